This is an optimization exercise on Yosys and OpenROAD, whose aim is small area, a short achievable clock period and few clock cycles per item, not a production implementation.
At most, simulation tests tie the RTL to the original design; equivalence was not proved.
Order is by start time. A run may have started before the one above it ended, and the first run may already hold edits.
Not every run is shown, and edits may drop behaviour that the tests do not exercise.
Only the layout flow was run in runs 2 to 5, 8 to 13, 18 to 20, 29 to 32 and 34; the RTL was not checked for function there.

<file path="flow/config.mk">
export PLATFORM = sky130hd
export DESIGN_NAME = subbytes_pipe
export DESIGN_NICKNAME = subbytes_pipe
export VERILOG_FILES = /design/flow/design.v
export SDC_FILE = /design/flow/constraint.sdc
export NUM_CORES = 4
export LEC_CHECK = 0
export CAP_MARGIN = 20
export CORE_MARGIN = 2
export CORE_UTILIZATION = 45
export PLACE_DENSITY = 0.6
export SLEW_MARGIN = 20
</file>
<file path="flow/constraint.sdc">
create_clock -name core_clock -period 13.0 [get_ports {clk_i}]
set_input_delay 2.6000 -clock core_clock [delete_from_list [all_inputs] [get_ports {clk_i}]]
set_output_delay 2.6000 -clock core_clock [all_outputs]
set_load 0.01 [all_outputs]
</file>
<file path="flow/design.v">
module subbytes_pipe #(
    parameter int NUM_BYTES = 16,
    parameter int LANE_W    = 8
) (
    input  logic                   clk_i,
    input  logic                   rst_ni,
    input  logic                   in_valid_i,
    output logic                   in_ready_o,
    input  logic [8*NUM_BYTES-1:0] in_data_i,
    input  logic                   inv_i,
    output logic                   out_valid_o,
    input  logic                   out_ready_i,
    output logic [8*NUM_BYTES-1:0] out_data_o,
    output logic                   busy_o
);
    if (LANE_W != 8) begin : g_bad_lane_w
        $error("subbytes_pipe: LANE_W must be 8");
    end
    if (NUM_BYTES < 1 || NUM_BYTES > 16) begin : g_bad_num_bytes
        $error("subbytes_pipe: NUM_BYTES must be in 1..16");
    end
    function automatic logic [7:0] gf_mul(input logic [7:0] a, input logic [7:0] b);
        logic [7:0] acc;
        logic [7:0] sh;
        acc = 8'h00;
        sh  = a;
        for (int i = 0; i < 8; i++) begin
            if (b[i]) acc = acc ^ sh;
            sh = {sh[6:0], 1'b0} ^ (sh[7] ? 8'h1B : 8'h00);
        end
        gf_mul = acc;
    endfunction
    function automatic logic [7:0] aff_fwd(input logic [7:0] b);
        aff_fwd = b ^ {b[6:0], b[7]} ^ {b[5:0], b[7:6]} ^ {b[4:0], b[7:5]}
                 ^ {b[3:0], b[7:4]} ^ 8'h63;
    endfunction
    function automatic logic [7:0] aff_inv(input logic [7:0] b);
        aff_inv = {b[6:0], b[7]} ^ {b[4:0], b[7:5]} ^ {b[1:0], b[7:2]} ^ 8'h05;
    endfunction
    logic s1_inv;
    logic s2_inv;
    logic                               advance;
    logic                               s1_valid;
    logic                               s2_valid;
    logic [NUM_BYTES-1:0][6:0][7:0]     sq_d;
    logic [NUM_BYTES-1:0][6:0][7:0]     s1_sq;
    logic [NUM_BYTES-1:0][7:0]          pa_d;
    logic [NUM_BYTES-1:0][7:0]          pb_d;
    logic [NUM_BYTES-1:0][7:0]          s2_pa;
    logic [NUM_BYTES-1:0][7:0]          s2_pb;
    logic [8*NUM_BYTES-1:0]             out_d;
    assign advance    = !out_valid_o || out_ready_i;
    assign in_ready_o = advance;
    assign busy_o     = s1_valid || s2_valid || out_valid_o;
    always_comb begin : p_s1
        logic [7:0] b;
        sq_d = '0;
        b    = 8'h00;
        for (int k = 0; k < NUM_BYTES; k++) begin
            b = inv_i ? aff_inv(in_data_i[8*k +: 8]) : in_data_i[8*k +: 8];
            sq_d[k][0] = gf_mul(b, b);
            for (int i = 1; i < 7; i++) begin
                sq_d[k][i] = gf_mul(sq_d[k][i-1], sq_d[k][i-1]);
            end
        end
    end
    always_comb begin : p_s2
        pa_d = '0;
        pb_d = '0;
        for (int k = 0; k < NUM_BYTES; k++) begin
            pa_d[k] = gf_mul(gf_mul(s1_sq[k][6], s1_sq[k][5]), s1_sq[k][4]);
            pb_d[k] = gf_mul(gf_mul(s1_sq[k][3], s1_sq[k][2]),
                             gf_mul(s1_sq[k][1], s1_sq[k][0]));
        end
    end
    always_comb begin : p_s3
        logic [7:0] prod;
        out_d = '0;
        prod  = 8'h00;
        for (int k = 0; k < NUM_BYTES; k++) begin
            prod = gf_mul(s2_pa[k], s2_pb[k]);
            out_d[8*k +: 8] = s2_inv ? prod : aff_fwd(prod);
        end
    end
    always_ff @(posedge clk_i or negedge rst_ni) begin
        if (!rst_ni) begin
            s1_valid    <= 1'b0;
            s2_valid    <= 1'b0;
            out_valid_o <= 1'b0;
            out_data_o  <= '0;
        end else if (advance) begin
            s1_valid    <= in_valid_i;
            s2_valid    <= s1_valid;
            out_valid_o <= s2_valid;
            if (s2_valid) out_data_o <= out_d;
        end
    end
    always_ff @(posedge clk_i) begin
        if (advance && in_valid_i) begin
            s1_sq <= sq_d;
            s1_inv <= inv_i;
        end
        if (advance && s1_valid) begin
            s2_pa <= pa_d;
            s2_pb <= pb_d;
            s2_inv <= s1_inv;
        end
    end
endmodule
</file>
<file path="flow/run.sh">
#!/bin/bash
# synth_recipe.tcl (not shown) runs the flow's synth.tcl, then flattens the netlist and writes it again
# the make line also repeats each setting of config.mk as NAME=value (left out here)
make -C /OpenROAD-flow-scripts/flow DESIGN_CONFIG=/design/flow/config.mk WORK_HOME=/design/flow/orfs CLKGATE_MAP_FILE= SYNTH_SCRIPT=/design/flow/synth_recipe.tcl finish
</file>
==> summary.md, run 1 <==
| Metric | Value |
|---|---|
| DRC errors left | 0 |
| Status | timing/DRC/antenna clean |
| Synthesized flop and latch total | 1285 |
| HP Start | out_data_o[19]$_DFFE_PN0P_ |
| Starting Density | 45.1% |
| Critical R2R Launch | s1_sq[813]$_DFFE_PP_ |
| Router iterations before antenna repair | 6 |
| Critical path's slowest cell | xor3_1 |
| Async SR Flop Fraction | 10.2% |
| Max cap viols | 0 |
| Period utilisation layout | 95.0% |
| CP dominant cell by count | xor2_1 |
| Avg Cell Area, Syn | 7.76 um^2 |
| Clk_skew | 47.0 ps |
| Mapped cell area | 0.217 mm^2 |
| Number of flops mapped to enable cells by yosys | 1154 |
| Share of cells above drive strength 1 | 6.86% |
| Crit-path max cell delay | 490 ps |
| Slew @ Worst Pin | 1140 ps |
| Syn_nets | 28300 |
| Max-slew headroom at the worst pin | 24.0% |
| Initial antenna violation count | 12 |
| Finished Layout Cells | 34300 |
| I/O pin total | 264 |
| Commonest non-fill, non-tap cell in the layout | xnor2_1 |
| Largest cells by area after synthesis | xnor2_1 30%, edfxtp_1 16%, xor2_1 10% |
| Clk buf depth | 4 |
| Worst Path Arrival | 12990 ps |
| CP Class | in -> reg |
| Placed instance count | 34000 |
| Die area | 0.489 mm^2 |
| # rows | 255 |
| Die width | 699 um |
| Vias | 177000 |
| Post-synthesis cell type count | 134 |
| Routed vias/inst | 5.17 |
| Crit path launch | in_data_i[111] |
| Fin crit period | 12360 ps |
| Cell family with the largest share of critical-path delay | XOR/XNOR gates |
| Required @ worst endpoint | 13630 ps |
| 1st-iter DRT viols | 11400 |
| Ys flop type | edfxtp_1 |
| Max Freq | 80.9 MHz |
| Setup Viol. Count Final | 0 |
| Final HPWL DP | 389 mm |
| Largest net degree at the start of global routing | 169 |
| CTS root buf | clkbuf_16 |
| Unrepaired setup endpoints after global routing | true |
| Synth area leader | xnor2_1 |
| Most frequent cells in the layout | 7406 x xnor2_1, 5609 x nand2_1, 2518 x xor2_1, 1931 x nor2_1, 1154 x edfxtp_1 |
| CTS tree | built |
| Nets@finish | 28000 |
| Worst path bufs/invs | 5 |
| Final wirelength | 517 mm |
| Fin util | 48.8% |
| Clock Pin Slew Worst Setup and Hold Paths | 50 ps |
| Die H | 699 um |
| CP Max Fanout | 13 |
| Fin. max-slew vios | 0 |
| First-pass GRT wire length | 861 mm |
| Hold Vio Cnt, Final | 0 |
| Share of the synthesized area in the top cell type | 30.1% |
| Area Overhead vs Synth | 8.20% |
| Insertion delay to the later sink of the worst-skew pair | 890 ps |
| Sequential share of the synthesized area | 17.5% |
| Final antenna-violating net count | 0 |
| IO Port Bufs | 263 |
| CTS Hold Buffers Added | 0 |
| Number of clock sinks | 1285 |
| Min-Delay Path Class | reg -> reg |
| Gr ovfl total | 0 |
| Yosys Warn Count | 1 |
| Synthesized instance count | 28000 |
| GPL Wtd Cong | 0.868 |
| Crit end category | flip-flop |
| CTS H-tree depth | 4 |
| Final Hold Slack | 476 ps |
| Vias in the first global route | 167000 |
| Gr usage total | 20.3% |
| Core ar. | 0.482 mm^2 |
| Num CTS Buffers | 172 |
| Setup crit start kind | primary input |
| Drt wl/cell | 15.1 um |
## stage by stage
| stage | instance area [um^2] | setup slack (ps) | TNS, ps |
|---|---|---|---|
| after floorplan | 218000 | 0.944 | 0 |
| after global placement | 229000 | -281 | -459 |
| after detailed placement | 229000 | -378 | -4320 |
| after CTS | 235000 | 607 | 0 |
| after global routing | 235000 | -149 | -168 |
| final | 235000 | 644 | 0 |
## flip-flops by register name (all words and copies together) (netlist names)
register	flops
out_valid_o	1
s2_valid	1
s1_valid	1
s2_pb	128
s2_pa	128
s1_sq	896
s2_inv	1
out_data_o	128
s1_inv	1
## timing repair
action	CTS	global route
setup buffers	0	1
setup endpoints to repair	0	17
gates resized for setup	0	13
## cell families after synthesis
logic type | share of synthesized area (%)
multiplexers | 3.55
AND/OR/NAND/NOR | 17.8
flip-flops | 17.5
adder cells (fa/ha/maj) | 0.663
buffers and inverters | 4.45
AO/OA/AOI/OAI | 10.7
XOR/XNOR | 45.4
## cells in the mapped netlist, drive strengths merged (131+ instances only)
cell type and count:
a21oi 1114, a31oi 155, buf 406, mux2i 627
inv 670, o211ai 148, o22ai 254, o21ai 1026
edfxtp 1154, nand2b 271, nor2b 339, nor3 218
nor2 1938, xor2 2567, dfrtp 131, clkbuf 1267
xnor2 7613, nand2 5612, xor3 132, xnor3 211
o221ai 132, a211oi 156, nand3 389
## final timing paths
path                                              endpoint  slack, ps  depth (start not counted)
worst max-delay path                  s1_sq[780]$_DFFE_PP_        640                         43
worst min-delay path            out_data_o[19]$_DFFE_PN0P_        480                          2
worst max register to register        s2_pb[116]$_DFFE_PP_       7600                         13
worst min register to register  out_data_o[19]$_DFFE_PN0P_        480                          2
max in group asynchronous       out_data_o[23]$_DFFE_PN0P_      10060                          2
min in group asynchronous        out_data_o[1]$_DFFE_PN0P_       1700                          1
## per-layer routing
layer  vias to the layer above  wire length [um]  global-route usage (%)  share of wire (%)
met4                         8              9220                    3.92                1.8
met2                      2660            246000                    35.1                 48
met3                       492             17100                    1.77                3.3
met1                     83300            245000                    27.7                 47
met5                         -                51                       0             0.0099
li1                      91000                 -                       -                  -
## final cells by class
type	instances	area (um^2)
multi-input combinational	24300	170000
sequential	1285	37900
clock inverter	112	1110
clock buffer	205	4590
tap	6425	8040
inverter	715	2700
timing repair buffer	1258	10300
fill	46700	247000
antenna	6	15.0
## worst register-to-register path: stages (launching register included)
cell and delay [ps]:
edfxtp_1 750, xor2_1 360, xor2_1 580, nand2_1 150
xnor2_1 210, xnor2_1 110, xnor2_1 820, xor2_1 410
xor2_1 690, xnor2_1 190, xnor2_1 190, a21oi_1 110
xnor2_1 340, xnor2_1 190
Testbench counts, summed over its fixed seeds: cycles 6,012, items 6,000.
Power of run 1 is left out: the tool's default activity adds up to more than one toggle a clock period on the data nets, which glitch-free logic cannot reach.
==> run 2: changes to the inputs <==
==> flow/design.v (replaced) <==
module subbytes_pipe #(
    parameter int NUM_BYTES = 16,
    parameter int LANE_W    = 8
) (
    input  logic                   clk_i,
    input  logic                   rst_ni,
    input  logic                   in_valid_i,
    output logic                   in_ready_o,
    input  logic [8*NUM_BYTES-1:0] in_data_i,
    input  logic                   inv_i,
    output logic                   out_valid_o,
    input  logic                   out_ready_i,
    output logic [8*NUM_BYTES-1:0] out_data_o,
    output logic                   busy_o
);
    if (LANE_W != 8) begin : g_bad_lane_w
        $error("subbytes_pipe: LANE_W must be 8");
    end
    if (NUM_BYTES < 1 || NUM_BYTES > 16) begin : g_bad_num_bytes
        $error("subbytes_pipe: NUM_BYTES must be in 1..16");
    end
    localparam int NB = NUM_BYTES;
    logic            adv;         
    logic            acc;         
    logic            inc;         
    logic            o_free;      
    logic            sp_valid;    
    logic [8*NB-1:0] sp_data;
    logic [8*NB-1:0] res;         
    logic            sp_valid_d;
    logic            o_valid_d;
    logic            v1;
    logic            inv1;
    logic [8*NB-1:0] b1_d, b1_q;
    logic            v2;
    logic            inv2;
    logic [12*NB-1:0] b2_d, b2_q;
    logic            busy_q;
    logic            stall_q;     
    assign in_ready_o = !stall_q;
    assign acc        = in_valid_i && adv;
    assign inc        = adv && v2;
    assign o_free     = !out_valid_o || out_ready_i;
    assign busy_o     = busy_q;
    for (genvar k = 0; k < NB; k++) begin : g_lane
        sb_x_td u_x_td (.a(b1_q[8*k +: 8]), .inv(inv1), .b(b2_d[12*k +: 12]));
        sb_td_y u_td_y (.a(b2_q[12*k +: 12]), .inv(inv2), .b(res[8*k +: 8]));
    end
    assign b1_d = in_data_i;
    assign o_valid_d  = o_free ? (sp_valid || inc) : 1'b1;
    assign sp_valid_d = o_free ? (sp_valid && inc) : (sp_valid || inc);
    always_ff @(posedge clk_i or negedge rst_ni) begin
        if (!rst_ni) begin
            adv         <= 1'b1;
            stall_q     <= 1'b0;
            busy_q      <= 1'b0;
            sp_valid    <= 1'b0;
            out_valid_o <= 1'b0;
            v1          <= 1'b0;
            v2          <= 1'b0;
        end else begin
            adv         <= !sp_valid_d;
            stall_q     <= sp_valid_d;
            sp_valid    <= sp_valid_d;
            out_valid_o <= o_valid_d;
            busy_q      <= o_valid_d || sp_valid_d || (adv ? (acc || v1) : (v1 || v2));
            if (adv) begin
                v1 <= acc;
                v2 <= v1;
            end
        end
    end
    always_ff @(posedge clk_i) begin
        if (adv) begin
            b1_q <= b1_d;
            inv1 <= inv_i;
            b2_q <= b2_d;
            inv2 <= inv1;
        end
        if (!sp_valid) sp_data <= res;
        if (o_free) out_data_o <= sp_valid ? sp_data : res;
    end
endmodule
module gf16_inv_forms (
    input  logic [3:0] d,
    output logic [8:0] f
);
    always_comb begin
        case (d)
            4'd0: f = 9'h000;
            4'd1: f = 9'h0cc;
            4'd2: f = 9'h1a8;
            4'd3: f = 9'h164;
            4'd4: f = 9'h0c3;
            4'd5: f = 9'h03a;
            4'd6: f = 9'h1a7;
            4'd7: f = 9'h0f6;
            4'd8: f = 9'h192;
            4'd9: f = 9'h19d;
            4'd10: f = 9'h035;
            4'd11: f = 9'h15e;
            4'd12: f = 9'h151;
            4'd13: f = 9'h0f9;
            4'd14: f = 9'h16b;
            4'd15: f = 9'h00f;
            default: f = 9'h000;
        endcase
    end
endmodule
module sb_x_td (
    input  logic [7:0]  a,
    input  logic        inv,
    output logic [11:0] b
);
    logic n0;
    g_xor2 u1 (.a(a[0]), .b(a[6]), .y(n0));
    logic n1;
    g_xnor2 u3 (.a(a[5]), .b(n0), .y(n1));
    logic n2;
    g_xor2 u5 (.a(a[1]), .b(a[3]), .y(n2));
    logic n3;
    g_xnor2 u7 (.a(a[4]), .b(a[7]), .y(n3));
    logic n4;
    g_xor2 u9 (.a(a[1]), .b(n1), .y(n4));
    logic n5;
    g_xor2 u11 (.a(a[2]), .b(a[7]), .y(n5));
    logic n6;
    g_xor2 u13 (.a(n0), .b(n2), .y(n6));
    logic n7;
    g_xor2 u15 (.a(a[7]), .b(n1), .y(n7));
    logic n8;
    g_xor2 u17 (.a(a[4]), .b(n1), .y(n8));
    logic n9;
    g_xor2 u19 (.a(n4), .b(n5), .y(n9));
    logic n10;
    g_xnor2 u21 (.a(a[2]), .b(n6), .y(n10));
    logic n11;
    g_xor2 u23 (.a(a[0]), .b(n2), .y(n11));
    logic n12;
    g_xor2 u25 (.a(n3), .b(n11), .y(n12));
    logic n13;
    g_xor2 u27 (.a(a[4]), .b(a[6]), .y(n13));
    logic n14;
    g_xor2 u29 (.a(a[1]), .b(a[4]), .y(n14));
    logic n15;
    g_xor2 u31 (.a(n0), .b(n14), .y(n15));
    logic n16;
    g_xor2 u33 (.a(a[4]), .b(n4), .y(n16));
    logic n17;
    g_xor2 u35 (.a(a[0]), .b(a[3]), .y(n17));
    logic n18;
    g_xor2 u37 (.a(a[4]), .b(n17), .y(n18));
    logic n19;
    g_xor2 u39 (.a(a[5]), .b(n5), .y(n19));
    logic n20;
    g_xnor2 u41 (.a(a[6]), .b(n3), .y(n20));
    logic n21;
    g_mux2i u43 (.s(inv), .a0(n7), .a1(n6), .y(n21));
    logic n22;
    g_mux2i u45 (.s(inv), .a0(n4), .a1(n13), .y(n22));
    logic n23;
    g_mux2i u47 (.s(inv), .a0(n8), .a1(n15), .y(n23));
    logic n24;
    g_mux2i u49 (.s(inv), .a0(n9), .a1(n3), .y(n24));
    logic n25;
    g_mux2i u51 (.s(inv), .a0(n10), .a1(n16), .y(n25));
    logic n26;
    g_mux2i u53 (.s(inv), .a0(n1), .a1(n18), .y(n26));
    logic n27;
    logic n28;
    g_inv u56 (.a(a[0]), .y(n28));
    g_mux2i u57 (.s(inv), .a0(n28), .a1(n19), .y(n27));
    logic n29;
    g_mux2i u59 (.s(inv), .a0(n12), .a1(n20), .y(n29));
    logic n30;
    g_xor2 u61 (.a(n21), .b(n22), .y(n30));
    logic n31;
    g_xor2 u63 (.a(n23), .b(n24), .y(n31));
    logic n32;
    g_xor2 u65 (.a(n21), .b(n23), .y(n32));
    logic n33;
    g_xor2 u67 (.a(n22), .b(n24), .y(n33));
    logic n34;
    g_xor2 u69 (.a(n30), .b(n31), .y(n34));
    logic n35;
    g_xor2 u71 (.a(n27), .b(n29), .y(n35));
    logic n36;
    g_xor2 u73 (.a(n25), .b(n26), .y(n36));
    logic n37;
    g_xor2 u75 (.a(n25), .b(n27), .y(n37));
    logic n38;
    g_xor2 u77 (.a(n26), .b(n29), .y(n38));
    logic n39;
    g_xor2 u79 (.a(n35), .b(n36), .y(n39));
    logic n40;
    g_nand2 u81 (.a(n21), .b(n25), .y(n40));
    logic n41;
    g_nand2 u83 (.a(n22), .b(n26), .y(n41));
    logic n42;
    g_nand2 u85 (.a(n23), .b(n27), .y(n42));
    logic n43;
    g_nand2 u87 (.a(n24), .b(n29), .y(n43));
    logic n44;
    g_nand2 u89 (.a(n30), .b(n36), .y(n44));
    logic n45;
    g_nand2 u91 (.a(n31), .b(n35), .y(n45));
    logic n46;
    g_nand2 u93 (.a(n32), .b(n37), .y(n46));
    logic n47;
    g_nand2 u95 (.a(n33), .b(n38), .y(n47));
    logic n48;
    g_nand2 u97 (.a(n34), .b(n39), .y(n48));
    logic n49;
    g_xor2 u99 (.a(n21), .b(n25), .y(n49));
    logic n50;
    g_xnor2 u101 (.a(n46), .b(n49), .y(n50));
    logic n51;
    g_xor2 u103 (.a(n22), .b(n26), .y(n51));
    logic n52;
    g_xnor2 u105 (.a(n44), .b(n50), .y(n52));
    logic n53;
    g_xor2 u107 (.a(n40), .b(n47), .y(n53));
    logic n54;
    g_xor2 u109 (.a(n52), .b(n53), .y(n54));
    logic n55;
    g_xnor2 u111 (.a(n41), .b(n51), .y(n55));
    logic n56;
    g_xnor2 u113 (.a(n48), .b(n55), .y(n56));
    logic n57;
    g_xor2 u115 (.a(n52), .b(n56), .y(n57));
    logic n58;
    g_xnor2 u117 (.a(n29), .b(n42), .y(n58));
    logic n59;
    g_xor2 u119 (.a(n24), .b(n51), .y(n59));
    logic n60;
    g_xor2 u121 (.a(n58), .b(n59), .y(n60));
    logic n61;
    g_xor2 u123 (.a(n45), .b(n46), .y(n61));
    logic n62;
    g_xnor2 u125 (.a(n47), .b(n60), .y(n62));
    logic n63;
    g_xor2 u127 (.a(n61), .b(n62), .y(n63));
    logic n64;
    g_xor2 u129 (.a(n23), .b(n27), .y(n64));
    logic n65;
    g_xnor2 u131 (.a(n43), .b(n64), .y(n65));
    logic n66;
    g_xnor2 u133 (.a(n45), .b(n65), .y(n66));
    logic n67;
    g_xnor2 u135 (.a(n48), .b(n50), .y(n67));
    logic n68;
    g_xor2 u137 (.a(n66), .b(n67), .y(n68));
    assign b[0] = n21;
    assign b[1] = n22;
    assign b[2] = n23;
    assign b[3] = n24;
    assign b[4] = n25;
    assign b[5] = n26;
    assign b[6] = n27;
    assign b[7] = n29;
    assign b[8] = n54;
    assign b[9] = n57;
    assign b[10] = n63;
    assign b[11] = n68;
endmodule
module sb_td_y (
    input  logic [11:0] a,
    input  logic        inv,
    output logic [7:0]  b
);
    logic [8:0] ef;
    gf16_inv_forms u_einv (.d(a[11:8]), .f(ef));
    logic n0;
    g_xor2 u1 (.a(a[0]), .b(a[1]), .y(n0));
    logic n1;
    g_xor2 u3 (.a(a[2]), .b(a[3]), .y(n1));
    logic n2;
    g_xor2 u5 (.a(a[0]), .b(a[2]), .y(n2));
    logic n3;
    g_xor2 u7 (.a(a[1]), .b(a[3]), .y(n3));
    logic n4;
    g_xor2 u9 (.a(n0), .b(n1), .y(n4));
    logic n5;
    g_xor2 u11 (.a(a[6]), .b(a[7]), .y(n5));
    logic n6;
    g_xor2 u13 (.a(a[4]), .b(a[5]), .y(n6));
    logic n7;
    g_xor2 u15 (.a(a[4]), .b(a[6]), .y(n7));
    logic n8;
    g_xor2 u17 (.a(a[5]), .b(a[7]), .y(n8));
    logic n9;
    g_xor2 u19 (.a(n5), .b(n6), .y(n9));
    logic n10;
    g_nand2 u21 (.a(a[0]), .b(ef[0]), .y(n10));
    logic n11;
    g_nand2 u23 (.a(a[1]), .b(ef[1]), .y(n11));
    logic n12;
    g_nand2 u25 (.a(a[2]), .b(ef[2]), .y(n12));
    logic n13;
    g_nand2 u27 (.a(a[3]), .b(ef[3]), .y(n13));
    logic n14;
    g_nand2 u29 (.a(n0), .b(ef[4]), .y(n14));
    logic n15;
    g_nand2 u31 (.a(n1), .b(ef[5]), .y(n15));
    logic n16;
    g_nand2 u33 (.a(n2), .b(ef[6]), .y(n16));
    logic n17;
    g_nand2 u35 (.a(n3), .b(ef[7]), .y(n17));
    logic n18;
    g_nand2 u37 (.a(n4), .b(ef[8]), .y(n18));
    logic n19;
    g_nand2 u39 (.a(a[4]), .b(ef[0]), .y(n19));
    logic n20;
    g_nand2 u41 (.a(a[5]), .b(ef[1]), .y(n20));
    logic n21;
    g_nand2 u43 (.a(a[6]), .b(ef[2]), .y(n21));
    logic n22;
    g_nand2 u45 (.a(a[7]), .b(ef[3]), .y(n22));
    logic n23;
    g_nand2 u47 (.a(n6), .b(ef[4]), .y(n23));
    logic n24;
    g_nand2 u49 (.a(n5), .b(ef[5]), .y(n24));
    logic n25;
    g_nand2 u51 (.a(n7), .b(ef[6]), .y(n25));
    logic n26;
    g_nand2 u53 (.a(n8), .b(ef[7]), .y(n26));
    logic n27;
    g_nand2 u55 (.a(n9), .b(ef[8]), .y(n27));
    logic n28;
    g_xor2 u57 (.a(n23), .b(n25), .y(n28));
    logic n29;
    g_xor2 u59 (.a(n24), .b(n25), .y(n29));
    logic n30;
    g_xor2 u61 (.a(n14), .b(n16), .y(n30));
    logic n31;
    g_xor2 u63 (.a(n15), .b(n16), .y(n31));
    logic n32;
    g_xor2 u65 (.a(n19), .b(n26), .y(n32));
    logic n33;
    g_xor2 u67 (.a(n28), .b(n32), .y(n33));
    logic n34;
    g_xor2 u69 (.a(n20), .b(n27), .y(n34));
    logic n35;
    g_xor2 u71 (.a(n28), .b(n34), .y(n35));
    logic n36;
    g_xor2 u73 (.a(n21), .b(n26), .y(n36));
    logic n37;
    g_xor2 u75 (.a(n29), .b(n36), .y(n37));
    logic n38;
    g_xor2 u77 (.a(n22), .b(n27), .y(n38));
    logic n39;
    g_xor2 u79 (.a(n29), .b(n38), .y(n39));
    logic n40;
    g_xor2 u81 (.a(n10), .b(n17), .y(n40));
    logic n41;
    g_xor2 u83 (.a(n30), .b(n40), .y(n41));
    logic n42;
    g_xor2 u85 (.a(n11), .b(n18), .y(n42));
    logic n43;
    g_xor2 u87 (.a(n30), .b(n42), .y(n43));
    logic n44;
    g_xor2 u89 (.a(n12), .b(n17), .y(n44));
    logic n45;
    g_xnor2 u91 (.a(n31), .b(n44), .y(n45));
    logic n46;
    g_xor2 u93 (.a(n13), .b(n18), .y(n46));
    logic n47;
    g_xor2 u95 (.a(n31), .b(n46), .y(n47));
    logic n48;
    g_xnor2 u97 (.a(n35), .b(n47), .y(n48));
    logic n49;
    g_xnor2 u99 (.a(n33), .b(n43), .y(n49));
    logic n50;
    g_xnor2 u101 (.a(n37), .b(n48), .y(n50));
    logic n51;
    g_xor2 u103 (.a(n41), .b(n50), .y(n51));
    logic n52;
    g_xnor2 u105 (.a(n35), .b(n49), .y(n52));
    logic n53;
    g_xor2 u107 (.a(n45), .b(n51), .y(n53));
    logic n54;
    g_xnor2 u109 (.a(n37), .b(n49), .y(n54));
    logic n55;
    g_xor2 u111 (.a(n33), .b(n39), .y(n55));
    logic n56;
    g_xnor2 u113 (.a(n50), .b(n55), .y(n56));
    logic n57;
    g_xor2 u115 (.a(n39), .b(n48), .y(n57));
    logic n58;
    g_xor2 u117 (.a(n37), .b(n41), .y(n58));
    logic n59;
    g_xor2 u119 (.a(n39), .b(n47), .y(n59));
    logic n60;
    g_xnor2 u121 (.a(n35), .b(n43), .y(n60));
    logic n61;
    g_xnor2 u123 (.a(n39), .b(n52), .y(n61));
    logic n62;
    g_xor2 u125 (.a(n45), .b(n49), .y(n62));
    logic n63;
    g_xnor2 u127 (.a(n50), .b(n62), .y(n63));
    logic n64;
    g_xnor2 u129 (.a(n37), .b(n43), .y(n64));
    logic n65;
    g_xor2 u131 (.a(n39), .b(n53), .y(n65));
    logic n66;
    g_xor2 u133 (.a(n39), .b(n43), .y(n66));
    logic n67;
    g_xnor2 u135 (.a(n51), .b(n66), .y(n67));
    logic n68;
    g_mux2i u137 (.s(inv), .a0(n54), .a1(n45), .y(n68));
    logic n69;
    g_mux2i u139 (.s(inv), .a0(n52), .a1(n60), .y(n69));
    logic n70;
    g_mux2i u141 (.s(inv), .a0(n53), .a1(n61), .y(n70));
    logic n71;
    g_mux2i u143 (.s(inv), .a0(n56), .a1(n63), .y(n71));
    logic n72;
    g_mux2i u145 (.s(inv), .a0(n57), .a1(n64), .y(n72));
    logic n73;
    g_mux2i u147 (.s(inv), .a0(n58), .a1(n65), .y(n73));
    logic n74;
    g_mux2i u149 (.s(inv), .a0(n59), .a1(n67), .y(n74));
    logic n75;
    g_mux2i u151 (.s(inv), .a0(n48), .a1(n49), .y(n75));
    assign b[0] = n68;
    assign b[1] = n69;
    assign b[2] = n70;
    assign b[3] = n71;
    assign b[4] = n72;
    assign b[5] = n73;
    assign b[6] = n74;
    assign b[7] = n75;
endmodule
module g_xor2 (input logic a, input logic b, output logic y);
    assign y = a ^ b;
endmodule
module g_xnor2 (input logic a, input logic b, output logic y);
    assign y = ~(a ^ b);
endmodule
module g_nand2 (input logic a, input logic b, output logic y);
    assign y = ~(a & b);
endmodule
module g_nor2 (input logic a, input logic b, output logic y);
    assign y = ~(a | b);
endmodule
module g_mux2i (input logic s, input logic a0, input logic a1, output logic y);
    assign y = ~(s ? a1 : a0);
endmodule
module g_inv (input logic a, output logic y);
    assign y = ~a;
endmodule
==> flow/flow/run.sh (new file) <==
#!/bin/bash
# Own layout flow: the standard flow (standard.sh) with two changes that
# only affect how the layout is built:
#  - port buffers use buf_4 instead of the default small delay-buffer cell
#  - repair_timing aims for extra setup slack (SETUP_SLACK_MARGIN), so gates on
#    the critical paths get sized up although the 13 ns clock is met anyway
# Each tool's output goes to standard.log (and ORFS's own per-step logs).
export BUFFER_PORTS_ARGS="-buffer_cell sky130_fd_sc_hd__buf_4"
bash standard.sh finish SETUP_SLACK_MARGIN=${MARGIN:-9} > standard.log 2>&1
==> flow/standard.sh (new file) <==
#!/bin/bash
# synth_recipe.tcl (not shown) runs the flow's synth.tcl, then flattens the netlist and writes it again
# the make line also repeats each setting of config.mk as NAME=value (left out here)
make -C /OpenROAD-flow-scripts/flow DESIGN_CONFIG=/design/flow/config.mk WORK_HOME=/design/flow/orfs CLKGATE_MAP_FILE= SYNTH_SCRIPT=/design/flow/synth_recipe.tcl "${@:-finish}"
--- a/flow/config.mk
+++ b/flow/config.mk
@@ -10,3 +10,5 @@
 export CORE_UTILIZATION = 45
 export PLACE_DENSITY = 0.6
 export SLEW_MARGIN = 20
+export SYNTH_HIERARCHICAL = 1
+export SYNTH_MINIMUM_KEEP_SIZE = 0
removed: flow/run.sh
==> summary.md, run 2 <==
| Metric | Value |
|---|---|
| Worst Path Arrival | 1340 ps |
| IO Port Bufs | 263 |
| Cell family with the largest share of critical-path delay | flip-flops |
| Status | timing/DRC/antenna clean |
| Max Freq | 254 MHz |
| Initial antenna violation count | 2 |
| CTS root buf | clkbuf_16 |
| Drt wl/cell | 15.5 um |
| Critical path's slowest cell | dfrtp_4 |
| Reg2Reg Setup Slack | 9230 ps |
| Most frequent cells in the layout | 1123 x xor2_1, 450 x edfxtp_1, 449 x nand2_1, 336 x xnor2_1, 324 x buf_4 |
| Area Overhead vs Synth | 11.5% |
| Crit end category | primary output |
| Most frequent cell after synthesis | xor2_1 |
| Syn_nets | 4103 |
| Hold Vio Cnt, Final | 0 |
| Gr ovfl total | 0 |
| # rows | 114 |
| Most frequent cells after synthesis | 1216 x xor2_1, 450 x edfxtp_1, 449 x nand2_1 |
| Worst slack at placement | 7590 ps |
| Fin. max-slew vios | 0 |
| Required @ worst endpoint | 10400 ps |
| Max reg flops | 192 |
| 1st-iter DRT viols | 927 |
| Final wirelength | 81.3 mm |
| Clock Pin Slew Worst Setup and Hold Paths | 60 ps |
| Setup Viol. Count Final | 0 |
| Post-synthesis cell type count | 27 |
| Vias | 24400 |
| Nets@finish | 4138 |
| Largest net degree at the start of global routing | 168 |
| Final antenna-violating net count | 0 |
| Worst r2r dst | out_data_o[13]$_DFFE_PN_ |
| Router iterations before antenna repair | 5 |
| Synthesized instance count | 3858 |
| Crit-path max cell delay | 520 ps |
| Die width | 316 um |
| Clk_skew | 18.6 ps |
| CTS H-tree depth | 3 |
| Share of cells above drive strength 1 | 20.3% |
| Commonest non-fill, non-tap cell in the layout | xor2_1 |
| Avg Cell Area, Syn | 11.4 um^2 |
| Yosys Warn Count | 8 |
| Hold endpoint | sp_data[90]$_DFF_P_ |
| Setup_tns | 0 ps |
| Final HPWL DP | 59.5 mm |
| GPL Wtd Cong | 0.799 |
| Design area | 0.0489 mm^2 |
| Fin crit period | 3940 ps |
| Ant. Diodes | 0 |
| CP Cell Sequence | inv_6 > buf_6 |
| Max cap viols | 0 |
| Vias in the first global route | 24900 |
| I/O pin total | 264 |
| Share of the synthesized area in the top cell type | 30.8% |
| Ys flop type | edfxtp_1 |
| Largest Register | b2_q |
| Setup crit start kind | flip-flop |
| Core ar. | 0.0967 mm^2 |
| CP Max Fanout | 2 |
| Min-Delay Path Class | reg -> reg |
| Die H | 316 um |
| R2r worst-path depth | 14 |
| Routed vias/inst | 4.68 |
| Unrepaired setup endpoints after global routing | false |
| CP Class | reg -> out |
| Async SR Flop Fraction | 1.03% |
| Num CTS Buffers | 70 |
| Slew @ Worst Pin | 1040 ps |
| Clk buf depth | 3 |
| Critical R2R Launch | b2_q[20]$_DFFE_PP_ |
| Max-slew headroom at the worst pin | 30.8% |
| CTS Hold Buffers Added | 0 |
| Number of clock sinks | 584 |
| Insertion delay to the later sink of the worst-skew pair | 630 ps |
| First-pass GRT wire length | 130 mm |
| Largest cells by area after synthesis | edfxtp_1 31%, xor2_1 24%, xnor2_1 8.0% |
| Period utilisation layout | 30.3% |
| Number of flops mapped to enable cells by yosys | 450 |
| Placed Area | 0.0450 mm^2 |
| Crit path launch | sp_valid$_DFF_PN0_ |
| Synthesized flop and latch total | 584 |
| HP Start | sp_data[90]$_DFF_P_ |
| CTS tree | built |
| Worst hold path depth | 1 |
| Gr usage total | 16.2% |
| Fin worst setup slack | 9060 ps |
| DRC errors left | 0 |
| Die area | 0.100 mm^2 |
| Starting Density | 45.4% |
| Sequential share of the synthesized area | 37.0% |
| Mapped cell area | 0.0439 mm^2 |
| Synth area leader | edfxtp_1 |
| Worst path bufs/invs | 2 |
==> run 2: metal layers <==
layer	part of all wire (%)	global-route usage [%]	vias to the layer above	routed length [um]
met5	0	0	-	0
met4	2.1	4.18	0	1670
met3	3.8	3.33	89	3090
met2	49	27.8	269	40000
met1	45	20.7	11600	36600
li1	-	-	12500	-
==> run 2: cells by family (layout without fill, tap and decap cells) <==
family	Yosys count	after routing	share of synthesized area [%]
muxes	482	482	14.5
buffers and inverters	512	605	7.74
DFF	584	584	37.0
adders and majority gates	114	114	3.24
AOI/OAI and AO/OA	81	81	1.11
and+or+nand+nor	469	469	4.12
xor gates and xnor gates	1616	1616	32.3
==> run 2: what timing repair did <==
action                     CTS  global route
cloned                       1             0
gates resized for setup     54            77
pin swaps                    2            24
setup endpoints to repair  173            41
setup buffers               37            18
==> run 2: worst max path at each step <==
stage | to | slack [ps] | cells past startpoint
CTS | in_ready_o | 9010 | 2
finish | in_ready_o | 9060 | 2
global route | out_data_o[122]$_DFFE_PN_ | 8980 | 12
floorplan | b2_q[106]$_DFFE_PP_ | 6550 | 7
detailed placement | adv$_DFF_PN1_ | 7590 | 6
global placement | adv$_DFF_PN1_ | 7640 | 6
==> run 2: cell type report <==
| class | count | area, um^2 |
|---|---|---|
| Fill cell | 8756 | 47800 |
| Multi-Input combinational cell | 2762 | 25400 |
| Sequential cell | 584 | 16200 |
| Timing Repair Buffer | 328 | 2490 |
| Clock buffer | 91 | 1950 |
| Tap cell | 1276 | 1600 |
| Inverter | 146 | 637 |
| Clock inverter | 39 | 559 |
| Timing Repair inverter | 1 | 5.00 |
==> run 2: Yosys stat by module, one instance, submodules excluded, excerpt <==
module,cells inside,flip-flops and latches
g_xnor2,1,0
sb_td_y,8,0
g_mux2i,1,0
g_xor2,1,0
sb_x_td,12,0
gf16_inv_forms,30,0
g_nand2,1,0
g_inv,1,0
==> run 2: through the flow <==
step	std cells	hold slack (ps)	utilization, %
global placement	5041	452	46.6
CTS	5209	472	49.8
detailed placement	5041	457	46.6
global route	5227	482	50.6
floorplan	3858	446	-
finish	5227	468	50.6
Power of run 2 is left out for the same reason.
==> run 3: changes to the inputs <==
==> flow/run.sh (new file) <==
#!/bin/bash
# synth_recipe.tcl (not shown) runs the flow's synth.tcl, then flattens the netlist and writes it again
# the make line also repeats each setting of config.mk as NAME=value (left out here)
make -C /OpenROAD-flow-scripts/flow DESIGN_CONFIG=/design/flow/config.mk WORK_HOME=/design/flow/orfs CLKGATE_MAP_FILE= SYNTH_SCRIPT=/design/flow/synth_recipe.tcl finish
removed: flow/flow/run.sh
removed: flow/standard.sh
==> summary.md, run 3 <==
| Metric | Value |
|---|---|
| Worst r2r dst | out_data_o[125]$_DFFE_PN_ |
| Avg Cell Area, Syn | 11.4 um^2 |
| Reg2Reg Setup Slack | 8620 ps |
| Synthesized instance count | 3858 |
| Most frequent cells in the layout | 1216 x xor2_1, 450 x edfxtp_1, 449 x nand2_1, 400 x xnor2_1, 263 x clkdlybuf4s50_1 |
| Placed instance count | 5044 |
| Clock Pin Slew Worst Setup and Hold Paths | 60 ps |
| Gr ovfl total | 0 |
| Sequential share of the synthesized area | 37.0% |
| CP Cell Sequence | inv_2 > clkdlybuf4s50_1 |
| Status | timing/DRC/antenna clean |
| Starting Density | 45.4% |
| Setup crit start kind | flip-flop |
| Max Freq | 210 MHz |
| Vias in the first global route | 24400 |
| Number of setup buffers added after CTS | 0 |
| 1st-iter DRT viols | 899 |
| Max-slew headroom at the worst pin | 34.1% |
| Crit-path max cell delay | 880 ps |
| Final antenna-violating net count | 0 |
| Most frequent cell after synthesis | xor2_1 |
| Setup_tns | 0 ps |
| Commonest non-fill, non-tap cell in the layout | xor2_1 |
| Largest cells by area after synthesis | edfxtp_1 31%, xor2_1 24%, xnor2_1 8.0% |
| Crit path launch | sp_valid$_DFF_PN0_ |
| Critical R2R Launch | b2_q[189]$_DFFE_PP_ |
| Router iterations before antenna repair | 5 |
| Largest net degree at the start of global routing | 89 |
| Number of flops mapped to enable cells by yosys | 450 |
| Hold endpoint | sp_data[45]$_DFF_P_ |
| Synthesized flop and latch total | 584 |
| GPL Wtd Cong | 0.824 |
| Max reg flops | 192 |
| Ys flop type | edfxtp_1 |
| Insertion delay to the later sink of the worst-skew pair | 630 ps |
| Yosys Warn Count | 8 |
| Share of the synthesized area in the top cell type | 30.8% |
| CP Class | reg -> out |
| HP Start | sp_data[45]$_DFF_P_ |
| CTS tree | built |
| Share of cells above drive strength 1 | 8.56% |
| Largest Register | b2_q |
| Unrepaired setup endpoints after global routing | false |
| Nets@finish | 4087 |
| Gr usage total | 15.9% |
| Max cap viols | 0 |
| Slew @ Worst Pin | 988 ps |
| Period utilisation layout | 36.7% |
| GRT met2 Usage | 26.3% |
| GR Util met3 | 3.00% |
| IO Port Bufs | 263 |
| Fin crit period | 4770 ps |
| Finished Layout Cells | 5177 |
| Core ar. | 0.0967 mm^2 |
| CTS Hold Buffers Added | 0 |
| Mapped cell area | 0.0439 mm^2 |
| CP Max Fanout | 47 |
| Setup Viol. Count Final | 0 |
| Number of clock sinks | 584 |
| Syn_nets | 4103 |
| Synth area leader | edfxtp_1 |
| CTS root buf | clkbuf_16 |
| Async SR Flop Fraction | 1.03% |
| Vias | 24100 |
| First-pass GRT wire length | 129 mm |
| Worst Path Arrival | 2170 ps |
| Critical path's slowest cell | dfrtp_4 |
| Fin. max-slew vios | 0 |
| Post-synthesis cell type count | 27 |
| Clk_skew | 26.0 ps |
| Clk buf depth | 3 |
| R2r worst-path depth | 14 |
| Die area | 0.100 mm^2 |
| Hold Vio Cnt, Final | 0 |
| # rows | 114 |
| Crit end category | primary output |
| GR peak layer | met2 |
| Num CTS Buffers | 71 |
| I/O pin total | 264 |
| Routed vias/inst | 4.65 |
| CTS resizes | 0 |
| Cell family with the largest share of critical-path delay | flip-flops |
| Most frequent cells after synthesis | 1216 x xor2_1, 450 x edfxtp_1, 449 x nand2_1 |
| Die width | 316 um |
| Worst hold path depth | 1 |
| DRC errors left | 0 |
| Worst path bufs/invs | 2 |
| Final HPWL DP | 59.6 mm |
| Drt wl/cell | 15.2 um |
| Die H | 316 um |
| Required @ worst endpoint | 10400 ps |
| Area Overhead vs Synth | 9.39% |
| Fillers | 8860 |
| Final wirelength | 78.9 mm |
| Min-Delay Path Class | reg -> reg |
| CTS H-tree depth | 3 |
| Met1 usage | 21.5% |
| Initial antenna violation count | 3 |
run 3: logic make-up after synthesis:
| group | synth area share (%) |
|---|---|
| xor gates and xnor gates | 32.3 |
| and+or+nand+nor | 4.12 |
| AOI/OAI and AO/OA | 1.11 |
| adders and majority gates | 3.24 |
| muxes | 14.5 |
| DFF | 37.0 |
| buffers and inverters | 7.74 |
run 3: worst max-delay path by stage:
stage	to	slack [ps]	depth (start not counted)
6_report	in_ready_o	8230	2
5_1_grt	in_ready_o	8070	2
4_1_cts	in_ready_o	8110	2
3_5_place_dp	out_data_o[19]$_DFFE_PN_	7690	5
3_3_place_gp	out_data_o[19]$_DFFE_PN_	7720	5
2_1_floorplan	b2_q[106]$_DFFE_PP_	6520	7
run 3: worst register-to-register path, stage by stage (launching register included):
cell,delay [ps]
edfxtp_1,540
inv_1,160
ha_1,400
inv_1,50
mux4_2,500
nand2_1,140
xor2_1,270
xor2_1,370
xnor2_1,220
xnor2_1,400
xor2_1,300
xor2_1,240
xor2_1,170
mux2i_1,100
mux2_2,300
run 3: area by class of cell:
| type | count | area [um^2] | area share [%] |
|---|---|---|---|
| multi-input combinational | 2762 | 24200 | 50.5 |
| clock buffer | 92 | 2070 | 4.32 |
| clock inverter | 39 | 438 | 0.913 |
| antenna | 1 | 2.50 | 0.00522 |
| timing repair buffer | 277 | 2760 | 5.76 |
| tap | 1276 | 1600 | 3.33 |
| inverter | 146 | 633 | 1.32 |
| sequential | 584 | 16200 | 33.8 |
run 3: Yosys stat by module, one instance, submodules excluded:
| module | cell area, um^2 | flip-flops and latches | cells | times used |
|---|---|---|---|---|
| subbytes_pipe | 17900 | 584 | 738 | 1 |
| gf16_inv_forms | 325 | 0 | 30 | 16 |
| sb_x_td | 90.1 | 0 | 12 | 16 |
| sb_td_y | 60.1 | 0 | 8 | 16 |
| g_mux2i | 10.0 | 0 | 1 | 256 |
| g_xnor2 | 8.76 | 0 | 1 | 400 |
| g_xor2 | 8.76 | 0 | 1 | 1216 |
| g_inv | 3.75 | 0 | 1 | 16 |
| g_nand2 | 3.75 | 0 | 1 | 432 |
run 3: routing by layer:
| layer | vias to the layer above | part of all wire [%] | routed length, um |
|---|---|---|---|
| met3 | 79 | 3.8 | 3000 |
| met2 | 274 | 47 | 37300 |
| li1 | 12500 | - | - |
| met5 | - | 0 | 0 |
| met4 | 0 | 1.6 | 1280 |
| met1 | 11200 | 47 | 37400 |
run 3: per-stage QoR:
step	utilization, %	hold WS [ps]	setup WS, ps	instance area [um^2]
3_3_place_gp	47.0	451	7720	45400
6_report	49.6	468	8230	48000
3_5_place_dp	47.0	456	7690	45400
2_1_floorplan	-	446	6520	43900
4_1_cts	49.6	471	8110	48000
5_1_grt	49.6	484	8070	48000
Power of run 3 is left out for the same reason.
==> run 4: changes to the inputs <==
--- a/flow/design.v
+++ b/flow/design.v
@@ -81,29 +81,29 @@
         if (o_free) out_data_o <= sp_valid ? sp_data : res;
     end
 endmodule
-module gf16_inv_forms (
+module gf16_inv (
     input  logic [3:0] d,
-    output logic [8:0] f
+    output logic [3:0] e
 );
     always_comb begin
         case (d)
-            4'd0: f = 9'h000;
-            4'd1: f = 9'h0cc;
-            4'd2: f = 9'h1a8;
-            4'd3: f = 9'h164;
-            4'd4: f = 9'h0c3;
-            4'd5: f = 9'h03a;
-            4'd6: f = 9'h1a7;
-            4'd7: f = 9'h0f6;
-            4'd8: f = 9'h192;
-            4'd9: f = 9'h19d;
-            4'd10: f = 9'h035;
-            4'd11: f = 9'h15e;
-            4'd12: f = 9'h151;
-            4'd13: f = 9'h0f9;
-            4'd14: f = 9'h16b;
-            4'd15: f = 9'h00f;
-            default: f = 9'h000;
+            4'd0: e = 4'd0;
+            4'd1: e = 4'd12;
+            4'd2: e = 4'd8;
+            4'd3: e = 4'd4;
+            4'd4: e = 4'd3;
+            4'd5: e = 4'd10;
+            4'd6: e = 4'd7;
+            4'd7: e = 4'd6;
+            4'd8: e = 4'd2;
+            4'd9: e = 4'd13;
+            4'd10: e = 4'd5;
+            4'd11: e = 4'd14;
+            4'd12: e = 4'd1;
+            4'd13: e = 4'd9;
+            4'd14: e = 4'd11;
+            4'd15: e = 4'd15;
+            default: e = 4'd0;
         endcase
     end
 endmodule
@@ -268,8 +268,8 @@
     input  logic        inv,
     output logic [7:0]  b
 );
-    logic [8:0] ef;
-    gf16_inv_forms u_einv (.d(a[11:8]), .f(ef));
+    logic [3:0] e;
+    gf16_inv u_einv (.d(a[11:8]), .e(e));
     logic n0;
     g_xor2 u1 (.a(a[0]), .b(a[1]), .y(n0));
     logic n1;
@@ -291,145 +291,155 @@
     logic n9;
     g_xor2 u19 (.a(n5), .b(n6), .y(n9));
     logic n10;
-    g_nand2 u21 (.a(a[0]), .b(ef[0]), .y(n10));
+    g_xor2 u21 (.a(e[0]), .b(e[1]), .y(n10));
     logic n11;
-    g_nand2 u23 (.a(a[1]), .b(ef[1]), .y(n11));
+    g_xor2 u23 (.a(e[2]), .b(e[3]), .y(n11));
     logic n12;
-    g_nand2 u25 (.a(a[2]), .b(ef[2]), .y(n12));
+    g_xor2 u25 (.a(e[0]), .b(e[2]), .y(n12));
     logic n13;
-    g_nand2 u27 (.a(a[3]), .b(ef[3]), .y(n13));
+    g_xor2 u27 (.a(e[1]), .b(e[3]), .y(n13));
     logic n14;
-    g_nand2 u29 (.a(n0), .b(ef[4]), .y(n14));
+    g_xor2 u29 (.a(n10), .b(n11), .y(n14));
     logic n15;
-    g_nand2 u31 (.a(n1), .b(ef[5]), .y(n15));
+    g_nand2 u31 (.a(a[0]), .b(e[0]), .y(n15));
     logic n16;
-    g_nand2 u33 (.a(n2), .b(ef[6]), .y(n16));
+    g_nand2 u33 (.a(a[1]), .b(e[1]), .y(n16));
     logic n17;
-    g_nand2 u35 (.a(n3), .b(ef[7]), .y(n17));
+    g_nand2 u35 (.a(a[2]), .b(e[2]), .y(n17));
     logic n18;
-    g_nand2 u37 (.a(n4), .b(ef[8]), .y(n18));
+    g_nand2 u37 (.a(a[3]), .b(e[3]), .y(n18));
     logic n19;
-    g_nand2 u39 (.a(a[4]), .b(ef[0]), .y(n19));
+    g_nand2 u39 (.a(n0), .b(n10), .y(n19));
     logic n20;
-    g_nand2 u41 (.a(a[5]), .b(ef[1]), .y(n20));
+    g_nand2 u41 (.a(n1), .b(n11), .y(n20));
     logic n21;
-    g_nand2 u43 (.a(a[6]), .b(ef[2]), .y(n21));
+    g_nand2 u43 (.a(n2), .b(n12), .y(n21));
     logic n22;
-    g_nand2 u45 (.a(a[7]), .b(ef[3]), .y(n22));
+    g_nand2 u45 (.a(n3), .b(n13), .y(n22));
     logic n23;
-    g_nand2 u47 (.a(n6), .b(ef[4]), .y(n23));
+    g_nand2 u47 (.a(n4), .b(n14), .y(n23));
     logic n24;
-    g_nand2 u49 (.a(n5), .b(ef[5]), .y(n24));
+    g_nand2 u49 (.a(a[4]), .b(e[0]), .y(n24));
     logic n25;
-    g_nand2 u51 (.a(n7), .b(ef[6]), .y(n25));
+    g_nand2 u51 (.a(a[5]), .b(e[1]), .y(n25));
     logic n26;
-    g_nand2 u53 (.a(n8), .b(ef[7]), .y(n26));
+    g_nand2 u53 (.a(a[6]), .b(e[2]), .y(n26));
     logic n27;
-    g_nand2 u55 (.a(n9), .b(ef[8]), .y(n27));
+    g_nand2 u55 (.a(a[7]), .b(e[3]), .y(n27));
     logic n28;
-    g_xor2 u57 (.a(n23), .b(n25), .y(n28));
+    g_nand2 u57 (.a(n6), .b(n10), .y(n28));
     logic n29;
-    g_xor2 u59 (.a(n24), .b(n25), .y(n29));
+    g_nand2 u59 (.a(n5), .b(n11), .y(n29));
     logic n30;
-    g_xor2 u61 (.a(n14), .b(n16), .y(n30));
+    g_nand2 u61 (.a(n7), .b(n12), .y(n30));
     logic n31;
-    g_xor2 u63 (.a(n15), .b(n16), .y(n31));
+    g_nand2 u63 (.a(n8), .b(n13), .y(n31));
     logic n32;
-    g_xor2 u65 (.a(n19), .b(n26), .y(n32));
+    g_nand2 u65 (.a(n9), .b(n14), .y(n32));
     logic n33;
-    g_xor2 u67 (.a(n28), .b(n32), .y(n33));
+    g_xor2 u67 (.a(n28), .b(n30), .y(n33));
     logic n34;
-    g_xor2 u69 (.a(n20), .b(n27), .y(n34));
+    g_xor2 u69 (.a(n29), .b(n30), .y(n34));
     logic n35;
-    g_xor2 u71 (.a(n28), .b(n34), .y(n35));
+    g_xor2 u71 (.a(n19), .b(n21), .y(n35));
     logic n36;
-    g_xor2 u73 (.a(n21), .b(n26), .y(n36));
+    g_xor2 u73 (.a(n20), .b(n21), .y(n36));
     logic n37;
-    g_xor2 u75 (.a(n29), .b(n36), .y(n37));
+    g_xor2 u75 (.a(n24), .b(n31), .y(n37));
     logic n38;
-    g_xor2 u77 (.a(n22), .b(n27), .y(n38));
+    g_xor2 u77 (.a(n33), .b(n37), .y(n38));
     logic n39;
-    g_xor2 u79 (.a(n29), .b(n38), .y(n39));
+    g_xor2 u79 (.a(n25), .b(n32), .y(n39));
     logic n40;
-    g_xor2 u81 (.a(n10), .b(n17), .y(n40));
+    g_xor2 u81 (.a(n33), .b(n39), .y(n40));
     logic n41;
-    g_xor2 u83 (.a(n30), .b(n40), .y(n41));
+    g_xor2 u83 (.a(n26), .b(n31), .y(n41));
     logic n42;
-    g_xor2 u85 (.a(n11), .b(n18), .y(n42));
+    g_xor2 u85 (.a(n34), .b(n41), .y(n42));
     logic n43;
-    g_xor2 u87 (.a(n30), .b(n42), .y(n43));
+    g_xor2 u87 (.a(n27), .b(n32), .y(n43));
     logic n44;
-    g_xor2 u89 (.a(n12), .b(n17), .y(n44));
+    g_xor2 u89 (.a(n34), .b(n43), .y(n44));
     logic n45;
-    g_xnor2 u91 (.a(n31), .b(n44), .y(n45));
+    g_xor2 u91 (.a(n15), .b(n22), .y(n45));
     logic n46;
-    g_xor2 u93 (.a(n13), .b(n18), .y(n46));
+    g_xor2 u93 (.a(n35), .b(n45), .y(n46));
     logic n47;
-    g_xor2 u95 (.a(n31), .b(n46), .y(n47));
+    g_xor2 u95 (.a(n16), .b(n23), .y(n47));
     logic n48;
-    g_xnor2 u97 (.a(n35), .b(n47), .y(n48));
+    g_xor2 u97 (.a(n35), .b(n47), .y(n48));
     logic n49;
-    g_xnor2 u99 (.a(n33), .b(n43), .y(n49));
+    g_xor2 u99 (.a(n17), .b(n22), .y(n49));
     logic n50;
-    g_xnor2 u101 (.a(n37), .b(n48), .y(n50));
+    g_xnor2 u101 (.a(n36), .b(n49), .y(n50));
     logic n51;
-    g_xor2 u103 (.a(n41), .b(n50), .y(n51));
+    g_xor2 u103 (.a(n18), .b(n23), .y(n51));
     logic n52;
-    g_xnor2 u105 (.a(n35), .b(n49), .y(n52));
+    g_xor2 u105 (.a(n36), .b(n51), .y(n52));
     logic n53;
-    g_xor2 u107 (.a(n45), .b(n51), .y(n53));
+    g_xnor2 u107 (.a(n40), .b(n52), .y(n53));
     logic n54;
-    g_xnor2 u109 (.a(n37), .b(n49), .y(n54));
+    g_xnor2 u109 (.a(n38), .b(n48), .y(n54));
     logic n55;
-    g_xor2 u111 (.a(n33), .b(n39), .y(n55));
+    g_xnor2 u111 (.a(n42), .b(n53), .y(n55));
     logic n56;
-    g_xnor2 u113 (.a(n50), .b(n55), .y(n56));
+    g_xor2 u113 (.a(n46), .b(n55), .y(n56));
     logic n57;
-    g_xor2 u115 (.a(n39), .b(n48), .y(n57));
+    g_xnor2 u115 (.a(n40), .b(n54), .y(n57));
     logic n58;
-    g_xor2 u117 (.a(n37), .b(n41), .y(n58));
+    g_xor2 u117 (.a(n50), .b(n56), .y(n58));
     logic n59;
-    g_xor2 u119 (.a(n39), .b(n47), .y(n59));
+    g_xnor2 u119 (.a(n42), .b(n54), .y(n59));
     logic n60;
-    g_xnor2 u121 (.a(n35), .b(n43), .y(n60));
+    g_xor2 u121 (.a(n38), .b(n44), .y(n60));
     logic n61;
-    g_xnor2 u123 (.a(n39), .b(n52), .y(n61));
+    g_xnor2 u123 (.a(n55), .b(n60), .y(n61));
     logic n62;
-    g_xor2 u125 (.a(n45), .b(n49), .y(n62));
+    g_xor2 u125 (.a(n44), .b(n53), .y(n62));
     logic n63;
-    g_xnor2 u127 (.a(n50), .b(n62), .y(n63));
+    g_xor2 u127 (.a(n42), .b(n46), .y(n63));
     logic n64;
-    g_xnor2 u129 (.a(n37), .b(n43), .y(n64));
+    g_xor2 u129 (.a(n44), .b(n52), .y(n64));
     logic n65;
-    g_xor2 u131 (.a(n39), .b(n53), .y(n65));
+    g_xnor2 u131 (.a(n40), .b(n48), .y(n65));
     logic n66;
-    g_xor2 u133 (.a(n39), .b(n43), .y(n66));
+    g_xnor2 u133 (.a(n44), .b(n57), .y(n66));
     logic n67;
-    g_xnor2 u135 (.a(n51), .b(n66), .y(n67));
+    g_xor2 u135 (.a(n50), .b(n54), .y(n67));
     logic n68;
-    g_mux2i u137 (.s(inv), .a0(n54), .a1(n45), .y(n68));
+    g_xnor2 u137 (.a(n55), .b(n67), .y(n68));
     logic n69;
-    g_mux2i u139 (.s(inv), .a0(n52), .a1(n60), .y(n69));
+    g_xnor2 u139 (.a(n42), .b(n48), .y(n69));
     logic n70;
-    g_mux2i u141 (.s(inv), .a0(n53), .a1(n61), .y(n70));
+    g_xor2 u141 (.a(n44), .b(n58), .y(n70));
     logic n71;
-    g_mux2i u143 (.s(inv), .a0(n56), .a1(n63), .y(n71));
+    g_xor2 u143 (.a(n44), .b(n48), .y(n71));
     logic n72;
-    g_mux2i u145 (.s(inv), .a0(n57), .a1(n64), .y(n72));
+    g_xnor2 u145 (.a(n56), .b(n71), .y(n72));
     logic n73;
-    g_mux2i u147 (.s(inv), .a0(n58), .a1(n65), .y(n73));
+    g_mux2i u147 (.s(inv), .a0(n59), .a1(n50), .y(n73));
     logic n74;
-    g_mux2i u149 (.s(inv), .a0(n59), .a1(n67), .y(n74));
+    g_mux2i u149 (.s(inv), .a0(n57), .a1(n65), .y(n74));
     logic n75;
-    g_mux2i u151 (.s(inv), .a0(n48), .a1(n49), .y(n75));
-    assign b[0] = n68;
-    assign b[1] = n69;
-    assign b[2] = n70;
-    assign b[3] = n71;
-    assign b[4] = n72;
-    assign b[5] = n73;
-    assign b[6] = n74;
-    assign b[7] = n75;
+    g_mux2i u151 (.s(inv), .a0(n58), .a1(n66), .y(n75));
+    logic n76;
+    g_mux2i u153 (.s(inv), .a0(n61), .a1(n68), .y(n76));
+    logic n77;
+    g_mux2i u155 (.s(inv), .a0(n62), .a1(n69), .y(n77));
+    logic n78;
+    g_mux2i u157 (.s(inv), .a0(n63), .a1(n70), .y(n78));
+    logic n79;
+    g_mux2i u159 (.s(inv), .a0(n64), .a1(n72), .y(n79));
+    logic n80;
+    g_mux2i u161 (.s(inv), .a0(n53), .a1(n54), .y(n80));
+    assign b[0] = n73;
+    assign b[1] = n74;
+    assign b[2] = n75;
+    assign b[3] = n76;
+    assign b[4] = n77;
+    assign b[5] = n78;
+    assign b[6] = n79;
+    assign b[7] = n80;
 endmodule
 module g_xor2 (input logic a, input logic b, output logic y);
     assign y = a ^ b;
==> flow/flow/run.sh (new file) <==
#!/bin/bash
# Own layout flow: the standard flow (standard.sh) with two changes that
# only affect how the layout is built:
#  - port buffers use buf_4 instead of the default small delay-buffer cell
#  - repair_timing aims for extra setup slack (SETUP_SLACK_MARGIN), so gates on
#    the critical paths get sized up although the 13 ns clock is met anyway
# Each tool's output goes to standard.log (and ORFS's own per-step logs).
export BUFFER_PORTS_ARGS="-buffer_cell sky130_fd_sc_hd__buf_4"
bash standard.sh finish SETUP_SLACK_MARGIN=${MARGIN:-9} > standard.log 2>&1
==> flow/standard.sh (new file) <==
#!/bin/bash
# synth_recipe.tcl (not shown) runs the flow's synth.tcl, then flattens the netlist and writes it again
# the make line also repeats each setting of config.mk as NAME=value (left out here)
make -C /OpenROAD-flow-scripts/flow DESIGN_CONFIG=/design/flow/config.mk WORK_HOME=/design/flow/orfs CLKGATE_MAP_FILE= SYNTH_SCRIPT=/design/flow/synth_recipe.tcl "${@:-finish}"
removed: flow/run.sh
==> summary.md, run 4 <==
| Metric | Value |
|---|---|
| Async SR Flop Fraction | 1.03% |
| Die H | 308 um |
| Worst hold path depth | 1 |
| Clock Pin Slew Worst Setup and Hold Paths | 60 ps |
| Die width | 308 um |
| Required @ worst endpoint | 13350 ps |
| Largest cells by area after synthesis | edfxtp_1 33%, xor2_1 27%, xnor2_1 8.4% |
| Vias | 23800 |
| Insertion delay to the later sink of the worst-skew pair | 630 ps |
| Router iterations before antenna repair | 6 |
| Commonest non-fill, non-tap cell in the layout | xor2_1 |
| Mapped cell area | 0.0415 mm^2 |
| Die area | 0.0947 mm^2 |
| Ant. Diodes | 0 |
| First-pass GRT wire length | 121 mm |
| CTS root buf | clkbuf_16 |
| Hold Vio Cnt, Final | 0 |
| Fillers | 8018 |
| Setup Viol. Count Final | 0 |
| Share of cells above drive strength 1 | 26.6% |
| Ys flop type | edfxtp_1 |
| Gr ovfl total | 0 |
| CTS Hold Buffers Added | 0 |
| CP Max Fanout | 5 |
| Final HPWL DP | 54.3 mm |
| Final antenna-violating net count | 0 |
| CP Class | reg -> reg |
| Syn_nets | 3863 |
| Share of the synthesized area in the top cell type | 32.5% |
| CTS H-tree depth | 3 |
| I/O pin total | 264 |
| Most frequent cells after synthesis | 1296 x xor2_1, 450 x edfxtp_1, 449 x nand2_1 |
| Num CTS Buffers | 71 |
| Number of clock sinks | 584 |
| Largest Register | b2_q |
| Most frequent cells in the layout | 1200 x xor2_1, 482 x buf_4, 450 x edfxtp_1, 442 x nand2_1, 328 x xnor2_1 |
| HP Start | sp_data[69]$_DFF_P_ |
| Routed vias/inst | 4.60 |
| Largest net degree at the start of global routing | 78 |
| Hold endpoint | sp_data[69]$_DFF_P_ |
| Unrepaired setup endpoints after global routing | true |
| 1st-iter DRT viols | 1000 |
| Crit end category | flip-flop |
| Avg Cell Area, Syn | 11.3 um^2 |
| Starting Density | 45.4% |
| CTS tree | built |
| Vias in the first global route | 23700 |
| GPL Wtd Cong | 0.802 |
| Max cap viols | 0 |
| Initial antenna violation count | 3 |
| Worst r2r dst | out_data_o[69]$_DFFE_PN_ |
| Max reg flops | 192 |
| IO Port Bufs | 263 |
| Synthesized flop and latch total | 584 |
| Setup crit start kind | flip-flop |
| Yosys Warn Count | 8 |
| Area Overhead vs Synth | 17.4% |
| Clk buf depth | 3 |
| Nets@finish | 4108 |
| Number of flops mapped to enable cells by yosys | 450 |
| Min-Delay Path Class | reg -> reg |
| Core ar. | 0.0915 mm^2 |
| Fin. max-slew vios | 0 |
| Setup_tns | 0 ps |
| Post-synthesis cell type count | 24 |
| Synth area leader | edfxtp_1 |
| Reg2Reg Setup Slack | 8930 ps |
| Final wirelength | 76.7 mm |
| Fin crit period | 4070 ps |
| Status | timing/DRC/antenna clean |
| Most frequent cell after synthesis | xor2_1 |
| Worst Path Arrival | 4430 ps |
| Max-slew headroom at the worst pin | 31.8% |
| # rows | 111 |
| Max Freq | 246 MHz |
| Clk_skew | 25.5 ps |
| Critical R2R Launch | b2_q[104]$_DFFE_PP_ |
| Drt wl/cell | 14.8 um |
| DRC errors left | 0 |
| R2r worst-path depth | 16 |
| Sequential share of the synthesized area | 39.1% |
| Period utilisation layout | 31.3% |
| Gr usage total | 15.8% |
| Slew @ Worst Pin | 1020 ps |
| Synthesized instance count | 3682 |
-- run 4: worst max-delay path by stage --
stage	from	end	slack (ps)	depth (start not counted)
2_1_floorplan	inv1$_DFFE_PP_	b2_q[106]$_DFFE_PP_	6550	7
3_3_place_gp	out_ready_i	adv$_DFF_PN1_	8230	5
3_5_place_dp	out_ready_i	adv$_DFF_PN1_	8270	5
4_1_cts	b2_q[104]$_DFFE_PP_	out_data_o[69]$_DFFE_PN_	8880	13
5_1_grt	b2_q[104]$_DFFE_PP_	out_data_o[69]$_DFFE_PN_	8680	14
6_report	b2_q[104]$_DFFE_PP_	out_data_o[69]$_DFFE_PN_	8930	16
-- run 4: metrics by stage --
stage / instance area [um^2] / instances / hold WS [ps] / setup slack (ps) / utilization [%]
floorplan: 41800 / 3682 / 446 / 6550 / -
global placement: 42800 / 4811 / 452 / 8230 / 46.8
detailed placement: 42800 / 4811 / 456 / 8270 / 46.8
CTS: 47000 / 5062 / 472 / 8880 / 51.4
global route: 48800 / 5171 / 480 / 8680 / 53.3
finish: 48800 / 5171 / 468 / 8930 / 53.3
-- run 4: cell type report --
type	instances	area, um^2	area share [%]
Timing Repair inverter	1	5.00	0.0103
Clock inverter	40	458	0.939
Sequential cell	584	16200	33.3
Clock buffer	91	1960	4.03
Timing Repair Buffer	505	3900	8.00
Multi-Input combinational cell	2682	24400	50.0
Tap cell	1186	1480	3.04
Inverter	82	314	0.644
-- run 4: critical path: stages, from the launching register on --
cell and delay, ps:
edfxtp_1 490, buf_6 170, ha_4 140, mux4_2 560, xor2_4 250, xor2_2 210
nand2_2 110, xor2_2 150, xor2_1 160, buf_4 170, xnor2_4 230, xnor2_4 160
xor2_2 240, xor2_2 200, xor2_1 170, mux2i_1 90, mux2_4 310
-- run 4: repair_timing --
action,CTS,global route
cloned,1,0
setup buffers,119,109
pin swaps,51,129
endpoints found under the setup margin,138,144
resized for setup,150,191
-- run 4: cells by family after synthesis --
logic type	Yosys count	share of synthesized area (%)
AO/OA/AOI/OAI	49	0.790
XOR/XNOR	1696	35.8
adder cells (fa/ha/maj)	50	1.50
buffers and inverters	416	6.78
flip-flops	584	39.1
multiplexers	418	11.7
AND/OR/NAND/NOR	469	4.35
-- run 4: Yosys stat by module (local to each module, per instance) --
module / flip-flops and latches / cells inside
g_inv: 0 / 1
g_mux2i: 0 / 1
g_nand2: 0 / 1
g_xnor2: 0 / 1
g_xor2: 0 / 1
gf16_inv: 0 / 14
sb_td_y: 0 / 8
sb_x_td: 0 / 12
subbytes_pipe: 584 / 738
-- run 4: metal layers --
layer / vias up / global-route usage [%] / wire (um)
met3: 100 / 3.21 / 2890
met1: 11200 / 20.7 / 35300
met2: 279 / 26.3 / 36800
met5: - / 0 / 27
met4: 4 / 4.25 / 1710
li1: 12200 / - / -
Power of run 4 is left out for the same reason.
==> run 5: changes to the inputs <==
--- a/flow/flow/run.sh
+++ b/flow/flow/run.sh
@@ -5,5 +5,5 @@
 #  - repair_timing aims for extra setup slack (SETUP_SLACK_MARGIN), so gates on
 #    the critical paths get sized up although the 13 ns clock is met anyway
 # Each tool's output goes to standard.log (and ORFS's own per-step logs).
-export BUFFER_PORTS_ARGS="-buffer_cell sky130_fd_sc_hd__buf_4"
+export BUFFER_PORTS_ARGS="-buffer_cell sky130_fd_sc_hd__buf_2"
 bash standard.sh finish SETUP_SLACK_MARGIN=${MARGIN:-9} > standard.log 2>&1
==> summary.md, run 5 <==
| Metric | Value |
|---|---|
| 1st-iter DRT viols | 940 |
| CTS H-tree depth | 3 |
| Slew @ Worst Pin | 1010 ps |
| Router iterations before antenna repair | 5 |
| Worst Path Arrival | 4420 ps |
| CTS tree | built |
| Synth area leader | edfxtp_1 |
| Number of flops mapped to enable cells by yosys | 450 |
| Yosys Warn Count | 8 |
| Drt wl/cell | 14.6 um |
| CP Max Fanout | 4 |
| Max Freq | 247 MHz |
| Sequential share of the synthesized area | 39.1% |
| Syn_nets | 3863 |
| Starting Density | 45.4% |
| Design area | 0.0481 mm^2 |
| Fin. max-slew vios | 0 |
| Vias in the first global route | 24000 |
| Ant. Diodes | 0 |
| Async SR Flop Fraction | 1.03% |
| Final HPWL DP | 53.8 mm |
| Die H | 308 um |
| Most frequent cells after synthesis | 1296 x xor2_1, 450 x edfxtp_1, 449 x nand2_1 |
| Fin crit period | 4040 ps |
| I/O pin total | 264 |
| Largest cells by area after synthesis | edfxtp_1 33%, xor2_1 27%, xnor2_1 8.4% |
| # rows | 111 |
| Clock Pin Slew Worst Setup and Hold Paths | 60 ps |
| Placed Area | 0.0422 mm^2 |
| IO Port Bufs | 263 |
| Clk_skew | 17.4 ps |
| Unrepaired setup endpoints after global routing | true |
| Max cap viols | 0 |
| Ys flop type | edfxtp_1 |
| Synthesized flop and latch total | 584 |
| Largest Register | b2_q |
| Die width | 308 um |
| First-pass GRT wire length | 121 mm |
| Clk buf depth | 3 |
| Max-slew headroom at the worst pin | 32.5% |
| Max reg flops | 192 |
| CTS root buf | clkbuf_16 |
| Synthesized instance count | 3682 |
| Share of the synthesized area in the top cell type | 32.5% |
| Share of cells above drive strength 1 | 26.9% |
| Final wirelength | 75.7 mm |
| DRC errors left | 0 |
| Area Overhead vs Synth | 15.9% |
| Vias | 23600 |
| Status | timing/DRC/antenna clean |
| Min-Delay Path Class | reg -> reg |
| Commonest non-fill, non-tap cell in the layout | xor2_1 |
| Final antenna-violating net count | 0 |
| Gr ovfl total | 0 |
| Crit end category | flip-flop |
| Die area | 0.0947 mm^2 |
| Post-synthesis cell type count | 24 |
| Setup Viol. Count Final | 0 |
| GPL Wtd Cong | 0.806 |
| Setup crit start kind | flip-flop |
| CP Class | reg -> reg |
| Hold Vio Cnt, Final | 0 |
| Core ar. | 0.0915 mm^2 |
| Insertion delay to the later sink of the worst-skew pair | 620 ps |
| Period utilisation layout | 31.1% |
| Routed vias/inst | 4.57 |
| Nets@finish | 4105 |
| Mapped cell area | 0.0415 mm^2 |
| Initial antenna violation count | 1 |
| Required @ worst endpoint | 13380 ps |
| Largest net degree at the start of global routing | 81 |
| Setup_tns | 0 ps |
| Num CTS Buffers | 70 |
| Most frequent cell after synthesis | xor2_1 |
| Fillers | 8034 |
| Avg Cell Area, Syn | 11.3 um^2 |
| Most frequent cells in the layout | 1195 x xor2_1, 450 x edfxtp_1, 439 x nand2_1, 328 x xnor2_1, 263 x buf_2 |
| Gr usage total | 15.7% |
| Number of clock sinks | 584 |
[run 5: cell counts after synthesis]
No cell type changed its count.
[run 5: kinds of logic after synthesis]
logic type	count (synthesis)	synth area share [%]
fa+ha+maj	50	1.50
buf+inv	416	6.78
compound gates	49	0.790
mux	418	11.7
xor+xnor	1696	35.8
simple gates	469	4.35
flops	584	39.1
[run 5: layout make-up]
type | instances | area (um^2) | area share (%)
Clock buffer | 88 | 1940 | 4.04
Clock inverter | 40 | 468 | 0.973
Inverter | 82 | 312 | 0.647
Multi-Input combinational cell | 2682 | 24400 | 50.8
Sequential cell | 584 | 16200 | 33.7
Tap cell | 1186 | 1480 | 3.08
Timing Repair Buffer | 504 | 3230 | 6.71
[run 5: metal layers]
layer / share of wire (%) / global-route usage [%]
met4: 2.1 / 4.14
met5: 0 / 0
met2: 48 / 26.8
met1: 46 / 20.5
met3: 3.6 / 2.90
[run 5: final timing paths]
path / from / endpoint / slack [ps] / cells past startpoint
worst min register to register: sp_data[104]$_DFF_P_ / sp_data[104]$_DFF_P_ / 470 / 1
worst max-delay path: b2_q[188]$_DFFE_PP_ / out_data_o[125]$_DFFE_PN_ / 8960 / 16
min in group asynchronous: rst_ni / v1$_DFFE_PN0P_ / 1800 / 1
worst max register to register: b2_q[188]$_DFFE_PP_ / out_data_o[125]$_DFFE_PN_ / 8960 / 16
max in group asynchronous: rst_ni / adv$_DFF_PN1_ / 10980 / 1
worst min-delay path: sp_data[104]$_DFF_P_ / sp_data[104]$_DFF_P_ / 470 / 1
[run 5: critical path: stages (launching register included)]
cell,delay [ps]
edfxtp_1,460
buf_6,160
ha_4,140
mux4_2,540
xor2_2,240
xor2_1,260
nand2_1,120
xor2_1,160
xor2_1,160
buf_4,170
xnor2_4,130
xnor2_2,260
xor2_2,250
xor2_2,190
xor2_1,160
mux2i_1,100
mux2_4,290
[run 5: Yosys stat by module (local to each module, per instance), excerpt]
module    copies in the design  cell area (um^2)  cells inside  flops+latches
sb_x_td                     16              90.1            12              0
g_nand2                    432              3.75             1              0
gf16_inv                    16               135            14              0
g_xor2                    1296              8.76             1              0
g_xnor2                    400              8.76             1              0
g_mux2i                    256              10.0             1              0
[run 5: per-stage QoR]
stage	hold slack (ps)	std cells	utilization [%]	setup WS (ps)
floorplan	446	3682	-	6550
global placement	453	4811	46.1	7990
detailed placement	456	4811	46.1	7950
CTS	472	5060	50.7	8940
global route	478	5166	52.6	8730
finish	469	5166	52.6	8960
[run 5: timing repair]
item,in CTS,in global routing
hold buffers,0,0
endpoints found under the setup margin,199,201
cloned,0,0
hold endpoints to repair,0,0
pin swaps,46,117
resized for setup,150,205
setup buffers,121,106
Power of run 5 is left out for the same reason.
==> run 6: changes to the inputs <==
--- a/flow/design.v
+++ b/flow/design.v
@@ -85,27 +85,42 @@
     input  logic [3:0] d,
     output logic [3:0] e
 );
-    always_comb begin
-        case (d)
-            4'd0: e = 4'd0;
-            4'd1: e = 4'd12;
-            4'd2: e = 4'd8;
-            4'd3: e = 4'd4;
-            4'd4: e = 4'd3;
-            4'd5: e = 4'd10;
-            4'd6: e = 4'd7;
-            4'd7: e = 4'd6;
-            4'd8: e = 4'd2;
-            4'd9: e = 4'd13;
-            4'd10: e = 4'd5;
-            4'd11: e = 4'd14;
-            4'd12: e = 4'd1;
-            4'd13: e = 4'd9;
-            4'd14: e = 4'd11;
-            4'd15: e = 4'd15;
-            default: e = 4'd0;
-        endcase
-    end
+    logic w00;
+    logic w01;
+    logic w02;
+    logic w03;
+    logic w04;
+    logic w05;
+    logic w06;
+    logic w07;
+    logic w08;
+    logic w09;
+    logic w10;
+    logic w11;
+    logic w12;
+    logic w13;
+    logic w14;
+    logic w15;
+    g_inv u0 (.a(d[0]), .y(w15));
+    g_inv u1 (.a(d[2]), .y(w00));
+    g_inv u2 (.a(d[3]), .y(w01));
+    g_nand2 u3 (.a(w00), .b(w01), .y(w02));
+    g_nand2 u4 (.a(w02), .b(d[1]), .y(w03));
+    g_nand2 u5 (.a(w15), .b(d[2]), .y(w04));
+    g_nor2 u6 (.a(w01), .b(w04), .y(w05));
+    g_o22ai u7 (.a1(w15), .a2(d[2]), .b1(w03), .b2(w05), .y(e[2]));
+    g_inv u8 (.a(d[1]), .y(w06));
+    g_nand2 u9 (.a(w06), .b(d[0]), .y(w07));
+    g_nand2 u10 (.a(w15), .b(d[1]), .y(w08));
+    g_nand3 u11 (.a(w07), .b(w08), .c(w00), .y(w09));
+    g_nand2 u12 (.a(w09), .b(d[3]), .y(w10));
+    g_nand2 u13 (.a(w10), .b(w02), .y(w11));
+    g_nand2 u14 (.a(d[1]), .b(d[2]), .y(w12));
+    g_nand2 u15 (.a(w11), .b(w12), .y(e[1]));
+    g_nand2 u16 (.a(w10), .b(w04), .y(e[0]));
+    g_nand2 u17 (.a(w01), .b(d[1]), .y(w13));
+    g_nand2 u18 (.a(w12), .b(w15), .y(w14));
+    g_xnor2 u19 (.a(w13), .b(w14), .y(e[3]));
 endmodule
 module sb_x_td (
     input  logic [7:0]  a,
@@ -456,6 +471,12 @@
 module g_mux2i (input logic s, input logic a0, input logic a1, output logic y);
     assign y = ~(s ? a1 : a0);
 endmodule
+module g_nand3 (input logic a, input logic b, input logic c, output logic y);
+    assign y = ~(a & b & c);
+endmodule
+module g_o22ai (input logic a1, input logic a2, input logic b1, input logic b2, output logic y);
+    assign y = ~((a1 | a2) & (b1 | b2));
+endmodule
 module g_inv (input logic a, output logic y);
     assign y = ~a;
 endmodule
--- a/flow/flow/run.sh
+++ b/flow/flow/run.sh
@@ -5,5 +5,5 @@
 #  - repair_timing aims for extra setup slack (SETUP_SLACK_MARGIN), so gates on
 #    the critical paths get sized up although the 13 ns clock is met anyway
 # Each tool's output goes to standard.log (and ORFS's own per-step logs).
-export BUFFER_PORTS_ARGS="-buffer_cell sky130_fd_sc_hd__buf_2"
+export BUFFER_PORTS_ARGS="-buffer_cell sky130_fd_sc_hd__buf_4"
 bash standard.sh finish SETUP_SLACK_MARGIN=${MARGIN:-9} > standard.log 2>&1
==> summary.md, run 6 <==
| Metric | Value |
|---|---|
| Status | timing/DRC/antenna clean |
| Number of clock sinks | 584 |
| Yosys Warn Count | 7 |
| CTS root buf | clkbuf_16 |
| Area Overhead vs Synth | 12.4% |
| CTS Hold Buffers Added | 0 |
| Router iterations before antenna repair | 4 |
| CP Class | reg -> out |
| CP Max Fanout | 1 |
| Ys flop type | edfxtp_1 |
| Crit-path max cell delay | 510 ps |
| Unrepaired setup endpoints after global routing | true |
| Async SR Flop Fraction | 1.03% |
| Die H | 305 um |
| Most frequent cells after synthesis | 1296 x xor2_1, 625 x nand2_1, 450 x edfxtp_1 |
| Worst path bufs/invs | 1 |
| Clk buf depth | 3 |
| Synth area leader | edfxtp_1 |
| Max-slew headroom at the worst pin | 32.0% |
| Hold Vio Cnt, Final | 0 |
| Routed vias/inst | 4.55 |
| GPL Wtd Cong | 0.814 |
| Synthesized flop and latch total | 584 |
| Fin. max-slew vios | 0 |
| # rows | 110 |
| Vias | 23100 |
| Sequential share of the synthesized area | 39.9% |
| Commonest non-fill, non-tap cell in the layout | xor2_1 |
| Starting Density | 45.3% |
| Clock Pin Slew Worst Setup and Hold Paths | 60 ps |
| Die width | 305 um |
| Setup_tns | 0 ps |
| IO Port Bufs | 263 |
| Setup crit start kind | flip-flop |
| Setup Viol. Count Final | 0 |
| I/O pin total | 264 |
| Fin util | 50.9% |
| Core ar. | 0.0899 mm^2 |
| Placed Area | 0.0420 mm^2 |
| Initial antenna violation count | 7 |
| Min-Delay Path Class | reg -> reg |
| Insertion delay to the later sink of the worst-skew pair | 630 ps |
| Post-synthesis cell type count | 22 |
| Gr usage total | 15.7% |
| Largest cells by area after synthesis | edfxtp_1 33%, xor2_1 28%, xnor2_1 9.0% |
| Max Freq | 254 MHz |
| Mapped cell area | 0.0407 mm^2 |
| Max reg flops | 192 |
| Period utilisation layout | 30.3% |
| Most frequent cell after synthesis | xor2_1 |
| Nets@finish | 3977 |
| Design area | 0.0458 mm^2 |
| Synthesized instance count | 3778 |
| Share of the synthesized area in the top cell type | 33.2% |
| Final wirelength | 73.2 mm |
| Avg Cell Area, Syn | 10.8 um^2 |
| Most frequent cells in the layout | 1232 x xor2_1, 624 x nand2_1, 450 x edfxtp_1, 336 x xnor2_1, 324 x buf_4 |
| Cell family with the largest share of critical-path delay | flip-flops |
| Slew @ Worst Pin | 1020 ps |
| Largest Register | b2_q |
| CTS H-tree depth | 3 |
| Largest net degree at the start of global routing | 130 |
| Drt wl/cell | 14.4 um |
| CP Cell Sequence | buf_4 |
| Number of flops mapped to enable cells by yosys | 450 |
| Max cap viols | 0 |
| Reg2Reg Setup Slack | 9230 ps |
| First-pass GRT wire length | 119 mm |
| Share of cells above drive strength 1 | 19.0% |
| Syn_nets | 3911 |
| Required @ worst endpoint | 10400 ps |
| Final HPWL DP | 53.9 mm |
| Crit end category | primary output |
| Clk_skew | 21.5 ps |
| Fin crit period | 3940 ps |
| Final antenna-violating net count | 0 |
| Critical path's slowest cell | edfxtp_1 |
| CTS tree | built |
| Die area | 0.0929 mm^2 |
| Gr ovfl total | 0 |
| Vias in the first global route | 23100 |
| Num CTS Buffers | 70 |
| DRC errors left | 0 |
| Worst Path Arrival | 1340 ps |
| 1st-iter DRT viols | 883 |
-- run 6: cells by family (layout without fill, tap and decap cells) --
family	count (synthesis)	after routing	share of synthesized area, %
flip-flops	584	584	39.9
XOR/XNOR	1712	1712	36.8
AO/OA/AOI/OAI	17	17	0.264
multiplexers	386	386	9.89
buffers and inverters	416	538	6.91
adder cells (fa/ha/maj)	2	2	0.0523
other	0	1	0
AND/OR/NAND/NOR	661	661	6.16
-- run 6: per-layer routing --
layer	track usage, %	part of all wire, %	vias to the layer above
met1	20.2	46	10700
met4	4.50	2.5	12
met5	0	0.10	-
met3	3.78	4.3	112
met2	26.1	47	286
li1	-	-	12000
-- run 6: worst paths after layout --
path	endpoint	cells after the start	start
worst min register to register	sp_data[49]$_DFF_P_	1	sp_data[49]$_DFF_P_
min in group asynchronous	busy_q$_DFF_PN0_	1	rst_ni
worst min-delay path	sp_data[49]$_DFF_P_	1	sp_data[49]$_DFF_P_
worst max-delay path	out_data_o[69]	1	out_data_o[69]$_DFFE_PN_
max in group asynchronous	adv$_DFF_PN1_	1	rst_ni
worst max register to register	out_data_o[117]$_DFFE_PN_	16	b2_q[177]$_DFFE_PP_
-- run 6: cell type report --
class	instances	area [um^2]
fill	8116	44100
multi-input combinational	2778	22900
sequential	584	16200
timing repair buffer	328	2500
clock buffer	86	1920
tap	1176	1470
clock inverter	42	422
inverter	82	312
antenna	1	2.50
-- run 6: worst reg2reg max path: cells and delay by family, from the launching register on --
family / cells / cell delay (ps)
simple gates: 3 / 330
xor+xnor: 10 / 2150
mux: 2 / 410
flops: 1 / 440
buf+inv: 1 / 160
-- run 6: timing repair --
item / 4_1_cts / 5_1_grt
resized for setup: 39 / 98
setup endpoints to repair: 93 / 103
pin swaps: 0 / 37
setup buffers: 4 / 49
-- run 6: per-module statistics from Yosys (local to each module, per instance), a selection --
module / flip-flops and latches / cells / times used
g_nor2: 0 / 1 / 16
g_nand3: 0 / 1 / 16
g_xnor2: 0 / 1 / 416
g_mux2i: 0 / 1 / 256
g_o22ai: 0 / 1 / 16
g_nand2: 0 / 1 / 624
g_inv: 0 / 1 / 80
g_xor2: 0 / 1 / 1296
sb_td_y: 0 / 8 / 16
-- run 6: metrics by stage --
| step | hold slack, ps | setup WS [ps] | std cells |
|---|---|---|---|
| 3_3_place_gp | 452 | 7910 | 4895 |
| 6_report | 469 | 9060 | 5077 |
| 3_5_place_dp | 456 | 7870 | 4895 |
| 2_1_floorplan | 446 | 6550 | 3778 |
| 4_1_cts | 471 | 9000 | 5027 |
| 5_1_grt | 481 | 8910 | 5076 |
Testbench counts for the RTL of run 6, summed over its fixed seeds: cycles 6,012, items 6,000.
Power of run 6 is left out for the same reason.
==> run 7: changes to the inputs <==
--- a/flow/flow/run.sh
+++ b/flow/flow/run.sh
@@ -5,5 +5,5 @@
 #  - repair_timing aims for extra setup slack (SETUP_SLACK_MARGIN), so gates on
 #    the critical paths get sized up although the 13 ns clock is met anyway
 # Each tool's output goes to standard.log (and ORFS's own per-step logs).
-export BUFFER_PORTS_ARGS="-buffer_cell sky130_fd_sc_hd__buf_4"
+export BUFFER_PORTS_ARGS="-buffer_cell sky130_fd_sc_hd__buf_2"
 bash standard.sh finish SETUP_SLACK_MARGIN=${MARGIN:-9} > standard.log 2>&1
==> summary.md, run 7 <==
| Metric | Value |
|---|---|
| Synth area leader | edfxtp_1 |
| Async SR Flop Fraction | 1.03% |
| Insertion delay to the later sink of the worst-skew pair | 640 ps |
| Fin util | 50.4% |
| Drt wl/cell | 14.5 um |
| Max-slew headroom at the worst pin | 33.3% |
| Most frequent cells after synthesis | 1296 x xor2_1, 625 x nand2_1, 450 x edfxtp_1 |
| I/O pin total | 264 |
| Routed vias/inst | 4.56 |
| Crit path launch | sp_valid$_DFF_PN0_ |
| DRC errors left | 0 |
| # rows | 110 |
| Share of cells above drive strength 1 | 18.8% |
| Die area | 0.0929 mm^2 |
| Ys flop type | edfxtp_1 |
| CTS root buf | clkbuf_16 |
| Largest cells by area after synthesis | edfxtp_1 33%, xor2_1 28%, xnor2_1 9.0% |
| Num CTS Buffers | 70 |
| Max cap viols | 0 |
| Gr ovfl total | 0 |
| Largest Register | b2_q |
| Period utilisation layout | 30.2% |
| Max reg flops | 192 |
| Synthesized instance count | 3778 |
| Final HPWL DP | 54.4 mm |
| Yosys Warn Count | 7 |
| Finished Layout Cells | 5088 |
| Clk_skew | 18.8 ps |
| Slew @ Worst Pin | 1000 ps |
| Critical R2R Launch | b2_q[165]$_DFFE_PP_ |
| Commonest non-fill, non-tap cell in the layout | xor2_1 |
| Clock Pin Slew Worst Setup and Hold Paths | 60 ps |
| Syn_nets | 3911 |
| CP Class | reg -> out |
| GPL Wtd Cong | 0.827 |
| Vias in the first global route | 23500 |
| Starting Density | 45.3% |
| Setup crit end | in_ready_o |
| Number of flops mapped to enable cells by yosys | 450 |
| CTS H-tree depth | 3 |
| Placed instance count | 4897 |
| Number of clock sinks | 584 |
| Min-Delay Path Class | reg -> reg |
| Vias | 23200 |
| Setup Viol. Count Final | 0 |
| Reg2Reg Setup Slack | 9220 ps |
| Initial antenna violation count | 8 |
| Most frequent cell after synthesis | xor2_1 |
| Largest net degree at the start of global routing | 82 |
| Sequential share of the synthesized area | 39.9% |
| Final wirelength | 73.6 mm |
| 1st-iter DRT viols | 872 |
| Status | timing/DRC/antenna clean |
| CTS Hold Buffers Added | 0 |
| Core ar. | 0.0899 mm^2 |
| Area Overhead vs Synth | 11.3% |
| Final Hold Slack | 467 ps |
| Setup_tns | 0 ps |
| Die width | 305 um |
| Avg Cell Area, Syn | 10.8 um^2 |
| Synthesized flop and latch total | 584 |
| Max Freq | 255 MHz |
| Final antenna-violating net count | 0 |
| IO Port Bufs | 263 |
| Gr usage total | 15.8% |
| Fin. max-slew vios | 0 |
| Die H | 305 um |
| Post-synthesis cell type count | 22 |
| Hold Vio Cnt, Final | 0 |
| Fin crit period | 3930 ps |
| CP Max Fanout | 4 |
| CTS tree | built |
| Router iterations before antenna repair | 5 |
| Worst r2r dst | out_data_o[109]$_DFFE_PN_ |
| Crit end category | primary output |
| Mapped cell area | 0.0407 mm^2 |
| Most frequent cells in the layout | 1240 x xor2_1, 624 x nand2_1, 450 x edfxtp_1, 336 x xnor2_1, 263 x buf_2 |
| Nets@finish | 3987 |
| First-pass GRT wire length | 119 mm |
| Unrepaired setup endpoints after global routing | true |
| Setup crit start kind | flip-flop |
| Fillers | 8118 |
| Share of the synthesized area in the top cell type | 33.2% |
| R2r worst-path depth | 15 |
| Clk buf depth | 3 |
| Required @ worst endpoint | 10400 ps |
| Worst Path Arrival | 1330 ps |
[run 7: cell type report]
cell class | instances | area (um^2) | area share, %
clock buffer | 95 | 1960 | 4.33
multi-input combinational | 2778 | 22900 | 50.6
clock inverter | 34 | 472 | 1.04
sequential | 584 | 16200 | 35.8
inverter | 82 | 312 | 0.688
timing repair buffer | 338 | 1910 | 4.22
antenna | 1 | 2.50 | 0.00553
tap | 1176 | 1470 | 3.25
[run 7: worst max-delay path: stages, from the launching register on]
cell and delay (ps):
dfrtp_4 470, inv_2 80, buf_2 130
[run 7: cell families after synthesis]
| kind of cell | Yosys count | share of synthesized area (%) |
|---|---|---|
| xor gates and xnor gates | 1712 | 36.8 |
| and+or+nand+nor | 661 | 6.16 |
| DFF | 584 | 39.9 |
| buffers and inverters | 416 | 6.91 |
| muxes | 386 | 9.89 |
| AOI/OAI and AO/OA | 17 | 0.264 |
| adders and majority gates | 2 | 0.0523 |
[run 7: layer usage]
layer | GRT usage [%] | share of wire (%) | vias to the layer above
met2 | 26.1 | 47 | 313
met5 | 0 | 0.042 | -
li1 | - | - | 12100
met3 | 3.50 | 4.6 | 118
met4 | 5.08 | 2.6 | 4
met1 | 20.5 | 46 | 10700
[run 7: how the worst min path moves through the flow]
stage | slack, ps | end | start | cells after the start
detailed placement | 460 | sp_data[124]$_DFF_P_ | sp_data[124]$_DFF_P_ | 1
floorplan | 450 | sp_data[0]$_DFF_P_ | sp_data[0]$_DFF_P_ | 1
CTS | 470 | sp_data[63]$_DFF_P_ | sp_data[63]$_DFF_P_ | 1
global placement | 450 | sp_data[86]$_DFF_P_ | sp_data[86]$_DFF_P_ | 1
finish | 470 | sp_data[105]$_DFF_P_ | sp_data[105]$_DFF_P_ | 1
global route | 490 | sp_data[82]$_DFF_P_ | sp_data[82]$_DFF_P_ | 1
[run 7: modules after synthesis, one instance, submodules excluded, a selection]
module / copies in the design / cells
g_nand3: 16 / 1
g_o22ai: 16 / 1
g_xnor2: 416 / 1
g_xor2: 1296 / 1
sb_td_y: 16 / 8
subbytes_pipe: 1 / 738
[run 7: through the flow]
stage | cell area (um^2) | setup slack [ps]
after floorplan | 41000 | 6550
after global placement | 41300 | 7860
after detailed placement | 41300 | 7810
after CTS | 44200 | 9000
after global routing | 45300 | 8870
final | 45300 | 9070
[run 7: timing repair]
item	in CTS	in global routing
pin swaps	0	35
hold endpoints to repair	0	0
gates resized for setup	47	94
setup endpoints to repair	120	106
setup buffers	12	49
Power of run 7 is left out for the same reason.
==> run 8: changes to the inputs <==
--- a/flow/design.v
+++ b/flow/design.v
@@ -43,10 +43,10 @@
     assign o_free     = !out_valid_o || out_ready_i;
     assign busy_o     = busy_q;
     for (genvar k = 0; k < NB; k++) begin : g_lane
-        sb_x_td u_x_td (.a(b1_q[8*k +: 8]), .inv(inv1), .b(b2_d[12*k +: 12]));
-        sb_td_y u_td_y (.a(b2_q[12*k +: 12]), .inv(inv2), .b(res[8*k +: 8]));
+        sb_x_t u_x_t (.a(in_data_i[8*k +: 8]), .inv(inv_i), .b(b1_d[8*k +: 8]));
+        sb_t_te u_t_te (.a(b1_q[8*k +: 8]), .inv(inv1), .b(b2_d[12*k +: 12]));
+        sb_te_y u_te_y (.a(b2_q[12*k +: 12]), .inv(inv2), .b(res[8*k +: 8]));
     end
-    assign b1_d = in_data_i;
     assign o_valid_d  = o_free ? (sp_valid || inc) : 1'b1;
     assign sp_valid_d = o_free ? (sp_valid && inc) : (sp_valid || inc);
     always_ff @(posedge clk_i or negedge rst_ni) begin
@@ -122,10 +122,10 @@
     g_nand2 u18 (.a(w12), .b(w15), .y(w14));
     g_xnor2 u19 (.a(w13), .b(w14), .y(e[3]));
 endmodule
-module sb_x_td (
-    input  logic [7:0]  a,
-    input  logic        inv,
-    output logic [11:0] b
+module sb_x_t (
+    input  logic [7:0] a,
+    input  logic       inv,
+    output logic [7:0] b
 );
     logic n0;
     g_xor2 u1 (.a(a[0]), .b(a[6]), .y(n0));
@@ -187,104 +187,118 @@
     g_mux2i u57 (.s(inv), .a0(n28), .a1(n19), .y(n27));
     logic n29;
     g_mux2i u59 (.s(inv), .a0(n12), .a1(n20), .y(n29));
+    assign b[0] = n21;
+    assign b[1] = n22;
+    assign b[2] = n23;
+    assign b[3] = n24;
+    assign b[4] = n25;
+    assign b[5] = n26;
+    assign b[6] = n27;
+    assign b[7] = n29;
+endmodule
+module sb_t_te (
+    input  logic [7:0]  a,
+    input  logic        inv,
+    output logic [11:0] b
+);
+    logic [3:0] d;
+    logic n0;
+    g_xor2 u1 (.a(a[0]), .b(a[1]), .y(n0));
+    logic n1;
+    g_xor2 u3 (.a(a[2]), .b(a[3]), .y(n1));
+    logic n2;
+    g_xor2 u5 (.a(a[0]), .b(a[2]), .y(n2));
+    logic n3;
+    g_xor2 u7 (.a(a[1]), .b(a[3]), .y(n3));
+    logic n4;
+    g_xor2 u9 (.a(n0), .b(n1), .y(n4));
+    logic n5;
+    g_xor2 u11 (.a(a[6]), .b(a[7]), .y(n5));
+    logic n6;
+    g_xor2 u13 (.a(a[4]), .b(a[5]), .y(n6));
+    logic n7;
+    g_xor2 u15 (.a(a[4]), .b(a[6]), .y(n7));
+    logic n8;
+    g_xor2 u17 (.a(a[5]), .b(a[7]), .y(n8));
+    logic n9;
+    g_xor2 u19 (.a(n5), .b(n6), .y(n9));
+    logic n10;
+    g_nand2 u21 (.a(a[0]), .b(a[4]), .y(n10));
+    logic n11;
+    g_nand2 u23 (.a(a[1]), .b(a[5]), .y(n11));
+    logic n12;
+    g_nand2 u25 (.a(a[2]), .b(a[6]), .y(n12));
+    logic n13;
+    g_nand2 u27 (.a(a[3]), .b(a[7]), .y(n13));
+    logic n14;
+    g_nand2 u29 (.a(n0), .b(n6), .y(n14));
+    logic n15;
+    g_nand2 u31 (.a(n1), .b(n5), .y(n15));
+    logic n16;
+    g_nand2 u33 (.a(n2), .b(n7), .y(n16));
+    logic n17;
+    g_nand2 u35 (.a(n3), .b(n8), .y(n17));
+    logic n18;
+    g_nand2 u37 (.a(n4), .b(n9), .y(n18));
+    logic n19;
+    g_xor2 u39 (.a(a[0]), .b(a[4]), .y(n19));
+    logic n20;
+    g_xnor2 u41 (.a(n16), .b(n19), .y(n20));
+    logic n21;
+    g_xor2 u43 (.a(a[1]), .b(a[5]), .y(n21));
+    logic n22;
+    g_xnor2 u45 (.a(n14), .b(n20), .y(n22));
+    logic n23;
+    g_xor2 u47 (.a(n10), .b(n17), .y(n23));
+    logic n24;
+    g_xor2 u49 (.a(n22), .b(n23), .y(n24));
+    logic n25;
+    g_xnor2 u51 (.a(n11), .b(n21), .y(n25));
+    logic n26;
+    g_xnor2 u53 (.a(n18), .b(n25), .y(n26));
+    logic n27;
+    g_xor2 u55 (.a(n22), .b(n26), .y(n27));
+    logic n28;
+    g_xnor2 u57 (.a(a[7]), .b(n12), .y(n28));
+    logic n29;
+    g_xor2 u59 (.a(a[3]), .b(n21), .y(n29));
     logic n30;
-    g_xor2 u61 (.a(n21), .b(n22), .y(n30));
+    g_xor2 u61 (.a(n28), .b(n29), .y(n30));
     logic n31;
-    g_xor2 u63 (.a(n23), .b(n24), .y(n31));
+    g_xor2 u63 (.a(n15), .b(n16), .y(n31));
     logic n32;
-    g_xor2 u65 (.a(n21), .b(n23), .y(n32));
+    g_xnor2 u65 (.a(n17), .b(n30), .y(n32));
     logic n33;
-    g_xor2 u67 (.a(n22), .b(n24), .y(n33));
+    g_xor2 u67 (.a(n31), .b(n32), .y(n33));
     logic n34;
-    g_xor2 u69 (.a(n30), .b(n31), .y(n34));
+    g_xor2 u69 (.a(a[2]), .b(a[6]), .y(n34));
     logic n35;
-    g_xor2 u71 (.a(n27), .b(n29), .y(n35));
+    g_xnor2 u71 (.a(n13), .b(n34), .y(n35));
     logic n36;
-    g_xor2 u73 (.a(n25), .b(n26), .y(n36));
+    g_xnor2 u73 (.a(n15), .b(n35), .y(n36));
     logic n37;
-    g_xor2 u75 (.a(n25), .b(n27), .y(n37));
+    g_xnor2 u75 (.a(n18), .b(n20), .y(n37));
     logic n38;
-    g_xor2 u77 (.a(n26), .b(n29), .y(n38));
-    logic n39;
-    g_xor2 u79 (.a(n35), .b(n36), .y(n39));
-    logic n40;
-    g_nand2 u81 (.a(n21), .b(n25), .y(n40));
-    logic n41;
-    g_nand2 u83 (.a(n22), .b(n26), .y(n41));
-    logic n42;
-    g_nand2 u85 (.a(n23), .b(n27), .y(n42));
-    logic n43;
-    g_nand2 u87 (.a(n24), .b(n29), .y(n43));
-    logic n44;
-    g_nand2 u89 (.a(n30), .b(n36), .y(n44));
-    logic n45;
-    g_nand2 u91 (.a(n31), .b(n35), .y(n45));
-    logic n46;
-    g_nand2 u93 (.a(n32), .b(n37), .y(n46));
-    logic n47;
-    g_nand2 u95 (.a(n33), .b(n38), .y(n47));
-    logic n48;
-    g_nand2 u97 (.a(n34), .b(n39), .y(n48));
-    logic n49;
-    g_xor2 u99 (.a(n21), .b(n25), .y(n49));
-    logic n50;
-    g_xnor2 u101 (.a(n46), .b(n49), .y(n50));
-    logic n51;
-    g_xor2 u103 (.a(n22), .b(n26), .y(n51));
-    logic n52;
-    g_xnor2 u105 (.a(n44), .b(n50), .y(n52));
-    logic n53;
-    g_xor2 u107 (.a(n40), .b(n47), .y(n53));
-    logic n54;
-    g_xor2 u109 (.a(n52), .b(n53), .y(n54));
-    logic n55;
-    g_xnor2 u111 (.a(n41), .b(n51), .y(n55));
-    logic n56;
-    g_xnor2 u113 (.a(n48), .b(n55), .y(n56));
-    logic n57;
-    g_xor2 u115 (.a(n52), .b(n56), .y(n57));
-    logic n58;
-    g_xnor2 u117 (.a(n29), .b(n42), .y(n58));
-    logic n59;
-    g_xor2 u119 (.a(n24), .b(n51), .y(n59));
-    logic n60;
-    g_xor2 u121 (.a(n58), .b(n59), .y(n60));
-    logic n61;
-    g_xor2 u123 (.a(n45), .b(n46), .y(n61));
-    logic n62;
-    g_xnor2 u125 (.a(n47), .b(n60), .y(n62));
-    logic n63;
-    g_xor2 u127 (.a(n61), .b(n62), .y(n63));
-    logic n64;
-    g_xor2 u129 (.a(n23), .b(n27), .y(n64));
-    logic n65;
-    g_xnor2 u131 (.a(n43), .b(n64), .y(n65));
-    logic n66;
-    g_xnor2 u133 (.a(n45), .b(n65), .y(n66));
-    logic n67;
-    g_xnor2 u135 (.a(n48), .b(n50), .y(n67));
-    logic n68;
-    g_xor2 u137 (.a(n66), .b(n67), .y(n68));
-    assign b[0] = n21;
-    assign b[1] = n22;
-    assign b[2] = n23;
-    assign b[3] = n24;
-    assign b[4] = n25;
-    assign b[5] = n26;
-    assign b[6] = n27;
-    assign b[7] = n29;
-    assign b[8] = n54;
-    assign b[9] = n57;
-    assign b[10] = n63;
-    assign b[11] = n68;
+    g_xor2 u77 (.a(n36), .b(n37), .y(n38));
+    assign b[0] = a[0];
+    assign b[1] = a[1];
+    assign b[2] = a[2];
+    assign b[3] = a[3];
+    assign b[4] = a[4];
+    assign b[5] = a[5];
+    assign b[6] = a[6];
+    assign b[7] = a[7];
+    assign d[0] = n24;
+    assign d[1] = n27;
+    assign d[2] = n33;
+    assign d[3] = n38;
+    gf16_inv u_einv (.d(d), .e(b[11:8]));
 endmodule
-module sb_td_y (
+module sb_te_y (
     input  logic [11:0] a,
     input  logic        inv,
     output logic [7:0]  b
 );
-    logic [3:0] e;
-    gf16_inv u_einv (.d(a[11:8]), .e(e));
     logic n0;
     g_xor2 u1 (.a(a[0]), .b(a[1]), .y(n0));
     logic n1;
@@ -306,23 +320,23 @@
     logic n9;
     g_xor2 u19 (.a(n5), .b(n6), .y(n9));
     logic n10;
-    g_xor2 u21 (.a(e[0]), .b(e[1]), .y(n10));
+    g_xor2 u21 (.a(a[8]), .b(a[9]), .y(n10));
     logic n11;
-    g_xor2 u23 (.a(e[2]), .b(e[3]), .y(n11));
+    g_xor2 u23 (.a(a[10]), .b(a[11]), .y(n11));
     logic n12;
-    g_xor2 u25 (.a(e[0]), .b(e[2]), .y(n12));
+    g_xor2 u25 (.a(a[8]), .b(a[10]), .y(n12));
     logic n13;
-    g_xor2 u27 (.a(e[1]), .b(e[3]), .y(n13));
+    g_xor2 u27 (.a(a[9]), .b(a[11]), .y(n13));
     logic n14;
     g_xor2 u29 (.a(n10), .b(n11), .y(n14));
     logic n15;
-    g_nand2 u31 (.a(a[0]), .b(e[0]), .y(n15));
+    g_nand2 u31 (.a(a[0]), .b(a[8]), .y(n15));
     logic n16;
-    g_nand2 u33 (.a(a[1]), .b(e[1]), .y(n16));
+    g_nand2 u33 (.a(a[1]), .b(a[9]), .y(n16));
     logic n17;
-    g_nand2 u35 (.a(a[2]), .b(e[2]), .y(n17));
+    g_nand2 u35 (.a(a[2]), .b(a[10]), .y(n17));
     logic n18;
-    g_nand2 u37 (.a(a[3]), .b(e[3]), .y(n18));
+    g_nand2 u37 (.a(a[3]), .b(a[11]), .y(n18));
     logic n19;
     g_nand2 u39 (.a(n0), .b(n10), .y(n19));
     logic n20;
@@ -334,13 +348,13 @@
     logic n23;
     g_nand2 u47 (.a(n4), .b(n14), .y(n23));
     logic n24;
-    g_nand2 u49 (.a(a[4]), .b(e[0]), .y(n24));
+    g_nand2 u49 (.a(a[4]), .b(a[8]), .y(n24));
     logic n25;
-    g_nand2 u51 (.a(a[5]), .b(e[1]), .y(n25));
+    g_nand2 u51 (.a(a[5]), .b(a[9]), .y(n25));
     logic n26;
-    g_nand2 u53 (.a(a[6]), .b(e[2]), .y(n26));
+    g_nand2 u53 (.a(a[6]), .b(a[10]), .y(n26));
     logic n27;
-    g_nand2 u55 (.a(a[7]), .b(e[3]), .y(n27));
+    g_nand2 u55 (.a(a[7]), .b(a[11]), .y(n27));
     logic n28;
     g_nand2 u57 (.a(n6), .b(n10), .y(n28));
     logic n29;
==> summary.md, run 8 <==
| Metric | Value |
|---|---|
| Status | timing/DRC/antenna clean |
| Clk buf depth | 3 |
| Max cap viols | 0 |
| Max Freq | 257 MHz |
| IO Port Bufs | 263 |
| Worst r2r dst | out_data_o[5]$_DFFE_PN_ |
| R2r worst-path depth | 12 |
| Ys flop type | edfxtp_1 |
| Clock Pin Slew Worst Setup and Hold Paths | 50 ps |
| Sequential share of the synthesized area | 39.4% |
| Mapped cell area | 0.0412 mm^2 |
| Gr usage total | 15.3% |
| Worst slack at placement | 7710 ps |
| GPL Wtd Cong | 0.827 |
| Drt wl/cell | 14.2 um |
| Min-Delay Path Class | reg -> reg |
| Critical R2R Launch | b2_q[9]$_DFFE_PP_ |
| CTS root buf | clkbuf_16 |
| Setup Viol. Count Final | 0 |
| Largest net degree at the start of global routing | 80 |
| Share of cells above drive strength 1 | 14.8% |
| Synthesized instance count | 3842 |
| CP Cell Sequence | inv_2 > buf_2 |
| First-pass GRT wire length | 118 mm |
| Unrepaired setup endpoints after global routing | false |
| Synth area leader | edfxtp_1 |
| Vias in the first global route | 23600 |
| Async SR Flop Fraction | 1.03% |
| Share of the synthesized area in the top cell type | 32.8% |
| Worst hold path depth | 0 |
| Yosys Warn Count | 7 |
| Gr ovfl total | 0 |
| Vias | 23000 |
| CTS tree | built |
| Largest Register | b2_q |
| Die H | 307 um |
| Multi-input logic area | 0.0219 mm^2 |
| I/O pin total | 264 |
| Number of flops mapped to enable cells by yosys | 450 |
| Avg Cell Area, Syn | 10.7 um^2 |
| Core ar. | 0.0903 mm^2 |
| Cell family with the largest share of critical-path delay | flip-flops |
| Die width | 307 um |
| Fin. max-slew vios | 0 |
| # rows | 110 |
| Period utilisation layout | 29.9% |
| Routed vias/inst | 4.56 |
| Fillers | 8303 |
| Most frequent cell after synthesis | xor2_1 |
| Final HPWL DP | 54.1 mm |
| Setup crit start kind | flip-flop |
| HP Start | inv1$_DFFE_PP_ |
| Die area | 0.0939 mm^2 |
| Syn_nets | 3975 |
| Finished Layout Cells | 5034 |
| Setup_tns | 0 ps |
| Nets@finish | 3932 |
| Synthesized flop and latch total | 584 |
| Router iterations before antenna repair | 5 |
| Commonest non-fill, non-tap cell in the layout | xor2_1 |
| Initial antenna violation count | 3 |
| Fin crit period | 3890 ps |
| Most frequent cells after synthesis | 1296 x xor2_1, 625 x nand2_1, 450 x edfxtp_1 |
| Worst path bufs/invs | 2 |
| Clk_skew | 26.0 ps |
| CP Max Fanout | 4 |
| Reg2Reg Setup Slack | 9350 ps |
| Num CTS Buffers | 71 |
| Worst Path Arrival | 1290 ps |
| Reg area | 0.0162 mm^2 |
| CTS H-tree depth | 3 |
| Post-synthesis cell type count | 22 |
| Starting Density | 45.6% |
| Required @ worst endpoint | 10400 ps |
| CP Class | reg -> out |
| Slew @ Worst Pin | 990 ps |
| Number of clock sinks | 584 |
| Crit-path max cell delay | 480 ps |
| Area Overhead vs Synth | 6.50% |
| Final antenna-violating net count | 0 |
| Critical path's slowest cell | dfrtp_4 |
| Hold Vio Cnt, Final | 0 |
| Fin util | 48.6% |
| Placed instance count | 4895 |
| Max reg flops | 192 |
| Crit end category | primary output |
| Max-slew headroom at the worst pin | 34.0% |
| Most frequent cells in the layout | 1279 x xor2_1, 625 x nand2_1, 450 x edfxtp_1, 396 x xnor2_1, 262 x buf_2 |
| Fin worst setup slack | 9110 ps |
| Hold endpoint | inv2$_DFFE_PP_ |
| 1st-iter DRT viols | 930 |
| Largest cells by area after synthesis | edfxtp_1 33%, xor2_1 28%, xnor2_1 8.8% |
| DRC errors left | 0 |
| Insertion delay to the later sink of the worst-skew pair | 610 ps |
| Final wirelength | 71.6 mm |
==> run 8: cell count changes after synthesis <==
cell / change
buf_4: +64
==> run 8: area by class of cell <==
type	count	share of cell area, %
Clock buffer	90	4.47
Multi-Input combinational cell	2778	50.0
Sequential cell	584	37.0
Tap cell	1176	3.36
Inverter	82	0.710
Timing Repair inverter	1	0.0114
Antenna cell	1	0.00571
Timing Repair Buffer	281	3.42
Clock inverter	41	0.973
==> run 8: how the worst max path moves through the flow <==
stage	start	slack, ps	end	depth (start not counted)
2_1_floorplan	out_ready_i	7830	adv$_DFF_PN1_	3
3_3_place_gp	out_ready_i	7710	out_data_o[88]$_DFFE_PN_	5
3_5_place_dp	out_ready_i	7710	out_data_o[89]$_DFFE_PN_	5
4_1_cts	out_ready_i	9020	out_data_o[94]$_DFFE_PN_	5
5_1_grt	b2_q[69]$_DFFE_PP_	9000	out_data_o[45]$_DFFE_PN_	12
6_report	sp_valid$_DFF_PN0_	9110	in_ready_o	2
==> run 8: Yosys stat by module, one instance, submodules excluded, excerpt <==
module	flip-flops and latches	times used
g_xor2	0	1296
g_inv	0	80
g_nand3	0	16
g_xnor2	0	416
g_mux2i	0	256
g_nor2	0	16
subbytes_pipe	584	1
g_nand2	0	624
sb_t_te	0	16
sb_te_y	0	16
sb_x_t	0	16
==> run 8: cell families (layout without fill, tap and decap cells) <==
family,after synthesis,in the layout,synth area share (%)
adder cells (fa/ha/maj),2,2,0.0517
buffers and inverters,480,495,8.00
AO/OA/AOI/OAI,17,17,0.261
multiplexers,386,386,9.78
XOR/XNOR,1712,1712,36.4
flip-flops,584,584,39.4
AND/OR/NAND/NOR,661,661,6.09
other,0,1,0
==> run 8: timing repair <==
action / 4_1_cts / 5_1_grt
gates resized for setup: 3 / 6
hold buffers: 0 / 0
cloned: 1 / 0
setup buffers: 3 / 3
endpoints found under the setup margin: 76 / 60
==> run 8: through the flow <==
stage          hold WS [ps]  instance area, um^2
3_3_place_gp            407                41300
5_1_grt                 424                43900
2_1_floorplan           400                41400
4_1_cts                 422                43800
3_5_place_dp            407                41300
6_report                422                43900
==> run 8: per-layer routing <==
layer / share of wire, % / global-route usage [%]
met5: 0 / 0
met4: 2.1 / 4.74
met3: 3.4 / 2.45
met2: 49 / 26.6
met1: 46 / 19.3
Power of run 8 is left out for the same reason.
==> run 9: changes to the inputs <==
--- a/flow/design.v
+++ b/flow/design.v
@@ -36,9 +36,10 @@
     logic            inv2;
     logic [12*NB-1:0] b2_d, b2_q;
     logic            busy_q;
-    logic            stall_q;     
-    assign in_ready_o = !stall_q;
-    assign acc        = in_valid_i && adv;
+    logic            rdy_q;       
+    assign adv        = !sp_valid;
+    assign in_ready_o = rdy_q;
+    assign acc        = in_valid_i && rdy_q;
     assign inc        = adv && v2;
     assign o_free     = !out_valid_o || out_ready_i;
     assign busy_o     = busy_q;
@@ -51,16 +52,14 @@
     assign sp_valid_d = o_free ? (sp_valid && inc) : (sp_valid || inc);
     always_ff @(posedge clk_i or negedge rst_ni) begin
         if (!rst_ni) begin
-            adv         <= 1'b1;
-            stall_q     <= 1'b0;
+            rdy_q       <= 1'b1;
             busy_q      <= 1'b0;
             sp_valid    <= 1'b0;
             out_valid_o <= 1'b0;
             v1          <= 1'b0;
             v2          <= 1'b0;
         end else begin
-            adv         <= !sp_valid_d;
-            stall_q     <= sp_valid_d;
+            rdy_q       <= !sp_valid_d;
             sp_valid    <= sp_valid_d;
             out_valid_o <= o_valid_d;
             busy_q      <= o_valid_d || sp_valid_d || (adv ? (acc || v1) : (v1 || v2));
==> summary.md, run 9 <==
| Metric | Value |
|---|---|
| Status | timing/DRC/antenna clean |
| Crit end category | primary output |
| Area Overhead vs Synth | 6.30% |
| Clk_skew | 16.2 ps |
| Setup Viol. Count Final | 0 |
| Hold endpoint | inv2$_DFFE_PN_ |
| CP Depth | 1 |
| Final wirelength | 70.4 mm |
| Sequential share of the synthesized area | 39.2% |
| Max reg flops | 192 |
| Largest Register | b2_q |
| Yosys Warn Count | 7 |
| Post-synthesis cell type count | 21 |
| I/O pin total | 264 |
| Slew @ Worst Pin | 928 ps |
| Most frequent cells after synthesis | 1296 x xor2_1, 627 x nand2_1, 450 x edfxtp_1 |
| Reg2Reg Setup Slack | 9300 ps |
| Number of clock sinks | 584 |
| Ys flop type | edfxtp_1 |
| Core ar. | 0.0914 mm^2 |
| GPL Wtd Cong | 0.801 |
| Fillers | 8451 |
| CP Class | reg -> out |
| Final antenna-violating net count | 0 |
| Gr usage total | 15.0% |
| Most frequent cell after synthesis | xor2_1 |
| Cell family with the largest share of critical-path delay | flip-flops |
| Required @ worst endpoint | 10400 ps |
| Vias | 22800 |
| Clock Pin Slew Worst Setup and Hold Paths | 60 ps |
| Routed vias/inst | 4.52 |
| Max Freq | 257 MHz |
| Syn_nets | 3975 |
| Mapped cell area | 0.0414 mm^2 |
| Min-Delay Path Class | reg -> reg |
| Max-slew headroom at the worst pin | 38.1% |
| Fin crit period | 3900 ps |
| Drt wl/cell | 14.0 um |
| CP Cell Sequence | buf_2 |
| Worst Path Arrival | 1300 ps |
| Unrepaired setup endpoints after global routing | false |
| Die width | 307 um |
| Most frequent cells in the layout | 1279 x xor2_1, 627 x nand2_1, 450 x edfxtp_1, 397 x xnor2_1, 262 x buf_2 |
| # rows | 111 |
| Worst r2r dst | out_data_o[53]$_DFFE_PN_ |
| Nets@finish | 3924 |
| IO Port Bufs | 263 |
| Largest net degree at the start of global routing | 81 |
| Async SR Flop Fraction | 1.03% |
| CTS root buf | clkbuf_16 |
| 1st-iter DRT viols | 1035 |
| Largest cells by area after synthesis | edfxtp_1 33%, xor2_1 27%, xnor2_1 8.8% |
| Synthesized instance count | 3842 |
| CP Max Fanout | 1 |
| Share of the synthesized area in the top cell type | 32.6% |
| Critical path's slowest cell | edfxtp_1 |
| Critical R2R Launch | b2_q[83]$_DFFE_PN_ |
| Crit-path max cell delay | 490 ps |
| Gr ovfl total | 0 |
| Synth area leader | edfxtp_1 |
| Worst hold path depth | 0 |
| Starting Density | 45.3% |
| Final HPWL DP | 53.4 mm |
| Setup crit start kind | flip-flop |
| DRC errors left | 0 |
| Insertion delay to the later sink of the worst-skew pair | 620 ps |
| Clk buf depth | 3 |
| Share of cells above drive strength 1 | 14.4% |
| Router iterations before antenna repair | 4 |
| Synthesized flop and latch total | 584 |
| First-pass GRT wire length | 116 mm |
| CTS H-tree depth | 3 |
| Avg Cell Area, Syn | 10.8 um^2 |
| R2r worst-path depth | 12 |
| Setup_tns | 0 ps |
| Number of flops mapped to enable cells by yosys | 450 |
| Fin. max-slew vios | 0 |
| Max cap viols | 0 |
| Initial antenna violation count | 5 |
| Hold Vio Cnt, Final | 0 |
| Die area | 0.0945 mm^2 |
| Die H | 307 um |
| CTS tree | built |
| Num CTS Buffers | 68 |
| Worst path bufs/invs | 1 |
| Vias in the first global route | 23000 |
| HP Start | inv1$_DFFE_PN_ |
| Period utilisation layout | 30.0% |
| Commonest non-fill, non-tap cell in the layout | xor2_1 |
| Number of setup buffers added after CTS | 0 |
## run 9: cells by family (layout without fill, tap and decap cells)
group                  count (synthesis)  in the layout  synth area share (%)
XOR/XNOR                            1712           1712                  36.2
AND/OR/NAND/NOR                      664            664                  6.09
flip-flops                           584            584                  39.2
buffers and inverters                480            482                  8.01
multiplexers                         385            385                  10.3
AO/OA/AOI/OAI                         17             17                 0.254
other                                  0              2                     0
## run 9: worst max path at each step
stage,from,end,slack (ps)
finish,out_data_o[60]$_DFFE_PN_,out_data_o[60],9100
detailed placement,inv_i,b1_q[33]$_DFFE_PN_,8280
floorplan,sp_valid$_DFF_PN0_,b1_q[0]$_DFFE_PN_,7080
CTS,out_data_o[64]$_DFFE_PN_,out_data_o[64],9020
global placement,inv_i,b1_q[23]$_DFFE_PN_,8310
global route,b2_q[83]$_DFFE_PN_,out_data_o[53]$_DFFE_PN_,9010
## run 9: routing by layer
layer	track usage [%]	routed length [um]
met1	19.6	33000
met2	25.5	33800
met3	2.35	2280
met4	4.76	1430
met5	0	0
## run 9: metrics by stage
step,area [um^2],setup WS [ps],utilization [%],hold slack (ps),std cells
5_1_grt,44000,9010,48.2,434,5031
6_report,44000,9100,48.2,417,5032
2_1_floorplan,41700,7080,-,400,3842
3_3_place_gp,41600,8310,45.5,401,4907
4_1_cts,44000,9020,48.2,420,5030
3_5_place_dp,41600,8280,45.5,406,4907
## run 9: cell type report
type | count | area, um^2 | share of cell area [%]
clock buffers | 98 | 2080 | 4.71
repair buffers | 278 | 1440 | 3.27
inverters | 81 | 308 | 0.699
well taps | 1186 | 1480 | 3.37
clock inverters | 25 | 334 | 0.758
flip-flops and latches | 584 | 16200 | 36.9
multi-input cells | 2778 | 22200 | 50.3
diodes | 2 | 5.00 | 0.0114
## run 9: modules after synthesis (local to each module, per instance), a selection
module	area, um^2	cells	flip-flops and latches	times used
sb_x_t	60.1	8	0	16
g_xnor2	8.76	1	0	416
g_nand2	3.75	1	0	624
subbytes_pipe	18100	738	584	1
g_nand3	5.00	1	0	16
g_mux2i	10.0	1	0	256
g_nor2	3.75	1	0	16
g_o22ai	6.26	1	0	16
g_xor2	8.76	1	0	1296
sb_t_te	60.1	8	0	16
g_inv	3.75	1	0	80
sb_te_y	60.1	8	0	16
## run 9: timing repair
| action | 4_1_cts | 5_1_grt |
|---|---|---|
| endpoints found under the hold margin | 0 | 0 |
| resized for setup | 1 | 4 |
| endpoints found under the setup margin | 20 | 4 |
| hold buffers | 0 | 0 |
Power of run 9 is left out for the same reason.
==> run 10: changes to the inputs <==
--- a/flow/config.mk
+++ b/flow/config.mk
@@ -8,6 +8,9 @@
 export CAP_MARGIN = 20
 export CORE_MARGIN = 2
 export CORE_UTILIZATION = 45
+export CTS_BUF_LIST = sky130_fd_sc_hd__clkbuf_8
+export CTS_CLUSTER_DIAMETER = 50
+export CTS_CLUSTER_SIZE = 14
 export PLACE_DENSITY = 0.6
 export SLEW_MARGIN = 20
 export SYNTH_HIERARCHICAL = 1
==> summary.md, run 10 <==
| Metric | Value |
|---|---|
| CTS H-tree depth | 3 |
| XOR/XNOR share of the synthesized area | 36.2% |
| Clock Pin Slew Worst Setup and Hold Paths | 70 ps |
| Cell family with the largest share of critical-path delay | flip-flops |
| Async SR Flop Fraction | 1.03% |
| Die H | 307 um |
| Final wirelength | 70.6 mm |
| Crit path launch | out_data_o[57]$_DFFE_PN_ |
| Router iterations before antenna repair | 5 |
| I/O pin total | 264 |
| Fin util | 47.7% |
| Worst path bufs/invs | 1 |
| Vias | 22900 |
| Slew @ Worst Pin | 937 ps |
| CTS root buf | clkbuf_8 |
| Max Freq | 251 MHz |
| Initial antenna violation count | 6 |
| Crit-path max cell delay | 490 ps |
| Adder-Cell Fraction of Synth Area | 0% |
| CP Cell Sequence | buf_2 |
| Fin crit period | 3990 ps |
| Ys flop type | edfxtp_1 |
| CTS tree | built |
| Most frequent cell after synthesis | xor2_1 |
| Die width | 307 um |
| Number of clock sinks | 584 |
| # rows | 111 |
| Max cap viols | 0 |
| Required @ worst endpoint | 10400 ps |
| Synthesized instance count | 3842 |
| Period utilisation layout | 30.7% |
| Mapped cell area | 0.0414 mm^2 |
| Compound-cell area share of the yosys netlist | 0.254% |
| First-pass GRT wire length | 116 mm |
| CP Depth | 1 |
| Clk_skew | 24.7 ps |
| Critical R2R Launch | b2_q[83]$_DFFE_PN_ |
| Placed Area | 0.0416 mm^2 |
| Share of cells above drive strength 1 | 15.4% |
| Largest net degree at the start of global routing | 81 |
| Share of the synthesized area in the top cell type | 32.6% |
| Number of flops mapped to enable cells by yosys | 450 |
| Largest Register | b2_q |
| 1st-iter DRT viols | 976 |
| Most frequent cells after synthesis | 1296 x xor2_1, 627 x nand2_1, 450 x edfxtp_1 |
| Setup crit end | out_data_o[57] |
| Insertion delay to the later sink of the worst-skew pair | 710 ps |
| Drt wl/cell | 13.9 um |
| Fillers | 8522 |
| DRC errors left | 0 |
| Worst r2r dst | out_data_o[53]$_DFFE_PN_ |
| Commonest non-fill, non-tap cell in the layout | xor2_1 |
| Worst Path Arrival | 1390 ps |
| Post-synthesis cell type count | 21 |
| R2r worst-path depth | 12 |
| Num CTS Buffers | 85 |
| Avg Cell Area, Syn | 10.8 um^2 |
| Hold Vio Cnt, Final | 0 |
| Setup_tns | 0 ps |
| Reg2Reg Setup Slack | 9320 ps |
| Area Overhead vs Synth | 5.29% |
| Min-Delay Path Class | reg -> reg |
| Syn_nets | 3975 |
| Starting Density | 45.3% |
| Most frequent cells in the layout | 1278 x xor2_1, 627 x nand2_1, 450 x edfxtp_1, 396 x xnor2_1, 257 x buf_2 |
| Largest family of logic cells by synthesized area | XOR/XNOR gates |
| Sequential share of the synthesized area | 39.2% |
| Unrepaired setup endpoints after global routing | true |
| Status | timing/DRC/antenna clean |
| Core ar. | 0.0914 mm^2 |
| Largest cells by area after synthesis | edfxtp_1 33%, xor2_1 27%, xnor2_1 8.8% |
| Fin worst setup slack | 9010 ps |
| Max reg flops | 192 |
| Max-slew headroom at the worst pin | 37.5% |
| Mux share of post-synthesis cell area | 10.3% |
| Final HPWL DP | 53.4 mm |
| Crit end category | primary output |
| Setup Viol. Count Final | 0 |
| Setup crit start kind | flip-flop |
| Gr usage total | 15.0% |
| Yosys Warn Count | 7 |
| Critical path's slowest cell | edfxtp_1 |
| Worst slack at placement | 8280 ps |
| Die area | 0.0945 mm^2 |
| Synthesized flop and latch total | 584 |
| IO Port Bufs | 263 |
| Gr ovfl total | 0 |
| Design area | 0.0436 mm^2 |
| Clk buf depth | 3 |
| Routed vias/inst | 4.52 |
| CP Max Fanout | 1 |
| Synth area leader | edfxtp_1 |
| Vias in the first global route | 23200 |
| CP Class | reg -> out |
| Nets@finish | 3941 |
| Final antenna-violating net count | 0 |
| GPL Wtd Cong | 0.801 |
| Simple-Gate Fraction of Synth Area | 6.09% |
| Fin. max-slew vios | 0 |
==> run 10: cell counts after synthesis <==
No cell type changed its count.
==> run 10: worst min-delay path by stage <==
stage                         startpoint              to  slack (ps)  cells past startpoint
after floorplan           inv1$_DFFE_PN_  inv2$_DFFE_PN_         400                      0
after global placement    inv1$_DFFE_PN_  inv2$_DFFE_PN_         400                      0
after detailed placement  inv1$_DFFE_PN_  inv2$_DFFE_PN_         410                      0
after CTS                 inv1$_DFFE_PN_  inv2$_DFFE_PN_         420                      0
after global routing      inv1$_DFFE_PN_  inv2$_DFFE_PN_         440                      0
final                     inv1$_DFFE_PN_  inv2$_DFFE_PN_         420                      0
==> run 10: final cells by class <==
cell class	count	area (um^2)	share of cell area [%]
inverters	81	308	0.706
multi-input cells	2778	22200	50.8
clock inverters	70	718	1.65
flip-flops and latches	584	16200	37.2
repair buffers	278	1470	3.38
clock buffers	89	1220	2.81
diodes	3	7.51	0.0172
well taps	1186	1480	3.40
==> run 10: cell families after synthesis <==
family	count (synthesis)
XOR/XNOR	1712
buffers and inverters	480
multiplexers	385
AO/OA/AOI/OAI	17
flip-flops	584
AND/OR/NAND/NOR	664
==> run 10: per-stage QoR <==
| stage | std cells | hold WS (ps) |
|---|---|---|
| CTS | 5066 | 421 |
| global placement | 4907 | 401 |
| floorplan | 3842 | 400 |
| global route | 5068 | 435 |
| finish | 5069 | 418 |
| detailed placement | 4907 | 406 |
==> run 10: metal layers <==
metal | vias up | routed length (um) | track usage (%)
met1 | 10500 | 33000 | 19.5
met4 | 0 | 1480 | 4.98
li1 | 12000 | - | -
met3 | 87 | 2440 | 2.43
met2 | 290 | 33700 | 25.4
met5 | - | 0 | 0
==> run 10: repair_timing <==
action | 4_1_cts | 5_1_grt
setup buffers | 0 | 0
endpoints found under the setup margin | 20 | 56
gates cloned | 0 | 0
hold buffers | 0 | 0
gates resized for setup | 5 | 8
==> run 10: Yosys stat by module (local to each module, per instance), excerpt <==
module / flops+latches / area (um^2) / cells / copies in the design
g_inv: 0 / 3.75 / 1 / 80
g_mux2i: 0 / 10.0 / 1 / 256
g_nand2: 0 / 3.75 / 1 / 624
g_nand3: 0 / 5.00 / 1 / 16
g_o22ai: 0 / 6.26 / 1 / 16
g_xnor2: 0 / 8.76 / 1 / 416
g_xor2: 0 / 8.76 / 1 / 1296
sb_t_te: 0 / 60.1 / 8 / 16
subbytes_pipe: 584 / 18100 / 738 / 1
Power of run 10 is left out for the same reason.
==> run 11: changes to the inputs <==
--- a/flow/design.v
+++ b/flow/design.v
@@ -27,6 +27,8 @@
     logic            sp_valid;    
     logic [8*NB-1:0] sp_data;
     logic [8*NB-1:0] res;         
+    logic [8*NB-1:0] o_new;       
+    logic [8*NB-1:0] o_d;         
     logic            sp_valid_d;
     logic            o_valid_d;
     logic            v1;
@@ -48,6 +50,10 @@
         sb_t_te u_t_te (.a(b1_q[8*k +: 8]), .inv(inv1), .b(b2_d[12*k +: 12]));
         sb_te_y u_te_y (.a(b2_q[12*k +: 12]), .inv(inv2), .b(res[8*k +: 8]));
     end
+    assign o_new = sp_valid ? sp_data : res;
+    for (genvar j = 0; j < 8*NB; j++) begin : g_ohold
+        g_mux2 u_ohold (.s(o_free), .a0(out_data_o[j]), .a1(o_new[j]), .y(o_d[j]));
+    end
     assign o_valid_d  = o_free ? (sp_valid || inc) : 1'b1;
     assign sp_valid_d = o_free ? (sp_valid && inc) : (sp_valid || inc);
     always_ff @(posedge clk_i or negedge rst_ni) begin
@@ -77,7 +83,7 @@
             inv2 <= inv1;
         end
         if (!sp_valid) sp_data <= res;
-        if (o_free) out_data_o <= sp_valid ? sp_data : res;
+        out_data_o <= o_d;
     end
 endmodule
 module gf16_inv (
@@ -490,6 +496,9 @@
 module g_o22ai (input logic a1, input logic a2, input logic b1, input logic b2, output logic y);
     assign y = ~((a1 | a2) & (b1 | b2));
 endmodule
+module g_mux2 (input logic s, input logic a0, input logic a1, output logic y);
+    assign y = s ? a1 : a0;
+endmodule
 module g_inv (input logic a, output logic y);
     assign y = ~a;
 endmodule
--- a/flow/config.mk
+++ b/flow/config.mk
@@ -8,9 +8,6 @@
 export CAP_MARGIN = 20
 export CORE_MARGIN = 2
 export CORE_UTILIZATION = 45
-export CTS_BUF_LIST = sky130_fd_sc_hd__clkbuf_8
-export CTS_CLUSTER_DIAMETER = 50
-export CTS_CLUSTER_SIZE = 14
 export PLACE_DENSITY = 0.6
 export SLEW_MARGIN = 20
 export SYNTH_HIERARCHICAL = 1
==> summary.md, run 11 <==
| Metric | Value |
|---|---|
| Fin. max-slew vios | 0 |
| I/O pin total | 264 |
| CTS tree | built |
| Worst path bufs/invs | 1 |
| Sequential share of the synthesized area | 35.5% |
| CP Cell Sequence | buf_2 |
| Status | timing/DRC/antenna clean |
| Initial antenna violation count | 5 |
| Setup Viol. Count Final | 0 |
| Critical path's slowest cell | dfrtp_2 |
| Syn_nets | 4103 |
| Largest net degree at the start of global routing | 86 |
| CTS Hold Buffers Added | 0 |
| Final HPWL DP | 54.7 mm |
| Largest cells by area after synthesis | xor2_1 27%, edfxtp_1 23%, dfxtp_1 12% |
| Number of clock sinks | 584 |
| Yosys Warn Count | 7 |
| Worst hold path depth | 0 |
| Crit end category | primary output |
| HP Start | inv1$_DFFE_PN_ |
| Vias in the first global route | 23400 |
| Most frequent cells in the layout | 1276 x xor2_1, 627 x nand2_1, 385 x xnor2_1, 322 x edfxtp_1, 262 x buf_2 |
| Ys flop type | edfxtp_1 |
| Hold endpoint | inv2$_DFFE_PN_ |
| Commonest non-fill, non-tap cell in the layout | xor2_1 |
| DRC errors left | 0 |
| Period utilisation layout | 30.4% |
| Starting Density | 45.2% |
| Clk_skew | 22.6 ps |
| Most frequent cell after synthesis | xor2_1 |
| Avg Cell Area, Syn | 10.6 um^2 |
| Async SR Flop Fraction | 1.03% |
| Critical R2R Launch | b2_q[59]$_DFFE_PN_ |
| Cell family with the largest share of critical-path delay | flip-flops |
| IO Port Bufs | 263 |
| Routed vias/inst | 4.50 |
| First-pass GRT wire length | 117 mm |
| Max-slew headroom at the worst pin | 31.9% |
| Clk buf depth | 3 |
| Worst r2r dst | out_data_o[37]$_DFF_P_ |
| Slew @ Worst Pin | 1020 ps |
| Setup crit start kind | flip-flop |
| Most frequent cells after synthesis | 1296 x xor2_1, 627 x nand2_1, 416 x xnor2_1 |
| Post-synthesis cell type count | 21 |
| Share of cells above drive strength 1 | 17.6% |
| CP Class | reg -> out |
| Max cap viols | 0 |
| Mapped cell area | 0.0421 mm^2 |
| Router iterations before antenna repair | 4 |
| # rows | 112 |
| Die width | 310 um |
| Hold Vio Cnt, Final | 0 |
| Final antenna-violating net count | 0 |
| Reg2Reg Setup Slack | 9250 ps |
| Max Freq | 253 MHz |
| Unrepaired setup endpoints after global routing | false |
| Worst Path Arrival | 1350 ps |
| Required @ worst endpoint | 10400 ps |
| Vias | 23500 |
| Synth area leader | xor2_1 |
| Largest Register | b2_q |
| Nets@finish | 4051 |
| Fin crit period | 3950 ps |
| Num CTS Buffers | 70 |
| Final wirelength | 72.2 mm |
| Max reg flops | 192 |
| Clock Pin Slew Worst Setup and Hold Paths | 60 ps |
| 1st-iter DRT viols | 817 |
| Fillers | 8660 |
| Die area | 0.0960 mm^2 |
| Core ar. | 0.0930 mm^2 |
| Number of flops mapped to enable cells by yosys | 322 |
| Synthesized flop and latch total | 584 |
| CTS H-tree depth | 3 |
| Drt wl/cell | 13.8 um |
| Gr ovfl total | 0 |
| Setup_tns | 0 ps |
| Min-Delay Path Class | reg -> reg |
| Die H | 310 um |
| Insertion delay to the later sink of the worst-skew pair | 620 ps |
| R2r worst-path depth | 13 |
| Crit-path max cell delay | 530 ps |
| CTS root buf | clkbuf_16 |
| Share of the synthesized area in the top cell type | 27.0% |
| Gr usage total | 14.9% |
| Area Overhead vs Synth | 6.63% |
| GPL Wtd Cong | 0.843 |
| CP Max Fanout | 2 |
| Synthesized instance count | 3970 |
## run 11: cell types whose count changed after synthesis
cell	change
dfxtp_1	+128
edfxtp_1	-128
mux2_4	+128
## run 11: layout make-up
class                           count  area (um^2)  area share, %
Inverter                           81          308          0.686
Antenna cell                        2         5.00         0.0112
Clock buffer                       94         2010           4.48
Clock inverter                     35          384          0.856
Multi-Input combinational cell   2906        24200           53.9
Timing Repair Buffer              275         1440           3.20
Tap cell                         1254         1570           3.50
Sequential cell                   584        15000           33.3
## run 11: logic make-up after synthesis
logic type                share of synthesized area, %
buffers and inverters                             7.89
and+or+nand+nor                                   6.00
muxes                                             14.7
xor gates and xnor gates                          35.6
AOI/OAI and AO/OA                                0.250
DFF                                               35.5
## run 11: worst max path at each step
stage                                startpoint                       to  slack, ps  cells past startpoint
after global placement              out_ready_i   out_data_o[50]$_DFF_P_       8170                      4
after detailed placement            out_ready_i  out_data_o[125]$_DFF_P_       8170                      4
after CTS                 out_valid_o$_DFF_PN0_              out_valid_o       9000                      1
final                     out_valid_o$_DFF_PN0_              out_valid_o       9050                      1
after global routing         b2_q[59]$_DFFE_PN_   out_data_o[37]$_DFF_P_       8960                     13
after floorplan              sp_valid$_DFF_PN0_        b1_q[0]$_DFFE_PN_       7080                      4
## run 11: worst register-to-register path, stage by stage, from the launching register on
cell      delay (ps)
edfxtp_1         460
xor2_1           330
xor2_1           230
nand2_1          120
xor2_1           270
xor2_2           160
xnor2_1          430
xnor2_2          220
xor2_1           280
xor2_1           260
xor2_1           160
mux2i_1           90
mux2_2           350
mux2_4           260
## run 11: metal layers
metal  share of wire, %  global-route usage [%]  vias to the layer above
met5              0.037                       0                        -
li1                   -                       -                    12400
met1                 47                    19.5                    10800
met2                 47                    24.7                      305
met4                2.2                    4.86                        4
met3                3.6                    2.67                       87
## run 11: per-module statistics from Yosys, one instance, submodules excluded, excerpt
module	flops+latches	cells
g_nand3	0	1
g_nor2	0	1
sb_x_t	0	8
g_nand2	0	1
g_xor2	0	1
subbytes_pipe	584	738
g_inv	0	1
sb_te_y	0	8
## run 11: through the flow
stage          instance area (um^2)  std cells  hold slack, ps  utilization (%)  setup slack [ps]
2_1_floorplan                 42300       3970             400                -              7080
3_3_place_gp                  42300       5100             413             45.5              8170
3_5_place_dp                  42300       5100             422             45.5              8170
4_1_cts                       44700       5229             435             48.0              9000
5_1_grt                       44900       5230             442             48.2              8960
6_report                      44900       5231             426             48.2              9050
## run 11: what timing repair did
action	in CTS	in global routing
setup buffers	0	0
setup endpoints to repair	117	166
gates resized for setup	3	22
Power of run 11 is left out for the same reason.
==> run 12: changes to the inputs <==
--- a/flow/flow/run.sh
+++ b/flow/flow/run.sh
@@ -6,4 +6,4 @@
 #    the critical paths get sized up although the 13 ns clock is met anyway
 # Each tool's output goes to standard.log (and ORFS's own per-step logs).
 export BUFFER_PORTS_ARGS="-buffer_cell sky130_fd_sc_hd__buf_2"
-bash standard.sh finish SETUP_SLACK_MARGIN=${MARGIN:-9} > standard.log 2>&1
+bash standard.sh finish SETUP_SLACK_MARGIN=${MARGIN:-9.4} > standard.log 2>&1
==> summary.md, run 12 <==
| Metric | Value |
|---|---|
| Status | timing/DRC/antenna clean |
| 1st-iter DRT viols | 934 |
| Max cap viols | 0 |
| # rows | 112 |
| Critical path's slowest cell | dfstp_2 |
| DRC errors left | 0 |
| Period utilisation layout | 29.6% |
| CTS root buf | clkbuf_16 |
| Worst r2r dst | out_data_o[37]$_DFF_P_ |
| Yosys Warn Count | 7 |
| Post-synthesis cell type count | 21 |
| Min-Delay Path Class | reg -> reg |
| Final antenna-violating net count | 0 |
| Async SR Flop Fraction | 1.03% |
| Initial antenna violation count | 3 |
| Worst Path Arrival | 1250 ps |
| Clk buf depth | 3 |
| Cell family with the largest share of critical-path delay | flip-flops |
| Router iterations before antenna repair | 5 |
| Final wirelength | 74.9 mm |
| Core ar. | 0.0930 mm^2 |
| Final HPWL DP | 54.7 mm |
| Worst hold path depth | 0 |
| Most frequent cell after synthesis | xor2_1 |
| Hold Vio Cnt, Final | 0 |
| Die area | 0.0960 mm^2 |
| CP Cell Sequence | buf_6 |
| Num CTS Buffers | 71 |
| Design area | 0.0482 mm^2 |
| Worst path bufs/invs | 1 |
| IO Port Bufs | 263 |
| Clock Pin Slew Worst Setup and Hold Paths | 60 ps |
| Vias | 24000 |
| Synth area leader | xor2_1 |
| Largest net degree at the start of global routing | 94 |
| Largest Register | b2_q |
| Drt wl/cell | 13.9 um |
| GPL Wtd Cong | 0.835 |
| Die H | 310 um |
| Gr ovfl total | 0 |
| Synthesized instance count | 3970 |
| Fillers | 8384 |
| Mapped cell area | 0.0421 mm^2 |
| Unrepaired setup endpoints after global routing | true |
| Nets@finish | 4197 |
| Largest cells by area after synthesis | xor2_1 27%, edfxtp_1 23%, dfxtp_1 12% |
| CTS H-tree depth | 3 |
| Insertion delay to the later sink of the worst-skew pair | 630 ps |
| CP Max Fanout | 2 |
| Most frequent cells in the layout | 1191 x xor2_1, 627 x nand2_1, 368 x xnor2_1, 322 x edfxtp_1, 255 x mux2i_1 |
| Setup Viol. Count Final | 0 |
| Required @ worst endpoint | 10400 ps |
| I/O pin total | 264 |
| Share of cells above drive strength 1 | 26.1% |
| Avg Cell Area, Syn | 10.6 um^2 |
| Reg2Reg Setup Slack | 9530 ps |
| HP Start | inv1$_DFFE_PN_ |
| Die width | 310 um |
| Hold endpoint | inv2$_DFFE_PN_ |
| CP Class | reg -> out |
| Crit-path max cell delay | 530 ps |
| Routed vias/inst | 4.47 |
| Vias in the first global route | 24200 |
| Max-slew headroom at the worst pin | 32.2% |
| Fin crit period | 3850 ps |
| Setup_tns | 0 ps |
| Max Freq | 260 MHz |
| Synthesized flop and latch total | 584 |
| Critical R2R Launch | b2_q[57]$_DFFE_PN_ |
| Gr usage total | 15.4% |
| R2r worst-path depth | 14 |
| First-pass GRT wire length | 121 mm |
| Max reg flops | 192 |
| Fin worst setup slack | 9150 ps |
| Fin util | 51.8% |
| Clk_skew | 24.2 ps |
| Starting Density | 45.2% |
| Most frequent cells after synthesis | 1296 x xor2_1, 627 x nand2_1, 416 x xnor2_1 |
| Sequential share of the synthesized area | 35.5% |
| Ys flop type | edfxtp_1 |
| Worst slack at placement | 8030 ps |
| Share of the synthesized area in the top cell type | 27.0% |
| Number of clock sinks | 584 |
| CTS tree | built |
| Crit end category | primary output |
| Area Overhead vs Synth | 14.5% |
| Commonest non-fill, non-tap cell in the layout | xor2_1 |
| Placed Area | 0.0428 mm^2 |
| Syn_nets | 4103 |
| Slew @ Worst Pin | 1020 ps |
| Fin. max-slew vios | 0 |
| CTS Hold Buffers Added | 0 |
| Number of flops mapped to enable cells by yosys | 322 |
| Setup crit start kind | flip-flop |
==> run 12: cell counts after synthesis <==
Identical to the previous run, type by type.
==> run 12: area by class of cell <==
| type | instances | area, um^2 | area share [%] |
|---|---|---|---|
| multi-input combinational | 2908 | 25400 | 52.8 |
| sequential | 584 | 15200 | 31.5 |
| timing repair buffer | 418 | 3340 | 6.94 |
| clock inverter | 26 | 231 | 0.481 |
| tap | 1254 | 1570 | 3.26 |
| inverter | 81 | 308 | 0.639 |
| clock buffer | 105 | 2130 | 4.43 |
| antenna | 1 | 2.50 | 0.00519 |
==> run 12: kinds of logic (layout without fill, tap and decap cells) <==
| kind of cell | after synthesis | in the layout | share of synthesized area [%] |
|---|---|---|---|
| flops | 584 | 584 | 35.5 |
| simple gates | 664 | 666 | 6.00 |
| buf+inv | 480 | 630 | 7.89 |
| mux | 513 | 513 | 14.7 |
| xor+xnor | 1712 | 1712 | 35.6 |
| compound gates | 17 | 17 | 0.250 |
| other cells | 0 | 1 | 0 |
==> run 12: worst max path at each step <==
stage	from	endpoint	slack, ps	cells after the start
after floorplan	sp_valid$_DFF_PN0_	b1_q[0]$_DFFE_PN_	7080	4
after global placement	out_ready_i	out_data_o[97]$_DFF_P_	8060	4
after detailed placement	out_ready_i	out_data_o[91]$_DFF_P_	8030	4
after CTS	rdy_q$_DFF_PN1_	in_ready_o	9090	1
after global routing	rdy_q$_DFF_PN1_	in_ready_o	9100	1
final	rdy_q$_DFF_PN1_	in_ready_o	9150	1
==> run 12: layer usage <==
| metal | track usage (%) | up-vias | wire length (um) |
|---|---|---|---|
| li1 | - | 12600 | - |
| met3 | 2.78 | 101 | 2800 |
| met1 | 19.7 | 11100 | 34200 |
| met2 | 26.4 | 274 | 36400 |
| met4 | 4.62 | 0 | 1480 |
| met5 | 0 | - | 0 |
==> run 12: Yosys stat by module, one instance, submodules excluded, a selection <==
| module | cells | copies in the design | flip-flops and latches |
|---|---|---|---|
| g_nor2 | 1 | 16 | 0 |
| sb_x_t | 8 | 16 | 0 |
| subbytes_pipe | 738 | 1 | 584 |
| g_mux2i | 1 | 256 | 0 |
| sb_te_y | 8 | 16 | 0 |
| g_o22ai | 1 | 16 | 0 |
| g_nand3 | 1 | 16 | 0 |
| g_inv | 1 | 80 | 0 |
| sb_t_te | 8 | 16 | 0 |
| g_xor2 | 1 | 1296 | 0 |
| g_mux2 | 1 | 128 | 0 |
| g_nand2 | 1 | 624 | 0 |
==> run 12: timing repair <==
| action | 4_1_cts | 5_1_grt |
|---|---|---|
| endpoints found under the setup margin | 275 | 203 |
| cloned | 1 | 1 |
| setup buffers | 69 | 74 |
| endpoints found under the hold margin | 0 | 0 |
| pin swaps | 4 | 37 |
| gates resized for setup | 348 | 75 |
==> run 12: metrics by stage <==
| stage | instances | hold slack [ps] |
|---|---|---|
| 4_1_cts | 5301 | 420 |
| 5_1_grt | 5377 | 424 |
| 6_report | 5377 | 419 |
| 3_3_place_gp | 5100 | 403 |
| 2_1_floorplan | 3970 | 400 |
| 3_5_place_dp | 5100 | 406 |
Power of run 12 is left out for the same reason.
==> run 13: changes to the inputs <==
--- a/flow/design.v
+++ b/flow/design.v
@@ -27,8 +27,6 @@
     logic            sp_valid;    
     logic [8*NB-1:0] sp_data;
     logic [8*NB-1:0] res;         
-    logic [8*NB-1:0] o_new;       
-    logic [8*NB-1:0] o_d;         
     logic            sp_valid_d;
     logic            o_valid_d;
     logic            v1;
@@ -50,10 +48,6 @@
         sb_t_te u_t_te (.a(b1_q[8*k +: 8]), .inv(inv1), .b(b2_d[12*k +: 12]));
         sb_te_y u_te_y (.a(b2_q[12*k +: 12]), .inv(inv2), .b(res[8*k +: 8]));
     end
-    assign o_new = sp_valid ? sp_data : res;
-    for (genvar j = 0; j < 8*NB; j++) begin : g_ohold
-        g_mux2 u_ohold (.s(o_free), .a0(out_data_o[j]), .a1(o_new[j]), .y(o_d[j]));
-    end
     assign o_valid_d  = o_free ? (sp_valid || inc) : 1'b1;
     assign sp_valid_d = o_free ? (sp_valid && inc) : (sp_valid || inc);
     always_ff @(posedge clk_i or negedge rst_ni) begin
@@ -83,7 +77,7 @@
             inv2 <= inv1;
         end
         if (!sp_valid) sp_data <= res;
-        out_data_o <= o_d;
+        if (o_free) out_data_o <= sp_valid ? sp_data : res;
     end
 endmodule
 module gf16_inv (
@@ -496,9 +490,6 @@
 module g_o22ai (input logic a1, input logic a2, input logic b1, input logic b2, output logic y);
     assign y = ~((a1 | a2) & (b1 | b2));
 endmodule
-module g_mux2 (input logic s, input logic a0, input logic a1, output logic y);
-    assign y = s ? a1 : a0;
-endmodule
 module g_inv (input logic a, output logic y);
     assign y = ~a;
 endmodule
==> summary.md, run 13 <==
| Metric | Value |
|---|---|
| Status | timing/DRC/antenna clean |
| Post-synthesis cell type count | 21 |
| R2r worst-path depth | 13 |
| Sequential share of the synthesized area | 39.2% |
| Crit end category | primary output |
| CP Max Fanout | 1 |
| Reg2Reg Setup Slack | 9590 ps |
| Setup_tns | 0 ps |
| Worst path bufs/invs | 1 |
| Async SR Flop Fraction | 1.03% |
| Die area | 0.0945 mm^2 |
| CTS root buf | clkbuf_16 |
| Mapped cell area | 0.0414 mm^2 |
| CP Class | reg -> out |
| Synth area leader | edfxtp_1 |
| Required @ worst endpoint | 10400 ps |
| Drt wl/cell | 14.3 um |
| Number of flops mapped to enable cells by yosys | 450 |
| Insertion delay to the later sink of the worst-skew pair | 620 ps |
| CP Cell Sequence | buf_2 |
| Unrepaired setup endpoints after global routing | true |
| Setup Viol. Count Final | 0 |
| Yosys Warn Count | 7 |
| Critical path's slowest cell | edfxtp_1 |
| Final wirelength | 72.4 mm |
| Fin crit period | 3890 ps |
| Max-slew headroom at the worst pin | 28.9% |
| Fin util | 49.8% |
| Final antenna-violating net count | 0 |
| Period utilisation layout | 29.9% |
| Worst r2r dst | out_data_o[109]$_DFFE_PN_ |
| Vias in the first global route | 23100 |
| Most frequent cells after synthesis | 1296 x xor2_1, 627 x nand2_1, 450 x edfxtp_1 |
| 1st-iter DRT viols | 823 |
| Slew @ Worst Pin | 1070 ps |
| Clock Pin Slew Worst Setup and Hold Paths | 60 ps |
| Share of cells above drive strength 1 | 17.5% |
| Die H | 307 um |
| Hold Vio Cnt, Final | 0 |
| Placed Area | 0.0421 mm^2 |
| I/O pin total | 264 |
| Nets@finish | 3951 |
| Die width | 307 um |
| Area Overhead vs Synth | 9.73% |
| Initial antenna violation count | 0 |
| Syn_nets | 3975 |
| CTS tree | built |
| Worst Path Arrival | 1290 ps |
| Share of the synthesized area in the top cell type | 32.6% |
| Largest Register | b2_q |
| Routed vias/inst | 4.53 |
| Largest net degree at the start of global routing | 82 |
| Num CTS Buffers | 71 |
| Cell family with the largest share of critical-path delay | flip-flops |
| Setup crit end | out_data_o[124] |
| Avg Cell Area, Syn | 10.8 um^2 |
| CP Depth | 1 |
| Clk_skew | 21.6 ps |
| Final Hold Slack | 418 ps |
| Largest cells by area after synthesis | edfxtp_1 33%, xor2_1 27%, xnor2_1 8.8% |
| Critical R2R Launch | b2_q[165]$_DFFE_PN_ |
| Fin. max-slew vios | 0 |
| Final HPWL DP | 54.4 mm |
| Fillers | 8294 |
| Max cap viols | 0 |
| Max reg flops | 192 |
| DRC errors left | 0 |
| Commonest non-fill, non-tap cell in the layout | xor2_1 |
| Gr ovfl total | 0 |
| Synthesized instance count | 3842 |
| Ant. Diodes | 0 |
| Crit-path max cell delay | 480 ps |
| Clk buf depth | 3 |
| # rows | 111 |
| Gr usage total | 15.3% |
| Router iterations before antenna repair | 5 |
| Core ar. | 0.0914 mm^2 |
| Min-Delay Path Class | reg -> reg |
| Starting Density | 45.3% |
| Number of clock sinks | 584 |
| Most frequent cells in the layout | 1212 x xor2_1, 627 x nand2_1, 450 x edfxtp_1, 369 x xnor2_1, 256 x mux2i_1 |
| First-pass GRT wire length | 118 mm |
| Setup crit start kind | flip-flop |
| Vias | 23000 |
| Synthesized flop and latch total | 584 |
| GPL Wtd Cong | 0.810 |
| Design area | 0.0455 mm^2 |
| Crit path launch | out_data_o[124]$_DFFE_PN_ |
| Ys flop type | edfxtp_1 |
| IO Port Bufs | 263 |
| CTS H-tree depth | 3 |
| Most frequent cell after synthesis | xor2_1 |
| Max Freq | 257 MHz |
==> run 13: how the worst min path moves through the flow <==
stage                   start        endpoint  slack, ps  cells past startpoint
2_1_floorplan  inv1$_DFFE_PN_  inv2$_DFFE_PN_        400                      0
3_3_place_gp   inv1$_DFFE_PN_  inv2$_DFFE_PN_        400                      0
3_5_place_dp   inv1$_DFFE_PN_  inv2$_DFFE_PN_        410                      0
4_1_cts        inv1$_DFFE_PN_  inv2$_DFFE_PN_        420                      0
5_1_grt        inv1$_DFFE_PN_  inv2$_DFFE_PN_        440                      0
6_report       inv1$_DFFE_PN_  inv2$_DFFE_PN_        420                      0
==> run 13: what timing repair did <==
item	in CTS	in global routing
resized for setup	32	77
setup buffers	3	23
hold buffers	0	0
pin swaps	0	10
gates cloned	1	0
endpoints found under the setup margin	323	179
==> run 13: per-layer routing <==
layer | GRT usage [%] | vias to the layer above | wire [um]
met5 | 0 | - | 0
met3 | 2.30 | 86 | 2360
li1 | - | 12000 | -
met4 | 4.67 | 0 | 1470
met2 | 26.3 | 281 | 34900
met1 | 19.9 | 10600 | 33600
==> run 13: layout make-up <==
class                      count  area (um^2)  area share, %
timing repair inverter         1         7.51         0.0165
inverter                      81          308          0.677
clock inverter                34          448          0.985
multi-input combinational   2778        23200           51.1
tap                         1186         1480           3.26
timing repair buffer         301         1720           3.79
sequential                   584        16200           35.7
clock buffer                  97         2020           4.44
==> run 13: logic make-up (layout without fill, tap and decap cells) <==
group | after synthesis | in the layout | synth area share, %
and+or+nand+nor | 664 | 664 | 6.09
xor gates and xnor gates | 1712 | 1712 | 36.2
AOI/OAI and AO/OA | 17 | 17 | 0.254
buffers and inverters | 480 | 514 | 8.01
muxes | 385 | 385 | 10.3
DFF | 584 | 584 | 39.2
==> run 13: metrics by stage <==
step / setup slack, ps / cells
detailed placement: 8210 / 4904
CTS: 9050 / 5039
global route: 9060 / 5062
floorplan: 7080 / 3842
global placement: 8300 / 4904
finish: 9110 / 5062
==> run 13: modules after synthesis (local to each module, per instance), excerpt <==
module   flops+latches  cell area (um^2)  cells
g_inv                0              3.75      1
g_nand3              0              5.00      1
g_nor2               0              3.75      1
g_o22ai              0              6.26      1
g_xnor2              0              8.76      1
g_xor2               0              8.76      1
sb_te_y              0              60.1      8
sb_x_t               0              60.1      8
Power of run 13 is left out for the same reason.
==> run 14: changes to the inputs <==
--- a/flow/design.v
+++ b/flow/design.v
@@ -27,6 +27,8 @@
     logic            sp_valid;    
     logic [8*NB-1:0] sp_data;
     logic [8*NB-1:0] res;         
+    logic [8*NB-1:0] o_new;       
+    logic [8*NB-1:0] o_d;         
     logic            sp_valid_d;
     logic            o_valid_d;
     logic            v1;
@@ -48,6 +50,8 @@
         sb_t_te u_t_te (.a(b1_q[8*k +: 8]), .inv(inv1), .b(b2_d[12*k +: 12]));
         sb_te_y u_te_y (.a(b2_q[12*k +: 12]), .inv(inv2), .b(res[8*k +: 8]));
     end
+    assign o_new = sp_valid ? sp_data : res;
+    assign o_d   = o_free ? o_new : out_data_o;
     assign o_valid_d  = o_free ? (sp_valid || inc) : 1'b1;
     assign sp_valid_d = o_free ? (sp_valid && inc) : (sp_valid || inc);
     always_ff @(posedge clk_i or negedge rst_ni) begin
@@ -77,7 +81,7 @@
             inv2 <= inv1;
         end
         if (!sp_valid) sp_data <= res;
-        if (o_free) out_data_o <= sp_valid ? sp_data : res;
+        out_data_o <= o_d;
     end
 endmodule
 module gf16_inv (
@@ -129,71 +133,69 @@
     logic n0;
     g_xor2 u1 (.a(a[0]), .b(a[6]), .y(n0));
     logic n1;
-    g_xnor2 u3 (.a(a[5]), .b(n0), .y(n1));
+    g_xor2 u3 (.a(a[1]), .b(n0), .y(n1));
     logic n2;
-    g_xor2 u5 (.a(a[1]), .b(a[3]), .y(n2));
+    g_xnor2 u5 (.a(a[4]), .b(a[7]), .y(n2));
     logic n3;
-    g_xnor2 u7 (.a(a[4]), .b(a[7]), .y(n3));
+    g_xnor2 u7 (.a(a[5]), .b(n0), .y(n3));
     logic n4;
-    g_xor2 u9 (.a(a[1]), .b(n1), .y(n4));
+    g_xnor2 u9 (.a(a[5]), .b(n1), .y(n4));
     logic n5;
     g_xor2 u11 (.a(a[2]), .b(a[7]), .y(n5));
     logic n6;
-    g_xor2 u13 (.a(n0), .b(n2), .y(n6));
+    g_xor2 u13 (.a(a[0]), .b(a[3]), .y(n6));
     logic n7;
-    g_xor2 u15 (.a(a[7]), .b(n1), .y(n7));
+    g_xor2 u15 (.a(a[3]), .b(n1), .y(n7));
     logic n8;
-    g_xor2 u17 (.a(a[4]), .b(n1), .y(n8));
+    g_xor2 u17 (.a(a[7]), .b(n3), .y(n8));
     logic n9;
-    g_xor2 u19 (.a(n4), .b(n5), .y(n9));
+    g_xor2 u19 (.a(a[4]), .b(n3), .y(n9));
     logic n10;
-    g_xnor2 u21 (.a(a[2]), .b(n6), .y(n10));
+    g_xor2 u21 (.a(n4), .b(n5), .y(n10));
     logic n11;
-    g_xor2 u23 (.a(a[0]), .b(n2), .y(n11));
+    g_xnor2 u23 (.a(a[2]), .b(n7), .y(n11));
     logic n12;
-    g_xor2 u25 (.a(n3), .b(n11), .y(n12));
+    g_xnor2 u25 (.a(a[1]), .b(n2), .y(n12));
     logic n13;
-    g_xor2 u27 (.a(a[4]), .b(a[6]), .y(n13));
+    g_xnor2 u27 (.a(n6), .b(n12), .y(n13));
     logic n14;
-    g_xor2 u29 (.a(a[1]), .b(a[4]), .y(n14));
+    g_xor2 u29 (.a(a[4]), .b(a[6]), .y(n14));
     logic n15;
-    g_xor2 u31 (.a(n0), .b(n14), .y(n15));
+    g_xor2 u31 (.a(a[4]), .b(n1), .y(n15));
     logic n16;
     g_xor2 u33 (.a(a[4]), .b(n4), .y(n16));
     logic n17;
-    g_xor2 u35 (.a(a[0]), .b(a[3]), .y(n17));
+    g_xor2 u35 (.a(a[4]), .b(n6), .y(n17));
     logic n18;
-    g_xor2 u37 (.a(a[4]), .b(n17), .y(n18));
+    g_xor2 u37 (.a(a[5]), .b(n5), .y(n18));
     logic n19;
-    g_xor2 u39 (.a(a[5]), .b(n5), .y(n19));
+    g_xnor2 u39 (.a(a[6]), .b(n2), .y(n19));
     logic n20;
-    g_xnor2 u41 (.a(a[6]), .b(n3), .y(n20));
+    g_mux2i u41 (.s(inv), .a0(n8), .a1(n7), .y(n20));
     logic n21;
-    g_mux2i u43 (.s(inv), .a0(n7), .a1(n6), .y(n21));
+    g_mux2i u43 (.s(inv), .a0(n4), .a1(n14), .y(n21));
     logic n22;
-    g_mux2i u45 (.s(inv), .a0(n4), .a1(n13), .y(n22));
+    g_mux2i u45 (.s(inv), .a0(n9), .a1(n15), .y(n22));
     logic n23;
-    g_mux2i u47 (.s(inv), .a0(n8), .a1(n15), .y(n23));
+    g_mux2i u47 (.s(inv), .a0(n10), .a1(n2), .y(n23));
     logic n24;
-    g_mux2i u49 (.s(inv), .a0(n9), .a1(n3), .y(n24));
+    g_mux2i u49 (.s(inv), .a0(n11), .a1(n16), .y(n24));
     logic n25;
-    g_mux2i u51 (.s(inv), .a0(n10), .a1(n16), .y(n25));
+    g_mux2i u51 (.s(inv), .a0(n3), .a1(n17), .y(n25));
     logic n26;
-    g_mux2i u53 (.s(inv), .a0(n1), .a1(n18), .y(n26));
     logic n27;
+    g_inv u54 (.a(a[0]), .y(n27));
+    g_mux2i u55 (.s(inv), .a0(n27), .a1(n18), .y(n26));
     logic n28;
-    g_inv u56 (.a(a[0]), .y(n28));
-    g_mux2i u57 (.s(inv), .a0(n28), .a1(n19), .y(n27));
-    logic n29;
-    g_mux2i u59 (.s(inv), .a0(n12), .a1(n20), .y(n29));
-    assign b[0] = n21;
-    assign b[1] = n22;
-    assign b[2] = n23;
-    assign b[3] = n24;
-    assign b[4] = n25;
-    assign b[5] = n26;
-    assign b[6] = n27;
-    assign b[7] = n29;
+    g_mux2i u57 (.s(inv), .a0(n13), .a1(n19), .y(n28));
+    assign b[0] = n20;
+    assign b[1] = n21;
+    assign b[2] = n22;
+    assign b[3] = n23;
+    assign b[4] = n24;
+    assign b[5] = n25;
+    assign b[6] = n26;
+    assign b[7] = n28;
 endmodule
 module sb_t_te (
     input  logic [7:0]  a,
@@ -240,45 +242,41 @@
     logic n18;
     g_nand2 u37 (.a(n4), .b(n9), .y(n18));
     logic n19;
-    g_xor2 u39 (.a(a[0]), .b(a[4]), .y(n19));
+    g_xor2 u39 (.a(n15), .b(n16), .y(n19));
     logic n20;
-    g_xnor2 u41 (.a(n16), .b(n19), .y(n20));
+    g_xor2 u41 (.a(n14), .b(n16), .y(n20));
     logic n21;
-    g_xor2 u43 (.a(a[1]), .b(a[5]), .y(n21));
+    g_xor2 u43 (.a(n10), .b(n17), .y(n21));
     logic n22;
-    g_xnor2 u45 (.a(n14), .b(n20), .y(n22));
+    g_xor2 u45 (.a(a[0]), .b(a[4]), .y(n22));
     logic n23;
-    g_xor2 u47 (.a(n10), .b(n17), .y(n23));
+    g_xor2 u47 (.a(n20), .b(n21), .y(n23));
     logic n24;
     g_xor2 u49 (.a(n22), .b(n23), .y(n24));
     logic n25;
-    g_xnor2 u51 (.a(n11), .b(n21), .y(n25));
+    g_xor2 u51 (.a(n11), .b(n18), .y(n25));
     logic n26;
-    g_xnor2 u53 (.a(n18), .b(n25), .y(n26));
+    g_xor2 u53 (.a(n0), .b(n6), .y(n26));
     logic n27;
-    g_xor2 u55 (.a(n22), .b(n26), .y(n27));
+    g_xor2 u55 (.a(n20), .b(n25), .y(n27));
     logic n28;
-    g_xnor2 u57 (.a(a[7]), .b(n12), .y(n28));
+    g_xor2 u57 (.a(n26), .b(n27), .y(n28));
     logic n29;
-    g_xor2 u59 (.a(a[3]), .b(n21), .y(n29));
+    g_xor2 u59 (.a(n12), .b(n17), .y(n29));
     logic n30;
-    g_xor2 u61 (.a(n28), .b(n29), .y(n30));
+    g_xor2 u61 (.a(n3), .b(n8), .y(n30));
     logic n31;
-    g_xor2 u63 (.a(n15), .b(n16), .y(n31));
+    g_xor2 u63 (.a(n19), .b(n29), .y(n31));
     logic n32;
-    g_xnor2 u65 (.a(n17), .b(n30), .y(n32));
+    g_xor2 u65 (.a(n30), .b(n31), .y(n32));
     logic n33;
-    g_xor2 u67 (.a(n31), .b(n32), .y(n33));
+    g_xor2 u67 (.a(n13), .b(n18), .y(n33));
     logic n34;
-    g_xor2 u69 (.a(a[2]), .b(a[6]), .y(n34));
+    g_xor2 u69 (.a(n2), .b(n7), .y(n34));
     logic n35;
-    g_xnor2 u71 (.a(n13), .b(n34), .y(n35));
+    g_xor2 u71 (.a(n19), .b(n33), .y(n35));
     logic n36;
-    g_xnor2 u73 (.a(n15), .b(n35), .y(n36));
-    logic n37;
-    g_xnor2 u75 (.a(n18), .b(n20), .y(n37));
-    logic n38;
-    g_xor2 u77 (.a(n36), .b(n37), .y(n38));
+    g_xor2 u73 (.a(n34), .b(n35), .y(n36));
     assign b[0] = a[0];
     assign b[1] = a[1];
     assign b[2] = a[2];
@@ -288,9 +286,9 @@
     assign b[6] = a[6];
     assign b[7] = a[7];
     assign d[0] = n24;
-    assign d[1] = n27;
-    assign d[2] = n33;
-    assign d[3] = n38;
+    assign d[1] = n28;
+    assign d[2] = n32;
+    assign d[3] = n36;
     gf16_inv u_einv (.d(d), .e(b[11:8]));
 endmodule
 module sb_te_y (
@@ -365,45 +363,45 @@
     logic n32;
     g_nand2 u65 (.a(n9), .b(n14), .y(n32));
     logic n33;
-    g_xor2 u67 (.a(n28), .b(n30), .y(n33));
+    g_xor2 u67 (.a(n30), .b(n31), .y(n33));
     logic n34;
-    g_xor2 u69 (.a(n29), .b(n30), .y(n34));
+    g_xor2 u69 (.a(n21), .b(n23), .y(n34));
     logic n35;
-    g_xor2 u71 (.a(n19), .b(n21), .y(n35));
+    g_xor2 u71 (.a(n30), .b(n32), .y(n35));
     logic n36;
-    g_xor2 u73 (.a(n20), .b(n21), .y(n36));
+    g_xor2 u73 (.a(n21), .b(n22), .y(n36));
     logic n37;
-    g_xor2 u75 (.a(n24), .b(n31), .y(n37));
+    g_xor2 u75 (.a(n24), .b(n28), .y(n37));
     logic n38;
     g_xor2 u77 (.a(n33), .b(n37), .y(n38));
     logic n39;
-    g_xor2 u79 (.a(n25), .b(n32), .y(n39));
+    g_xor2 u79 (.a(n25), .b(n28), .y(n39));
     logic n40;
-    g_xor2 u81 (.a(n33), .b(n39), .y(n40));
+    g_xor2 u81 (.a(n35), .b(n39), .y(n40));
     logic n41;
-    g_xor2 u83 (.a(n26), .b(n31), .y(n41));
+    g_xor2 u83 (.a(n26), .b(n29), .y(n41));
     logic n42;
-    g_xor2 u85 (.a(n34), .b(n41), .y(n42));
+    g_xor2 u85 (.a(n33), .b(n41), .y(n42));
     logic n43;
-    g_xor2 u87 (.a(n27), .b(n32), .y(n43));
+    g_xor2 u87 (.a(n27), .b(n29), .y(n43));
     logic n44;
-    g_xor2 u89 (.a(n34), .b(n43), .y(n44));
+    g_xor2 u89 (.a(n35), .b(n43), .y(n44));
     logic n45;
-    g_xor2 u91 (.a(n15), .b(n22), .y(n45));
+    g_xor2 u91 (.a(n15), .b(n19), .y(n45));
     logic n46;
-    g_xor2 u93 (.a(n35), .b(n45), .y(n46));
+    g_xor2 u93 (.a(n36), .b(n45), .y(n46));
     logic n47;
-    g_xor2 u95 (.a(n16), .b(n23), .y(n47));
+    g_xor2 u95 (.a(n16), .b(n19), .y(n47));
     logic n48;
-    g_xor2 u97 (.a(n35), .b(n47), .y(n48));
+    g_xor2 u97 (.a(n34), .b(n47), .y(n48));
     logic n49;
-    g_xor2 u99 (.a(n17), .b(n22), .y(n49));
+    g_xor2 u99 (.a(n17), .b(n20), .y(n49));
     logic n50;
     g_xnor2 u101 (.a(n36), .b(n49), .y(n50));
     logic n51;
-    g_xor2 u103 (.a(n18), .b(n23), .y(n51));
+    g_xor2 u103 (.a(n18), .b(n20), .y(n51));
     logic n52;
-    g_xor2 u105 (.a(n36), .b(n51), .y(n52));
+    g_xor2 u105 (.a(n34), .b(n51), .y(n52));
     logic n53;
     g_xnor2 u107 (.a(n40), .b(n52), .y(n53));
     logic n54;
@@ -411,53 +409,53 @@
     logic n55;
     g_xnor2 u111 (.a(n42), .b(n53), .y(n55));
     logic n56;
-    g_xor2 u113 (.a(n46), .b(n55), .y(n56));
+    g_xnor2 u113 (.a(n50), .b(n55), .y(n56));
     logic n57;
-    g_xnor2 u115 (.a(n40), .b(n54), .y(n57));
+    g_xor2 u115 (.a(n44), .b(n46), .y(n57));
     logic n58;
-    g_xor2 u117 (.a(n50), .b(n56), .y(n58));
+    g_xnor2 u117 (.a(n40), .b(n54), .y(n58));
     logic n59;
     g_xnor2 u119 (.a(n42), .b(n54), .y(n59));
     logic n60;
-    g_xor2 u121 (.a(n38), .b(n44), .y(n60));
+    g_xnor2 u121 (.a(n46), .b(n56), .y(n60));
     logic n61;
-    g_xnor2 u123 (.a(n55), .b(n60), .y(n61));
+    g_xor2 u123 (.a(n38), .b(n44), .y(n61));
     logic n62;
-    g_xor2 u125 (.a(n44), .b(n53), .y(n62));
+    g_xnor2 u125 (.a(n55), .b(n61), .y(n62));
     logic n63;
-    g_xor2 u127 (.a(n42), .b(n46), .y(n63));
+    g_xor2 u127 (.a(n44), .b(n53), .y(n63));
     logic n64;
-    g_xor2 u129 (.a(n44), .b(n52), .y(n64));
+    g_xor2 u129 (.a(n42), .b(n46), .y(n64));
     logic n65;
-    g_xnor2 u131 (.a(n40), .b(n48), .y(n65));
+    g_xor2 u131 (.a(n44), .b(n52), .y(n65));
     logic n66;
-    g_xnor2 u133 (.a(n44), .b(n57), .y(n66));
+    g_xnor2 u133 (.a(n40), .b(n48), .y(n66));
     logic n67;
-    g_xor2 u135 (.a(n50), .b(n54), .y(n67));
+    g_xnor2 u135 (.a(n44), .b(n58), .y(n67));
     logic n68;
-    g_xnor2 u137 (.a(n55), .b(n67), .y(n68));
+    g_xor2 u137 (.a(n54), .b(n56), .y(n68));
     logic n69;
     g_xnor2 u139 (.a(n42), .b(n48), .y(n69));
     logic n70;
-    g_xor2 u141 (.a(n44), .b(n58), .y(n70));
+    g_xnor2 u141 (.a(n56), .b(n57), .y(n70));
     logic n71;
-    g_xor2 u143 (.a(n44), .b(n48), .y(n71));
+    g_xor2 u143 (.a(n48), .b(n57), .y(n71));
     logic n72;
-    g_xnor2 u145 (.a(n56), .b(n71), .y(n72));
+    g_xnor2 u145 (.a(n55), .b(n71), .y(n72));
     logic n73;
     g_mux2i u147 (.s(inv), .a0(n59), .a1(n50), .y(n73));
     logic n74;
-    g_mux2i u149 (.s(inv), .a0(n57), .a1(n65), .y(n74));
+    g_mux2i u149 (.s(inv), .a0(n58), .a1(n66), .y(n74));
     logic n75;
-    g_mux2i u151 (.s(inv), .a0(n58), .a1(n66), .y(n75));
+    g_mux2i u151 (.s(inv), .a0(n60), .a1(n67), .y(n75));
     logic n76;
-    g_mux2i u153 (.s(inv), .a0(n61), .a1(n68), .y(n76));
+    g_mux2i u153 (.s(inv), .a0(n62), .a1(n68), .y(n76));
     logic n77;
-    g_mux2i u155 (.s(inv), .a0(n62), .a1(n69), .y(n77));
+    g_mux2i u155 (.s(inv), .a0(n63), .a1(n69), .y(n77));
     logic n78;
-    g_mux2i u157 (.s(inv), .a0(n63), .a1(n70), .y(n78));
+    g_mux2i u157 (.s(inv), .a0(n64), .a1(n70), .y(n78));
     logic n79;
-    g_mux2i u159 (.s(inv), .a0(n64), .a1(n72), .y(n79));
+    g_mux2i u159 (.s(inv), .a0(n65), .a1(n72), .y(n79));
     logic n80;
     g_mux2i u161 (.s(inv), .a0(n53), .a1(n54), .y(n80));
     assign b[0] = n73;
@@ -490,6 +488,9 @@
 module g_o22ai (input logic a1, input logic a2, input logic b1, input logic b2, output logic y);
     assign y = ~((a1 | a2) & (b1 | b2));
 endmodule
+module g_mux2 (input logic s, input logic a0, input logic a1, output logic y);
+    assign y = s ? a1 : a0;
+endmodule
 module g_inv (input logic a, output logic y);
     assign y = ~a;
 endmodule
==> flow/flow/run.sh (replaced) <==
#!/bin/bash
export BUFFER_PORTS_ARGS="-buffer_cell sky130_fd_sc_hd__buf_2"
bash standard.sh finish SETUP_SLACK_MARGIN=${MARGIN:-9} > standard.log 2>&1
==> summary.md, run 14 <==
| Metric | Value |
|---|---|
| Gr ovfl total | 0 |
| Largest Register | b2_q |
| Num CTS Buffers | 72 |
| Crit end category | primary output |
| Starting Density | 45.5% |
| Placed instance count | 4844 |
| Reg2Reg Setup Slack | 9530 ps |
| Clock Pin Slew Worst Setup and Hold Paths | 60 ps |
| Met1 usage | 18.9% |
| DRC errors left | 0 |
| Yosys Warn Count | 7 |
| Commonest non-fill, non-tap cell in the layout | xor2_1 |
| Insertion delay to the later sink of the worst-skew pair | 620 ps |
| Clk_skew | 12.5 ps |
| Die width | 306 um |
| Max-slew headroom at the worst pin | 16.8% |
| Final HPWL DP | 52.3 mm |
| Sequential share of the synthesized area | 39.6% |
| Slew @ Worst Pin | 1250 ps |
| Initial antenna violation count | 1 |
| Synth area leader | edfxtp_1 |
| Nets@finish | 3875 |
| # rows | 110 |
| CP Max Fanout | 2 |
| Required @ worst endpoint | 10400 ps |
| Mapped cell area | 0.0410 mm^2 |
| Largest net degree at the start of global routing | 189 |
| Synthesized instance count | 3794 |
| Critical R2R Launch | b2_q[167]$_DFFE_PN_ |
| Ys flop type | edfxtp_1 |
| Core ar. | 0.0901 mm^2 |
| Vias | 22400 |
| Most frequent cell after synthesis | xor2_1 |
| CTS root buf | clkbuf_16 |
| CP Cell Sequence | buf_2 |
| Share of cells above drive strength 1 | 13.7% |
| Final antenna-violating net count | 0 |
| Number of flops mapped to enable cells by yosys | 450 |
| GR peak layer | met2 |
| First-pass GRT wire length | 115 mm |
| Setup_tns | 0 ps |
| Unrepaired setup endpoints after global routing | false |
| Clk buf depth | 3 |
| Worst path bufs/invs | 1 |
| Max reg flops | 192 |
| Max cap viols | 0 |
| GRT met2 Usage | 26.1% |
| I/O pin total | 264 |
| Gr usage total | 15.0% |
| Worst r2r dst | out_data_o[107]$_DFFE_PN_ |
| Share of the synthesized area in the top cell type | 32.9% |
| Die area | 0.0936 mm^2 |
| IO Port Bufs | 263 |
| Avg Cell Area, Syn | 10.8 um^2 |
| 1st-iter DRT viols | 808 |
| Final wirelength | 69.7 mm |
| Fin crit period | 3870 ps |
| Most frequent cells after synthesis | 1312 x xor2_1, 627 x nand2_1, 450 x edfxtp_1 |
| Routed vias/inst | 4.51 |
| Setup crit end | in_ready_o |
| Cell family with the largest share of critical-path delay | flip-flops |
| Min-Delay Path Class | reg -> reg |
| Hold Vio Cnt, Final | 0 |
| Worst Path Arrival | 1270 ps |
| Fillers | 8292 |
| GPL Wtd Cong | 0.834 |
| GR Util met3 | 2.40% |
| Worst hold path depth | 0 |
| Synthesized flop and latch total | 584 |
| Number of setup buffers added after CTS | 0 |
| Post-synthesis cell type count | 21 |
| Status | timing/DRC/antenna clean |
| Finished Layout Cells | 4980 |
| CP Class | reg -> out |
| Die H | 306 um |
| Most frequent cells in the layout | 1312 x xor2_1, 627 x nand2_1, 450 x edfxtp_1, 352 x xnor2_1, 262 x buf_2 |
| R2r worst-path depth | 11 |
| Setup crit start kind | flip-flop |
| Drt wl/cell | 14.0 um |
| Critical path's slowest cell | dfstp_2 |
| Fin. max-slew vios | 0 |
| Crit-path max cell delay | 530 ps |
| Largest cells by area after synthesis | edfxtp_1 33%, xor2_1 28%, xnor2_1 7.5% |
| Max Freq | 259 MHz |
| Number of clock sinks | 584 |
| CTS tree | built |
| Async SR Flop Fraction | 1.03% |
| Syn_nets | 3927 |
| Router iterations before antenna repair | 5 |
| Setup Viol. Count Final | 0 |
| Worst slack at placement | 8290 ps |
| CTS H-tree depth | 3 |
| Area Overhead vs Synth | 5.71% |
| Period utilisation layout | 29.8% |
| Crit path launch | rdy_q$_DFF_PN1_ |
| CP Depth | 1 |
| Vias in the first global route | 22900 |
| Fin worst setup slack | 9130 ps |
[run 14: cell types whose count changed after synthesis, sizes merged]
cell | before | now
xnor2 | 416 | 352
xor2 | 1296 | 1312
[run 14: how the worst min path moves through the flow]
| stage | start | endpoint |
|---|---|---|
| 6_report | inv1$_DFFE_PN_ | inv2$_DFFE_PN_ |
| 5_1_grt | inv1$_DFFE_PN_ | inv2$_DFFE_PN_ |
| 4_1_cts | inv1$_DFFE_PN_ | inv2$_DFFE_PN_ |
| 3_5_place_dp | inv1$_DFFE_PN_ | inv2$_DFFE_PN_ |
| 3_3_place_gp | inv1$_DFFE_PN_ | inv2$_DFFE_PN_ |
| 2_1_floorplan | inv1$_DFFE_PN_ | inv2$_DFFE_PN_ |
[run 14: final cells by class]
class | instances | area (um^2) | area share (%)
repair buffers | 273 | 1430 | 3.30
inverters | 81 | 308 | 0.710
diodes | 2 | 5.00 | 0.0115
multi-input cells | 2730 | 21500 | 49.5
well taps | 1176 | 1470 | 3.39
clock inverters | 38 | 420 | 0.970
flip-flops and latches | 584 | 16200 | 37.4
clock buffers | 96 | 2010 | 4.65
[run 14: repair_timing]
action,4_1_cts,5_1_grt
hold buffers,0,0
setup endpoints to repair,1,0
gates resized for setup,1,0
[run 14: metrics by stage]
step,utilization (%),hold WS [ps],area [um^2]
detailed placement,45.4,407,40900
global placement,45.4,402,40900
CTS,48.1,419,43300
global route,48.1,428,43400
floorplan,-,400,41000
finish,48.1,419,43400
[run 14: cell families after synthesis]
| kind of cell | synth area share [%] |
|---|---|
| XOR/XNOR | 35.5 |
| buffers and inverters | 8.09 |
| AND/OR/NAND/NOR | 6.15 |
| multiplexers | 10.4 |
| flip-flops | 39.6 |
| AO/OA/AOI/OAI | 0.256 |
[run 14: layer usage]
metal	part of all wire (%)	wire (um)
met1	46	31900
met2	49	33800
met3	3.3	2320
met4	2.4	1700
met5	0	0
[run 14: Yosys stat by module (local to each module, per instance), excerpt]
module / cells inside / flip-flops and latches / times used
g_xor2: 1 / 0 / 1312
g_o22ai: 1 / 0 / 16
sb_te_y: 8 / 0 / 16
subbytes_pipe: 738 / 584 / 1
g_nand3: 1 / 0 / 16
g_inv: 1 / 0 / 80
Testbench counts for the RTL of run 14, summed over its fixed seeds: cycles 6,012, items 6,000.
Power of run 14 is left out for the same reason.
==> run 15: changes to the inputs <==
--- a/flow/config.mk
+++ b/flow/config.mk
@@ -7,8 +7,8 @@
 export LEC_CHECK = 0
 export CAP_MARGIN = 20
 export CORE_MARGIN = 2
-export CORE_UTILIZATION = 45
-export PLACE_DENSITY = 0.6
+export CORE_UTILIZATION = 65
+export PLACE_DENSITY = 0.75
 export SLEW_MARGIN = 20
 export SYNTH_HIERARCHICAL = 1
 export SYNTH_MINIMUM_KEEP_SIZE = 0
==> summary.md, run 15 <==
| Metric | Value |
|---|---|
| Avg Cell Area, Syn | 10.8 um^2 |
| Router iterations before antenna repair | 5 |
| First-pass GRT wire length | 117 mm |
| GPL Wtd Cong | 0.876 |
| Fillers | 4661 |
| Most frequent cell after synthesis | xor2_1 |
| Mux share of post-synthesis cell area | 10.4% |
| CP Max Fanout | 80 |
| Initial antenna violation count | 10 |
| Max Freq | 260 MHz |
| HP Start | inv1$_DFFE_PN_ |
| Setup crit start kind | primary input |
| Num CTS Buffers | 66 |
| Insertion delay to the later sink of the worst-skew pair | 600 ps |
| CTS H-tree depth | 3 |
| Final antenna-violating net count | 0 |
| Number of flops mapped to enable cells by yosys | 450 |
| CP Class | in -> reg |
| Crit-path max cell delay | 650 ps |
| # rows | 92 |
| Required @ worst endpoint | 13320 ps |
| Commonest non-fill, non-tap cell in the layout | xor2_1 |
| Compound-cell area share of the yosys netlist | 0.256% |
| Max-slew headroom at the worst pin | 31.7% |
| CTS root buf | clkbuf_16 |
| Cell family with the largest share of critical-path delay | buffers and inverters |
| Gr ovfl total | 0 |
| Mapped cell area | 0.0410 mm^2 |
| Share of cells above drive strength 1 | 13.3% |
| Slew @ Worst Pin | 1020 ps |
| Min-Delay Path Class | reg -> reg |
| Largest family of logic cells by synthesized area | XOR/XNOR gates |
| Final wirelength | 71.4 mm |
| Vias in the first global route | 24400 |
| Crit path launch | inv_i |
| Share of the synthesized area in the top cell type | 32.9% |
| Worst Path Arrival | 4170 ps |
| Hold Vio Cnt, Final | 0 |
| Async SR Flop Fraction | 1.03% |
| Unrepaired setup endpoints after global routing | false |
| Drt wl/cell | 15.4 um |
| Starting Density | 65.4% |
| Largest net degree at the start of global routing | 82 |
| Critical R2R Launch | b2_q[191]$_DFFE_PN_ |
| CTS tree | built |
| Syn_nets | 3927 |
| CP Cell Sequence | clkbuf_8 > buf_6 > mux2i_1 |
| Critical path's slowest cell | clkbuf_8 |
| XOR/XNOR share of the synthesized area | 35.5% |
| Final HPWL DP | 53.8 mm |
| Number of clock sinks | 584 |
| Most frequent cells in the layout | 1312 x xor2_1, 627 x nand2_1, 450 x edfxtp_1, 352 x xnor2_1, 262 x buf_2 |
| Ys flop type | edfxtp_1 |
| Yosys Warn Count | 7 |
| Setup_tns | 0 ps |
| DRC errors left | 0 |
| Synthesized instance count | 3794 |
| Gr usage total | 22.0% |
| Fin crit period | 3850 ps |
| Nets@finish | 3871 |
| Core ar. | 0.0627 mm^2 |
| Fin. max-slew vios | 0 |
| Most frequent cells after synthesis | 1312 x xor2_1, 627 x nand2_1, 450 x edfxtp_1 |
| Largest Register | b2_q |
| Clk_skew | 20.4 ps |
| Die H | 255 um |
| Period utilisation layout | 29.6% |
| Area Overhead vs Synth | 3.93% |
| Sequential share of the synthesized area | 39.6% |
| Crit end category | flip-flop |
| Status | timing/DRC/antenna clean |
| Synthesized flop and latch total | 584 |
| Synth area leader | edfxtp_1 |
| Largest cells by area after synthesis | edfxtp_1 33%, xor2_1 28%, xnor2_1 7.5% |
| 1st-iter DRT viols | 955 |
| Vias | 23500 |
| IO Port Bufs | 263 |
| Simple-Gate Fraction of Synth Area | 6.15% |
| Clock Pin Slew Worst Setup and Hold Paths | 60 ps |
| Die width | 255 um |
| Adder-Cell Fraction of Synth Area | 0% |
| Worst path bufs/invs | 2 |
| Max cap viols | 0 |
| Post-synthesis cell type count | 21 |
| Routed vias/inst | 5.06 |
| Setup Viol. Count Final | 0 |
| Clk buf depth | 3 |
| Max reg flops | 192 |
| Die area | 0.0651 mm^2 |
| I/O pin total | 264 |
## run 15: path summary, 6_finish.rpt
check                                             to  slack, ps  depth (start not counted)
setup / recovery                 b1_q[113]$_DFFE_PN_       9150                          3
hold / removal                        inv2$_DFFE_PN_        420                          0
setup reg to reg           out_data_o[123]$_DFFE_PN_       9410                         11
hold reg to reg                       inv2$_DFFE_PN_        420                          0
max in group asynchronous            rdy_q$_DFF_PN1_      10960                          1
min in group asynchronous      out_valid_o$_DFF_PN0_       1820                          1
## run 15: metrics by stage
step	cells	cell area [um^2]	hold slack (ps)	utilization, %	worst slack, ps
finish	4644	42600	418	67.9	9150
CTS	4637	42600	421	67.9	9120
global route	4642	42600	441	67.9	9100
floorplan	3794	41000	400	-	7080
detailed placement	4516	40500	417	64.5	8330
global placement	4516	40500	404	64.5	8410
## run 15: area by class of cell
type | count | area, um^2 | area share [%]
sequential | 584 | 16200 | 38.1
clock buffer | 97 | 1960 | 4.61
inverter | 81 | 308 | 0.722
timing repair buffer | 275 | 1420 | 3.33
tap | 846 | 1060 | 2.48
clock inverter | 24 | 150 | 0.352
antenna | 7 | 17.5 | 0.0411
multi-input combinational | 2730 | 21500 | 50.4
## run 15: per-module statistics from Yosys, one instance, submodules excluded, excerpt
| module | flops+latches | cell area, um^2 | cells | times used |
|---|---|---|---|---|
| g_o22ai | 0 | 6.26 | 1 | 16 |
| g_xor2 | 0 | 8.76 | 1 | 1312 |
| sb_te_y | 0 | 60.1 | 8 | 16 |
| subbytes_pipe | 584 | 18100 | 738 | 1 |
| sb_x_t | 0 | 60.1 | 8 | 16 |
| g_nor2 | 0 | 3.75 | 1 | 16 |
| g_nand2 | 0 | 3.75 | 1 | 624 |
| sb_t_te | 0 | 60.1 | 8 | 16 |
| g_inv | 0 | 3.75 | 1 | 80 |
| g_mux2i | 0 | 10.0 | 1 | 256 |
| g_nand3 | 0 | 5.00 | 1 | 16 |
| g_xnor2 | 0 | 8.76 | 1 | 352 |
## run 15: logic make-up after synthesis
| group | Yosys count |
|---|---|
| xor gates and xnor gates | 1664 |
| and+or+nand+nor | 664 |
| DFF | 584 |
| buffers and inverters | 480 |
| muxes | 385 |
| AOI/OAI and AO/OA | 17 |
## run 15: repair_timing
action	CTS	global route
endpoints found under the hold margin	0	0
hold buffers	0	0
setup buffers	0	0
setup endpoints to repair	5	0
resized for setup	1	0
## run 15: layer usage
metal | up-vias | GRT usage, % | wire length (um)
li1 | 11800 | - | -
met4 | 4 | 7.34 | 1700
met1 | 11200 | 26.8 | 30800
met3 | 109 | 3.27 | 2600
met5 | - | 0 | 19
met2 | 360 | 39.7 | 36300
Power of run 15 is left out for the same reason.
==> run 16: changes to the inputs <==
==> flow/flow/run.sh (replaced) <==
#!/bin/bash
export BUFFER_PORTS_ARGS="-buffer_cell sky130_fd_sc_hd__buf_2"
bash standard.sh finish SETUP_SLACK_MARGIN=${MARGIN:-9} RECOVER_POWER=100 > standard.log 2>&1
==> summary.md, run 16 <==
| Metric | Value |
|---|---|
| GPL Wtd Cong | 0.876 |
| IO Port Bufs | 263 |
| Worst hold path depth | 0 |
| Vias in the first global route | 24400 |
| Core ar. | 0.0627 mm^2 |
| Gr ovfl total | 0 |
| Yosys Warn Count | 7 |
| Router iterations before antenna repair | 5 |
| Share of the synthesized area in the top cell type | 32.9% |
| Period utilisation layout | 58.0% |
| GR Util met3 | 3.27% |
| Vias | 23500 |
| Critical R2R Launch | sp_valid$_DFF_PN0_ |
| CTS root buf | clkbuf_16 |
| Met1 usage | 26.8% |
| Setup_tns | 0 ps |
| Crit path launch | inv_i |
| Hold Vio Cnt, Final | 0 |
| Largest cells by area after synthesis | edfxtp_1 33%, xor2_1 28%, xnor2_1 7.5% |
| Die area | 0.0651 mm^2 |
| Initial antenna violation count | 10 |
| Fin crit period | 7540 ps |
| Unrepaired setup endpoints after global routing | false |
| Clk_skew | 19.9 ps |
| Starting Density | 65.4% |
| GRT met2 Usage | 39.7% |
| Die width | 255 um |
| Max Freq | 133 MHz |
| Max cap viols | 6 |
| Fin. max-slew vios | 393 |
| Largest net degree at the start of global routing | 82 |
| Final wirelength | 71.2 mm |
| Sequential share of the synthesized area | 39.6% |
| First-pass GRT wire length | 117 mm |
| Number of clock sinks | 584 |
| Area Overhead vs Synth | 2.81% |
| Clock Pin Slew Worst Setup and Hold Paths | 60 ps |
| Most frequent cells after synthesis | 1312 x xor2_1, 627 x nand2_1, 450 x edfxtp_1 |
| Max reg flops | 192 |
| # rows | 92 |
| Post-synthesis cell type count | 21 |
| Mapped cell area | 0.0410 mm^2 |
| CP Class | in -> reg |
| Crit end category | flip-flop |
| Syn_nets | 3927 |
| Reg2Reg Setup Slack | 6460 ps |
| Routed vias/inst | 5.06 |
| Slew @ Worst Pin | 6050 ps |
| Required @ worst endpoint | 13310 ps |
| HP Start | inv1$_DFFE_PN_ |
| Synthesized flop and latch total | 584 |
| Setup crit start kind | primary input |
| CTS tree | built |
| Gr usage total | 22.0% |
| Worst r2r dst | b1_q[109]$_DFFE_PN_ |
| Number of flops mapped to enable cells by yosys | 450 |
| Insertion delay to the later sink of the worst-skew pair | 600 ps |
| Ys flop type | edfxtp_1 |
| Nets@finish | 3871 |
| 1st-iter DRT viols | 1007 |
| Final HPWL DP | 53.8 mm |
| Clk buf depth | 3 |
| Most frequent cell after synthesis | xor2_1 |
| Fin worst setup slack | 5460 ps |
| Final antenna-violating net count | 0 |
| Failed Checks | capacitance limit, slew limit |
| Async SR Flop Fraction | 1.03% |
| Status | finished with violations |
| Setup Viol. Count Final | 0 |
| Number of setup buffers added after CTS | 0 |
| Num CTS Buffers | 66 |
| Fillers | 4822 |
| Die H | 255 um |
| Synthesized instance count | 3794 |
| Largest Register | b2_q |
| Worst Path Arrival | 7860 ps |
| Min-Delay Path Class | reg -> reg |
| CP Max Fanout | 80 |
| Drt wl/cell | 15.3 um |
| Max-slew headroom at the worst pin | -303% |
| R2r worst-path depth | 3 |
| DRC errors left | 0 |
| Worst slack at placement | 8330 ps |
| Synth area leader | edfxtp_1 |
| Most frequent cells in the layout | 1312 x xor2_1, 627 x nand2_1, 450 x edfxtp_1, 352 x xnor2_1, 256 x mux2i_1 |
| Commonest non-fill, non-tap cell in the layout | xor2_1 |
| Avg Cell Area, Syn | 10.8 um^2 |
| Share of cells above drive strength 1 | 7.86% |
| GR peak layer | met2 |
| I/O pin total | 264 |
| CTS H-tree depth | 3 |
| Hold endpoint | inv2$_DFFE_PN_ |
-- run 16: changes by cell type in the layout (fill, tap and decap cells not counted), sizes merged --
cell / previous run / this run
buf: 274 / 138
clkbuf: 98 / 234
diode: 7 / 6
-- run 16: area by class of cell --
class	instances	area (um^2)	share of cell area, %
diodes	6	15.0	0.0356
clock buffers	97	1960	4.66
clock inverters	24	150	0.356
inverters	81	305	0.724
multi-input cells	2730	21200	50.3
flip-flops and latches	584	16200	38.5
well taps	846	1060	2.51
repair buffers	275	1230	2.91
-- run 16: modules after synthesis, one instance, submodules excluded, a selection --
module | cells inside | times used | flip-flops and latches | area [um^2]
sb_x_t | 8 | 16 | 0 | 60.1
g_inv | 1 | 80 | 0 | 3.75
g_nand2 | 1 | 624 | 0 | 3.75
g_xor2 | 1 | 1312 | 0 | 8.76
g_mux2i | 1 | 256 | 0 | 10.0
g_o22ai | 1 | 16 | 0 | 6.26
g_nand3 | 1 | 16 | 0 | 5.00
g_xnor2 | 1 | 352 | 0 | 8.76
g_nor2 | 1 | 16 | 0 | 3.75
subbytes_pipe | 738 | 1 | 584 | 18100
sb_t_te | 8 | 16 | 0 | 60.1
sb_te_y | 8 | 16 | 0 | 60.1
-- run 16: cell families after synthesis --
family / share of synthesized area (%)
xor+xnor: 35.5
simple gates: 6.15
flops: 39.6
buf+inv: 8.09
mux: 10.4
compound gates: 0.256
-- run 16: worst max path at each step --
stage                               end  slack, ps
floorplan             b1_q[0]$_DFFE_PN_       7080
global placement    b1_q[116]$_DFFE_PN_       8410
detailed placement  b1_q[113]$_DFFE_PN_       8330
CTS                          in_ready_o       9120
global route         b1_q[77]$_DFFE_PN_       5220
finish              b1_q[113]$_DFFE_PN_       5460
-- run 16: worst max-delay path, stage by stage --
cell      delay [ps]
clkbuf_1        4130
buf_6            770
mux2i_1          200
-- run 16: through the flow --
| step | std cells | utilization (%) | hold WS (ps) | instance area, um^2 |
|---|---|---|---|---|
| floorplan | 3794 | - | 400 | 41000 |
| global placement | 4516 | 64.5 | 404 | 40500 |
| detailed placement | 4516 | 64.5 | 417 | 40500 |
| CTS | 4637 | 67.9 | 421 | 42600 |
| global route | 4642 | 67.2 | 441 | 42200 |
| finish | 4643 | 67.2 | 416 | 42200 |
-- run 16: routing by layer --
metal	part of all wire [%]	routed length (um)
met5	0.027	19
met4	2.5	1780
met3	3.6	2540
met2	51	36100
met1	43	30800
-- run 16: what timing repair did --
item	CTS	global route
endpoints found under the setup margin	5	0
resized for setup	1	0
hold buffers	0	0
Power of run 16 is left out for the same reason.
==> run 17: changes to the inputs <==
==> flow/flow/run.sh (replaced) <==
#!/bin/bash
export BUFFER_PORTS_ARGS="-buffer_cell sky130_fd_sc_hd__buf_2"
bash standard.sh finish SETUP_SLACK_MARGIN=${MARGIN:-9} > standard.log 2>&1
--- a/flow/config.mk
+++ b/flow/config.mk
@@ -8,6 +8,8 @@
 export CAP_MARGIN = 20
 export CORE_MARGIN = 2
 export CORE_UTILIZATION = 65
+export CTS_CLUSTER_DIAMETER = 100
+export CTS_CLUSTER_SIZE = 24
 export PLACE_DENSITY = 0.75
 export SLEW_MARGIN = 20
 export SYNTH_HIERARCHICAL = 1
==> summary.md, run 17 <==
| Metric | Value |
|---|---|
| I/O pin total | 264 |
| Avg Cell Area, Syn | 10.8 um^2 |
| Crit end category | primary output |
| Crit-path max cell delay | 540 ps |
| Unrepaired setup endpoints after global routing | false |
| Area Overhead vs Synth | 1.07% |
| Min-Delay Path Class | reg -> reg |
| Fin crit period | 3880 ps |
| Setup_tns | 0 ps |
| Clock Pin Slew Worst Setup and Hold Paths | 90 ps |
| Max Freq | 258 MHz |
| Insertion delay to the later sink of the worst-skew pair | 610 ps |
| Synthesized flop and latch total | 584 |
| Nets@finish | 3835 |
| Worst path bufs/invs | 1 |
| Most frequent cells after synthesis | 1312 x xor2_1, 627 x nand2_1, 450 x edfxtp_1 |
| Clk buf depth | 3 |
| Fin util | 66.1% |
| Max reg flops | 192 |
| Gr usage total | 21.4% |
| Status | timing/DRC/antenna clean |
| First-pass GRT wire length | 115 mm |
| Most frequent cells in the layout | 1312 x xor2_1, 627 x nand2_1, 450 x edfxtp_1, 352 x xnor2_1, 262 x buf_2 |
| Worst Path Arrival | 1280 ps |
| CTS root buf | clkbuf_16 |
| Num CTS Buffers | 30 |
| Die area | 0.0651 mm^2 |
| Post-synthesis cell type count | 21 |
| # rows | 92 |
| Final wirelength | 70.1 mm |
| Final HPWL DP | 53.8 mm |
| Most frequent cell after synthesis | xor2_1 |
| Number of clock sinks | 584 |
| Number of setup buffers added after CTS | 0 |
| CTS resizes | 0 |
| Required @ worst endpoint | 10400 ps |
| Initial antenna violation count | 11 |
| Slew @ Worst Pin | 1050 ps |
| Mapped cell area | 0.0410 mm^2 |
| Syn_nets | 3927 |
| DRC errors left | 0 |
| Starting Density | 65.4% |
| Drt wl/cell | 15.3 um |
| CP Cell Sequence | buf_2 |
| CTS Hold Buffers Added | 0 |
| Number of flops mapped to enable cells by yosys | 450 |
| Vias in the first global route | 24000 |
| Cell family with the largest share of critical-path delay | flip-flops |
| Largest net degree at the start of global routing | 82 |
| Max cap viols | 0 |
| Share of the synthesized area in the top cell type | 32.9% |
| Async SR Flop Fraction | 1.03% |
| Setup crit start kind | flip-flop |
| CP Class | reg -> out |
| CP Max Fanout | 2 |
| Vias | 23200 |
| Core ar. | 0.0627 mm^2 |
| Max-slew headroom at the worst pin | 30.2% |
| Clk_skew | 19.6 ps |
| CTS tree | built |
| Router iterations before antenna repair | 5 |
| GPL Wtd Cong | 0.876 |
| Final antenna-violating net count | 0 |
| IO Port Bufs | 263 |
| Share of cells above drive strength 1 | 12.1% |
| Sequential share of the synthesized area | 39.6% |
| Fin. max-slew vios | 0 |
| Gr ovfl total | 0 |
| Hold Vio Cnt, Final | 0 |
| Synthesized instance count | 3794 |
| 1st-iter DRT viols | 996 |
| Ys flop type | edfxtp_1 |
| Period utilisation layout | 29.8% |
| Largest Register | b2_q |
| Die width | 255 um |
| Commonest non-fill, non-tap cell in the layout | xor2_1 |
| Die H | 255 um |
| Largest cells by area after synthesis | edfxtp_1 33%, xor2_1 28%, xnor2_1 7.5% |
| CTS H-tree depth | 1 |
| Synth area leader | edfxtp_1 |
| Critical path's slowest cell | dfstp_2 |
| Routed vias/inst | 5.07 |
| Setup Viol. Count Final | 0 |
| Yosys Warn Count | 7 |
-- run 17: per-stage QoR --
step                worst slack [ps]  area [um^2]  std cells  hold slack (ps)
CTS                             9000        41400       4572              462
detailed placement              8330        40500       4516              417
global placement                8410        40500       4516              404
finish                          9120        41500       4580              451
global route                    9080        41400       4577              488
floorplan                       7080        41000       3794              400
-- run 17: area by class of cell --
class                      count  area (um^2)
tap                          846         1060
timing repair buffer         275         1420
clock inverter                 7         77.6
antenna                        8         20.0
inverter                      81          308
fill                        4782        21300
multi-input combinational   2730        21500
sequential                   584        16200
clock buffer                  49          863
-- run 17: kinds of logic after synthesis --
group,synth area share (%)
compound gates,0.256
xor+xnor,35.5
buf+inv,8.09
flops,39.6
mux,10.4
simple gates,6.15
-- run 17: worst paths after layout --
kind / start / to / slack [ps] / depth (start not counted)
worst max-delay path: rdy_q$_DFF_PN1_ / in_ready_o / 9120 / 1
worst min-delay path: inv1$_DFFE_PN_ / inv2$_DFFE_PN_ / 450 / 0
worst max register to register: b2_q[179]$_DFFE_PN_ / out_data_o[114]$_DFFE_PN_ / 9400 / 11
worst min register to register: inv1$_DFFE_PN_ / inv2$_DFFE_PN_ / 450 / 0
max in group asynchronous: rst_ni / rdy_q$_DFF_PN1_ / 10990 / 1
min in group asynchronous: rst_ni / out_valid_o$_DFF_PN0_ / 1790 / 1
-- run 17: layer usage --
layer	part of all wire, %	track usage (%)	vias to the layer above
met5	0.011	0	-
li1	-	-	11700
met2	51	39.4	330
met4	2.1	5.18	2
met3	3.1	2.48	87
met1	44	26.8	11100
-- run 17: modules after synthesis (local to each module, per instance), excerpt --
| module | flip-flops and latches | area, um^2 | cells inside |
|---|---|---|---|
| sb_t_te | 0 | 60.1 | 8 |
| sb_te_y | 0 | 60.1 | 8 |
| sb_x_t | 0 | 60.1 | 8 |
| g_mux2i | 0 | 10.0 | 1 |
| g_xnor2 | 0 | 8.76 | 1 |
| g_xor2 | 0 | 8.76 | 1 |
| g_o22ai | 0 | 6.26 | 1 |
| g_nand3 | 0 | 5.00 | 1 |
| g_nand2 | 0 | 3.75 | 1 |
| g_inv | 0 | 3.75 | 1 |
| g_nor2 | 0 | 3.75 | 1 |
Power of run 17 is left out for the same reason.
==> run 18: changes to the inputs <==
--- a/flow/design.v
+++ b/flow/design.v
@@ -39,11 +39,12 @@
     logic [12*NB-1:0] b2_d, b2_q;
     logic            busy_q;
     logic            rdy_q;       
+    logic            ovn_q;       
     assign adv        = !sp_valid;
     assign in_ready_o = rdy_q;
     assign acc        = in_valid_i && rdy_q;
     assign inc        = adv && v2;
-    assign o_free     = !out_valid_o || out_ready_i;
+    assign o_free     = ovn_q || out_ready_i;
     assign busy_o     = busy_q;
     for (genvar k = 0; k < NB; k++) begin : g_lane
         sb_x_t u_x_t (.a(in_data_i[8*k +: 8]), .inv(inv_i), .b(b1_d[8*k +: 8]));
@@ -51,12 +52,15 @@
         sb_te_y u_te_y (.a(b2_q[12*k +: 12]), .inv(inv2), .b(res[8*k +: 8]));
     end
     assign o_new = sp_valid ? sp_data : res;
-    assign o_d   = o_free ? o_new : out_data_o;
+    for (genvar j = 0; j < 8*NB; j++) begin : g_ohold
+        g_mux2 u_ohold (.s(o_free), .a0(out_data_o[j]), .a1(o_new[j]), .y(o_d[j]));
+    end
     assign o_valid_d  = o_free ? (sp_valid || inc) : 1'b1;
     assign sp_valid_d = o_free ? (sp_valid && inc) : (sp_valid || inc);
     always_ff @(posedge clk_i or negedge rst_ni) begin
         if (!rst_ni) begin
-            rdy_q       <= 1'b1;
+            rdy_q       <= 1'b0;
+            ovn_q       <= 1'b1;
             busy_q      <= 1'b0;
             sp_valid    <= 1'b0;
             out_valid_o <= 1'b0;
@@ -64,6 +68,7 @@
             v2          <= 1'b0;
         end else begin
             rdy_q       <= !sp_valid_d;
+            ovn_q       <= !o_valid_d;
             sp_valid    <= sp_valid_d;
             out_valid_o <= o_valid_d;
             busy_q      <= o_valid_d || sp_valid_d || (adv ? (acc || v1) : (v1 || v2));
==> flow/flow/run.sh (replaced) <==
#!/bin/bash
export BUFFER_PORTS_ARGS="-buffer_cell sky130_fd_sc_hd__buf_2"
bash standard.sh finish SETUP_SLACK_MARGIN=${MARGIN:-9.3} > standard.log 2>&1
==> summary.md, run 18 <==
| Metric | Value |
|---|---|
| Cell family with the largest share of critical-path delay | flip-flops |
| 1st-iter DRT viols | 901 |
| DRC errors left | 0 |
| Fillers | 4667 |
| Avg Cell Area, Syn | 10.6 um^2 |
| Min-Delay Path Class | reg -> reg |
| Synthesized flop and latch total | 585 |
| Largest net degree at the start of global routing | 81 |
| Syn_nets | 4058 |
| Sequential share of the synthesized area | 36.0% |
| Most frequent cells after synthesis | 1312 x xor2_1, 626 x nand2_1, 384 x buf_4 |
| Routed vias/inst | 4.92 |
| Initial antenna violation count | 3 |
| CTS root buf | clkbuf_16 |
| Hold Vio Cnt, Final | 0 |
| Max-slew headroom at the worst pin | 25.4% |
| I/O pin total | 264 |
| Slew @ Worst Pin | 1120 ps |
| GPL Wtd Cong | 0.854 |
| Clk_skew | 19.6 ps |
| Synthesized instance count | 3925 |
| Clk buf depth | 3 |
| Synth area leader | xor2_1 |
| Fin. max-slew vios | 0 |
| Worst path bufs/invs | 1 |
| Setup_tns | 0 ps |
| Share of the synthesized area in the top cell type | 27.6% |
| Crit end category | primary output |
| Status | timing/DRC/antenna clean |
| Mapped cell area | 0.0416 mm^2 |
| Setup crit start kind | flip-flop |
| Final wirelength | 69.9 mm |
| Finished Layout Cells | 4787 |
| Critical R2R Launch | b2_q[141]$_DFFE_PN_ |
| Reg2Reg Setup Slack | 9480 ps |
| HP Start | inv1$_DFFE_PN_ |
| Final antenna-violating net count | 0 |
| Max reg flops | 192 |
| Critical path's slowest cell | dfrtp_1 |
| Worst Path Arrival | 1160 ps |
| CP Class | reg -> out |
| Area Overhead vs Synth | 6.97% |
| Most frequent cells in the layout | 1274 x xor2_1, 626 x nand2_1, 322 x edfxtp_1, 303 x xnor2_1, 256 x mux2i_1 |
| Drt wl/cell | 14.6 um |
| Number of flops mapped to enable cells by yosys | 322 |
| Die width | 257 um |
| Gr usage total | 20.9% |
| Gr ovfl total | 0 |
| Nets@finish | 4048 |
| Share of cells above drive strength 1 | 22.2% |
| Insertion delay to the later sink of the worst-skew pair | 620 ps |
| Max Freq | 266 MHz |
| Commonest non-fill, non-tap cell in the layout | xor2_1 |
| Unrepaired setup endpoints after global routing | true |
| Num CTS Buffers | 30 |
| R2r worst-path depth | 12 |
| First-pass GRT wire length | 117 mm |
| Yosys Warn Count | 7 |
| Max cap viols | 0 |
| Starting Density | 65.9% |
| Fin util | 70.5% |
| CTS H-tree depth | 1 |
| Clock Pin Slew Worst Setup and Hold Paths | 90 ps |
| # rows | 92 |
| Crit-path max cell delay | 400 ps |
| Placed instance count | 4646 |
| Die area | 0.0661 mm^2 |
| CTS tree | built |
| Final HPWL DP | 51.7 mm |
| Most frequent cell after synthesis | xor2_1 |
| Fin crit period | 3760 ps |
| Number of clock sinks | 585 |
| Required @ worst endpoint | 10400 ps |
| Largest Register | b2_q |
| Vias in the first global route | 24100 |
| Post-synthesis cell type count | 20 |
| Die H | 257 um |
| Ys flop type | edfxtp_1 |
| IO Port Bufs | 263 |
| Worst r2r dst | out_data_o[93]$_DFF_P_ |
| Setup Viol. Count Final | 0 |
| Async SR Flop Fraction | 1.20% |
| Vias | 23600 |
| Router iterations before antenna repair | 5 |
| Core ar. | 0.0632 mm^2 |
| Hold endpoint | inv2$_DFFE_PN_ |
| CP Max Fanout | 2 |
| Worst hold path depth | 0 |
| Largest cells by area after synthesis | xor2_1 28%, edfxtp_1 23%, dfxtp_1 12% |
| Period utilisation layout | 28.9% |
| CP Cell Sequence | buf_2 |
| CTS Hold Buffers Added | 0 |
[run 18: cell count changes in the layout (fill, tap and decap cells not counted), sizes merged, moves of 2 or more]
cell      change
diode         -5
edfxtp      -128
mux2        +128
nor3          +2
buf          +81
o21ai         +2
dfxtp       +128
clkinvlp      +2
[run 18: per-stage QoR]
stage | cell area (um^2) | setup slack (ps) | hold WS, ps
2_1_floorplan | 42200 | 6890 | 400
3_3_place_gp | 41700 | 8310 | 404
5_1_grt | 44500 | 9180 | 429
6_report | 44500 | 9240 | 420
3_5_place_dp | 41700 | 8270 | 407
4_1_cts | 44100 | 9190 | 421
[run 18: how the worst max path moves through the flow]
stage / startpoint / slack [ps] / cells after the start / end
final: rdy_q$_DFF_PN0_ / 9240 / 1 / in_ready_o
after global routing: rdy_q$_DFF_PN0_ / 9180 / 1 / in_ready_o
after CTS: rdy_q$_DFF_PN0_ / 9190 / 1 / in_ready_o
after detailed placement: out_ready_i / 8270 / 5 / out_data_o[108]$_DFF_P_
after global placement: out_ready_i / 8310 / 5 / out_data_o[104]$_DFF_P_
after floorplan: out_ready_i / 6890 / 3 / out_data_o[0]$_DFF_P_
[run 18: timing repair]
item / 4_1_cts / 5_1_grt
cloned: 1 / 0
setup buffers: 66 / 16
gates resized for setup: 283 / 42
endpoints found under the setup margin: 292 / 179
[run 18: cell families (layout without fill, tap and decap cells)]
| family | Yosys count | after routing | synth area share (%) |
|---|---|---|---|
| xor+xnor | 1664 | 1664 | 35.0 |
| simple gates | 663 | 663 | 6.05 |
| flops | 585 | 585 | 36.0 |
| mux | 513 | 513 | 14.8 |
| buf+inv | 481 | 494 | 7.96 |
| compound gates | 19 | 19 | 0.276 |
| other cells | 0 | 3 | 0 |
[run 18: metal layers]
layer	part of all wire, %	wire length (um)	track usage [%]
met1	44	30900	26.4
met2	51	35800	38.6
met3	2.8	1980	1.85
met4	1.8	1240	4.54
met5	0	0	0
[run 18: per-module statistics from Yosys (local to each module, per instance), a selection]
| module | area, um^2 | cells | times used | flops+latches |
|---|---|---|---|---|
| subbytes_pipe | 16800 | 741 | 1 | 585 |
| sb_t_te | 60.1 | 8 | 16 | 0 |
| sb_te_y | 60.1 | 8 | 16 | 0 |
| sb_x_t | 60.1 | 8 | 16 | 0 |
| g_mux2 | 15.0 | 1 | 128 | 0 |
| g_mux2i | 10.0 | 1 | 256 | 0 |
| g_xnor2 | 8.76 | 1 | 352 | 0 |
| g_xor2 | 8.76 | 1 | 1312 | 0 |
| g_o22ai | 6.26 | 1 | 16 | 0 |
| g_nand3 | 5.00 | 1 | 16 | 0 |
| g_inv | 3.75 | 1 | 80 | 0 |
| g_nand2 | 3.75 | 1 | 624 | 0 |
| g_nor2 | 3.75 | 1 | 16 | 0 |
[run 18: layout make-up]
| class | count | area (um^2) | share of cell area [%] |
|---|---|---|---|
| antenna | 3 | 7.51 | 0.0169 |
| timing repair inverter | 1 | 5.00 | 0.0112 |
| timing repair buffer | 356 | 2850 | 6.39 |
| multi-input combinational | 2859 | 24200 | 54.3 |
| sequential | 585 | 15200 | 34.1 |
| clock inverter | 7 | 76.3 | 0.171 |
| tap | 846 | 1060 | 2.38 |
| inverter | 82 | 315 | 0.708 |
| clock buffer | 48 | 871 | 1.96 |
Power of run 18 is left out for the same reason.
==> run 19: changes to the inputs <==
==> flow/flow/run.sh (replaced) <==
#!/bin/bash
export BUFFER_PORTS_ARGS="-buffer_cell sky130_fd_sc_hd__buf_2"
bash standard.sh finish SETUP_SLACK_MARGIN=${MARGIN:-9} > standard.log 2>&1
==> summary.md, run 19 <==
| Metric | Value |
|---|---|
| Fin. max-slew vios | 0 |
| HP Start | inv1$_DFFE_PN_ |
| Multi-input logic area | 0.0234 mm^2 |
| Finished Layout Cells | 4711 |
| Fin util | 66.7% |
| Setup_tns | 0 ps |
| CTS H-tree depth | 1 |
| Share of the synthesized area in the top cell type | 27.6% |
| Share of cells above drive strength 1 | 15.1% |
| Routed vias/inst | 4.96 |
| Number of flops mapped to enable cells by yosys | 322 |
| CP Max Fanout | 48 |
| Ys flop type | edfxtp_1 |
| Hold endpoint | inv2$_DFFE_PN_ |
| Die H | 257 um |
| IO Port Bufs | 263 |
| GPL Wtd Cong | 0.870 |
| Gr ovfl total | 0 |
| Number of clock sinks | 585 |
| Starting Density | 65.9% |
| Avg Cell Area, Syn | 10.6 um^2 |
| Placed instance count | 4648 |
| Clk_skew | 23.0 ps |
| Initial antenna violation count | 5 |
| Slew @ Worst Pin | 980 ps |
| Largest Register | b2_q |
| Vias in the first global route | 23300 |
| Post-synthesis cell type count | 20 |
| Commonest non-fill, non-tap cell in the layout | xor2_1 |
| # rows | 92 |
| CTS root buf | clkbuf_16 |
| Hold Vio Cnt, Final | 0 |
| Fin worst setup slack | 9120 ps |
| Mapped cell area | 0.0416 mm^2 |
| Synth area leader | xor2_1 |
| Unrepaired setup endpoints after global routing | false |
| Synthesized flop and latch total | 585 |
| Synthesized instance count | 3925 |
| Vias | 23400 |
| Min-Delay Path Class | reg -> reg |
| Critical R2R Launch | sp_valid$_DFF_PN0_ |
| Largest cells by area after synthesis | xor2_1 28%, edfxtp_1 23%, dfxtp_1 12% |
| Gr usage total | 20.2% |
| Most frequent cell after synthesis | xor2_1 |
| CTS Hold Buffers Added | 0 |
| Die area | 0.0661 mm^2 |
| CP Class | in -> reg |
| First-pass GRT wire length | 113 mm |
| Most frequent cells in the layout | 1312 x xor2_1, 626 x nand2_1, 352 x xnor2_1, 322 x edfxtp_1, 262 x buf_2 |
| Die width | 257 um |
| Drt wl/cell | 14.4 um |
| R2r worst-path depth | 4 |
| Crit end category | flip-flop |
| Worst r2r dst | b1_q[23]$_DFFE_PN_ |
| Setup crit start kind | primary input |
| Final antenna-violating net count | 0 |
| Router iterations before antenna repair | 5 |
| Required @ worst endpoint | 13520 ps |
| Crit path launch | out_ready_i |
| Area Overhead vs Synth | 1.20% |
| Reg area | 0.0150 mm^2 |
| Setup Viol. Count Final | 0 |
| CTS tree | built |
| Num CTS Buffers | 31 |
| Insertion delay to the later sink of the worst-skew pair | 640 ps |
| Worst slack at placement | 8010 ps |
| Clk buf depth | 3 |
| Fin crit period | 3880 ps |
| Final wirelength | 67.8 mm |
| Status | timing/DRC/antenna clean |
| Most frequent cells after synthesis | 1312 x xor2_1, 626 x nand2_1, 384 x buf_4 |
| Sequential share of the synthesized area | 36.0% |
| Worst Path Arrival | 4400 ps |
| Clock Pin Slew Worst Setup and Hold Paths | 90 ps |
| Max reg flops | 192 |
| Async SR Flop Fraction | 1.20% |
| Number of setup buffers added after CTS | 0 |
| Max Freq | 258 MHz |
| Worst hold path depth | 0 |
| Max cap viols | 0 |
| Nets@finish | 3970 |
| Largest net degree at the start of global routing | 78 |
| Core ar. | 0.0632 mm^2 |
| Reg2Reg Setup Slack | 9320 ps |
| DRC errors left | 0 |
| Yosys Warn Count | 7 |
| 1st-iter DRT viols | 868 |
| Final HPWL DP | 51.6 mm |
| Period utilisation layout | 29.8% |
| Syn_nets | 4058 |
| I/O pin total | 264 |
| Max-slew headroom at the worst pin | 34.7% |
| Fillers | 4987 |
[run 19: cell counts after synthesis]
Identical to the previous run, type by type.
[run 19: how the worst max path moves through the flow]
| stage | depth (start not counted) | end |
|---|---|---|
| 2_1_floorplan | 3 | out_data_o[0]$_DFF_P_ |
| 4_1_cts | 3 | b1_q[110]$_DFFE_PN_ |
| 3_3_place_gp | 6 | out_data_o[28]$_DFF_P_ |
| 5_1_grt | 12 | out_data_o[5]$_DFF_P_ |
| 6_report | 6 | out_data_o[99]$_DFF_P_ |
| 3_5_place_dp | 6 | out_data_o[102]$_DFF_P_ |
[run 19: cell families (layout without fill, tap and decap cells)]
logic type             after synthesis  in the layout  share of synthesized area, %
other                                0              3                             0
buffers and inverters              481            418                          7.96
XOR/XNOR                          1664           1664                          35.0
flip-flops                         585            585                          36.0
multiplexers                       513            513                          14.8
AND/OR/NAND/NOR                    663            663                          6.05
AO/OA/AOI/OAI                       19             19                         0.276
[run 19: modules after synthesis (local to each module, per instance), a selection]
module         cells  copies in the design  flops+latches  cell area (um^2)
g_o22ai            1                    16              0              6.26
sb_x_t             8                    16              0              60.1
sb_t_te            8                    16              0              60.1
g_mux2             1                   128              0              15.0
sb_te_y            8                    16              0              60.1
g_inv              1                    80              0              3.75
g_nand3            1                    16              0              5.00
g_xnor2            1                   352              0              8.76
subbytes_pipe    741                     1            585             16800
g_nor2             1                    16              0              3.75
g_mux2i            1                   256              0              10.0
g_nand2            1                   624              0              3.75
g_xor2             1                  1312              0              8.76
[run 19: repair_timing]
action,CTS,global route
endpoints found under the setup margin,158,136
gates resized for setup,4,2
gates cloned,1,0
[run 19: layout make-up]
cell class              instances  area share (%)
clock buffers                  47            2.01
repair inverters                1          0.0119
clock inverters                11           0.261
inverters                      82           0.748
repair buffers                277            3.47
flip-flops and latches        585            35.5
well taps                     846            2.51
diodes                          3          0.0178
multi-input cells            2859            55.4
[run 19: stage by stage]
stage          hold slack [ps]  area [um^2]
2_1_floorplan              400        41700
3_3_place_gp               401        41100
3_5_place_dp               407        41100
4_1_cts                    429        42100
5_1_grt                    453        42100
6_report                   429        42100
[run 19: layer usage]
metal	vias to the layer above	share of wire [%]	GRT usage (%)
met5	-	0.047	0
met4	4	1.9	4.39
met3	66	2.9	2.28
met2	260	50	36.6
met1	10900	45	25.8
li1	12100	-	-
[run 19: worst max-delay path: stages]
cell	delay, ps
buf_2	120
nor2_4	50
clkinvlp_4	60
buf_6	560
buf_6	590
mux2_4	350
Power of run 19 is left out for the same reason.
==> run 20: changes to the inputs <==
--- a/flow/design.v
+++ b/flow/design.v
@@ -36,7 +36,7 @@
     logic [8*NB-1:0] b1_d, b1_q;
     logic            v2;
     logic            inv2;
-    logic [12*NB-1:0] b2_d, b2_q;
+    logic [8*NB-1:0] b2_d, b2_q;
     logic            busy_q;
     logic            rdy_q;       
     logic            ovn_q;       
@@ -48,8 +48,8 @@
     assign busy_o     = busy_q;
     for (genvar k = 0; k < NB; k++) begin : g_lane
         sb_x_t u_x_t (.a(in_data_i[8*k +: 8]), .inv(inv_i), .b(b1_d[8*k +: 8]));
-        sb_t_te u_t_te (.a(b1_q[8*k +: 8]), .inv(inv1), .b(b2_d[12*k +: 12]));
-        sb_te_y u_te_y (.a(b2_q[12*k +: 12]), .inv(inv2), .b(res[8*k +: 8]));
+        sb_t_r u_t_r (.a(b1_q[8*k +: 8]), .inv(inv1), .b(b2_d[8*k +: 8]));
+        sb_r_y u_r_y (.a(b2_q[8*k +: 8]), .inv(inv2), .b(res[8*k +: 8]));
     end
     assign o_new = sp_valid ? sp_data : res;
     for (genvar j = 0; j < 8*NB; j++) begin : g_ohold
@@ -202,12 +202,14 @@
     assign b[6] = n26;
     assign b[7] = n28;
 endmodule
-module sb_t_te (
-    input  logic [7:0]  a,
-    input  logic        inv,
-    output logic [11:0] b
+module sb_t_r (
+    input  logic [7:0] a,
+    input  logic       inv,
+    output logic [7:0] b
 );
     logic [3:0] d;
+    logic [3:0] e;
+    logic [17:0] f;
     logic n0;
     g_xor2 u1 (.a(a[0]), .b(a[1]), .y(n0));
     logic n1;
@@ -282,195 +284,195 @@
     g_xor2 u71 (.a(n19), .b(n33), .y(n35));
     logic n36;
     g_xor2 u73 (.a(n34), .b(n35), .y(n36));
-    assign b[0] = a[0];
-    assign b[1] = a[1];
-    assign b[2] = a[2];
-    assign b[3] = a[3];
-    assign b[4] = a[4];
-    assign b[5] = a[5];
-    assign b[6] = a[6];
-    assign b[7] = a[7];
     assign d[0] = n24;
     assign d[1] = n28;
     assign d[2] = n32;
     assign d[3] = n36;
-    gf16_inv u_einv (.d(d), .e(b[11:8]));
+    assign f[0] = a[0];
+    assign f[1] = a[1];
+    assign f[2] = a[2];
+    assign f[3] = a[3];
+    assign f[4] = n0;
+    assign f[5] = n1;
+    assign f[6] = n2;
+    assign f[7] = n3;
+    assign f[8] = n4;
+    assign f[9] = a[4];
+    assign f[10] = a[5];
+    assign f[11] = a[6];
+    assign f[12] = a[7];
+    assign f[13] = n6;
+    assign f[14] = n5;
+    assign f[15] = n7;
+    assign f[16] = n8;
+    assign f[17] = n9;
+    gf16_inv u_einv (.d(d), .e(e));
+    logic m0;
+    g_xor2 v1 (.a(e[0]), .b(e[1]), .y(m0));
+    logic m1;
+    g_xor2 v3 (.a(e[2]), .b(e[3]), .y(m1));
+    logic m2;
+    g_xor2 v5 (.a(e[0]), .b(e[2]), .y(m2));
+    logic m3;
+    g_xor2 v7 (.a(e[1]), .b(e[3]), .y(m3));
+    logic m4;
+    g_xor2 v9 (.a(m0), .b(m1), .y(m4));
+    logic m5;
+    g_nand2 v11 (.a(f[0]), .b(e[0]), .y(m5));
+    logic m6;
+    g_nand2 v13 (.a(f[1]), .b(e[1]), .y(m6));
+    logic m7;
+    g_nand2 v15 (.a(f[2]), .b(e[2]), .y(m7));
+    logic m8;
+    g_nand2 v17 (.a(f[3]), .b(e[3]), .y(m8));
+    logic m9;
+    g_nand2 v19 (.a(f[4]), .b(m0), .y(m9));
+    logic m10;
+    g_nand2 v21 (.a(f[5]), .b(m1), .y(m10));
+    logic m11;
+    g_nand2 v23 (.a(f[6]), .b(m2), .y(m11));
+    logic m12;
+    g_nand2 v25 (.a(f[7]), .b(m3), .y(m12));
+    logic m13;
+    g_nand2 v27 (.a(f[8]), .b(m4), .y(m13));
+    logic m14;
+    g_nand2 v29 (.a(f[9]), .b(e[0]), .y(m14));
+    logic m15;
+    g_nand2 v31 (.a(f[10]), .b(e[1]), .y(m15));
+    logic m16;
+    g_nand2 v33 (.a(f[11]), .b(e[2]), .y(m16));
+    logic m17;
+    g_nand2 v35 (.a(f[12]), .b(e[3]), .y(m17));
+    logic m18;
+    g_nand2 v37 (.a(f[13]), .b(m0), .y(m18));
+    logic m19;
+    g_nand2 v39 (.a(f[14]), .b(m1), .y(m19));
+    logic m20;
+    g_nand2 v41 (.a(f[15]), .b(m2), .y(m20));
+    logic m21;
+    g_nand2 v43 (.a(f[16]), .b(m3), .y(m21));
+    logic m22;
+    g_nand2 v45 (.a(f[17]), .b(m4), .y(m22));
+    logic m23;
+    g_xor2 v47 (.a(m20), .b(m21), .y(m23));
+    logic m24;
+    g_xor2 v49 (.a(m11), .b(m13), .y(m24));
+    logic m25;
+    g_xor2 v51 (.a(m20), .b(m22), .y(m25));
+    logic m26;
+    g_xor2 v53 (.a(m11), .b(m12), .y(m26));
+    logic m27;
+    g_xor2 v55 (.a(m14), .b(m18), .y(m27));
+    logic m28;
+    g_xor2 v57 (.a(m23), .b(m27), .y(m28));
+    logic m29;
+    g_xor2 v59 (.a(m15), .b(m18), .y(m29));
+    logic m30;
+    g_xor2 v61 (.a(m25), .b(m29), .y(m30));
+    logic m31;
+    g_xor2 v63 (.a(m16), .b(m19), .y(m31));
+    logic m32;
+    g_xor2 v65 (.a(m23), .b(m31), .y(m32));
+    logic m33;
+    g_xor2 v67 (.a(m17), .b(m19), .y(m33));
+    logic m34;
+    g_xor2 v69 (.a(m25), .b(m33), .y(m34));
+    logic m35;
+    g_xor2 v71 (.a(m5), .b(m9), .y(m35));
+    logic m36;
+    g_xor2 v73 (.a(m26), .b(m35), .y(m36));
+    logic m37;
+    g_xor2 v75 (.a(m6), .b(m9), .y(m37));
+    logic m38;
+    g_xor2 v77 (.a(m24), .b(m37), .y(m38));
+    logic m39;
+    g_xor2 v79 (.a(m7), .b(m10), .y(m39));
+    logic m40;
+    g_xor2 v81 (.a(m26), .b(m39), .y(m40));
+    logic m41;
+    g_xor2 v83 (.a(m8), .b(m10), .y(m41));
+    logic m42;
+    g_xor2 v85 (.a(m24), .b(m41), .y(m42));
+    assign b[0] = m28;
+    assign b[1] = m30;
+    assign b[2] = m32;
+    assign b[3] = m34;
+    assign b[4] = m36;
+    assign b[5] = m38;
+    assign b[6] = m40;
+    assign b[7] = m42;
 endmodule
-module sb_te_y (
-    input  logic [11:0] a,
-    input  logic        inv,
-    output logic [7:0]  b
+module sb_r_y (
+    input  logic [7:0] a,
+    input  logic       inv,
+    output logic [7:0] b
 );
     logic n0;
-    g_xor2 u1 (.a(a[0]), .b(a[1]), .y(n0));
+    g_xnor2 u1 (.a(a[1]), .b(a[7]), .y(n0));
     logic n1;
-    g_xor2 u3 (.a(a[2]), .b(a[3]), .y(n1));
+    g_xnor2 u3 (.a(a[0]), .b(a[5]), .y(n1));
     logic n2;
-    g_xor2 u5 (.a(a[0]), .b(a[2]), .y(n2));
+    g_xnor2 u5 (.a(a[2]), .b(n0), .y(n2));
     logic n3;
-    g_xor2 u7 (.a(a[1]), .b(a[3]), .y(n3));
+    g_xor2 u7 (.a(a[6]), .b(n2), .y(n3));
     logic n4;
-    g_xor2 u9 (.a(n0), .b(n1), .y(n4));
+    g_xor2 u9 (.a(a[3]), .b(a[4]), .y(n4));
     logic n5;
-    g_xor2 u11 (.a(a[6]), .b(a[7]), .y(n5));
+    g_xnor2 u11 (.a(a[1]), .b(n1), .y(n5));
     logic n6;
-    g_xor2 u13 (.a(a[4]), .b(a[5]), .y(n6));
+    g_xnor2 u13 (.a(a[2]), .b(n1), .y(n6));
     logic n7;
-    g_xor2 u15 (.a(a[4]), .b(a[6]), .y(n7));
+    g_xnor2 u15 (.a(a[4]), .b(n3), .y(n7));
     logic n8;
-    g_xor2 u17 (.a(a[5]), .b(a[7]), .y(n8));
+    g_xor2 u17 (.a(a[0]), .b(a[3]), .y(n8));
     logic n9;
-    g_xor2 u19 (.a(n5), .b(n6), .y(n9));
+    g_xnor2 u19 (.a(n2), .b(n8), .y(n9));
     logic n10;
-    g_xor2 u21 (.a(a[8]), .b(a[9]), .y(n10));
+    g_xor2 u21 (.a(a[3]), .b(n0), .y(n10));
     logic n11;
-    g_xor2 u23 (.a(a[10]), .b(a[11]), .y(n11));
+    g_xor2 u23 (.a(a[2]), .b(a[4]), .y(n11));
     logic n12;
-    g_xor2 u25 (.a(a[8]), .b(a[10]), .y(n12));
+    g_xor2 u25 (.a(a[3]), .b(a[7]), .y(n12));
     logic n13;
-    g_xor2 u27 (.a(a[9]), .b(a[11]), .y(n13));
+    g_xnor2 u27 (.a(a[1]), .b(a[5]), .y(n13));
     logic n14;
-    g_xor2 u29 (.a(n10), .b(n11), .y(n14));
+    g_xnor2 u29 (.a(a[3]), .b(n5), .y(n14));
     logic n15;
-    g_nand2 u31 (.a(a[0]), .b(a[8]), .y(n15));
+    g_xor2 u31 (.a(n1), .b(n3), .y(n15));
     logic n16;
-    g_nand2 u33 (.a(a[1]), .b(a[9]), .y(n16));
+    g_xnor2 u33 (.a(a[2]), .b(a[5]), .y(n16));
     logic n17;
-    g_nand2 u35 (.a(a[2]), .b(a[10]), .y(n17));
+    g_xnor2 u35 (.a(n3), .b(n4), .y(n17));
     logic n18;
-    g_nand2 u37 (.a(a[3]), .b(a[11]), .y(n18));
+    g_xor2 u37 (.a(a[5]), .b(n4), .y(n18));
     logic n19;
-    g_nand2 u39 (.a(n0), .b(n10), .y(n19));
+    g_xnor2 u39 (.a(n2), .b(n18), .y(n19));
     logic n20;
-    g_nand2 u41 (.a(n1), .b(n11), .y(n20));
     logic n21;
-    g_nand2 u43 (.a(n2), .b(n12), .y(n21));
+    g_inv u42 (.a(a[6]), .y(n21));
+    g_mux2i u43 (.s(inv), .a0(n6), .a1(n21), .y(n20));
     logic n22;
-    g_nand2 u45 (.a(n3), .b(n13), .y(n22));
+    g_mux2i u45 (.s(inv), .a0(n5), .a1(n13), .y(n22));
     logic n23;
-    g_nand2 u47 (.a(n4), .b(n14), .y(n23));
+    g_mux2i u47 (.s(inv), .a0(n7), .a1(n14), .y(n23));
     logic n24;
-    g_nand2 u49 (.a(a[4]), .b(a[8]), .y(n24));
+    g_mux2i u49 (.s(inv), .a0(n9), .a1(n15), .y(n24));
     logic n25;
-    g_nand2 u51 (.a(a[5]), .b(a[9]), .y(n25));
+    g_mux2i u51 (.s(inv), .a0(n10), .a1(n16), .y(n25));
     logic n26;
-    g_nand2 u53 (.a(a[6]), .b(a[10]), .y(n26));
+    g_mux2i u53 (.s(inv), .a0(n11), .a1(n17), .y(n26));
     logic n27;
-    g_nand2 u55 (.a(a[7]), .b(a[11]), .y(n27));
+    g_mux2i u55 (.s(inv), .a0(n12), .a1(n19), .y(n27));
     logic n28;
-    g_nand2 u57 (.a(n6), .b(n10), .y(n28));
-    logic n29;
-    g_nand2 u59 (.a(n5), .b(n11), .y(n29));
-    logic n30;
-    g_nand2 u61 (.a(n7), .b(n12), .y(n30));
-    logic n31;
-    g_nand2 u63 (.a(n8), .b(n13), .y(n31));
-    logic n32;
-    g_nand2 u65 (.a(n9), .b(n14), .y(n32));
-    logic n33;
-    g_xor2 u67 (.a(n30), .b(n31), .y(n33));
-    logic n34;
-    g_xor2 u69 (.a(n21), .b(n23), .y(n34));
-    logic n35;
-    g_xor2 u71 (.a(n30), .b(n32), .y(n35));
-    logic n36;
-    g_xor2 u73 (.a(n21), .b(n22), .y(n36));
-    logic n37;
-    g_xor2 u75 (.a(n24), .b(n28), .y(n37));
-    logic n38;
-    g_xor2 u77 (.a(n33), .b(n37), .y(n38));
-    logic n39;
-    g_xor2 u79 (.a(n25), .b(n28), .y(n39));
-    logic n40;
-    g_xor2 u81 (.a(n35), .b(n39), .y(n40));
-    logic n41;
-    g_xor2 u83 (.a(n26), .b(n29), .y(n41));
-    logic n42;
-    g_xor2 u85 (.a(n33), .b(n41), .y(n42));
-    logic n43;
-    g_xor2 u87 (.a(n27), .b(n29), .y(n43));
-    logic n44;
-    g_xor2 u89 (.a(n35), .b(n43), .y(n44));
-    logic n45;
-    g_xor2 u91 (.a(n15), .b(n19), .y(n45));
-    logic n46;
-    g_xor2 u93 (.a(n36), .b(n45), .y(n46));
-    logic n47;
-    g_xor2 u95 (.a(n16), .b(n19), .y(n47));
-    logic n48;
-    g_xor2 u97 (.a(n34), .b(n47), .y(n48));
-    logic n49;
-    g_xor2 u99 (.a(n17), .b(n20), .y(n49));
-    logic n50;
-    g_xnor2 u101 (.a(n36), .b(n49), .y(n50));
-    logic n51;
-    g_xor2 u103 (.a(n18), .b(n20), .y(n51));
-    logic n52;
-    g_xor2 u105 (.a(n34), .b(n51), .y(n52));
-    logic n53;
-    g_xnor2 u107 (.a(n40), .b(n52), .y(n53));
-    logic n54;
-    g_xnor2 u109 (.a(n38), .b(n48), .y(n54));
-    logic n55;
-    g_xnor2 u111 (.a(n42), .b(n53), .y(n55));
-    logic n56;
-    g_xnor2 u113 (.a(n50), .b(n55), .y(n56));
-    logic n57;
-    g_xor2 u115 (.a(n44), .b(n46), .y(n57));
-    logic n58;
-    g_xnor2 u117 (.a(n40), .b(n54), .y(n58));
-    logic n59;
-    g_xnor2 u119 (.a(n42), .b(n54), .y(n59));
-    logic n60;
-    g_xnor2 u121 (.a(n46), .b(n56), .y(n60));
-    logic n61;
-    g_xor2 u123 (.a(n38), .b(n44), .y(n61));
-    logic n62;
-    g_xnor2 u125 (.a(n55), .b(n61), .y(n62));
-    logic n63;
-    g_xor2 u127 (.a(n44), .b(n53), .y(n63));
-    logic n64;
-    g_xor2 u129 (.a(n42), .b(n46), .y(n64));
-    logic n65;
-    g_xor2 u131 (.a(n44), .b(n52), .y(n65));
-    logic n66;
-    g_xnor2 u133 (.a(n40), .b(n48), .y(n66));
-    logic n67;
-    g_xnor2 u135 (.a(n44), .b(n58), .y(n67));
-    logic n68;
-    g_xor2 u137 (.a(n54), .b(n56), .y(n68));
-    logic n69;
-    g_xnor2 u139 (.a(n42), .b(n48), .y(n69));
-    logic n70;
-    g_xnor2 u141 (.a(n56), .b(n57), .y(n70));
-    logic n71;
-    g_xor2 u143 (.a(n48), .b(n57), .y(n71));
-    logic n72;
-    g_xnor2 u145 (.a(n55), .b(n71), .y(n72));
-    logic n73;
-    g_mux2i u147 (.s(inv), .a0(n59), .a1(n50), .y(n73));
-    logic n74;
-    g_mux2i u149 (.s(inv), .a0(n58), .a1(n66), .y(n74));
-    logic n75;
-    g_mux2i u151 (.s(inv), .a0(n60), .a1(n67), .y(n75));
-    logic n76;
-    g_mux2i u153 (.s(inv), .a0(n62), .a1(n68), .y(n76));
-    logic n77;
-    g_mux2i u155 (.s(inv), .a0(n63), .a1(n69), .y(n77));
-    logic n78;
-    g_mux2i u157 (.s(inv), .a0(n64), .a1(n70), .y(n78));
-    logic n79;
-    g_mux2i u159 (.s(inv), .a0(n65), .a1(n72), .y(n79));
-    logic n80;
-    g_mux2i u161 (.s(inv), .a0(n53), .a1(n54), .y(n80));
-    assign b[0] = n73;
-    assign b[1] = n74;
-    assign b[2] = n75;
-    assign b[3] = n76;
-    assign b[4] = n77;
-    assign b[5] = n78;
-    assign b[6] = n79;
-    assign b[7] = n80;
+    g_mux2i u57 (.s(inv), .a0(n0), .a1(n1), .y(n28));
+    assign b[0] = n20;
+    assign b[1] = n22;
+    assign b[2] = n23;
+    assign b[3] = n24;
+    assign b[4] = n25;
+    assign b[5] = n26;
+    assign b[6] = n27;
+    assign b[7] = n28;
 endmodule
 module g_xor2 (input logic a, input logic b, output logic y);
     assign y = a ^ b;
==> summary.md, run 20 <==
| Metric | Value |
|---|---|
| Sequential share of the synthesized area | 34.0% |
| Most frequent cells after synthesis | 1184 x xor2_1, 626 x nand2_1, 384 x buf_4 |
| CTS Hold Buffers Added | 0 |
| Most frequent cells in the layout | 1140 x xor2_1, 626 x nand2_1, 312 x xnor2_1, 262 x buf_2, 258 x edfxtp_1 |
| Crit end category | flip-flop |
| Required @ worst endpoint | 13320 ps |
| Setup crit start kind | primary input |
| Setup_tns | 0 ps |
| Slew @ Worst Pin | 1130 ps |
| Period utilisation layout | 30.1% |
| Clock Pin Slew Worst Setup and Hold Paths | 90 ps |
| Clk_skew | 17.6 ps |
| Max-slew headroom at the worst pin | 24.4% |
| Die area | 0.0610 mm^2 |
| Number of flops mapped to enable cells by yosys | 258 |
| Nets@finish | 3755 |
| Post-synthesis cell type count | 20 |
| Share of the synthesized area in the top cell type | 27.0% |
| CP Class | in -> reg |
| Share of cells above drive strength 1 | 17.4% |
| Critical path's slowest cell | buf_6 |
| Worst path bufs/invs | 2 |
| Avg Cell Area, Syn | 10.3 um^2 |
| Mapped cell area | 0.0384 mm^2 |
| Final wirelength | 68.2 mm |
| Number of clock sinks | 521 |
| Cell family with the largest share of critical-path delay | buffers and inverters |
| CTS root buf | clkbuf_16 |
| Placed Area | 0.0378 mm^2 |
| Ys flop type | edfxtp_1 |
| Worst Path Arrival | 4230 ps |
| Vias in the first global route | 23100 |
| DRC errors left | 0 |
| Router iterations before antenna repair | 5 |
| Min-Delay Path Class | reg -> reg |
| Insertion delay to the later sink of the worst-skew pair | 600 ps |
| Synth area leader | xor2_1 |
| Synthesized flop and latch total | 521 |
| Initial antenna violation count | 8 |
| CP Max Fanout | 74 |
| Max Freq | 255 MHz |
| Yosys Warn Count | 7 |
| Max cap viols | 0 |
| Most frequent cell after synthesis | xor2_1 |
| CTS H-tree depth | 1 |
| First-pass GRT wire length | 112 mm |
| Status | timing/DRC/antenna clean |
| CP dominant cell by count | buf_6 |
| Final antenna-violating net count | 0 |
| Drt wl/cell | 15.4 um |
| Routed vias/inst | 5.09 |
| Die width | 247 um |
| GPL Wtd Cong | 0.899 |
| Vias | 22500 |
| Design area | 0.0391 mm^2 |
| Area Overhead vs Synth | 1.88% |
| Final HPWL DP | 52.2 mm |
| 1st-iter DRT viols | 901 |
| Unrepaired setup endpoints after global routing | false |
| # rows | 89 |
| Gr usage total | 22.0% |
| Die H | 247 um |
| Clk buf depth | 3 |
| Fin crit period | 3920 ps |
| Starting Density | 65.4% |
| Commonest non-fill, non-tap cell in the layout | xor2_1 |
| IO Port Bufs | 263 |
| Core ar. | 0.0587 mm^2 |
| Setup Viol. Count Final | 0 |
| Syn_nets | 3850 |
| CTS tree | built |
| Largest cells by area after synthesis | xor2_1 27%, edfxtp_1 20%, dfxtp_1 13% |
| CP Cell Sequence | buf_6 > buf_6 > mux2i_1 |
| I/O pin total | 264 |
| Synthesized instance count | 3717 |
| Fin. max-slew vios | 0 |
| Num CTS Buffers | 27 |
| Largest net degree at the start of global routing | 169 |
| Crit-path max cell delay | 660 ps |
| Hold Vio Cnt, Final | 0 |
| Async SR Flop Fraction | 1.34% |
| Gr ovfl total | 0 |
| Fillers | 4613 |
[run 20: changes by cell type after synthesis, sizes merged]
cell | previous run | this run
xor2 | 1312 | 1184
edfxtp | 322 | 258
xnor2 | 352 | 320
inv | 82 | 98
[run 20: logic make-up after synthesis]
kind of cell | count (synthesis) | synth area share, %
compound gates | 19 | 0.300
mux | 513 | 16.0
flops | 521 | 34.0
buf+inv | 497 | 8.80
simple gates | 663 | 6.56
xor+xnor | 1504 | 34.3
[run 20: worst paths after layout]
kind / to / slack [ps] / depth (start not counted) / from
worst min-delay path: inv2$_DFFE_PN_ / 430 / 0 / inv1$_DFFE_PN_
max in group asynchronous: ovn_q$_DFF_PN1_ / 10970 / 1 / rst_ni
min in group asynchronous: v1$_DFFE_PN0N_ / 1810 / 1 / rst_ni
worst max-delay path: b1_q[93]$_DFFE_PN_ / 9080 / 3 / inv_i
worst min register to register: inv2$_DFFE_PN_ / 430 / 0 / inv1$_DFFE_PN_
worst max register to register: b2_q[35]$_DFFE_PN_ / 9220 / 13 / b1_q[36]$_DFFE_PN_
[run 20: stage by stage]
step | instances | setup WS, ps | hold WS, ps | util [%]
floorplan | 3717 | 6890 | 400 | -
global placement | 4362 | 8310 | 406 | 64.3
detailed placement | 4362 | 8270 | 409 | 64.3
CTS | 4411 | 9110 | 431 | 65.8
global route | 4419 | 8970 | 436 | 66.6
finish | 4419 | 9080 | 429 | 66.6
[run 20: modules after synthesis (local to each module, per instance), excerpt]
module	cells inside	flops+latches
g_nand3	1	0
g_xor2	1	0
sb_x_t	8	0
sb_r_y	8	0
g_nand2	1	0
g_nor2	1	0
g_inv	1	0
[run 20: metal layers]
layer	wire length, um	up-vias	track usage (%)
li1	-	11400	-
met2	34900	321	40.3
met3	2080	80	2.20
met5	16	-	0
met1	29800	10700	27.6
met4	1500	2	5.51
[run 20: final cells by class]
| class | instances | area (um^2) | share of cell area, % |
|---|---|---|---|
| timing repair buffer | 275 | 1440 | 3.69 |
| tap | 773 | 967 | 2.47 |
| clock inverter | 7 | 80.1 | 0.205 |
| sequential | 521 | 13100 | 33.4 |
| antenna | 4 | 10.0 | 0.0256 |
| clock buffer | 42 | 777 | 1.99 |
| inverter | 98 | 375 | 0.960 |
| multi-input combinational | 2699 | 22400 | 57.3 |
[run 20: timing repair]
action,in CTS,in global routing
resized for setup,1,59
setup buffers,0,4
pin swaps,0,4
setup endpoints to repair,45,70
endpoints found under the hold margin,0,0
Power of run 20 is left out for the same reason.
==> run 21: changes to the inputs <==
--- a/flow/design.v
+++ b/flow/design.v
@@ -39,12 +39,11 @@
     logic [8*NB-1:0] b2_d, b2_q;
     logic            busy_q;
     logic            rdy_q;       
-    logic            ovn_q;       
     assign adv        = !sp_valid;
     assign in_ready_o = rdy_q;
     assign acc        = in_valid_i && rdy_q;
     assign inc        = adv && v2;
-    assign o_free     = ovn_q || out_ready_i;
+    assign o_free     = !out_valid_o || out_ready_i;
     assign busy_o     = busy_q;
     for (genvar k = 0; k < NB; k++) begin : g_lane
         sb_x_t u_x_t (.a(in_data_i[8*k +: 8]), .inv(inv_i), .b(b1_d[8*k +: 8]));
@@ -52,15 +51,12 @@
         sb_r_y u_r_y (.a(b2_q[8*k +: 8]), .inv(inv2), .b(res[8*k +: 8]));
     end
     assign o_new = sp_valid ? sp_data : res;
-    for (genvar j = 0; j < 8*NB; j++) begin : g_ohold
-        g_mux2 u_ohold (.s(o_free), .a0(out_data_o[j]), .a1(o_new[j]), .y(o_d[j]));
-    end
+    assign o_d   = o_free ? o_new : out_data_o;
     assign o_valid_d  = o_free ? (sp_valid || inc) : 1'b1;
     assign sp_valid_d = o_free ? (sp_valid && inc) : (sp_valid || inc);
     always_ff @(posedge clk_i or negedge rst_ni) begin
         if (!rst_ni) begin
-            rdy_q       <= 1'b0;
-            ovn_q       <= 1'b1;
+            rdy_q       <= 1'b1;
             busy_q      <= 1'b0;
             sp_valid    <= 1'b0;
             out_valid_o <= 1'b0;
@@ -68,7 +64,6 @@
             v2          <= 1'b0;
         end else begin
             rdy_q       <= !sp_valid_d;
-            ovn_q       <= !o_valid_d;
             sp_valid    <= sp_valid_d;
             out_valid_o <= o_valid_d;
             busy_q      <= o_valid_d || sp_valid_d || (adv ? (acc || v1) : (v1 || v2));
==> summary.md, run 21 <==
| Metric | Value |
|---|---|
| Routed vias/inst | 5.11 |
| Die width | 245 um |
| Post-synthesis cell type count | 21 |
| Gr ovfl total | 0 |
| Most frequent cells in the layout | 1137 x xor2_1, 627 x nand2_1, 386 x edfxtp_1, 310 x xnor2_1, 262 x buf_2 |
| Share of cells above drive strength 1 | 14.4% |
| Design area | 0.0384 mm^2 |
| Final wirelength | 66.0 mm |
| Largest cells by area after synthesis | edfxtp_1 31%, xor2_1 27%, buf_4 7.6% |
| Crit end category | primary output |
| Number of clock sinks | 520 |
| Adder-Cell Fraction of Synth Area | 0% |
| # rows | 88 |
| Fillers | 4517 |
| Clk_skew | 30.7 ps |
| Max-slew headroom at the worst pin | 26.2% |
| IO Port Bufs | 263 |
| CP Class | reg -> out |
| Sequential share of the synthesized area | 37.9% |
| Commonest non-fill, non-tap cell in the layout | xor2_1 |
| Yosys Warn Count | 7 |
| CP Cell Sequence | buf_2 |
| Mapped cell area | 0.0377 mm^2 |
| Worst Path Arrival | 1280 ps |
| GPL Wtd Cong | 0.915 |
| DRC errors left | 0 |
| Reg2Reg Setup Slack | 9180 ps |
| Starting Density | 65.6% |
| Fin crit period | 3880 ps |
| Hold Vio Cnt, Final | 0 |
| Setup crit start kind | flip-flop |
| I/O pin total | 264 |
| Slew @ Worst Pin | 1110 ps |
| Most frequent cell after synthesis | xor2_1 |
| Vias in the first global route | 22200 |
| Insertion delay to the later sink of the worst-skew pair | 610 ps |
| Gr usage total | 21.5% |
| CTS root buf | clkbuf_16 |
| Die H | 245 um |
| Cell family with the largest share of critical-path delay | flip-flops |
| Nets@finish | 3622 |
| Max Freq | 258 MHz |
| Share of the synthesized area in the top cell type | 30.7% |
| Crit-path max cell delay | 490 ps |
| Largest net degree at the start of global routing | 186 |
| Clock Pin Slew Worst Setup and Hold Paths | 90 ps |
| Min-Delay Path Class | reg -> reg |
| Status | timing/DRC/antenna clean |
| Worst path bufs/invs | 1 |
| Unrepaired setup endpoints after global routing | false |
| Router iterations before antenna repair | 5 |
| Ys flop type | edfxtp_1 |
| CTS H-tree depth | 1 |
| Avg Cell Area, Syn | 10.5 um^2 |
| XOR/XNOR share of the synthesized area | 34.9% |
| CTS Hold Buffers Added | 0 |
| CP Max Fanout | 1 |
| Core ar. | 0.0576 mm^2 |
| GRT met2 Usage | 39.8% |
| Period utilisation layout | 29.8% |
| Largest family of logic cells by synthesized area | XOR/XNOR gates |
| Max cap viols | 0 |
| Clk buf depth | 3 |
| Final HPWL DP | 50.8 mm |
| GR Util met3 | 2.16% |
| Synth area leader | edfxtp_1 |
| Die area | 0.0600 mm^2 |
| Vias | 21800 |
| Syn_nets | 3719 |
| Initial antenna violation count | 2 |
| Setup Viol. Count Final | 0 |
| Met1 usage | 27.0% |
| Setup_tns | 0 ps |
| Compound-cell area share of the yosys netlist | 0.278% |
| Synthesized flop and latch total | 520 |
| Async SR Flop Fraction | 1.15% |
| First-pass GRT wire length | 107 mm |
| Required @ worst endpoint | 10400 ps |
| Number of flops mapped to enable cells by yosys | 386 |
| Simple-Gate Fraction of Synth Area | 6.68% |
| Final antenna-violating net count | 0 |
| Synthesized instance count | 3586 |
| GR peak layer | met2 |
| Mux share of post-synthesis cell area | 11.3% |
| 1st-iter DRT viols | 922 |
| Critical path's slowest cell | edfxtp_1 |
| Area Overhead vs Synth | 1.82% |
| CTS tree | built |
| Fin. max-slew vios | 0 |
| Drt wl/cell | 15.4 um |
| Placed Area | 0.0371 mm^2 |
| Most frequent cells after synthesis | 1184 x xor2_1, 627 x nand2_1, 386 x edfxtp_1 |
| Num CTS Buffers | 26 |
[run 21: cells by family (layout without fill, tap and decap cells)]
logic type / after synthesis / after routing
AO/OA/AOI/OAI: 17 / 17
XOR/XNOR: 1504 / 1504
buffers and inverters: 496 / 419
flip-flops: 520 / 520
multiplexers: 385 / 385
other: 0 / 1
AND/OR/NAND/NOR: 664 / 664
[run 21: final timing paths]
check	start	end	cells past startpoint
min in group asynchronous	rst_ni	out_valid_o$_DFF_PN0_	1
setup / recovery	out_data_o[5]$_DFFE_PN_	out_data_o[5]	1
hold / removal	inv1$_DFFE_PN_	inv2$_DFFE_PN_	0
max in group asynchronous	rst_ni	rdy_q$_DFF_PN1_	1
setup reg to reg	b1_q[71]$_DFFE_PN_	b2_q[69]$_DFFE_PN_	17
hold reg to reg	inv1$_DFFE_PN_	inv2$_DFFE_PN_	0
[run 21: cell type report]
cell class	count	area (um^2)	area share, %
multi-input combinational	2570	20600	53.5
timing repair buffer	274	1450	3.77
clock inverter	4	52.6	0.137
sequential	520	14300	37.2
antenna	1	2.50	0.00651
tap	765	957	2.49
inverter	97	368	0.957
clock buffer	44	728	1.89
[run 21: modules after synthesis, one instance, submodules excluded, excerpt]
module	times used	flops+latches	cells inside
sb_t_r	16	0	8
g_o22ai	16	0	1
sb_r_y	16	0	8
g_nor2	16	0	1
g_xnor2	320	0	1
g_mux2i	256	0	1
[run 21: timing repair]
item	in CTS	in global routing
resized for setup	2	68
setup buffers	0	2
pin swaps	0	3
endpoints found under the setup margin	64	69
[run 21: through the flow]
step / setup slack [ps] / utilization (%) / hold WS, ps / std cells
4_1_cts: 9090 / 65.9 / 440 / 4272
6_report: 9120 / 66.7 / 435 / 4275
2_1_floorplan: 7850 / - / 400 / 3586
5_1_grt: 8840 / 66.7 / 451 / 4275
3_3_place_gp: 8210 / 64.4 / 403 / 4223
3_5_place_dp: 8250 / 64.5 / 411 / 4224
[run 21: worst reg2reg max path, cell delays in order, from the launching register on]
cell and delay [ps]:
edfxtp_1 490, xor2_1 330, xor2_1 280, nand2_1 150, xor2_1 230, xor2_1 280, xor2_2 270, inv_1 70
nand2_1 70, nand3_1 70, nand2_1 110, nand2_1 80, nand2_1 160, xor2_1 290, xor2_1 230, nand2_1 120
xor2_1 250, xor2_1 90
[run 21: routing by layer]
layer,vias to the layer above,wire length (um)
met5,-,0
met4,0,1240
met3,84,2580
met2,381,33800
met1,10400,28400
li1,11000,-
Testbench counts for the RTL of run 21, summed over its fixed seeds: cycles 6,012, items 6,000.
Power of run 21 is left out for the same reason.
==> run 22: changes to the inputs <==
--- a/flow/config.mk
+++ b/flow/config.mk
@@ -7,10 +7,10 @@
 export LEC_CHECK = 0
 export CAP_MARGIN = 20
 export CORE_MARGIN = 2
-export CORE_UTILIZATION = 65
+export CORE_UTILIZATION = 75
 export CTS_CLUSTER_DIAMETER = 100
 export CTS_CLUSTER_SIZE = 24
-export PLACE_DENSITY = 0.75
+export PLACE_DENSITY = 0.85
 export SLEW_MARGIN = 20
 export SYNTH_HIERARCHICAL = 1
 export SYNTH_MINIMUM_KEEP_SIZE = 0
==> summary.md, run 22 <==
| Metric | Value |
|---|---|
| Status | timing/DRC/antenna clean |
| Die width | 228 um |
| Drt wl/cell | 15.7 um |
| Avg Cell Area, Syn | 10.5 um^2 |
| Starting Density | 75.6% |
| Max cap viols | 0 |
| Mapped cell area | 0.0377 mm^2 |
| Cell family with the largest share of critical-path delay | buffers and inverters |
| First-pass GRT wire length | 107 mm |
| Final antenna-violating net count | 0 |
| Most frequent cells in the layout | 1130 x xor2_1, 627 x nand2_1, 386 x edfxtp_1, 311 x xnor2_1, 262 x buf_2 |
| CP Class | in -> reg |
| Crit-path max cell delay | 690 ps |
| Area Overhead vs Synth | 1.59% |
| Router iterations before antenna repair | 5 |
| Max Freq | 254 MHz |
| Yosys Warn Count | 7 |
| Die H | 228 um |
| Num CTS Buffers | 26 |
| Gr ovfl total | 0 |
| Clk_skew | 23.2 ps |
| I/O pin total | 264 |
| Slew @ Worst Pin | 1050 ps |
| Most frequent cells after synthesis | 1184 x xor2_1, 627 x nand2_1, 386 x edfxtp_1 |
| Worst path bufs/invs | 2 |
| CP Cell Sequence | buf_6 > buf_6 > mux2i_1 |
| Syn_nets | 3719 |
| Unrepaired setup endpoints after global routing | false |
| Initial antenna violation count | 3 |
| Placed Area | 0.0370 mm^2 |
| Number of clock sinks | 520 |
| Period utilisation layout | 30.2% |
| Clock Pin Slew Worst Setup and Hold Paths | 100 ps |
| GPL Wtd Cong | 0.928 |
| Clk buf depth | 3 |
| Routed vias/inst | 5.26 |
| Final Hold Slack | 428 ps |
| Commonest non-fill, non-tap cell in the layout | xor2_1 |
| Synth area leader | edfxtp_1 |
| Number of flops mapped to enable cells by yosys | 386 |
| CTS tree | built |
| Hold Vio Cnt, Final | 0 |
| Crit end category | flip-flop |
| Setup Viol. Count Final | 0 |
| Reg2Reg Setup Slack | 9190 ps |
| Design area | 0.0383 mm^2 |
| Setup_tns | 0 ps |
| Fin crit period | 3930 ps |
| Most frequent cell after synthesis | xor2_1 |
| Max-slew headroom at the worst pin | 30.0% |
| IO Port Bufs | 263 |
| Post-synthesis cell type count | 21 |
| Setup crit start kind | primary input |
| # rows | 82 |
| Critical path's slowest cell | buf_6 |
| Hold endpoint | inv2$_DFFE_PN_ |
| 1st-iter DRT viols | 1072 |
| Critical R2R Launch | b1_q[44]$_DFFE_PN_ |
| Required @ worst endpoint | 13410 ps |
| HP Start | inv1$_DFFE_PN_ |
| Insertion delay to the later sink of the worst-skew pair | 580 ps |
| Synthesized instance count | 3586 |
| CTS H-tree depth | 1 |
| Core ar. | 0.0500 mm^2 |
| Async SR Flop Fraction | 1.15% |
| Min-Delay Path Class | reg -> reg |
| Fin. max-slew vios | 0 |
| Largest net degree at the start of global routing | 84 |
| Worst hold path depth | 0 |
| Vias in the first global route | 22500 |
| Die area | 0.0521 mm^2 |
| Share of cells above drive strength 1 | 14.6% |
| CP dominant cell by count | buf_6 |
| Share of the synthesized area in the top cell type | 30.7% |
| Nets@finish | 3624 |
| Ys flop type | edfxtp_1 |
| Vias | 22000 |
| DRC errors left | 0 |
| Worst Path Arrival | 4340 ps |
| R2r worst-path depth | 17 |
| CTS root buf | clkbuf_16 |
| Sequential share of the synthesized area | 37.9% |
| Worst r2r dst | b2_q[45]$_DFFE_PN_ |
| Synthesized flop and latch total | 520 |
| CP Max Fanout | 83 |
| Largest cells by area after synthesis | edfxtp_1 31%, xor2_1 27%, buf_4 7.6% |
| Gr usage total | 24.5% |
| Final wirelength | 65.8 mm |
| Final HPWL DP | 50.2 mm |
-- run 22: layout make-up --
| type | count | area [um^2] |
|---|---|---|
| multi-input cells | 2571 | 20600 |
| repair buffers | 275 | 1420 |
| diodes | 2 | 5.00 |
| flip-flops and latches | 520 | 14300 |
| inverters | 97 | 368 |
| fillers | 3420 | 11600 |
| clock buffers | 45 | 747 |
| well taps | 672 | 841 |
| clock inverters | 3 | 41.3 |
-- run 22: cells by family (layout without fill, tap and decap cells) --
| group | after synthesis | after routing | share of synthesized area [%] |
|---|---|---|---|
| compound gates | 17 | 17 | 0.278 |
| xor+xnor | 1504 | 1504 | 34.9 |
| buf+inv | 496 | 420 | 8.95 |
| flops | 520 | 520 | 37.9 |
| mux | 385 | 385 | 11.3 |
| other cells | 0 | 2 | 0 |
| simple gates | 664 | 665 | 6.68 |
-- run 22: stage by stage --
stage                     worst slack, ps  cells  util (%)
after floorplan                      7850   3586         -
after global placement               8280   4132      74.0
after detailed placement             8250   4132      74.0
after CTS                            9090   4180      75.6
after global routing                 8940   4185      76.8
final                                9070   4185      76.8
-- run 22: how the worst max path moves through the flow --
| stage | start | end | slack [ps] | cells past startpoint |
|---|---|---|---|---|
| 3_3_place_gp | out_ready_i | out_data_o[89]$_DFFE_PN_ | 8280 | 3 |
| 6_report | inv_i | b1_q[74]$_DFFE_PN_ | 9070 | 3 |
| 5_1_grt | b1_q[105]$_DFFE_PN_ | b2_q[105]$_DFFE_PN_ | 8940 | 17 |
| 4_1_cts | b1_q[44]$_DFFE_PN_ | b2_q[45]$_DFFE_PN_ | 9090 | 13 |
| 2_1_floorplan | inv2$_DFFE_PN_ | out_data_o[100]$_DFFE_PN_ | 7850 | 3 |
| 3_5_place_dp | out_ready_i | out_data_o[126]$_DFFE_PN_ | 8250 | 3 |
-- run 22: Yosys stat by module (local to each module, per instance), a selection --
module         cells inside  area (um^2)  flip-flops and latches
g_xor2                    1         8.76                       0
g_nor2                    1         3.75                       0
g_nand2                   1         3.75                       0
sb_x_t                    8         60.1                       0
g_nand3                   1         5.00                       0
g_inv                     1         3.75                       0
subbytes_pipe           674        16200                     520
g_o22ai                   1         6.26                       0
sb_r_y                    8         60.1                       0
-- run 22: metal layers --
layer	GRT usage, %	share of wire [%]	up-vias
li1	-	-	10900
met1	29.3	41	10500
met2	46.6	53	424
met3	2.25	3.5	90
met4	6.68	2.2	2
met5	0	0.020	-
-- run 22: repair_timing --
action | in CTS | in global routing
pin swaps | 0 | 7
gates resized for setup | 2 | 73
gates cloned | 0 | 1
setup endpoints to repair | 108 | 86
hold buffers | 0 | 0
setup buffers | 0 | 2
Power of run 22 is left out for the same reason.
==> run 23: changes to the inputs <==
==> flow/flow/run.sh (replaced) <==
#!/bin/bash
export BUFFER_PORTS_ARGS="-buffer_cell sky130_fd_sc_hd__buf_2"
bash standard.sh finish SETUP_SLACK_MARGIN=${MARGIN:-8.7} > standard.log 2>&1
--- a/flow/config.mk
+++ b/flow/config.mk
@@ -7,10 +7,10 @@
 export LEC_CHECK = 0
 export CAP_MARGIN = 20
 export CORE_MARGIN = 2
-export CORE_UTILIZATION = 75
+export CORE_UTILIZATION = 65
 export CTS_CLUSTER_DIAMETER = 100
 export CTS_CLUSTER_SIZE = 24
-export PLACE_DENSITY = 0.85
+export PLACE_DENSITY = 0.75
 export SLEW_MARGIN = 20
 export SYNTH_HIERARCHICAL = 1
 export SYNTH_MINIMUM_KEEP_SIZE = 0
==> summary.md, run 23 <==
| Metric | Value |
|---|---|
| Gr usage total | 21.5% |
| Mapped cell area | 0.0377 mm^2 |
| I/O pin total | 264 |
| Syn_nets | 3719 |
| Max Freq | 242 MHz |
| Die area | 0.0600 mm^2 |
| Die width | 245 um |
| Ys flop type | edfxtp_1 |
| Fin. max-slew vios | 0 |
| DRC errors left | 0 |
| Setup crit start kind | primary input |
| Clk_skew | 30.7 ps |
| Number of flops mapped to enable cells by yosys | 386 |
| Required @ worst endpoint | 13300 ps |
| Number of setup buffers added after CTS | 0 |
| Largest net degree at the start of global routing | 186 |
| Max cap viols | 0 |
| Max-slew headroom at the worst pin | 25.7% |
| Worst hold path depth | 0 |
| Status | timing/DRC/antenna clean |
| Post-synthesis cell type count | 21 |
| Unrepaired setup endpoints after global routing | false |
| Clock Pin Slew Worst Setup and Hold Paths | 90 ps |
| Final Hold Slack | 446 ps |
| Insertion delay to the later sink of the worst-skew pair | 610 ps |
| Period utilisation layout | 31.8% |
| Final antenna-violating net count | 0 |
| Worst Path Arrival | 4430 ps |
| Area Overhead vs Synth | 0.444% |
| Final wirelength | 65.3 mm |
| Die H | 245 um |
| Share of cells above drive strength 1 | 12.5% |
| CTS tree | built |
| Fin crit period | 4140 ps |
| CTS root buf | clkbuf_16 |
| Yosys Warn Count | 7 |
| Most frequent cell after synthesis | xor2_1 |
| Avg Cell Area, Syn | 10.5 um^2 |
| Num CTS Buffers | 26 |
| Routed vias/inst | 5.10 |
| Async SR Flop Fraction | 1.15% |
| Router iterations before antenna repair | 5 |
| GPL Wtd Cong | 0.915 |
| CP Class | in -> reg |
| CP Max Fanout | 69 |
| Nets@finish | 3620 |
| Starting Density | 65.6% |
| Initial antenna violation count | 3 |
| Final HPWL DP | 50.8 mm |
| Synthesized instance count | 3586 |
| Vias in the first global route | 22200 |
| First-pass GRT wire length | 107 mm |
| CTS resizes | 0 |
| Synth area leader | edfxtp_1 |
| Share of the synthesized area in the top cell type | 30.7% |
| Min-Delay Path Class | reg -> reg |
| Gr ovfl total | 0 |
| Commonest non-fill, non-tap cell in the layout | xor2_1 |
| Clk buf depth | 3 |
| R2r worst-path depth | 13 |
| Largest cells by area after synthesis | edfxtp_1 31%, xor2_1 27%, buf_4 7.6% |
| Setup_tns | 0 ps |
| Most frequent cells in the layout | 1184 x xor2_1, 627 x nand2_1, 386 x edfxtp_1, 320 x xnor2_1, 262 x buf_2 |
| Slew @ Worst Pin | 1110 ps |
| Setup Viol. Count Final | 0 |
| Synthesized flop and latch total | 520 |
| Hold Vio Cnt, Final | 0 |
| Drt wl/cell | 15.3 um |
| Vias | 21800 |
| Core ar. | 0.0576 mm^2 |
| Number of clock sinks | 520 |
| 1st-iter DRT viols | 935 |
| Most frequent cells after synthesis | 1184 x xor2_1, 627 x nand2_1, 386 x edfxtp_1 |
| Sequential share of the synthesized area | 37.9% |
| IO Port Bufs | 263 |
| CTS H-tree depth | 1 |
| CTS Hold Buffers Added | 0 |
| # rows | 88 |
| Crit end category | flip-flop |
==> run 23: cell counts after synthesis <==
Identical to the previous run, type by type.
==> run 23: layout make-up <==
type / instances / area [um^2]
clock inverter: 4 / 52.6
clock buffer: 44 / 728
multi-input combinational: 2570 / 20100
sequential: 520 / 14300
timing repair buffer: 272 / 1430
tap: 765 / 957
fill: 4573 / 19700
inverter: 97 / 368
antenna: 1 / 2.50
==> run 23: Yosys stat by module (local to each module, per instance), a selection <==
module         cells inside  flops+latches  area [um^2]  times used
subbytes_pipe           674            520        16200           1
sb_x_t                    8              0         60.1          16
g_nand3                   1              0         5.00          16
g_mux2i                   1              0         10.0         256
sb_r_y                    8              0         60.1          16
g_o22ai                   1              0         6.26          16
g_nand2                   1              0         3.75         624
g_nor2                    1              0         3.75          16
g_inv                     1              0         3.75          96
sb_t_r                    8              0         60.1          16
g_xnor2                   1              0         8.76         320
g_xor2                    1              0         8.76        1184
==> run 23: worst paths after layout <==
check | slack [ps] | from | end
min | 450 | inv1$_DFFE_PN_ | inv2$_DFFE_PN_
max reg2reg | 9130 | b1_q[84]$_DFFE_PN_ | b2_q[83]$_DFFE_PN_
max | 8860 | inv_i | b1_q[85]$_DFFE_PN_
min reg2reg | 450 | inv1$_DFFE_PN_ | inv2$_DFFE_PN_
min in group asynchronous | 1800 | rst_ni | out_valid_o$_DFF_PN0_
max in group asynchronous | 10960 | rst_ni | rdy_q$_DFF_PN1_
==> run 23: critical path, stage by stage <==
cell and delay [ps]:
buf_6 590, buf_4 900, mux2i_1 200
==> run 23: routing by layer <==
layer  GRT usage [%]  up-vias  routed length [um]
met2            39.7      342               33200
li1                -    11000                   -
met5               0        -                   0
met1            27.0    10400               28500
met3            2.16       71                2410
met4            4.56        0                1150
==> run 23: cell families after synthesis <==
logic type	after synthesis	share of synthesized area, %
XOR/XNOR	1504	34.9
flip-flops	520	37.9
buffers and inverters	496	8.95
AO/OA/AOI/OAI	17	0.278
multiplexers	385	11.3
AND/OR/NAND/NOR	664	6.68
==> run 23: through the flow <==
| step | area [um^2] | util [%] | setup WS, ps | std cells |
|---|---|---|---|---|
| 2_1_floorplan | 37800 | - | 7850 | 3586 |
| 3_3_place_gp | 37100 | 64.4 | 8210 | 4223 |
| 3_5_place_dp | 37100 | 64.5 | 8250 | 4224 |
| 4_1_cts | 37900 | 65.8 | 8890 | 4272 |
| 5_1_grt | 37900 | 65.8 | 8770 | 4273 |
| 6_report | 37900 | 65.8 | 8860 | 4273 |
Power of run 23 is left out for the same reason.
==> run 24: changes to the inputs <==
==> flow/flow/run.sh (replaced) <==
#!/bin/bash
export BUFFER_PORTS_ARGS="-buffer_cell sky130_fd_sc_hd__buf_2"
bash standard.sh finish SETUP_SLACK_MARGIN=${MARGIN:-9} > standard.log 2>&1
--- a/flow/config.mk
+++ b/flow/config.mk
@@ -10,6 +10,7 @@
 export CORE_UTILIZATION = 65
 export CTS_CLUSTER_DIAMETER = 100
 export CTS_CLUSTER_SIZE = 24
+export GPL_TIMING_DRIVEN = 0
 export PLACE_DENSITY = 0.75
 export SLEW_MARGIN = 20
 export SYNTH_HIERARCHICAL = 1
==> summary.md, run 24 <==
| Metric | Value |
|---|---|
| Required @ worst endpoint | 10400 ps |
| Gr usage total | 22.5% |
| I/O pin total | 264 |
| Critical path's slowest cell | edfxtp_1 |
| Cell family with the largest share of critical-path delay | flip-flops |
| Setup Viol. Count Final | 0 |
| CTS tree | built |
| Area Overhead vs Synth | 12.6% |
| Period utilisation layout | 29.7% |
| Compound-cell area share of the yosys netlist | 0.278% |
| Largest family of logic cells by synthesized area | XOR/XNOR gates |
| Die width | 245 um |
| Router iterations before antenna repair | 7 |
| Max cap viols | 0 |
| Synth area leader | edfxtp_1 |
| Mapped cell area | 0.0377 mm^2 |
| 1st-iter DRT viols | 746 |
| Nets@finish | 4065 |
| Clk buf depth | 3 |
| Num CTS Buffers | 26 |
| Share of the synthesized area in the top cell type | 30.7% |
| Fin crit period | 3860 ps |
| Multi-input logic area | 0.0210 mm^2 |
| CTS H-tree depth | 1 |
| Number of flops mapped to enable cells by yosys | 386 |
| Crit path launch | out_data_o[124]$_DFFE_PN_ |
| Slew @ Worst Pin | 693 ps |
| Syn_nets | 3719 |
| Setup crit start kind | flip-flop |
| Synthesized instance count | 3586 |
| Die H | 245 um |
| Sequential share of the synthesized area | 37.9% |
| # rows | 88 |
| Commonest non-fill, non-tap cell in the layout | xor2_1 |
| Worst Path Arrival | 1260 ps |
| Worst path bufs/invs | 1 |
| Crit-path max cell delay | 480 ps |
| Gr ovfl total | 0 |
| Fin. max-slew vios | 0 |
| Avg Cell Area, Syn | 10.5 um^2 |
| Initial antenna violation count | 7 |
| Setup_tns | 0 ps |
| Adder-Cell Fraction of Synth Area | 0% |
| CP Max Fanout | 1 |
| Ys flop type | edfxtp_1 |
| Vias in the first global route | 23800 |
| Critical R2R Launch | b1_q[33]$_DFFE_PN_ |
| Post-synthesis cell type count | 21 |
| CTS root buf | clkbuf_16 |
| IO Port Bufs | 263 |
| Hold Vio Cnt, Final | 0 |
| XOR/XNOR share of the synthesized area | 34.9% |
| Insertion delay to the later sink of the worst-skew pair | 600 ps |
| Max-slew headroom at the worst pin | 53.8% |
| Final wirelength | 69.6 mm |
| Reg area | 0.0143 mm^2 |
| Unrepaired setup endpoints after global routing | true |
| Status | timing/DRC/antenna clean |
| Simple-Gate Fraction of Synth Area | 6.68% |
| HP Start | inv1$_DFFE_PN_ |
| Clock Pin Slew Worst Setup and Hold Paths | 100 ps |
| Async SR Flop Fraction | 1.15% |
| Core ar. | 0.0576 mm^2 |
| Mux share of post-synthesis cell area | 11.3% |
| Drt wl/cell | 14.7 um |
| Largest net degree at the start of global routing | 66 |
| Number of clock sinks | 520 |
| Most frequent cell after synthesis | xor2_1 |
| First-pass GRT wire length | 113 mm |
| Fillers | 4110 |
| Synthesized flop and latch total | 520 |
| GPL Wtd Cong | 0.923 |
| Most frequent cells after synthesis | 1184 x xor2_1, 627 x nand2_1, 386 x edfxtp_1 |
| Clk_skew | 17.7 ps |
| Starting Density | 65.6% |
| Crit end category | primary output |
| Share of cells above drive strength 1 | 25.4% |
| Max Freq | 259 MHz |
| Final HPWL DP | 54.7 mm |
| CP Class | reg -> out |
| Min-Delay Path Class | reg -> reg |
| Final antenna-violating net count | 0 |
| Most frequent cells in the layout | 1092 x xor2_1, 627 x nand2_1, 418 x buf_4, 386 x edfxtp_1, 306 x xnor2_1 |
| Die area | 0.0600 mm^2 |
| Yosys Warn Count | 7 |
| Vias | 23300 |
| Largest cells by area after synthesis | edfxtp_1 31%, xor2_1 27%, buf_4 7.6% |
| DRC errors left | 0 |
| Routed vias/inst | 4.95 |
| CP Cell Sequence | buf_2 |
==> run 24: cell types whose count changed in the layout (fill, tap and decap cells not counted), sizes merged <==
cell	delta
buf	+445
==> run 24: through the flow <==
| stage | utilization [%] | std cells | cell area [um^2] | hold WS (ps) | worst slack (ps) |
|---|---|---|---|---|---|
| global route | 73.8 | 4718 | 42500 | 448 | 8830 |
| finish | 73.8 | 4718 | 42500 | 425 | 9140 |
| detailed placement | 70.3 | 4635 | 40500 | 405 | 8620 |
| CTS | 71.7 | 4683 | 41300 | 425 | 9010 |
| global placement | 69.5 | 4614 | 40000 | 403 | 6100 |
| floorplan | - | 3586 | 37800 | 400 | 7850 |
==> run 24: cell type report <==
type | count | area share [%]
multi-input combinational | 2570 | 49.5
sequential | 520 | 33.7
buffer | 399 | 7.11
timing repair buffer | 318 | 4.72
tap | 765 | 2.25
clock buffer | 44 | 1.84
inverter | 97 | 0.866
clock inverter | 4 | 0.0736
antenna | 1 | 0.00589
==> run 24: path summary, 6_finish.rpt <==
| kind | end | slack (ps) | cells past startpoint |
|---|---|---|---|
| setup / recovery | out_data_o[124] | 9140 | 1 |
| hold / removal | inv2$_DFFE_PN_ | 420 | 0 |
| setup reg to reg | b2_q[33]$_DFFE_PN_ | 9200 | 18 |
| hold reg to reg | inv2$_DFFE_PN_ | 420 | 0 |
| max in group asynchronous | rdy_q$_DFF_PN1_ | 10960 | 1 |
| min in group asynchronous | v2$_DFFE_PN0N_ | 1820 | 1 |
==> run 24: timing repair <==
action                     in CTS  in global routing
resized for setup               2                124
hold buffers                    0                  0
setup buffers                   0                 34
setup endpoints to repair       5                109
pin swaps                       0                 25
==> run 24: modules after synthesis, one instance, submodules excluded, excerpt <==
| module | times used | flops+latches | cell area [um^2] |
|---|---|---|---|
| subbytes_pipe | 1 | 520 | 16200 |
| sb_r_y | 16 | 0 | 60.1 |
| sb_t_r | 16 | 0 | 60.1 |
| sb_x_t | 16 | 0 | 60.1 |
| g_mux2i | 256 | 0 | 10.0 |
| g_xnor2 | 320 | 0 | 8.76 |
| g_xor2 | 1184 | 0 | 8.76 |
| g_o22ai | 16 | 0 | 6.26 |
| g_nand3 | 16 | 0 | 5.00 |
| g_inv | 96 | 0 | 3.75 |
| g_nand2 | 624 | 0 | 3.75 |
| g_nor2 | 16 | 0 | 3.75 |
==> run 24: layer usage <==
metal  global-route usage [%]  vias up  routed length [um]
li1                         -    11800                   -
met1                     27.0    11100               28900
met2                     42.7      356               36900
met3                     2.69       90                2530
met4                     4.99       10                1270
met5                        0        -                  61
==> run 24: kinds of logic after synthesis <==
kind of cell | count (synthesis)
xor gates and xnor gates | 1504
and+or+nand+nor | 664
buffers and inverters | 496
muxes | 385
DFF | 520
AOI/OAI and AO/OA | 17
Power of run 24 is left out for the same reason.
==> run 25: changes to the inputs <==
==> flow/flow/run.sh (replaced) <==
#!/bin/bash
export BUFFER_PORTS_ARGS="-buffer_cell sky130_fd_sc_hd__buf_1"
bash standard.sh finish SETUP_SLACK_MARGIN=${MARGIN:-9} > standard.log 2>&1
--- a/flow/config.mk
+++ b/flow/config.mk
@@ -10,7 +10,6 @@
 export CORE_UTILIZATION = 65
 export CTS_CLUSTER_DIAMETER = 100
 export CTS_CLUSTER_SIZE = 24
-export GPL_TIMING_DRIVEN = 0
 export PLACE_DENSITY = 0.75
 export SLEW_MARGIN = 20
 export SYNTH_HIERARCHICAL = 1
==> summary.md, run 25 <==
| Metric | Value |
|---|---|
| Status | timing/DRC/antenna clean |
| Crit-path max cell delay | 540 ps |
| Num CTS Buffers | 27 |
| Gr usage total | 21.4% |
| Final antenna-violating net count | 0 |
| Clock Pin Slew Worst Setup and Hold Paths | 90 ps |
| 1st-iter DRT viols | 882 |
| Setup crit start kind | flip-flop |
| Commonest non-fill, non-tap cell in the layout | xor2_1 |
| Period utilisation layout | 29.8% |
| Setup_tns | 0 ps |
| Fin. max-slew vios | 0 |
| Async SR Flop Fraction | 1.15% |
| Mapped cell area | 0.0377 mm^2 |
| Gr ovfl total | 0 |
| Router iterations before antenna repair | 4 |
| CTS H-tree depth | 1 |
| Worst Path Arrival | 1270 ps |
| Vias in the first global route | 22300 |
| Most frequent cell after synthesis | xor2_1 |
| Nets@finish | 3636 |
| Hold Vio Cnt, Final | 0 |
| Min-Delay Path Class | reg -> reg |
| Most frequent cells after synthesis | 1184 x xor2_1, 627 x nand2_1, 386 x edfxtp_1 |
| Share of cells above drive strength 1 | 7.38% |
| Die H | 245 um |
| Crit end category | primary output |
| Post-synthesis cell type count | 21 |
| Number of clock sinks | 520 |
| Worst path bufs/invs | 1 |
| IO Port Bufs | 263 |
| Share of the synthesized area in the top cell type | 30.7% |
| Avg Cell Area, Syn | 10.5 um^2 |
| Fin util | 66.4% |
| Clk buf depth | 3 |
| Core ar. | 0.0576 mm^2 |
| Reg area | 0.0143 mm^2 |
| Sequential share of the synthesized area | 37.9% |
| Area Overhead vs Synth | 1.28% |
| GPL Wtd Cong | 0.898 |
| CTS root buf | clkbuf_16 |
| Multi-input logic area | 0.0206 mm^2 |
| CTS Hold Buffers Added | 0 |
| Fillers | 4556 |
| Die area | 0.0600 mm^2 |
| Max Freq | 258 MHz |
| Cell family with the largest share of critical-path delay | flip-flops |
| Setup Viol. Count Final | 0 |
| Most frequent cells in the layout | 1132 x xor2_1, 627 x nand2_1, 386 x edfxtp_1, 312 x xnor2_1, 262 x buf_1 |
| CP Cell Sequence | buf_1 |
| Final wirelength | 65.7 mm |
| Syn_nets | 3719 |
| I/O pin total | 264 |
| Insertion delay to the later sink of the worst-skew pair | 590 ps |
| Max-slew headroom at the worst pin | 26.5% |
| Largest net degree at the start of global routing | 91 |
| Yosys Warn Count | 7 |
| Die width | 245 um |
| Clk_skew | 17.3 ps |
| CP Max Fanout | 2 |
| Ys flop type | edfxtp_1 |
| Critical path's slowest cell | dfstp_2 |
| Final HPWL DP | 50.7 mm |
| CP Class | reg -> out |
| Initial antenna violation count | 7 |
| Unrepaired setup endpoints after global routing | false |
| Synthesized instance count | 3586 |
| Required @ worst endpoint | 10400 ps |
| Routed vias/inst | 5.06 |
| Synth area leader | edfxtp_1 |
| # rows | 88 |
| Fin crit period | 3870 ps |
| Synthesized flop and latch total | 520 |
| First-pass GRT wire length | 107 mm |
| DRC errors left | 0 |
| Drt wl/cell | 15.3 um |
| CTS tree | built |
| Number of flops mapped to enable cells by yosys | 386 |
| Largest cells by area after synthesis | edfxtp_1 31%, xor2_1 27%, buf_4 7.6% |
| Slew @ Worst Pin | 1100 ps |
| Vias | 21700 |
| Max cap viols | 0 |
| Starting Density | 65.6% |
## run 25: changes by cell type in the layout (fill, tap and decap cells not counted), sizes merged
cell | previous run | this run
buf | 717 | 285
clkinv | 2 | 1
clkinvlp | 1 | 2
diode | 1 | 2
inv | 98 | 100
nand2b | 1 | 2
## run 25: stage by stage
step / area, um^2 / setup slack [ps] / hold WS (ps) / instances
4_1_cts: 37600 / 9040 / 436 / 4275
3_3_place_gp: 36800 / 8230 / 412 / 4226
6_report: 38200 / 9130 / 429 / 4290
5_1_grt: 38200 / 8960 / 444 / 4290
2_1_floorplan: 37800 / 7850 / 400 / 3586
3_5_place_dp: 36800 / 8150 / 417 / 4226
## run 25: what timing repair did
| item | CTS | global route |
|---|---|---|
| endpoints found under the setup margin | 64 | 135 |
| pin swaps | 0 | 5 |
| setup buffers | 0 | 11 |
| resized for setup | 1 | 68 |
| cloned | 0 | 1 |
## run 25: area by class of cell
cell class	count	area share (%)
clock inverter	6	0.173
tap	765	2.50
multi-input combinational	2571	53.8
clock buffer	43	1.95
inverter	97	0.962
timing repair buffer	286	3.13
antenna	2	0.0131
sequential	520	37.4
## run 25: worst paths after layout
kind | from | endpoint | slack [ps] | cells past startpoint
max in group asynchronous | rst_ni | rdy_q$_DFF_PN1_ | 10840 | 1
worst max register to register | b1_q[92]$_DFFE_PN_ | b2_q[89]$_DFFE_PN_ | 9230 | 13
worst min-delay path | inv1$_DFFE_PN_ | inv2$_DFFE_PN_ | 430 | 0
min in group asynchronous | rst_ni | v2$_DFFE_PN0N_ | 1870 | 1
worst min register to register | inv1$_DFFE_PN_ | inv2$_DFFE_PN_ | 430 | 0
worst max-delay path | rdy_q$_DFF_PN1_ | in_ready_o | 9130 | 1
## run 25: kinds of logic after synthesis
family	after synthesis	synth area share, %
XOR/XNOR	1504	34.9
AND/OR/NAND/NOR	664	6.68
flip-flops	520	37.9
buffers and inverters	496	8.95
multiplexers	385	11.3
AO/OA/AOI/OAI	17	0.278
## run 25: per-layer routing
layer / part of all wire, % / GRT usage, % / wire (um)
met5: 0.084 / 0 / 55
met2: 51 / 39.2 / 33800
met3: 3.9 / 3.52 / 2590
met4: 2.6 / 5.86 / 1700
met1: 42 / 25.8 / 27600
## run 25: modules after synthesis, one instance, submodules excluded, excerpt
module | copies in the design | flip-flops and latches
g_o22ai | 16 | 0
sb_t_r | 16 | 0
g_mux2i | 256 | 0
g_nand2 | 624 | 0
sb_r_y | 16 | 0
subbytes_pipe | 1 | 520
g_inv | 96 | 0
sb_x_t | 16 | 0
g_nand3 | 16 | 0
g_xnor2 | 320 | 0
g_nor2 | 16 | 0
g_xor2 | 1184 | 0
Power of run 25 is left out for the same reason.
==> run 26: changes to the inputs <==
==> flow/flow/run.sh (replaced) <==
#!/bin/bash
export BUFFER_PORTS_ARGS="-buffer_cell sky130_fd_sc_hd__buf_1"
bash standard.sh finish SETUP_SLACK_MARGIN=${MARGIN:-9.2} > standard.log 2>&1
==> summary.md, run 26 <==
| Metric | Value |
|---|---|
| Clock Pin Slew Worst Setup and Hold Paths | 100 ps |
| Ys flop type | edfxtp_1 |
| Final wirelength | 69.7 mm |
| Nets@finish | 3715 |
| Unrepaired setup endpoints after global routing | true |
| Setup crit start kind | flip-flop |
| Die area | 0.0600 mm^2 |
| Die width | 245 um |
| Clk_skew | 18.7 ps |
| I/O pin total | 264 |
| DRC errors left | 0 |
| Setup_tns | 0 ps |
| Vias | 22300 |
| Starting Density | 65.6% |
| Num CTS Buffers | 27 |
| Min-Delay Path Class | reg -> reg |
| Final HPWL DP | 51.1 mm |
| Number of flops mapped to enable cells by yosys | 386 |
| CTS H-tree depth | 1 |
| Routed vias/inst | 5.10 |
| Max-slew headroom at the worst pin | 30.5% |
| Hold Vio Cnt, Final | 0 |
| Status | timing/DRC/antenna clean |
| Share of cells above drive strength 1 | 14.5% |
| Required @ worst endpoint | 10400 ps |
| Async SR Flop Fraction | 1.15% |
| Cell family with the largest share of critical-path delay | flip-flops |
| Mapped cell area | 0.0377 mm^2 |
| CTS root buf | clkbuf_16 |
| Worst path bufs/invs | 1 |
| Crit end category | primary output |
| Slew @ Worst Pin | 1040 ps |
| Final antenna-violating net count | 0 |
| GPL Wtd Cong | 0.914 |
| Setup Viol. Count Final | 0 |
| Fin. max-slew vios | 0 |
| Number of clock sinks | 520 |
| Critical path's slowest cell | dfstp_2 |
| Sequential share of the synthesized area | 37.9% |
| Die H | 245 um |
| Crit-path max cell delay | 550 ps |
| CTS Hold Buffers Added | 0 |
| Area Overhead vs Synth | 6.44% |
| Max Freq | 261 MHz |
| Most frequent cell after synthesis | xor2_1 |
| Gr ovfl total | 0 |
| Largest net degree at the start of global routing | 91 |
| Synthesized instance count | 3586 |
| Post-synthesis cell type count | 21 |
| Vias in the first global route | 22300 |
| Synth area leader | edfxtp_1 |
| CTS tree | built |
| Router iterations before antenna repair | 7 |
| First-pass GRT wire length | 108 mm |
| # rows | 88 |
| Avg Cell Area, Syn | 10.5 um^2 |
| Fin crit period | 3830 ps |
| Clk buf depth | 3 |
| Most frequent cells in the layout | 1020 x xor2_1, 617 x nand2_1, 386 x edfxtp_1, 289 x xnor2_1, 256 x mux2i_1 |
| Syn_nets | 3719 |
| Core ar. | 0.0576 mm^2 |
| Period utilisation layout | 29.5% |
| Yosys Warn Count | 7 |
| Most frequent cells after synthesis | 1184 x xor2_1, 627 x nand2_1, 386 x edfxtp_1 |
| IO Port Bufs | 263 |
| CP Class | reg -> out |
| Gr usage total | 21.9% |
| Initial antenna violation count | 7 |
| Max cap viols | 0 |
| CP Cell Sequence | buf_6 |
| Share of the synthesized area in the top cell type | 30.7% |
| Commonest non-fill, non-tap cell in the layout | xor2_1 |
| Worst Path Arrival | 1230 ps |
| Drt wl/cell | 15.9 um |
| 1st-iter DRT viols | 1062 |
| Insertion delay to the later sink of the worst-skew pair | 590 ps |
| Largest cells by area after synthesis | edfxtp_1 31%, xor2_1 27%, buf_4 7.6% |
| CP Max Fanout | 2 |
| Synthesized flop and latch total | 520 |
==> run 26: cell counts after synthesis <==
No cell type changed its count.
==> run 26: cells by family after synthesis <==
logic type	count (synthesis)	share of synthesized area, %
multiplexers	385	11.3
buffers and inverters	496	8.95
AO/OA/AOI/OAI	17	0.278
XOR/XNOR	1504	34.9
flip-flops	520	37.9
AND/OR/NAND/NOR	664	6.68
==> run 26: layer usage <==
metal / global-route usage [%] / routed length, um / up-vias
met3: 2.74 / 2700 / 109
li1: - / - / 11000
met5: 0 / 35 / -
met4: 5.70 / 1910 / 6
met1: 27.1 / 28900 / 10700
met2: 40.0 / 36200 / 407
==> run 26: what timing repair did <==
item                       CTS  global route
pin swaps                    0            61
setup buffers                1            90
resized for setup           19           193
gates cloned                 1             1
setup endpoints to repair  139           198
==> run 26: area by class of cell <==
type | instances | area, um^2
well taps | 765 | 957
diodes | 5 | 12.5
multi-input cells | 2572 | 21900
clock buffers | 41 | 759
inverters | 97 | 368
flip-flops and latches | 520 | 14300
repair buffers | 364 | 1820
clock inverters | 7 | 60.1
fillers | 4302 | 17400
==> run 26: metrics by stage <==
step	utilization (%)	setup slack, ps	hold WS [ps]	std cells	cell area (um^2)
6_report	69.8	9170	462	4371	40200
5_1_grt	69.8	9100	486	4370	40200
4_1_cts	66.4	9130	470	4275	38200
3_5_place_dp	64.8	8180	435	4225	37300
3_3_place_gp	64.8	8270	432	4225	37300
2_1_floorplan	-	7850	400	3586	38300
==> run 26: path summary, 6_finish.rpt <==
path / cells after the start / end / startpoint / slack, ps
setup reg to reg: 14 / b2_q[83]$_DFFE_PN_ / b1_q[87]$_DFFE_PN_ / 9330
hold / removal: 0 / inv2$_DFFE_PN_ / inv1$_DFFE_PN_ / 460
min in group asynchronous: 1 / v1$_DFFE_PN0N_ / rst_ni / 1870
max in group asynchronous: 1 / rdy_q$_DFF_PN1_ / rst_ni / 10840
setup / recovery: 1 / in_ready_o / rdy_q$_DFF_PN1_ / 9170
hold reg to reg: 0 / inv2$_DFFE_PN_ / inv1$_DFFE_PN_ / 460
==> run 26: modules after synthesis, one instance, submodules excluded, excerpt <==
module	area, um^2	cells inside	copies in the design	flip-flops and latches
g_xnor2	8.76	1	320	0
sb_t_r	60.1	8	16	0
g_nor2	3.75	1	16	0
sb_r_y	60.1	8	16	0
g_mux2i	10.0	1	256	0
g_nand3	5.00	1	16	0
subbytes_pipe	16200	674	1	520
g_o22ai	6.26	1	16	0
g_inv	3.75	1	96	0
g_xor2	8.76	1	1184	0
g_nand2	3.75	1	624	0
Power of run 26 is left out for the same reason.
==> run 27: changes to the inputs <==
==> flow/flow/run.sh (replaced) <==
#!/bin/bash
export BUFFER_PORTS_ARGS="-buffer_cell sky130_fd_sc_hd__buf_1"
bash standard.sh finish SETUP_SLACK_MARGIN=${MARGIN:-8.9} > standard.log 2>&1
==> summary.md, run 27 <==
| Metric | Value |
|---|---|
| CTS tree | built |
| Routed vias/inst | 5.07 |
| Slew @ Worst Pin | 1100 ps |
| Fin. max-slew vios | 0 |
| Most frequent cell after synthesis | xor2_1 |
| Vias in the first global route | 22300 |
| Required @ worst endpoint | 13220 ps |
| Most frequent cells after synthesis | 1184 x xor2_1, 627 x nand2_1, 386 x edfxtp_1 |
| Fin util | 65.8% |
| Clock Pin Slew Worst Setup and Hold Paths | 90 ps |
| First-pass GRT wire length | 107 mm |
| Final antenna-violating net count | 0 |
| Sequential share of the synthesized area | 37.9% |
| Fin crit period | 3940 ps |
| Adder-Cell Fraction of Synth Area | 0% |
| Insertion delay to the later sink of the worst-skew pair | 590 ps |
| Clk_skew | 16.2 ps |
| Commonest non-fill, non-tap cell in the layout | xor2_1 |
| Initial antenna violation count | 7 |
| Async SR Flop Fraction | 1.15% |
| 1st-iter DRT viols | 867 |
| Most frequent cells in the layout | 1158 x xor2_1, 627 x nand2_1, 386 x edfxtp_1, 313 x xnor2_1, 262 x buf_1 |
| CP Max Fanout | 69 |
| Worst hold path depth | 0 |
| GR Util met3 | 3.52% |
| Compound-cell area share of the yosys netlist | 0.278% |
| Share of the synthesized area in the top cell type | 30.7% |
| Post-synthesis cell type count | 21 |
| Gr usage total | 21.4% |
| Mapped cell area | 0.0377 mm^2 |
| Max-slew headroom at the worst pin | 26.4% |
| Number of clock sinks | 520 |
| Avg Cell Area, Syn | 10.5 um^2 |
| Synthesized flop and latch total | 520 |
| Nets@finish | 3624 |
| Starting Density | 65.6% |
| CTS root buf | clkbuf_16 |
| Die area | 0.0600 mm^2 |
| Period utilisation layout | 30.3% |
| Vias | 21700 |
| Yosys Warn Count | 7 |
| Die width | 245 um |
| # rows | 88 |
| Drt wl/cell | 15.2 um |
| Simple-Gate Fraction of Synth Area | 6.68% |
| GRT met2 Usage | 39.2% |
| XOR/XNOR share of the synthesized area | 34.9% |
| Crit end category | flip-flop |
| Hold Vio Cnt, Final | 0 |
| Final HPWL DP | 50.7 mm |
| Number of flops mapped to enable cells by yosys | 386 |
| Max cap viols | 0 |
| Reg2Reg Setup Slack | 9170 ps |
| Largest family of logic cells by synthesized area | XOR/XNOR gates |
| Finished Layout Cells | 4278 |
| CTS Hold Buffers Added | 0 |
| Min-Delay Path Class | reg -> reg |
| Final wirelength | 65.0 mm |
| Die H | 245 um |
| Largest net degree at the start of global routing | 91 |
| Placed instance count | 4226 |
| Clk buf depth | 3 |
| Area Overhead vs Synth | 0.408% |
| Router iterations before antenna repair | 5 |
| Setup Viol. Count Final | 0 |
| Mux share of post-synthesis cell area | 11.3% |
| GPL Wtd Cong | 0.898 |
| Setup crit start kind | primary input |
| GR peak layer | met2 |
| Largest cells by area after synthesis | edfxtp_1 31%, xor2_1 27%, buf_4 7.6% |
| Share of cells above drive strength 1 | 6.18% |
| Ys flop type | edfxtp_1 |
| CP Class | in -> reg |
| Syn_nets | 3719 |
| Final Hold Slack | 430 ps |
| Core ar. | 0.0576 mm^2 |
| Setup_tns | 0 ps |
| DRC errors left | 0 |
| Num CTS Buffers | 27 |
| CTS H-tree depth | 1 |
| Synth area leader | edfxtp_1 |
| I/O pin total | 264 |
| Synthesized instance count | 3586 |
| Worst Path Arrival | 4170 ps |
| Status | timing/DRC/antenna clean |
| Met1 usage | 25.8% |
| IO Port Bufs | 263 |
| Max Freq | 253 MHz |
| Unrepaired setup endpoints after global routing | false |
| Gr ovfl total | 0 |
| R2r worst-path depth | 15 |
## run 27: changes by cell type in the layout (fill, tap and decap cells not counted), sizes merged
cell and change:
buf -69, clkbuf -18, clkinv -1, clkinvlp +1, diode -3, inv -1, nand2b -2
## run 27: cell families after synthesis
group	Yosys count
flip-flops	520
buffers and inverters	496
AND/OR/NAND/NOR	664
XOR/XNOR	1504
AO/OA/AOI/OAI	17
multiplexers	385
## run 27: stage by stage
stage	setup slack [ps]	area, um^2
6_report	9060	37900
5_1_grt	8870	37900
4_1_cts	9040	37600
3_5_place_dp	8150	36800
3_3_place_gp	8230	36800
2_1_floorplan	7850	37800
## run 27: modules after synthesis (local to each module, per instance), a selection
module / times used / area [um^2]
g_nand3: 16 / 5.00
sb_x_t: 16 / 60.1
g_mux2i: 256 / 10.0
g_nand2: 624 / 3.75
g_o22ai: 16 / 6.26
g_inv: 96 / 3.75
g_nor2: 16 / 3.75
sb_r_y: 16 / 60.1
g_xor2: 1184 / 8.76
## run 27: per-layer routing
layer | vias to the layer above | wire (um)
met5 | - | 55
li1 | 11000 | -
met4 | 10 | 1730
met3 | 105 | 2610
met1 | 10300 | 27300
met2 | 353 | 33300
## run 27: area by class of cell
cell class | instances | area [um^2]
Antenna cell | 2 | 5.00
Clock buffer | 43 | 746
Clock inverter | 6 | 66.3
Fill cell | 4597 | 19700
Inverter | 97 | 368
Multi-Input combinational cell | 2570 | 20300
Sequential cell | 520 | 14300
Tap cell | 765 | 957
Timing Repair Buffer | 275 | 1110
## run 27: worst max-delay path: stages
cell and delay, ps:
buf_1 80, nand2b_4 760, buf_6 640
## run 27: path summary, 6_finish.rpt
check | startpoint | to
hold / removal | inv1$_DFFE_PN_ | inv2$_DFFE_PN_
hold reg to reg | inv1$_DFFE_PN_ | inv2$_DFFE_PN_
setup reg to reg | b1_q[64]$_DFFE_PN_ | b2_q[67]$_DFFE_PN_
max in group asynchronous | rst_ni | rdy_q$_DFF_PN1_
min in group asynchronous | rst_ni | v2$_DFFE_PN0N_
setup / recovery | out_ready_i | out_data_o[96]$_DFFE_PN_
## run 27: what timing repair did
item | 4_1_cts | 5_1_grt
endpoints found under the setup margin | 64 | 45
setup buffers | 0 | 0
resized for setup | 1 | 36
Power of run 27 is left out for the same reason.
==> run 28: changes to the inputs <==
==> flow/flow/run.sh (replaced) <==
#!/bin/bash
export BUFFER_PORTS_ARGS="-buffer_cell sky130_fd_sc_hd__buf_1"
bash standard.sh finish SETUP_SLACK_MARGIN=${MARGIN:-9} > standard.log 2>&1
==> summary.md, run 28 <==
| Metric | Value |
|---|---|
| Status | timing/DRC/antenna clean |
| CTS H-tree depth | 1 |
| Largest net degree at the start of global routing | 91 |
| R2r worst-path depth | 13 |
| Required @ worst endpoint | 10400 ps |
| XOR/XNOR share of the synthesized area | 34.9% |
| Unrepaired setup endpoints after global routing | false |
| Largest cells by area after synthesis | edfxtp_1 31%, xor2_1 27%, buf_4 7.6% |
| Num CTS Buffers | 27 |
| Fin crit period | 3870 ps |
| Ys flop type | edfxtp_1 |
| Sequential share of the synthesized area | 37.9% |
| Clk_skew | 17.3 ps |
| Synth area leader | edfxtp_1 |
| Fin. max-slew vios | 0 |
| Commonest non-fill, non-tap cell in the layout | xor2_1 |
| CP Class | reg -> out |
| Drt wl/cell | 15.3 um |
| Async SR Flop Fraction | 1.15% |
| Starting Density | 65.6% |
| Nets@finish | 3636 |
| Vias | 21700 |
| Setup_tns | 0 ps |
| Share of cells above drive strength 1 | 7.38% |
| CTS root buf | clkbuf_16 |
| Max cap viols | 0 |
| Worst Path Arrival | 1270 ps |
| Fin util | 66.4% |
| Hold Vio Cnt, Final | 0 |
| Most frequent cells after synthesis | 1184 x xor2_1, 627 x nand2_1, 386 x edfxtp_1 |
| Mux share of post-synthesis cell area | 11.3% |
| Synthesized instance count | 3586 |
| GPL Wtd Cong | 0.898 |
| Largest family of logic cells by synthesized area | XOR/XNOR gates |
| Max Freq | 258 MHz |
| Post-synthesis cell type count | 21 |
| Setup crit start kind | flip-flop |
| Period utilisation layout | 29.8% |
| Mapped cell area | 0.0377 mm^2 |
| CTS tree | built |
| Adder-Cell Fraction of Synth Area | 0% |
| Worst path bufs/invs | 1 |
| Cell family with the largest share of critical-path delay | flip-flops |
| Vias in the first global route | 22300 |
| Critical R2R Launch | b1_q[92]$_DFFE_PN_ |
| Max-slew headroom at the worst pin | 26.5% |
| DRC errors left | 0 |
| Worst hold path depth | 0 |
| Insertion delay to the later sink of the worst-skew pair | 590 ps |
| Synthesized flop and latch total | 520 |
| CP Max Fanout | 2 |
| Worst slack at placement | 8150 ps |
| CP Cell Sequence | buf_1 |
| Clock Pin Slew Worst Setup and Hold Paths | 90 ps |
| Gr usage total | 21.4% |
| Gr ovfl total | 0 |
| CTS Hold Buffers Added | 0 |
| Die width | 245 um |
| Setup Viol. Count Final | 0 |
| Initial antenna violation count | 7 |
| Share of the synthesized area in the top cell type | 30.7% |
| I/O pin total | 264 |
| Final HPWL DP | 50.7 mm |
| Clk buf depth | 3 |
| Slew @ Worst Pin | 1100 ps |
| Min-Delay Path Class | reg -> reg |
| Crit path launch | rdy_q$_DFF_PN1_ |
| # rows | 88 |
| 1st-iter DRT viols | 882 |
| Die area | 0.0600 mm^2 |
| Number of flops mapped to enable cells by yosys | 386 |
| Final Hold Slack | 429 ps |
| Crit-path max cell delay | 540 ps |
| Router iterations before antenna repair | 4 |
| Yosys Warn Count | 7 |
| Fin worst setup slack | 9130 ps |
| Final antenna-violating net count | 0 |
| Final wirelength | 65.7 mm |
| Core ar. | 0.0576 mm^2 |
| Area Overhead vs Synth | 1.28% |
| Most frequent cells in the layout | 1132 x xor2_1, 627 x nand2_1, 386 x edfxtp_1, 312 x xnor2_1, 262 x buf_1 |
| Number of clock sinks | 520 |
| Simple-Gate Fraction of Synth Area | 6.68% |
| IO Port Bufs | 263 |
| Crit end category | primary output |
| CP Depth | 1 |
| Compound-cell area share of the yosys netlist | 0.278% |
| Syn_nets | 3719 |
| HP Start | inv1$_DFFE_PN_ |
| First-pass GRT wire length | 107 mm |
| Die H | 245 um |
| Critical path's slowest cell | dfstp_2 |
| Avg Cell Area, Syn | 10.5 um^2 |
| Routed vias/inst | 5.06 |
| Most frequent cell after synthesis | xor2_1 |
## run 28: cell types whose count changed in the layout (fill, tap and decap cells not counted), moves of 4 or more
| cell | previous run | this run |
|---|---|---|
| xor2_1 | 1158 | 1132 |
| buf_4 | 8 | 19 |
| o22ai_1 | 13 | 9 |
| o22ai_2 | 3 | 7 |
| xor2_2 | 26 | 51 |
## run 28: final timing paths
kind,slack [ps],endpoint
min reg2reg,430,inv2$_DFFE_PN_
min in group asynchronous,1870,v2$_DFFE_PN0N_
max,9130,in_ready_o
min,430,inv2$_DFFE_PN_
max reg2reg,9230,b2_q[89]$_DFFE_PN_
max in group asynchronous,10840,rdy_q$_DFF_PN1_
## run 28: per-stage QoR
| stage | instance area [um^2] | std cells |
|---|---|---|
| after floorplan | 37800 | 3586 |
| after global placement | 36800 | 4226 |
| after detailed placement | 36800 | 4226 |
| after CTS | 37600 | 4275 |
| after global routing | 38200 | 4290 |
| final | 38200 | 4290 |
## run 28: logic make-up (layout without fill, tap and decap cells)
group,after synthesis,after routing
XOR/XNOR,1504,1504
flip-flops,520,520
buffers and inverters,496,432
AO/OA/AOI/OAI,17,17
multiplexers,385,385
AND/OR/NAND/NOR,664,665
other,0,2
## run 28: final cells by class
cell class | count | area, um^2
clock inverter | 6 | 66.3
timing repair buffer | 286 | 1190
inverter | 97 | 368
clock buffer | 43 | 746
multi-input combinational | 2571 | 20600
fill | 4556 | 19400
tap | 765 | 957
antenna | 2 | 5.00
sequential | 520 | 14300
## run 28: what timing repair did
action / CTS / global route
resized for setup: 1 / 68
pin swaps: 0 / 5
setup buffers: 0 / 11
endpoints found under the setup margin: 64 / 135
cloned: 0 / 1
## run 28: routing by layer
| metal | global-route usage, % | vias up | wire length (um) |
|---|---|---|---|
| met2 | 39.2 | 325 | 33800 |
| met3 | 3.52 | 101 | 2590 |
| met4 | 5.86 | 10 | 1700 |
| met5 | 0 | - | 55 |
| met1 | 25.8 | 10300 | 27600 |
| li1 | - | 11000 | - |
## run 28: per-module statistics from Yosys (local to each module, per instance), excerpt
module	copies in the design	flip-flops and latches	area (um^2)	cells
sb_t_r	16	0	60.1	8
g_mux2i	256	0	10.0	1
g_nor2	16	0	3.75	1
g_nand2	624	0	3.75	1
g_inv	96	0	3.75	1
subbytes_pipe	1	520	16200	674
sb_r_y	16	0	60.1	8
g_nand3	16	0	5.00	1
g_xor2	1184	0	8.76	1
sb_x_t	16	0	60.1	8
g_xnor2	320	0	8.76	1
g_o22ai	16	0	6.26	1
Power of run 28 is left out for the same reason.
==> run 29: changes to the inputs <==
--- a/flow/design.v
+++ b/flow/design.v
@@ -171,31 +171,35 @@
     logic n19;
     g_xnor2 u39 (.a(a[6]), .b(n2), .y(n19));
     logic n20;
-    g_mux2i u41 (.s(inv), .a0(n8), .a1(n7), .y(n20));
+    g_inv u41 (.a(inv), .y(n20));
     logic n21;
-    g_mux2i u43 (.s(inv), .a0(n4), .a1(n14), .y(n21));
+    g_inv u43 (.a(n20), .y(n21));
     logic n22;
-    g_mux2i u45 (.s(inv), .a0(n9), .a1(n15), .y(n22));
+    g_a22oi u45 (.a1(n21), .a2(n7), .b1(n20), .b2(n8), .y(n22));
     logic n23;
-    g_mux2i u47 (.s(inv), .a0(n10), .a1(n2), .y(n23));
+    g_a22oi u47 (.a1(n21), .a2(n14), .b1(n20), .b2(n4), .y(n23));
     logic n24;
-    g_mux2i u49 (.s(inv), .a0(n11), .a1(n16), .y(n24));
+    g_a22oi u49 (.a1(n21), .a2(n15), .b1(n20), .b2(n9), .y(n24));
     logic n25;
-    g_mux2i u51 (.s(inv), .a0(n3), .a1(n17), .y(n25));
+    g_a22oi u51 (.a1(n21), .a2(n2), .b1(n20), .b2(n10), .y(n25));
     logic n26;
+    g_a22oi u53 (.a1(n21), .a2(n16), .b1(n20), .b2(n11), .y(n26));
     logic n27;
-    g_inv u54 (.a(a[0]), .y(n27));
-    g_mux2i u55 (.s(inv), .a0(n27), .a1(n18), .y(n26));
+    g_a22oi u55 (.a1(n21), .a2(n17), .b1(n20), .b2(n3), .y(n27));
     logic n28;
-    g_mux2i u57 (.s(inv), .a0(n13), .a1(n19), .y(n28));
-    assign b[0] = n20;
-    assign b[1] = n21;
-    assign b[2] = n22;
-    assign b[3] = n23;
-    assign b[4] = n24;
-    assign b[5] = n25;
-    assign b[6] = n26;
-    assign b[7] = n28;
+    logic n29;
+    g_inv u58 (.a(a[0]), .y(n29));
+    g_a22oi u59 (.a1(n21), .a2(n18), .b1(n20), .b2(n29), .y(n28));
+    logic n30;
+    g_a22oi u61 (.a1(n21), .a2(n19), .b1(n20), .b2(n13), .y(n30));
+    assign b[0] = n22;
+    assign b[1] = n23;
+    assign b[2] = n24;
+    assign b[3] = n25;
+    assign b[4] = n26;
+    assign b[5] = n27;
+    assign b[6] = n28;
+    assign b[7] = n30;
 endmodule
 module sb_t_r (
     input  logic [7:0] a,
@@ -443,31 +447,35 @@
     logic n19;
     g_xnor2 u39 (.a(n2), .b(n18), .y(n19));
     logic n20;
+    g_inv u41 (.a(inv), .y(n20));
     logic n21;
-    g_inv u42 (.a(a[6]), .y(n21));
-    g_mux2i u43 (.s(inv), .a0(n6), .a1(n21), .y(n20));
+    g_inv u43 (.a(n20), .y(n21));
     logic n22;
-    g_mux2i u45 (.s(inv), .a0(n5), .a1(n13), .y(n22));
     logic n23;
-    g_mux2i u47 (.s(inv), .a0(n7), .a1(n14), .y(n23));
+    g_inv u46 (.a(a[6]), .y(n23));
+    g_a22oi u47 (.a1(n21), .a2(n23), .b1(n20), .b2(n6), .y(n22));
     logic n24;
-    g_mux2i u49 (.s(inv), .a0(n9), .a1(n15), .y(n24));
+    g_a22oi u49 (.a1(n21), .a2(n13), .b1(n20), .b2(n5), .y(n24));
     logic n25;
-    g_mux2i u51 (.s(inv), .a0(n10), .a1(n16), .y(n25));
+    g_a22oi u51 (.a1(n21), .a2(n14), .b1(n20), .b2(n7), .y(n25));
     logic n26;
-    g_mux2i u53 (.s(inv), .a0(n11), .a1(n17), .y(n26));
+    g_a22oi u53 (.a1(n21), .a2(n15), .b1(n20), .b2(n9), .y(n26));
     logic n27;
-    g_mux2i u55 (.s(inv), .a0(n12), .a1(n19), .y(n27));
+    g_a22oi u55 (.a1(n21), .a2(n16), .b1(n20), .b2(n10), .y(n27));
     logic n28;
-    g_mux2i u57 (.s(inv), .a0(n0), .a1(n1), .y(n28));
-    assign b[0] = n20;
-    assign b[1] = n22;
-    assign b[2] = n23;
-    assign b[3] = n24;
-    assign b[4] = n25;
-    assign b[5] = n26;
-    assign b[6] = n27;
-    assign b[7] = n28;
+    g_a22oi u57 (.a1(n21), .a2(n17), .b1(n20), .b2(n11), .y(n28));
+    logic n29;
+    g_a22oi u59 (.a1(n21), .a2(n19), .b1(n20), .b2(n12), .y(n29));
+    logic n30;
+    g_a22oi u61 (.a1(n21), .a2(n1), .b1(n20), .b2(n0), .y(n30));
+    assign b[0] = n22;
+    assign b[1] = n24;
+    assign b[2] = n25;
+    assign b[3] = n26;
+    assign b[4] = n27;
+    assign b[5] = n28;
+    assign b[6] = n29;
+    assign b[7] = n30;
 endmodule
 module g_xor2 (input logic a, input logic b, output logic y);
     assign y = a ^ b;
@@ -493,6 +501,9 @@
 module g_mux2 (input logic s, input logic a0, input logic a1, output logic y);
     assign y = s ? a1 : a0;
 endmodule
+module g_a22oi (input logic a1, input logic a2, input logic b1, input logic b2, output logic y);
+    assign y = ~((a1 & a2) | (b1 & b2));
+endmodule
 module g_inv (input logic a, output logic y);
     assign y = ~a;
 endmodule
==> summary.md, run 29 <==
| Metric | Value |
|---|---|
| Share of cells above drive strength 1 | 14.9% |
| HP Start | inv1$_DFFE_PN_ |
| Post-synthesis cell type count | 21 |
| Most frequent cells after synthesis | 1184 x xor2_1, 627 x nand2_1, 386 x edfxtp_1 |
| Final wirelength | 69.8 mm |
| Share of the synthesized area in the top cell type | 30.0% |
| Sequential share of the synthesized area | 37.0% |
| Cell family with the largest share of critical-path delay | flip-flops |
| Avg Cell Area, Syn | 10.6 um^2 |
| Most frequent cells in the layout | 1122 x xor2_1, 627 x nand2_1, 386 x edfxtp_1, 295 x xnor2_1, 262 x buf_1 |
| Met1 WL | 29.0 mm |
| CTS root buf | clkbuf_16 |
| Insertion delay to the later sink of the worst-skew pair | 590 ps |
| Nets@finish | 3685 |
| Router iterations before antenna repair | 5 |
| Die H | 248 um |
| Gr usage total | 22.1% |
| # rows | 89 |
| Met3 routed WL | 2.31 mm |
| Clk buf depth | 3 |
| Core ar. | 0.0589 mm^2 |
| Synthesized flop and latch total | 520 |
| First-pass GRT wire length | 112 mm |
| Die area | 0.0614 mm^2 |
| Unrepaired setup endpoints after global routing | false |
| Initial antenna violation count | 0 |
| Die width | 248 um |
| Commonest non-fill, non-tap cell in the layout | xor2_1 |
| Fillers | 4503 |
| Period utilisation layout | 29.7% |
| Mapped cell area | 0.0386 mm^2 |
| Required @ worst endpoint | 10400 ps |
| Hold endpoint | inv2$_DFFE_PN_ |
| Final antenna-violating net count | 0 |
| GPL Wtd Cong | 0.946 |
| Clk_skew | 18.0 ps |
| Routed vias/inst | 5.22 |
| Max Freq | 259 MHz |
| Setup Viol. Count Final | 0 |
| CP Max Fanout | 2 |
| Gr ovfl total | 0 |
| Fin crit period | 3870 ps |
| Reg2Reg Setup Slack | 9210 ps |
| Crit end category | primary output |
| Setup_tns | 0 ps |
| I/O pin total | 264 |
| Fin worst setup slack | 9130 ps |
| R2r worst-path depth | 13 |
| Crit-path max cell delay | 530 ps |
| Ys flop type | edfxtp_1 |
| CTS Hold Buffers Added | 0 |
| Met2 WL | 36.9 mm |
| Setup crit start kind | flip-flop |
| Vias | 22700 |
| CP Cell Sequence | buf_1 |
| DRC errors left | 0 |
| 1st-iter DRT viols | 932 |
| Yosys Warn Count | 7 |
| Fin. max-slew vios | 0 |
| Synthesized instance count | 3650 |
| Fin util | 66.6% |
| Worst path bufs/invs | 1 |
| Reg area | 0.0143 mm^2 |
| Worst slack at placement | 8280 ps |
| Syn_nets | 3783 |
| CP Depth | 1 |
| Final Hold Slack | 431 ps |
| Number of flops mapped to enable cells by yosys | 386 |
| Clock Pin Slew Worst Setup and Hold Paths | 100 ps |
| Hold Vio Cnt, Final | 0 |
| Max-slew headroom at the worst pin | 36.9% |
| Synth area leader | edfxtp_1 |
| Largest cells by area after synthesis | edfxtp_1 30%, xor2_1 27%, a22oi_2 8.3% |
| Worst r2r dst | b2_q[41]$_DFFE_PN_ |
| IO Port Bufs | 263 |
| Multi-input logic area | 0.0215 mm^2 |
| CTS tree | built |
| Largest net degree at the start of global routing | 74 |
| Max cap viols | 0 |
| Starting Density | 65.6% |
| Status | timing/DRC/antenna clean |
| CP Class | reg -> out |
| Final HPWL DP | 54.2 mm |
| Critical R2R Launch | b1_q[47]$_DFFE_PN_ |
| Most frequent cell after synthesis | xor2_1 |
| Area Overhead vs Synth | 1.61% |
| Critical path's slowest cell | dfstp_2 |
| Async SR Flop Fraction | 1.15% |
| Slew @ Worst Pin | 947 ps |
| Vias in the first global route | 23100 |
| Worst hold path depth | 0 |
| Min-Delay Path Class | reg -> reg |
| Worst Path Arrival | 1270 ps |
| Num CTS Buffers | 26 |
| CTS H-tree depth | 1 |
| Top Metal Used | met4 |
| Number of clock sinks | 520 |
| Drt wl/cell | 16.1 um |
run 29: changes by cell type after synthesis:
| cell | before | now |
|---|---|---|
| a22oi_2 | 0 | 256 |
| inv_1 | 97 | 161 |
| mux2i_1 | 256 | 0 |
run 29: layout make-up:
cell class / count / area share (%)
timing repair buffer: 273 / 2.72
clock buffer: 45 / 2.08
multi-input combinational: 2570 / 54.7
antenna: 4 / 0.0255
tap: 773 / 2.46
inverter: 161 / 1.55
sequential: 520 / 36.5
clock inverter: 3 / 0.0574
run 29: kinds of logic (layout without fill, tap and decap cells):
logic type | count (synthesis) | in the layout | share of synthesized area (%)
buffers and inverters | 560 | 482 | 9.37
flip-flops | 520 | 520 | 37.0
other | 0 | 4 | 0
AND/OR/NAND/NOR | 664 | 664 | 6.53
AO/OA/AOI/OAI | 273 | 273 | 8.56
XOR/XNOR | 1504 | 1504 | 34.1
multiplexers | 129 | 129 | 4.41
run 29: modules after synthesis, one instance, submodules excluded, a selection:
module	times used	flip-flops and latches
g_nor2	16	0
g_o22ai	16	0
g_nand3	16	0
subbytes_pipe	1	520
sb_r_y	16	0
g_a22oi	256	0
g_inv	160	0
sb_x_t	16	0
sb_t_r	16	0
g_nand2	624	0
g_xor2	1184	0
g_xnor2	320	0
run 29: how the worst max path moves through the flow:
stage | startpoint | to
after detailed placement | inv_i | b1_q[2]$_DFFE_PN_
after global routing | b1_q[105]$_DFFE_PN_ | b2_q[111]$_DFFE_PN_
final | rdy_q$_DFF_PN1_ | in_ready_o
after floorplan | sp_valid$_DFF_PN0_ | b1_q[0]$_DFFE_PN_
after global placement | inv_i | b1_q[45]$_DFFE_PN_
after CTS | b1_q[72]$_DFFE_PN_ | b2_q[77]$_DFFE_PN_
run 29: per-stage QoR:
stage / area [um^2] / cells
after floorplan: 38900 / 3650
after global placement: 37900 / 4295
after detailed placement: 37900 / 4295
after CTS: 38700 / 4343
after global routing: 39200 / 4345
final: 39300 / 4349
run 29: worst register-to-register path, delay by kind of cell (launching register included):
family	cells	cell delay, ps
simple gates	3	340
flops	1	510
xor+xnor	10	2690
run 29: routing by layer:
metal | track usage, % | up-vias
met5 | 0 | -
met3 | 2.43 | 98
met1 | 27.0 | 10900
met4 | 6.18 | 0
met2 | 41.1 | 355
li1 | - | 11300
run 29: what timing repair did:
| action | in CTS | in global routing |
|---|---|---|
| resized for setup | 1 | 67 |
| pin swaps | 0 | 2 |
| setup buffers | 0 | 2 |
| setup endpoints to repair | 46 | 71 |
Power of run 29 is left out for the same reason.
==> run 30: changes to the inputs <==
==> flow/design.v: back to that of run 20 <==
==> summary.md, run 30 <==
| Metric | Value |
|---|---|
| Async SR Flop Fraction | 1.34% |
| Most frequent cells after synthesis | 1184 x xor2_1, 626 x nand2_1, 384 x buf_4 |
| Largest cells by area after synthesis | xor2_1 27%, edfxtp_1 20%, dfxtp_1 13% |
| Most frequent cell after synthesis | xor2_1 |
| Routed vias/inst | 4.96 |
| Core ar. | 0.0587 mm^2 |
| Num CTS Buffers | 28 |
| Post-synthesis cell type count | 20 |
| Period utilisation layout | 29.8% |
| Final antenna-violating net count | 0 |
| Largest net degree at the start of global routing | 85 |
| Unrepaired setup endpoints after global routing | false |
| Final wirelength | 63.7 mm |
| Slew @ Worst Pin | 1060 ps |
| Vias in the first global route | 21700 |
| Setup crit start kind | primary input |
| Starting Density | 65.4% |
| Crit end category | flip-flop |
| Number of flops mapped to enable cells by yosys | 258 |
| CTS H-tree depth | 1 |
| Max Freq | 258 MHz |
| Router iterations before antenna repair | 5 |
| Most frequent cells in the layout | 1148 x xor2_1, 626 x nand2_1, 312 x xnor2_1, 262 x buf_1, 258 x edfxtp_1 |
| I/O pin total | 264 |
| Clk_skew | 19.3 ps |
| First-pass GRT wire length | 104 mm |
| CP Max Fanout | 54 |
| Clk buf depth | 3 |
| Yosys Warn Count | 7 |
| # rows | 89 |
| Insertion delay to the later sink of the worst-skew pair | 610 ps |
| Vias | 22000 |
| Worst Path Arrival | 4310 ps |
| CTS tree | built |
| Synthesized flop and latch total | 521 |
| Max cap viols | 0 |
| Nets@finish | 3760 |
| Setup Viol. Count Final | 0 |
| Area Overhead vs Synth | 1.00% |
| Min-Delay Path Class | reg -> reg |
| Fillers | 4698 |
| GPL Wtd Cong | 0.915 |
| Syn_nets | 3850 |
| Hold Vio Cnt, Final | 0 |
| Gr usage total | 20.4% |
| CTS Hold Buffers Added | 0 |
| Number of clock sinks | 521 |
| Die width | 247 um |
| Avg Cell Area, Syn | 10.3 um^2 |
| Setup_tns | 0 ps |
| 1st-iter DRT viols | 819 |
| Die H | 247 um |
| Fin crit period | 3870 ps |
| Synthesized instance count | 3717 |
| Status | timing/DRC/antenna clean |
| Die area | 0.0610 mm^2 |
| CP Class | in -> reg |
| Gr ovfl total | 0 |
| Share of the synthesized area in the top cell type | 27.0% |
| CTS root buf | clkbuf_16 |
| Initial antenna violation count | 6 |
| Max-slew headroom at the worst pin | 29.2% |
| Ys flop type | edfxtp_1 |
| Required @ worst endpoint | 13440 ps |
| Final HPWL DP | 48.5 mm |
| Sequential share of the synthesized area | 34.0% |
| Mapped cell area | 0.0384 mm^2 |
| IO Port Bufs | 263 |
| Fin. max-slew vios | 0 |
| Share of cells above drive strength 1 | 10.1% |
| Synth area leader | xor2_1 |
| DRC errors left | 0 |
| Clock Pin Slew Worst Setup and Hold Paths | 100 ps |
| Drt wl/cell | 14.4 um |
| Commonest non-fill, non-tap cell in the layout | xor2_1 |
==> run 30: cell types whose count changed after synthesis, sizes merged, moves of 2 or more <==
| cell | change |
|---|---|
| nor3 | +2 |
| mux2 | +128 |
| a22oi | -256 |
| edfxtp | -128 |
| inv | -63 |
| dfxtp | +128 |
| o21ai | +2 |
| mux2i | +256 |
==> run 30: kinds of logic (layout without fill, tap and decap cells) <==
group / count (synthesis) / count (layout) / synth area share [%]
other: 0 / 2 / 0
AO/OA/AOI/OAI: 19 / 19 / 0.300
buffers and inverters: 497 / 429 / 8.80
AND/OR/NAND/NOR: 663 / 663 / 6.56
multiplexers: 513 / 513 / 16.0
flip-flops: 521 / 521 / 34.0
XOR/XNOR: 1504 / 1504 / 34.3
==> run 30: worst paths after layout <==
path	cells past startpoint	startpoint	slack, ps	endpoint
worst min-delay path	0	inv1$_DFFE_PN_	440	inv2$_DFFE_PN_
worst max-delay path	4	inv_i	9130	b1_q[89]$_DFFE_PN_
min in group asynchronous	1	rst_ni	1870	rdy_q$_DFF_PN0_
max in group asynchronous	1	rst_ni	10830	ovn_q$_DFF_PN1_
worst min register to register	0	inv1$_DFFE_PN_	440	inv2$_DFFE_PN_
worst max register to register	17	b1_q[108]$_DFFE_PN_	9290	b2_q[107]$_DFFE_PN_
==> run 30: Yosys stat by module, one instance, submodules excluded, a selection <==
module / cells / area [um^2]
g_inv: 1 / 3.75
g_mux2: 1 / 15.0
g_mux2i: 1 / 10.0
g_nand2: 1 / 3.75
g_nand3: 1 / 5.00
g_nor2: 1 / 3.75
g_o22ai: 1 / 6.26
g_xnor2: 1 / 8.76
g_xor2: 1 / 8.76
sb_r_y: 8 / 60.1
sb_t_r: 8 / 60.1
sb_x_t: 8 / 60.1
subbytes_pipe: 677 / 14900
==> run 30: through the flow <==
| step | utilization, % | instances | hold WS, ps | worst slack [ps] | cell area, um^2 |
|---|---|---|---|---|---|
| floorplan | - | 3717 | 400 | 6890 | 38400 |
| CTS | 65.4 | 4419 | 442 | 9100 | 38400 |
| global placement | 63.8 | 4367 | 403 | 7730 | 37400 |
| detailed placement | 63.8 | 4367 | 418 | 7670 | 37400 |
| finish | 66.0 | 4424 | 440 | 9130 | 38800 |
| global route | 66.0 | 4424 | 447 | 8970 | 38800 |
==> run 30: metal layers <==
layer	wire length [um]	share of wire [%]	GRT usage [%]
met1	29500	46	27.0
met4	1170	1.8	4.43
met3	2040	3.2	2.32
met2	31000	49	35.9
met5	55	0.086	0
==> run 30: what timing repair did <==
action / 4_1_cts / 5_1_grt
pin swaps: 0 / 4
setup buffers: 0 / 3
gates resized for setup: 7 / 51
endpoints found under the setup margin: 89 / 90
==> run 30: final cells by class <==
type	instances	area, um^2	area share (%)
well taps	773	967	2.50
diodes	2	5.00	0.0129
clock inverters	9	92.6	0.239
inverters	98	375	0.968
repair buffers	279	1150	2.96
multi-input cells	2699	22300	57.6
clock buffers	43	788	2.03
flip-flops and latches	521	13100	33.7
==> run 30: worst max-delay path, stage by stage <==
cell	delay, ps
clkbuf_8	390
buf_8	500
buf_6	430
mux2i_1	270
Power of run 30 is left out for the same reason.
==> run 31: changes to the inputs <==
==> flow/flow/run.sh (replaced) <==
#!/bin/bash
export BUFFER_PORTS_ARGS="-buffer_cell sky130_fd_sc_hd__buf_1"
bash standard.sh finish SETUP_SLACK_MARGIN=${MARGIN:-9.2} > standard.log 2>&1
==> summary.md, run 31 <==
| Metric | Value |
|---|---|
| Status | timing/DRC/antenna clean |
| Hold Vio Cnt, Final | 0 |
| Vias | 22900 |
| Worst path bufs/invs | 1 |
| Final HPWL DP | 52.6 mm |
| Vias in the first global route | 23000 |
| Number of clock sinks | 521 |
| CTS H-tree depth | 1 |
| Routed vias/inst | 5.08 |
| Synth area leader | xor2_1 |
| Nets@finish | 3842 |
| Core ar. | 0.0587 mm^2 |
| DRC errors left | 0 |
| Number of flops mapped to enable cells by yosys | 258 |
| Mapped cell area | 0.0384 mm^2 |
| Crit end category | primary output |
| Insertion delay to the later sink of the worst-skew pair | 590 ps |
| Synthesized flop and latch total | 521 |
| 1st-iter DRT viols | 712 |
| Ys flop type | edfxtp_1 |
| # rows | 89 |
| Worst Path Arrival | 1150 ps |
| Setup Viol. Count Final | 0 |
| Unrepaired setup endpoints after global routing | false |
| GPL Wtd Cong | 0.871 |
| CP Max Fanout | 2 |
| CP Class | reg -> out |
| Setup crit start kind | flip-flop |
| CP Cell Sequence | buf_1 |
| Largest net degree at the start of global routing | 89 |
| Die area | 0.0610 mm^2 |
| Num CTS Buffers | 27 |
| Starting Density | 65.4% |
| Most frequent cells in the layout | 1026 x xor2_1, 620 x nand2_1, 288 x xnor2_1, 258 x edfxtp_1, 256 x mux2i_1 |
| Commonest non-fill, non-tap cell in the layout | xor2_1 |
| Avg Cell Area, Syn | 10.3 um^2 |
| Met3 routed WL | 2.42 mm |
| Finished Layout Cells | 4506 |
| Final wirelength | 70.2 mm |
| Initial antenna violation count | 5 |
| I/O pin total | 264 |
| Met1 WL | 29.8 mm |
| Placed instance count | 4367 |
| Cell family with the largest share of critical-path delay | flip-flops |
| Fin. max-slew vios | 0 |
| Critical path's slowest cell | dfxtp_1 |
| Syn_nets | 3850 |
| Most frequent cell after synthesis | xor2_1 |
| CTS root buf | clkbuf_16 |
| Fin crit period | 3750 ps |
| CTS tree | built |
| Final antenna-violating net count | 0 |
| Clock Pin Slew Worst Setup and Hold Paths | 100 ps |
| Gr ovfl total | 0 |
| Area Overhead vs Synth | 6.44% |
| CTS Hold Buffers Added | 0 |
| Required @ worst endpoint | 10400 ps |
| Max Freq | 266 MHz |
| Top Metal Used | met5 |
| Clk buf depth | 3 |
| Max cap viols | 0 |
| Share of the synthesized area in the top cell type | 27.0% |
| Max-slew headroom at the worst pin | 36.2% |
| Period utilisation layout | 28.9% |
| Router iterations before antenna repair | 5 |
| IO Port Bufs | 263 |
| Async SR Flop Fraction | 1.34% |
| Fillers | 4333 |
| Setup_tns | 0 ps |
| Post-synthesis cell type count | 20 |
| Slew @ Worst Pin | 957 ps |
| Crit-path max cell delay | 380 ps |
| First-pass GRT wire length | 111 mm |
| Min-Delay Path Class | reg -> reg |
| Most frequent cells after synthesis | 1184 x xor2_1, 626 x nand2_1, 384 x buf_4 |
| Share of cells above drive strength 1 | 17.2% |
| Sequential share of the synthesized area | 34.0% |
| Die H | 247 um |
| Drt wl/cell | 15.6 um |
| Yosys Warn Count | 7 |
| Die width | 247 um |
| Largest cells by area after synthesis | xor2_1 27%, edfxtp_1 20%, dfxtp_1 13% |
| Synthesized instance count | 3717 |
| Gr usage total | 21.9% |
| Met2 WL | 36.0 mm |
| Clk_skew | 14.6 ps |
[run 31: cell counts after synthesis]
Identical to the previous run, type by type.
[run 31: cells by family after synthesis]
| group | after synthesis | synth area share, % |
|---|---|---|
| xor+xnor | 1504 | 34.3 |
| simple gates | 663 | 6.56 |
| flops | 521 | 34.0 |
| mux | 513 | 16.0 |
| buf+inv | 497 | 8.80 |
| compound gates | 19 | 0.300 |
[run 31: cell type report]
type	instances	area (um^2)	area share [%]
Sequential cell	521	13100	32.0
Timing Repair Buffer	362	1830	4.47
Multi-Input combinational cell	2699	23800	58.2
Inverter	98	375	0.919
Antenna cell	4	10.0	0.0245
Clock buffer	45	796	1.95
Clock inverter	4	52.6	0.129
Tap cell	773	967	2.37
[run 31: layer usage]
layer	vias up	track usage (%)
li1	11400	-
met1	11000	26.9
met2	347	39.9
met3	109	2.97
met4	2	6.04
met5	-	0
[run 31: path summary, 6_finish.rpt]
kind                                        start  depth (start not counted)                     to  slack, ps
min                                inv1$_DFFE_PN_                          0         inv2$_DFFE_PN_        430
min in group asynchronous                  rst_ni                          1  out_valid_o$_DFF_PN0_       1890
min reg2reg                        inv1$_DFFE_PN_                          0         inv2$_DFFE_PN_        430
max in group asynchronous                  rst_ni                          1        ovn_q$_DFF_PN1_      10810
max                        out_data_o[79]$_DFF_P_                          1         out_data_o[79]       9250
max reg2reg                    b1_q[48]$_DFFE_PN_                         15     b2_q[53]$_DFFE_PN_       9280
[run 31: per-stage QoR]
| stage | util (%) | hold WS (ps) | instance area, um^2 | worst slack (ps) |
|---|---|---|---|---|
| 4_1_cts | 66.4 | 433 | 39000 | 9200 |
| 5_1_grt | 69.6 | 442 | 40800 | 9090 |
| 6_report | 69.6 | 434 | 40800 | 9250 |
| 3_3_place_gp | 64.7 | 403 | 38000 | 8160 |
| 3_5_place_dp | 64.7 | 410 | 38000 | 8080 |
| 2_1_floorplan | - | 400 | 38900 | 6890 |
[run 31: repair_timing]
action                                  4_1_cts  5_1_grt
setup buffers                                 0       86
resized for setup                            40      176
pin swaps                                     0       53
endpoints found under the setup margin      134      251
endpoints found under the hold margin         0        0
[run 31: Yosys stat by module (local to each module, per instance), excerpt]
module,flops+latches,area (um^2),cells inside,copies in the design
g_nor2,0,3.75,1,16
g_xor2,0,8.76,1,1184
subbytes_pipe,521,14900,677,1
g_nand2,0,3.75,1,624
sb_r_y,0,60.1,8,16
g_inv,0,3.75,1,96
g_mux2i,0,10.0,1,256
g_o22ai,0,6.26,1,16
g_nand3,0,5.00,1,16
sb_x_t,0,60.1,8,16
sb_t_r,0,60.1,8,16
g_xnor2,0,8.76,1,320
g_mux2,0,15.0,1,128
Power of run 31 is left out for the same reason.
==> run 32: changes to the inputs <==
--- a/flow/design.v
+++ b/flow/design.v
@@ -39,12 +39,11 @@
     logic [8*NB-1:0] b2_d, b2_q;
     logic            busy_q;
     logic            rdy_q;       
-    logic            ovn_q;       
     assign adv        = !sp_valid;
     assign in_ready_o = rdy_q;
     assign acc        = in_valid_i && rdy_q;
     assign inc        = adv && v2;
-    assign o_free     = ovn_q || out_ready_i;
+    assign o_free     = !out_valid_o || out_ready_i;
     assign busy_o     = busy_q;
     for (genvar k = 0; k < NB; k++) begin : g_lane
         sb_x_t u_x_t (.a(in_data_i[8*k +: 8]), .inv(inv_i), .b(b1_d[8*k +: 8]));
@@ -52,15 +51,12 @@
         sb_r_y u_r_y (.a(b2_q[8*k +: 8]), .inv(inv2), .b(res[8*k +: 8]));
     end
     assign o_new = sp_valid ? sp_data : res;
-    for (genvar j = 0; j < 8*NB; j++) begin : g_ohold
-        g_mux2 u_ohold (.s(o_free), .a0(out_data_o[j]), .a1(o_new[j]), .y(o_d[j]));
-    end
+    assign o_d   = o_free ? o_new : out_data_o;
     assign o_valid_d  = o_free ? (sp_valid || inc) : 1'b1;
     assign sp_valid_d = o_free ? (sp_valid && inc) : (sp_valid || inc);
     always_ff @(posedge clk_i or negedge rst_ni) begin
         if (!rst_ni) begin
-            rdy_q       <= 1'b0;
-            ovn_q       <= 1'b1;
+            rdy_q       <= 1'b1;
             busy_q      <= 1'b0;
             sp_valid    <= 1'b0;
             out_valid_o <= 1'b0;
@@ -68,7 +64,6 @@
             v2          <= 1'b0;
         end else begin
             rdy_q       <= !sp_valid_d;
-            ovn_q       <= !o_valid_d;
             sp_valid    <= sp_valid_d;
             out_valid_o <= o_valid_d;
             busy_q      <= o_valid_d || sp_valid_d || (adv ? (acc || v1) : (v1 || v2));
@@ -412,67 +407,63 @@
     logic n1;
     g_xnor2 u3 (.a(a[0]), .b(a[5]), .y(n1));
     logic n2;
-    g_xnor2 u5 (.a(a[2]), .b(n0), .y(n2));
+    g_xor2 u5 (.a(a[3]), .b(n0), .y(n2));
     logic n3;
-    g_xor2 u7 (.a(a[6]), .b(n2), .y(n3));
+    g_xor2 u7 (.a(a[2]), .b(a[4]), .y(n3));
     logic n4;
-    g_xor2 u9 (.a(a[3]), .b(a[4]), .y(n4));
+    g_xnor2 u9 (.a(a[6]), .b(n0), .y(n4));
     logic n5;
-    g_xnor2 u11 (.a(a[1]), .b(n1), .y(n5));
+    g_xnor2 u11 (.a(n2), .b(n3), .y(n5));
     logic n6;
     g_xnor2 u13 (.a(a[2]), .b(n1), .y(n6));
     logic n7;
-    g_xnor2 u15 (.a(a[4]), .b(n3), .y(n7));
+    g_xnor2 u15 (.a(a[1]), .b(n1), .y(n7));
     logic n8;
-    g_xor2 u17 (.a(a[0]), .b(a[3]), .y(n8));
+    g_xnor2 u17 (.a(n3), .b(n4), .y(n8));
     logic n9;
-    g_xnor2 u19 (.a(n2), .b(n8), .y(n9));
+    g_xor2 u19 (.a(a[0]), .b(a[2]), .y(n9));
     logic n10;
-    g_xor2 u21 (.a(a[3]), .b(n0), .y(n10));
+    g_xor2 u21 (.a(n2), .b(n9), .y(n10));
     logic n11;
-    g_xor2 u23 (.a(a[2]), .b(a[4]), .y(n11));
+    g_xor2 u23 (.a(a[3]), .b(a[7]), .y(n11));
     logic n12;
-    g_xor2 u25 (.a(a[3]), .b(a[7]), .y(n12));
+    g_xnor2 u25 (.a(a[1]), .b(a[5]), .y(n12));
     logic n13;
-    g_xnor2 u27 (.a(a[1]), .b(a[5]), .y(n13));
+    g_xnor2 u27 (.a(a[3]), .b(n7), .y(n13));
     logic n14;
-    g_xnor2 u29 (.a(a[3]), .b(n5), .y(n14));
+    g_xnor2 u29 (.a(n4), .b(n6), .y(n14));
     logic n15;
-    g_xor2 u31 (.a(n1), .b(n3), .y(n15));
+    g_xnor2 u31 (.a(a[2]), .b(a[5]), .y(n15));
     logic n16;
-    g_xnor2 u33 (.a(a[2]), .b(a[5]), .y(n16));
+    g_xnor2 u33 (.a(a[6]), .b(n5), .y(n16));
     logic n17;
-    g_xnor2 u35 (.a(n3), .b(n4), .y(n17));
+    g_xnor2 u35 (.a(a[5]), .b(n5), .y(n17));
     logic n18;
-    g_xor2 u37 (.a(a[5]), .b(n4), .y(n18));
     logic n19;
-    g_xnor2 u39 (.a(n2), .b(n18), .y(n19));
+    g_inv u38 (.a(a[6]), .y(n19));
+    g_mux2i u39 (.s(inv), .a0(n6), .a1(n19), .y(n18));
     logic n20;
+    g_mux2i u41 (.s(inv), .a0(n7), .a1(n12), .y(n20));
     logic n21;
-    g_inv u42 (.a(a[6]), .y(n21));
-    g_mux2i u43 (.s(inv), .a0(n6), .a1(n21), .y(n20));
+    g_mux2i u43 (.s(inv), .a0(n8), .a1(n13), .y(n21));
     logic n22;
-    g_mux2i u45 (.s(inv), .a0(n5), .a1(n13), .y(n22));
+    g_mux2i u45 (.s(inv), .a0(n10), .a1(n14), .y(n22));
     logic n23;
-    g_mux2i u47 (.s(inv), .a0(n7), .a1(n14), .y(n23));
+    g_mux2i u47 (.s(inv), .a0(n2), .a1(n15), .y(n23));
     logic n24;
-    g_mux2i u49 (.s(inv), .a0(n9), .a1(n15), .y(n24));
+    g_mux2i u49 (.s(inv), .a0(n3), .a1(n16), .y(n24));
     logic n25;
-    g_mux2i u51 (.s(inv), .a0(n10), .a1(n16), .y(n25));
+    g_mux2i u51 (.s(inv), .a0(n11), .a1(n17), .y(n25));
     logic n26;
-    g_mux2i u53 (.s(inv), .a0(n11), .a1(n17), .y(n26));
-    logic n27;
-    g_mux2i u55 (.s(inv), .a0(n12), .a1(n19), .y(n27));
-    logic n28;
-    g_mux2i u57 (.s(inv), .a0(n0), .a1(n1), .y(n28));
-    assign b[0] = n20;
-    assign b[1] = n22;
-    assign b[2] = n23;
-    assign b[3] = n24;
-    assign b[4] = n25;
-    assign b[5] = n26;
-    assign b[6] = n27;
-    assign b[7] = n28;
+    g_mux2i u53 (.s(inv), .a0(n0), .a1(n1), .y(n26));
+    assign b[0] = n18;
+    assign b[1] = n20;
+    assign b[2] = n21;
+    assign b[3] = n22;
+    assign b[4] = n23;
+    assign b[5] = n24;
+    assign b[6] = n25;
+    assign b[7] = n26;
 endmodule
 module g_xor2 (input logic a, input logic b, output logic y);
     assign y = a ^ b;
==> flow/flow/run.sh (replaced) <==
#!/bin/bash
export BUFFER_PORTS_ARGS="-buffer_cell sky130_fd_sc_hd__buf_1"
bash standard.sh finish SETUP_SLACK_MARGIN=${MARGIN:-9} > standard.log 2>&1
==> summary.md, run 32 <==
| Metric | Value |
|---|---|
| Share of the synthesized area in the top cell type | 30.9% |
| Nets@finish | 3599 |
| Placed instance count | 4194 |
| # rows | 88 |
| Gr ovfl total | 0 |
| DRC errors left | 0 |
| Multi-input logic area | 0.0203 mm^2 |
| Placed Area | 0.0365 mm^2 |
| Clock Pin Slew Worst Setup and Hold Paths | 90 ps |
| Post-synthesis cell type count | 21 |
| Setup crit start kind | flip-flop |
| Worst Path Arrival | 1350 ps |
| Initial antenna violation count | 5 |
| Starting Density | 65.3% |
| Sequential share of the synthesized area | 38.2% |
| Synthesized instance count | 3554 |
| I/O pin total | 264 |
| Area Overhead vs Synth | 1.23% |
| Clk_skew | 16.2 ps |
| Syn_nets | 3687 |
| CTS root buf | clkbuf_16 |
| 1st-iter DRT viols | 830 |
| Setup Viol. Count Final | 0 |
| Finished Layout Cells | 4256 |
| Routed vias/inst | 5.11 |
| Max cap viols | 0 |
| CP Class | reg -> out |
| Drt wl/cell | 15.4 um |
| Unrepaired setup endpoints after global routing | false |
| CP Max Fanout | 2 |
| Worst path bufs/invs | 1 |
| Insertion delay to the later sink of the worst-skew pair | 610 ps |
| Crit end category | primary output |
| Design area | 0.0379 mm^2 |
| Final antenna-violating net count | 0 |
| Most frequent cells in the layout | 1083 x xor2_1, 627 x nand2_1, 386 x edfxtp_1, 333 x xnor2_1, 261 x buf_1 |
| Yosys Warn Count | 7 |
| Fin crit period | 3950 ps |
| Ys flop type | edfxtp_1 |
| Mapped cell area | 0.0375 mm^2 |
| Worst hold path depth | 0 |
| Fillers | 4467 |
| CP Depth | 1 |
| Slew @ Worst Pin | 983 ps |
| Commonest non-fill, non-tap cell in the layout | xor2_1 |
| CTS Hold Buffers Added | 0 |
| Crit-path max cell delay | 590 ps |
| Critical path's slowest cell | dfstp_2 |
| Core ar. | 0.0574 mm^2 |
| Status | timing/DRC/antenna clean |
| First-pass GRT wire length | 107 mm |
| R2r worst-path depth | 13 |
| Min-Delay Path Class | reg -> reg |
| Largest cells by area after synthesis | edfxtp_1 31%, xor2_1 27%, xnor2_1 7.9% |
| Final HPWL DP | 50.8 mm |
| Synth area leader | edfxtp_1 |
| Router iterations before antenna repair | 5 |
| Fin. max-slew vios | 0 |
| CTS tree | built |
| Setup_tns | 0 ps |
| Die H | 244 um |
| Die width | 244 um |
| Clk buf depth | 3 |
| Number of clock sinks | 520 |
| Hold Vio Cnt, Final | 0 |
| Vias in the first global route | 22100 |
| Num CTS Buffers | 28 |
| Max-slew headroom at the worst pin | 34.5% |
| Most frequent cells after synthesis | 1136 x xor2_1, 627 x nand2_1, 386 x edfxtp_1 |
| Max Freq | 253 MHz |
| Final wirelength | 65.4 mm |
| Async SR Flop Fraction | 1.15% |
| CTS H-tree depth | 1 |
| Reg area | 0.0143 mm^2 |
| Cell family with the largest share of critical-path delay | flip-flops |
| Vias | 21700 |
| Share of cells above drive strength 1 | 7.34% |
| IO Port Bufs | 263 |
| CP Cell Sequence | buf_2 |
| Most frequent cell after synthesis | xor2_1 |
| Largest net degree at the start of global routing | 78 |
| GPL Wtd Cong | 0.898 |
| Synthesized flop and latch total | 520 |
| Period utilisation layout | 30.4% |
| Gr usage total | 21.5% |
| Required @ worst endpoint | 10400 ps |
| Avg Cell Area, Syn | 10.5 um^2 |
| Number of flops mapped to enable cells by yosys | 386 |
| Die area | 0.0596 mm^2 |
-- run 32: final timing paths --
path                                     from                  to  slack (ps)
min in group asynchronous              rst_ni    busy_q$_DFF_PN0_        1860
hold reg to reg                inv1$_DFFE_PN_      inv2$_DFFE_PN_         430
max in group asynchronous              rst_ni     rdy_q$_DFF_PN1_       10850
setup reg to reg           b1_q[20]$_DFFE_PN_  b2_q[17]$_DFFE_PN_        9250
hold / removal                 inv1$_DFFE_PN_      inv2$_DFFE_PN_         430
setup / recovery              rdy_q$_DFF_PN1_          in_ready_o        9050
-- run 32: kinds of logic (layout without fill, tap and decap cells) --
kind of cell | count (synthesis) | count (layout) | synth area share [%]
DFF | 520 | 520 | 38.2
and+or+nand+nor | 664 | 665 | 6.73
other | 0 | 3 | 0
muxes | 385 | 385 | 11.4
buffers and inverters | 496 | 429 | 9.02
AOI/OAI and AO/OA | 17 | 17 | 0.280
xor gates and xnor gates | 1472 | 1472 | 34.4
-- run 32: layout make-up --
| class | instances | area share [%] |
|---|---|---|
| Multi-Input combinational cell | 2539 | 53.4 |
| Sequential cell | 520 | 37.7 |
| Timing Repair Buffer | 280 | 2.95 |
| Tap cell | 765 | 2.52 |
| Clock buffer | 44 | 2.12 |
| Inverter | 97 | 0.970 |
| Clock inverter | 8 | 0.254 |
| Antenna cell | 3 | 0.0198 |
-- run 32: timing repair --
action | CTS | global route
endpoints found under the setup margin | 60 | 69
hold endpoints to repair | 0 | 0
gates resized for setup | 1 | 64
pin swaps | 0 | 6
setup buffers | 0 | 6
cloned | 1 | 0
-- run 32: Yosys stat by module (local to each module, per instance), excerpt --
module         cell area (um^2)  cells inside  flops+latches  times used
sb_t_r                     60.1             8              0          16
sb_r_y                     60.1             8              0          16
g_o22ai                    6.26             1              0          16
g_xnor2                    8.76             1              0         336
g_nand2                    3.75             1              0         624
subbytes_pipe             16200           674            520           1
g_nor2                     3.75             1              0          16
-- run 32: layer usage --
metal / track usage [%] / up-vias / share of wire [%]
li1: - / 10900 / -
met1: 26.0 / 10400 / 42
met2: 39.2 / 371 / 51
met3: 2.48 / 121 / 3.2
met4: 7.84 / 4 / 3.9
met5: 0 / - / 0.038
-- run 32: metrics by stage --
step / worst slack, ps / hold slack (ps) / util (%)
after floorplan: 7850 / 400 / -
after global placement: 8290 / 400 / 63.6
after detailed placement: 8240 / 408 / 63.6
after CTS: 8990 / 430 / 65.2
after global routing: 8890 / 434 / 66.1
final: 9050 / 432 / 66.1
Power of run 32 is left out for the same reason.
==> run 33: changes to the inputs <==
==> flow/design.v: back to that of run 21 <==
--- a/flow/config.mk
+++ b/flow/config.mk
@@ -5,12 +5,12 @@
 export SDC_FILE = /design/flow/constraint.sdc
 export NUM_CORES = 4
 export LEC_CHECK = 0
-export CAP_MARGIN = 20
+export CAP_MARGIN = 5
 export CORE_MARGIN = 2
 export CORE_UTILIZATION = 65
 export CTS_CLUSTER_DIAMETER = 100
 export CTS_CLUSTER_SIZE = 24
 export PLACE_DENSITY = 0.75
-export SLEW_MARGIN = 20
+export SLEW_MARGIN = 5
 export SYNTH_HIERARCHICAL = 1
 export SYNTH_MINIMUM_KEEP_SIZE = 0
==> summary.md, run 33 <==
| Metric | Value |
|---|---|
| Reg2Reg Setup Slack | 9220 ps |
| Cell family with the largest share of critical-path delay | flip-flops |
| Clk buf depth | 3 |
| Initial antenna violation count | 7 |
| Post-synthesis cell type count | 21 |
| Drt wl/cell | 15.3 um |
| Die area | 0.0600 mm^2 |
| Synth area leader | edfxtp_1 |
| Vias | 21700 |
| Gr ovfl total | 0 |
| IO Port Bufs | 263 |
| Mapped cell area | 0.0377 mm^2 |
| I/O pin total | 264 |
| Most frequent cell after synthesis | xor2_1 |
| Starting Density | 65.6% |
| Critical path's slowest cell | dfstp_2 |
| Die H | 245 um |
| CP Cell Sequence | buf_1 |
| Final HPWL DP | 50.7 mm |
| Fin crit period | 3870 ps |
| Clk_skew | 17.4 ps |
| Final antenna-violating net count | 0 |
| Nets@finish | 3635 |
| Status | timing/DRC/antenna clean |
| Router iterations before antenna repair | 5 |
| CTS Hold Buffers Added | 0 |
| Crit-path max cell delay | 540 ps |
| Gr usage total | 21.4% |
| Core ar. | 0.0576 mm^2 |
| Max cap viols | 0 |
| CTS H-tree depth | 1 |
| Number of flops mapped to enable cells by yosys | 386 |
| Min-Delay Path Class | reg -> reg |
| Die width | 245 um |
| Fin util | 66.3% |
| Synthesized instance count | 3586 |
| Largest cells by area after synthesis | edfxtp_1 31%, xor2_1 27%, buf_4 7.6% |
| Async SR Flop Fraction | 1.15% |
| Crit end category | primary output |
| Synthesized flop and latch total | 520 |
| Max-slew headroom at the worst pin | 24.8% |
| Area Overhead vs Synth | 1.19% |
| 1st-iter DRT viols | 931 |
| Num CTS Buffers | 27 |
| Required @ worst endpoint | 10400 ps |
| Most frequent cells after synthesis | 1184 x xor2_1, 627 x nand2_1, 386 x edfxtp_1 |
| Largest net degree at the start of global routing | 91 |
| Placed instance count | 4226 |
| Worst path bufs/invs | 1 |
| Syn_nets | 3719 |
| Insertion delay to the later sink of the worst-skew pair | 590 ps |
| Setup Viol. Count Final | 0 |
| Share of cells above drive strength 1 | 7.35% |
| # rows | 88 |
| Number of clock sinks | 520 |
| CTS tree | built |
| Hold Vio Cnt, Final | 0 |
| Ys flop type | edfxtp_1 |
| Setup crit start kind | flip-flop |
| CTS root buf | clkbuf_16 |
| First-pass GRT wire length | 107 mm |
| Commonest non-fill, non-tap cell in the layout | xor2_1 |
| Max Freq | 258 MHz |
| Fin. max-slew vios | 0 |
| Period utilisation layout | 29.8% |
| Avg Cell Area, Syn | 10.5 um^2 |
| Setup_tns | 0 ps |
| Final wirelength | 65.7 mm |
| Clock Pin Slew Worst Setup and Hold Paths | 90 ps |
| Share of the synthesized area in the top cell type | 30.7% |
| CP Max Fanout | 2 |
| Vias in the first global route | 22300 |
| Sequential share of the synthesized area | 37.9% |
| CP Class | reg -> out |
| DRC errors left | 0 |
| Finished Layout Cells | 4289 |
| Most frequent cells in the layout | 1132 x xor2_1, 627 x nand2_1, 386 x edfxtp_1, 312 x xnor2_1, 262 x buf_1 |
| Slew @ Worst Pin | 1130 ps |
| Unrepaired setup endpoints after global routing | false |
| Routed vias/inst | 5.06 |
| Worst Path Arrival | 1270 ps |
| Yosys Warn Count | 7 |
| GPL Wtd Cong | 0.898 |
## run 33: changes by cell type after synthesis, sizes merged
cell	previous run	this run
xor2	1136	1184
xnor2	336	320
## run 33: through the flow
step | instance area [um^2] | setup WS (ps) | hold WS (ps)
after floorplan | 37800 | 7850 | 400
after CTS | 37600 | 9040 | 436
after global placement | 36800 | 8230 | 412
final | 38200 | 9130 | 429
after global routing | 38200 | 8960 | 444
after detailed placement | 36800 | 8150 | 417
## run 33: cell families after synthesis
group	count (synthesis)	share of synthesized area, %
XOR/XNOR	1504	34.9
AND/OR/NAND/NOR	664	6.68
flip-flops	520	37.9
buffers and inverters	496	8.95
multiplexers	385	11.3
AO/OA/AOI/OAI	17	0.278
## run 33: final timing paths
check                                    from                 end  cells past startpoint
max                           rdy_q$_DFF_PN1_          in_ready_o                      1
min                            inv1$_DFFE_PN_      inv2$_DFFE_PN_                      0
max reg2reg                b1_q[92]$_DFFE_PN_  b2_q[89]$_DFFE_PN_                     13
min reg2reg                    inv1$_DFFE_PN_      inv2$_DFFE_PN_                      0
max in group asynchronous              rst_ni     rdy_q$_DFF_PN1_                      1
min in group asynchronous              rst_ni      v2$_DFFE_PN0N_                      1
## run 33: Yosys stat by module (local to each module, per instance), a selection
module | cells | copies in the design | area, um^2 | flops+latches
subbytes_pipe | 674 | 1 | 16200 | 520
g_o22ai | 1 | 16 | 6.26 | 0
sb_t_r | 8 | 16 | 60.1 | 0
g_xor2 | 1 | 1184 | 8.76 | 0
g_nand3 | 1 | 16 | 5.00 | 0
g_xnor2 | 1 | 320 | 8.76 | 0
## run 33: final cells by class
class / instances / area [um^2]
sequential: 520 / 14300
clock inverter: 6 / 66.3
multi-input combinational: 2571 / 20600
inverter: 97 / 368
antenna: 2 / 5.00
timing repair buffer: 285 / 1160
clock buffer: 43 / 746
tap: 765 / 957
fill: 4559 / 19400
## run 33: layer usage
layer | wire length [um] | global-route usage [%] | share of wire (%)
met3 | 2560 | 3.52 | 3.9
met1 | 27600 | 25.8 | 42
met4 | 1690 | 5.86 | 2.6
met5 | 55 | 0 | 0.084
met2 | 33700 | 39.2 | 51
## run 33: timing repair
item,4_1_cts,5_1_grt
pin swaps,0,5
endpoints found under the setup margin,64,135
endpoints found under the hold margin,0,0
gates resized for setup,1,68
cloned,0,1
setup buffers,0,11
Testbench counts for the RTL of run 33, summed over its fixed seeds: cycles 6,012, items 6,000.
Power of run 33 is left out for the same reason.
==> run 34: changes to the inputs <==
==> flow/design.v: back to that of run 32 <==
==> summary.md, run 34 <==
| Metric | Value |
|---|---|
| Most frequent cells in the layout | 1083 x xor2_1, 627 x nand2_1, 386 x edfxtp_1, 333 x xnor2_1, 261 x buf_1 |
| Final wirelength | 65.4 mm |
| Clk_skew | 16.2 ps |
| CP Class | reg -> out |
| Synthesized flop and latch total | 520 |
| Max Freq | 253 MHz |
| Die area | 0.0596 mm^2 |
| Async SR Flop Fraction | 1.15% |
| Setup crit start kind | flip-flop |
| Gr usage total | 21.5% |
| Ys flop type | edfxtp_1 |
| Multi-input logic area | 0.0203 mm^2 |
| CTS H-tree depth | 1 |
| Cell family with the largest share of critical-path delay | flip-flops |
| Critical path's slowest cell | dfstp_2 |
| Number of clock sinks | 520 |
| Die H | 244 um |
| Reg area | 0.0143 mm^2 |
| Largest net degree at the start of global routing | 78 |
| HP Start | inv1$_DFFE_PN_ |
| Clock Pin Slew Worst Setup and Hold Paths | 90 ps |
| Crit end category | primary output |
| 1st-iter DRT viols | 830 |
| Worst path bufs/invs | 1 |
| Crit-path max cell delay | 590 ps |
| CP Max Fanout | 2 |
| Drt wl/cell | 15.4 um |
| Die width | 244 um |
| # rows | 88 |
| Final HPWL DP | 50.8 mm |
| Setup Viol. Count Final | 0 |
| Gr ovfl total | 0 |
| CP Cell Sequence | buf_2 |
| Share of the synthesized area in the top cell type | 30.9% |
| Synthesized instance count | 3554 |
| Nets@finish | 3599 |
| Router iterations before antenna repair | 5 |
| Core ar. | 0.0574 mm^2 |
| CTS Hold Buffers Added | 0 |
| Fillers | 4467 |
| Initial antenna violation count | 5 |
| Insertion delay to the later sink of the worst-skew pair | 610 ps |
| Syn_nets | 3687 |
| Synth area leader | edfxtp_1 |
| Share of cells above drive strength 1 | 7.34% |
| CTS tree | built |
| Fin. max-slew vios | 0 |
| Most frequent cell after synthesis | xor2_1 |
| Sequential share of the synthesized area | 38.2% |
| Setup_tns | 0 ps |
| Final antenna-violating net count | 0 |
| CTS root buf | clkbuf_16 |
| Number of flops mapped to enable cells by yosys | 386 |
| Avg Cell Area, Syn | 10.5 um^2 |
| Required @ worst endpoint | 10400 ps |
| Period utilisation layout | 30.4% |
| I/O pin total | 264 |
| Critical R2R Launch | b1_q[20]$_DFFE_PN_ |
| Mapped cell area | 0.0375 mm^2 |
| Vias | 21700 |
| Worst Path Arrival | 1350 ps |
| DRC errors left | 0 |
| Status | timing/DRC/antenna clean |
| Clk buf depth | 3 |
| GPL Wtd Cong | 0.898 |
| Post-synthesis cell type count | 21 |
| Crit path launch | rdy_q$_DFF_PN1_ |
| Yosys Warn Count | 7 |
| Area Overhead vs Synth | 1.23% |
| Hold Vio Cnt, Final | 0 |
| Routed vias/inst | 5.11 |
| Min-Delay Path Class | reg -> reg |
| IO Port Bufs | 263 |
| Most frequent cells after synthesis | 1136 x xor2_1, 627 x nand2_1, 386 x edfxtp_1 |
| Starting Density | 65.3% |
| Max-slew headroom at the worst pin | 34.5% |
| Max cap viols | 0 |
| Largest cells by area after synthesis | edfxtp_1 31%, xor2_1 27%, xnor2_1 7.9% |
| Unrepaired setup endpoints after global routing | false |
| Fin crit period | 3950 ps |
| Commonest non-fill, non-tap cell in the layout | xor2_1 |
| Vias in the first global route | 22100 |
| First-pass GRT wire length | 107 mm |
| Num CTS Buffers | 28 |
| Slew @ Worst Pin | 983 ps |
run 34: changes by cell type after synthesis, sizes merged:
cell,previous run,this run
xor2,1184,1136
xnor2,320,336
run 34: kinds of logic after synthesis:
logic type	after synthesis	synth area share, %
buffers and inverters	496	9.02
AOI/OAI and AO/OA	17	0.280
DFF	520	38.2
muxes	385	11.4
and+or+nand+nor	664	6.73
xor gates and xnor gates	1472	34.4
run 34: layer usage:
layer	global-route usage (%)	routed length, um	vias to the layer above
li1	-	-	10900
met1	26.0	27300	10400
met2	39.2	33400	371
met3	2.48	2090	121
met4	7.84	2530	4
met5	0	25	-
run 34: path summary, 6_finish.rpt:
path                            depth (start not counted)  slack (ps)                  to
worst max-delay path                                    1        9050          in_ready_o
worst min-delay path                                    0         430      inv2$_DFFE_PN_
worst max register to register                         13        9250  b2_q[17]$_DFFE_PN_
worst min register to register                          0         430      inv2$_DFFE_PN_
max in group asynchronous                               1       10850     rdy_q$_DFF_PN1_
min in group asynchronous                               1        1860    busy_q$_DFF_PN0_
run 34: metrics by stage:
stage          setup slack [ps]  hold WS, ps  instance area (um^2)  std cells  util, %
4_1_cts                    8990          430                 37400       4247     65.2
2_1_floorplan              7850          400                 37500       3554        -
3_5_place_dp               8240          408                 36500       4194     63.6
3_3_place_gp               8290          400                 36500       4194     63.6
6_report                   9050          432                 37900       4256     66.1
5_1_grt                    8890          434                 37900       4256     66.1
run 34: final cells by class:
class | instances | share of cell area, %
antenna | 3 | 0.0198
clock buffer | 44 | 2.12
timing repair buffer | 280 | 2.95
inverter | 97 | 0.970
clock inverter | 8 | 0.254
sequential | 520 | 37.7
tap | 765 | 2.52
multi-input combinational | 2539 | 53.4
run 34: timing repair:
| item | in CTS | in global routing |
|---|---|---|
| gates cloned | 1 | 0 |
| resized for setup | 1 | 64 |
| endpoints found under the setup margin | 60 | 69 |
| pin swaps | 0 | 6 |
| setup buffers | 0 | 6 |
run 34: Yosys stat by module (local to each module, per instance), a selection:
| module | flip-flops and latches | cell area, um^2 |
|---|---|---|
| subbytes_pipe | 520 | 16200 |
| sb_t_r | 0 | 60.1 |
| sb_r_y | 0 | 60.1 |
| sb_x_t | 0 | 60.1 |
| g_xor2 | 0 | 8.76 |
| g_nand3 | 0 | 5.00 |
| g_nor2 | 0 | 3.75 |
| g_nand2 | 0 | 3.75 |
Power of run 34 is left out for the same reason.

[what the ideal ports hide]
In the flow no input, the clock included, has a driving cell. The finished layouts below were timed again as built, in two steps.
Step 1 assumes that a clkbuf_16 drives the clock port and a buf_2 every other input.
Step 2 adds t to the input delays and takes it off the output delays; t is the mean of the earliest and latest rising clock arrival at the registers after step 1. Input paths then give back, and output paths get back, about the clock's delay inside the block.
Three values: ideal, step 1, step 2; two values: the first two.
run | t, ns | slack for setup (ns) | worst hold slack (ns) | worst setup path after step 2 | worst register clock-pin slew, ns
run 1 | 1.011 | 0.644 / 0.748 / -0.263 | 0.476 / 0.476 / 0.476 | input to register | 0.07 / 0.07
run 2 | 0.690 | 9.056 / 8.987 / 8.599 | 0.468 / 0.468 / 0.468 | input to register | 0.06 / 0.06
run 3 | 0.688 | 8.229 / 8.163 / 7.786 | 0.468 / 0.468 / 0.468 | input to register | 0.06 / 0.06
run 4 | 0.683 | 8.929 / 8.929 / 8.475 | 0.468 / 0.468 / 0.468 | input to register | 0.06 / 0.06
run 5 | 0.680 | 8.957 / 8.957 / 8.483 | 0.469 / 0.469 / 0.469 | input to register | 0.06 / 0.06
run 6 | 0.689 | 9.059 / 8.994 / 8.497 | 0.469 / 0.469 / 0.469 | input to register | 0.06 / 0.06
run 7 | 0.700 | 9.074 / 9.008 / 8.508 | 0.467 / 0.467 / 0.467 | input to register | 0.06 / 0.06
run 8 | 0.659 | 9.110 / 9.048 / 8.560 | 0.422 / 0.422 / 0.422 | input to register | 0.06 / 0.06
run 9 | 0.671 | 9.104 / 9.044 / 8.479 | 0.417 / 0.417 / 0.417 | input to register | 0.06 / 0.06
run 10 | 0.754 | 9.011 / 8.953 / 8.482 | 0.418 / 0.418 / 0.418 | input to register | 0.09 / 0.09
run 11 | 0.681 | 9.046 / 8.979 / 8.433 | 0.426 / 0.426 / 0.426 | input to register | 0.06 / 0.06
run 12 | 0.685 | 9.155 / 9.086 / 8.812 | 0.419 / 0.419 / 0.419 | input to register | 0.06 / 0.06
run 13 | 0.675 | 9.110 / 9.047 / 8.768 | 0.418 / 0.418 / 0.418 | input to register | 0.06 / 0.06
run 14 | 0.672 | 9.132 / 9.070 / 8.527 | 0.419 / 0.419 / 0.419 | input to register | 0.06 / 0.06
run 15 | 0.653 | 9.147 / 9.094 / 8.523 | 0.418 / 0.418 / 0.418 | input to register | 0.06 / 0.06
run 16 | 0.653 | 5.458 / 5.448 / 4.795 | 0.416 / 0.416 / 0.416 | input to register | 0.06 / 0.06
run 17 | 0.671 | 9.123 / 9.058 / 8.514 | 0.451 / 0.451 / 0.451 | input to register | 0.10 / 0.10
run 18 | 0.676 | 9.243 / 9.178 / 8.676 | 0.420 / 0.420 / 0.420 | input to register | 0.10 / 0.10
run 19 | 0.684 | 9.124 / 9.068 / 8.478 | 0.429 / 0.429 / 0.429 | input to register | 0.10 / 0.10
run 20 | 0.658 | 9.084 / 9.113 / 8.455 | 0.429 / 0.429 / 0.429 | input to register | 0.10 / 0.10
run 21 | 0.654 | 9.121 / 9.062 / 8.496 | 0.435 / 0.435 / 0.435 | input to register | 0.10 / 0.10
run 22 | 0.631 | 9.070 / 9.092 / 8.461 | 0.428 / 0.428 / 0.428 | input to register | 0.10 / 0.10
run 23 | 0.653 | 8.863 / 8.883 / 8.230 | 0.446 / 0.446 / 0.446 | input to register | 0.10 / 0.10
run 24 | 0.650 | 9.136 / 9.073 / 8.638 | 0.425 / 0.425 / 0.425 | input to register | 0.10 / 0.10
run 25 | 0.640 | 9.125 / 9.065 / 8.579 | 0.429 / 0.429 / 0.429 | input to register | 0.10 / 0.10
run 26 | 0.647 | 9.170 / 9.109 / 8.694 | 0.462 / 0.462 / 0.462 | input to register | 0.10 / 0.10
run 27 | 0.639 | 9.055 / 9.067 / 8.451 | 0.430 / 0.430 / 0.430 | input to register | 0.10 / 0.10
run 28 | 0.640 | 9.125 / 9.065 / 8.579 | 0.429 / 0.429 / 0.429 | input to register | 0.10 / 0.10
run 29 | 0.644 | 9.134 / 9.073 / 8.661 | 0.431 / 0.431 / 0.431 | input to register | 0.10 / 0.10
run 30 | 0.659 | 9.126 / 9.101 / 8.496 | 0.440 / 0.440 / 0.440 | input to register | 0.10 / 0.10
run 31 | 0.650 | 9.247 / 9.182 / 8.680 | 0.434 / 0.434 / 0.434 | input to register | 0.10 / 0.10
run 32 | 0.660 | 9.049 / 8.987 / 8.518 | 0.432 / 0.432 / 0.432 | input to register | 0.10 / 0.10
run 33 | 0.641 | 9.127 / 9.066 / 8.568 | 0.429 / 0.429 / 0.429 | input to register | 0.10 / 0.10
run 34 | 0.660 | 9.049 / 8.987 / 8.518 | 0.432 / 0.432 / 0.432 | input to register | 0.10 / 0.10
With both steps, setup timing fails in run 1, where it was met with ideal ports. For run 1, which loses most, drivers alone change the setup slack by +0.104 ns; drivers and shift together by -0.907 ns.
